From an optimization exercise on the open Yosys and OpenROAD flow, aimed at small area, a short achievable clock period and few clock cycles per item; shortcuts taken in it are not production practice.
RTL that was checked went through simulation tests only; none was proved equivalent to the original.
Runs are listed by start time; runs that overlapped did not see each other's results, and the first one shown may already differ from the original design.
Not every run is shown, and edits may drop behaviour that the tests do not exercise.
Function not checked in runs 2, 3, 6 to 8, 10 and 30 to 34: the RTL went through the layout flow alone.
Power figures rest on the tool's default switching activity, not on a simulated workload.

`flow/constraint.sdc`:
```
create_clock -name core_clock -period 10.0 [get_ports {clk}]
set_input_delay 2.0000 -clock core_clock [delete_from_list [all_inputs] [get_ports {clk}]]
set_output_delay 2.0000 -clock core_clock [all_outputs]
set_load 0.01 [all_outputs]
```
`flow/config.mk`:
```
export PLATFORM = sky130hd
export DESIGN_NAME = soc_curve_interp_validate
export DESIGN_NICKNAME = soc_curve_interp_validate
export VERILOG_FILES = /design/flow/design.v
export SDC_FILE = /design/flow/constraint.sdc
export NUM_CORES = 4
export LEC_CHECK = 0
export CAP_MARGIN = 20
export CORE_MARGIN = 2
export CORE_UTILIZATION = 40
export SLEW_MARGIN = 20
```
`flow/run.sh`:
```
#!/bin/bash
# synth_recipe.tcl (not shown) runs the flow's synth.tcl, then flattens the netlist and writes it again
# the make line also repeats each setting of config.mk as NAME=value (left out here)
make -C /OpenROAD-flow-scripts/flow DESIGN_CONFIG=/design/flow/config.mk WORK_HOME=/design/flow/orfs CLKGATE_MAP_FILE= SYNTH_SCRIPT=/design/flow/synth_recipe.tcl finish
```
`flow/design.v`:
```
module soc_curve_interp_validate #(
  parameter int NUM_POINTS = 8
) (
  input  logic                          clk,
  input  logic                          rst,
  input  logic                          cfg_wen,
  input  logic                          cfg_index,
  input  logic [7:0]                    cfg_data,
  input  logic                          in_valid,
  output logic                          in_ready,
  input  logic [19:0]                   in_data,
  output logic                          out_valid,
  input  logic                          out_ready,
  output logic [15:0]                   out_data
);
  localparam int ROM_DEPTH      = 16;
  localparam int ADDR_W         = $clog2(ROM_DEPTH);
  localparam int VOLT_W   = 13;
  localparam int CHARGE_W = 17;
  localparam int PCT_W    = 7;
  localparam int TOL_W    = 8;
  localparam int VERR_W   = 8;
  localparam int DIV_W     = CHARGE_W;
  localparam int DIV_CNT_W = $clog2(DIV_W + 1);
  localparam int TPROD_W     = CHARGE_W + VERR_W;
  localparam int RECIP_W     = 26;
  localparam int RECIP_SHIFT = 35;
  localparam logic [RECIP_W-1:0] RECIP_1000 = 26'd34359739;
  localparam int SCALE_W     = TPROD_W + RECIP_W;
  localparam int QUOT_W      = SCALE_W - RECIP_SHIFT;
  localparam logic [TOL_W-1:0]    TOL_MAX      = 8'd255;
  localparam logic [VERR_W-1:0]   VERR_RESET   = 8'd53;
  localparam logic [PCT_W-1:0]    MIN_TOL_RESET = 7'd5;
  localparam int CFG_IDX_W = 1;
  localparam int CFG_DATA_W = 8;
  localparam logic [CFG_IDX_W-1:0] REG_VOLT_ERROR = 1'b0;
  localparam logic [CFG_IDX_W-1:0] REG_MIN_TOL    = 1'b1;
  typedef struct packed {
    logic [VOLT_W-1:0] voltage_mv;
    logic [PCT_W-1:0]  capacity_pct;
  } in_word_t;
  typedef struct packed {
    logic              is_valid;
    logic [PCT_W-1:0]  expected_pct;
    logic [TOL_W-1:0]  tolerance_pct;
  } out_word_t;
  in_word_t  in_word;
  out_word_t out_word;
  assign in_word  = in_word_t'(in_data);
  assign out_data = 16'(out_word);
  localparam logic [ADDR_W-1:0] LAST_IDX = ADDR_W'(NUM_POINTS - 1);
  localparam logic [DIV_CNT_W-1:0] SHORT_STEPS = DIV_CNT_W'(CHARGE_W);
  localparam logic [3:0] S_IDLE      = 4'd0;
  localparam logic [3:0] S_RD        = 4'd1;
  localparam logic [3:0] S_CMP       = 4'd2;
  localparam logic [3:0] S_RD_HI     = 4'd3;
  localparam logic [3:0] S_HI        = 4'd4;
  localparam logic [3:0] S_DIV_SLOPE = 4'd5;
  localparam logic [3:0] S_MUL       = 4'd6;
  localparam logic [3:0] S_CLAMP     = 4'd7;
  localparam logic [3:0] S_SCALE_EXP = 4'd8;
  localparam logic [3:0] S_SCALE_TOL = 4'd9;
  localparam logic [3:0] S_OUT       = 4'd10;
  logic [3:0] state;
  logic [VERR_W-1:0] volt_err;
  logic [PCT_W-1:0]  min_tol;
  logic [VOLT_W-1:0] x;
  logic [PCT_W-1:0]  cap;
  logic [ADDR_W-1:0]   addr;
  logic [VOLT_W-1:0]   volt_q;
  logic [CHARGE_W-1:0] charge_q;
  logic [VOLT_W-1:0]   vlo;
  logic [CHARGE_W-1:0] clo;
  logic [CHARGE_W-1:0] chi;
  logic                dx_zero;
  logic [CHARGE_W-1:0] slope;
  logic signed [31:0]  y_prod;
  logic [TPROD_W-1:0]  tprod;
  logic [CHARGE_W-1:0] est;
  logic [PCT_W-1:0]    expected;
  logic [QUOT_W-1:0]   scale_q;
  logic [VOLT_W-1:0]    div_rem;
  logic [DIV_W-1:0]     div_dq;
  logic [VOLT_W-1:0]    div_dvsr;
  logic [DIV_CNT_W-1:0] div_cnt;
  logic [VOLT_W:0]      rem_sh;
  logic [VOLT_W:0]      rem_sub;
  logic                 rem_ge;
  logic [VOLT_W-1:0]    rem_next;
  logic [DIV_W-1:0]     dq_next;
  logic                 div_last;
  logic [VOLT_W-1:0]   dx;
  logic [CHARGE_W-1:0] dy;
  logic signed [32:0]  y_sum;
  logic signed [32:0]  chi_s;
  logic signed [32:0]  clo_s;
  logic signed [32:0]  y_clamp;
  logic [TPROD_W-1:0]  scale_in;
  logic [SCALE_W-1:0]  scale_prod;
  logic [TOL_W-1:0]    tol_sel;
  logic [TOL_W+1:0]    win_hi;
  logic [TOL_W+1:0]    cap_plus;
  logic                ok;
  logic                out_free;
  always_comb begin
    rem_sh   = {div_rem, div_dq[DIV_W-1]};
    rem_sub  = rem_sh - {1'b0, div_dvsr};
    rem_ge   = rem_sh >= {1'b0, div_dvsr};
    rem_next = rem_ge ? rem_sub[VOLT_W-1:0] : rem_sh[VOLT_W-1:0];
    dq_next  = {div_dq[DIV_W-2:0], rem_ge};
    div_last = div_cnt == DIV_CNT_W'(1);
  end
  always_comb begin
    dx = volt_q - vlo;
    dy = charge_q - clo;
  end
  always_comb begin
    y_sum = 33'(y_prod) + $signed({16'd0, clo});
    chi_s = $signed({16'd0, chi});
    clo_s = $signed({16'd0, clo});
    if (chi > clo) begin
      if (y_sum > chi_s) y_clamp = chi_s;
      else if (y_sum < clo_s) y_clamp = clo_s;
      else y_clamp = y_sum;
    end else begin
      if (y_sum < chi_s) y_clamp = chi_s;
      else if (y_sum > clo_s) y_clamp = clo_s;
      else y_clamp = y_sum;
    end
  end
  always_comb begin
    scale_in   = (state == S_SCALE_EXP) ? TPROD_W'(est) : tprod;
    scale_prod = SCALE_W'(scale_in) * SCALE_W'(RECIP_1000);
  end
  always_comb begin
    if (scale_q < {{(QUOT_W-PCT_W){1'b0}}, min_tol}) tol_sel = {1'b0, min_tol};
    else if (scale_q > {{(QUOT_W-TOL_W){1'b0}}, TOL_MAX}) tol_sel = TOL_MAX;
    else tol_sel = scale_q[TOL_W-1:0];
    win_hi   = {3'd0, expected} + {2'd0, tol_sel};
    cap_plus = {3'd0, cap} + {2'd0, tol_sel};
    ok       = ({3'd0, cap} < win_hi) && (cap_plus > {3'd0, expected});
  end
  assign out_free = !out_valid || out_ready;
  assign in_ready = state == S_IDLE;
  always_ff @(posedge clk) begin
    if (rst) begin
      volt_err <= VERR_RESET;
      min_tol  <= MIN_TOL_RESET;
    end else if (cfg_wen) begin
      case (cfg_index)
        REG_VOLT_ERROR: volt_err <= cfg_data;
        REG_MIN_TOL:    min_tol  <= cfg_data[PCT_W-1:0];
        default: ;
      endcase
    end
  end
  always_ff @(posedge clk) begin
    case (addr)
      4'd0: begin volt_q <= 13'd4100; charge_q <= 17'd100000; end
      4'd1: begin volt_q <= 13'd3893; charge_q <= 17'd75000;  end
      4'd2: begin volt_q <= 13'd3783; charge_q <= 17'd57000;  end
      4'd3: begin volt_q <= 13'd3721; charge_q <= 17'd36000;  end
      4'd4: begin volt_q <= 13'd3686; charge_q <= 17'd20000;  end
      4'd5: begin volt_q <= 13'd3575; charge_q <= 17'd4000;   end
      4'd6: begin volt_q <= 13'd3487; charge_q <= 17'd2000;   end
      4'd7: begin volt_q <= 13'd3300; charge_q <= 17'd0;      end
      default: begin volt_q <= 13'd0; charge_q <= 17'd0; end
    endcase
  end
  always_ff @(posedge clk) begin
    if (rst) begin
      state     <= S_IDLE;
      out_valid <= 1'b0;
    end else begin
      if (out_valid && out_ready && state != S_OUT) out_valid <= 1'b0;
      case (state)
        S_IDLE: begin
          if (in_valid) begin
            x     <= in_word.voltage_mv;
            cap   <= in_word.capacity_pct;
            addr  <= ADDR_W'(1);
            state <= S_RD;
          end
        end
        S_RD: begin
          state <= S_CMP;
        end
        S_CMP: begin
          if (addr < LAST_IDX && x < volt_q) begin
            addr  <= addr + ADDR_W'(1);
            state <= S_RD;
          end else begin
            vlo   <= volt_q;
            clo   <= charge_q;
            addr  <= addr - ADDR_W'(1);
            state <= S_RD_HI;
          end
        end
        S_RD_HI: begin
          state <= S_HI;
        end
        S_HI: begin
          chi      <= charge_q;
          dx_zero  <= dx == '0;
          div_dq   <= dy;
          div_dvsr <= dx;
          div_rem  <= '0;
          div_cnt  <= SHORT_STEPS;
          state    <= S_DIV_SLOPE;
        end
        S_DIV_SLOPE: begin
          div_rem <= rem_next;
          div_dq  <= dq_next;
          div_cnt <= div_cnt - DIV_CNT_W'(1);
          if (div_last) begin
            slope <= dx_zero ? '0 : dq_next[CHARGE_W-1:0];
            state <= S_MUL;
          end
        end
        S_MUL: begin
          y_prod <= 32'($signed({1'b0, x}) - $signed({1'b0, vlo}))
                    * 32'($signed({1'b0, slope}));
          tprod  <= TPROD_W'(slope) * TPROD_W'(volt_err);
          state  <= S_CLAMP;
        end
        S_CLAMP: begin
          est   <= y_clamp[CHARGE_W-1:0];
          state <= S_SCALE_EXP;
        end
        S_SCALE_EXP: begin
          scale_q <= scale_prod[SCALE_W-1:RECIP_SHIFT];
          state   <= S_SCALE_TOL;
        end
        S_SCALE_TOL: begin
          expected <= scale_q[PCT_W-1:0];
          scale_q  <= scale_prod[SCALE_W-1:RECIP_SHIFT];
          state    <= S_OUT;
        end
        S_OUT: begin
          if (out_free) begin
            out_word.is_valid      <= ok;
            out_word.expected_pct  <= expected;
            out_word.tolerance_pct <= tol_sel;
            out_valid              <= 1'b1;
            state                  <= S_IDLE;
          end
        end
        default: begin
          state <= S_IDLE;
        end
      endcase
    end
  end
endmodule
```
==> flow_summary.toml, run 1 <==
[outcome]
outcome = "complete, no violations"

[setup_path]
path_delay_family = "adder cells"
critPathKind = "register to register"
path_buf_inv = 4
critPathRequiredTime_ns = 10.30
reg2reg_setup_slack_ns = 0.87
critPathMaxFanout = 7
slowest_delay_ns = 0.60
start_kind = "register"
crit_arrival_ns = 9.42
startpoint = "x[0]"
end_kind = "register"
endpoint = "y_prod[30]"
slowest_stage = "xor2_1"
cpMostUsedCell = "fa_1"
r2r-end = "y_prod[30]"
worst-r2r-cell-count = 33
reg2reg_from = "x[0]"
cp.depth = 33

[power]
seq_power_share_pct = 20.2
combPwrFrac_pct = 62.6
netSwitchingFraction_pct = 42.2
power.leakage_nw = 19.3
p_switching_mw = 3.40
p_clk_share_pct = 17.2
peakVddDrop_mv = 0.415
p_int_mw = 4.65
power_density_nw_per_um2 = 199

[detailed_routing]
routedWlPerCell_um = 17.4
drt-total-wl_um = 88000
vias = 25400
first_pass_iters = 5
wl_met3_um = 3110
drt_iter0_drc = 1246
drcViolationCount = 0
drtAntennaViolNets = 0
wl_met2_um = 42500
wl_met1_um = 39400
routed.top_layer = "met4"
viasPerCell = 5.03

[yosys]
syn-instance-count = 3732
synth-edff-count = 240
ys_types = 80
synth_area_leaders = "fa_1, edfxtp_1, ha_1"
yosysMostFrequentCell = "inv_1"
ys.flop_type = "edfxtp_1"
avgSynthCellArea_um2 = 9.94
yosys.area.top_type_share_pct = 25.9
ys_seq_area_share_pct = 21.8
synth_top_area_cell = "fa_1"
yosys_warnings = 1
syn_nets = 4816
synthTopCellsByCount = "inv_1, ha_1, fa_1"
ys_seq_elements = 284
synth_area_um2 = 37100
synthArstFlopShare_pct = 0

[global_routing]
grt_usage_pct = 19.0
antenna_found_initial = 3
grt_max_degree = 58
grt_overflow = 0
grt_pass1_vias = 26600
grt_pass1_wl_um = 142000

[timing]
fmax_mhz = 110
rsz0062_at_grt = "false"
relSlewSlack_pct = 35.2
period_needed_ns = 9.13
finalCritPeriodShare_pct = 91.3
setup_viol = 0
worstMarginPinSlew_ns = 0.972
finalHoldViolCount = 0
tns_ns = 0
skew_ns = 0.0573
maxSlewViolCount = 0

[clock_network]
cts_tree = "done"
ctsResizeCount = 0
clock-root-buffer = "clkbuf_16"
cts_setup_buffers = 0
cts.sinks = 284
path_clk_slew_ns = 0.07
htreeDepth = 2
clk_path_buf_depth = 3
cts_buffers = 36
clkLatencyLatePin_ns = 0.59
holdBufCountCts = 0

[cells_and_area]
layoutNonFillerInstCount = 5049
drive_above_1_share_pct = 4.23
fill_cells = 8867
ff_latch_area_um2 = 8090
diodes = 0
multiInputGateArea_um2 = 25800
areaGrowthSynthToFinish_pct = 9.18
num-nets-final = 4862

[flow_run]
max-cap-violations = 0

[placement]
dpl.cell_count = 4983
dp_hpwl_um = 72800
globalplace.congestion = 0.933
io_buffers = 51

[die]
core_area_um2 = 91800
die_w_um = 308
io_pins = 52
rows = 111
die_y_um = 308
dieArea_um2 = 95200
initial_utilization_pct = 40.4

[hold_path]
hold_class = "register to register"
holdPathStages = 0
-- registers in the layout, summed over array words and instances, names as in the netlist, 4 cells and up --
| name | flops |
|---|---|
| vlo | 11 |
| slope | 17 |
| div_dvsr | 13 |
| x | 13 |
| chi | 13 |
| expected | 7 |
| tprod | 25 |
| div_dq | 17 |
| est | 17 |
| out_word | 16 |
| volt_q | 11 |
| min_tol | 7 |
| scale_q | 16 |
| addr | 4 |
| div_cnt | 5 |
| div_rem | 13 |
| state | 4 |
| clo | 13 |
| cap | 7 |
| y_prod | 32 |
| charge_q | 13 |
| volt_err | 8 |
-- power groups by stage --
stage	logic (mW)	clock network, mW	registers (mW)
after floorplan	3.98	0	1.63
after global placement	5.00	0	1.65
after detailed placement	5.03	0	1.65
after CTS	5.09	1.41	1.63
after global routing	5.79	1.46	1.63
final	5.04	1.38	1.63
-- cell families after synthesis --
group,synth area share (%)
buffers and inverters,8.74
and+or+nand+nor,12.4
DFF,21.8
xor gates and xnor gates,2.55
muxes,0.897
adders and majority gates,45.1
AOI/OAI and AO/OA,8.46
-- worst min-delay path by stage --
stage,from,to
6_report,charge_q[12],chi[12]
5_1_grt,charge_q[12],chi[12]
4_1_cts,charge_q[12],chi[12]
3_5_place_dp,charge_q[12],clo[12]
3_3_place_gp,charge_q[12],chi[12]
2_1_floorplan,charge_q[3],chi[3]
-- layer usage --
layer / vias to the layer above / GRT usage, %
li1: 12200 / -
met1: 12500 / 25.1
met2: 473 / 32.6
met3: 141 / 2.05
met4: 0 / 6.11
met5: - / 0
-- area by class of cell --
class | count | share of cell area [%]
multi-input cells | 2589 | 63.8
flip-flops and latches | 284 | 20.0
inverters | 769 | 7.13
well taps | 1243 | 3.84
clock buffers | 48 | 2.54
repair buffers | 98 | 2.12
clock inverters | 18 | 0.649
-- stage by stage --
step           util (%)  power (mW)  worst slack, ns  cell area (um2)  hold slack, ns
2_1_floorplan         -        5.62             1.61            37100           0.426
3_3_place_gp       42.7        6.65             1.12            39200           0.454
3_5_place_dp       42.7        6.69            0.941            39200           0.455
4_1_cts            44.1        8.13            0.876            40500           0.446
5_1_grt            44.1        8.88            0.111            40500           0.471
6_report           44.1        8.05            0.872            40500           0.441
-- layout by cell type (no fill, tap or decap), types with 18 or more instances in the layout --
cell type	n
a211oi_1	20
a21boi_0	18
a21o_1	39
a21oi_1	130
and2_1	151
buf_4	47
clkbuf_16	37
clkdlybuf4s50_1	50
dfxtp_1	44
edfxtp_1	240
fa_1	480
ha_1	570
inv_1	768
mux2i_1	31
nand2_1	306
nand2b_1	32
nand3_1	32
nand4_1	19
nor2_1	177
nor2b_1	96
nor3_1	33
o21a_1	27
o21ai_0	91
or2_2	21
xnor2_1	78
xor2_1	30
-- worst reg2reg max path: cells and delay by family (launching register included) --
| family | cells | cell delay [ns] |
|---|---|---|
| flops | 1 | 0.35 |
| compound gates | 17 | 3.57 |
| simple gates | 2 | 0.29 |
| xor+xnor | 1 | 0.60 |
| fa+ha+maj | 9 | 3.83 |
| buf+inv | 4 | 0.19 |
Testbench counts, summed over its fixed seeds: cycles 105,048, items 3,200.
==> run 2, diff against run 1 <==
==> flow/design.v (replaced) <==
module soc_curve_interp_validate #(
  parameter int NUM_POINTS = 8
) (
  input  logic        clk,
  input  logic        rst,
  input  logic        cfg_wen,
  input  logic        cfg_index,
  input  logic [7:0]  cfg_data,
  input  logic        in_valid,
  output logic        in_ready,
  input  logic [19:0] in_data,
  output logic        out_valid,
  input  logic        out_ready,
  output logic [15:0] out_data
);
  logic [7:0] ve;
  logic [6:0] mt;
  always_ff @(posedge clk) begin
    if (rst) begin
      ve <= 8'd53;
      mt <= 7'd5;
    end else if (cfg_wen) begin
      if (cfg_index) mt <= cfg_data[6:0];
      else ve <= cfg_data;
    end
  end
  logic        busy;
  logic [2:0]  eseg;    
  logic [2:0]  ebit;
  logic [13:0] acc;
  logic [13:0] kmul;
  logic [14:0] acc_sum;
  logic [13:0] acc_next;
  logic [4:0]  t1;
  logic [5:0]  t2;
  logic [6:0]  t3;
  logic [6:0]  t4;
  logic [5:0]  t5;
  always_comb begin
    case (eseg)
      3'd0: kmul = 14'd3936;
      3'd1: kmul = 14'd5342;
      3'd2: kmul = 14'd11076;
      3'd3: kmul = 14'd14975;
      default: kmul = 14'd4719;
    endcase
    acc_sum  = {1'b0, (ebit == 3'd0) ? 14'd0 : acc} + (ve[ebit] ? {1'b0, kmul} : 15'd0);
    acc_next = acc_sum[14:1];
  end
  always_ff @(posedge clk) begin
    if (rst || (cfg_wen && !cfg_index)) begin
      busy <= 1'b1;
      eseg <= 3'd0;
      ebit <= 3'd0;
    end else if (busy) begin
      ebit <= ebit + 3'd1;
      if (ebit == 3'd7) begin
        eseg <= eseg + 3'd1;
        if (eseg == 3'd4) busy <= 1'b0;
      end
    end
  end
  always_ff @(posedge clk) begin
    acc <= acc_next;
  end
  always_ff @(posedge clk) begin
    if (busy && ebit == 3'd7) begin
      case (eseg)
        3'd0: t1 <= acc_next[11:7];
        3'd1: t2 <= acc_next[12:7];
        3'd2: t3 <= acc_next[13:7];
        3'd3: t4 <= acc_next[13:7];
        default: t5 <= acc_next[12:7];
      endcase
    end
  end
  logic [12:0] v;
  logic [6:0]  c;
  assign v = in_data[19:7];
  assign c = in_data[6:0];
  logic [6:0] e;
  logic [2:0] sg;
  logic ev_new_n24, ev_new_n25, ev_new_n26, ev_new_n27, ev_new_n28, ev_new_n29, ev_new_n30, ev_new_n31, ev_new_n32, ev_new_n33, ev_new_n34, ev_new_n35, ev_new_n36, ev_new_n37, ev_new_n38, ev_new_n39, ev_new_n41, ev_new_n42, ev_new_n43, ev_new_n44, ev_new_n45, ev_new_n46, ev_new_n47, ev_new_n48, ev_new_n49, ev_new_n50, ev_new_n51, ev_new_n52, ev_new_n53, ev_new_n54, ev_new_n55, ev_new_n56, ev_new_n57, ev_new_n58, ev_new_n59, ev_new_n60, ev_new_n61, ev_new_n62, ev_new_n63, ev_new_n64, ev_new_n65, ev_new_n66, ev_new_n67, ev_new_n68, ev_new_n69, ev_new_n70, ev_new_n71, ev_new_n72, ev_new_n73, ev_new_n74, ev_new_n75, ev_new_n76, ev_new_n77, ev_new_n78, ev_new_n79, ev_new_n80, ev_new_n81, ev_new_n82, ev_new_n83, ev_new_n84, ev_new_n85, ev_new_n86, ev_new_n87, ev_new_n88, ev_new_n89, ev_new_n90, ev_new_n91, ev_new_n92, ev_new_n93, ev_new_n94, ev_new_n95, ev_new_n96, ev_new_n97, ev_new_n98, ev_new_n99, ev_new_n100, ev_new_n101, ev_new_n102, ev_new_n103, ev_new_n104, ev_new_n105, ev_new_n106, ev_new_n107, ev_new_n108, ev_new_n109, ev_new_n110, ev_new_n111, ev_new_n112, ev_new_n113, ev_new_n114, ev_new_n115, ev_new_n116, ev_new_n117, ev_new_n118, ev_new_n119, ev_new_n120, ev_new_n121, ev_new_n122, ev_new_n123, ev_new_n124, ev_new_n125, ev_new_n126, ev_new_n127, ev_new_n128, ev_new_n129, ev_new_n130, ev_new_n131, ev_new_n132, ev_new_n133, ev_new_n134, ev_new_n135, ev_new_n136, ev_new_n137, ev_new_n138, ev_new_n139, ev_new_n140, ev_new_n141, ev_new_n142, ev_new_n143, ev_new_n144, ev_new_n145, ev_new_n146, ev_new_n147, ev_new_n148, ev_new_n149, ev_new_n150, ev_new_n151, ev_new_n152, ev_new_n153, ev_new_n154, ev_new_n155, ev_new_n156, ev_new_n157, ev_new_n158, ev_new_n159, ev_new_n160, ev_new_n161, ev_new_n162, ev_new_n163, ev_new_n164, ev_new_n165, ev_new_n166, ev_new_n167, ev_new_n168, ev_new_n169, ev_new_n171, ev_new_n172, ev_new_n173, ev_new_n174, ev_new_n177, ev_new_n178, ev_new_n179, ev_new_n180, ev_new_n181, ev_new_n182, ev_new_n183, ev_new_n184, ev_new_n185, ev_new_n186, ev_new_n187, ev_new_n188, ev_new_n189, ev_new_n190, ev_new_n191, ev_new_n192, ev_new_n193, ev_new_n194, ev_new_n195, ev_new_n196, ev_new_n197, ev_new_n198, ev_new_n199, ev_new_n200, ev_new_n201, ev_new_n202, ev_new_n203, ev_new_n204, ev_new_n205, ev_new_n206, ev_new_n207, ev_new_n208, ev_new_n209, ev_new_n210, ev_new_n211, ev_new_n212, ev_new_n213, ev_new_n214, ev_new_n215, ev_new_n216, ev_new_n217, ev_new_n218, ev_new_n219, ev_new_n220, ev_new_n221, ev_new_n222, ev_new_n223, ev_new_n224, ev_new_n225, ev_new_n226, ev_new_n227, ev_new_n228, ev_new_n229, ev_new_n230, ev_new_n231, ev_new_n232, ev_new_n233, ev_new_n234, ev_new_n235, ev_new_n236, ev_new_n237, ev_new_n238, ev_new_n239, ev_new_n241, ev_new_n242, ev_new_n243, ev_new_n244, ev_new_n245, ev_new_n246, ev_new_n247, ev_new_n248, ev_new_n249, ev_new_n250, ev_new_n251, ev_new_n252, ev_new_n253, ev_new_n254, ev_new_n255, ev_new_n256, ev_new_n257, ev_new_n258, ev_new_n259, ev_new_n260, ev_new_n261, ev_new_n262, ev_new_n263, ev_new_n264, ev_new_n265, ev_new_n266, ev_new_n267, ev_new_n268, ev_new_n269, ev_new_n270, ev_new_n271, ev_new_n272, ev_new_n273, ev_new_n274, ev_new_n275, ev_new_n276, ev_new_n277, ev_new_n278, ev_new_n279, ev_new_n280, ev_new_n281, ev_new_n282, ev_new_n283, ev_new_n284, ev_new_n285, ev_new_n286, ev_new_n287, ev_new_n288, ev_new_n289, ev_new_n290, ev_new_n291, ev_new_n292, ev_new_n293, ev_new_n294, ev_new_n295, ev_new_n296, ev_new_n297, ev_new_n298, ev_new_n299, ev_new_n300, ev_new_n301, ev_new_n302, ev_new_n303, ev_new_n304, ev_new_n305, ev_new_n306, ev_new_n307, ev_new_n308, ev_new_n309, ev_new_n310, ev_new_n311, ev_new_n312, ev_new_n313, ev_new_n314, ev_new_n315, ev_new_n316, ev_new_n317, ev_new_n318, ev_new_n319, ev_new_n320, ev_new_n321, ev_new_n322, ev_new_n323, ev_new_n324, ev_new_n325, ev_new_n326, ev_new_n327, ev_new_n328, ev_new_n330, ev_new_n331, ev_new_n332, ev_new_n333, ev_new_n334, ev_new_n335, ev_new_n336, ev_new_n337, ev_new_n338, ev_new_n339, ev_new_n340, ev_new_n341, ev_new_n342, ev_new_n343, ev_new_n344, ev_new_n345, ev_new_n346, ev_new_n347, ev_new_n348, ev_new_n349, ev_new_n350, ev_new_n351, ev_new_n352, ev_new_n353, ev_new_n354, ev_new_n355, ev_new_n356, ev_new_n357, ev_new_n358, ev_new_n359, ev_new_n360, ev_new_n361, ev_new_n362, ev_new_n363, ev_new_n364, ev_new_n365, ev_new_n366, ev_new_n367, ev_new_n368, ev_new_n369, ev_new_n370, ev_new_n371, ev_new_n372, ev_new_n373, ev_new_n374, ev_new_n375, ev_new_n376, ev_new_n377, ev_new_n378, ev_new_n379, ev_new_n380, ev_new_n381, ev_new_n382, ev_new_n383, ev_new_n384, ev_new_n385, ev_new_n386, ev_new_n387, ev_new_n388, ev_new_n389, ev_new_n390, ev_new_n391, ev_new_n392, ev_new_n393, ev_new_n394, ev_new_n395, ev_new_n396, ev_new_n397, ev_new_n398, ev_new_n399, ev_new_n400, ev_new_n401, ev_new_n402, ev_new_n403, ev_new_n404, ev_new_n405, ev_new_n406, ev_new_n407, ev_new_n408, ev_new_n409, ev_new_n410, ev_new_n411, ev_new_n412, ev_new_n413, ev_new_n414, ev_new_n415, ev_new_n416, ev_new_n417, ev_new_n418, ev_new_n419, ev_new_n420, ev_new_n421, ev_new_n422, ev_new_n423, ev_new_n424, ev_new_n425, ev_new_n426, ev_new_n427, ev_new_n428, ev_new_n429, ev_new_n430, ev_new_n431, ev_new_n432, ev_new_n433, ev_new_n434, ev_new_n435, ev_new_n436, ev_new_n437, ev_new_n438, ev_new_n439, ev_new_n441, ev_new_n442, ev_new_n443, ev_new_n445, ev_new_n446, ev_new_n447, ev_new_n448, ev_new_n449, ev_new_n450, ev_new_n452, ev_new_n453, ev_new_n454, ev_new_n455, ev_new_n456, ev_new_n457, ev_new_n458, ev_new_n459;
  assign ev_new_n24 = v[11] & v[10];
  assign ev_new_n25 = v[9] & ev_new_n24;
  assign ev_new_n26 = ~v[12] & ~ev_new_n25;
  assign ev_new_n27 = ~v[12] & ~v[8];
  assign ev_new_n28 = v[6] & v[5];
  assign ev_new_n29 = v[7] & ev_new_n28;
  assign ev_new_n30 = v[4] & ev_new_n29;
  assign ev_new_n31 = ~v[3] & ~v[2];
  assign ev_new_n32 = v[6] & ev_new_n31;
  assign ev_new_n33 = ~v[1] & ev_new_n32;
  assign ev_new_n34 = v[3] & v[2];
  assign ev_new_n35 = ~ev_new_n28 & ev_new_n34;
  assign ev_new_n36 = v[9] & ~ev_new_n35;
  assign ev_new_n37 = ~ev_new_n33 & ev_new_n36;
  assign ev_new_n38 = ev_new_n30 & ev_new_n37;
  assign ev_new_n39 = ev_new_n27 & ~ev_new_n38;
  assign e[6] = ~ev_new_n26 & ~ev_new_n39;
  assign ev_new_n41 = ~v[8] & v[4];
  assign ev_new_n42 = v[0] & ev_new_n34;
  assign ev_new_n43 = v[7] & ~ev_new_n42;
  assign ev_new_n44 = v[1] & ev_new_n42;
  assign ev_new_n45 = ~ev_new_n43 & ~ev_new_n44;
  assign ev_new_n46 = v[2] & v[1];
  assign ev_new_n47 = v[5] & v[3];
  assign ev_new_n48 = ev_new_n46 & ev_new_n47;
  assign ev_new_n49 = ev_new_n45 & ev_new_n48;
  assign ev_new_n50 = v[1] & v[0];
  assign ev_new_n51 = ev_new_n31 & ~ev_new_n50;
  assign ev_new_n52 = ~v[7] & v[4];
  assign ev_new_n53 = ~ev_new_n51 & ev_new_n52;
  assign ev_new_n54 = ~v[1] & ~v[0];
  assign ev_new_n55 = v[2] & ~ev_new_n54;
  assign ev_new_n56 = ~v[5] & ~v[3];
  assign ev_new_n57 = ev_new_n54 & ~ev_new_n56;
  assign ev_new_n58 = ~ev_new_n55 & ~ev_new_n57;
  assign ev_new_n59 = v[2] & ev_new_n58;
  assign ev_new_n60 = v[7] & ~ev_new_n50;
  assign ev_new_n61 = ~v[6] & ~v[5];
  assign ev_new_n62 = ev_new_n31 & ev_new_n61;
  assign ev_new_n63 = ~ev_new_n60 & ev_new_n62;
  assign ev_new_n64 = ~v[7] & ev_new_n47;
  assign ev_new_n65 = ~v[1] & v[0];
  assign ev_new_n66 = ev_new_n64 & ev_new_n65;
  assign ev_new_n67 = ~ev_new_n63 & ~ev_new_n66;
  assign ev_new_n68 = ~ev_new_n59 & ev_new_n67;
  assign ev_new_n69 = ~ev_new_n53 & ~ev_new_n68;
  assign ev_new_n70 = ~v[7] & v[6];
  assign ev_new_n71 = v[5] & ev_new_n50;
  assign ev_new_n72 = ~ev_new_n70 & ~ev_new_n71;
  assign ev_new_n73 = ev_new_n34 & ~ev_new_n72;
  assign ev_new_n74 = ev_new_n41 & ~ev_new_n73;
  assign ev_new_n75 = ~ev_new_n69 & ev_new_n74;
  assign ev_new_n76 = ~v[2] & ~ev_new_n50;
  assign ev_new_n77 = v[3] & ~ev_new_n76;
  assign ev_new_n78 = ~v[7] & ~v[5];
  assign ev_new_n79 = ~v[3] & ~ev_new_n46;
  assign ev_new_n80 = ev_new_n78 & ~ev_new_n79;
  assign ev_new_n81 = ~ev_new_n77 & ev_new_n80;
  assign ev_new_n82 = v[5] & ~ev_new_n55;
  assign ev_new_n83 = ev_new_n77 & ev_new_n82;
  assign ev_new_n84 = ~ev_new_n81 & ~ev_new_n83;
  assign ev_new_n85 = ~v[8] & ~v[4];
  assign ev_new_n86 = v[7] & ~ev_new_n56;
  assign ev_new_n87 = v[1] & ~ev_new_n86;
  assign ev_new_n88 = v[6] & ev_new_n46;
  assign ev_new_n89 = ev_new_n28 & ev_new_n34;
  assign ev_new_n90 = ~ev_new_n88 & ~ev_new_n89;
  assign ev_new_n91 = ~ev_new_n87 & ~ev_new_n90;
  assign ev_new_n92 = ev_new_n85 & ~ev_new_n91;
  assign ev_new_n93 = ev_new_n84 & ev_new_n92;
  assign ev_new_n94 = ~ev_new_n28 & ev_new_n54;
  assign ev_new_n95 = ~v[6] & v[2];
  assign ev_new_n96 = ~v[7] & ~v[6];
  assign ev_new_n97 = ~ev_new_n95 & ~ev_new_n96;
  assign ev_new_n98 = ev_new_n94 & ev_new_n97;
  assign ev_new_n99 = v[6] & ~v[5];
  assign ev_new_n100 = ~v[2] & ev_new_n99;
  assign ev_new_n101 = ~ev_new_n70 & ~ev_new_n100;
  assign ev_new_n102 = ~ev_new_n98 & ev_new_n101;
  assign ev_new_n103 = ev_new_n79 & ~ev_new_n102;
  assign ev_new_n104 = ~v[7] & ~ev_new_n54;
  assign ev_new_n105 = ev_new_n58 & ~ev_new_n104;
  assign ev_new_n106 = ~v[5] & ~ev_new_n34;
  assign ev_new_n107 = ev_new_n60 & ~ev_new_n106;
  assign ev_new_n108 = ~v[6] & ~ev_new_n31;
  assign ev_new_n109 = ~ev_new_n48 & ev_new_n108;
  assign ev_new_n110 = ~ev_new_n107 & ev_new_n109;
  assign ev_new_n111 = ~ev_new_n105 & ev_new_n110;
  assign ev_new_n112 = ~ev_new_n103 & ~ev_new_n111;
  assign ev_new_n113 = ev_new_n93 & ev_new_n112;
  assign ev_new_n114 = ~ev_new_n75 & ~ev_new_n113;
  assign ev_new_n115 = ~ev_new_n49 & ~ev_new_n114;
  assign ev_new_n116 = v[8] & ~v[4];
  assign ev_new_n117 = ~ev_new_n45 & ~ev_new_n116;
  assign ev_new_n118 = ~ev_new_n41 & ev_new_n99;
  assign ev_new_n119 = ~ev_new_n117 & ev_new_n118;
  assign ev_new_n120 = ~ev_new_n115 & ev_new_n119;
  assign ev_new_n121 = ~v[3] & ~ev_new_n55;
  assign ev_new_n122 = v[7] & ~ev_new_n121;
  assign ev_new_n123 = v[6] & ev_new_n122;
  assign ev_new_n124 = ~v[2] & ~v[1];
  assign ev_new_n125 = ~v[0] & ev_new_n124;
  assign ev_new_n126 = ~v[6] & ~v[3];
  assign ev_new_n127 = ev_new_n125 & ev_new_n126;
  assign ev_new_n128 = ~ev_new_n28 & ~ev_new_n127;
  assign ev_new_n129 = ~ev_new_n45 & ~ev_new_n128;
  assign ev_new_n130 = ~v[6] & v[5];
  assign ev_new_n131 = ~ev_new_n55 & ev_new_n130;
  assign ev_new_n132 = ~ev_new_n129 & ~ev_new_n131;
  assign ev_new_n133 = ~ev_new_n123 & ev_new_n132;
  assign ev_new_n134 = ev_new_n85 & ~ev_new_n133;
  assign ev_new_n135 = ~v[5] & ~ev_new_n121;
  assign ev_new_n136 = v[7] & ~ev_new_n33;
  assign ev_new_n137 = ~ev_new_n135 & ev_new_n136;
  assign ev_new_n138 = ~v[6] & ~ev_new_n51;
  assign ev_new_n139 = ev_new_n78 & ~ev_new_n138;
  assign ev_new_n140 = ev_new_n41 & ~ev_new_n139;
  assign ev_new_n141 = ~ev_new_n137 & ev_new_n140;
  assign ev_new_n142 = ~v[4] & ~v[3];
  assign ev_new_n143 = ~v[8] & v[7];
  assign ev_new_n144 = ev_new_n130 & ~ev_new_n143;
  assign ev_new_n145 = v[7] & ev_new_n99;
  assign ev_new_n146 = ~ev_new_n144 & ~ev_new_n145;
  assign ev_new_n147 = ev_new_n124 & ~ev_new_n146;
  assign ev_new_n148 = v[7] & ~v[2];
  assign ev_new_n149 = ~ev_new_n95 & ~ev_new_n148;
  assign ev_new_n150 = v[5] & ~ev_new_n149;
  assign ev_new_n151 = ~ev_new_n147 & ev_new_n150;
  assign ev_new_n152 = ev_new_n142 & ~ev_new_n151;
  assign ev_new_n153 = ~ev_new_n142 & ev_new_n146;
  assign ev_new_n154 = ~ev_new_n152 & ~ev_new_n153;
  assign ev_new_n155 = ~ev_new_n141 & ~ev_new_n154;
  assign ev_new_n156 = ~ev_new_n134 & ev_new_n155;
  assign ev_new_n157 = ~ev_new_n120 & ev_new_n156;
  assign ev_new_n158 = ~ev_new_n29 & ev_new_n157;
  assign ev_new_n159 = ~v[8] & ev_new_n130;
  assign ev_new_n160 = ~ev_new_n78 & ~ev_new_n159;
  assign ev_new_n161 = ~ev_new_n157 & ev_new_n160;
  assign ev_new_n162 = ~ev_new_n158 & ~ev_new_n161;
  assign ev_new_n163 = ev_new_n41 & ev_new_n162;
  assign ev_new_n164 = ~v[4] & ev_new_n127;
  assign ev_new_n165 = ~v[8] & ~ev_new_n164;
  assign ev_new_n166 = ~ev_new_n162 & ~ev_new_n165;
  assign ev_new_n167 = v[7] & ev_new_n25;
  assign ev_new_n168 = ~ev_new_n166 & ev_new_n167;
  assign ev_new_n169 = ~ev_new_n163 & ev_new_n168;
  assign e[5] = v[12] | ev_new_n169;
  assign ev_new_n171 = ev_new_n61 & e[5];
  assign ev_new_n172 = ~ev_new_n96 & ~ev_new_n162;
  assign ev_new_n173 = ~v[12] & ev_new_n25;
  assign ev_new_n174 = ev_new_n172 & ev_new_n173;
  assign e[4] = ~ev_new_n171 & ev_new_n174;
  assign e[3] = ~ev_new_n157 & ev_new_n173;
  assign ev_new_n177 = ~v[6] & ev_new_n157;
  assign ev_new_n178 = v[6] & v[3];
  assign ev_new_n179 = ~ev_new_n157 & ev_new_n178;
  assign ev_new_n180 = ev_new_n56 & ev_new_n85;
  assign ev_new_n181 = ~ev_new_n179 & ~ev_new_n180;
  assign ev_new_n182 = ~ev_new_n177 & ev_new_n181;
  assign ev_new_n183 = v[7] & ~v[4];
  assign ev_new_n184 = v[3] & ~ev_new_n125;
  assign ev_new_n185 = ev_new_n183 & ~ev_new_n184;
  assign ev_new_n186 = ~ev_new_n103 & ev_new_n185;
  assign ev_new_n187 = v[4] & ~ev_new_n124;
  assign ev_new_n188 = ev_new_n123 & ~ev_new_n187;
  assign ev_new_n189 = ~ev_new_n186 & ~ev_new_n188;
  assign ev_new_n190 = ~ev_new_n182 & ev_new_n189;
  assign ev_new_n191 = ~v[3] & ~v[1];
  assign ev_new_n192 = v[6] & v[4];
  assign ev_new_n193 = ~ev_new_n191 & ev_new_n192;
  assign ev_new_n194 = v[5] & ~ev_new_n193;
  assign ev_new_n195 = ~ev_new_n103 & ev_new_n194;
  assign ev_new_n196 = ~v[8] & ~ev_new_n195;
  assign ev_new_n197 = ~ev_new_n190 & ev_new_n196;
  assign ev_new_n198 = ev_new_n41 & ev_new_n184;
  assign ev_new_n199 = ~v[7] & ev_new_n42;
  assign ev_new_n200 = ~ev_new_n130 & ~ev_new_n199;
  assign ev_new_n201 = ~v[4] & ~v[1];
  assign ev_new_n202 = ~ev_new_n200 & ~ev_new_n201;
  assign ev_new_n203 = ~ev_new_n198 & ev_new_n202;
  assign ev_new_n204 = ev_new_n172 & ev_new_n203;
  assign ev_new_n205 = ~ev_new_n77 & ev_new_n96;
  assign ev_new_n206 = ~v[4] & ev_new_n205;
  assign ev_new_n207 = ~v[5] & ev_new_n50;
  assign ev_new_n208 = ev_new_n32 & ev_new_n183;
  assign ev_new_n209 = ~ev_new_n207 & ev_new_n208;
  assign ev_new_n210 = ~v[5] & ~ev_new_n209;
  assign ev_new_n211 = ~ev_new_n206 & ev_new_n210;
  assign ev_new_n212 = ~v[4] & ~ev_new_n31;
  assign ev_new_n213 = v[4] & ev_new_n31;
  assign ev_new_n214 = v[5] & ~ev_new_n70;
  assign ev_new_n215 = ~ev_new_n213 & ev_new_n214;
  assign ev_new_n216 = ~ev_new_n212 & ev_new_n215;
  assign ev_new_n217 = v[8] & ~ev_new_n216;
  assign ev_new_n218 = ~ev_new_n211 & ev_new_n217;
  assign ev_new_n219 = v[3] & ev_new_n46;
  assign ev_new_n220 = v[8] & ~ev_new_n219;
  assign ev_new_n221 = v[4] & ~ev_new_n220;
  assign ev_new_n222 = ~ev_new_n116 & ev_new_n130;
  assign ev_new_n223 = ev_new_n45 & ev_new_n222;
  assign ev_new_n224 = ~ev_new_n221 & ev_new_n223;
  assign ev_new_n225 = ~v[3] & ~ev_new_n50;
  assign ev_new_n226 = ev_new_n30 & ~ev_new_n225;
  assign ev_new_n227 = ~v[9] & ~ev_new_n226;
  assign ev_new_n228 = ev_new_n24 & ~ev_new_n38;
  assign ev_new_n229 = ~ev_new_n227 & ev_new_n228;
  assign ev_new_n230 = ~ev_new_n224 & ev_new_n229;
  assign ev_new_n231 = ~ev_new_n218 & ev_new_n230;
  assign ev_new_n232 = ~ev_new_n204 & ev_new_n231;
  assign ev_new_n233 = ~ev_new_n197 & ev_new_n232;
  assign ev_new_n234 = ~v[12] & ~ev_new_n233;
  assign ev_new_n235 = ~ev_new_n46 & ev_new_n96;
  assign ev_new_n236 = ~v[11] & ~v[10];
  assign ev_new_n237 = ~v[9] & ev_new_n236;
  assign ev_new_n238 = ev_new_n180 & ev_new_n237;
  assign ev_new_n239 = ev_new_n235 & ev_new_n238;
  assign e[2] = ~ev_new_n234 & ~ev_new_n239;
  assign ev_new_n241 = ~ev_new_n31 & ~ev_new_n225;
  assign ev_new_n242 = ev_new_n61 & ev_new_n241;
  assign ev_new_n243 = ev_new_n70 & ~ev_new_n219;
  assign ev_new_n244 = ~ev_new_n242 & ~ev_new_n243;
  assign ev_new_n245 = v[7] & ~v[0];
  assign ev_new_n246 = ~v[4] & ~ev_new_n245;
  assign ev_new_n247 = ev_new_n61 & ~ev_new_n246;
  assign ev_new_n248 = v[5] & v[4];
  assign ev_new_n249 = ev_new_n245 & ev_new_n248;
  assign ev_new_n250 = ~ev_new_n247 & ~ev_new_n249;
  assign ev_new_n251 = v[4] & v[0];
  assign ev_new_n252 = ev_new_n78 & ~ev_new_n251;
  assign ev_new_n253 = ev_new_n250 & ev_new_n252;
  assign ev_new_n254 = ev_new_n244 & ev_new_n253;
  assign ev_new_n255 = v[8] & ~ev_new_n254;
  assign ev_new_n256 = ~ev_new_n115 & ~ev_new_n255;
  assign ev_new_n257 = ~v[4] & ~ev_new_n205;
  assign ev_new_n258 = ~v[8] & ev_new_n33;
  assign ev_new_n259 = ~ev_new_n56 & ~ev_new_n76;
  assign ev_new_n260 = ~v[6] & ev_new_n47;
  assign ev_new_n261 = ~v[2] & ~ev_new_n260;
  assign ev_new_n262 = ev_new_n54 & ~ev_new_n261;
  assign ev_new_n263 = ~ev_new_n259 & ~ev_new_n262;
  assign ev_new_n264 = ~ev_new_n258 & ev_new_n263;
  assign ev_new_n265 = ~v[6] & ~ev_new_n47;
  assign ev_new_n266 = ev_new_n259 & ~ev_new_n265;
  assign ev_new_n267 = v[7] & ~ev_new_n266;
  assign ev_new_n268 = ~ev_new_n264 & ev_new_n267;
  assign ev_new_n269 = ~ev_new_n122 & ev_new_n244;
  assign ev_new_n270 = v[8] & ~ev_new_n269;
  assign ev_new_n271 = v[6] & ~ev_new_n78;
  assign ev_new_n272 = ~ev_new_n66 & ~ev_new_n271;
  assign ev_new_n273 = ~v[5] & v[3];
  assign ev_new_n274 = ev_new_n124 & ev_new_n273;
  assign ev_new_n275 = v[2] & ~ev_new_n86;
  assign ev_new_n276 = ~ev_new_n274 & ~ev_new_n275;
  assign ev_new_n277 = ~ev_new_n272 & ~ev_new_n276;
  assign ev_new_n278 = ~ev_new_n270 & ~ev_new_n277;
  assign ev_new_n279 = ~ev_new_n268 & ev_new_n278;
  assign ev_new_n280 = ~ev_new_n257 & ~ev_new_n279;
  assign ev_new_n281 = v[8] & ev_new_n130;
  assign ev_new_n282 = v[4] & v[1];
  assign ev_new_n283 = ~ev_new_n201 & ~ev_new_n282;
  assign ev_new_n284 = ~v[3] & ~ev_new_n192;
  assign ev_new_n285 = ~ev_new_n283 & ev_new_n284;
  assign ev_new_n286 = ev_new_n281 & ev_new_n285;
  assign ev_new_n287 = ev_new_n47 & ~ev_new_n70;
  assign ev_new_n288 = ev_new_n85 & ev_new_n287;
  assign ev_new_n289 = ~ev_new_n286 & ~ev_new_n288;
  assign ev_new_n290 = ~ev_new_n142 & ~ev_new_n273;
  assign ev_new_n291 = ~ev_new_n130 & ~ev_new_n192;
  assign ev_new_n292 = ev_new_n104 & ~ev_new_n291;
  assign ev_new_n293 = ~ev_new_n290 & ev_new_n292;
  assign ev_new_n294 = ~v[6] & ~ev_new_n54;
  assign ev_new_n295 = v[8] & ~ev_new_n294;
  assign ev_new_n296 = v[7] & v[4];
  assign ev_new_n297 = ev_new_n56 & ev_new_n296;
  assign ev_new_n298 = ~ev_new_n295 & ev_new_n297;
  assign ev_new_n299 = ~ev_new_n293 & ~ev_new_n298;
  assign ev_new_n300 = ev_new_n289 & ev_new_n299;
  assign ev_new_n301 = ~v[2] & ~ev_new_n300;
  assign ev_new_n302 = ~ev_new_n280 & ~ev_new_n301;
  assign ev_new_n303 = ~ev_new_n256 & ev_new_n302;
  assign ev_new_n304 = ev_new_n173 & ~ev_new_n303;
  assign ev_new_n305 = ~v[12] & v[8];
  assign ev_new_n306 = ev_new_n24 & ev_new_n305;
  assign ev_new_n307 = ~v[5] & ~v[4];
  assign ev_new_n308 = ~ev_new_n248 & ~ev_new_n307;
  assign ev_new_n309 = ev_new_n245 & ev_new_n308;
  assign ev_new_n310 = v[0] & ev_new_n81;
  assign ev_new_n311 = ~v[7] & ~v[3];
  assign ev_new_n312 = v[0] & ev_new_n273;
  assign ev_new_n313 = ~ev_new_n311 & ~ev_new_n312;
  assign ev_new_n314 = ~ev_new_n122 & ev_new_n313;
  assign ev_new_n315 = ~ev_new_n310 & ~ev_new_n314;
  assign ev_new_n316 = ~ev_new_n309 & ~ev_new_n315;
  assign ev_new_n317 = ~ev_new_n227 & ~ev_new_n316;
  assign ev_new_n318 = ev_new_n42 & ev_new_n282;
  assign ev_new_n319 = ev_new_n61 & ~ev_new_n318;
  assign ev_new_n320 = ~v[9] & ~ev_new_n319;
  assign ev_new_n321 = ~ev_new_n317 & ev_new_n320;
  assign ev_new_n322 = ev_new_n224 & ~ev_new_n321;
  assign ev_new_n323 = v[7] & ev_new_n321;
  assign ev_new_n324 = ~ev_new_n209 & ~ev_new_n323;
  assign ev_new_n325 = ~ev_new_n322 & ev_new_n324;
  assign ev_new_n326 = ev_new_n306 & ~ev_new_n325;
  assign ev_new_n327 = v[12] & ev_new_n239;
  assign ev_new_n328 = ~ev_new_n326 & ~ev_new_n327;
  assign e[1] = ev_new_n304 | ~ev_new_n328;
  assign ev_new_n330 = ~ev_new_n42 & ev_new_n307;
  assign ev_new_n331 = ~ev_new_n317 & ~ev_new_n330;
  assign ev_new_n332 = v[4] & ~ev_new_n65;
  assign ev_new_n333 = ~v[2] & ev_new_n28;
  assign ev_new_n334 = ~ev_new_n332 & ev_new_n333;
  assign ev_new_n335 = ev_new_n70 & ~ev_new_n124;
  assign ev_new_n336 = ~ev_new_n283 & ev_new_n335;
  assign ev_new_n337 = ~ev_new_n334 & ~ev_new_n336;
  assign ev_new_n338 = ~v[3] & ~ev_new_n337;
  assign ev_new_n339 = ~ev_new_n164 & ~ev_new_n338;
  assign ev_new_n340 = v[9] & ev_new_n46;
  assign ev_new_n341 = ~v[3] & v[0];
  assign ev_new_n342 = ev_new_n340 & ~ev_new_n341;
  assign ev_new_n343 = ~v[3] & ~ev_new_n340;
  assign ev_new_n344 = ~v[7] & ~ev_new_n343;
  assign ev_new_n345 = ~ev_new_n342 & ev_new_n344;
  assign ev_new_n346 = ev_new_n339 & ev_new_n345;
  assign ev_new_n347 = ~ev_new_n331 & ~ev_new_n346;
  assign ev_new_n348 = v[6] & ~ev_new_n347;
  assign ev_new_n349 = ~ev_new_n46 & ev_new_n61;
  assign ev_new_n350 = ~ev_new_n88 & ~ev_new_n349;
  assign ev_new_n351 = ev_new_n184 & ~ev_new_n350;
  assign ev_new_n352 = ~ev_new_n37 & ~ev_new_n320;
  assign ev_new_n353 = ~ev_new_n351 & ~ev_new_n352;
  assign ev_new_n354 = v[7] & ~ev_new_n353;
  assign ev_new_n355 = ~v[2] & ~ev_new_n282;
  assign ev_new_n356 = ~v[6] & ev_new_n78;
  assign ev_new_n357 = ~ev_new_n333 & ~ev_new_n356;
  assign ev_new_n358 = ~ev_new_n355 & ~ev_new_n357;
  assign ev_new_n359 = v[7] & ~ev_new_n294;
  assign ev_new_n360 = v[5] & ~ev_new_n251;
  assign ev_new_n361 = ev_new_n355 & ~ev_new_n360;
  assign ev_new_n362 = ev_new_n359 & ev_new_n361;
  assign ev_new_n363 = ~ev_new_n358 & ~ev_new_n362;
  assign ev_new_n364 = v[4] & ~ev_new_n363;
  assign ev_new_n365 = ev_new_n269 & ev_new_n364;
  assign ev_new_n366 = ev_new_n55 & ev_new_n287;
  assign ev_new_n367 = ~ev_new_n81 & ~ev_new_n366;
  assign ev_new_n368 = ~v[4] & ~ev_new_n367;
  assign ev_new_n369 = v[4] & v[2];
  assign ev_new_n370 = ~ev_new_n56 & ~ev_new_n369;
  assign ev_new_n371 = ~v[4] & ~v[2];
  assign ev_new_n372 = v[0] & ~ev_new_n371;
  assign ev_new_n373 = ev_new_n235 & ev_new_n372;
  assign ev_new_n374 = ~ev_new_n370 & ev_new_n373;
  assign ev_new_n375 = ~ev_new_n368 & ~ev_new_n374;
  assign ev_new_n376 = ~ev_new_n365 & ev_new_n375;
  assign ev_new_n377 = v[9] & ~ev_new_n376;
  assign ev_new_n378 = ~ev_new_n354 & ~ev_new_n377;
  assign ev_new_n379 = ~ev_new_n348 & ev_new_n378;
  assign ev_new_n380 = ev_new_n306 & ~ev_new_n379;
  assign ev_new_n381 = v[5] & v[2];
  assign ev_new_n382 = ~v[4] & ~ev_new_n381;
  assign ev_new_n383 = ~v[8] & ~ev_new_n382;
  assign ev_new_n384 = ~ev_new_n32 & ~ev_new_n383;
  assign ev_new_n385 = ~ev_new_n265 & ev_new_n383;
  assign ev_new_n386 = v[7] & ~ev_new_n385;
  assign ev_new_n387 = ~ev_new_n384 & ev_new_n386;
  assign ev_new_n388 = ~ev_new_n64 & ~ev_new_n387;
  assign ev_new_n389 = ~v[0] & ~ev_new_n369;
  assign ev_new_n390 = ~ev_new_n388 & ev_new_n389;
  assign ev_new_n391 = ~v[3] & ev_new_n52;
  assign ev_new_n392 = ev_new_n216 & ev_new_n391;
  assign ev_new_n393 = ev_new_n34 & ~ev_new_n250;
  assign ev_new_n394 = ev_new_n145 & ev_new_n312;
  assign ev_new_n395 = ~ev_new_n260 & ~ev_new_n394;
  assign ev_new_n396 = ev_new_n371 & ~ev_new_n395;
  assign ev_new_n397 = ~ev_new_n393 & ~ev_new_n396;
  assign ev_new_n398 = ~ev_new_n392 & ev_new_n397;
  assign ev_new_n399 = ~ev_new_n390 & ev_new_n398;
  assign ev_new_n400 = v[1] & ~ev_new_n399;
  assign ev_new_n401 = ev_new_n50 & ev_new_n183;
  assign ev_new_n402 = v[6] & ev_new_n369;
  assign ev_new_n403 = ~ev_new_n401 & ~ev_new_n402;
  assign ev_new_n404 = ev_new_n56 & ~ev_new_n403;
  assign ev_new_n405 = ~ev_new_n183 & ev_new_n260;
  assign ev_new_n406 = v[7] & ev_new_n381;
  assign ev_new_n407 = ~ev_new_n405 & ~ev_new_n406;
  assign ev_new_n408 = v[3] & ev_new_n54;
  assign ev_new_n409 = ~ev_new_n285 & ~ev_new_n408;
  assign ev_new_n410 = ~ev_new_n407 & ~ev_new_n409;
  assign ev_new_n411 = ~ev_new_n404 & ~ev_new_n410;
  assign ev_new_n412 = ~ev_new_n69 & ev_new_n411;
  assign ev_new_n413 = v[3] & ~ev_new_n363;
  assign ev_new_n414 = ev_new_n339 & ~ev_new_n413;
  assign ev_new_n415 = ev_new_n412 & ev_new_n414;
  assign ev_new_n416 = ~v[8] & ~ev_new_n415;
  assign ev_new_n417 = v[4] & ~ev_new_n54;
  assign ev_new_n418 = v[6] & ~ev_new_n417;
  assign ev_new_n419 = ~ev_new_n367 & ev_new_n418;
  assign ev_new_n420 = v[7] & ~v[1];
  assign ev_new_n421 = v[5] & ev_new_n420;
  assign ev_new_n422 = ev_new_n213 & ev_new_n421;
  assign ev_new_n423 = ~ev_new_n419 & ~ev_new_n422;
  assign ev_new_n424 = ~ev_new_n416 & ev_new_n423;
  assign ev_new_n425 = ev_new_n84 & ev_new_n154;
  assign ev_new_n426 = ev_new_n281 & ~ev_new_n425;
  assign ev_new_n427 = ev_new_n132 & ~ev_new_n420;
  assign ev_new_n428 = v[7] & ~ev_new_n132;
  assign ev_new_n429 = ~v[8] & ~v[2];
  assign ev_new_n430 = ev_new_n308 & ~ev_new_n429;
  assign ev_new_n431 = v[3] & ~ev_new_n371;
  assign ev_new_n432 = ~ev_new_n430 & ev_new_n431;
  assign ev_new_n433 = ~ev_new_n428 & ev_new_n432;
  assign ev_new_n434 = ~ev_new_n427 & ev_new_n433;
  assign ev_new_n435 = ~ev_new_n426 & ~ev_new_n434;
  assign ev_new_n436 = ev_new_n424 & ev_new_n435;
  assign ev_new_n437 = ~ev_new_n400 & ev_new_n436;
  assign ev_new_n438 = ev_new_n173 & ~ev_new_n437;
  assign ev_new_n439 = ~ev_new_n327 & ~ev_new_n438;
  assign e[0] = ev_new_n380 | ~ev_new_n439;
  assign ev_new_n441 = ev_new_n61 & ev_new_n185;
  assign ev_new_n442 = v[7] & ~ev_new_n441;
  assign ev_new_n443 = ev_new_n27 & ~ev_new_n442;
  assign sg[2] = ev_new_n26 | ev_new_n443;
  assign ev_new_n445 = ~ev_new_n25 & ~e[2];
  assign ev_new_n446 = ~ev_new_n121 & ev_new_n248;
  assign ev_new_n447 = ev_new_n96 & ~ev_new_n446;
  assign ev_new_n448 = v[8] & ~ev_new_n447;
  assign ev_new_n449 = ~ev_new_n443 & ~ev_new_n448;
  assign ev_new_n450 = ~ev_new_n445 & ~ev_new_n449;
  assign sg[1] = ~v[12] & ~ev_new_n450;
  assign ev_new_n452 = ev_new_n173 & ev_new_n448;
  assign ev_new_n453 = ~v[4] & ~ev_new_n241;
  assign ev_new_n454 = ~ev_new_n195 & ev_new_n453;
  assign ev_new_n455 = ev_new_n271 & ~ev_new_n454;
  assign ev_new_n456 = ~v[8] & ~ev_new_n441;
  assign ev_new_n457 = ~ev_new_n455 & ev_new_n456;
  assign ev_new_n458 = ev_new_n173 & ~ev_new_n457;
  assign ev_new_n459 = ~ev_new_n326 & ~ev_new_n458;
  assign sg[0] = ev_new_n452 | ev_new_n459;
  logic [2:0] t6;
  logic [1:0] t7;
  logic t67_new_n14, t67_new_n15, t67_new_n16, t67_new_n17, t67_new_n18, t67_new_n19, t67_new_n21, t67_new_n22, t67_new_n23, t67_new_n24, t67_new_n25, t67_new_n26, t67_new_n27, t67_new_n28, t67_new_n30, t67_new_n31, t67_new_n32, t67_new_n33, t67_new_n34, t67_new_n35, t67_new_n36, t67_new_n37, t67_new_n38, t67_new_n39, t67_new_n40, t67_new_n41, t67_new_n42, t67_new_n43, t67_new_n44, t67_new_n45, t67_new_n46, t67_new_n47, t67_new_n48, t67_new_n51;
  assign t67_new_n14 = ve[7] & ve[6];
  assign t67_new_n15 = ve[2] & ve[1];
  assign t67_new_n16 = ~ve[3] & ~t67_new_n15;
  assign t67_new_n17 = ve[7] & ve[5];
  assign t67_new_n18 = ve[4] & t67_new_n17;
  assign t67_new_n19 = ~t67_new_n16 & t67_new_n18;
  assign t6[2] = t67_new_n14 | t67_new_n19;
  assign t67_new_n21 = ve[1] & ve[0];
  assign t67_new_n22 = ~ve[2] & ~t67_new_n21;
  assign t67_new_n23 = ve[6] & ve[4];
  assign t67_new_n24 = ve[3] & t67_new_n23;
  assign t67_new_n25 = ~t67_new_n22 & t67_new_n24;
  assign t67_new_n26 = ve[6] & ve[5];
  assign t67_new_n27 = ~ve[7] & ~t67_new_n26;
  assign t67_new_n28 = ~t67_new_n25 & t67_new_n27;
  assign t6[1] = ~t6[2] & ~t67_new_n28;
  assign t67_new_n30 = ~ve[4] & ~ve[2];
  assign t67_new_n31 = ~ve[3] & t67_new_n30;
  assign t67_new_n32 = t67_new_n26 & ~t67_new_n31;
  assign t67_new_n33 = t6[2] & t67_new_n32;
  assign t67_new_n34 = ~t6[2] & ~t67_new_n32;
  assign t67_new_n35 = ~t67_new_n33 & ~t67_new_n34;
  assign t67_new_n36 = ~ve[1] & ~ve[0];
  assign t67_new_n37 = t67_new_n30 & t67_new_n36;
  assign t67_new_n38 = ve[7] & ~t67_new_n37;
  assign t67_new_n39 = ~ve[6] & ~t67_new_n38;
  assign t67_new_n40 = ~t67_new_n25 & ~t67_new_n39;
  assign t67_new_n41 = ~ve[5] & ~t67_new_n40;
  assign t67_new_n42 = ve[3] & t67_new_n15;
  assign t67_new_n43 = ve[7] & ~ve[3];
  assign t67_new_n44 = ~ve[5] & ~t67_new_n43;
  assign t67_new_n45 = ~ve[4] & ~t67_new_n17;
  assign t67_new_n46 = ~t67_new_n44 & t67_new_n45;
  assign t67_new_n47 = ~t67_new_n42 & t67_new_n46;
  assign t67_new_n48 = ~t67_new_n41 & ~t67_new_n47;
  assign t6[0] = ~t67_new_n35 & t67_new_n48;
  assign t7[1] = t67_new_n14 & ~t67_new_n46;
  assign t67_new_n51 = ~ve[7] & ~t67_new_n32;
  assign t7[0] = ~t7[1] & ~t67_new_n51;
  logic [6:0] t_raw, tol;
  always_comb begin
    case (sg)
      3'd1: t_raw = {2'd0, t1};
      3'd2: t_raw = {1'd0, t2};
      3'd3: t_raw = t3;
      3'd4: t_raw = t4;
      3'd5: t_raw = {1'd0, t5};
      3'd6: t_raw = {4'd0, t6};
      default: t_raw = {5'd0, t7};
    endcase
  end
  assign tol = (t_raw < mt) ? mt : t_raw;
  logic [7:0] d;
  logic [6:0] ad;
  logic ok;
  assign d  = {1'b0, c} - {1'b0, e};
  assign ad = d[7] ? 7'(-d) : d[6:0];
  assign ok = ad < tol;
  logic hold_free;
  assign hold_free = !out_valid || out_ready;
  assign in_ready  = hold_free && !busy;
  logic       q_ok;
  logic [6:0] q_e, q_t;
  always_ff @(posedge clk) begin
    if (rst) out_valid <= 1'b0;
    else if (hold_free) out_valid <= in_valid && !busy;
  end
  always_ff @(posedge clk) begin
    if (hold_free) begin
      q_ok <= ok;
      q_e  <= e;
      q_t  <= tol;
    end
  end
  assign out_data = {q_ok, q_e, 1'b0, q_t};
endmodule
==> run 2 against run 1 <==
Compared with the run above:
- first-iteration DRC count decreased by 48%
- clock skew decreased by 0.051 ns
- combinational power decreased by 93%
- largest power group is now sequential cells
- sequential share of layout area increased by 7.3 points
- area after synthesis decreased by 82%
- clock power decreased by 72%
- register-to-register slack improved by 4.8 ns
- critical path type is now input port to register
- still clean
- hold slack improved by 0.064 ns
- global-route usage increased by 1.7 points
- largest cell class unchanged
- cell count decreased by 79%
==> flow_summary.toml, run 2 <==
[yosys]
ys_seq_elements = 83
synth_area_um2 = 6850
synth_area_leaders = "edfxtp_1, dfxtp_1, ha_1"
synth-edff-count = 46
ys_types = 86
synthTopCellsByCount = "nor2_1, nand2_1, a21oi_1"
syn_nets = 905
synth_top_area_cell = "edfxtp_1"
yosysMostFrequentCell = "nor2_1"
ys_seq_area_share_pct = 31.0
yosys.area.top_type_share_pct = 20.2
ys.flop_type = "edfxtp_1"
avgSynthCellArea_um2 = 8.31
yosys_warnings = 1
syn-instance-count = 824
synthArstFlopShare_pct = 0

[die]
die_y_um = 135
dieArea_um2 = 18200
die_w_um = 135
core_area_um2 = 16600
initial_utilization_pct = 41.2
io_pins = 52
rows = 47

[timing]
finalCritPeriodShare_pct = 82.3
fmax_mhz = 122
worstMarginPinSlew_ns = 1.07
rsz0062_at_grt = "false"
tns_ns = 0
finalHoldViolCount = 0
relSlewSlack_pct = 28.3
period_needed_ns = 8.23
maxSlewViolCount = 0
setup_viol = 0
skew_ns = 0.00639

[hold_path]
hold_class = "register to register"

[setup_path]
critPathKind = "input port to register"
end_kind = "register"
crit_arrival_ns = 8.42
start_kind = "input port"
critPathRequiredTime_ns = 10.19
critPathMaxFanout = 25

[cells_and_area]
areaGrowthSynthToFinish_pct = 13.8
largest_register = "acc"
final_common_cell = "nor2_1"
utilization_pct = 46.8
diodes = 0
reg_top3 = "acc: 14 flops, ve: 8 flops"
largest_register_ffs = 14
num-nets-final = 924
drive_above_1_share_pct = 6.25
final_cell_mix = "nor2_1, nand2_1, a21oi_1"

[clock_network]
path_clk_slew_ns = 0.06
cts_buffers = 9
holdBufCountCts = 0
clock-root-buffer = "clkbuf_16"
cts_setup_buffers = 0
htreeDepth = 3
cts.sinks = 83
cts_tree = "done"
ctsResizeCount = 0
clk_path_buf_depth = 2
clkLatencyLatePin_ns = 0.33

[global_routing]
grt_max_degree = 58
grt_pass1_wl_um = 30100
grt_overflow = 0
antenna_found_initial = 0
grt_pass1_vias = 5768
grt_usage_pct = 20.6

[placement]
dp_hpwl_um = 13500
io_buffers = 50
globalplace.congestion = 0.966

[detailed_routing]
drcViolationCount = 0
first_pass_iters = 6
drt_iter0_drc = 648
viasPerCell = 5.89
vias = 6291
drtAntennaViolNets = 0
drt-total-wl_um = 18600
routedWlPerCell_um = 17.4

[power]
power_density_nw_per_um2 = 147
peakVddDrop_mv = 0.0866
power.leakage_nw = 3.06

[flow_run]
max-cap-violations = 0

[outcome]
outcome = "complete, no violations"
-- run 2: cell count changes in the layout (fill, tap and decap cells not counted), moves of 64 or more --
cell / delta
and2_1: -135
nor2_1: -95
edfxtp_1: -194
fa_1: -478
nand2_1: -227
inv_1: -726
xnor2_1: -64
a21oi_1: -68
ha_1: -525
nor2b_1: -85
-- run 2: per-stage QoR --
| stage | area, um2 | setup slack [ns] | hold WS, ns | instances | power [mW] |
|---|---|---|---|---|---|
| after floorplan | 6850 | 3.21 | 0.459 | 824 | 0.669 |
| after global placement | 7430 | 1.73 | 0.486 | 1052 | 0.758 |
| after detailed placement | 7430 | 1.53 | 0.493 | 1052 | 0.758 |
| after CTS | 7780 | 1.83 | 0.503 | 1068 | 1.15 |
| after global routing | 7790 | 1.21 | 0.542 | 1068 | 1.21 |
| final | 7790 | 1.77 | 0.505 | 1068 | 1.14 |
-- run 2: metal layers --
layer  vias to the layer above  GRT usage (%)  share of wire (%)
met3                        37           5.37                8.2
met1                      2892           29.8                 47
li1                       3067              -                  -
met5                         -              0                  0
met4                         0           5.56                1.8
met2                       295           30.5                 43
-- run 2: critical path: stages --
cell	delay (ns)
clkdlybuf4s50_1	0.98
nand3_1	0.37
mux2i_1	0.45
and3_1	0.24
a221o_1	0.14
a22oi_1	0.13
a21oi_2	0.68
mux2_2	0.41
a22o_1	0.17
nand2_1	0.05
o21ai_0	0.16
ha_1	0.34
a21oi_1	0.14
nor2b_1	0.05
o21ai_0	0.14
nand2b_1	0.12
a21oi_2	0.63
mux2i_1	0.31
ha_1	0.28
a21o_1	0.17
a21o_1	0.17
a21o_1	0.16
a21oi_1	0.11
-- run 2: area by class of cell --
cell class                      instances  area [um2]
Clock buffer                            9         225
Clock inverter                          7         128
Fill cell                            1633        8850
Inverter                               42         158
Multi-Input combinational cell        646        4310
Sequential cell                        83        2120
Tap cell                              220         275
Timing Repair Buffer                   61         578
-- run 2: cell families (layout without fill, tap and decap cells) --
kind of cell	count (synthesis)	after routing	synth area share (%)
mux	36	36	6.25
other cells	1	1	0.0548
fa+ha+maj	48	48	8.95
simple gates	310	310	22.6
buf+inv	95	119	6.28
flops	83	83	31.0
compound gates	230	230	22.2
xor+xnor	21	21	2.69
-- run 2: power by group --
part / leakage (nW) / internal, mW / total [mW] / switching [mW]
Sequential: 0.753 / 0.412 / 0.423 / 0.0113
Clock: 0.173 / 0.248 / 0.389 / 0.141
Combinational: 2.13 / 0.139 / 0.333 / 0.193
-- run 2: path summary, 6_finish.rpt --
check | start | endpoint | slack [ns] | depth (start not counted)
setup / recovery | in_data[9] | q_ok | 1.77 | 23
hold / removal | mt[5] | mt[5] | 0.51 | 2
setup reg to reg | ve[5] | q_ok | 5.72 | 18
hold reg to reg | mt[5] | mt[5] | 0.51 | 2
==> run 3, diff against run 2 <==
--- a/flow/config.mk
+++ b/flow/config.mk
@@ -5,6 +5,7 @@
 export SDC_FILE = /design/flow/constraint.sdc
 export NUM_CORES = 4
 export LEC_CHECK = 0
+export ABC_AREA = 1
 export CAP_MARGIN = 20
 export CORE_MARGIN = 2
 export CORE_UTILIZATION = 40
==> run 3 against run 2 <==
Compared with the run above:
- still clean
- design area decreased by 6.3%
- clock power decreased by 5.9%
- sequential share of layout area increased by 1.8 points
- non-clock buffer count decreased by 11
- register-to-register slack got worse by 0.17 ns
- sequential power increased by 1%
- core utilization decreased by 0.36 points
- clock skew about the same
- hold slack improved by 0.00089 ns
- global-route usage increased by 0.45 points
- critical path depth increased by 12
- worst setup slack improved by 0.92 ns
- critical endpoint unchanged
==> flow_summary.toml, run 3 <==
[clock_network]
htreeDepth = 3
path_clk_slew_ns = 0.07
clk_path_buf_depth = 2
cts_buffers = 9
ctsResizeCount = 0
cts_setup_buffers = 0
clkLatencyLatePin_ns = 0.35
clock-root-buffer = "clkbuf_16"
cts.sinks = 83
holdBufCountCts = 0
cts_tree = "done"

[placement]
io_buffers = 50
dp_hpwl_um = 13000
post_dp_cell_area_um2 = 6970
dp_slack_ns = 2.45
globalplace.congestion = 1.01

[setup_path]
crit_arrival_ns = 7.40
cpMostUsedCell = "nand2_1"
start_kind = "input port"
slowest_delay_ns = 1.04
path_delay_family = "simple AND/OR/NAND/NOR gates"
critPathKind = "input port to register"
slowest_stage = "clkdlybuf4s50_1"
critPathMaxFanout = 22
end_kind = "register"
path_buf_inv = 6
critPathRequiredTime_ns = 10.09

[timing]
finalCritPeriodShare_pct = 73.1
hold_ws_ns = 0.506
finalWorstSetupSlack_ns = 2.69
tns_ns = 0
period_needed_ns = 7.31
setup_viol = 0
finalHoldViolCount = 0
relSlewSlack_pct = 38.5
fmax_mhz = 137
rsz0062_at_grt = "false"
maxSlewViolCount = 0
skew_ns = 0.00652
worstMarginPinSlew_ns = 0.920

[cells_and_area]
fin_area_um2 = 7300
areaGrowthSynthToFinish_pct = 14.8
largest_register_ffs = 14
multiInputGateArea_um2 = 3560
num-nets-final = 994
ff_latch_area_um2 = 2120
diodes = 0
fill_cells = 1608
largest_register = "acc"
final_common_cell = "nand2_1"
reg_top3 = "acc: 14 flops, ve: 8 flops"
drive_above_1_share_pct = 6.86
final_cell_mix = "nand2_1, inv_1, nor2_1"

[global_routing]
grt_usage_pct = 21.1
antenna_found_initial = 0
grt_overflow = 0
grt_max_degree = 23
grt_pass1_wl_um = 27900
grt_pass1_vias = 5704

[hold_path]
hold_class = "register to register"

[detailed_routing]
vias = 6073
drt-total-wl_um = 17400
routedWlPerCell_um = 15.4
first_pass_iters = 5
drtAntennaViolNets = 0
viasPerCell = 5.36
drcViolationCount = 0
drt_iter0_drc = 488

[yosys]
synthTopCellsByCount = "nand2_1, inv_1, nor2_1"
synth-simple-area-share_pct = 25.0
ys_types = 54
yosysMostFrequentCell = "nand2_1"
synth_area_leaders = "edfxtp_1, dfxtp_1, nand2_1"
synth_comb_area_leader = "simple AND/OR/NAND/NOR gates"
ys_seq_area_share_pct = 33.4
synth_compound_area_share_pct = 18.4
synth_xor_area_share_pct = 3.03
synthAdderAreaFrac_pct = 9.49
synth_top_area_cell = "edfxtp_1"
yosys.area.top_type_share_pct = 21.7
avgSynthCellArea_um2 = 7.24
syn_nets = 959
ys.flop_type = "edfxtp_1"
synth.mux.area_fraction_pct = 0
yosys_warnings = 1
synthArstFlopShare_pct = 0
synth_area_um2 = 6360
synth-edff-count = 46
ys_seq_elements = 83
syn-instance-count = 878

[power]
seq_power_share_pct = 37.7
p_switching_uw = 368
combPwrFrac_pct = 30.2
power.leakage_nw = 3.29
power_density_nw_per_um2 = 156
p_int_uw = 771
peakVddDrop_mv = 0.106
p_clk_share_pct = 32.1
netSwitchingFraction_pct = 32.3

[die]
core_area_um2 = 15700
dieArea_um2 = 16900
die_w_um = 130
io_pins = 52
die_y_um = 130
rows = 46
initial_utilization_pct = 40.5

[flow_run]
max-cap-violations = 0

[outcome]
outcome = "complete, no violations"
==> run 3: cell types whose count changed after synthesis, sizes merged, moves of 12 or more <==
cell,previous run,this run
clkbuf,23,9
a21o,13,1
inv,42,135
mux2i,24,0
nand2,79,200
nand2b,14,0
buf,30,17
and2,16,2
==> run 3: path summary, 6_finish.rpt <==
| check | from | endpoint | slack (ns) | cells after the start |
|---|---|---|---|---|
| hold / removal | ve[1] | ve[1] | 0.51 | 2 |
| setup / recovery | in_data[11] | q_ok | 2.69 | 35 |
| hold reg to reg | ve[1] | ve[1] | 0.51 | 2 |
| setup reg to reg | ebit[0] | t1[4] | 5.55 | 22 |
==> run 3: final cells by class <==
class | count | share of cell area (%)
Timing Repair Buffer | 50 | 6.86
Tap cell | 216 | 3.70
Sequential cell | 83 | 29.1
Multi-Input combinational cell | 631 | 48.8
Clock buffer | 10 | 3.14
Inverter | 138 | 7.13
Clock inverter | 6 | 1.32
==> run 3: power by group through the flow <==
stage / combinational [mW] / clock (mW) / sequential [mW]
floorplan: 0.243 / 0 / 0.439
global placement: 0.341 / 0 / 0.436
detailed placement: 0.338 / 0 / 0.436
CTS: 0.341 / 0.375 / 0.429
global route: 0.388 / 0.387 / 0.433
finish: 0.344 / 0.366 / 0.429
==> run 3: cells by family (layout without fill, tap and decap cells) <==
| kind of cell | count (synthesis) | after routing |
|---|---|---|
| XOR/XNOR | 22 | 22 |
| buffers and inverters | 164 | 204 |
| other | 1 | 1 |
| adder cells (fa/ha/maj) | 47 | 47 |
| AND/OR/NAND/NOR | 369 | 369 |
| AO/OA/AOI/OAI | 192 | 192 |
| flip-flops | 83 | 83 |
==> run 3: tightest hold or removal path: stages (launching register included) <==
cell	delay, ns
dfxtp_1	0.33
inv_1	0.07
a21oi_1	0.06
==> run 3: per-layer routing <==
layer	vias up	wire (um)	GRT usage, %	share of wire, %
li1	3006	-	-	-
met1	2706	7790	27.9	45
met2	297	7710	33.3	44
met3	64	1250	3.85	7.2
met4	0	685	10.4	3.9
met5	-	0	0	0
==> run 3: per-stage QoR <==
stage | cells | power [mW] | util [%]
floorplan | 878 | 0.682 | -
global placement | 1118 | 0.777 | 44.4
detailed placement | 1118 | 0.774 | 44.4
CTS | 1134 | 1.15 | 46.4
global route | 1134 | 1.21 | 46.5
finish | 1134 | 1.14 | 46.5
==> run 4: too many edits to list; what changed since run 3 <==
flow/design.v: 599 -> 625 lines; modules unchanged: 0
  soc_curve_interp_validate: edited, 599 -> 625 lines, shown in part
==> module soc_curve_interp_validate, changes in run 4, first 44 of 1034 lines <==
@@ -26,10 +26,11 @@
   end
   logic        busy;
   logic [2:0]  eseg;    
-  logic [2:0]  ebit;
+  logic [1:0]  ebit;
   logic [13:0] acc;
-  logic [13:0] kmul;
-  logic [14:0] acc_sum;
+  logic [1:0]  vbits;
+  logic [15:0] mk;      
+  logic [15:0] acc_sum;
   logic [13:0] acc_next;
   logic [4:0]  t1;
   logic [5:0]  t2;
@@ -37,24 +38,81 @@
   logic [6:0]  t4;
   logic [5:0]  t5;
   always_comb begin
-    case (eseg)
-      3'd0: kmul = 14'd3936;
-      3'd1: kmul = 14'd5342;
-      3'd2: kmul = 14'd11076;
-      3'd3: kmul = 14'd14975;
-      default: kmul = 14'd4719;
+    case (ebit)
+      2'd0: vbits = ve[1:0];
+      2'd1: vbits = ve[3:2];
+      2'd2: vbits = ve[5:4];
+      default: vbits = ve[7:6];
     endcase
-    acc_sum  = {1'b0, (ebit == 3'd0) ? 14'd0 : acc} + (ve[ebit] ? {1'b0, kmul} : 15'd0);
-    acc_next = acc_sum[14:1];
   end
+  logic kt_new_n22, kt_new_n23, kt_new_n25, kt_new_n26, kt_new_n28, kt_new_n29, kt_new_n30, kt_new_n31, kt_new_n32, kt_new_n33, kt_new_n35, kt_new_n36, kt_new_n37, kt_new_n38, kt_new_n39, kt_new_n41, kt_new_n42, kt_new_n43, kt_new_n44, kt_new_n45, kt_new_n47, kt_new_n48, kt_new_n49, kt_new_n51, kt_new_n52, kt_new_n53, kt_new_n55, kt_new_n56, kt_new_n58, kt_new_n60, kt_new_n61, kt_new_n62, kt_new_n63, kt_new_n65, kt_new_n66, kt_new_n67, kt_new_n69, kt_new_n71, kt_new_n72, kt_new_n73, kt_new_n76;
+  assign kt_new_n22 = ~eseg[2] & vbits[0];
+  assign kt_new_n23 = eseg[1] & kt_new_n22;
+  assign mk[15] = vbits[1] & kt_new_n23;
+  assign kt_new_n25 = ~eseg[2] & vbits[1];
+  assign kt_new_n26 = ~vbits[0] & kt_new_n25;
+  assign mk[14] = eseg[1] & kt_new_n26;
+  assign kt_new_n28 = eseg[1] & ~eseg[0];
+  assign kt_new_n29 = ~eseg[1] & ~eseg[0];
+  assign kt_new_n30 = ~eseg[2] & kt_new_n29;
==> run 4 against run 3 <==
Compared with the run above:
- sequential power hardly changed
- total power increased by 4.9%
- wire length is 7.2% higher
- synthesized cell count grew 8.7%
- non-clock buffer count did not move
- combinational power up 27%
- register-to-register slack got worse by 0.34 ns
- die area increased by 3.4%
- first-iteration DRC count increased by 49%
- clock skew is 0.0075 ns higher
- worst setup slack improved by 1.0 ns
- critical endpoint is now out_data[15]
==> flow_summary.toml, run 4 <==
[die]
die_w_um = 132
die_y_um = 132
rows = 46
initial_utilization_pct = 41.1
io_pins = 52
dieArea_um2 = 17500
core_area_um2 = 16000

[cells_and_area]
num-nets-final = 1071
largest_register_ffs = 14
drive_above_1_share_pct = 4.32
fin_area_um2 = 7510
fill_cells = 1647
areaGrowthSynthToFinish_pct = 14.2
ff_latch_area_um2 = 2160
multiInputGateArea_um2 = 3710
reg_top3 = "acc: 14 flops, ve: 8 flops"
final_cell_mix = "nand2_1, inv_1, nor2_1"
final_common_cell = "nand2_1"
diodes = 0
layoutNonFillerInstCount = 1212
utilization_pct = 47.0
largest_register = "acc"

[setup_path]
critPathRequiredTime_ns = 8.00
critPathKind = "register to output pin"
end_kind = "output pin"
start_kind = "register"
crit_arrival_ns = 4.27
critPathMaxFanout = 7

[timing]
worstMarginPinSlew_ns = 1.03
fmax_mhz = 159
finalHoldViolCount = 0
setup_viol = 0
period_needed_ns = 6.27
skew_ns = 0.0140
finalCritPeriodShare_pct = 62.7
rsz0062_at_grt = "false"
tns_ns = 0
maxSlewViolCount = 0
hold_ws_ns = 0.493
relSlewSlack_pct = 31.1
finalWorstSetupSlack_ns = 3.73

[clock_network]
ctsResizeCount = 0
cts_tree = "done"
htreeDepth = 3
clkLatencyLatePin_ns = 0.35
path_clk_slew_ns = 0.06
cts_buffers = 9
clock-root-buffer = "clkbuf_16"
holdBufCountCts = 0
cts.sinks = 84
clk_path_buf_depth = 2
cts_setup_buffers = 0

[yosys]
yosys.area.top_type_share_pct = 21.9
synth_top_area_cell = "edfxtp_1"
synth_area_um2 = 6580
ys.flop_type = "edfxtp_1"
syn-instance-count = 954
yosys_warnings = 1
ys_types = 52
avgSynthCellArea_um2 = 6.90
yosysMostFrequentCell = "nand2_1"
ys_seq_elements = 84
syn_nets = 1034
synthTopCellsByCount = "nand2_1, inv_1, nor2_1"
synthArstFlopShare_pct = 0
ys_seq_area_share_pct = 32.9
synth-edff-count = 48
synth_area_leaders = "edfxtp_1, nand2_1, dfxtp_1"

[global_routing]
grt_pass1_wl_um = 30000
grt_max_degree = 19
antenna_found_initial = 0
grt_usage_pct = 21.3
grt_pass1_vias = 5999
grt_overflow = 0

[hold_path]
hold_class = "register to register"

[detailed_routing]
routedWlPerCell_um = 15.4
drcViolationCount = 0
drt-total-wl_um = 18700
drt_iter0_drc = 728
vias = 6534
drtAntennaViolNets = 0
viasPerCell = 5.39
first_pass_iters = 7

[placement]
globalplace.congestion = 1.03
dpl.cell_count = 1196
dp_slack_ns = 4.13
io_buffers = 50
dp_hpwl_um = 14500
post_dp_cell_area_um2 = 7220

[power]
peakVddDrop_mv = 0.0829
p_switching_uw = 429
power_density_nw_per_um2 = 159
p_int_uw = 765
combPwrFrac_pct = 36.7
p_clk_share_pct = 27.4
power.leakage_nw = 3.52
seq_power_share_pct = 35.9
total_power_mw = 1.19
netSwitchingFraction_pct = 35.9

[flow_run]
max-cap-violations = 0

[outcome]
outcome = "complete, no violations"
-- run 4: worst max-delay path: stages (launching register included) --
cell and delay (ns):
edfxtp_1 0.48, nand3_1 0.12, inv_1 0.14, a22o_1 0.24, a221oi_1 0.24, o21ai_0 0.21
ha_1 0.32, a21oi_1 0.14, nor2_1 0.05, a211oi_1 0.27, nand2_1 0.17, o21ai_0 0.31
inv_1 0.08, ha_1 0.29, a21oi_1 0.13, o21ai_0 0.08, a21oi_1 0.12, clkdlybuf4s50_1 0.55
-- run 4: cells by family (layout without fill, tap and decap cells) --
logic type               after synthesis  after routing  synth area share [%]
AND/OR/NAND/NOR                      438            438                  28.4
AO/OA/AOI/OAI                        186            186                  16.2
buffers and inverters                178            220                  10.8
flip-flops                            84             84                  32.9
adder cells (fa/ha/maj)               46             46                  8.86
XOR/XNOR                              21             21                  2.80
other                                  1              1                0.0570
-- run 4: metal layers --
metal | up-vias | routed length, um | track usage [%]
li1 | 3240 | - | -
met1 | 2880 | 7980 | 27.9
met2 | 338 | 8280 | 34.3
met3 | 76 | 1660 | 4.58
met4 | 0 | 765 | 8.42
met5 | - | 0 | 0
-- run 4: power by group through the flow --
stage | Sequential, mW | Combinational, mW | Clock, mW
2_1_floorplan | 0.434 | 0.307 | 0
3_3_place_gp | 0.436 | 0.435 | 0
3_5_place_dp | 0.437 | 0.434 | 0
4_1_cts | 0.429 | 0.437 | 0.334
5_1_grt | 0.433 | 0.498 | 0.348
6_report | 0.429 | 0.438 | 0.327
-- run 4: final timing paths --
path / depth (start not counted) / slack (ns) / end / from
worst max-delay path: 17 / 3.73 / out_data[15] / r_sg[1]
worst min-delay path: 2 / 0.49 / mt[6] / mt[6]
worst max register to register: 24 / 5.21 / t2[4] / ebit[0]
worst min register to register: 2 / 0.49 / mt[6] / mt[6]
-- run 4: area by class of cell --
cell class / count / share of cell area (%)
clock buffers: 11 / 3.38
clock inverters: 5 / 0.516
multi-input cells: 692 / 49.4
flip-flops and latches: 84 / 28.8
inverters: 154 / 7.69
repair buffers: 50 / 6.66
well taps: 216 / 3.60
Testbench counts for the RTL of run 4, summed over its fixed seeds: cycles 3,352, items 3,200.
==> run 5, diff against run 4 <==
--- a/flow/config.mk
+++ b/flow/config.mk
@@ -9,4 +9,5 @@
 export CAP_MARGIN = 20
 export CORE_MARGIN = 2
 export CORE_UTILIZATION = 40
+export SETUP_SLACK_MARGIN = 5
 export SLEW_MARGIN = 20
==> run 5 against run 4 <==
Compared with the run above:
- first-iteration DRC count decreased by 2.1%
- area after synthesis stayed put
- synthesized cell count stayed put
- worst setup slack gained 0.84 ns
- sequential power is essentially flat
- hold slack improved by 0.025 ns
- flip-flop and latch count did not move
- still clean on timing, DRC and antenna
- clock power about the same
- via count grew 2.3%
- cell count rose by 2.6%
- critical path type unchanged
- register-to-register slack improved by 0.39 ns
- global-route usage is 0.23 points higher
==> flow_summary.toml, run 5 <==
[setup_path]
critPathKind = "register to output pin"
critPathMaxFanout = 6
end_kind = "output pin"
crit_arrival_ns = 3.44
critPathRequiredTime_ns = 8.00
start_kind = "register"

[yosys]
yosys.area.top_type_share_pct = 21.9
avgSynthCellArea_um2 = 6.90
synth_top_area_cell = "edfxtp_1"
yosys_warnings = 1
syn_nets = 1034
synthArstFlopShare_pct = 0
synth_area_um2 = 6580
syn-instance-count = 954
yosysMostFrequentCell = "nand2_1"
ys.flop_type = "edfxtp_1"
synth_area_leaders = "edfxtp_1, nand2_1, dfxtp_1"
ys_seq_elements = 84
synth-edff-count = 48
synthTopCellsByCount = "nand2_1, inv_1, nor2_1"
ys_seq_area_share_pct = 32.9
ys_types = 52

[cells_and_area]
layoutNonFillerInstCount = 1244
diodes = 0
utilization_pct = 49.7
final_common_cell = "nand2_1"
reg_top3 = "acc: 14 flops, ve: 8 flops"
num-nets-final = 1103
largest_register_ffs = 14
final_cell_mix = "nand2_1, inv_1, nor2_1"
fin_area_um2 = 7950
areaGrowthSynthToFinish_pct = 20.9
drive_above_1_share_pct = 11.3
largest_register = "acc"

[die]
initial_utilization_pct = 41.1
die_y_um = 132
dieArea_um2 = 17500
rows = 46
io_pins = 52
die_w_um = 132
core_area_um2 = 16000

[clock_network]
cts.sinks = 84
htreeDepth = 3
clkLatencyLatePin_ns = 0.34
clk_path_buf_depth = 2
cts_buffers = 9
holdBufCountCts = 0
cts_tree = "done"
clock-root-buffer = "clkbuf_16"
path_clk_slew_ns = 0.06

[global_routing]
grt_pass1_vias = 6174
antenna_found_initial = 0
grt_overflow = 0
grt_max_degree = 19
grt_pass1_wl_um = 30700
grt_usage_pct = 21.5

[detailed_routing]
drt-total-wl_um = 19300
viasPerCell = 5.37
routedWlPerCell_um = 15.5
drt_iter0_drc = 713
drcViolationCount = 0
drtAntennaViolNets = 0
first_pass_iters = 6
vias = 6682

[timing]
maxSlewViolCount = 0
rsz0062_at_grt = "true"
tns_ns = 0
skew_ns = 0.0108
finalHoldViolCount = 0
fmax_mhz = 184
hold_ws_ns = 0.518
worstMarginPinSlew_ns = 0.912
finalWorstSetupSlack_ns = 4.56
period_needed_ns = 5.44
relSlewSlack_pct = 38.7
finalCritPeriodShare_pct = 54.4
setup_viol = 0

[power]
power.leakage_nw = 3.76
total_power_mw = 1.28
peakVddDrop_mv = 0.0833
power_density_nw_per_um2 = 161

[placement]
post_dp_cell_area_um2 = 7220
dpl.cell_count = 1196
io_buffers = 50
dp_slack_ns = 4.04
dp_hpwl_um = 14300
globalplace.congestion = 1.05

[outcome]
outcome = "complete, no violations"

[flow_run]
max-cap-violations = 0

[hold_path]
hold_class = "register to register"
-- run 5: final cells by class --
class                   count  area (um2)
clock buffers              11         254
flip-flops and latches     84        2160
repair inverters            1        7.51
multi-input cells         692        3890
inverters                 154         584
repair buffers             81         744
clock inverters             5        40.0
fillers                  1589        8050
well taps                 216         270
-- run 5: cell families (layout without fill, tap and decap cells) --
kind of cell,count (synthesis),in the layout,synth area share (%)
xor gates and xnor gates,21,21,2.80
DFF,84,84,32.9
and+or+nand+nor,438,438,28.4
other,1,1,0.0570
AOI/OAI and AO/OA,186,186,16.2
buffers and inverters,178,252,10.8
adders and majority gates,46,46,8.86
-- run 5: timing repair --
| action | CTS | global route |
|---|---|---|
| setup buffers | 25 | 6 |
| endpoints found under the setup margin | 11 | 40 |
| pin swaps | 7 | 13 |
| hold endpoints to repair | 0 | 0 |
| gates resized for setup | 54 | 40 |
| cloned | 1 | 0 |
-- run 5: report_power, final --
group	total (mW)	internal, mW	leakage (nW)	switching, mW
logic	0.522	0.208	2.85	0.314
clock network	0.325	0.186	0.147	0.138
registers	0.429	0.417	0.761	0.0124
-- run 5: per-layer routing --
metal,share of wire (%),up-vias,GRT usage [%],wire (um)
li1,-,3296,-,-
met1,44,2987,28.8,8540
met2,45,337,34.3,8700
met3,7.3,62,4.27,1410
met4,3.5,0,8.30,677
met5,0,-,0,0
-- run 5: path summary, 6_finish.rpt --
| check | from | end | slack [ns] | cells past startpoint |
|---|---|---|---|---|
| hold / removal | mt[5] | mt[5] | 0.52 | 2 |
| hold reg to reg | mt[5] | mt[5] | 0.52 | 2 |
| setup / recovery | r_sg[0] | out_data[15] | 4.56 | 18 |
| setup reg to reg | ebit[0] | t2[4] | 5.60 | 24 |
-- run 5: critical path, stage by stage (launching register included) --
cell	delay, ns
edfxtp_1	0.46
inv_2	0.09
nor3_4	0.36
a22o_1	0.20
a221oi_2	0.05
o21ai_2	0.10
ha_4	0.23
a21oi_2	0.14
nor2_2	0.06
a211oi_2	0.27
nand2_4	0.13
buf_6	0.15
o21ai_4	0.13
inv_2	0.06
ha_4	0.21
a21oi_1	0.13
o21ai_1	0.07
a21oi_1	0.13
buf_2	0.15
==> run 6, diff against run 5 <==
--- a/flow/design.v
+++ b/flow/design.v
@@ -176,7 +176,6 @@
   assign t7[0] = ~t7[1] & ~t67_new_n51;
   logic [12:0] v;
   logic [6:0]  e;
-  logic [2:0]  sg;
   assign v = in_data[19:7];
   logic ev_new_n21, ev_new_n22, ev_new_n23, ev_new_n24, ev_new_n25, ev_new_n26, ev_new_n27, ev_new_n28, ev_new_n29, ev_new_n30, ev_new_n32, ev_new_n33, ev_new_n34, ev_new_n35, ev_new_n36, ev_new_n37, ev_new_n38, ev_new_n39, ev_new_n40, ev_new_n41, ev_new_n42, ev_new_n44, ev_new_n45, ev_new_n46, ev_new_n47, ev_new_n48, ev_new_n49, ev_new_n50, ev_new_n51, ev_new_n52, ev_new_n53, ev_new_n54, ev_new_n55, ev_new_n56, ev_new_n57, ev_new_n58, ev_new_n59, ev_new_n60, ev_new_n61, ev_new_n62, ev_new_n63, ev_new_n64, ev_new_n65, ev_new_n66, ev_new_n67, ev_new_n68, ev_new_n69, ev_new_n70, ev_new_n71, ev_new_n72, ev_new_n73, ev_new_n74, ev_new_n75, ev_new_n76, ev_new_n77, ev_new_n78, ev_new_n79, ev_new_n80, ev_new_n81, ev_new_n82, ev_new_n83, ev_new_n84, ev_new_n85, ev_new_n86, ev_new_n87, ev_new_n88, ev_new_n89, ev_new_n90, ev_new_n91, ev_new_n92, ev_new_n93, ev_new_n94, ev_new_n95, ev_new_n96, ev_new_n97, ev_new_n98, ev_new_n99, ev_new_n100, ev_new_n101, ev_new_n102, ev_new_n103, ev_new_n104, ev_new_n105, ev_new_n106, ev_new_n107, ev_new_n108, ev_new_n109, ev_new_n110, ev_new_n111, ev_new_n112, ev_new_n113, ev_new_n114, ev_new_n115, ev_new_n116, ev_new_n117, ev_new_n118, ev_new_n119, ev_new_n121, ev_new_n122, ev_new_n123, ev_new_n124, ev_new_n125, ev_new_n126, ev_new_n127, ev_new_n128, ev_new_n129, ev_new_n130, ev_new_n131, ev_new_n132, ev_new_n133, ev_new_n134, ev_new_n135, ev_new_n136, ev_new_n137, ev_new_n138, ev_new_n139, ev_new_n140, ev_new_n141, ev_new_n142, ev_new_n143, ev_new_n144, ev_new_n145, ev_new_n146, ev_new_n147, ev_new_n148, ev_new_n149, ev_new_n150, ev_new_n151, ev_new_n152, ev_new_n153, ev_new_n154, ev_new_n155, ev_new_n156, ev_new_n157, ev_new_n158, ev_new_n159, ev_new_n160, ev_new_n161, ev_new_n162, ev_new_n163, ev_new_n164, ev_new_n165, ev_new_n166, ev_new_n167, ev_new_n168, ev_new_n169, ev_new_n170, ev_new_n171, ev_new_n172, ev_new_n173, ev_new_n174, ev_new_n175, ev_new_n176, ev_new_n177, ev_new_n179, ev_new_n180, ev_new_n181, ev_new_n182, ev_new_n183, ev_new_n184, ev_new_n185, ev_new_n186, ev_new_n187, ev_new_n188, ev_new_n189, ev_new_n190, ev_new_n191, ev_new_n192, ev_new_n193, ev_new_n194, ev_new_n195, ev_new_n196, ev_new_n197, ev_new_n198, ev_new_n199, ev_new_n200, ev_new_n201, ev_new_n202, ev_new_n203, ev_new_n204, ev_new_n205, ev_new_n206, ev_new_n207, ev_new_n208, ev_new_n209, ev_new_n210, ev_new_n211, ev_new_n212, ev_new_n213, ev_new_n214, ev_new_n215, ev_new_n216, ev_new_n217, ev_new_n218, ev_new_n219, ev_new_n220, ev_new_n221, ev_new_n222, ev_new_n223, ev_new_n224, ev_new_n225, ev_new_n226, ev_new_n228, ev_new_n229, ev_new_n230, ev_new_n231, ev_new_n232, ev_new_n233, ev_new_n234, ev_new_n235, ev_new_n236, ev_new_n237, ev_new_n238, ev_new_n239, ev_new_n240, ev_new_n241, ev_new_n242, ev_new_n243, ev_new_n244, ev_new_n245, ev_new_n246, ev_new_n247, ev_new_n248, ev_new_n249, ev_new_n250, ev_new_n251, ev_new_n252, ev_new_n253, ev_new_n254, ev_new_n255, ev_new_n256, ev_new_n257, ev_new_n258, ev_new_n259, ev_new_n260, ev_new_n261, ev_new_n262, ev_new_n263, ev_new_n264, ev_new_n265, ev_new_n266, ev_new_n267, ev_new_n268, ev_new_n269, ev_new_n270, ev_new_n271, ev_new_n272, ev_new_n273, ev_new_n274, ev_new_n275, ev_new_n276, ev_new_n277, ev_new_n278, ev_new_n279, ev_new_n280, ev_new_n281, ev_new_n282, ev_new_n283, ev_new_n284, ev_new_n285, ev_new_n286, ev_new_n287, ev_new_n288, ev_new_n289, ev_new_n290, ev_new_n291, ev_new_n292, ev_new_n293, ev_new_n294, ev_new_n295, ev_new_n296, ev_new_n297, ev_new_n298, ev_new_n299, ev_new_n300, ev_new_n301, ev_new_n302, ev_new_n303, ev_new_n304, ev_new_n305, ev_new_n306, ev_new_n307, ev_new_n308, ev_new_n309, ev_new_n310, ev_new_n312, ev_new_n313, ev_new_n314, ev_new_n315, ev_new_n316, ev_new_n317, ev_new_n318, ev_new_n319, ev_new_n320, ev_new_n321, ev_new_n322, ev_new_n323, ev_new_n324, ev_new_n325, ev_new_n326, ev_new_n327, ev_new_n328, ev_new_n329, ev_new_n330, ev_new_n331, ev_new_n332, ev_new_n333, ev_new_n334, ev_new_n335, ev_new_n336, ev_new_n337, ev_new_n338, ev_new_n339, ev_new_n340, ev_new_n341, ev_new_n342, ev_new_n343, ev_new_n344, ev_new_n345, ev_new_n346, ev_new_n347, ev_new_n348, ev_new_n349, ev_new_n350, ev_new_n351, ev_new_n352, ev_new_n353, ev_new_n354, ev_new_n355, ev_new_n356, ev_new_n357, ev_new_n358, ev_new_n359, ev_new_n360, ev_new_n361, ev_new_n362, ev_new_n363, ev_new_n364, ev_new_n365, ev_new_n366, ev_new_n367, ev_new_n368, ev_new_n369, ev_new_n370, ev_new_n371, ev_new_n372, ev_new_n373, ev_new_n374, ev_new_n375, ev_new_n376, ev_new_n377, ev_new_n378, ev_new_n379, ev_new_n380, ev_new_n381, ev_new_n382, ev_new_n383, ev_new_n384, ev_new_n385, ev_new_n386, ev_new_n387, ev_new_n388, ev_new_n389, ev_new_n390, ev_new_n391, ev_new_n392, ev_new_n393, ev_new_n394, ev_new_n395, ev_new_n396, ev_new_n397, ev_new_n398, ev_new_n399, ev_new_n400, ev_new_n401, ev_new_n402, ev_new_n403, ev_new_n404, ev_new_n405, ev_new_n406, ev_new_n407, ev_new_n408, ev_new_n409, ev_new_n410, ev_new_n411, ev_new_n412, ev_new_n413, ev_new_n414, ev_new_n415, ev_new_n416, ev_new_n417;
   assign ev_new_n21 = ~v[3] & ~v[2];
@@ -577,20 +576,34 @@
   assign ev_new_n416 = ev_new_n252 & ~ev_new_n415;
   assign ev_new_n417 = ~ev_new_n309 & ~ev_new_n416;
   assign e[0] = ev_new_n386 | ~ev_new_n417;
+  logic [2:0] sg;
   always_comb begin
-    if (e >= 7'd75) sg = 3'd1;
-    else if (e >= 7'd57) sg = 3'd2;
-    else if (e >= 7'd36) sg = 3'd3;
-    else if (e >= 7'd20) sg = 3'd4;
-    else if (e >= 7'd4) sg = 3'd5;
-    else if (e >= 7'd2) sg = 3'd6;
+    if (v >= 13'd3893) sg = 3'd1;
+    else if (v >= 13'd3783) sg = 3'd2;
+    else if (v >= 13'd3721) sg = 3'd3;
+    else if (v >= 13'd3686) sg = 3'd4;
+    else if (v >= 13'd3575) sg = 3'd5;
+    else if (v >= 13'd3487) sg = 3'd6;
     else sg = 3'd7;
   end
+  logic [6:0] t_raw, tol;
+  always_comb begin
+    case (sg)
+      3'd1: t_raw = {2'd0, t1};
+      3'd2: t_raw = {1'd0, t2};
+      3'd3: t_raw = t3;
+      3'd4: t_raw = t4;
+      3'd5: t_raw = {1'd0, t5};
+      3'd6: t_raw = {4'd0, t6};
+      default: t_raw = {5'd0, t7};
+    endcase
+  end
+  assign tol = (t_raw < mt) ? mt : t_raw;
   logic hold_free;
   assign hold_free = !out_valid || out_ready;
   assign in_ready  = hold_free && !busy;
   logic [6:0] r_e, r_c;
-  logic [2:0] r_sg;
+  logic [6:0] r_t;
   always_ff @(posedge clk) begin
     if (rst) out_valid <= 1'b0;
     else if (hold_free) out_valid <= in_valid && !busy;
@@ -599,27 +612,14 @@
     if (hold_free) begin
       r_e  <= e;
       r_c  <= in_data[6:0];
-      r_sg <= sg;
+      r_t  <= tol;
     end
   end
-  logic [6:0] t_raw, tol;
-  always_comb begin
-    case (r_sg)
-      3'd1: t_raw = {2'd0, t1};
-      3'd2: t_raw = {1'd0, t2};
-      3'd3: t_raw = t3;
-      3'd4: t_raw = t4;
-      3'd5: t_raw = {1'd0, t5};
-      3'd6: t_raw = {4'd0, t6};
-      default: t_raw = {5'd0, t7};
-    endcase
-  end
-  assign tol = (t_raw < mt) ? mt : t_raw;
   logic [7:0] d;
   logic [6:0] ad;
   logic ok;
   assign d  = {1'b0, r_c} - {1'b0, r_e};
   assign ad = d[7] ? 7'(-d) : d[6:0];
-  assign ok = ad < tol;
-  assign out_data = {ok, r_e, 1'b0, tol};
+  assign ok = ad < r_t;
+  assign out_data = {ok, r_e, 1'b0, r_t};
 endmodule
==> run 6 against run 5 <==
Compared with the run above:
- register-to-register slack improved by 0.09 ns
- sequential power increased by 7.5%
- maximum frequency increased by 6.8%
- total power decreased by 4.4%
- flip-flop and latch count increased by 4
- count of clock-buffer cells in the layout decreased by 2
- synthesized cell count increased by 1.0%
- non-clock buffer count decreased by 8
- largest cell class unchanged
==> flow_summary.toml, run 6 <==
[clock_network]
clk_path_buf_depth = 2
cts_tree = "done"
clock-root-buffer = "clkbuf_16"
holdBufCountCts = 0
path_clk_slew_ns = 0.07
cts_buffers = 9
htreeDepth = 3
clkLatencyLatePin_ns = 0.35
cts.sinks = 88

[yosys]
yosys_warnings = 1
syn-instance-count = 964
synth-edff-count = 52
synth_area_leaders = "edfxtp_1, nand2_1, dfxtp_1"
synthTopCellsByCount = "nand2_1, inv_1, nor2_1"
synth_top_area_cell = "edfxtp_1"
ys.flop_type = "edfxtp_1"
syn_nets = 1046
synthArstFlopShare_pct = 0
yosys.area.top_type_share_pct = 22.8
ys_seq_elements = 88
synth_area_um2 = 6850
ys_types = 56
yosysMostFrequentCell = "nand2_1"
avgSynthCellArea_um2 = 7.10
ys_seq_area_share_pct = 33.3

[die]
io_pins = 52
initial_utilization_pct = 41.1
die_w_um = 135
core_area_um2 = 16600
die_y_um = 135
dieArea_um2 = 18200
rows = 47

[flow_run]
max-cap-violations = 0

[setup_path]
reg2reg_from = "ebit[0]"
crit_arrival_ns = 3.09
end_kind = "output pin"
start_kind = "register"
critPathRequiredTime_ns = 8.00
critPathKind = "register to output pin"
r2r-end = "t4[1]"
reg2reg_setup_slack_ns = 5.69
startpoint = "r_e[1]"
critPathMaxFanout = 2
worst-r2r-cell-count = 22

[timing]
period_needed_ns = 5.09
relSlewSlack_pct = 30.9
finalWorstSetupSlack_ns = 4.91
finalCritPeriodShare_pct = 50.9
maxSlewViolCount = 0
rsz0062_at_grt = "true"
skew_ns = 0.00702
tns_ns = 0
worstMarginPinSlew_ns = 1.03
setup_viol = 0
hold_ws_ns = 0.505
finalHoldViolCount = 0
fmax_mhz = 196

[placement]
dp_hpwl_um = 15100
io_buffers = 50
dp_slack_ns = 3.84
post_dp_cell_area_um2 = 7490
globalplace.congestion = 0.987

[cells_and_area]
largest_register_ffs = 14
reg_top3 = "acc: 14 flops, ve: 8 flops"
fin_area_um2 = 8130
diodes = 0
final_cell_mix = "nand2_1, inv_1, nor2_1"
drive_above_1_share_pct = 11.1
areaGrowthSynthToFinish_pct = 18.7
largest_register = "acc"
num-nets-final = 1103
final_common_cell = "nand2_1"

[detailed_routing]
vias = 6855
drt-total-wl_um = 20000
drt_iter0_drc = 748
viasPerCell = 5.50
routedWlPerCell_um = 16.1
drcViolationCount = 0
drtAntennaViolNets = 0
first_pass_iters = 6

[hold_path]
hold_start = "mt[3]"
whs_endpoint = "mt[3]"
holdPathStages = 2
hold_class = "register to register"

[power]
power.leakage_nw = 3.71
total_power_mw = 1.22
power_density_nw_per_um2 = 150
peakVddDrop_mv = 0.0848

[global_routing]
grt_usage_pct = 22.4
grt_max_degree = 25
grt_pass1_vias = 6542
grt_pass1_wl_um = 32500
antenna_found_initial = 0
grt_overflow = 0

[outcome]
outcome = "complete, no violations"
run 6: changes by cell type in the layout (fill, tap and decap cells not counted), sizes merged, moves of 5 or more:
cell	change
buf	-10
a21oi	-5
nand3	+19
nor2	-5
inv	-9
nand2	-5
run 6: final cells by class:
cell class                 count  area (um2)
tap                          220         275
multi-input combinational    705        4040
timing repair buffer          73         681
fill                        1664        8520
sequential                    88        2280
inverter                     144         557
clock buffer                   9         225
clock inverter                 7        61.3
run 6: worst max-delay path, cell delays in order, from the launching register on:
cell	delay, ns
edfxtp_1	0.42
inv_2	0.10
ha_1	0.23
nand3_1	0.08
nand2_1	0.07
a21oi_1	0.13
o21bai_1	0.09
buf_4	0.14
buf_4	0.12
buf_4	0.12
buf_4	0.12
buf_4	0.14
xor2_4	0.14
nand3b_1	0.09
nand2_1	0.08
xor2_1	0.16
ha_1	0.26
a21oi_2	0.13
buf_2	0.13
run 6: power by group:
| group | total (mW) | internal (mW) | switching [mW] |
|---|---|---|---|
| registers | 0.461 | 0.445 | 0.0160 |
| logic | 0.434 | 0.164 | 0.270 |
| clock network | 0.326 | 0.174 | 0.152 |
| total | 1.22 | 0.782 | 0.438 |
run 6: layer usage:
metal | vias up | GRT usage, % | part of all wire, %
met3 | 73 | 5.74 | 8.3
met2 | 336 | 36.3 | 46
li1 | 3365 | - | -
met1 | 3081 | 29.0 | 43
met5 | - | 0 | 0
met4 | 0 | 7.89 | 3.5
run 6: cell families (layout without fill, tap and decap cells):
family | count (synthesis) | after routing | synth area share (%)
AOI/OAI and AO/OA | 189 | 189 | 16.7
DFF | 88 | 88 | 33.3
and+or+nand+nor | 446 | 446 | 28.4
xor gates and xnor gates | 21 | 21 | 2.69
buffers and inverters | 171 | 233 | 9.96
adders and majority gates | 48 | 48 | 8.88
other | 1 | 1 | 0.0548
run 6: worst max-delay path by stage:
stage | endpoint | slack, ns | cells past startpoint
2_1_floorplan | out_data[15] | 5.06 | 21
3_3_place_gp | r_t[1] | 3.91 | 22
3_5_place_dp | r_t[3] | 3.84 | 20
4_1_cts | out_data[15] | 4.81 | 21
5_1_grt | out_data[15] | 4.67 | 19
6_report | out_data[15] | 4.91 | 18
run 6: per-stage QoR:
stage	util (%)	std cells
after floorplan	-	964
after global placement	45.0	1208
after detailed placement	45.0	1208
after CTS	48.0	1241
after global routing	48.8	1246
final	48.8	1246
run 6: repair_timing:
action | CTS | global route
pin swaps | 14 | 12
endpoints found under the setup margin | 12 | 29
setup buffers | 17 | 4
resized for setup | 43 | 52
cloned | 0 | 1
hold endpoints to repair | 0 | 0
==> run 7, diff against run 6 <==
==> flow/flow/run.sh (new file) <==
#!/bin/bash
set -euo pipefail
MARGIN=${FLOW_SETUP_MARGIN:-6.5}
sed "s/SETUP_SLACK_MARGIN=[0-9.]*/SETUP_SLACK_MARGIN=${MARGIN}/" standard.sh > standard_margin.sh
bash standard_margin.sh > standard.log 2>&1
==> flow/standard.sh (new file) <==
#!/bin/bash
# synth_recipe.tcl (not shown) runs the flow's synth.tcl, then flattens the netlist and writes it again
# the make line also repeats each setting of config.mk as NAME=value (left out here)
make -C /OpenROAD-flow-scripts/flow DESIGN_CONFIG=/design/flow/config.mk WORK_HOME=/design/flow/orfs CLKGATE_MAP_FILE= SYNTH_SCRIPT=/design/flow/synth_recipe.tcl "${@:-finish}"
removed: flow/run.sh
==> run 7 against run 6 <==
Compared with the run above:
- design area is 27% higher
- total power is 23% higher
- first-iteration DRC count rose by 52%
- count of clock-buffer cells in the layout rose by 1
- largest cell class unchanged
- register-to-register slack better by 0.72 ns
- hold slack worse by 0.0022 ns
- area after synthesis did not move
- sequential share of layout area is 5.8 points lower
- clock power increased by 16%
==> flow_summary.toml, run 7 <==
[outcome]
outcome = "complete, no violations"

[setup_path]
crit_chain = "inv_2 > ha_4 > a21oi_2 > nand2_1 > a21oi_1 > o21bai_1 > nand2_1 > nand2_2 > a21oi_4 > nand2_1 > xnor2_1 > inv_1 > ha_4 > a21oi_2 > nand2_1 > a21oi_1 > nor2_1 > o21ai_1 > nand2_1 > a21oi_2 > buf_2"
end_kind = "output pin"
slowest_stage = "edfxtp_1"
crit_arrival_ns = 3.11
critPathKind = "register to output pin"
path_buf_inv = 3
critPathMaxFanout = 4
slowest_delay_ns = 0.41
path_delay_family = "compound AO/OA/AOI/OAI gates"
cpMostUsedCell = "nand2_1"
start_kind = "register"
critPathRequiredTime_ns = 8.00

[clock_network]
clk_path_buf_depth = 2
clock-root-buffer = "clkbuf_16"
cts_tree = "done"
cts_buffers = 9
clkLatencyLatePin_ns = 0.35
cts.sinks = 88
path_clk_slew_ns = 0.06
htreeDepth = 3

[cells_and_area]
layoutNonFillerInstCount = 1347
areaGrowthSynthToFinish_pct = 50.3
diodes = 0
fin_area_um2 = 10300
final_cell_mix = "nand2_1, inv_1, buf_4"
reg_top3 = "acc: 14 flops, ve: 8 flops"
final_common_cell = "nand2_1"
largest_register = "acc"
drive_above_1_share_pct = 35.3
utilization_pct = 61.9
num-nets-final = 1204
largest_register_ffs = 14

[detailed_routing]
drcViolationCount = 0
wl_met2_um = 11600
viasPerCell = 5.72
routed.top_layer = "met4"
vias = 7709
drt-total-wl_um = 24300
drtAntennaViolNets = 0
routedWlPerCell_um = 18.1
wl_met3_um = 2060
first_pass_iters = 8
wl_met1_um = 9290
drt_iter0_drc = 1136

[die]
core_area_um2 = 16600
io_pins = 52
rows = 47
die_w_um = 135
initial_utilization_pct = 41.1
dieArea_um2 = 18200
die_y_um = 135

[yosys]
ys_types = 56
synthArstFlopShare_pct = 0
synth-edff-count = 52
ys.flop_type = "edfxtp_1"
synthTopCellsByCount = "nand2_1, inv_1, nor2_1"
ys_seq_elements = 88
yosysMostFrequentCell = "nand2_1"
syn-instance-count = 964
yosys.area.top_type_share_pct = 22.8
syn_nets = 1046
avgSynthCellArea_um2 = 7.10
ys_seq_area_share_pct = 33.3
yosys_warnings = 1
synth_area_um2 = 6850
synth_top_area_cell = "edfxtp_1"
synth_area_leaders = "edfxtp_1, nand2_1, dfxtp_1"

[timing]
tns_ns = 0
maxSlewViolCount = 0
finalHoldViolCount = 0
setup_viol = 0
fmax_mhz = 196
relSlewSlack_pct = 29.8
skew_ns = 0.0141
finalCritPeriodShare_pct = 51.1
rsz0062_at_grt = "true"
finalWorstSetupSlack_ns = 4.89
period_needed_ns = 5.11
hold_ws_ns = 0.503
worstMarginPinSlew_ns = 1.04

[placement]
dp_hpwl_um = 15100
dp_slack_ns = 4.00
io_buffers = 50
dpl.cell_count = 1209
post_dp_cell_area_um2 = 7710
globalplace.congestion = 1.04

[power]
peakVddDrop_mv = 0.0905
power_density_nw_per_um2 = 146
power.leakage_nw = 4.49
total_power_mw = 1.50

[global_routing]
antenna_found_initial = 0
grt_pass1_wl_um = 36600
grt_pass1_vias = 7176
grt_overflow = 0
grt_usage_pct = 25.4
grt_max_degree = 23

[hold_path]
hold_class = "register to register"

[flow_run]
max-cap-violations = 0
==> run 7: cell types whose count changed in the layout (fill, tap and decap cells not counted), moves of 19 or more <==
cell,before,now
nand3_1,76,57
nand2_2,11,42
nor2_1,85,59
buf_6,1,21
buf_4,20,101
nor2_4,6,25
inv_1,129,102
nand2_1,217,172
==> run 7: cell families after synthesis <==
kind of cell,share of synthesized area [%]
AND/OR/NAND/NOR,28.4
AO/OA/AOI/OAI,16.7
buffers and inverters,9.96
flip-flops,33.3
adder cells (fa/ha/maj),8.88
XOR/XNOR,2.69
other,0.0548
==> run 7: worst paths after layout <==
path            from            to  slack [ns]  depth (start not counted)
max           r_e[2]  out_data[15]        4.89                         21
min            mt[3]         mt[3]        0.50                          2
max reg2reg  ebit[0]         t4[5]        6.41                         26
min reg2reg    mt[3]         mt[3]        0.50                          2
==> run 7: report_power, final <==
| group | internal, mW | total (mW) | leakage [nW] | switching [mW] |
|---|---|---|---|---|
| combinational | 0.286 | 0.658 | 3.52 | 0.372 |
| sequential | 0.444 | 0.461 | 0.807 | 0.0167 |
| clock | 0.230 | 0.379 | 0.166 | 0.149 |
==> run 7: layout make-up <==
| type | instances | area (um2) |
|---|---|---|
| tap | 220 | 275 |
| clock inverter | 6 | 97.6 |
| fill | 1319 | 6350 |
| timing repair buffer | 173 | 1710 |
| sequential | 88 | 2290 |
| timing repair inverter | 1 | 8.76 |
| clock buffer | 10 | 239 |
| multi-input combinational | 705 | 5050 |
| inverter | 144 | 628 |
==> run 7: tightest hold or removal path, delay by kind of cell (launching register included) <==
family                 cells  cell delay, ns
buffers and inverters      1            0.08
AO/OA/AOI/OAI              1            0.06
flip-flops                 1            0.31
==> run 7: layer usage <==
layer  vias to the layer above  global-route usage [%]
met5                         -                       0
met4                         0                    10.3
met2                       447                    42.0
met1                      3545                    32.1
li1                       3565                       -
met3                       152                    5.86
==> run 7: what timing repair did <==
item                       in CTS  in global routing
resized for setup             291                125
hold buffers                    0                  0
gates cloned                    4                  0
setup buffers                  83                 35
setup endpoints to repair      60                 58
pin swaps                      77                 77
==> run 8: too many edits to list; what changed since run 7 <==
flow/design.v: 625 -> 573 lines; modules unchanged: 0
  soc_curve_interp_validate: edited, 625 -> 573 lines, shown in part
==> module soc_curve_interp_validate as of run 8, first 52 of 573 lines <==
module soc_curve_interp_validate #(
  parameter int NUM_POINTS = 8
) (
  input  logic        clk,
  input  logic        rst,
  input  logic        cfg_wen,
  input  logic        cfg_index,
  input  logic [7:0]  cfg_data,
  input  logic        in_valid,
  output logic        in_ready,
  input  logic [19:0] in_data,
  output logic        out_valid,
  input  logic        out_ready,
  output logic [15:0] out_data
);
  logic [7:0] ve;
  logic [6:0] mt;
  always_ff @(posedge clk) begin
    if (rst) begin
      ve <= 8'd53;
      mt <= 7'd5;
    end else if (cfg_wen) begin
      if (cfg_index) mt <= cfg_data[6:0];
      else ve <= cfg_data;
    end
  end
  logic        busy;
  logic [2:0]  eseg;    
  logic [1:0]  ebit;
  logic [13:0] acc;
  logic [1:0]  vbits;
  logic [15:0] mk;      
  logic [15:0] acc_sum;
  logic [13:0] acc_next;
  logic [4:0]  t1;
  logic [5:0]  t2;
  logic [6:0]  t3;
  logic [6:0]  t4;
  logic [5:0]  t5;
  always_comb begin
    case (ebit)
      2'd0: vbits = ve[1:0];
      2'd1: vbits = ve[3:2];
      2'd2: vbits = ve[5:4];
      default: vbits = ve[7:6];
    endcase
  end
  logic kt_new_n22, kt_new_n23, kt_new_n25, kt_new_n26, kt_new_n28, kt_new_n29, kt_new_n30, kt_new_n31, kt_new_n32, kt_new_n33, kt_new_n35, kt_new_n36, kt_new_n37, kt_new_n38, kt_new_n39, kt_new_n41, kt_new_n42, kt_new_n43, kt_new_n44, kt_new_n45, kt_new_n47, kt_new_n48, kt_new_n49, kt_new_n51, kt_new_n52, kt_new_n53, kt_new_n55, kt_new_n56, kt_new_n58, kt_new_n60, kt_new_n61, kt_new_n62, kt_new_n63, kt_new_n65, kt_new_n66, kt_new_n67, kt_new_n69, kt_new_n71, kt_new_n72, kt_new_n73, kt_new_n76;
  assign kt_new_n22 = ~eseg[2] & vbits[0];
  assign kt_new_n23 = eseg[1] & kt_new_n22;
  assign mk[15] = vbits[1] & kt_new_n23;
  assign kt_new_n25 = ~eseg[2] & vbits[1];
removed: flow/flow/run.sh
removed: flow/standard.sh
==> flow/run.sh (new file) <==
#!/bin/bash
# synth_recipe.tcl (not shown) runs the flow's synth.tcl, then flattens the netlist and writes it again
# the make line also repeats each setting of config.mk as NAME=value (left out here)
make -C /OpenROAD-flow-scripts/flow DESIGN_CONFIG=/design/flow/config.mk WORK_HOME=/design/flow/orfs CLKGATE_MAP_FILE= SYNTH_SCRIPT=/design/flow/synth_recipe.tcl finish
==> run 8 against run 7 <==
Compared with the run above:
- clock power is about 10% lower
- area after synthesis grew 8.4%
- flip-flop and latch count increased by 8
- still clean on timing, DRC and antenna
- total power is 0.88% higher
- count of clock-buffer cells in the layout is 3 higher
==> flow_summary.toml, run 8 <==
[setup_path]
r2r-end = "t3[1]"
crit_arrival_ns = 5.76
critPathRequiredTime_ns = 10.10
end_kind = "register"
slowest_delay_ns = 0.40
critPathMaxFanout = 17
reg2reg_from = "ebit[0]"
start_kind = "input port"
path_delay_family = "simple AND/OR/NAND/NOR gates"
path_buf_inv = 3
worst-r2r-cell-count = 20
critPathKind = "input port to register"
slowest_stage = "fa_2"
reg2reg_setup_slack_ns = 5.64

[yosys]
yosys_warnings = 1
synth_top_area_cell = "edfxtp_1"
synth_area_leaders = "edfxtp_1, nand2_1, ha_1"
ys_seq_area_share_pct = 34.0
ys_types = 51
ys.flop_type = "edfxtp_1"
syn-instance-count = 1028
synth_area_um2 = 7420
synthArstFlopShare_pct = 0
ys_seq_elements = 96
avgSynthCellArea_um2 = 7.22
synth-edff-count = 60
syn_nets = 1127
yosys.area.top_type_share_pct = 24.3
synthTopCellsByCount = "nand2_1, inv_1, nor2_1"
yosysMostFrequentCell = "nand2_1"

[clock_network]
cts.sinks = 96
clkLatencyLatePin_ns = 0.35
htreeDepth = 3
clock-root-buffer = "clkbuf_16"
holdBufCountCts = 0
path_clk_slew_ns = 0.07
cts_tree = "done"
clk_path_buf_depth = 2
cts_buffers = 9

[detailed_routing]
drt-total-wl_um = 22400
drcViolationCount = 0
vias = 7298
first_pass_iters = 5
viasPerCell = 5.35
drtAntennaViolNets = 0
drt_iter0_drc = 505
routedWlPerCell_um = 16.4

[flow_run]
max-cap-violations = 0

[cells_and_area]
areaGrowthSynthToFinish_pct = 28.2
largest_register = "acc"
final_common_cell = "nand2_1"
drive_above_1_share_pct = 21.0
largest_register_ffs = 14
num-nets-final = 1228
final_cell_mix = "nand2_1, inv_1, nor2_1"
diodes = 0
utilization_pct = 52.6
reg_top3 = "acc: 14 flops, r_hi: 8 flops, ve: 8 flops"

[placement]
dp_slack_ns = 2.25
globalplace.congestion = 0.958
io_buffers = 50
dp_hpwl_um = 16200

[hold_path]
hold_class = "register to register"
holdPathStages = 2
hold_start = "ve[1]"
whs_endpoint = "ve[1]"

[die]
io_pins = 52
die_w_um = 140
die_y_um = 140
rows = 49
dieArea_um2 = 19700
initial_utilization_pct = 41.1
core_area_um2 = 18100

[timing]
fmax_mhz = 177
rsz0062_at_grt = "true"
finalHoldViolCount = 0
tns_ns = 0
finalCritPeriodShare_pct = 56.6
worstMarginPinSlew_ns = 0.910
setup_viol = 0
relSlewSlack_pct = 38.8
maxSlewViolCount = 0
finalWorstSetupSlack_ns = 4.34
skew_ns = 0.0144
period_needed_ns = 5.66

[power]
peakVddDrop_mv = 0.0908
power_density_nw_per_um2 = 159
power.leakage_nw = 4.45

[global_routing]
grt_overflow = 0
grt_max_degree = 31
grt_pass1_vias = 7089
grt_usage_pct = 22.5
antenna_found_initial = 0
grt_pass1_wl_um = 35300

[outcome]
outcome = "complete, no violations"
==> run 8: worst register-to-register path, cell delays in order (launching register included) <==
cell and delay (ns):
dfxtp_1 0.35, inv_1 0.11, ha_2 0.42, nand2_1 0.10
nand2_1 0.06, a221oi_1 0.05, a21oi_2 0.25, inv_1 0.14
nor2_1 0.14, inv_1 0.09, nor2_1 0.25, nand2_1 0.16
nand2_1 0.13, nand3_1 0.10, a21oi_1 0.19, ha_1 0.31
a21oi_1 0.25, nor2_1 0.06, a2111oi_0 0.36, nand2_1 0.18
xor2_1 0.40
==> run 8: timing repair <==
item                                   in CTS  in global routing
endpoints found under the hold margin       0                  0
pin swaps                                  52                 31
setup endpoints to repair                  28                 52
resized for setup                         157                 68
setup buffers                              50                 15
==> run 8: power breakdown <==
part           leakage [nW]  switching [mW]  total, mW  internal, mW
Clock                 0.145           0.148      0.341         0.193
Sequential            0.892          0.0215      0.537         0.516
Combinational          3.42           0.372      0.634         0.262
Total                  4.45           0.541       1.51         0.971
==> run 8: final cells by class <==
type                       instances  area, um2
multi-input combinational        745       4690
fill                            1688       8560
clock inverter                     3       22.5
clock buffer                      13        273
sequential                        96       2520
inverter                         160        639
timing repair buffer             117       1090
tap                              229        287
==> run 8: kinds of logic (layout without fill, tap and decap cells) <==
group	after synthesis	count (layout)	synth area share (%)
adder cells (fa/ha/maj)	65	65	11.2
AND/OR/NAND/NOR	457	457	26.1
other	1	1	0.0505
XOR/XNOR	20	20	2.36
flip-flops	96	96	34.0
AO/OA/AOI/OAI	202	202	16.0
buffers and inverters	187	293	10.4
==> run 8: worst max path at each step <==
stage,slack (ns),depth (start not counted),endpoint,from
global placement,2.31,26,r_hi[6],in_data[9]
floorplan,4.10,29,r_lo[6],in_data[15]
detailed placement,2.25,28,r_hi[6],in_data[9]
finish,4.34,29,r_hi[6],in_data[13]
CTS,4.42,33,r_lo[5],in_data[8]
global route,4.15,32,r_hi[6],in_data[8]
==> run 8: metal layers <==
metal  GRT usage [%]  up-vias  routed length, um
li1                -     3612                  -
met1            28.2     3319               9670
met2            37.1      290              10500
met3            4.41       77               1280
met4            11.2        0                893
met5               0        -                  0
==> run 8: per-stage QoR <==
| step | power, mW | area (um2) | hold WS (ns) | cells |
|---|---|---|---|---|
| floorplan | 0.914 | 7570 | 0.470 | 1028 |
| global placement | 1.05 | 8170 | 0.516 | 1282 |
| detailed placement | 1.05 | 8170 | 0.519 | 1282 |
| CTS | 1.47 | 9150 | 0.530 | 1348 |
| global route | 1.61 | 9520 | 0.553 | 1363 |
| finish | 1.51 | 9520 | 0.526 | 1363 |
==> run 9, diff against run 8 <==
--- a/flow/design.v
+++ b/flow/design.v
@@ -546,15 +546,11 @@
     endcase
   end
   assign tol = (t_raw < mt) ? mt : t_raw;
-  logic [7:0] w_hi, w_lo;
-  assign w_hi = {1'b0, in_data[6:0]} + {1'b0, tol};
-  assign w_lo = {1'b0, in_data[6:0]} - {1'b0, tol};
   logic hold_free;
   assign hold_free = !out_valid || out_ready;
   assign in_ready  = hold_free && !busy;
-  logic [6:0] r_e;
+  logic [6:0] r_e, r_c;
   logic [6:0] r_t;
-  logic [7:0] r_hi, r_lo;
   always_ff @(posedge clk) begin
     if (rst) out_valid <= 1'b0;
     else if (hold_free) out_valid <= in_valid && !busy;
@@ -562,12 +558,15 @@
   always_ff @(posedge clk) begin
     if (hold_free) begin
       r_e  <= e;
+      r_c  <= in_data[6:0];
       r_t  <= tol;
-      r_hi <= w_hi;
-      r_lo <= w_lo;
     end
   end
+  logic [7:0] d;
+  logic [6:0] ad;
   logic ok;
-  assign ok = ({1'b0, r_e} < r_hi) && (r_lo[7] || (r_e > r_lo[6:0]));
+  assign d  = {1'b0, r_c} - {1'b0, r_e};
+  assign ad = d[7] ? 7'(-d) : d[6:0];
+  assign ok = ad < r_t;
   assign out_data = {ok, r_e, 1'b0, r_t};
 endmodule
==> run 9 against run 8 <==
Compared with the run above:
- clock skew decreased by 0.0011 ns
- total power decreased by 18%
- cell count decreased by 8.9%
- maximum frequency increased by 9.8%
- hold slack got worse by 0.024 ns
- critical path depth decreased by 11
- design area decreased by 15%
- register-to-register slack improved by 0.02 ns
- combinational power decreased by 29%
- largest power group is now sequential cells
==> flow_summary.toml, run 9 <==
[outcome]
outcome = "complete, no violations"

[yosys]
yosys_warnings = 1
yosysMostFrequentCell = "nand2_1"
ys_seq_elements = 88
synth_area_leaders = "edfxtp_1, nand2_1, dfxtp_1"
yosys.area.top_type_share_pct = 23.4
syn_nets = 1034
synthArstFlopShare_pct = 0
synth-edff-count = 52
ys_seq_area_share_pct = 34.2
ys_types = 48
synth_area_um2 = 6670
avgSynthCellArea_um2 = 7.03
synthTopCellsByCount = "nand2_1, inv_1, nor2_1"
syn-instance-count = 949
synth_top_area_cell = "edfxtp_1"
ys.flop_type = "edfxtp_1"

[clock_network]
path_clk_slew_ns = 0.06
cts.sinks = 88
clk_path_buf_depth = 2
clkLatencyLatePin_ns = 0.36
cts_tree = "done"
cts_buffers = 9
htreeDepth = 3
holdBufCountCts = 0
clock-root-buffer = "clkbuf_16"

[setup_path]
end_kind = "output pin"
critPathMaxFanout = 2
critPathKind = "register to output pin"
crit_arrival_ns = 3.15
critPathRequiredTime_ns = 8.00
start_kind = "register"

[timing]
finalHoldViolCount = 0
tns_ns = 0
maxSlewViolCount = 0
period_needed_ns = 5.15
fmax_mhz = 194
worstMarginPinSlew_ns = 1.01
relSlewSlack_pct = 32.7
rsz0062_at_grt = "true"
finalCritPeriodShare_pct = 51.5
setup_viol = 0
skew_ns = 0.0133

[detailed_routing]
drt-total-wl_um = 19600
drt_iter0_drc = 663
viasPerCell = 5.33
drtAntennaViolNets = 0
first_pass_iters = 6
routedWlPerCell_um = 15.8
drcViolationCount = 0
vias = 6619

[die]
rows = 47
die_w_um = 133
core_area_um2 = 16500
io_pins = 52
dieArea_um2 = 17700
die_y_um = 133
initial_utilization_pct = 40.5

[cells_and_area]
final_common_cell = "nand2_1"
largest_register = "acc"
utilization_pct = 49.2
reg_top3 = "acc: 14 flops, ve: 8 flops"
num-nets-final = 1102
largest_register_ffs = 14
diodes = 0
areaGrowthSynthToFinish_pct = 21.5
final_cell_mix = "nand2_1, inv_1, nor2_1"
drive_above_1_share_pct = 12.7

[global_routing]
grt_pass1_wl_um = 31700
grt_usage_pct = 22.4
grt_max_degree = 23
antenna_found_initial = 0
grt_overflow = 0
grt_pass1_vias = 6355

[placement]
globalplace.congestion = 0.995
io_buffers = 50
dp_hpwl_um = 14500

[power]
power.leakage_nw = 3.74
power_density_nw_per_um2 = 153
peakVddDrop_mv = 0.106

[flow_run]
max-cap-violations = 0

[hold_path]
hold_class = "register to register"
## run 9: cells by family (layout without fill, tap and decap cells)
logic type	after synthesis	after routing	synth area share, %
xor gates and xnor gates	21	21	2.76
other	1	1	0.0562
adders and majority gates	51	51	9.68
and+or+nand+nor	451	451	28.5
AOI/OAI and AO/OA	180	180	15.5
buffers and inverters	157	230	9.30
DFF	88	88	34.2
## run 9: per-layer routing
metal	wire, um	part of all wire (%)	global-route usage [%]	up-vias
met5	0	0	0	-
met4	647	3.3	8.33	0
met3	1240	6.3	4.11	60
met2	9340	48	38.2	275
met1	8410	43	28.3	2987
li1	-	-	-	3297
## run 9: path summary, 6_finish.rpt
path | from | endpoint | slack [ns] | depth (start not counted)
max | r_e[1] | out_data[15] | 4.85 | 18
min | mt[5] | mt[5] | 0.50 | 2
max reg2reg | ebit[0] | t1[4] | 5.66 | 23
min reg2reg | mt[5] | mt[5] | 0.50 | 2
## run 9: timing repair
item / CTS / global route
endpoints found under the setup margin: 9 / 41
resized for setup: 57 / 59
setup buffers: 18 / 8
pin swaps: 17 / 22
gates cloned: 0 / 1
## run 9: area by class of cell
class	count	area, um2
repair buffers	78	729
clock buffers	10	239
clock inverters	6	48.8
well taps	220	275
inverters	136	526
flip-flops and latches	88	2280
fillers	1669	8360
multi-input cells	704	4010
## run 9: worst max-delay path, stage by stage (launching register included)
cell,delay (ns)
edfxtp_1,0.42
inv_2,0.09
ha_1,0.23
nand3_1,0.11
nand2_2,0.08
a21oi_2,0.13
o21bai_1,0.10
buf_4,0.14
buf_4,0.13
buf_6,0.11
buf_6,0.10
buf_6,0.11
xor2_4,0.14
nand3b_1,0.10
nand2_1,0.10
xor2_1,0.17
ha_1,0.26
a21oi_2,0.14
buf_2,0.14
## run 9: through the flow
stage | area (um2) | power, mW | cells | setup slack (ns) | hold WS [ns]
after floorplan | 6680 | 0.753 | 949 | 5.06 | 0.450
after global placement | 7350 | 0.877 | 1199 | 3.88 | 0.487
after detailed placement | 7350 | 0.874 | 1199 | 3.82 | 0.489
after CTS | 7890 | 1.23 | 1233 | 4.79 | 0.500
after global routing | 8110 | 1.32 | 1242 | 4.65 | 0.531
final | 8110 | 1.24 | 1242 | 4.85 | 0.501
## run 9: power breakdown
part,switching (mW),internal [mW]
clock,0.151,0.179
sequential,0.0163,0.445
combinational,0.279,0.172
total,0.446,0.796
Testbench counts for the RTL of run 9, summed over its fixed seeds: cycles 3,352, items 3,200.
==> run 10, diff against run 9 <==
--- a/flow/design.v
+++ b/flow/design.v
@@ -174,9 +174,10 @@
   assign t7[1] = t67_new_n14 & ~t67_new_n46;
   assign t67_new_n51 = ~ve[7] & ~t67_new_n32;
   assign t7[0] = ~t7[1] & ~t67_new_n51;
+  logic        r0_v;
   logic [12:0] v;
+  logic [6:0]  r0_c;
   logic [6:0]  e;
-  assign v = in_data[19:7];
   logic ev_new_n21, ev_new_n22, ev_new_n23, ev_new_n24, ev_new_n25, ev_new_n26, ev_new_n27, ev_new_n28, ev_new_n29, ev_new_n30, ev_new_n32, ev_new_n33, ev_new_n34, ev_new_n35, ev_new_n36, ev_new_n37, ev_new_n38, ev_new_n39, ev_new_n40, ev_new_n41, ev_new_n42, ev_new_n43, ev_new_n44, ev_new_n45, ev_new_n46, ev_new_n47, ev_new_n48, ev_new_n49, ev_new_n50, ev_new_n51, ev_new_n52, ev_new_n53, ev_new_n54, ev_new_n55, ev_new_n56, ev_new_n57, ev_new_n58, ev_new_n59, ev_new_n60, ev_new_n61, ev_new_n62, ev_new_n63, ev_new_n64, ev_new_n65, ev_new_n66, ev_new_n67, ev_new_n68, ev_new_n69, ev_new_n70, ev_new_n71, ev_new_n72, ev_new_n73, ev_new_n74, ev_new_n75, ev_new_n76, ev_new_n77, ev_new_n78, ev_new_n79, ev_new_n80, ev_new_n81, ev_new_n82, ev_new_n83, ev_new_n84, ev_new_n85, ev_new_n86, ev_new_n87, ev_new_n88, ev_new_n89, ev_new_n90, ev_new_n91, ev_new_n92, ev_new_n93, ev_new_n94, ev_new_n95, ev_new_n96, ev_new_n97, ev_new_n98, ev_new_n99, ev_new_n100, ev_new_n101, ev_new_n102, ev_new_n103, ev_new_n104, ev_new_n105, ev_new_n106, ev_new_n107, ev_new_n108, ev_new_n109, ev_new_n110, ev_new_n111, ev_new_n112, ev_new_n113, ev_new_n114, ev_new_n115, ev_new_n116, ev_new_n117, ev_new_n118, ev_new_n119, ev_new_n120, ev_new_n121, ev_new_n122, ev_new_n123, ev_new_n124, ev_new_n125, ev_new_n126, ev_new_n127, ev_new_n128, ev_new_n129, ev_new_n130, ev_new_n131, ev_new_n132, ev_new_n133, ev_new_n134, ev_new_n135, ev_new_n136, ev_new_n137, ev_new_n138, ev_new_n139, ev_new_n140, ev_new_n141, ev_new_n142, ev_new_n143, ev_new_n144, ev_new_n145, ev_new_n146, ev_new_n147, ev_new_n148, ev_new_n149, ev_new_n150, ev_new_n151, ev_new_n152, ev_new_n153, ev_new_n154, ev_new_n156, ev_new_n157, ev_new_n158, ev_new_n159, ev_new_n161, ev_new_n162, ev_new_n163, ev_new_n164, ev_new_n165, ev_new_n166, ev_new_n167, ev_new_n168, ev_new_n169, ev_new_n170, ev_new_n171, ev_new_n172, ev_new_n173, ev_new_n175, ev_new_n176, ev_new_n177, ev_new_n178, ev_new_n179, ev_new_n180, ev_new_n181, ev_new_n182, ev_new_n183, ev_new_n184, ev_new_n185, ev_new_n186, ev_new_n187, ev_new_n188, ev_new_n189, ev_new_n190, ev_new_n191, ev_new_n192, ev_new_n193, ev_new_n194, ev_new_n195, ev_new_n196, ev_new_n197, ev_new_n198, ev_new_n199, ev_new_n200, ev_new_n201, ev_new_n202, ev_new_n203, ev_new_n204, ev_new_n205, ev_new_n206, ev_new_n207, ev_new_n208, ev_new_n209, ev_new_n210, ev_new_n211, ev_new_n212, ev_new_n213, ev_new_n214, ev_new_n215, ev_new_n216, ev_new_n217, ev_new_n218, ev_new_n219, ev_new_n220, ev_new_n221, ev_new_n222, ev_new_n223, ev_new_n224, ev_new_n225, ev_new_n226, ev_new_n227, ev_new_n228, ev_new_n229, ev_new_n230, ev_new_n231, ev_new_n232, ev_new_n233, ev_new_n234, ev_new_n235, ev_new_n236, ev_new_n238, ev_new_n239, ev_new_n240, ev_new_n241, ev_new_n242, ev_new_n243, ev_new_n244, ev_new_n245, ev_new_n246, ev_new_n247, ev_new_n248, ev_new_n249, ev_new_n250, ev_new_n251, ev_new_n252, ev_new_n253, ev_new_n254, ev_new_n255, ev_new_n256, ev_new_n257, ev_new_n258, ev_new_n259, ev_new_n260, ev_new_n261, ev_new_n262, ev_new_n263, ev_new_n264, ev_new_n265, ev_new_n266, ev_new_n267, ev_new_n268, ev_new_n269, ev_new_n270, ev_new_n271, ev_new_n272, ev_new_n273, ev_new_n274, ev_new_n275, ev_new_n276, ev_new_n277, ev_new_n278, ev_new_n279, ev_new_n280, ev_new_n281, ev_new_n282, ev_new_n284, ev_new_n285, ev_new_n286, ev_new_n287, ev_new_n288, ev_new_n289, ev_new_n290, ev_new_n291, ev_new_n292, ev_new_n293, ev_new_n294, ev_new_n295, ev_new_n296, ev_new_n297, ev_new_n298, ev_new_n299, ev_new_n300, ev_new_n301, ev_new_n302, ev_new_n303, ev_new_n304, ev_new_n305, ev_new_n306, ev_new_n307, ev_new_n308, ev_new_n309, ev_new_n310, ev_new_n311, ev_new_n312, ev_new_n313, ev_new_n314, ev_new_n315, ev_new_n316, ev_new_n317, ev_new_n318, ev_new_n319, ev_new_n320, ev_new_n321, ev_new_n322, ev_new_n323, ev_new_n324, ev_new_n325, ev_new_n326, ev_new_n327, ev_new_n328, ev_new_n329, ev_new_n330, ev_new_n331, ev_new_n332, ev_new_n333, ev_new_n334, ev_new_n335, ev_new_n336, ev_new_n337, ev_new_n338, ev_new_n339, ev_new_n340, ev_new_n341, ev_new_n342, ev_new_n343, ev_new_n344, ev_new_n345, ev_new_n346, ev_new_n347, ev_new_n348, ev_new_n349, ev_new_n350, ev_new_n351, ev_new_n352, ev_new_n353, ev_new_n354, ev_new_n355, ev_new_n356, ev_new_n357, ev_new_n358, ev_new_n359, ev_new_n360, ev_new_n361, ev_new_n362, ev_new_n363, ev_new_n364;
   assign ev_new_n21 = v[11] & v[10];
   assign ev_new_n22 = v[9] & ev_new_n21;
@@ -546,27 +547,65 @@
     endcase
   end
   assign tol = (t_raw < mt) ? mt : t_raw;
-  logic hold_free;
-  assign hold_free = !out_valid || out_ready;
-  assign in_ready  = hold_free && !busy;
-  logic [6:0] r_e, r_c;
-  logic [6:0] r_t;
+  logic       r1_v;
+  logic [6:0] r1_e, r1_c, r1_t;
+  logic [7:0] d;
+  logic [6:0] ad;
+  logic       ok;
+  assign d  = {1'b0, r1_c} - {1'b0, r1_e};
+  assign ad = d[7] ? 7'(-d) : d[6:0];
+  assign ok = ad < r1_t;
+  logic       s_v;
+  logic       s_ok, h_ok;
+  logic [6:0] s_e, s_t, h_e, h_t;
+  logic       h_free, r1_en, r0_en;
+  assign h_free = !out_valid || out_ready;
+  assign r1_en  = !r1_v || !s_v;
+  assign r0_en  = !r0_v || r1_en;
+  assign in_ready = !busy && r0_en;
   always_ff @(posedge clk) begin
-    if (rst) out_valid <= 1'b0;
-    else if (hold_free) out_valid <= in_valid && !busy;
+    if (rst) begin
+      r0_v      <= 1'b0;
+      r1_v      <= 1'b0;
+      s_v       <= 1'b0;
+      out_valid <= 1'b0;
+    end else begin
+      if (r0_en) r0_v <= in_valid && in_ready;
+      if (r1_en) r1_v <= r0_v;
+      if (h_free) begin
+        out_valid <= s_v || r1_v;
+        s_v       <= 1'b0;
+      end else if (!s_v) begin
+        s_v       <= r1_v;
+      end
+    end
   end
   always_ff @(posedge clk) begin
-    if (hold_free) begin
-      r_e  <= e;
-      r_c  <= in_data[6:0];
-      r_t  <= tol;
+    if (r0_en) begin
+      v    <= in_data[19:7];
+      r0_c <= in_data[6:0];
+    end
+    if (r1_en) begin
+      r1_e <= e;
+      r1_c <= r0_c;
+      r1_t <= tol;
+    end
+    if (!s_v) begin
+      s_ok <= ok;
+      s_e  <= r1_e;
+      s_t  <= r1_t;
+    end
+    if (h_free) begin
+      if (s_v) begin
+        h_ok <= s_ok;
+        h_e  <= s_e;
+        h_t  <= s_t;
+      end else begin
+        h_ok <= ok;
+        h_e  <= r1_e;
+        h_t  <= r1_t;
+      end
     end
   end
-  logic [7:0] d;
-  logic [6:0] ad;
-  logic ok;
-  assign d  = {1'b0, r_c} - {1'b0, r_e};
-  assign ad = d[7] ? 7'(-d) : d[6:0];
-  assign ok = ad < r_t;
-  assign out_data = {ok, r_e, 1'b0, r_t};
+  assign out_data = {h_ok, h_e, 1'b0, h_t};
 endmodule
==> run 10 against run 9 <==
Compared with the run above:
- sequential share of layout area is 10 points higher
- highest routed layer unchanged
- clock power rose by 81%
- largest cell class unchanged
- design area increased by 19%
- maximum frequency up 17%
- critical path type is now register to register
- global-route usage down 3.2 points
==> flow_summary.toml, run 10 <==
[setup_path]
start_kind = "register"
r2r-end = "r1_t[5]"
reg2reg_from = "v[6]"
critPathRequiredTime_ns = 10.17
reg2reg_setup_slack_ns = 5.59
startpoint = "v[6]"
worst-r2r-cell-count = 18
critPathKind = "register to register"
end_kind = "register"
endpoint = "r1_t[5]"
critPathMaxFanout = 18
crit_arrival_ns = 4.58

[clock_network]
holdBufCountCts = 0
ctsResizeCount = 0
cts.sinks = 141
path_clk_slew_ns = 0.06
clk_path_buf_depth = 2
cts_tree = "done"
htreeDepth = 4
cts_setup_buffers = 0
cts_buffers = 17
clkLatencyLatePin_ns = 0.42
clock-root-buffer = "clkbuf_16"

[die]
die_w_um = 149
dieArea_um2 = 22100
rows = 52
io_pins = 52
die_y_um = 149
initial_utilization_pct = 41.1
core_area_um2 = 20400

[power]
netSwitchingFraction_pct = 30.7
p_clk_share_pct = 34.4
p_switching_uw = 532
p_int_mw = 1.20
power.leakage_nw = 4.24
combPwrFrac_pct = 23.2
power_density_nw_per_um2 = 180
peakVddDrop_mv = 0.121
seq_power_share_pct = 42.5
total_power_mw = 1.73

[detailed_routing]
first_pass_iters = 5
drt-total-wl_um = 20700
drtAntennaViolNets = 0
drcViolationCount = 0
routedWlPerCell_um = 15.2
viasPerCell = 5.13
vias = 6987
drt_iter0_drc = 642

[cells_and_area]
areaGrowthSynthToFinish_pct = 15.0
diodes = 0
reg_top3 = "acc: 14 flops, v: 13 flops, ve: 8 flops"
largest_register_ffs = 14
final_common_cell = "nand2_1"
fin_area_um2 = 9620
fill_cells = 1974
multiInputGateArea_um2 = 3970
ff_latch_area_um2 = 3690
num-nets-final = 1165
drive_above_1_share_pct = 8.05
largest_register = "acc"
final_cell_mix = "nand2_1, inv_1, nor2_1"
layoutNonFillerInstCount = 1363

[timing]
setup_viol = 0
period_needed_ns = 4.41
relSlewSlack_pct = 30.7
worstMarginPinSlew_ns = 1.03
finalHoldViolCount = 0
rsz0062_at_grt = "false"
skew_ns = 0.0101
finalCritPeriodShare_pct = 44.1
finalWorstSetupSlack_ns = 5.59
tns_ns = 0
maxSlewViolCount = 0
fmax_mhz = 227

[yosys]
synth_top_area_cell = "edfxtp_1"
synth_area_um2 = 8370
syn_nets = 1117
syn-instance-count = 1032
yosysMostFrequentCell = "nand2_1"
synth-edff-count = 87
avgSynthCellArea_um2 = 8.11
ys.flop_type = "edfxtp_1"
synth_area_leaders = "edfxtp_1, dfxtp_1, nand2_1"
yosys.area.top_type_share_pct = 31.2
synthArstFlopShare_pct = 0
synthTopCellsByCount = "nand2_1, inv_1, nor2_1"
ys_types = 56
ys_seq_elements = 141
yosys_warnings = 1
ys_seq_area_share_pct = 44.1

[placement]
io_buffers = 50
post_dp_cell_area_um2 = 9060
dp_slack_ns = 5.69
dpl.cell_count = 1331
globalplace.congestion = 0.971
dp_hpwl_um = 15900

[global_routing]
grt_max_degree = 33
grt_overflow = 0
grt_usage_pct = 19.2
grt_pass1_vias = 6592
antenna_found_initial = 0
grt_pass1_wl_um = 33500

[outcome]
outcome = "complete, no violations"

[hold_path]
hold_class = "register to register"

[flow_run]
max-cap-violations = 0
-- run 10: changes by cell type after synthesis, moves of 5 or more --
| cell | before | now |
|---|---|---|
| nand2_1 | 251 | 242 |
| inv_1 | 121 | 129 |
| nand2_2 | 3 | 12 |
| buf_6 | 1 | 7 |
| o22ai_1 | 8 | 13 |
| edfxtp_1 | 52 | 87 |
| dfxtp_1 | 36 | 54 |
| buf_2 | 10 | 2 |
-- run 10: metrics by stage --
step | utilization (%) | hold slack (ns)
floorplan | - | 0.400
global placement | 44.5 | 0.405
detailed placement | 44.5 | 0.406
CTS | 47.3 | 0.426
global route | 47.3 | 0.433
finish | 47.3 | 0.422
-- run 10: power by group through the flow --
stage / clock, mW / sequential, mW / combinational (mW)
global placement: 0 / 0.748 / 0.402
global route: 0.638 / 0.742 / 0.461
detailed placement: 0 / 0.748 / 0.401
finish: 0.596 / 0.736 / 0.402
CTS: 0.608 / 0.736 / 0.403
floorplan: 0 / 0.739 / 0.292
-- run 10: layout make-up --
cell class,count,area share (%)
clock buffers,20,4.86
clock inverters,12,1.01
inverters,145,5.68
multi-input cells,724,41.3
flip-flops and latches,141,38.4
well taps,270,3.51
repair buffers,51,5.28
-- run 10: worst max-delay path, stage by stage (launching register included) --
cell and delay (ns):
edfxtp_1 0.87, inv_2 0.27, nand2_1 0.30, nor2_1 0.11
nand3_1 0.09, nand2_1 0.05, nor2_1 0.21, a21oi_1 0.12
nand4_1 0.12, inv_1 0.11, a22oi_1 0.16, nand4_1 0.15
ha_1 0.32, a21oi_1 0.14, nor2_1 0.05, a211oi_1 0.77
nand2_4 0.15, nand2_1 0.11, nand2_1 0.05
-- run 10: metal layers --
| layer | track usage (%) | routed length, um | up-vias |
|---|---|---|---|
| met5 | 0 | 0 | - |
| met4 | 5.48 | 308 | 0 |
| met3 | 4.05 | 1210 | 31 |
| met2 | 30.5 | 9410 | 211 |
| met1 | 26.6 | 9790 | 3181 |
| li1 | - | - | 3564 |
-- run 10: worst min path at each step --
stage	startpoint	to	slack, ns	cells past startpoint
final	r0_c[1]	r1_c[1]	0.42	0
after CTS	r0_c[1]	r1_c[1]	0.43	0
after floorplan	r0_c[0]	r1_c[0]	0.40	0
after global placement	r0_c[1]	r1_c[1]	0.40	0
after global routing	r0_c[2]	r1_c[2]	0.43	0
after detailed placement	r0_c[3]	r1_c[3]	0.41	0
-- run 10: logic make-up (layout without fill, tap and decap cells) --
family / Yosys count / after routing / synth area share [%]
other cells: 1 / 1 / 0.0448
buf+inv: 167 / 228 / 8.40
xor+xnor: 21 / 21 / 2.20
fa+ha+maj: 51 / 51 / 7.71
compound gates: 193 / 193 / 13.7
simple gates: 458 / 458 / 23.8
flops: 141 / 141 / 44.1
==> run 11, diff against run 10 <==
==> flow/design.v (replaced) <==
module soc_curve_interp_validate #(
  parameter int NUM_POINTS = 8
) (
  input  logic        clk,
  input  logic        rst,
  input  logic        cfg_wen,
  input  logic        cfg_index,
  input  logic [7:0]  cfg_data,
  input  logic        in_valid,
  output logic        in_ready,
  input  logic [19:0] in_data,
  output logic        out_valid,
  input  logic        out_ready,
  output logic [15:0] out_data
);
  logic [7:0] ve;
  logic [6:0] mt;
  logic       busy;
  always_ff @(posedge clk) begin
    if (rst) begin
      ve <= 8'd53;
      mt <= 7'd5;
    end else begin
      if (cfg_wen && cfg_index) mt <= cfg_data[6:0];
      if (cfg_wen && !cfg_index) ve <= cfg_data;
      else if (busy) ve <= {ve[1:0], ve[7:2]};
    end
  end
  logic [2:0]  eseg;    
  logic [1:0]  ebit;
  logic [13:0] acc;
  logic [1:0]  vbits;
  logic [15:0] mk;      
  logic [15:0] acc_sum;
  logic [13:0] acc_next;
  logic [4:0]  t1;
  logic [5:0]  t2;
  logic [6:0]  t3;
  logic [6:0]  t4;
  logic [5:0]  t5;
  assign vbits = ve[1:0];
  logic kt_new_n22, kt_new_n23, kt_new_n25, kt_new_n26, kt_new_n28, kt_new_n29, kt_new_n30, kt_new_n31, kt_new_n32, kt_new_n33, kt_new_n35, kt_new_n36, kt_new_n37, kt_new_n38, kt_new_n39, kt_new_n41, kt_new_n42, kt_new_n43, kt_new_n44, kt_new_n45, kt_new_n47, kt_new_n48, kt_new_n49, kt_new_n51, kt_new_n52, kt_new_n53, kt_new_n55, kt_new_n56, kt_new_n58, kt_new_n60, kt_new_n61, kt_new_n62, kt_new_n63, kt_new_n65, kt_new_n66, kt_new_n67, kt_new_n69, kt_new_n71, kt_new_n72, kt_new_n73, kt_new_n76;
  assign kt_new_n22 = ~eseg[2] & vbits[0];
  assign kt_new_n23 = eseg[1] & kt_new_n22;
  assign mk[15] = vbits[1] & kt_new_n23;
  assign kt_new_n25 = ~eseg[2] & vbits[1];
  assign kt_new_n26 = ~vbits[0] & kt_new_n25;
  assign mk[14] = eseg[1] & kt_new_n26;
  assign kt_new_n28 = eseg[1] & ~eseg[0];
  assign kt_new_n29 = ~eseg[1] & ~eseg[0];
  assign kt_new_n30 = ~eseg[2] & kt_new_n29;
  assign kt_new_n31 = vbits[0] & kt_new_n29;
  assign kt_new_n32 = eseg[2] & kt_new_n31;
  assign kt_new_n33 = ~kt_new_n23 & ~kt_new_n32;
  assign mk[0] = ~kt_new_n28 & ~kt_new_n33;
  assign kt_new_n35 = ~eseg[0] & vbits[1];
  assign kt_new_n36 = ~kt_new_n22 & ~kt_new_n35;
  assign kt_new_n37 = ~eseg[1] & ~kt_new_n36;
  assign kt_new_n38 = ~kt_new_n25 & ~kt_new_n37;
  assign kt_new_n39 = ~mk[0] & kt_new_n38;
  assign mk[3] = ~kt_new_n30 & ~kt_new_n39;
  assign kt_new_n41 = ~kt_new_n28 & mk[3];
  assign kt_new_n42 = vbits[1] & kt_new_n41;
  assign kt_new_n43 = vbits[0] & ~mk[15];
  assign kt_new_n44 = ~kt_new_n23 & ~kt_new_n25;
  assign kt_new_n45 = kt_new_n43 & ~kt_new_n44;
  assign mk[13] = kt_new_n42 | kt_new_n45;
  assign kt_new_n47 = ~mk[14] & ~kt_new_n37;
  assign kt_new_n48 = kt_new_n26 & ~kt_new_n47;
  assign kt_new_n49 = mk[3] & kt_new_n43;
  assign mk[12] = kt_new_n48 | kt_new_n49;
  assign kt_new_n51 = kt_new_n22 & mk[13];
  assign kt_new_n52 = ~eseg[0] & kt_new_n26;
  assign kt_new_n53 = ~kt_new_n31 & ~kt_new_n52;
  assign mk[9] = kt_new_n51 | ~kt_new_n53;
  assign kt_new_n55 = kt_new_n22 & mk[9];
  assign kt_new_n56 = ~eseg[1] & kt_new_n25;
  assign mk[11] = kt_new_n55 | kt_new_n56;
  assign kt_new_n58 = eseg[1] & kt_new_n42;
  assign mk[10] = ~kt_new_n47 | kt_new_n58;
  assign kt_new_n60 = ~vbits[1] & kt_new_n22;
  assign kt_new_n61 = ~kt_new_n26 & ~kt_new_n60;
  assign kt_new_n62 = ~mk[12] & ~kt_new_n61;
  assign kt_new_n63 = vbits[1] & ~kt_new_n33;
  assign mk[8] = kt_new_n62 | kt_new_n63;
  assign kt_new_n65 = ~kt_new_n22 & ~kt_new_n28;
  assign kt_new_n66 = ~kt_new_n47 & kt_new_n65;
  assign kt_new_n67 = ~mk[3] & ~kt_new_n66;
  assign mk[7] = ~mk[0] & ~kt_new_n67;
  assign kt_new_n69 = kt_new_n33 & ~kt_new_n60;
  assign mk[6] = kt_new_n66 | ~kt_new_n69;
  assign kt_new_n71 = ~kt_new_n23 & ~kt_new_n26;
  assign kt_new_n72 = eseg[0] & ~kt_new_n71;
  assign kt_new_n73 = kt_new_n31 & ~kt_new_n63;
  assign mk[5] = kt_new_n72 | kt_new_n73;
  assign mk[4] = ~kt_new_n31 & kt_new_n41;
  assign kt_new_n76 = ~mk[6] & ~mk[5];
  assign mk[2] = ~kt_new_n30 & ~kt_new_n76;
  assign mk[1] = kt_new_n41 & ~mk[8];
  assign acc_sum  = {2'b0, (ebit == 2'd0) ? 14'd0 : acc} + mk;
  assign acc_next = acc_sum[15:2];
  always_ff @(posedge clk) begin
    if (rst || (cfg_wen && !cfg_index)) begin
      busy <= 1'b1;
      eseg <= 3'd0;
      ebit <= 2'd0;
    end else if (busy) begin
      ebit <= ebit + 2'd1;
      if (ebit == 2'd3) begin
        eseg <= eseg + 3'd1;
        if (eseg == 3'd4) busy <= 1'b0;
      end
    end
  end
  always_ff @(posedge clk) begin
    acc <= acc_next;
  end
  always_ff @(posedge clk) begin
    if (busy && ebit == 2'd3) begin
      case (eseg)
        3'd0: t1 <= acc_next[11:7];
        3'd1: t2 <= acc_next[12:7];
        3'd2: t3 <= acc_next[13:7];
        3'd3: t4 <= acc_next[13:7];
        default: t5 <= acc_next[12:7];
      endcase
    end
  end
  logic [2:0] t6;
  logic [1:0] t7;
  logic t67_new_n14, t67_new_n15, t67_new_n16, t67_new_n17, t67_new_n18, t67_new_n19, t67_new_n21, t67_new_n22, t67_new_n23, t67_new_n24, t67_new_n25, t67_new_n26, t67_new_n27, t67_new_n28, t67_new_n30, t67_new_n31, t67_new_n32, t67_new_n33, t67_new_n34, t67_new_n35, t67_new_n36, t67_new_n37, t67_new_n38, t67_new_n39, t67_new_n40, t67_new_n41, t67_new_n42, t67_new_n43, t67_new_n44, t67_new_n45, t67_new_n46, t67_new_n47, t67_new_n48, t67_new_n51;
  assign t67_new_n14 = ve[7] & ve[6];
  assign t67_new_n15 = ve[2] & ve[1];
  assign t67_new_n16 = ~ve[3] & ~t67_new_n15;
  assign t67_new_n17 = ve[7] & ve[5];
  assign t67_new_n18 = ve[4] & t67_new_n17;
  assign t67_new_n19 = ~t67_new_n16 & t67_new_n18;
  assign t6[2] = t67_new_n14 | t67_new_n19;
  assign t67_new_n21 = ve[1] & ve[0];
  assign t67_new_n22 = ~ve[2] & ~t67_new_n21;
  assign t67_new_n23 = ve[6] & ve[4];
  assign t67_new_n24 = ve[3] & t67_new_n23;
  assign t67_new_n25 = ~t67_new_n22 & t67_new_n24;
  assign t67_new_n26 = ve[6] & ve[5];
  assign t67_new_n27 = ~ve[7] & ~t67_new_n26;
  assign t67_new_n28 = ~t67_new_n25 & t67_new_n27;
  assign t6[1] = ~t6[2] & ~t67_new_n28;
  assign t67_new_n30 = ~ve[4] & ~ve[2];
  assign t67_new_n31 = ~ve[3] & t67_new_n30;
  assign t67_new_n32 = t67_new_n26 & ~t67_new_n31;
  assign t67_new_n33 = t6[2] & t67_new_n32;
  assign t67_new_n34 = ~t6[2] & ~t67_new_n32;
  assign t67_new_n35 = ~t67_new_n33 & ~t67_new_n34;
  assign t67_new_n36 = ~ve[1] & ~ve[0];
  assign t67_new_n37 = t67_new_n30 & t67_new_n36;
  assign t67_new_n38 = ve[7] & ~t67_new_n37;
  assign t67_new_n39 = ~ve[6] & ~t67_new_n38;
  assign t67_new_n40 = ~t67_new_n25 & ~t67_new_n39;
  assign t67_new_n41 = ~ve[5] & ~t67_new_n40;
  assign t67_new_n42 = ve[3] & t67_new_n15;
  assign t67_new_n43 = ve[7] & ~ve[3];
  assign t67_new_n44 = ~ve[5] & ~t67_new_n43;
  assign t67_new_n45 = ~ve[4] & ~t67_new_n17;
  assign t67_new_n46 = ~t67_new_n44 & t67_new_n45;
  assign t67_new_n47 = ~t67_new_n42 & t67_new_n46;
  assign t67_new_n48 = ~t67_new_n41 & ~t67_new_n47;
  assign t6[0] = ~t67_new_n35 & t67_new_n48;
  assign t7[1] = t67_new_n14 & ~t67_new_n46;
  assign t67_new_n51 = ~ve[7] & ~t67_new_n32;
  assign t7[0] = ~t7[1] & ~t67_new_n51;
  logic        r0_v;
  logic [12:0] v;
  logic [6:0]  r0_c;
  logic [6:0]  e;
  logic ev_new_n21, ev_new_n22, ev_new_n23, ev_new_n24, ev_new_n25, ev_new_n26, ev_new_n27, ev_new_n28, ev_new_n29, ev_new_n30, ev_new_n31, ev_new_n33, ev_new_n34, ev_new_n35, ev_new_n36, ev_new_n37, ev_new_n38, ev_new_n39, ev_new_n40, ev_new_n41, ev_new_n42, ev_new_n43, ev_new_n44, ev_new_n45, ev_new_n46, ev_new_n47, ev_new_n48, ev_new_n49, ev_new_n50, ev_new_n51, ev_new_n52, ev_new_n53, ev_new_n54, ev_new_n55, ev_new_n56, ev_new_n57, ev_new_n58, ev_new_n59, ev_new_n60, ev_new_n61, ev_new_n62, ev_new_n63, ev_new_n64, ev_new_n65, ev_new_n66, ev_new_n67, ev_new_n68, ev_new_n69, ev_new_n70, ev_new_n71, ev_new_n72, ev_new_n73, ev_new_n74, ev_new_n75, ev_new_n76, ev_new_n77, ev_new_n78, ev_new_n79, ev_new_n80, ev_new_n81, ev_new_n82, ev_new_n83, ev_new_n84, ev_new_n85, ev_new_n86, ev_new_n87, ev_new_n88, ev_new_n89, ev_new_n90, ev_new_n91, ev_new_n92, ev_new_n93, ev_new_n94, ev_new_n95, ev_new_n96, ev_new_n97, ev_new_n98, ev_new_n99, ev_new_n100, ev_new_n101, ev_new_n102, ev_new_n103, ev_new_n104, ev_new_n105, ev_new_n106, ev_new_n107, ev_new_n108, ev_new_n109, ev_new_n110, ev_new_n111, ev_new_n112, ev_new_n113, ev_new_n114, ev_new_n115, ev_new_n116, ev_new_n117, ev_new_n118, ev_new_n119, ev_new_n120, ev_new_n121, ev_new_n122, ev_new_n123, ev_new_n125, ev_new_n126, ev_new_n127, ev_new_n128, ev_new_n130, ev_new_n131, ev_new_n132, ev_new_n133, ev_new_n134, ev_new_n135, ev_new_n136, ev_new_n137, ev_new_n138, ev_new_n139, ev_new_n140, ev_new_n141, ev_new_n142, ev_new_n143, ev_new_n144, ev_new_n145, ev_new_n146, ev_new_n147, ev_new_n148, ev_new_n150, ev_new_n151, ev_new_n152, ev_new_n153, ev_new_n154, ev_new_n155, ev_new_n156, ev_new_n157, ev_new_n158, ev_new_n159, ev_new_n160, ev_new_n161, ev_new_n162, ev_new_n163, ev_new_n164, ev_new_n165, ev_new_n166, ev_new_n167, ev_new_n168, ev_new_n169, ev_new_n170, ev_new_n171, ev_new_n172, ev_new_n173, ev_new_n174, ev_new_n175, ev_new_n176, ev_new_n177, ev_new_n178, ev_new_n179, ev_new_n180, ev_new_n181, ev_new_n182, ev_new_n183, ev_new_n184, ev_new_n185, ev_new_n186, ev_new_n187, ev_new_n188, ev_new_n189, ev_new_n190, ev_new_n191, ev_new_n192, ev_new_n193, ev_new_n194, ev_new_n195, ev_new_n196, ev_new_n197, ev_new_n198, ev_new_n199, ev_new_n200, ev_new_n201, ev_new_n202, ev_new_n203, ev_new_n204, ev_new_n205, ev_new_n206, ev_new_n207, ev_new_n208, ev_new_n209, ev_new_n210, ev_new_n211, ev_new_n212, ev_new_n213, ev_new_n214, ev_new_n215, ev_new_n216, ev_new_n217, ev_new_n218, ev_new_n219, ev_new_n220, ev_new_n221, ev_new_n222, ev_new_n223, ev_new_n224, ev_new_n225, ev_new_n226, ev_new_n227, ev_new_n228, ev_new_n229, ev_new_n230, ev_new_n231, ev_new_n232, ev_new_n234, ev_new_n235, ev_new_n236, ev_new_n237, ev_new_n238, ev_new_n239, ev_new_n240, ev_new_n241, ev_new_n242, ev_new_n243, ev_new_n244, ev_new_n245, ev_new_n246, ev_new_n247, ev_new_n248, ev_new_n249, ev_new_n250, ev_new_n251, ev_new_n252, ev_new_n253, ev_new_n254, ev_new_n255, ev_new_n256, ev_new_n257, ev_new_n258, ev_new_n259, ev_new_n260, ev_new_n261, ev_new_n262, ev_new_n263, ev_new_n264, ev_new_n265, ev_new_n266, ev_new_n267, ev_new_n268, ev_new_n269, ev_new_n270, ev_new_n271, ev_new_n272, ev_new_n273, ev_new_n275, ev_new_n276, ev_new_n277, ev_new_n278, ev_new_n279, ev_new_n280, ev_new_n281, ev_new_n282, ev_new_n283, ev_new_n284, ev_new_n285, ev_new_n286, ev_new_n287, ev_new_n288, ev_new_n289, ev_new_n290, ev_new_n291, ev_new_n292, ev_new_n293, ev_new_n294, ev_new_n295, ev_new_n296, ev_new_n297, ev_new_n298, ev_new_n299, ev_new_n300, ev_new_n301, ev_new_n302, ev_new_n303, ev_new_n304, ev_new_n305, ev_new_n306, ev_new_n307, ev_new_n308, ev_new_n309, ev_new_n310, ev_new_n311, ev_new_n312, ev_new_n313, ev_new_n314, ev_new_n315, ev_new_n316, ev_new_n317, ev_new_n318, ev_new_n319, ev_new_n320, ev_new_n321, ev_new_n322, ev_new_n323, ev_new_n324, ev_new_n325, ev_new_n326, ev_new_n327, ev_new_n328, ev_new_n329, ev_new_n330, ev_new_n331, ev_new_n332, ev_new_n333, ev_new_n334, ev_new_n335, ev_new_n336, ev_new_n337, ev_new_n338, ev_new_n339, ev_new_n340, ev_new_n341, ev_new_n342, ev_new_n343, ev_new_n344, ev_new_n345, ev_new_n346, ev_new_n347, ev_new_n348, ev_new_n349;
  assign ev_new_n21 = v[11] & v[10];
  assign ev_new_n22 = v[9] & ev_new_n21;
  assign ev_new_n23 = v[6] & v[4];
  assign ev_new_n24 = v[7] & ev_new_n23;
  assign ev_new_n25 = ~v[2] & ~v[1];
  assign ev_new_n26 = ~v[3] & ev_new_n25;
  assign ev_new_n27 = v[5] & v[4];
  assign ev_new_n28 = ~ev_new_n26 & ev_new_n27;
  assign ev_new_n29 = ev_new_n24 & ev_new_n28;
  assign ev_new_n30 = ~v[8] & ~ev_new_n29;
  assign ev_new_n31 = ev_new_n22 & ~ev_new_n30;
  assign e[6] = v[12] | ev_new_n31;
  assign ev_new_n33 = ~v[7] & v[6];
  assign ev_new_n34 = ~v[5] & ~v[4];
  assign ev_new_n35 = ~ev_new_n27 & ~ev_new_n34;
  assign ev_new_n36 = v[1] & v[0];
  assign ev_new_n37 = v[2] & ev_new_n36;
  assign ev_new_n38 = v[3] & ev_new_n37;
  assign ev_new_n39 = ev_new_n35 & ev_new_n38;
  assign ev_new_n40 = ~v[5] & ~ev_new_n39;
  assign ev_new_n41 = ev_new_n33 & ~ev_new_n40;
  assign ev_new_n42 = ~v[8] & v[6];
  assign ev_new_n43 = v[7] & ~v[6];
  assign ev_new_n44 = v[1] & ev_new_n43;
  assign ev_new_n45 = ~v[3] & ~ev_new_n33;
  assign ev_new_n46 = v[5] & ~v[2];
  assign ev_new_n47 = ~v[4] & ev_new_n46;
  assign ev_new_n48 = ev_new_n45 & ev_new_n47;
  assign ev_new_n49 = ~ev_new_n44 & ev_new_n48;
  assign ev_new_n50 = v[8] & ev_new_n49;
  assign ev_new_n51 = ~v[1] & ~v[0];
  assign ev_new_n52 = v[2] & ~ev_new_n51;
  assign ev_new_n53 = v[7] & ~ev_new_n52;
  assign ev_new_n54 = v[5] & v[3];
  assign ev_new_n55 = ~ev_new_n53 & ev_new_n54;
  assign ev_new_n56 = ~ev_new_n27 & ~ev_new_n55;
  assign ev_new_n57 = ev_new_n43 & ~ev_new_n56;
  assign ev_new_n58 = ~v[5] & ~v[3];
  assign ev_new_n59 = ~ev_new_n26 & ~ev_new_n58;
  assign ev_new_n60 = ev_new_n24 & ~ev_new_n59;
  assign ev_new_n61 = ~v[7] & ~v[6];
  assign ev_new_n62 = ~v[2] & ~ev_new_n36;
  assign ev_new_n63 = ~ev_new_n53 & ~ev_new_n62;
  assign ev_new_n64 = ~v[3] & ~ev_new_n63;
  assign ev_new_n65 = v[3] & ~ev_new_n62;
  assign ev_new_n66 = ~v[7] & ~v[4];
  assign ev_new_n67 = ~ev_new_n65 & ev_new_n66;
  assign ev_new_n68 = ~ev_new_n64 & ~ev_new_n67;
  assign ev_new_n69 = v[5] & ev_new_n68;
  assign ev_new_n70 = ~ev_new_n61 & ~ev_new_n69;
  assign ev_new_n71 = ~ev_new_n37 & ev_new_n45;
  assign ev_new_n72 = ~ev_new_n38 & ~ev_new_n71;
  assign ev_new_n73 = ~v[4] & ev_new_n72;
  assign ev_new_n74 = ~ev_new_n70 & ev_new_n73;
  assign ev_new_n75 = ~ev_new_n60 & ~ev_new_n74;
  assign ev_new_n76 = ~ev_new_n57 & ~ev_new_n75;
  assign ev_new_n77 = ~v[5] & ~ev_new_n68;
  assign ev_new_n78 = ~v[6] & ~v[4];
  assign ev_new_n79 = ~ev_new_n23 & ~ev_new_n78;
  assign ev_new_n80 = ev_new_n77 & ev_new_n79;
  assign ev_new_n81 = v[3] & ~ev_new_n61;
  assign ev_new_n82 = ~ev_new_n36 & ev_new_n81;
  assign ev_new_n83 = v[2] & v[1];
  assign ev_new_n84 = ~v[7] & ev_new_n83;
  assign ev_new_n85 = v[7] & ~ev_new_n83;
  assign ev_new_n86 = ~ev_new_n84 & ~ev_new_n85;
  assign ev_new_n87 = v[6] & ~v[4];
  assign ev_new_n88 = v[5] & ev_new_n87;
  assign ev_new_n89 = ev_new_n86 & ev_new_n88;
  assign ev_new_n90 = ~ev_new_n54 & ~ev_new_n78;
  assign ev_new_n91 = ~ev_new_n35 & ev_new_n52;
  assign ev_new_n92 = ~ev_new_n90 & ev_new_n91;
  assign ev_new_n93 = ~ev_new_n89 & ~ev_new_n92;
  assign ev_new_n94 = ~ev_new_n82 & ~ev_new_n93;
  assign ev_new_n95 = v[3] & ev_new_n83;
  assign ev_new_n96 = ev_new_n87 & ev_new_n95;
  assign ev_new_n97 = ~v[2] & ev_new_n51;
  assign ev_new_n98 = ev_new_n78 & ev_new_n97;
  assign ev_new_n99 = ~ev_new_n96 & ~ev_new_n98;
  assign ev_new_n100 = v[7] & ~ev_new_n99;
  assign ev_new_n101 = ~ev_new_n94 & ~ev_new_n100;
  assign ev_new_n102 = ~ev_new_n80 & ev_new_n101;
  assign ev_new_n103 = ~ev_new_n76 & ev_new_n102;
  assign ev_new_n104 = ~v[8] & ~ev_new_n103;
  assign ev_new_n105 = ~ev_new_n50 & ~ev_new_n104;
  assign ev_new_n106 = ~ev_new_n42 & ev_new_n105;
  assign ev_new_n107 = ev_new_n58 & ~ev_new_n99;
  assign ev_new_n108 = ev_new_n34 & ~ev_new_n65;
  assign ev_new_n109 = v[6] & ~ev_new_n28;
  assign ev_new_n110 = ~ev_new_n108 & ev_new_n109;
  assign ev_new_n111 = ~ev_new_n107 & ~ev_new_n110;
  assign ev_new_n112 = ~ev_new_n106 & ~ev_new_n111;
  assign ev_new_n113 = ~ev_new_n41 & ~ev_new_n112;
  assign ev_new_n114 = v[7] & ~v[5];
  assign ev_new_n115 = v[6] & ev_new_n114;
  assign ev_new_n116 = ev_new_n113 & ~ev_new_n115;
  assign ev_new_n117 = v[8] & ~v[6];
  assign ev_new_n118 = ~ev_new_n42 & ~ev_new_n117;
  assign ev_new_n119 = ~ev_new_n116 & ev_new_n118;
  assign ev_new_n120 = ev_new_n116 & ~ev_new_n118;
  assign ev_new_n121 = v[7] & ev_new_n22;
  assign ev_new_n122 = ~ev_new_n120 & ev_new_n121;
  assign ev_new_n123 = ~ev_new_n119 & ev_new_n122;
  assign e[5] = v[12] | ev_new_n123;
  assign ev_new_n125 = ~v[12] & ev_new_n22;
  assign ev_new_n126 = ~ev_new_n57 & ev_new_n116;
  assign ev_new_n127 = v[8] & ev_new_n43;
  assign ev_new_n128 = ev_new_n126 & ~ev_new_n127;
  assign e[4] = ev_new_n125 & ~ev_new_n128;
  assign ev_new_n130 = ev_new_n27 & ~ev_new_n113;
  assign ev_new_n131 = ~ev_new_n35 & ~ev_new_n87;
  assign ev_new_n132 = ~ev_new_n77 & ~ev_new_n131;
  assign ev_new_n133 = ~ev_new_n69 & ev_new_n132;
  assign ev_new_n134 = ev_new_n37 & ~ev_new_n133;
  assign ev_new_n135 = ~v[7] & ~ev_new_n134;
  assign ev_new_n136 = ~ev_new_n111 & ~ev_new_n135;
  assign ev_new_n137 = ev_new_n111 & ev_new_n133;
  assign ev_new_n138 = ~ev_new_n136 & ~ev_new_n137;
  assign ev_new_n139 = ~ev_new_n130 & ev_new_n138;
  assign ev_new_n140 = ~v[8] & ~ev_new_n139;
  assign ev_new_n141 = v[8] & v[7];
  assign ev_new_n142 = ~ev_new_n126 & ~ev_new_n141;
  assign ev_new_n143 = v[5] & ~ev_new_n49;
  assign ev_new_n144 = ~v[6] & ~ev_new_n143;
  assign ev_new_n145 = v[6] & ev_new_n143;
  assign ev_new_n146 = ~ev_new_n144 & ~ev_new_n145;
  assign ev_new_n147 = ~ev_new_n142 & ev_new_n146;
  assign ev_new_n148 = ~ev_new_n140 & ~ev_new_n147;
  assign e[3] = ev_new_n125 & ~ev_new_n148;
  assign ev_new_n150 = v[12] & ~v[11];
  assign ev_new_n151 = ~v[10] & ~v[9];
  assign ev_new_n152 = ~v[8] & ev_new_n151;
  assign ev_new_n153 = ev_new_n150 & ev_new_n152;
  assign ev_new_n154 = ~v[3] & ev_new_n34;
  assign ev_new_n155 = ev_new_n61 & ~ev_new_n83;
  assign ev_new_n156 = ev_new_n154 & ev_new_n155;
  assign ev_new_n157 = ev_new_n153 & ev_new_n156;
  assign ev_new_n158 = v[12] & ~ev_new_n157;
  assign ev_new_n159 = v[5] & ev_new_n62;
  assign ev_new_n160 = v[6] & ~ev_new_n52;
  assign ev_new_n161 = ~ev_new_n97 & ~ev_new_n160;
  assign ev_new_n162 = ~ev_new_n159 & ev_new_n161;
  assign ev_new_n163 = v[7] & ev_new_n162;
  assign ev_new_n164 = ~ev_new_n72 & ~ev_new_n163;
  assign ev_new_n165 = ev_new_n78 & ~ev_new_n164;
  assign ev_new_n166 = ev_new_n61 & ~ev_new_n77;
  assign ev_new_n167 = v[4] & v[1];
  assign ev_new_n168 = ~ev_new_n83 & ~ev_new_n167;
  assign ev_new_n169 = ~v[6] & ~v[0];
  assign ev_new_n170 = ~ev_new_n168 & ev_new_n169;
  assign ev_new_n171 = ~ev_new_n25 & ~ev_new_n83;
  assign ev_new_n172 = ~v[6] & v[4];
  assign ev_new_n173 = ~ev_new_n171 & ev_new_n172;
  assign ev_new_n174 = ~v[6] & ~v[2];
  assign ev_new_n175 = ~v[4] & ~ev_new_n174;
  assign ev_new_n176 = ev_new_n171 & ev_new_n175;
  assign ev_new_n177 = ~ev_new_n173 & ~ev_new_n176;
  assign ev_new_n178 = ~ev_new_n170 & ev_new_n177;
  assign ev_new_n179 = v[5] & ev_new_n178;
  assign ev_new_n180 = ev_new_n62 & ev_new_n87;
  assign ev_new_n181 = v[3] & ~ev_new_n97;
  assign ev_new_n182 = ~ev_new_n180 & ev_new_n181;
  assign ev_new_n183 = ~ev_new_n179 & ~ev_new_n182;
  assign ev_new_n184 = ~ev_new_n166 & ev_new_n183;
  assign ev_new_n185 = ~ev_new_n74 & ev_new_n184;
  assign ev_new_n186 = ev_new_n165 & ev_new_n185;
  assign ev_new_n187 = ~ev_new_n23 & ~ev_new_n133;
  assign ev_new_n188 = ~ev_new_n186 & ev_new_n187;
  assign ev_new_n189 = v[5] & ~ev_new_n61;
  assign ev_new_n190 = v[3] & ~ev_new_n25;
  assign ev_new_n191 = ev_new_n24 & ev_new_n190;
  assign ev_new_n192 = ~ev_new_n189 & ~ev_new_n191;
  assign ev_new_n193 = ev_new_n99 & ~ev_new_n192;
  assign ev_new_n194 = ~v[8] & ~ev_new_n193;
  assign ev_new_n195 = ~ev_new_n188 & ev_new_n194;
  assign ev_new_n196 = ev_new_n61 & ev_new_n108;
  assign ev_new_n197 = ~v[6] & ~ev_new_n55;
  assign ev_new_n198 = v[2] & ~ev_new_n27;
  assign ev_new_n199 = ev_new_n53 & ~ev_new_n198;
  assign ev_new_n200 = ~v[7] & ev_new_n36;
  assign ev_new_n201 = ev_new_n198 & ev_new_n200;
  assign ev_new_n202 = ~v[3] & ~ev_new_n201;
  assign ev_new_n203 = ~ev_new_n199 & ev_new_n202;
  assign ev_new_n204 = v[6] & ~ev_new_n154;
  assign ev_new_n205 = ev_new_n62 & ~ev_new_n78;
  assign ev_new_n206 = ~ev_new_n204 & ev_new_n205;
  assign ev_new_n207 = ~ev_new_n203 & ev_new_n206;
  assign ev_new_n208 = ~ev_new_n197 & ev_new_n207;
  assign ev_new_n209 = ~ev_new_n196 & ~ev_new_n208;
  assign ev_new_n210 = ~ev_new_n143 & ev_new_n209;
  assign ev_new_n211 = ev_new_n95 & ~ev_new_n178;
  assign ev_new_n212 = v[8] & ~ev_new_n211;
  assign ev_new_n213 = ~v[8] & ev_new_n181;
  assign ev_new_n214 = ev_new_n57 & ~ev_new_n213;
  assign ev_new_n215 = ~ev_new_n212 & ~ev_new_n214;
  assign ev_new_n216 = v[9] & ~ev_new_n215;
  assign ev_new_n217 = ~ev_new_n210 & ev_new_n216;
  assign ev_new_n218 = ev_new_n29 & ev_new_n215;
  assign ev_new_n219 = ev_new_n55 & ev_new_n165;
  assign ev_new_n220 = ~v[4] & ev_new_n83;
  assign ev_new_n221 = v[5] & ~v[3];
  assign ev_new_n222 = ~ev_new_n220 & ev_new_n221;
  assign ev_new_n223 = ~ev_new_n39 & ~ev_new_n222;
  assign ev_new_n224 = ev_new_n33 & ~ev_new_n223;
  assign ev_new_n225 = ev_new_n29 & ~ev_new_n71;
  assign ev_new_n226 = ~v[9] & ~ev_new_n225;
  assign ev_new_n227 = ev_new_n21 & ~ev_new_n226;
  assign ev_new_n228 = ~ev_new_n224 & ev_new_n227;
  assign ev_new_n229 = ~ev_new_n219 & ev_new_n228;
  assign ev_new_n230 = ~ev_new_n218 & ev_new_n229;
  assign ev_new_n231 = ~ev_new_n217 & ev_new_n230;
  assign ev_new_n232 = ~ev_new_n195 & ev_new_n231;
  assign e[2] = ev_new_n158 | ev_new_n232;
  assign ev_new_n234 = v[2] & ev_new_n130;
  assign ev_new_n235 = v[7] & ~ev_new_n167;
  assign ev_new_n236 = ~ev_new_n36 & ev_new_n235;
  assign ev_new_n237 = ~ev_new_n174 & ~ev_new_n235;
  assign ev_new_n238 = ~ev_new_n236 & ~ev_new_n237;
  assign ev_new_n239 = v[2] & ev_new_n23;
  assign ev_new_n240 = ev_new_n51 & ev_new_n78;
  assign ev_new_n241 = ev_new_n58 & ~ev_new_n240;
  assign ev_new_n242 = ~ev_new_n239 & ev_new_n241;
  assign ev_new_n243 = ~ev_new_n238 & ev_new_n242;
  assign ev_new_n244 = ev_new_n185 & ~ev_new_n243;
  assign ev_new_n245 = ev_new_n24 & ev_new_n244;
  assign ev_new_n246 = v[4] & ~ev_new_n164;
  assign ev_new_n247 = ev_new_n209 & ~ev_new_n246;
  assign ev_new_n248 = ~v[6] & ev_new_n114;
  assign ev_new_n249 = ev_new_n65 & ev_new_n248;
  assign ev_new_n250 = ev_new_n215 & ~ev_new_n249;
  assign ev_new_n251 = ~ev_new_n247 & ~ev_new_n250;
  assign ev_new_n252 = ~ev_new_n245 & ~ev_new_n251;
  assign ev_new_n253 = ev_new_n105 & ev_new_n252;
  assign ev_new_n254 = ~ev_new_n58 & ~ev_new_n79;
  assign ev_new_n255 = ~ev_new_n97 & ev_new_n254;
  assign ev_new_n256 = ev_new_n195 & ev_new_n255;
  assign ev_new_n257 = ev_new_n253 & ~ev_new_n256;
  assign ev_new_n258 = ~ev_new_n234 & ev_new_n257;
  assign ev_new_n259 = ev_new_n125 & ~ev_new_n258;
  assign ev_new_n260 = ev_new_n40 & ev_new_n43;
  assign ev_new_n261 = ~v[12] & v[8];
  assign ev_new_n262 = ev_new_n21 & ev_new_n261;
  assign ev_new_n263 = ~ev_new_n41 & ev_new_n262;
  assign ev_new_n264 = ~ev_new_n260 & ev_new_n263;
  assign ev_new_n265 = ~v[7] & ev_new_n226;
  assign ev_new_n266 = ~v[5] & ~ev_new_n95;
  assign ev_new_n267 = ev_new_n90 & ~ev_new_n266;
  assign ev_new_n268 = v[7] & ~ev_new_n44;
  assign ev_new_n269 = ev_new_n267 & ~ev_new_n268;
  assign ev_new_n270 = ~ev_new_n226 & ~ev_new_n269;
  assign ev_new_n271 = ~ev_new_n265 & ~ev_new_n270;
  assign ev_new_n272 = ev_new_n264 & ev_new_n271;
  assign ev_new_n273 = ~ev_new_n157 & ~ev_new_n272;
  assign e[1] = ev_new_n259 | ~ev_new_n273;
  assign ev_new_n275 = ~v[4] & ~ev_new_n84;
  assign ev_new_n276 = ev_new_n58 & ~ev_new_n97;
  assign ev_new_n277 = ~ev_new_n275 & ev_new_n276;
  assign ev_new_n278 = ev_new_n253 & ev_new_n277;
  assign ev_new_n279 = ~ev_new_n49 & ev_new_n209;
  assign ev_new_n280 = ~ev_new_n244 & ~ev_new_n279;
  assign ev_new_n281 = ~v[2] & v[1];
  assign ev_new_n282 = ~ev_new_n200 & ~ev_new_n281;
  assign ev_new_n283 = ev_new_n23 & ~ev_new_n282;
  assign ev_new_n284 = v[4] & ev_new_n36;
  assign ev_new_n285 = v[7] & v[2];
  assign ev_new_n286 = ~ev_new_n78 & ev_new_n285;
  assign ev_new_n287 = ~ev_new_n284 & ev_new_n286;
  assign ev_new_n288 = ~ev_new_n52 & ev_new_n61;
  assign ev_new_n289 = ~v[1] & v[0];
  assign ev_new_n290 = ev_new_n66 & ev_new_n289;
  assign ev_new_n291 = ~ev_new_n288 & ~ev_new_n290;
  assign ev_new_n292 = ~ev_new_n287 & ev_new_n291;
  assign ev_new_n293 = ~ev_new_n283 & ev_new_n292;
  assign ev_new_n294 = ev_new_n155 & ev_new_n293;
  assign ev_new_n295 = ~ev_new_n280 & ~ev_new_n294;
  assign ev_new_n296 = ~ev_new_n278 & ev_new_n295;
  assign ev_new_n297 = v[9] & ~ev_new_n296;
  assign ev_new_n298 = v[4] & ~v[0];
  assign ev_new_n299 = ev_new_n26 & ev_new_n298;
  assign ev_new_n300 = v[9] & ~ev_new_n181;
  assign ev_new_n301 = ~ev_new_n299 & ev_new_n300;
  assign ev_new_n302 = ev_new_n260 & ~ev_new_n301;
  assign ev_new_n303 = ev_new_n203 & ~ev_new_n226;
  assign ev_new_n304 = v[7] & ~ev_new_n35;
  assign ev_new_n305 = ~v[9] & ~ev_new_n304;
  assign ev_new_n306 = ~v[5] & v[2];
  assign ev_new_n307 = v[7] & v[0];
  assign ev_new_n308 = ~ev_new_n298 & ~ev_new_n307;
  assign ev_new_n309 = ev_new_n306 & ~ev_new_n308;
  assign ev_new_n310 = v[3] & ~ev_new_n86;
  assign ev_new_n311 = ~ev_new_n309 & ev_new_n310;
  assign ev_new_n312 = ~ev_new_n305 & ev_new_n311;
  assign ev_new_n313 = ev_new_n204 & ~ev_new_n312;
  assign ev_new_n314 = ~ev_new_n303 & ev_new_n313;
  assign ev_new_n315 = ~ev_new_n302 & ~ev_new_n314;
  assign ev_new_n316 = ~ev_new_n297 & ev_new_n315;
  assign ev_new_n317 = ev_new_n262 & ~ev_new_n316;
  assign ev_new_n318 = v[1] & ev_new_n78;
  assign ev_new_n319 = ~ev_new_n162 & ~ev_new_n318;
  assign ev_new_n320 = ~ev_new_n76 & ev_new_n215;
  assign ev_new_n321 = ~ev_new_n319 & ~ev_new_n320;
  assign ev_new_n322 = ev_new_n215 & ~ev_new_n293;
  assign ev_new_n323 = ~ev_new_n321 & ~ev_new_n322;
  assign ev_new_n324 = ev_new_n54 & ~ev_new_n323;
  assign ev_new_n325 = ev_new_n23 & ev_new_n213;
  assign ev_new_n326 = ~ev_new_n267 & ~ev_new_n325;
  assign ev_new_n327 = ~ev_new_n114 & ev_new_n326;
  assign ev_new_n328 = ev_new_n68 & ~ev_new_n185;
  assign ev_new_n329 = ev_new_n209 & ~ev_new_n328;
  assign ev_new_n330 = ~ev_new_n178 & ~ev_new_n329;
  assign ev_new_n331 = v[7] & ev_new_n25;
  assign ev_new_n332 = ~ev_new_n326 & ev_new_n331;
  assign ev_new_n333 = ~ev_new_n330 & ~ev_new_n332;
  assign ev_new_n334 = ~ev_new_n327 & ~ev_new_n333;
  assign ev_new_n335 = ev_new_n46 & ~ev_new_n298;
  assign ev_new_n336 = ~ev_new_n167 & ~ev_new_n306;
  assign ev_new_n337 = ~ev_new_n335 & ev_new_n336;
  assign ev_new_n338 = ~v[7] & ~v[5];
  assign ev_new_n339 = ev_new_n51 & ~ev_new_n338;
  assign ev_new_n340 = ev_new_n45 & ~ev_new_n339;
  assign ev_new_n341 = ~ev_new_n54 & ~ev_new_n81;
  assign ev_new_n342 = ~ev_new_n340 & ev_new_n341;
  assign ev_new_n343 = ~ev_new_n337 & ev_new_n342;
  assign ev_new_n344 = ~ev_new_n244 & ~ev_new_n343;
  assign ev_new_n345 = ~v[8] & ~ev_new_n344;
  assign ev_new_n346 = ~ev_new_n334 & ~ev_new_n345;
  assign ev_new_n347 = ~ev_new_n324 & ev_new_n346;
  assign ev_new_n348 = ev_new_n125 & ~ev_new_n347;
  assign ev_new_n349 = ~ev_new_n157 & ~ev_new_n348;
  assign e[0] = ev_new_n317 | ~ev_new_n349;
  logic [2:0] sg;
  always_comb begin
    if (v >= 13'd3893) sg = 3'd1;
    else if (v >= 13'd3783) sg = 3'd2;
    else if (v >= 13'd3721) sg = 3'd3;
    else if (v >= 13'd3686) sg = 3'd4;
    else if (v >= 13'd3575) sg = 3'd5;
    else if (v >= 13'd3487) sg = 3'd6;
    else sg = 3'd7;
  end
  logic [6:0] t_raw;
  always_comb begin
    case (sg)
      3'd1: t_raw = {2'd0, t1};
      3'd2: t_raw = {1'd0, t2};
      3'd3: t_raw = t3;
      3'd4: t_raw = t4;
      3'd5: t_raw = {1'd0, t5};
      3'd6: t_raw = {4'd0, t6};
      default: t_raw = {5'd0, t7};
    endcase
  end
  logic       r1_v;
  logic [6:0] r1_e, r1_c, r1_t;
  logic [6:0] tol;
  logic [7:0] d;
  logic [6:0] ad;
  logic       ok;
  assign tol = (r1_t < mt) ? mt : r1_t;
  assign d   = {1'b0, r1_c} - {1'b0, r1_e};
  assign ad  = d[7] ? 7'(-d) : d[6:0];
  assign ok  = (ad < r1_t) || (ad < mt);
  logic       s_v;
  logic       s_ok, h_ok;
  logic [6:0] s_e, s_t, h_e, h_t;
  logic       h_free, r1_en, r0_en;
  assign h_free = !out_valid || out_ready;
  assign r1_en  = !r1_v || !s_v;
  assign r0_en  = !r0_v || r1_en;
  logic       r0_v_n, r1_v_n, s_v_n, busy_n;
  always_comb begin
    r0_v_n = r0_en ? (in_valid && in_ready) : r0_v;
    r1_v_n = r1_en ? r0_v : r1_v;
    s_v_n  = h_free ? 1'b0 : (s_v || r1_v);
    busy_n = (cfg_wen && !cfg_index) || (busy && !(ebit == 2'd3 && eseg == 3'd4));
  end
  always_ff @(posedge clk) begin
    if (rst) begin
      r0_v      <= 1'b0;
      r1_v      <= 1'b0;
      s_v       <= 1'b0;
      out_valid <= 1'b0;
      in_ready  <= 1'b0;
    end else begin
      r0_v      <= r0_v_n;
      r1_v      <= r1_v_n;
      s_v       <= s_v_n;
      out_valid <= h_free ? (s_v || r1_v) : 1'b1;
      in_ready  <= !busy_n && (!r0_v_n || !r1_v_n || !s_v_n);
    end
  end
  always_ff @(posedge clk) begin
    if (r0_en) begin
      v    <= in_data[19:7];
      r0_c <= in_data[6:0];
    end
    if (r1_en) begin
      r1_e <= e;
      r1_c <= r0_c;
      r1_t <= t_raw;
    end
    if (!s_v) begin
      s_ok <= ok;
      s_e  <= r1_e;
      s_t  <= tol;
    end
    if (h_free) begin
      if (s_v) begin
        h_ok <= s_ok;
        h_e  <= s_e;
        h_t  <= s_t;
      end else begin
        h_ok <= ok;
        h_e  <= r1_e;
        h_t  <= tol;
      end
    end
  end
  assign out_data = {h_ok, h_e, 1'b0, h_t};
endmodule
==> run 11 against run 10 <==
Compared with the run above:
- still clean
- maximum frequency up 11%
- total power down 2.4%
- first-iteration DRC count down 1.4%
- design area up 0.73%
- hold slack about the same
- core utilization down 0.70 points
- die area up 0.62%
- largest cell class unchanged
- highest routed layer unchanged
==> flow_summary.toml, run 11 <==
[global_routing]
met2_usage_pct = 30.6
grt_max_degree = 31
grt_overflow = 0
met1_usage_pct = 25.3
grt_pass1_wl_um = 33000
grtUsageMet3_pct = 3.94
grt_pass1_vias = 6620
antenna_found_initial = 0
grt_busiest_layer = "met2"
grt_usage_pct = 19.0

[clock_network]
clock-root-buffer = "clkbuf_16"
clkLatencyLatePin_ns = 0.43
cts_setup_buffers = 0
path_clk_slew_ns = 0.06
cts_buffers = 17
cts_tree = "done"
cts.sinks = 142
htreeDepth = 4
ctsResizeCount = 0
holdBufCountCts = 0
clk_path_buf_depth = 2

[detailed_routing]
first_pass_iters = 5
vias = 6786
drcViolationCount = 0
drt_iter0_drc = 633
drt-total-wl_um = 20200
drtAntennaViolNets = 0
routedWlPerCell_um = 15.2
viasPerCell = 5.10

[hold_path]
hold_class = "register to register"

[cells_and_area]
reg_top3 = "acc: 14 flops, v: 13 flops, ve: 8 flops"
largest_register_ffs = 14
diodes = 0
areaGrowthSynthToFinish_pct = 15.1
ff_latch_area_um2 = 3710
fill_cells = 2037
multiInputGateArea_um2 = 4060
final_cell_mix = "nand2_1, inv_1, nor2_1"
largest_register = "acc"
num-nets-final = 1137
final_common_cell = "nand2_1"
drive_above_1_share_pct = 9.00

[yosys]
synth_top_area_cell = "edfxtp_1"
ys.flop_type = "edfxtp_1"
yosys_warnings = 1
synth_area_leaders = "edfxtp_1, dfxtp_1, nand2_1"
synth-edff-count = 87
ys_types = 58
syn-instance-count = 998
syn_nets = 1093
synth_area_um2 = 8420
ys_seq_elements = 142
avgSynthCellArea_um2 = 8.44
synthArstFlopShare_pct = 0
ys_seq_area_share_pct = 44.1
yosys.area.top_type_share_pct = 31.0
synthTopCellsByCount = "nand2_1, inv_1, nor2_1"
yosysMostFrequentCell = "nand2_1"

[power]
p_switching_uw = 499
power_density_nw_per_um2 = 175
p_int_mw = 1.19
peakVddDrop_mv = 0.0928
netSwitchingFraction_pct = 29.5
combPwrFrac_pct = 21.9
seq_power_share_pct = 43.2
p_clk_share_pct = 34.9
power.leakage_nw = 4.22

[setup_path]
end_kind = "register"
critPathKind = "register to register"
crit_arrival_ns = 4.16
start_kind = "register"
critPathRequiredTime_ns = 10.18
critPathMaxFanout = 8

[die]
rows = 53
io_pins = 52
initial_utilization_pct = 40.5
die_y_um = 149
core_area_um2 = 20800
dieArea_um2 = 22200
die_w_um = 149

[timing]
finalHoldViolCount = 0
rsz0062_at_grt = "false"
relSlewSlack_pct = 33.4
finalCritPeriodShare_pct = 39.7
tns_ns = 0
fmax_mhz = 252
skew_ns = 0.0143
period_needed_ns = 3.97
hold_ws_ns = 0.423
maxSlewViolCount = 0
setup_viol = 0
worstMarginPinSlew_ns = 0.997

[placement]
io_buffers = 50
dp_hpwl_um = 15200
globalplace.congestion = 0.954

[flow_run]
max-cap-violations = 0

[outcome]
outcome = "complete, no violations"
[run 11: cell type report]
cell class	count	area share, %
clock buffer	20	4.93
clock inverter	12	0.852
inverter	132	5.21
multi-input combinational	697	41.8
sequential	142	38.3
tap	275	3.55
timing repair buffer	52	5.32
[run 11: per-layer routing]
| layer | share of wire [%] | vias to the layer above |
|---|---|---|
| li1 | - | 3459 |
| met1 | 46 | 3064 |
| met2 | 46 | 224 |
| met3 | 5.6 | 39 |
| met4 | 2.3 | 0 |
| met5 | 0 | - |
[run 11: through the flow]
step                      power (mW)  util (%)  area, um2  std cells  setup WS [ns]
after CTS                       1.71      46.5       9690       1330           6.05
after detailed placement        1.11      43.8       9130       1298           6.07
final                           1.69      46.6       9690       1330           6.03
after global placement          1.11      43.8       9130       1298           6.20
after floorplan                 1.00         -       8420        998           6.60
after global routing            1.79      46.6       9690       1330           5.54
[run 11: cell families (layout without fill, tap and decap cells)]
kind of cell,Yosys count,in the layout,synth area share (%)
compound gates,192,192,14.0
xor+xnor,22,22,2.29
fa+ha+maj,61,61,9.15
buf+inv,159,216,7.83
flops,142,142,44.1
other cells,1,1,0.0445
simple gates,421,421,22.6
[run 11: worst max-delay path: stages, from the launching register on]
cell      delay (ns)
dfxtp_1         0.49
inv_1           0.18
nor2_1          0.16
inv_1           0.08
nor2_1          0.13
inv_1           0.11
nor2_1          0.17
inv_1           0.08
nand2_1         0.10
nand3_1         0.11
nand3_1         0.12
nor2_1          0.05
nor2_1          0.11
ha_1            0.28
a21oi_1         0.20
nor2_1          0.06
a211oi_1        0.31
o21ai_4         0.13
a21oi_2         0.20
o21ai_2         0.09
a21o_4          0.22
xor2_1          0.35
[run 11: path summary, 6_finish.rpt]
check                           startpoint  endpoint  slack (ns)  cells after the start
worst max-delay path                 ve[1]     t5[1]        6.03                     21
worst min-delay path               r0_c[0]   r1_c[0]        0.42                      0
worst max register to register       ve[1]     t5[1]        6.03                     21
worst min register to register     r0_c[0]   r1_c[0]        0.42                      0
[run 11: power by group through the flow]
| stage | clock [mW] | combinational, mW | sequential, mW |
|---|---|---|---|
| 3_5_place_dp | 0 | 0.368 | 0.743 |
| 3_3_place_gp | 0 | 0.368 | 0.743 |
| 6_report | 0.591 | 0.370 | 0.731 |
| 4_1_cts | 0.608 | 0.371 | 0.731 |
| 5_1_grt | 0.634 | 0.424 | 0.737 |
| 2_1_floorplan | 0 | 0.270 | 0.734 |
Testbench counts for the RTL of run 11, summed over its fixed seeds: cycles 3,368, items 3,200.
==> run 12, diff against run 11 <==
==> flow/flow/run.sh (new file) <==
#!/bin/bash
set -euo pipefail
MARGIN=${FLOW_SETUP_MARGIN:-6.6}
sed "s/SETUP_SLACK_MARGIN=[0-9.]*/SETUP_SLACK_MARGIN=${MARGIN}/" standard.sh > standard_margin.sh
bash standard_margin.sh > standard.log 2>&1
==> flow/standard.sh (new file) <==
#!/bin/bash
# synth_recipe.tcl (not shown) runs the flow's synth.tcl, then flattens the netlist and writes it again
# the make line also repeats each setting of config.mk as NAME=value (left out here)
make -C /OpenROAD-flow-scripts/flow DESIGN_CONFIG=/design/flow/config.mk WORK_HOME=/design/flow/orfs CLKGATE_MAP_FILE= SYNTH_SCRIPT=/design/flow/synth_recipe.tcl "${@:-finish}"
removed: flow/run.sh
==> run 12 against run 11 <==
Compared with the run above:
- clock skew fell by 0.0064 ns
- worst setup slack improved by 0.55 ns
- hold slack got worse by 0.0016 ns
- register-to-register slack improved by 0.55 ns
- wire length rose by 5.0%
- sequential power barely moved
- sequential share of layout area fell by 1.7 points
- synthesized cell count did not move
- non-clock buffer count rose by 30
- count of clock-buffer cells in the layout rose by 2
- largest power group unchanged
- highest routed layer unchanged
==> flow_summary.toml, run 12 <==
[outcome]
outcome = "complete, no violations"

[timing]
rsz0062_at_grt = "true"
setup_viol = 0
finalWorstSetupSlack_ns = 6.57
maxSlewViolCount = 0
skew_ns = 0.00788
tns_ns = 0
finalHoldViolCount = 0
fmax_mhz = 292
relSlewSlack_pct = 34.5
worstMarginPinSlew_ns = 0.980
period_needed_ns = 3.43
finalCritPeriodShare_pct = 34.3

[placement]
dp_hpwl_um = 15100
dp_slack_ns = 6.22
post_dp_cell_area_um2 = 9140
io_buffers = 50
globalplace.congestion = 0.951

[yosys]
synth_top_area_cell = "edfxtp_1"
synth_compound_area_share_pct = 14.0
synth_comb_area_leader = "simple AND/OR/NAND/NOR gates"
ys.flop_type = "edfxtp_1"
synth.mux.area_fraction_pct = 0
synthArstFlopShare_pct = 0
yosys_warnings = 1
synth-simple-area-share_pct = 22.6
yosys.area.top_type_share_pct = 31.0
synth_area_um2 = 8420
avgSynthCellArea_um2 = 8.44
ys_types = 58
synth_area_leaders = "edfxtp_1, dfxtp_1, nand2_1"
synthTopCellsByCount = "nand2_1, inv_1, nor2_1"
syn_nets = 1093
synth-edff-count = 87
synth_xor_area_share_pct = 2.29
ys_seq_elements = 142
ys_seq_area_share_pct = 44.1
syn-instance-count = 998
synthAdderAreaFrac_pct = 9.15
yosysMostFrequentCell = "nand2_1"

[global_routing]
grt_pass1_wl_um = 33900
grt_overflow = 0
grt_pass1_vias = 6586
grt_max_degree = 31
antenna_found_initial = 0
grt_usage_pct = 19.5

[cells_and_area]
num-nets-final = 1167
areaGrowthSynthToFinish_pct = 21.1
final_common_cell = "nand2_1"
final_cell_mix = "nand2_1, inv_1, edfxtp_1"
reg_top3 = "acc: 14 flops, v: 13 flops, ve: 8 flops"
fill_cells = 1989
largest_register_ffs = 14
diodes = 0
ff_latch_area_um2 = 3730
fin_area_um2 = 10200
largest_register = "acc"
utilization_pct = 49.0
drive_above_1_share_pct = 15.5
multiInputGateArea_um2 = 4240

[setup_path]
start_kind = "register"
end_kind = "register"
reg2reg_from = "eseg[2]"
critPathKind = "register to register"
startpoint = "eseg[2]"
critPathRequiredTime_ns = 10.16
critPathMaxFanout = 7
crit_arrival_ns = 3.59

[hold_path]
hold_class = "register to register"
hold_start = "r0_c[0]"

[die]
initial_utilization_pct = 40.5
die_w_um = 149
dieArea_um2 = 22200
io_pins = 52
core_area_um2 = 20800
die_y_um = 149
rows = 53

[power]
power_density_nw_per_um2 = 176
combPwrFrac_pct = 23.3
total_power_mw = 1.80
seq_power_share_pct = 40.6
peakVddDrop_mv = 0.119
p_int_mw = 1.28
p_switching_uw = 523
netSwitchingFraction_pct = 29.1
power.leakage_nw = 4.45
p_clk_share_pct = 36.1

[clock_network]
cts.sinks = 142
clkLatencyLatePin_ns = 0.42
htreeDepth = 4
clk_path_buf_depth = 2
clock-root-buffer = "clkbuf_16"
cts_buffers = 17
cts_tree = "done"
path_clk_slew_ns = 0.06

[detailed_routing]
vias = 7017
drtAntennaViolNets = 0
drt-total-wl_um = 21200
viasPerCell = 5.16
first_pass_iters = 6
drcViolationCount = 0
routedWlPerCell_um = 15.6
drt_iter0_drc = 617

[flow_run]
max-cap-violations = 0
run 12: critical path, stage by stage, from the launching register on:
cell and delay, ns:
dfxtp_4 0.38, nor2_4 0.19, nand2_1 0.14, o21ai_2 0.09
inv_2 0.07, nor2_4 0.09, nor2_2 0.05, nor2_2 0.13
inv_1 0.08, nor2_2 0.12, nand2_1 0.09, nand2_1 0.11
nand2_1 0.06, o211ai_1 0.14, nand2_1 0.08, o21ai_1 0.13
ha_1 0.35, a21oi_2 0.23, o21bai_1 0.09, a21oi_1 0.30
nand2_4 0.09, nand2_2 0.07, nand2_2 0.07
run 12: logic make-up (layout without fill, tap and decap cells):
family          count (synthesis)  count (layout)
simple gates                  421             421
compound gates                192             192
buf+inv                       159             246
flops                         142             142
fa+ha+maj                      61              61
xor+xnor                       22              22
other cells                     1               1
run 12: final timing paths:
| path | end | slack, ns | depth (start not counted) |
|---|---|---|---|
| min reg2reg | r1_c[0] | 0.42 | 0 |
| max | t4[5] | 6.57 | 22 |
| min | r1_c[0] | 0.42 | 0 |
| max reg2reg | t4[5] | 6.57 | 22 |
run 12: cell type report:
cell class              count  area share (%)
clock buffers              22            5.18
clock inverters            10           0.933
inverters                 132            5.03
multi-input cells         697            41.6
flip-flops and latches    142            36.6
well taps                 275            3.37
repair buffers             82            7.30
run 12: what timing repair did:
action / 4_1_cts / 5_1_grt
setup buffers: 11 / 18
gates resized for setup: 28 / 35
hold endpoints to repair: 0 / 0
pin swaps: 7 / 24
setup endpoints to repair: 38 / 40
hold buffers: 0 / 0
run 12: through the flow:
stage	cells	hold slack, ns
global placement	1299	0.403
finish	1360	0.421
detailed placement	1299	0.411
global route	1360	0.437
floorplan	998	0.400
CTS	1342	0.423
run 12: power groups by stage:
| stage | sequential (mW) | combinational (mW) | clock [mW] |
|---|---|---|---|
| 2_1_floorplan | 0.734 | 0.270 | 0 |
| 3_3_place_gp | 0.743 | 0.367 | 0 |
| 3_5_place_dp | 0.743 | 0.370 | 0 |
| 4_1_cts | 0.731 | 0.383 | 0.663 |
| 5_1_grt | 0.736 | 0.473 | 0.684 |
| 6_report | 0.730 | 0.420 | 0.649 |
run 12: layer usage:
layer / track usage, % / part of all wire (%) / vias up
li1: - / - / 3518
met4: 6.33 / 1.7 / 0
met2: 31.1 / 46 / 253
met5: 0 / 0 / -
met1: 26.0 / 45 / 3219
met3: 4.71 / 6.4 / 27
==> run 13, diff against run 12 <==
--- a/flow/config.mk
+++ b/flow/config.mk
@@ -9,5 +9,8 @@
 export CAP_MARGIN = 20
 export CORE_MARGIN = 2
 export CORE_UTILIZATION = 40
+export CTS_BUF_LIST = sky130_fd_sc_hd__clkbuf_8
+export CTS_CLUSTER_DIAMETER = 150
+export CTS_CLUSTER_SIZE = 50
 export SETUP_SLACK_MARGIN = 5
 export SLEW_MARGIN = 20
==> run 13 against run 12 <==
Compared with the run above:
- still clean on timing, DRC and antenna
- synthesized cell count unchanged
- largest power group unchanged
- die area unchanged
- first-iteration DRC count down 7.6%
- highest routed layer unchanged
==> flow_summary.toml, run 13 <==
[setup_path]
worst-r2r-cell-count = 20
crit_chain = "inv_4 > ha_4 > nand2_4 > o21ai_2 > inv_2 > nor2_4 > nor2_2 > nor2_2 > a32o_2 > a21oi_2 > or2_1 > nor2_2 > ha_2 > nand4_1 > o21ai_4 > a21oi_2 > o21ai_2 > a21o_4 > buf_6 > xor2_4"
crit_arrival_ns = 3.51
end_kind = "register"
slowest_delay_ns = 0.36
r2r-end = "t1[1]"
critPathKind = "register to register"
critPathRequiredTime_ns = 10.19
slowest_stage = "dfxtp_4"
reg2reg_setup_slack_ns = 6.67
path_delay_family = "compound AO/OA/AOI/OAI gates"
path_buf_inv = 3
cpMostUsedCell = "nor2_2"
start_kind = "register"
reg2reg_from = "eseg[0]"
critPathMaxFanout = 6

[clock_network]
cts_tree = "done"
clk_path_buf_depth = 2
holdBufCountCts = 0
clock-root-buffer = "clkbuf_8"
path_clk_slew_ns = 0.08
cts.sinks = 142
clkLatencyLatePin_ns = 0.44
htreeDepth = 4
cts_buffers = 17

[timing]
period_needed_ns = 3.33
hold_ws_ns = 0.425
finalHoldViolCount = 0
maxSlewViolCount = 0
fmax_mhz = 301
skew_ns = 0.0121
setup_viol = 0
relSlewSlack_pct = 34.9
rsz0062_at_grt = "true"
finalCritPeriodShare_pct = 33.3
tns_ns = 0
finalWorstSetupSlack_ns = 6.67
worstMarginPinSlew_ns = 0.974

[flow_run]
max-cap-violations = 0

[yosys]
yosys_warnings = 1
synthArstFlopShare_pct = 0
ys_seq_elements = 142
yosysMostFrequentCell = "nand2_1"
synth_area_leaders = "edfxtp_1, dfxtp_1, nand2_1"
yosys.area.top_type_share_pct = 31.0
syn-instance-count = 998
synthTopCellsByCount = "nand2_1, inv_1, nor2_1"
synth_area_um2 = 8420
avgSynthCellArea_um2 = 8.44
syn_nets = 1093
synth_top_area_cell = "edfxtp_1"
ys_seq_area_share_pct = 44.1
synth-edff-count = 87
ys_types = 58
ys.flop_type = "edfxtp_1"

[detailed_routing]
drtAntennaViolNets = 0
viasPerCell = 5.14
first_pass_iters = 6
routedWlPerCell_um = 15.4
drt_iter0_drc = 570
drt-total-wl_um = 20900
drcViolationCount = 0
vias = 6969

[global_routing]
grt_overflow = 0
grt_pass1_wl_um = 33600
grt_usage_pct = 19.2
grt_pass1_vias = 6555
antenna_found_initial = 0
grt_max_degree = 31

[hold_path]
holdPathStages = 0
hold_start = "r0_c[0]"
whs_endpoint = "r1_c[0]"
hold_class = "register to register"

[die]
io_pins = 52
core_area_um2 = 20800
die_w_um = 149
initial_utilization_pct = 40.5
dieArea_um2 = 22200
rows = 53
die_y_um = 149

[cells_and_area]
num-nets-final = 1164
fill_cells = 2031
largest_register_ffs = 14
largest_register = "acc"
areaGrowthSynthToFinish_pct = 18.6
reg_top3 = "acc: 14 flops, v: 13 flops, ve: 8 flops"
final_common_cell = "nand2_1"
drive_above_1_share_pct = 15.3
final_cell_mix = "nand2_1, inv_1, edfxtp_1"
utilization_pct = 48.0
diodes = 0

[power]
power_density_nw_per_um2 = 166
peakVddDrop_mv = 0.0763
power.leakage_nw = 4.36

[placement]
io_buffers = 50
dp_hpwl_um = 15100
globalplace.congestion = 0.951
dp_slack_ns = 6.22

[outcome]
outcome = "complete, no violations"
==> run 13: per-layer routing <==
| metal | track usage (%) | up-vias | part of all wire, % | routed length (um) |
|---|---|---|---|---|
| met3 | 4.28 | 27 | 6.0 | 1250 |
| met4 | 6.05 | 0 | 1.9 | 393 |
| met5 | 0 | - | 0 | 0 |
| li1 | - | 3519 | - | - |
| met1 | 26.0 | 3190 | 46 | 9610 |
| met2 | 30.6 | 233 | 46 | 9600 |
==> run 13: final cells by class <==
type / instances / area, um2 / area share (%)
clock buffer: 19 / 262 / 2.62
inverter: 132 / 508 / 5.09
clock inverter: 13 / 185 / 1.85
timing repair buffer: 79 / 724 / 7.25
tap: 275 / 344 / 3.45
multi-input combinational: 697 / 4230 / 42.4
sequential: 142 / 3730 / 37.4
==> run 13: what timing repair did <==
item / CTS / global route
endpoints found under the hold margin: 0 / 0
pin swaps: 5 / 21
setup buffers: 10 / 16
gates resized for setup: 26 / 37
setup endpoints to repair: 38 / 41
==> run 13: worst max path at each step <==
stage / from / endpoint / slack [ns] / cells after the start
final: eseg[0] / t1[1] / 6.67 / 20
after global placement: ve[1] / t2[3] / 6.36 / 24
after detailed placement: eseg[1] / t1[3] / 6.22 / 24
after floorplan: eseg[0] / t1[3] / 6.70 / 24
after CTS: eseg[1] / t5[3] / 6.60 / 24
after global routing: ve[1] / t5[3] / 6.47 / 24
==> run 13: kinds of logic (layout without fill, tap and decap cells) <==
family	after synthesis	in the layout	synth area share (%)
buffers and inverters	159	243	7.83
adders and majority gates	61	61	9.15
DFF	142	142	44.1
other	1	1	0.0445
AOI/OAI and AO/OA	192	192	14.0
xor gates and xnor gates	22	22	2.29
and+or+nand+nor	421	421	22.6
==> run 13: through the flow <==
stage          instance area [um2]  cells  power (mW)
6_report                      9990   1357        1.65
5_1_grt                       9990   1357        1.75
4_1_cts                       9730   1341        1.64
3_5_place_dp                  9140   1299        1.11
3_3_place_gp                  9140   1299        1.11
2_1_floorplan                 8430    998        1.00
==> run 13: report_power, final <==
group / switching, mW / internal (mW)
logic: 0.243 / 0.171
clock network: 0.225 / 0.286
registers: 0.0290 / 0.700
total: 0.497 / 1.16
==> run 14, diff against run 13 <==
==> flow/flow/run.sh (replaced) <==
#!/bin/bash
set -euo pipefail
MARGIN=${FLOW_SETUP_MARGIN:-6.6}
export BUFFER_PORTS_ARGS="-buffer_cell sky130_fd_sc_hd__buf_1"
sed "s/SETUP_SLACK_MARGIN=[0-9.]*/SETUP_SLACK_MARGIN=${MARGIN}/" standard.sh > standard_margin.sh
bash standard_margin.sh > standard.log 2>&1
--- a/flow/config.mk
+++ b/flow/config.mk
@@ -9,8 +9,5 @@
 export CAP_MARGIN = 20
 export CORE_MARGIN = 2
 export CORE_UTILIZATION = 40
-export CTS_BUF_LIST = sky130_fd_sc_hd__clkbuf_8
-export CTS_CLUSTER_DIAMETER = 150
-export CTS_CLUSTER_SIZE = 50
 export SETUP_SLACK_MARGIN = 5
 export SLEW_MARGIN = 20
==> run 14 against run 13 <==
Compared with the run above:
- via count shrank 0.20%
- sequential power is essentially flat
- area after synthesis is the same
- core utilization shrank 1.1 points
- design area shrank 2.4%
- global-route usage grew 0.089 points
- register-to-register slack lost 0.08 ns
- still clean on timing, DRC and antenna
- cell count shrank 0.44%
- worst setup slack lost 0.078 ns
- clock power grew 27%
- non-clock buffer count shrank 6
- highest routed layer unchanged
==> flow_summary.toml, run 14 <==
[cells_and_area]
drive_above_1_share_pct = 14.2
largest_register = "acc"
final_cell_mix = "nand2_1, inv_1, edfxtp_1"
num-nets-final = 1158
multiInputGateArea_um2 = 4180
fill_cells = 2065
ff_latch_area_um2 = 3730
largest_register_ffs = 14
reg_top3 = "acc: 14 flops, v: 13 flops, ve: 8 flops"
areaGrowthSynthToFinish_pct = 15.8
diodes = 0
final_common_cell = "nand2_1"

[timing]
tns_ns = 0
hold_ws_ns = 0.429
finalWorstSetupSlack_ns = 6.59
rsz0062_at_grt = "true"
setup_viol = 0
finalCritPeriodShare_pct = 34.1
worstMarginPinSlew_ns = 0.954
finalHoldViolCount = 0
skew_ns = 0.00919
fmax_mhz = 294
maxSlewViolCount = 0
relSlewSlack_pct = 36.3
period_needed_ns = 3.41

[placement]
io_buffers = 50
dp_slack_ns = 6.26
globalplace.congestion = 0.984
dp_hpwl_um = 15100

[yosys]
yosys_warnings = 1
yosys.area.top_type_share_pct = 31.0
synthTopCellsByCount = "nand2_1, inv_1, nor2_1"
synth_area_um2 = 8420
ys_seq_elements = 142
syn_nets = 1093
syn-instance-count = 998
synth_top_area_cell = "edfxtp_1"
synthArstFlopShare_pct = 0
synth-edff-count = 87
yosysMostFrequentCell = "nand2_1"
ys_types = 58
ys.flop_type = "edfxtp_1"
synth_area_leaders = "edfxtp_1, dfxtp_1, nand2_1"
ys_seq_area_share_pct = 44.1
avgSynthCellArea_um2 = 8.44

[setup_path]
critPathMaxFanout = 6
critPathRequiredTime_ns = 10.15
critPathKind = "register to register"
end_kind = "register"
reg2reg_setup_slack_ns = 6.59
crit_arrival_ns = 3.56
start_kind = "register"

[global_routing]
grt_max_degree = 31
grt_pass1_wl_um = 33400
antenna_found_initial = 0
grt_usage_pct = 19.3
grt_pass1_vias = 6531
grt_overflow = 0

[detailed_routing]
drt_iter0_drc = 675
routedWlPerCell_um = 15.2
first_pass_iters = 5
drcViolationCount = 0
drt-total-wl_um = 20500
drtAntennaViolNets = 0
vias = 6955
viasPerCell = 5.15

[clock_network]
path_clk_slew_ns = 0.07
htreeDepth = 4
clkLatencyLatePin_ns = 0.42
cts.sinks = 142
clk_path_buf_depth = 2
holdBufCountCts = 0
cts_buffers = 17
cts_tree = "done"
clock-root-buffer = "clkbuf_16"

[flow_run]
max-cap-violations = 0

[hold_path]
hold_class = "register to register"

[die]
dieArea_um2 = 22200
initial_utilization_pct = 40.5
io_pins = 52
die_y_um = 149
core_area_um2 = 20800
die_w_um = 149
rows = 53

[outcome]
outcome = "complete, no violations"

[power]
power_density_nw_per_um2 = 182
total_power_mw = 1.77
peakVddDrop_mv = 0.122
power.leakage_nw = 4.24
[run 14: cell counts after synthesis]
Identical to the previous run, type by type.
[run 14: layer usage]
metal	global-route usage [%]	wire (um)
met5	0	0
met2	31.2	9570
met1	25.4	9250
met4	6.67	465
met3	4.40	1190
[run 14: where the power goes]
group / internal (mW) / switching (mW) / total (mW)
clock network: 0.391 / 0.260 / 0.651
registers: 0.701 / 0.0298 / 0.731
logic: 0.149 / 0.243 / 0.391
total: 1.24 / 0.533 / 1.77
[run 14: worst paths after layout]
check | to | cells after the start | startpoint
worst max-delay path | t2[1] | 22 | eseg[0]
worst min-delay path | r1_c[2] | 0 | r0_c[2]
worst max register to register | t2[1] | 22 | eseg[0]
worst min register to register | r1_c[2] | 0 | r0_c[2]
[run 14: layout make-up]
type | instances | share of cell area [%]
inverter | 132 | 5.24
tap | 275 | 3.53
sequential | 142 | 38.3
clock buffer | 21 | 5.16
timing repair buffer | 73 | 3.73
multi-input combinational | 697 | 42.9
clock inverter | 11 | 1.18
[run 14: worst max-delay path, cell delays in order, from the launching register on]
cell,delay (ns)
dfxtp_4,0.39
inv_4,0.05
ha_4,0.17
nand2_4,0.06
o21ai_2,0.05
inv_2,0.08
nor2_4,0.04
nor2_2,0.12
nor2_2,0.05
a32o_2,0.28
a21oi_2,0.10
or2_1,0.14
nor2_2,0.05
ha_2,0.19
a21oi_2,0.16
nor2_1,0.07
a211oi_2,0.22
o21ai_4,0.11
a21oi_2,0.17
o21ai_2,0.10
a21o_4,0.24
buf_6,0.12
xor2_4,0.16
[run 14: cells by family (layout without fill, tap and decap cells)]
| logic type | after synthesis | in the layout | share of synthesized area (%) |
|---|---|---|---|
| and+or+nand+nor | 421 | 421 | 22.6 |
| AOI/OAI and AO/OA | 192 | 192 | 14.0 |
| buffers and inverters | 159 | 237 | 7.83 |
| DFF | 142 | 142 | 44.1 |
| adders and majority gates | 61 | 61 | 9.15 |
| xor gates and xnor gates | 22 | 22 | 2.29 |
| other | 1 | 1 | 0.0445 |
[run 14: stage by stage]
step	cell area (um2)	cells	util (%)
2_1_floorplan	8430	998	-
3_3_place_gp	8830	1299	42.4
3_5_place_dp	8830	1299	42.4
4_1_cts	9580	1340	46.0
5_1_grt	9750	1351	46.8
6_report	9750	1351	46.8
[run 14: timing repair]
action / in CTS / in global routing
setup endpoints to repair: 38 / 40
pin swaps: 8 / 20
setup buffers: 9 / 11
resized for setup: 25 / 25
==> run 15, diff against run 14 <==
--- a/flow/config.mk
+++ b/flow/config.mk
@@ -9,5 +9,8 @@
 export CAP_MARGIN = 20
 export CORE_MARGIN = 2
 export CORE_UTILIZATION = 40
+export CTS_BUF_LIST = sky130_fd_sc_hd__clkbuf_8
+export CTS_CLUSTER_DIAMETER = 150
+export CTS_CLUSTER_SIZE = 50
 export SETUP_SLACK_MARGIN = 5
 export SLEW_MARGIN = 20
==> run 15 against run 14 <==
Compared with the run above:
- still clean on timing, DRC and antenna
- global-route usage decreased by 0.20 points
- synthesized cell count unchanged
- critical path depth increased by 2
- count of clock-buffer cells in the layout decreased by 2
- largest power group unchanged
- highest routed layer unchanged
==> flow_summary.toml, run 15 <==
[setup_path]
end_kind = "register"
path_buf_inv = 2
reg2reg_setup_slack_ns = 6.66
r2r-end = "t3[3]"
start_kind = "register"
slowest_stage = "dfxtp_4"
slowest_delay_ns = 0.39
worst-r2r-cell-count = 24
crit_arrival_ns = 3.52
path_delay_family = "compound AO/OA/AOI/OAI gates"
reg2reg_from = "eseg[0]"
critPathKind = "register to register"
critPathMaxFanout = 6
critPathRequiredTime_ns = 10.18
crit_chain = "inv_4 > ha_4 > nand2_4 > o21ai_2 > inv_2 > nor2_4 > nor2_2 > nor2_2 > a32o_2 > a21oi_2 > or2_1 > nor2_2 > ha_2 > a21oi_2 > nor2_1 > a211oi_2 > o21ai_4 > a21oi_2 > o21ai_2 > a21o_4 > nand2_2 > nand2_1 > nand2_1 > nand2_2"

[global_routing]
antenna_found_initial = 0
grt_pass1_wl_um = 33300
grt_overflow = 0
grt_max_degree = 31
grt_pass1_vias = 6548
grt_usage_pct = 19.1

[detailed_routing]
drt_iter0_drc = 638
vias = 6918
drt-total-wl_um = 20600
wl_met3_um = 1200
viasPerCell = 5.12
wl_met2_um = 9510
first_pass_iters = 5
routedWlPerCell_um = 15.3
drcViolationCount = 0
drtAntennaViolNets = 0
routed.top_layer = "met4"
wl_met1_um = 9430

[cells_and_area]
drive_above_1_share_pct = 14.8
final_common_cell = "nand2_1"
multiInputGateArea_um2 = 4220
largest_register_ffs = 14
reg_top3 = "acc: 14 flops, v: 13 flops, ve: 8 flops"
ff_latch_area_um2 = 3730
fill_cells = 2080
areaGrowthSynthToFinish_pct = 14.1
final_cell_mix = "nand2_1, inv_1, edfxtp_1"
num-nets-final = 1159
fin_area_um2 = 9610
diodes = 0
largest_register = "acc"

[timing]
rsz0062_at_grt = "true"
fmax_mhz = 300
finalCritPeriodShare_pct = 33.4
hold_ws_ns = 0.435
tns_ns = 0
relSlewSlack_pct = 37.1
setup_viol = 0
worstMarginPinSlew_ns = 0.941
finalHoldViolCount = 0
skew_ns = 0.0144
maxSlewViolCount = 0
period_needed_ns = 3.34
finalWorstSetupSlack_ns = 6.66

[hold_path]
hold_class = "register to register"
whs_endpoint = "r1_c[2]"
hold_start = "r0_c[2]"
holdPathStages = 0

[clock_network]
cts_tree = "done"
htreeDepth = 4
cts_buffers = 17
holdBufCountCts = 0
cts.sinks = 142
clkLatencyLatePin_ns = 0.45
path_clk_slew_ns = 0.09
clk_path_buf_depth = 2
clock-root-buffer = "clkbuf_8"

[yosys]
syn-instance-count = 998
syn_nets = 1093
synth_area_um2 = 8420
yosys.area.top_type_share_pct = 31.0
synthTopCellsByCount = "nand2_1, inv_1, nor2_1"
synth-edff-count = 87
synth_top_area_cell = "edfxtp_1"
ys_seq_elements = 142
synth_area_leaders = "edfxtp_1, dfxtp_1, nand2_1"
ys.flop_type = "edfxtp_1"
yosys_warnings = 1
ys_types = 58
synthArstFlopShare_pct = 0
avgSynthCellArea_um2 = 8.44
yosysMostFrequentCell = "nand2_1"
ys_seq_area_share_pct = 44.1

[die]
io_pins = 52
core_area_um2 = 20800
die_y_um = 149
initial_utilization_pct = 40.5
rows = 53
dieArea_um2 = 22200
die_w_um = 149

[placement]
dp_slack_ns = 6.26
io_buffers = 50
post_dp_cell_area_um2 = 8830
dp_hpwl_um = 15100
globalplace.congestion = 0.984

[power]
power_density_nw_per_um2 = 169
total_power_mw = 1.62
peakVddDrop_mv = 0.0884
power.leakage_nw = 4.16

[outcome]
outcome = "complete, no violations"

[flow_run]
max-cap-violations = 0
run 15: power breakdown:
group	internal (mW)	switching [mW]
Clock	0.266	0.238
Sequential	0.700	0.0294
Combinational	0.146	0.242
run 15: worst max path at each step:
stage                     slack (ns)     to  depth (start not counted)  startpoint
after global routing            6.38  t1[4]                         25       ve[1]
after CTS                       6.61  t5[5]                         24     eseg[1]
after global placement          6.32  t3[3]                         24       ve[1]
after floorplan                 6.70  t1[3]                         24     eseg[0]
final                           6.66  t3[3]                         24     eseg[0]
after detailed placement        6.26  t3[2]                         22       ve[1]
run 15: cell families (layout without fill, tap and decap cells):
group	after synthesis	in the layout	share of synthesized area (%)
AO/OA/AOI/OAI	192	192	14.0
XOR/XNOR	22	22	2.29
adder cells (fa/ha/maj)	61	61	9.15
buffers and inverters	159	238	7.83
flip-flops	142	142	44.1
other	1	1	0.0445
AND/OR/NAND/NOR	421	421	22.6
run 15: metal layers:
| layer | track usage (%) | vias up |
|---|---|---|
| met5 | 0 | - |
| met1 | 25.3 | 3136 |
| li1 | - | 3508 |
| met3 | 4.19 | 36 |
| met2 | 30.7 | 238 |
| met4 | 6.86 | 0 |
run 15: cell type report:
cell class | instances | area share, %
Sequential cell | 142 | 38.8
Tap cell | 275 | 3.58
Clock inverter | 13 | 1.82
Timing Repair Buffer | 74 | 3.83
Multi-Input combinational cell | 697 | 44.0
Clock buffer | 19 | 2.72
Inverter | 132 | 5.29
run 15: repair_timing:
action / in CTS / in global routing
gates resized for setup: 27 / 27
gates cloned: 0 / 0
setup buffers: 9 / 12
pin swaps: 7 / 11
setup endpoints to repair: 38 / 40
run 15: stage by stage:
stage          std cells  util, %
3_3_place_gp        1299     42.4
6_report            1352     46.2
5_1_grt             1352     46.2
3_5_place_dp        1299     42.4
4_1_cts             1340     45.2
2_1_floorplan        998        -
==> run 16, diff against run 15 <==
--- a/flow/config.mk
+++ b/flow/config.mk
@@ -10,7 +10,7 @@
 export CORE_MARGIN = 2
 export CORE_UTILIZATION = 40
 export CTS_BUF_LIST = sky130_fd_sc_hd__clkbuf_8
-export CTS_CLUSTER_DIAMETER = 150
-export CTS_CLUSTER_SIZE = 50
+export CTS_CLUSTER_DIAMETER = 300
+export CTS_CLUSTER_SIZE = 100
 export SETUP_SLACK_MARGIN = 5
 export SLEW_MARGIN = 20
==> run 16 against run 15 <==
Compared with the run above:
- cell count unchanged
- still clean on timing, DRC and antenna
- maximum frequency unchanged
- flip-flop and latch count unchanged
- largest cell class unchanged
- clock power about the same
==> flow_summary.toml, run 16 <==
[placement]
dpl.cell_count = 1299
globalplace.congestion = 0.984
io_buffers = 50
post_dp_cell_area_um2 = 8830
dp_hpwl_um = 15100

[timing]
setup_viol = 0
hold_ws_ns = 0.435
finalHoldViolCount = 0
relSlewSlack_pct = 37.1
fmax_mhz = 300
skew_ns = 0.0144
worstMarginPinSlew_ns = 0.941
rsz0062_at_grt = "true"
finalCritPeriodShare_pct = 33.4
maxSlewViolCount = 0
period_needed_ns = 3.34
tns_ns = 0

[power]
combPwrFrac_pct = 23.9
p_int_mw = 1.11
seq_power_share_pct = 45.0
p_clk_share_pct = 31.1
p_switching_uw = 509
netSwitchingFraction_pct = 31.4
power_density_nw_per_um2 = 169
peakVddDrop_mv = 0.0884
total_power_mw = 1.62
power.leakage_nw = 4.16

[cells_and_area]
largest_register = "acc"
final_common_cell = "nand2_1"
num-nets-final = 1159
areaGrowthSynthToFinish_pct = 14.1
fin_area_um2 = 9610
final_cell_mix = "nand2_1, inv_1, edfxtp_1"
reg_top3 = "acc: 14 flops, v: 13 flops, ve: 8 flops"
largest_register_ffs = 14
diodes = 0
fill_cells = 2080
layoutNonFillerInstCount = 1352
drive_above_1_share_pct = 14.8

[global_routing]
grt_overflow = 0
grt_usage_pct = 19.1
grt_pass1_vias = 6548
antenna_found_initial = 0
grt_pass1_wl_um = 33300
grt_max_degree = 31

[die]
io_pins = 52
dieArea_um2 = 22200
core_area_um2 = 20800
rows = 53
die_y_um = 149
initial_utilization_pct = 40.5
die_w_um = 149

[yosys]
synthArstFlopShare_pct = 0
yosysMostFrequentCell = "nand2_1"
synth_top_area_cell = "edfxtp_1"
synth_area_um2 = 8420
ys.flop_type = "edfxtp_1"
syn_nets = 1093
avgSynthCellArea_um2 = 8.44
ys_seq_elements = 142
yosys.area.top_type_share_pct = 31.0
syn-instance-count = 998
synth-edff-count = 87
ys_types = 58
ys_seq_area_share_pct = 44.1
synth_area_leaders = "edfxtp_1, dfxtp_1, nand2_1"
synthTopCellsByCount = "nand2_1, inv_1, nor2_1"
yosys_warnings = 1

[setup_path]
crit_chain = "inv_4 > ha_4 > nand2_4 > o21ai_2 > inv_2 > nor2_4 > nor2_2 > nor2_2 > a32o_2 > a21oi_2 > or2_1 > nor2_2 > ha_2 > a21oi_2 > nor2_1 > a211oi_2 > o21ai_4 > a21oi_2 > o21ai_2 > a21o_4 > nand2_2 > nand2_1 > nand2_1 > nand2_2"
path_delay_family = "compound AO/OA/AOI/OAI gates"
path_buf_inv = 2
crit_arrival_ns = 3.52
end_kind = "register"
critPathRequiredTime_ns = 10.18
critPathMaxFanout = 6
critPathKind = "register to register"
slowest_delay_ns = 0.39
slowest_stage = "dfxtp_4"
start_kind = "register"

[detailed_routing]
drcViolationCount = 0
viasPerCell = 5.12
drt_iter0_drc = 638
drt-total-wl_um = 20600
vias = 6918
drtAntennaViolNets = 0
routedWlPerCell_um = 15.3
first_pass_iters = 5

[clock_network]
path_clk_slew_ns = 0.09
htreeDepth = 4
clk_path_buf_depth = 2
cts_buffers = 17
cts_tree = "done"
clock-root-buffer = "clkbuf_8"
holdBufCountCts = 0
cts.sinks = 142
clkLatencyLatePin_ns = 0.45

[hold_path]
hold_class = "register to register"

[flow_run]
max-cap-violations = 0

[outcome]
outcome = "complete, no violations"
## run 16: power groups by stage
stage	sequential, mW	clock (mW)	combinational [mW]
2_1_floorplan	0.734	0	0.270
3_3_place_gp	0.743	0	0.347
3_5_place_dp	0.743	0	0.350
4_1_cts	0.730	0.516	0.365
5_1_grt	0.735	0.536	0.439
6_report	0.729	0.503	0.388
## run 16: final cells by class
class                      instances  area, um2  share of cell area [%]
tap                              275        344                    3.58
inverter                         132        508                    5.29
multi-input combinational        697       4220                    44.0
clock inverter                    13        175                    1.82
sequential                       142       3730                    38.8
timing repair buffer              74        368                    3.83
clock buffer                      19        262                    2.72
## run 16: repair_timing
action,in CTS,in global routing
endpoints found under the setup margin,38,40
pin swaps,7,11
gates resized for setup,27,27
setup buffers,9,12
gates cloned,0,0
## run 16: per-stage QoR
step / setup slack [ns] / util [%]
after floorplan: 6.70 / -
after CTS: 6.61 / 45.2
final: 6.66 / 46.2
after global routing: 6.38 / 46.2
after global placement: 6.32 / 42.4
after detailed placement: 6.26 / 42.4
## run 16: logic make-up (layout without fill, tap and decap cells)
family	count (synthesis)	after routing	share of synthesized area, %
AO/OA/AOI/OAI	192	192	14.0
XOR/XNOR	22	22	2.29
adder cells (fa/ha/maj)	61	61	9.15
buffers and inverters	159	238	7.83
flip-flops	142	142	44.1
other	1	1	0.0445
AND/OR/NAND/NOR	421	421	22.6
## run 16: final timing paths
check	from	to	slack, ns	depth (start not counted)
max	eseg[0]	t3[3]	6.66	24
min reg2reg	r0_c[2]	r1_c[2]	0.43	0
max reg2reg	eseg[0]	t3[3]	6.66	24
min	r0_c[2]	r1_c[2]	0.43	0
## run 16: metal layers
metal	up-vias	part of all wire, %	global-route usage (%)
met1	3136	46	25.3
met2	238	46	30.7
met5	-	0	0
li1	3508	-	-
met3	36	5.8	4.19
met4	0	2.3	6.86
==> run 17, diff against run 16 <==
--- a/flow/design.v
+++ b/flow/design.v
@@ -23,7 +23,7 @@
     end else begin
       if (cfg_wen && cfg_index) mt <= cfg_data[6:0];
       if (cfg_wen && !cfg_index) ve <= cfg_data;
-      else if (busy) ve <= {ve[1:0], ve[7:2]};
+      else if (busy && eseg != 3'd5) ve <= {ve[1:0], ve[7:2]};
     end
   end
   logic [2:0]  eseg;    
@@ -106,23 +106,22 @@
       ebit <= 2'd0;
     end else if (busy) begin
       ebit <= ebit + 2'd1;
-      if (ebit == 2'd3) begin
-        eseg <= eseg + 3'd1;
-        if (eseg == 3'd4) busy <= 1'b0;
-      end
+      if (ebit == 2'd3) eseg <= eseg + 3'd1;
+      if (eseg == 3'd5) busy <= 1'b0;
     end
   end
   always_ff @(posedge clk) begin
     acc <= acc_next;
   end
   always_ff @(posedge clk) begin
-    if (busy && ebit == 2'd3) begin
+    if (busy && ebit == 2'd0) begin
       case (eseg)
-        3'd0: t1 <= acc_next[11:7];
-        3'd1: t2 <= acc_next[12:7];
-        3'd2: t3 <= acc_next[13:7];
-        3'd3: t4 <= acc_next[13:7];
-        default: t5 <= acc_next[12:7];
+        3'd1: t1 <= acc[11:7];
+        3'd2: t2 <= acc[12:7];
+        3'd3: t3 <= acc[13:7];
+        3'd4: t4 <= acc[13:7];
+        3'd5: t5 <= acc[12:7];
+        default: ;
       endcase
     end
   end
@@ -547,7 +546,7 @@
     r0_v_n = r0_en ? (in_valid && in_ready) : r0_v;
     r1_v_n = r1_en ? r0_v : r1_v;
     s_v_n  = h_free ? 1'b0 : (s_v || r1_v);
-    busy_n = (cfg_wen && !cfg_index) || (busy && !(ebit == 2'd3 && eseg == 3'd4));
+    busy_n = (cfg_wen && !cfg_index) || (busy && eseg != 3'd5);
   end
   always_ff @(posedge clk) begin
     if (rst) begin
--- a/flow/config.mk
+++ b/flow/config.mk
@@ -10,7 +10,7 @@
 export CORE_MARGIN = 2
 export CORE_UTILIZATION = 40
 export CTS_BUF_LIST = sky130_fd_sc_hd__clkbuf_8
-export CTS_CLUSTER_DIAMETER = 300
-export CTS_CLUSTER_SIZE = 100
+export CTS_CLUSTER_DIAMETER = 150
+export CTS_CLUSTER_SIZE = 50
 export SETUP_SLACK_MARGIN = 5
 export SLEW_MARGIN = 20
==> run 17 against run 16 <==
Compared with the run above:
- still clean on timing, DRC and antenna
- worst setup slack improved by 0.12 ns
- synthesized cell count shrank 0.50%
- hold slack got worse by 0.0072 ns
- clock skew increased by 0.0021 ns
- sequential power grew 2%
- wire length decreased by 1.1%
- clock power increased by 4.8%
==> flow_summary.toml, run 17 <==
[hold_path]
hold_class = "register to register"

[cells_and_area]
reg_top3 = "acc: 14 flops, v: 13 flops, ve: 8 flops"
final_cell_mix = "nand2_1, inv_1, edfxtp_1"
final_common_cell = "nand2_1"
diodes = 0
fill_cells = 2066
drive_above_1_share_pct = 11.7
ff_latch_area_um2 = 3720
multiInputGateArea_um2 = 4140
largest_register_ffs = 14
num-nets-final = 1139
utilization_pct = 45.1
areaGrowthSynthToFinish_pct = 11.7
largest_register = "acc"

[placement]
io_buffers = 50
globalplace.congestion = 0.950
dp_hpwl_um = 15200

[setup_path]
crit_arrival_ns = 3.55
start_kind = "register"
reg2reg_from = "ve[0]"
startpoint = "ve[0]"
slowest_stage = "o21ai_0"
cp.depth = 18
r2r-end = "acc[10]"
reg2reg_setup_slack_ns = 6.79
endpoint = "acc[10]"
crit_chain = "inv_2 > nor2_4 > o21ai_0 > nand2_1 > nand3_1 > nand3_1 > nor2_1 > nor2_1 > ha_1 > a21oi_2 > nor2_1 > a211oi_2 > o21ai_2 > a21oi_2 > o21ai_2 > nand3_1 > nand2_1 > xor2_1"
critPathMaxFanout = 7
critPathKind = "register to register"
path_buf_inv = 1
slowest_delay_ns = 0.45
path_delay_family = "compound AO/OA/AOI/OAI gates"
end_kind = "register"
critPathRequiredTime_ns = 10.34
worst-r2r-cell-count = 18

[clock_network]
htreeDepth = 4
cts_buffers = 17
cts.sinks = 142
clk_path_buf_depth = 2
holdBufCountCts = 0
cts_tree = "done"
clock-root-buffer = "clkbuf_8"
path_clk_slew_ns = 0.09
clkLatencyLatePin_ns = 0.45

[die]
dieArea_um2 = 22200
die_w_um = 149
die_y_um = 149
rows = 53
core_area_um2 = 20800
initial_utilization_pct = 40.3
io_pins = 52

[timing]
tns_ns = 0
period_needed_ns = 3.21
finalHoldViolCount = 0
setup_viol = 0
finalCritPeriodShare_pct = 32.1
maxSlewViolCount = 0
relSlewSlack_pct = 32.5
rsz0062_at_grt = "false"
fmax_mhz = 311
worstMarginPinSlew_ns = 1.00
skew_ns = 0.0165

[yosys]
synth_area_leaders = "edfxtp_1, dfxtp_1, nand2_1"
synth_area_um2 = 8400
yosys.area.top_type_share_pct = 31.1
yosysMostFrequentCell = "nand2_1"
syn_nets = 1088
ys_seq_elements = 142
avgSynthCellArea_um2 = 8.46
synthArstFlopShare_pct = 0
yosys_warnings = 1
ys.flop_type = "edfxtp_1"
synthTopCellsByCount = "nand2_1, inv_1, edfxtp_1"
synth-edff-count = 87
ys_seq_area_share_pct = 44.2
synth_xor_area_share_pct = 2.61
syn-instance-count = 993
synthAdderAreaFrac_pct = 9.17
synth_top_area_cell = "edfxtp_1"
synth_compound_area_share_pct = 13.6
synth.mux.area_fraction_pct = 0
synth-simple-area-share_pct = 23.0
ys_types = 57
synth_comb_area_leader = "simple AND/OR/NAND/NOR gates"

[detailed_routing]
routedWlPerCell_um = 15.3
viasPerCell = 5.25
drt-total-wl_um = 20400
drt_iter0_drc = 605
drtAntennaViolNets = 0
drcViolationCount = 0
first_pass_iters = 5
vias = 6990

[power]
power.leakage_nw = 4.04
peakVddDrop_mv = 0.0815
power_density_nw_per_um2 = 172

[global_routing]
grt_overflow = 0
grt_max_degree = 31
grt_pass1_vias = 6566
antenna_found_initial = 0
grt_pass1_wl_um = 33300
grt_usage_pct = 18.9

[flow_run]
max-cap-violations = 0

[outcome]
outcome = "complete, no violations"
[run 17: repair_timing]
action | in CTS | in global routing
setup endpoints to repair | 4 | 20
gates resized for setup | 4 | 22
endpoints found under the hold margin | 0 | 0
pin swaps | 1 | 3
setup buffers | 1 | 6
[run 17: worst min path at each step]
stage	startpoint	end	cells after the start
finish	r0_c[6]	r1_c[6]	0
global route	r0_c[2]	r1_c[2]	0
CTS	r0_c[6]	r1_c[6]	0
detailed placement	r0_c[5]	r1_c[5]	0
global placement	r0_c[6]	r1_c[6]	0
floorplan	r0_c[0]	r1_c[0]	0
[run 17: cells by family (layout without fill, tap and decap cells)]
logic type / count (synthesis) / after routing
AND/OR/NAND/NOR: 420 / 420
AO/OA/AOI/OAI: 190 / 190
buffers and inverters: 154 / 218
flip-flops: 142 / 142
adder cells (fa/ha/maj): 61 / 61
XOR/XNOR: 25 / 25
other: 1 / 1
[run 17: power by group]
part	switching [mW]	total (mW)	leakage (nW)	internal, mW
logic	0.218	0.349	2.46	0.131
clock network	0.243	0.527	0.233	0.284
registers	0.0444	0.740	1.35	0.696
total	0.506	1.62	4.04	1.11
[run 17: per-layer routing]
layer,global-route usage (%),share of wire [%],up-vias
met5,0,0,-
met4,5.19,1.3,0
met3,4.40,7.2,23
met2,30.0,46,252
met1,26.0,46,3206
li1,-,-,3509
[run 17: final cells by class]
class / count / area share [%]
Clock buffer: 18 / 2.64
Tap cell: 275 / 3.67
Clock inverter: 14 / 2.11
Timing Repair Buffer: 57 / 2.56
Sequential cell: 142 / 39.7
Inverter: 129 / 5.27
Multi-Input combinational cell: 697 / 44.1
[run 17: through the flow]
stage / worst slack, ns / total power, mW / hold slack [ns] / area (um2) / cells
finish: 6.79 / 1.62 / 0.427 / 9390 / 1332
global route: 6.58 / 1.71 / 0.443 / 9390 / 1332
CTS: 6.64 / 1.62 / 0.435 / 9270 / 1326
detailed placement: 6.51 / 1.09 / 0.405 / 8800 / 1293
global placement: 6.56 / 1.08 / 0.407 / 8800 / 1293
floorplan: 6.84 / 0.998 / 0.400 / 8400 / 993
Testbench counts for the RTL of run 17, summed over its fixed seeds: cycles 3,376, items 3,200.
==> run 18, diff against run 17 <==
==> flow/flow/run.sh (replaced) <==
#!/bin/bash
set -euo pipefail
MARGIN=${FLOW_SETUP_MARGIN:-7.0}
export BUFFER_PORTS_ARGS="-buffer_cell sky130_fd_sc_hd__buf_1"
sed "s/SETUP_SLACK_MARGIN=[0-9.]*/SETUP_SLACK_MARGIN=${MARGIN}/" standard.sh > standard_margin.sh
bash standard_margin.sh > standard.log 2>&1
==> run 18 against run 17 <==
Compared with the run above:
- global-route usage increased by 0.11 points
- hold slack improved by 0.0044 ns
- cell count is 3.8% higher
- still clean
- critical path type unchanged
- design area up 7.1%
- largest power group unchanged
- critical endpoint is now acc[12]
==> flow_summary.toml, run 18 <==
[timing]
finalHoldViolCount = 0
maxSlewViolCount = 0
hold_ws_ns = 0.432
period_needed_ns = 3.01
worstMarginPinSlew_ns = 0.998
finalCritPeriodShare_pct = 30.1
tns_ns = 0
rsz0062_at_grt = "true"
skew_ns = 0.0226
fmax_mhz = 333
setup_viol = 0
relSlewSlack_pct = 32.9

[clock_network]
cts_buffers = 17
clk_path_buf_depth = 2
clkLatencyLatePin_ns = 0.47
path_clk_slew_ns = 0.09
cts.sinks = 142
htreeDepth = 4
cts_tree = "done"
holdBufCountCts = 0
clock-root-buffer = "clkbuf_8"

[placement]
dpl.cell_count = 1295
globalplace.congestion = 0.953
dp_hpwl_um = 15200
io_buffers = 50

[yosys]
syn_nets = 1088
ys_types = 57
syn-instance-count = 993
synth_area_leaders = "edfxtp_1, dfxtp_1, nand2_1"
ys.flop_type = "edfxtp_1"
synth_area_um2 = 8400
yosys_warnings = 1
ys_seq_elements = 142
synthTopCellsByCount = "nand2_1, inv_1, edfxtp_1"
synthArstFlopShare_pct = 0
avgSynthCellArea_um2 = 8.46
synth_top_area_cell = "edfxtp_1"
yosysMostFrequentCell = "nand2_1"
yosys.area.top_type_share_pct = 31.1
synth-edff-count = 87
ys_seq_area_share_pct = 44.2

[global_routing]
grt_pass1_wl_um = 33500
grt_overflow = 0
antenna_found_initial = 0
grt_usage_pct = 19.1
grt_max_degree = 31
grt_pass1_vias = 6709

[die]
core_area_um2 = 20800
die_y_um = 149
io_pins = 52
dieArea_um2 = 22200
rows = 53
initial_utilization_pct = 40.3
die_w_um = 149

[power]
total_power_mw = 1.66
peakVddDrop_mv = 0.0808
power.leakage_nw = 4.35
power_density_nw_per_um2 = 165

[hold_path]
hold_class = "register to register"

[cells_and_area]
areaGrowthSynthToFinish_pct = 19.7
drive_above_1_share_pct = 20.7
largest_register = "acc"
num-nets-final = 1189
fill_cells = 1962
utilization_pct = 48.3
largest_register_ffs = 14
diodes = 0
final_common_cell = "nand2_1"
reg_top3 = "acc: 14 flops, v: 13 flops, ve: 8 flops"
final_cell_mix = "nand2_1, inv_1, edfxtp_1"
layoutNonFillerInstCount = 1382

[setup_path]
critPathKind = "register to register"
crit_chain = "inv_4 > nor2_4 > inv_2 > nor2_4 > inv_2 > nor2_2 > inv_1 > nand2_2 > nand3_2 > nand3_2 > nor2_1 > nor2_1 > ha_1 > a21oi_2 > nor2_1 > a211oi_2 > o21ai_2 > a21oi_2 > o21ai_2 > nand2_1 > nand3_2 > xor2_1"
end_kind = "register"
critPathRequiredTime_ns = 10.35
path_delay_family = "simple AND/OR/NAND/NOR gates"
slowest_stage = "dfxtp_4"
path_buf_inv = 4
start_kind = "register"
reg2reg_setup_slack_ns = 6.99
slowest_delay_ns = 0.38
crit_arrival_ns = 3.36
critPathMaxFanout = 7

[flow_run]
max-cap-violations = 0

[detailed_routing]
drt_iter0_drc = 667
first_pass_iters = 6
routedWlPerCell_um = 15.9
vias = 7375
drcViolationCount = 0
drtAntennaViolNets = 0
viasPerCell = 5.34
drt-total-wl_um = 21900

[outcome]
outcome = "complete, no violations"
[run 18: cell counts after synthesis]
Identical to the previous run, type by type.
[run 18: kinds of logic after synthesis]
logic type                 synth area share, %
adders and majority gates                 9.17
other                                   0.0446
DFF                                       44.2
buffers and inverters                     7.33
and+or+nand+nor                           23.0
AOI/OAI and AO/OA                         13.6
xor gates and xnor gates                  2.61
[run 18: metal layers]
metal  part of all wire, %  wire length, um  vias to the layer above  global-route usage, %
li1                      -                -                     3594                      -
met5                     0                0                        -                      0
met3                   6.8             1490                       57                   3.30
met1                    44             9740                     3404                   26.0
met4                   2.4              516                        0                   6.81
met2                    46            10200                      320                   30.5
[run 18: through the flow]
| stage | setup WS, ns | instance area [um2] |
|---|---|---|
| floorplan | 7.00 | 8400 |
| finish | 6.99 | 10100 |
| global route | 6.84 | 10100 |
| detailed placement | 6.58 | 8820 |
| CTS | 6.98 | 9560 |
| global placement | 6.70 | 8810 |
[run 18: final cells by class]
class | instances | area (um2) | share of cell area (%)
clock inverter | 15 | 210 | 2.09
timing repair buffer | 107 | 637 | 6.33
sequential | 142 | 3730 | 37.1
tap | 275 | 344 | 3.42
inverter | 129 | 500 | 4.98
multi-input combinational | 697 | 4400 | 43.7
clock buffer | 17 | 234 | 2.33
[run 18: repair_timing]
item / in CTS / in global routing
gates resized for setup: 33 / 74
pin swaps: 20 / 39
setup endpoints to repair: 48 / 35
setup buffers: 27 / 28
cloned: 0 / 0
[run 18: worst paths after layout]
| path | startpoint | endpoint | depth (start not counted) |
|---|---|---|---|
| max | ve[1] | acc[12] | 22 |
| min | r0_c[3] | r1_c[3] | 0 |
| max reg2reg | ve[1] | acc[12] | 22 |
| min reg2reg | r0_c[3] | r1_c[3] | 0 |
[run 18: power by group]
part,leakage (nW),internal [mW],switching (mW),total [mW]
Combinational,2.77,0.162,0.245,0.407
Sequential,1.35,0.695,0.0387,0.734
Clock,0.230,0.276,0.247,0.523
==> run 19, diff against run 18 <==
==> flow/flow/run.sh (replaced) <==
#!/bin/bash
set -euo pipefail
MARGIN=${FLOW_SETUP_MARGIN:-6.6}
export BUFFER_PORTS_ARGS="-buffer_cell sky130_fd_sc_hd__buf_1"
sed "s/SETUP_SLACK_MARGIN=[0-9.]*/SETUP_SLACK_MARGIN=${MARGIN}/" standard.sh > standard_margin.sh
bash standard_margin.sh > standard.log 2>&1
--- a/flow/config.mk
+++ b/flow/config.mk
@@ -5,7 +5,6 @@
 export SDC_FILE = /design/flow/constraint.sdc
 export NUM_CORES = 4
 export LEC_CHECK = 0
-export ABC_AREA = 1
 export CAP_MARGIN = 20
 export CORE_MARGIN = 2
 export CORE_UTILIZATION = 40
==> run 19 against run 18 <==
Compared with the run above:
- largest power group unchanged
- highest routed layer unchanged
- cell count down 11%
- worst setup slack worse by 0.40 ns
- core utilization decreased by 1.5 points
- sequential share of layout area is 0.83 points higher
==> flow_summary.toml, run 19 <==
[global_routing]
grt_usage_pct = 18.8
grt_pass1_vias = 6401
grt_pass1_wl_um = 33400
grt_overflow = 0
antenna_found_initial = 0
grt_max_degree = 35

[outcome]
outcome = "complete, no violations"

[cells_and_area]
fill_cells = 1949
fin_area_um2 = 9840
largest_register = "acc"
diodes = 0
ff_latch_area_um2 = 3730
utilization_pct = 46.8
layoutNonFillerInstCount = 1236
areaGrowthSynthToFinish_pct = 14.9
drive_above_1_share_pct = 14.6
num-nets-final = 1043
largest_register_ffs = 14
final_common_cell = "edfxtp_1"
final_cell_mix = "edfxtp_1, nand2_1, nor2_1"
reg_top3 = "acc: 14 flops, v: 13 flops, ve: 8 flops"
multiInputGateArea_um2 = 4650

[timing]
finalWorstSetupSlack_ns = 6.60
tns_ns = 0
relSlewSlack_pct = 39.4
period_needed_ns = 3.40
skew_ns = 0.0121
worstMarginPinSlew_ns = 0.907
finalHoldViolCount = 0
finalCritPeriodShare_pct = 34.0
setup_viol = 0
rsz0062_at_grt = "true"
hold_ws_ns = 0.420
maxSlewViolCount = 0
fmax_mhz = 294

[clock_network]
clock-root-buffer = "clkbuf_8"
path_clk_slew_ns = 0.09
htreeDepth = 4
cts_tree = "done"
cts.sinks = 142
holdBufCountCts = 0
clkLatencyLatePin_ns = 0.46
cts_buffers = 17
clk_path_buf_depth = 2

[hold_path]
holdPathStages = 0
hold_start = "r0_c[5]"
hold_class = "register to register"

[detailed_routing]
routedWlPerCell_um = 16.9
viasPerCell = 5.51
first_pass_iters = 6
drtAntennaViolNets = 0
vias = 6811
drt_iter0_drc = 634
drt-total-wl_um = 20900
drcViolationCount = 0

[placement]
dp_slack_ns = 6.15
dpl.cell_count = 1173
io_buffers = 50
post_dp_cell_area_um2 = 8920
globalplace.congestion = 0.941
dp_hpwl_um = 14200

[yosys]
ys_seq_elements = 142
ys.flop_type = "edfxtp_1"
syn-instance-count = 892
synthTopCellsByCount = "edfxtp_1, nand2_1, nor2_1"
synth-edff-count = 87
synthArstFlopShare_pct = 0
yosysMostFrequentCell = "edfxtp_1"
synth_area_um2 = 8560
ys_seq_area_share_pct = 43.4
synth_top_area_cell = "edfxtp_1"
yosys_warnings = 1
syn_nets = 987
avgSynthCellArea_um2 = 9.60
synth_area_leaders = "edfxtp_1, dfxtp_1, ha_1"
yosys.area.top_type_share_pct = 30.5
ys_types = 82

[setup_path]
crit_arrival_ns = 3.79
critPathMaxFanout = 5
reg2reg_from = "eseg[0]"
end_kind = "register"
start_kind = "register"
critPathKind = "register to register"
worst-r2r-cell-count = 19
startpoint = "eseg[0]"
critPathRequiredTime_ns = 10.39

[power]
peakVddDrop_mv = 0.0832
power.leakage_nw = 3.84
total_power_mw = 1.57
power_density_nw_per_um2 = 160

[die]
die_w_um = 150
dieArea_um2 = 22600
io_pins = 52
rows = 53
core_area_um2 = 21000
initial_utilization_pct = 40.7
die_y_um = 150

[flow_run]
max-cap-violations = 0
run 19: cell count changes in the layout (fill, tap and decap cells not counted), moves of 14 or more:
cell	before	now
a21o_1	1	16
inv_1	99	42
nor2b_1	0	24
nand2b_1	0	16
mux2i_1	0	23
xnor2_1	6	20
nand2_1	199	80
buf_4	55	39
inv_2	24	3
o21ai_0	56	36
nand4_1	26	6
nand2_2	16	1
nand3_1	49	23
run 19: cell type report:
type                    count  area share [%]
clock inverters            15            2.00
inverters                  50            2.04
clock buffers              17            2.38
flip-flops and latches    142            37.9
well taps                 275            3.50
repair buffers             89            4.88
multi-input cells         648            47.3
run 19: logic make-up after synthesis:
kind of cell    Yosys count  share of synthesized area, %
compound gates          249                          19.7
fa+ha+maj                64                          9.35
mux                      26                          3.08
flops                   142                          43.4
xor+xnor                 28                          2.86
simple gates            280                          16.5
other cells               1                        0.0438
buf+inv                 102                          5.10
run 19: path summary, 6_finish.rpt:
path	end	slack, ns
max	acc[12]	6.60
min	r1_c[5]	0.42
max reg2reg	acc[12]	6.60
min reg2reg	r1_c[5]	0.42
run 19: power breakdown:
group / total (mW) / internal [mW] / switching (mW)
Clock: 0.498 / 0.236 / 0.263
Combinational: 0.357 / 0.161 / 0.196
Sequential: 0.719 / 0.680 / 0.0386
Total: 1.57 / 1.08 / 0.497
run 19: layer usage:
| metal | routed length (um) | track usage [%] | vias to the layer above | part of all wire, % |
|---|---|---|---|---|
| li1 | - | - | 3381 | - |
| met3 | 1440 | 4.33 | 35 | 6.9 |
| met1 | 9310 | 26.0 | 3127 | 45 |
| met2 | 9810 | 29.4 | 268 | 47 |
| met5 | 0 | 0 | - | 0 |
| met4 | 351 | 5.75 | 0 | 1.7 |
run 19: what timing repair did:
item | CTS | global route
endpoints found under the setup margin | 18 | 17
pin swaps | 16 | 32
gates resized for setup | 28 | 36
setup buffers | 14 | 17
run 19: critical path: stages, from the launching register on:
cell	delay, ns
dfxtp_4	0.36
inv_2	0.11
ha_4	0.15
mux2_4	0.14
nand3b_1	0.11
a31o_4	0.26
o32ai_4	0.13
o21ai_1	0.12
a21oi_1	0.19
o22ai_2	0.12
buf_4	0.15
ha_4	0.23
nand2_4	0.08
nand2_2	0.05
a21o_1	0.15
a221o_1	0.34
a21oi_2	0.20
o21ai_4	0.10
a31oi_4	0.19
xnor2_1	0.14
==> run 20, diff against run 19 <==
--- a/flow/config.mk
+++ b/flow/config.mk
@@ -5,9 +5,10 @@
 export SDC_FILE = /design/flow/constraint.sdc
 export NUM_CORES = 4
 export LEC_CHECK = 0
+export ABC_AREA = 1
 export CAP_MARGIN = 20
 export CORE_MARGIN = 2
-export CORE_UTILIZATION = 40
+export CORE_UTILIZATION = 50
 export CTS_BUF_LIST = sky130_fd_sc_hd__clkbuf_8
 export CTS_CLUSTER_DIAMETER = 150
 export CTS_CLUSTER_SIZE = 50
==> run 20 against run 19 <==
Compared with the run above:
- cell count grew 3.3%
- highest routed layer unchanged
- maximum frequency is 8.4% higher
- clock power decreased by 9.8%
- core utilization grew 9.0 points
==> flow_summary.toml, run 20 <==
[timing]
tns_ns = 0
fmax_mhz = 318
finalCritPeriodShare_pct = 31.4
finalHoldViolCount = 0
setup_viol = 0
rsz0062_at_grt = "true"
maxSlewViolCount = 0
worstMarginPinSlew_ns = 0.930
skew_ns = 0.0169
finalWorstSetupSlack_ns = 6.86
relSlewSlack_pct = 37.9
period_needed_ns = 3.14

[setup_path]
crit_arrival_ns = 3.49
r2r-end = "acc[12]"
critPathMaxFanout = 6
reg2reg_from = "eseg[0]"
slowest_stage = "dfxtp_2"
critPathKind = "register to register"
path_delay_family = "compound AO/OA/AOI/OAI gates"
start_kind = "register"
startpoint = "eseg[0]"
cpMostUsedCell = "inv_2"
worst-r2r-cell-count = 22
critPathRequiredTime_ns = 10.35
reg2reg_setup_slack_ns = 6.86
path_buf_inv = 5
crit_chain = "inv_2 > ha_2 > nand2_2 > o21ai_2 > inv_2 > nor2_4 > inv_2 > a31oi_4 > inv_2 > nor2_2 > inv_1 > a21oi_1 > ha_1 > nand2_1 > nor2_1 > a211oi_2 > o21ai_2 > a21oi_2 > o21ai_2 > nand2_1 > nand3_2 > xor2_1"
slowest_delay_ns = 0.37
end_kind = "register"

[global_routing]
antenna_found_initial = 0
grt_pass1_vias = 6569
grt_max_degree = 31
grt_usage_pct = 23.3
grt_pass1_wl_um = 33000
grt_overflow = 0

[detailed_routing]
drcViolationCount = 0
drt-total-wl_um = 20100
drt_iter0_drc = 587
drtAntennaViolNets = 0
viasPerCell = 5.40
routedWlPerCell_um = 15.7
first_pass_iters = 5
vias = 6891

[yosys]
syn-instance-count = 993
synth_area_um2 = 8400
synthArstFlopShare_pct = 0
synthTopCellsByCount = "nand2_1, inv_1, edfxtp_1"
yosys_warnings = 1
synth-edff-count = 87
yosys.area.top_type_share_pct = 31.1
synth_area_leaders = "edfxtp_1, dfxtp_1, nand2_1"
yosysMostFrequentCell = "nand2_1"
syn_nets = 1088
ys.flop_type = "edfxtp_1"
synth_top_area_cell = "edfxtp_1"
ys_types = 57
ys_seq_area_share_pct = 44.2
ys_seq_elements = 142
avgSynthCellArea_um2 = 8.46

[cells_and_area]
ff_latch_area_um2 = 3720
final_common_cell = "nand2_1"
drive_above_1_share_pct = 11.1
num-nets-final = 1139
fin_area_um2 = 9220
areaGrowthSynthToFinish_pct = 9.77
largest_register = "acc"
fill_cells = 1542
utilization_pct = 55.8
final_cell_mix = "nand2_1, inv_1, edfxtp_1"
diodes = 0
multiInputGateArea_um2 = 4110
reg_top3 = "acc: 14 flops, v: 13 flops, ve: 8 flops"
largest_register_ffs = 14

[placement]
globalplace.congestion = 0.970
dp_slack_ns = 6.51
io_buffers = 50
dp_hpwl_um = 15000
post_dp_cell_area_um2 = 8740

[outcome]
outcome = "complete, no violations"

[flow_run]
max-cap-violations = 0

[clock_network]
cts_tree = "done"
clkLatencyLatePin_ns = 0.46
clock-root-buffer = "clkbuf_8"
cts_buffers = 17
path_clk_slew_ns = 0.08
cts.sinks = 142
holdBufCountCts = 0
htreeDepth = 4
clk_path_buf_depth = 2

[die]
die_y_um = 134
core_area_um2 = 16500
initial_utilization_pct = 50.8
io_pins = 52
dieArea_um2 = 17900
die_w_um = 134
rows = 47

[hold_path]
hold_class = "register to register"
hold_start = "r0_c[2]"
holdPathStages = 0
whs_endpoint = "r1_c[2]"

[power]
total_power_mw = 1.53
peakVddDrop_mv = 0.103
power_density_nw_per_um2 = 166
power.leakage_nw = 4.00
[run 20: cells by family after synthesis]
logic type | Yosys count | synth area share (%)
adders and majority gates | 61 | 9.17
AOI/OAI and AO/OA | 190 | 13.6
buffers and inverters | 154 | 7.33
DFF | 142 | 44.2
xor gates and xnor gates | 25 | 2.61
and+or+nand+nor | 420 | 23.0
other | 1 | 0.0446
[run 20: what timing repair did]
item                                   CTS  global route
setup buffers                            1             5
gates resized for setup                  4            16
setup endpoints to repair                4            19
endpoints found under the hold margin    0             0
pin swaps                                2             4
[run 20: report_power, final]
group | internal (mW) | switching (mW) | leakage (nW)
Combinational | 0.130 | 0.218 | 2.46
Clock | 0.221 | 0.228 | 0.200
Sequential | 0.696 | 0.0416 | 1.35
Total | 1.05 | 0.487 | 4.00
[run 20: layout make-up]
class                      count  area share, %
timing repair buffer          57           2.60
clock buffer                  17           2.54
sequential                   142           40.4
clock inverter                15           1.59
multi-input combinational    697           44.6
inverter                     129           5.29
tap                          220           2.98
[run 20: how the worst max path moves through the flow]
| stage | end | slack [ns] | depth (start not counted) |
|---|---|---|---|
| final | acc[12] | 6.86 | 22 |
| after global routing | acc[12] | 6.56 | 22 |
| after CTS | acc[12] | 6.65 | 22 |
| after detailed placement | ve[0] | 6.51 | 8 |
| after global placement | ve[0] | 6.56 | 8 |
| after floorplan | ve[0] | 6.84 | 7 |
[run 20: per-stage QoR]
stage,hold slack (ns),instances
6_report,0.423,1277
5_1_grt,0.429,1277
4_1_cts,0.423,1272
3_5_place_dp,0.406,1239
3_3_place_gp,0.402,1239
2_1_floorplan,0.400,993
[run 20: metal layers]
layer	routed length (um)	vias to the layer above	GRT usage, %
met3	1270	33	4.07
met5	0	-	0
met4	430	0	8.22
met2	9010	237	36.4
met1	9380	3124	32.7
li1	-	3497	-
==> run 21, diff against run 20 <==
--- a/flow/config.mk
+++ b/flow/config.mk
@@ -8,7 +8,7 @@
 export ABC_AREA = 1
 export CAP_MARGIN = 20
 export CORE_MARGIN = 2
-export CORE_UTILIZATION = 50
+export CORE_UTILIZATION = 58
 export CTS_BUF_LIST = sky130_fd_sc_hd__clkbuf_8
 export CTS_CLUSTER_DIAMETER = 150
 export CTS_CLUSTER_SIZE = 50
==> run 21 against run 20 <==
Compared with the run above:
- clock power increased by 0.9%
- area after synthesis unchanged
- combinational power barely moved
- largest cell class unchanged
- die area shrank 13%
- non-clock buffer count grew 4
- register-to-register slack hardly changed
- critical path depth decreased by 1
- still clean
- synthesized cell count unchanged
- hold slack improved by 0.0011 ns
- worst setup slack better by 0.0049 ns
- core utilization up 10 points
==> flow_summary.toml, run 21 <==
[yosys]
yosys.area.top_type_share_pct = 31.1
synth_area_um2 = 8400
yosysMostFrequentCell = "nand2_1"
ys_seq_area_share_pct = 44.2
syn-instance-count = 993
ys.flop_type = "edfxtp_1"
synth_top_area_cell = "edfxtp_1"
synth_area_leaders = "edfxtp_1, dfxtp_1, nand2_1"
synth-edff-count = 87
synthArstFlopShare_pct = 0
syn_nets = 1088
yosys_warnings = 1
synthTopCellsByCount = "nand2_1, inv_1, edfxtp_1"
ys_types = 57
ys_seq_elements = 142
avgSynthCellArea_um2 = 8.46

[die]
initial_utilization_pct = 60.1
rows = 43
die_w_um = 124
die_y_um = 124
io_pins = 52
dieArea_um2 = 15500
core_area_um2 = 14000

[global_routing]
grt_pass1_wl_um = 31100
grt_usage_pct = 24.8
grt_max_degree = 31
grt_overflow = 0
grt_pass1_vias = 6497
antenna_found_initial = 0

[timing]
rsz0062_at_grt = "true"
finalCritPeriodShare_pct = 31.4
tns_ns = 0
worstMarginPinSlew_ns = 1.09
fmax_mhz = 319
period_needed_ns = 3.14
setup_viol = 0
maxSlewViolCount = 0
hold_ws_ns = 0.424
finalHoldViolCount = 0
relSlewSlack_pct = 26.7
skew_ns = 0.0138

[cells_and_area]
num-nets-final = 1143
diodes = 0
utilization_pct = 65.9
multiInputGateArea_um2 = 4120
final_common_cell = "nand2_1"
drive_above_1_share_pct = 11.9
largest_register_ffs = 14
ff_latch_area_um2 = 3720
fill_cells = 1211
reg_top3 = "acc: 14 flops, v: 13 flops, ve: 8 flops"
areaGrowthSynthToFinish_pct = 9.72
fin_area_um2 = 9220
final_cell_mix = "nand2_1, inv_1, edfxtp_1"
largest_register = "acc"

[placement]
io_buffers = 50
post_dp_cell_area_um2 = 8680
globalplace.congestion = 0.989
dp_hpwl_um = 14400

[clock_network]
path_clk_slew_ns = 0.09
cts_buffers = 17
cts_tree = "done"
htreeDepth = 4
clk_path_buf_depth = 2
clock-root-buffer = "clkbuf_8"
cts.sinks = 142
clkLatencyLatePin_ns = 0.46

[detailed_routing]
drtAntennaViolNets = 0
first_pass_iters = 6
wl_met3_um = 1530
routedWlPerCell_um = 15.6
vias = 6980
wl_met2_um = 8770
drt-total-wl_um = 19400
viasPerCell = 5.62
drcViolationCount = 0
routed.top_layer = "met4"
drt_iter0_drc = 602
wl_met1_um = 8660

[setup_path]
end_kind = "register"
start_kind = "register"
crit_arrival_ns = 3.49
critPathKind = "register to register"
critPathMaxFanout = 6
critPathRequiredTime_ns = 10.35

[outcome]
outcome = "complete, no violations"

[flow_run]
max-cap-violations = 0

[power]
peakVddDrop_mv = 0.147
total_power_mw = 1.54
power.leakage_nw = 4.02
power_density_nw_per_um2 = 167

[hold_path]
hold_class = "register to register"
==> run 21: area by class of cell <==
cell class | instances | area share [%]
multi-input combinational | 697 | 44.7
clock inverter | 14 | 1.55
inverter | 129 | 5.33
clock buffer | 18 | 2.69
timing repair buffer | 61 | 2.93
tap | 180 | 2.44
sequential | 142 | 40.4
==> run 21: final timing paths <==
check          start       to  slack (ns)  depth (start not counted)
max          eseg[0]  acc[12]        6.86                         21
min          r0_c[0]  r1_c[0]        0.42                          0
min reg2reg  r0_c[0]  r1_c[0]        0.42                          0
max reg2reg  eseg[0]  acc[12]        6.86                         21
==> run 21: cell families after synthesis <==
family                   after synthesis  share of synthesized area, %
AO/OA/AOI/OAI                        190                          13.6
AND/OR/NAND/NOR                      420                          23.0
other                                  1                        0.0446
XOR/XNOR                              25                          2.61
adder cells (fa/ha/maj)               61                          9.17
flip-flops                           142                          44.2
buffers and inverters                154                          7.33
==> run 21: stage by stage <==
step / cells / setup slack (ns)
finish: 1241 / 6.86
global route: 1241 / 6.59
CTS: 1230 / 6.65
detailed placement: 1198 / 6.50
global placement: 1198 / 6.58
floorplan: 993 / 6.84
==> run 21: worst max-delay path, cell delays in order (launching register included) <==
cell and delay, ns:
dfxtp_2 0.37, inv_2 0.08, ha_2 0.21, nand2_1 0.11, o21ai_2 0.14, inv_2 0.07, nor2_4 0.13, inv_2 0.06
a31oi_4 0.17, nand3_1 0.09, nand2_1 0.09, a21oi_1 0.04, or2_1 0.24, nor2_1 0.12, ha_2 0.30, nand4_1 0.10
o21ai_2 0.09, a21oi_2 0.21, o21ai_2 0.11, nand2_1 0.09, nand3_2 0.07, xor2_1 0.14
==> run 21: where the power goes <==
part,leakage [nW],switching [mW],internal (mW)
Combinational,2.47,0.215,0.132
Sequential,1.35,0.0440,0.696
Clock,0.202,0.240,0.212
Total,4.02,0.499,1.04
==> run 21: what timing repair did <==
item,4_1_cts,5_1_grt
gates cloned,0,0
gates resized for setup,3,20
endpoints found under the setup margin,4,16
pin swaps,0,6
hold buffers,0,0
setup buffers,0,11
==> run 21: metal layers <==
metal / up-vias / GRT usage [%]
met4: 0 / 7.80
met1: 3146 / 33.2
met5: - / 0
met3: 38 / 6.44
li1: 3509 / -
met2: 287 / 39.6
==> run 22, diff against run 21 <==
--- a/flow/config.mk
+++ b/flow/config.mk
@@ -8,9 +8,10 @@
 export ABC_AREA = 1
 export CAP_MARGIN = 20
 export CORE_MARGIN = 2
-export CORE_UTILIZATION = 58
+export CORE_UTILIZATION = 50
 export CTS_BUF_LIST = sky130_fd_sc_hd__clkbuf_8
 export CTS_CLUSTER_DIAMETER = 150
 export CTS_CLUSTER_SIZE = 50
+export PLACE_DENSITY = 0.75
 export SETUP_SLACK_MARGIN = 5
 export SLEW_MARGIN = 20
==> run 22 against run 21 <==
Compared with the run above:
- via count increased by 2.0%
- non-clock buffer count decreased by 7
- first-iteration DRC count increased by 32%
- die area increased by 15%
- sequential power about the same
- maximum frequency decreased by 3.7%
- clock power increased by 2%
- cell count increased by 2.7%
- combinational power decreased by 1%
- clock skew increased by 0.016 ns
- critical path type unchanged
- largest cell class unchanged
- largest power group unchanged
==> flow_summary.toml, run 22 <==
[power]
power_density_nw_per_um2 = 168
p_int_mw = 1.05
p_switching_uw = 493
seq_power_share_pct = 47.9
netSwitchingFraction_pct = 31.9
peakVddDrop_mv = 0.0895
p_clk_share_pct = 30.0
combPwrFrac_pct = 22.1
power.leakage_nw = 4.01

[setup_path]
reg2reg_from = "v[2]"
worst-r2r-cell-count = 14
end_kind = "register"
critPathMaxFanout = 14
start_kind = "register"
reg2reg_setup_slack_ns = 6.74
crit_arrival_ns = 3.49
endpoint = "r1_e[1]"
critPathRequiredTime_ns = 10.23
r2r-end = "r1_e[1]"
startpoint = "v[2]"
critPathKind = "register to register"

[global_routing]
grt_usage_pct = 22.6
antenna_found_initial = 0
grt_pass1_vias = 6558
grt_max_degree = 31
grt_overflow = 0
grt_pass1_wl_um = 32100

[yosys]
ys.flop_type = "edfxtp_1"
synth_compound_area_share_pct = 13.6
yosys_warnings = 1
syn_nets = 1088
ys_seq_area_share_pct = 44.2
synth_area_leaders = "edfxtp_1, dfxtp_1, nand2_1"
synthTopCellsByCount = "nand2_1, inv_1, edfxtp_1"
synthArstFlopShare_pct = 0
ys_types = 57
synth-edff-count = 87
synth_top_area_cell = "edfxtp_1"
ys_seq_elements = 142
avgSynthCellArea_um2 = 8.46
yosys.area.top_type_share_pct = 31.1
synthAdderAreaFrac_pct = 9.17
synth-simple-area-share_pct = 23.0
synth_comb_area_leader = "simple AND/OR/NAND/NOR gates"
yosysMostFrequentCell = "nand2_1"
synth_area_um2 = 8400
synth_xor_area_share_pct = 2.61
synth.mux.area_fraction_pct = 0
syn-instance-count = 993

[cells_and_area]
final_common_cell = "nand2_1"
num-nets-final = 1136
largest_register_ffs = 14
diodes = 0
areaGrowthSynthToFinish_pct = 9.69
largest_register = "acc"
reg_top3 = "acc: 14 flops, v: 13 flops, ve: 8 flops"
final_cell_mix = "nand2_1, inv_1, edfxtp_1"
drive_above_1_share_pct = 10.8
utilization_pct = 55.8

[placement]
globalplace.congestion = 0.987
dp_hpwl_um = 14300
io_buffers = 50

[flow_run]
max-cap-violations = 0

[timing]
relSlewSlack_pct = 32.4
rsz0062_at_grt = "true"
finalHoldViolCount = 0
fmax_mhz = 307
setup_viol = 0
maxSlewViolCount = 0
tns_ns = 0
skew_ns = 0.0295
finalCritPeriodShare_pct = 32.6
period_needed_ns = 3.26
worstMarginPinSlew_ns = 1.01

[die]
io_pins = 52
die_w_um = 134
rows = 47
die_y_um = 134
dieArea_um2 = 17900
core_area_um2 = 16500
initial_utilization_pct = 50.8

[detailed_routing]
viasPerCell = 5.59
drt_iter0_drc = 792
drcViolationCount = 0
first_pass_iters = 5
routedWlPerCell_um = 15.6
drt-total-wl_um = 19900
drtAntennaViolNets = 0
vias = 7120

[outcome]
outcome = "complete, no violations"

[clock_network]
clock-root-buffer = "clkbuf_8"
cts_buffers = 17
cts_tree = "done"
clkLatencyLatePin_ns = 0.47
htreeDepth = 4
cts.sinks = 142
clk_path_buf_depth = 2
path_clk_slew_ns = 0.11

[hold_path]
holdPathStages = 0
hold_class = "register to register"
## run 22: cell counts after synthesis
Identical to the previous run, type by type.
## run 22: power groups by stage
stage / clock network, mW / logic [mW] / registers [mW]
detailed placement: 0 / 0.329 / 0.752
global route: 0.495 / 0.390 / 0.748
finish: 0.463 / 0.342 / 0.741
global placement: 0 / 0.326 / 0.750
floorplan: 0 / 0.260 / 0.738
CTS: 0.471 / 0.331 / 0.739
## run 22: routing by layer
layer	share of wire, %	routed length (um)	global-route usage [%]
met1	43	8640	30.4
met2	46	9130	35.7
met3	9.0	1790	4.79
met4	1.7	335	8.81
met5	0	0	0
## run 22: worst min-delay path by stage
| stage | startpoint | endpoint | slack (ns) |
|---|---|---|---|
| after detailed placement | r0_c[6] | r1_c[6] | 0.41 |
| after global routing | r0_c[1] | r1_c[1] | 0.45 |
| after CTS | r0_c[1] | r1_c[1] | 0.44 |
| final | r0_c[1] | r1_c[1] | 0.43 |
| after global placement | r0_c[4] | r1_c[4] | 0.40 |
| after floorplan | r0_c[0] | r1_c[0] | 0.40 |
## run 22: final cells by class
class                   instances  area [um2]
multi-input cells             697        4120
inverters                     129         490
flip-flops and latches        142        3720
fillers                      1513        7310
well taps                     220         275
clock buffers                  18         248
repair buffers                 54         218
clock inverters                14         139
## run 22: per-stage QoR
stage / power (mW) / cell area, um2 / setup WS (ns) / instances / hold slack [ns]
2_1_floorplan: 0.998 / 8400 / 6.84 / 993 / 0.400
3_3_place_gp: 1.08 / 8730 / 6.60 / 1238 / 0.404
3_5_place_dp: 1.08 / 8730 / 6.54 / 1238 / 0.412
4_1_cts: 1.54 / 9120 / 6.62 / 1270 / 0.443
5_1_grt: 1.63 / 9220 / 6.51 / 1274 / 0.449
6_report: 1.55 / 9220 / 6.74 / 1274 / 0.434
## run 22: cell families after synthesis
kind of cell,count (synthesis)
AO/OA/AOI/OAI,190
XOR/XNOR,25
adder cells (fa/ha/maj),61
buffers and inverters,154
flip-flops,142
other,1
AND/OR/NAND/NOR,420
## run 22: critical path, stage by stage, from the launching register on
cell and delay, ns:
edfxtp_1 0.57, inv_2 0.40, ha_1 0.33, o211ai_1 0.54, nand2_1 0.11, nand2_1 0.11
nand2_1 0.06, nand2_1 0.14, o21ai_0 0.12, nand2_1 0.08, nand3_1 0.09, a31oi_1 0.22
o21ai_1 0.11, nand2_1 0.07, nand2_1 0.05
## run 22: timing repair
item / 4_1_cts / 5_1_grt
setup buffers: 0 / 4
pin swaps: 0 / 7
endpoints found under the setup margin: 4 / 14
hold buffers: 0 / 0
resized for setup: 2 / 21
==> run 23, diff against run 22 <==
==> flow/flow/run.sh (replaced) <==
#!/bin/bash
set -euo pipefail
MARGIN=${FLOW_SETUP_MARGIN:-6.3}
export BUFFER_PORTS_ARGS="-buffer_cell sky130_fd_sc_hd__buf_1"
sed "s/SETUP_SLACK_MARGIN=[0-9.]*/SETUP_SLACK_MARGIN=${MARGIN}/" standard.sh > standard_margin.sh
bash standard_margin.sh > standard.log 2>&1
--- a/flow/config.mk
+++ b/flow/config.mk
@@ -12,6 +12,5 @@
 export CTS_BUF_LIST = sky130_fd_sc_hd__clkbuf_8
 export CTS_CLUSTER_DIAMETER = 150
 export CTS_CLUSTER_SIZE = 50
-export PLACE_DENSITY = 0.75
 export SETUP_SLACK_MARGIN = 5
 export SLEW_MARGIN = 20
==> run 23 against run 22 <==
Compared with the run above:
- still clean
- core utilization shrank 0.36 points
- clock skew is 0.013 ns lower
- sequential power about the same
- cell count is essentially flat
- hold slack lost 0.011 ns
- via count is 3.3% lower
- combinational power hardly changed
- count of clock-buffer cells in the layout down 1
- highest routed layer unchanged
==> flow_summary.toml, run 23 <==
[outcome]
outcome = "complete, no violations"

[power]
p_switching_uw = 487
p_clk_share_pct = 29.4
p_int_mw = 1.04
netSwitchingFraction_pct = 31.8
seq_power_share_pct = 48.3
combPwrFrac_pct = 22.3
power.leakage_nw = 3.99
peakVddDrop_mv = 0.103
power_density_nw_per_um2 = 167

[yosys]
synth_area_leaders = "edfxtp_1, dfxtp_1, nand2_1"
yosys_warnings = 1
synthArstFlopShare_pct = 0
ys_seq_elements = 142
ys_types = 57
synth-edff-count = 87
ys.flop_type = "edfxtp_1"
syn-instance-count = 993
yosysMostFrequentCell = "nand2_1"
synth_area_um2 = 8400
yosys.area.top_type_share_pct = 31.1
synth_top_area_cell = "edfxtp_1"
synthTopCellsByCount = "nand2_1, inv_1, edfxtp_1"
avgSynthCellArea_um2 = 8.46
ys_seq_area_share_pct = 44.2
syn_nets = 1088

[setup_path]
critPathKind = "register to register"
reg2reg_setup_slack_ns = 6.63
path_delay_family = "simple AND/OR/NAND/NOR gates"
crit_chain = "clkinv_1 > ha_1 > inv_1 > o21ai_1 > nand2_1 > nand2_1 > nor2_1 > nand2_1 > inv_1 > nand2_1 > nand2_1 > nand2_1 > nand2_2 > nand3_1 > or2_1 > nand3_1 > nand2_1"
path_buf_inv = 3
worst-r2r-cell-count = 17
critPathMaxFanout = 15
cpMostUsedCell = "nand2_1"
critPathRequiredTime_ns = 10.23
reg2reg_from = "v[4]"
start_kind = "register"
slowest_stage = "edfxtp_1"
slowest_delay_ns = 0.77
crit_arrival_ns = 3.60
end_kind = "register"
r2r-end = "r1_e[5]"

[timing]
skew_ns = 0.0168
rsz0062_at_grt = "false"
finalHoldViolCount = 0
maxSlewViolCount = 0
setup_viol = 0
tns_ns = 0
relSlewSlack_pct = 36.2
finalCritPeriodShare_pct = 33.7
fmax_mhz = 297
worstMarginPinSlew_ns = 0.954
finalWorstSetupSlack_ns = 6.63
period_needed_ns = 3.37

[global_routing]
grt_pass1_wl_um = 32900
grt_max_degree = 31
grt_usage_pct = 23.2
grt_pass1_vias = 6546
grt_overflow = 0
antenna_found_initial = 0

[cells_and_area]
reg_top3 = "acc: 14 flops, v: 13 flops, ve: 8 flops"
areaGrowthSynthToFinish_pct = 8.99
largest_register_ffs = 14
final_common_cell = "nand2_1"
largest_register = "acc"
drive_above_1_share_pct = 9.50
fin_area_um2 = 9160
num-nets-final = 1135
fill_cells = 1551
final_cell_mix = "nand2_1, inv_1, edfxtp_1"
diodes = 0
utilization_pct = 55.4

[clock_network]
clock-root-buffer = "clkbuf_8"
path_clk_slew_ns = 0.09
holdBufCountCts = 0
cts_tree = "done"
cts.sinks = 142
clk_path_buf_depth = 2
clkLatencyLatePin_ns = 0.46
cts_buffers = 17
htreeDepth = 4

[detailed_routing]
vias = 6885
routedWlPerCell_um = 15.8
drt_iter0_drc = 545
drtAntennaViolNets = 0
first_pass_iters = 5
drt-total-wl_um = 20100
drcViolationCount = 0
viasPerCell = 5.41

[hold_path]
hold_start = "r0_c[2]"
whs_endpoint = "r1_c[2]"
holdPathStages = 0
hold_class = "register to register"

[placement]
dp_slack_ns = 6.51
post_dp_cell_area_um2 = 8740
dp_hpwl_um = 15000
globalplace.congestion = 0.970
io_buffers = 50

[die]
initial_utilization_pct = 50.8
dieArea_um2 = 17900
die_w_um = 134
core_area_um2 = 16500
rows = 47
io_pins = 52
die_y_um = 134

[flow_run]
max-cap-violations = 0
## run 23: cell counts after synthesis
Identical to the previous run, type by type.
## run 23: power by group through the flow
stage / registers [mW] / logic [mW] / clock network, mW
floorplan: 0.738 / 0.260 / 0
detailed placement: 0.752 / 0.335 / 0
CTS: 0.738 / 0.337 / 0.460
finish: 0.738 / 0.341 / 0.450
global route: 0.745 / 0.389 / 0.480
global placement: 0.750 / 0.332 / 0
## run 23: cell families after synthesis
| logic type | count (synthesis) | synth area share [%] |
|---|---|---|
| simple gates | 420 | 23.0 |
| compound gates | 190 | 13.6 |
| buf+inv | 154 | 7.33 |
| flops | 142 | 44.2 |
| fa+ha+maj | 61 | 9.17 |
| xor+xnor | 25 | 2.61 |
| other cells | 1 | 0.0446 |
## run 23: final cells by class
| class | instances | area, um2 | area share, % |
|---|---|---|---|
| clock inverter | 15 | 146 | 1.60 |
| clock buffer | 17 | 234 | 2.55 |
| multi-input combinational | 697 | 4090 | 44.7 |
| tap | 220 | 275 | 3.01 |
| inverter | 129 | 484 | 5.29 |
| sequential | 142 | 3720 | 40.6 |
| timing repair buffer | 53 | 210 | 2.30 |
## run 23: repair_timing
item	CTS	global route
setup endpoints to repair	0	5
gates resized for setup	0	5
setup buffers	0	2
## run 23: worst max path at each step
stage | startpoint | to | cells after the start
after detailed placement | cfg_wen | ve[0] | 8
final | v[4] | r1_e[5] | 17
after global placement | cfg_wen | ve[0] | 8
after global routing | ve[1] | acc[12] | 22
after CTS | eseg[1] | acc[12] | 22
after floorplan | cfg_wen | ve[0] | 7
## run 23: metal layers
metal,up-vias,global-route usage [%],part of all wire (%)
li1,3488,-,-
met1,3115,32.6,47
met2,245,36.3,45
met3,37,4.07,5.8
met4,0,8.22,2.3
met5,-,0,0
## run 23: metrics by stage
step	std cells	power [mW]	hold WS [ns]
floorplan	993	0.998	0.400
global placement	1239	1.08	0.402
detailed placement	1239	1.09	0.406
CTS	1271	1.54	0.423
global route	1273	1.61	0.429
finish	1273	1.53	0.423
==> run 24, diff against run 23 <==
==> flow/flow/run.sh (replaced) <==
#!/bin/bash
set -euo pipefail
MARGIN=${FLOW_SETUP_MARGIN:-6.9}
export BUFFER_PORTS_ARGS="-buffer_cell sky130_fd_sc_hd__buf_1"
sed "s/SETUP_SLACK_MARGIN=[0-9.]*/SETUP_SLACK_MARGIN=${MARGIN}/" standard.sh > standard_margin.sh
bash standard_margin.sh > standard.log 2>&1
==> run 24 against run 23 <==
Compared with the run above:
- critical path type unchanged
- clock skew fell by 0.00085 ns
- wire length increased by 3.1%
- combinational power is 15% higher
- sequential power hardly changed
- largest power group unchanged
- total power is 4.3% higher
- critical endpoint is now acc[11]
- non-clock buffer count increased by 36
- flip-flop and latch count stayed put
- clock power is 4% higher
- sequential share of layout area fell by 2.2 points
- core utilization increased by 3.5 points
- first-iteration DRC count shrank 12%
- cell count up 2.8%
==> flow_summary.toml, run 24 <==
[outcome]
outcome = "complete, no violations"

[timing]
period_needed_ns = 3.03
relSlewSlack_pct = 29.7
finalHoldViolCount = 0
fmax_mhz = 330
worstMarginPinSlew_ns = 1.05
finalCritPeriodShare_pct = 30.3
maxSlewViolCount = 0
tns_ns = 0
skew_ns = 0.0160
setup_viol = 0
hold_ws_ns = 0.425
rsz0062_at_grt = "true"

[clock_network]
clock-root-buffer = "clkbuf_8"
clk_path_buf_depth = 2
cts.sinks = 142
holdBufCountCts = 0
path_clk_slew_ns = 0.08
cts_buffers = 17
htreeDepth = 4
clkLatencyLatePin_ns = 0.45
cts_tree = "done"

[power]
peakVddDrop_mv = 0.105
power_density_nw_per_um2 = 164
total_power_mw = 1.60
power.leakage_nw = 4.19

[detailed_routing]
drt_iter0_drc = 479
drtAntennaViolNets = 0
first_pass_iters = 5
drcViolationCount = 0
routedWlPerCell_um = 15.8
viasPerCell = 5.39
vias = 7059
drt-total-wl_um = 20700

[setup_path]
path_buf_inv = 1
critPathKind = "register to register"
path_delay_family = "compound AO/OA/AOI/OAI gates"
slowest_stage = "dfxtp_4"
slowest_delay_ns = 0.38
critPathRequiredTime_ns = 10.33
critPathMaxFanout = 4
crit_chain = "buf_4 > nor2_1 > o21ai_1 > nand2_2 > nand3_2 > nand3_2 > nor2_1 > nor2_1 > ha_1 > a21oi_2 > nor2_2 > a211oi_2 > o21ai_2 > nand3_1 > nand2_2 > a21oi_4 > o21ai_2 > xor2_1"
crit_arrival_ns = 3.37
start_kind = "register"
cpMostUsedCell = "nor2_1"
end_kind = "register"

[die]
dieArea_um2 = 17900
core_area_um2 = 16500
initial_utilization_pct = 50.8
die_y_um = 134
io_pins = 52
rows = 47
die_w_um = 134

[placement]
dp_hpwl_um = 14900
globalplace.congestion = 0.958
io_buffers = 50

[global_routing]
grt_pass1_wl_um = 32700
antenna_found_initial = 0
grt_overflow = 0
grt_usage_pct = 23.0
grt_max_degree = 31
grt_pass1_vias = 6581

[yosys]
yosysMostFrequentCell = "nand2_1"
synth_top_area_cell = "edfxtp_1"
ys_seq_elements = 142
yosys.area.top_type_share_pct = 31.1
synthTopCellsByCount = "nand2_1, inv_1, edfxtp_1"
ys.flop_type = "edfxtp_1"
syn_nets = 1088
ys_types = 57
synthArstFlopShare_pct = 0
yosys_warnings = 1
synth-edff-count = 87
synth_area_leaders = "edfxtp_1, dfxtp_1, nand2_1"
synth_area_um2 = 8400
avgSynthCellArea_um2 = 8.46
syn-instance-count = 993
ys_seq_area_share_pct = 44.2

[cells_and_area]
final_cell_mix = "nand2_1, inv_1, edfxtp_1"
final_common_cell = "nand2_1"
drive_above_1_share_pct = 17.3
largest_register = "acc"
num-nets-final = 1171
fill_cells = 1479
diodes = 0
reg_top3 = "acc: 14 flops, v: 13 flops, ve: 8 flops"
largest_register_ffs = 14
areaGrowthSynthToFinish_pct = 15.8

[hold_path]
hold_class = "register to register"

[flow_run]
max-cap-violations = 0
==> run 24: path summary, 6_finish.rpt <==
check,startpoint,endpoint,slack [ns],cells past startpoint
worst max register to register,eseg[0],acc[11],6.97,18
worst max-delay path,eseg[0],acc[11],6.97,18
worst min-delay path,r0_c[5],r1_c[5],0.42,0
worst min register to register,r0_c[5],r1_c[5],0.42,0
==> run 24: through the flow <==
stage | util (%) | worst slack (ns) | cell area [um2] | instances
2_1_floorplan | - | 7.00 | 8400 | 993
3_3_place_gp | 53.0 | 6.61 | 8750 | 1240
3_5_place_dp | 53.0 | 6.58 | 8750 | 1240
4_1_cts | 56.0 | 6.89 | 9250 | 1276
5_1_grt | 58.9 | 6.76 | 9730 | 1309
6_report | 58.9 | 6.97 | 9730 | 1309
==> run 24: layout make-up <==
type	count	area (um2)	area share, %
clock buffers	18	248	2.55
clock inverters	14	158	1.62
inverters	129	503	5.17
multi-input cells	697	4330	44.5
flip-flops and latches	142	3730	38.4
well taps	220	275	2.83
repair buffers	89	484	4.98
==> run 24: power breakdown <==
| part | switching [mW] | internal, mW | leakage, nW |
|---|---|---|---|
| Combinational | 0.237 | 0.155 | 2.63 |
| Clock | 0.232 | 0.234 | 0.214 |
| Sequential | 0.0417 | 0.695 | 1.35 |
==> run 24: layer usage <==
layer | GRT usage [%] | up-vias | part of all wire [%]
met4 | 7.92 | 0 | 2.0
met1 | 31.0 | 3222 | 45
li1 | - | 3552 | -
met3 | 4.41 | 31 | 6.3
met5 | 0 | - | 0
met2 | 37.2 | 254 | 47
==> run 24: cell families after synthesis <==
family | share of synthesized area, %
adders and majority gates | 9.17
xor gates and xnor gates | 2.61
DFF | 44.2
buffers and inverters | 7.33
and+or+nand+nor | 23.0
other | 0.0446
AOI/OAI and AO/OA | 13.6
==> run 24: timing repair <==
item / 4_1_cts / 5_1_grt
setup buffers: 4 / 33
hold endpoints to repair: 0 / 0
endpoints found under the setup margin: 11 / 25
gates resized for setup: 22 / 60
pin swaps: 5 / 37
==> run 25, diff against run 24 <==
==> flow/flow/run.sh (replaced) <==
#!/bin/bash
set -euo pipefail
MARGIN=${FLOW_SETUP_MARGIN:-6.6}
export BUFFER_PORTS_ARGS="-buffer_cell sky130_fd_sc_hd__buf_1"
sed "s/SETUP_SLACK_MARGIN=[0-9.]*/SETUP_SLACK_MARGIN=${MARGIN}/" standard.sh > standard_margin.sh
bash standard_margin.sh > standard.log 2>&1
--- a/flow/config.mk
+++ b/flow/config.mk
@@ -12,5 +12,6 @@
 export CTS_BUF_LIST = sky130_fd_sc_hd__clkbuf_8
 export CTS_CLUSTER_DIAMETER = 150
 export CTS_CLUSTER_SIZE = 50
+export GPL_ROUTABILITY_DRIVEN = 0
 export SETUP_SLACK_MARGIN = 5
 export SLEW_MARGIN = 20
==> run 25 against run 24 <==
Compared with the run above:
- register-to-register slack got worse by 0.21 ns
- first-iteration DRC count increased by 28%
- critical path depth up 4
- via count decreased by 1.3%
- synthesized cell count is the same
- critical path type unchanged
- largest cell class unchanged
- largest power group unchanged
- highest routed layer unchanged
==> flow_summary.toml, run 25 <==
[clock_network]
holdBufCountCts = 0
path_clk_slew_ns = 0.09
clk_path_buf_depth = 2
cts.sinks = 142
cts_tree = "done"
cts_buffers = 17
clkLatencyLatePin_ns = 0.45
htreeDepth = 4
clock-root-buffer = "clkbuf_8"

[detailed_routing]
first_pass_iters = 6
drcViolationCount = 0
vias = 6964
routedWlPerCell_um = 15.3
drt-total-wl_um = 19700
drt_iter0_drc = 612
drtAntennaViolNets = 0
viasPerCell = 5.42

[cells_and_area]
fin_area_um2 = 9320
drive_above_1_share_pct = 12.2
final_common_cell = "nand2_1"
final_cell_mix = "nand2_1, inv_1, edfxtp_1"
reg_top3 = "acc: 14 flops, v: 13 flops, ve: 8 flops"
largest_register = "acc"
largest_register_ffs = 14
utilization_pct = 56.4
num-nets-final = 1146
areaGrowthSynthToFinish_pct = 11.0
diodes = 0

[flow_run]
max-cap-violations = 0

[timing]
finalWorstSetupSlack_ns = 6.76
rsz0062_at_grt = "true"
relSlewSlack_pct = 29.5
finalCritPeriodShare_pct = 32.4
tns_ns = 0
skew_ns = 0.0104
setup_viol = 0
period_needed_ns = 3.24
worstMarginPinSlew_ns = 1.05
fmax_mhz = 308
maxSlewViolCount = 0
finalHoldViolCount = 0

[global_routing]
antenna_found_initial = 0
met2_usage_pct = 35.9
met1_usage_pct = 30.2
grt_busiest_layer = "met2"
grt_max_degree = 31
grt_overflow = 0
grt_usage_pct = 22.4
grt_pass1_wl_um = 31900
grt_pass1_vias = 6476
grtUsageMet3_pct = 5.25

[setup_path]
path_delay_family = "compound AO/OA/AOI/OAI gates"
start_kind = "register"
cpMostUsedCell = "inv_2"
crit_chain = "inv_2 > ha_2 > nand2_2 > o21ai_2 > inv_2 > nor2_4 > inv_2 > a31oi_4 > inv_2 > nor2_2 > inv_1 > a21oi_2 > ha_1 > nand2_1 > nor2_1 > a211oi_2 > o21ai_2 > a21oi_2 > o21ai_2 > nand2_1 > nand3_2 > xor2_1"
crit_arrival_ns = 3.59
end_kind = "register"
path_buf_inv = 5
critPathKind = "register to register"
slowest_delay_ns = 0.37
slowest_stage = "dfxtp_2"
reg2reg_setup_slack_ns = 6.76
critPathMaxFanout = 6
critPathRequiredTime_ns = 10.34

[yosys]
syn-instance-count = 993
ys_seq_area_share_pct = 44.2
synthAdderAreaFrac_pct = 9.17
synthTopCellsByCount = "nand2_1, inv_1, edfxtp_1"
synth_comb_area_leader = "simple AND/OR/NAND/NOR gates"
synth_top_area_cell = "edfxtp_1"
synth.mux.area_fraction_pct = 0
ys.flop_type = "edfxtp_1"
yosys.area.top_type_share_pct = 31.1
yosysMostFrequentCell = "nand2_1"
synth-edff-count = 87
syn_nets = 1088
synth_compound_area_share_pct = 13.6
synthArstFlopShare_pct = 0
synth_area_um2 = 8400
yosys_warnings = 1
ys_types = 57
synth_xor_area_share_pct = 2.61
synth-simple-area-share_pct = 23.0
ys_seq_elements = 142
synth_area_leaders = "edfxtp_1, dfxtp_1, nand2_1"
avgSynthCellArea_um2 = 8.46

[placement]
dp_hpwl_um = 14500
post_dp_cell_area_um2 = 8740
dp_slack_ns = 6.46
io_buffers = 50

[die]
rows = 47
die_y_um = 134
dieArea_um2 = 17900
core_area_um2 = 16500
die_w_um = 134
io_pins = 52
initial_utilization_pct = 50.8

[power]
power.leakage_nw = 4.05
power_density_nw_per_um2 = 169
peakVddDrop_mv = 0.101
total_power_mw = 1.57

[outcome]
outcome = "complete, no violations"

[hold_path]
hold_class = "register to register"
-- run 25: cell count changes in the layout (fill, tap and decap cells not counted), moves of 5 or more --
cell	delta
inv_1	+7
buf_4	-24
ha_1	+6
nor2_1	+5
ha_4	-7
dfxtp_4	-5
inv_4	-5
dfxtp_2	+5
-- run 25: final cells by class --
class / instances / area [um2]
Clock inverter: 13 / 153
Clock buffer: 19 / 262
Fill cell: 1521 / 7200
Tap cell: 220 / 275
Inverter: 129 / 488
Timing Repair Buffer: 64 / 293
Sequential cell: 142 / 3720
Multi-Input combinational cell: 697 / 4130
-- run 25: through the flow --
step                std cells  hold slack (ns)
floorplan                 993            0.400
global placement         1239            0.402
detailed placement       1239            0.405
CTS                      1273            0.426
global route             1284            0.436
finish                   1284            0.423
-- run 25: report_power, final --
| group | internal, mW | switching [mW] | leakage [nW] | total, mW |
|---|---|---|---|---|
| Combinational | 0.137 | 0.221 | 2.49 | 0.358 |
| Sequential | 0.696 | 0.0418 | 1.35 | 0.738 |
| Clock | 0.241 | 0.236 | 0.210 | 0.476 |
-- run 25: per-layer routing --
layer / up-vias / share of wire (%)
li1: 3505 / -
met1: 3146 / 45
met2: 276 / 46
met3: 37 / 7.2
met4: 0 / 1.9
met5: - / 0
-- run 25: path summary, 6_finish.rpt --
kind / start / to / cells after the start
setup / recovery: eseg[0] / acc[12] / 22
hold / removal: r0_c[5] / r1_c[5] / 0
setup reg to reg: eseg[0] / acc[12] / 22
hold reg to reg: r0_c[5] / r1_c[5] / 0
-- run 25: repair_timing --
item	CTS	global route
pin swaps	1	8
setup buffers	2	11
setup endpoints to repair	6	17
gates resized for setup	2	20
gates cloned	0	0
-- run 25: cell families after synthesis --
kind of cell | Yosys count
buffers and inverters | 154
adder cells (fa/ha/maj) | 61
other | 1
flip-flops | 142
AND/OR/NAND/NOR | 420
AO/OA/AOI/OAI | 190
XOR/XNOR | 25
==> run 26, diff against run 25 <==
==> flow/flow/run.sh (replaced) <==
#!/bin/bash
set -euo pipefail
MARGIN=${FLOW_SETUP_MARGIN:-6.7}
export BUFFER_PORTS_ARGS="-buffer_cell sky130_fd_sc_hd__buf_1"
sed "s/SETUP_SLACK_MARGIN=[0-9.]*/SETUP_SLACK_MARGIN=${MARGIN}/" standard.sh > standard_margin.sh
bash standard_margin.sh > standard.log 2>&1
--- a/flow/config.mk
+++ b/flow/config.mk
@@ -12,6 +12,5 @@
 export CTS_BUF_LIST = sky130_fd_sc_hd__clkbuf_8
 export CTS_CLUSTER_DIAMETER = 150
 export CTS_CLUSTER_SIZE = 50
-export GPL_ROUTABILITY_DRIVEN = 0
 export SETUP_SLACK_MARGIN = 5
 export SLEW_MARGIN = 20
==> run 26 against run 25 <==
Compared with the run above:
- sequential power barely moved
- cell count barely moved
- count of clock-buffer cells in the layout fell by 2
- maximum frequency rose by 5.0%
- clock skew rose by 0.0064 ns
- core utilization barely moved
- flip-flop and latch count did not move
- combinational power barely moved
- largest power group unchanged
- hold slack improved by 0.00079 ns
- design area barely moved
- still clean
==> flow_summary.toml, run 26 <==
[outcome]
outcome = "complete, no violations"

[power]
power.leakage_nw = 4.05
netSwitchingFraction_pct = 31.9
power_density_nw_per_um2 = 165
p_switching_uw = 491
seq_power_share_pct = 47.8
p_int_mw = 1.05
peakVddDrop_mv = 0.101
p_clk_share_pct = 29.2
combPwrFrac_pct = 23.0

[yosys]
avgSynthCellArea_um2 = 8.46
synth_area_leaders = "edfxtp_1, dfxtp_1, nand2_1"
syn-instance-count = 993
yosys.area.top_type_share_pct = 31.1
ys_types = 57
synth_top_area_cell = "edfxtp_1"
yosysMostFrequentCell = "nand2_1"
ys.flop_type = "edfxtp_1"
synth_area_um2 = 8400
ys_seq_area_share_pct = 44.2
synthTopCellsByCount = "nand2_1, inv_1, edfxtp_1"
synthArstFlopShare_pct = 0
yosys_warnings = 1
ys_seq_elements = 142
syn_nets = 1088
synth-edff-count = 87

[placement]
globalplace.congestion = 0.970
dp_hpwl_um = 15000
io_buffers = 50
post_dp_cell_area_um2 = 8740

[setup_path]
critPathMaxFanout = 3
crit_arrival_ns = 3.44
path_buf_inv = 3
path_delay_family = "simple AND/OR/NAND/NOR gates"
crit_chain = "inv_2 > ha_4 > nand2_4 > o21ai_2 > inv_2 > nor2_4 > inv_2 > a31oi_4 > nand3_2 > nand2_2 > a21oi_1 > or2_1 > nor2_1 > ha_2 > nand4_1 > o21ai_2 > a21oi_2 > o21ai_2 > nand2_1 > nand3_2 > xor2_1"
critPathRequiredTime_ns = 10.35
end_kind = "register"
slowest_stage = "dfxtp_4"
start_kind = "register"
slowest_delay_ns = 0.36
critPathKind = "register to register"

[global_routing]
grt_pass1_wl_um = 33000
grt_usage_pct = 23.3
grt_max_degree = 31
grt_overflow = 0
antenna_found_initial = 0
grt_pass1_vias = 6585

[clock_network]
cts_buffers = 17
clk_path_buf_depth = 2
path_clk_slew_ns = 0.08
cts_tree = "done"
clock-root-buffer = "clkbuf_8"
clkLatencyLatePin_ns = 0.46
htreeDepth = 4
cts.sinks = 142

[cells_and_area]
num-nets-final = 1147
final_cell_mix = "nand2_1, inv_1, edfxtp_1"
reg_top3 = "acc: 14 flops, v: 13 flops, ve: 8 flops"
drive_above_1_share_pct = 12.3
diodes = 0
largest_register_ffs = 14
ff_latch_area_um2 = 3730
areaGrowthSynthToFinish_pct = 11.1
fin_area_um2 = 9330
final_common_cell = "nand2_1"
fill_cells = 1535
multiInputGateArea_um2 = 4150
largest_register = "acc"

[timing]
setup_viol = 0
finalCritPeriodShare_pct = 30.9
relSlewSlack_pct = 38.2
rsz0062_at_grt = "false"
tns_ns = 0
hold_ws_ns = 0.424
fmax_mhz = 324
period_needed_ns = 3.09
maxSlewViolCount = 0
worstMarginPinSlew_ns = 0.920
finalHoldViolCount = 0
skew_ns = 0.0169

[die]
die_w_um = 134
dieArea_um2 = 17900
core_area_um2 = 16500
initial_utilization_pct = 50.8
rows = 47
die_y_um = 134
io_pins = 52

[detailed_routing]
drt-total-wl_um = 20200
first_pass_iters = 5
viasPerCell = 5.42
routedWlPerCell_um = 15.7
drtAntennaViolNets = 0
drcViolationCount = 0
drt_iter0_drc = 552
vias = 6960

[flow_run]
max-cap-violations = 0

[hold_path]
hold_class = "register to register"
## run 26: cell counts after synthesis
No cell type changed its count.
## run 26: kinds of logic after synthesis
logic type,Yosys count,synth area share (%)
and+or+nand+nor,420,23.0
AOI/OAI and AO/OA,190,13.6
buffers and inverters,154,7.33
DFF,142,44.2
adders and majority gates,61,9.17
xor gates and xnor gates,25,2.61
other,1,0.0446
## run 26: routing by layer
| metal | up-vias | routed length (um) | GRT usage [%] |
|---|---|---|---|
| met4 | 0 | 468 | 8.22 |
| li1 | 3510 | - | - |
| met3 | 36 | 1310 | 4.07 |
| met5 | - | 0 | 0 |
| met2 | 252 | 9040 | 36.5 |
| met1 | 3162 | 9390 | 32.7 |
## run 26: timing repair
| item | in CTS | in global routing |
|---|---|---|
| resized for setup | 7 | 26 |
| endpoints found under the setup margin | 8 | 23 |
| pin swaps | 2 | 14 |
| hold buffers | 0 | 0 |
| setup buffers | 1 | 13 |
## run 26: layout make-up
type	instances	share of cell area [%]
Multi-Input combinational cell	697	44.5
Sequential cell	142	40.0
Inverter	129	5.26
Timing Repair Buffer	65	3.22
Tap cell	220	2.95
Clock buffer	17	2.51
Clock inverter	15	1.57
## run 26: path summary, 6_finish.rpt
| check | from | end | slack (ns) | depth (start not counted) |
|---|---|---|---|---|
| max | eseg[1] | acc[12] | 6.91 | 21 |
| min | r0_c[2] | r1_c[2] | 0.42 | 0 |
| max reg2reg | eseg[1] | acc[12] | 6.91 | 21 |
| min reg2reg | r0_c[2] | r1_c[2] | 0.42 | 0 |
## run 26: power by group through the flow
stage	Combinational [mW]	Sequential, mW	Clock [mW]
3_3_place_gp	0.332	0.750	0
3_5_place_dp	0.335	0.752	0
5_1_grt	0.403	0.743	0.480
4_1_cts	0.338	0.738	0.460
2_1_floorplan	0.260	0.738	0
6_report	0.355	0.736	0.450
## run 26: per-stage QoR
stage	util [%]	worst slack [ns]	power, mW	instances
after floorplan	-	6.84	0.998	993
after global placement	52.9	6.56	1.08	1239
after detailed placement	52.9	6.51	1.09	1239
after CTS	55.4	6.71	1.54	1272
after global routing	56.5	6.66	1.63	1285
final	56.5	6.91	1.54	1285
==> run 27, diff against run 26 <==
--- a/flow/config.mk
+++ b/flow/config.mk
@@ -6,11 +6,11 @@
 export NUM_CORES = 4
 export LEC_CHECK = 0
 export ABC_AREA = 1
-export CAP_MARGIN = 20
+export CAP_MARGIN = 0
 export CORE_MARGIN = 2
 export CORE_UTILIZATION = 50
 export CTS_BUF_LIST = sky130_fd_sc_hd__clkbuf_8
 export CTS_CLUSTER_DIAMETER = 150
 export CTS_CLUSTER_SIZE = 50
 export SETUP_SLACK_MARGIN = 5
-export SLEW_MARGIN = 20
+export SLEW_MARGIN = 0
==> run 27 against run 26 <==
Compared with the run above:
- critical endpoint unchanged
- flip-flop and latch count is the same
- maximum frequency shrank 1.0%
- largest power group unchanged
- register-to-register slack lost 0.03 ns
- wire length shrank 0.18%
- worst setup slack lost 0.032 ns
==> flow_summary.toml, run 27 <==
[hold_path]
hold_class = "register to register"

[clock_network]
path_clk_slew_ns = 0.08
cts_tree = "done"
cts_buffers = 17
clock-root-buffer = "clkbuf_8"
clk_path_buf_depth = 2
cts.sinks = 142
htreeDepth = 4
clkLatencyLatePin_ns = 0.45

[timing]
maxSlewViolCount = 0
period_needed_ns = 3.12
setup_viol = 0
worstMarginPinSlew_ns = 1.16
finalHoldViolCount = 0
fmax_mhz = 320
finalCritPeriodShare_pct = 31.2
skew_ns = 0.0162
finalWorstSetupSlack_ns = 6.88
relSlewSlack_pct = 22.6
rsz0062_at_grt = "true"
tns_ns = 0

[yosys]
syn_nets = 1088
synthTopCellsByCount = "nand2_1, inv_1, edfxtp_1"
synth-edff-count = 87
yosysMostFrequentCell = "nand2_1"
synth_area_leaders = "edfxtp_1, dfxtp_1, nand2_1"
ys_types = 57
ys_seq_area_share_pct = 44.2
synth_area_um2 = 8400
synthArstFlopShare_pct = 0
avgSynthCellArea_um2 = 8.46
syn-instance-count = 993
yosys.area.top_type_share_pct = 31.1
synth_top_area_cell = "edfxtp_1"
yosys_warnings = 1
ys.flop_type = "edfxtp_1"
ys_seq_elements = 142

[cells_and_area]
ff_latch_area_um2 = 3730
num-nets-final = 1147
largest_register_ffs = 14
final_common_cell = "nand2_1"
largest_register = "acc"
fill_cells = 1530
multiInputGateArea_um2 = 4140
areaGrowthSynthToFinish_pct = 10.9
reg_top3 = "acc: 14 flops, v: 13 flops, ve: 8 flops"
final_cell_mix = "nand2_1, inv_1, edfxtp_1"
diodes = 0
utilization_pct = 56.4
layoutNonFillerInstCount = 1285
drive_above_1_share_pct = 12.1

[die]
dieArea_um2 = 17900
io_pins = 52
die_w_um = 134
core_area_um2 = 16500
rows = 47
initial_utilization_pct = 50.8
die_y_um = 134

[placement]
dp_slack_ns = 6.51
io_buffers = 50
dpl.cell_count = 1239
globalplace.congestion = 0.970
dp_hpwl_um = 15000

[setup_path]
slowest_delay_ns = 0.36
end_kind = "register"
path_buf_inv = 3
crit_arrival_ns = 3.46
path_delay_family = "simple AND/OR/NAND/NOR gates"
start_kind = "register"
critPathKind = "register to register"
slowest_stage = "dfxtp_4"
crit_chain = "inv_2 > ha_4 > nand2_4 > o21ai_2 > inv_2 > nor2_4 > inv_2 > a31oi_4 > nand3_2 > nand2_2 > a21oi_1 > or2_1 > nor2_1 > ha_2 > nand4_1 > o21ai_2 > a21oi_2 > o21ai_2 > nand2_1 > nand3_2 > xor2_1"
critPathRequiredTime_ns = 10.34
critPathMaxFanout = 3

[global_routing]
grt_usage_pct = 23.3
grt_max_degree = 31
grt_pass1_vias = 6585
grt_pass1_wl_um = 33000
grt_overflow = 0
antenna_found_initial = 0

[detailed_routing]
viasPerCell = 5.42
vias = 6961
drcViolationCount = 0
drtAntennaViolNets = 0
routedWlPerCell_um = 15.7
drt_iter0_drc = 540
first_pass_iters = 6
drt-total-wl_um = 20200

[power]
peakVddDrop_mv = 0.0991
power_density_nw_per_um2 = 165
total_power_mw = 1.54
power.leakage_nw = 4.05

[flow_run]
max-cap-violations = 0

[outcome]
outcome = "complete, no violations"
[run 27: cell count changes in the layout (fill, tap and decap cells not counted)]
cell     change
a21oi_1      +1
a21oi_2      -1
dfxtp_2      +1
dfxtp_4      -1
nor3_1       +1
nor3_2       -1
[run 27: worst paths after layout]
kind,from,cells past startpoint,slack [ns],to
max,eseg[1],21,6.88,acc[12]
max reg2reg,eseg[1],21,6.88,acc[12]
min,r0_c[2],0,0.42,r1_c[2]
min reg2reg,r0_c[2],0,0.42,r1_c[2]
[run 27: what timing repair did]
action / CTS / global route
endpoints found under the setup margin: 8 / 45
setup buffers: 1 / 13
pin swaps: 2 / 14
gates resized for setup: 7 / 25
hold buffers: 0 / 0
[run 27: cell families (layout without fill, tap and decap cells)]
kind of cell               Yosys count  count (layout)  synth area share (%)
and+or+nand+nor                    420             420                  23.0
AOI/OAI and AO/OA                  190             190                  13.6
buffers and inverters              154             226                  7.33
DFF                                142             142                  44.2
adders and majority gates           61              61                  9.17
xor gates and xnor gates            25              25                  2.61
other                                1               1                0.0446
[run 27: final cells by class]
cell class / count / share of cell area, %
timing repair buffer: 65 / 3.22
multi-input combinational: 697 / 44.5
clock buffer: 17 / 2.51
clock inverter: 15 / 1.57
sequential: 142 / 40.0
inverter: 129 / 5.26
tap: 220 / 2.95
[run 27: layer usage]
layer  vias to the layer above  track usage [%]  wire (um)
li1                       3508                -          -
met1                      3168             32.7       9390
met2                       248             36.5       9090
met3                        37             4.07       1260
met4                         0             8.22        432
met5                         -                0          0
[run 27: report_power, final]
| part | internal [mW] | switching (mW) | leakage, nW | total [mW] |
|---|---|---|---|---|
| clock | 0.221 | 0.228 | 0.200 | 0.449 |
| sequential | 0.695 | 0.0409 | 1.35 | 0.736 |
| combinational | 0.133 | 0.220 | 2.50 | 0.353 |
| total | 1.05 | 0.489 | 4.05 | 1.54 |
[run 27: through the flow]
step | area [um2] | hold WS [ns]
after global placement | 8740 | 0.402
after CTS | 9150 | 0.423
after detailed placement | 8740 | 0.406
after floorplan | 8400 | 0.400
final | 9320 | 0.424
after global routing | 9320 | 0.429
==> run 28, diff against run 27 <==
--- a/flow/config.mk
+++ b/flow/config.mk
@@ -6,11 +6,12 @@
 export NUM_CORES = 4
 export LEC_CHECK = 0
 export ABC_AREA = 1
-export CAP_MARGIN = 0
+export CAP_MARGIN = 20
 export CORE_MARGIN = 2
 export CORE_UTILIZATION = 50
 export CTS_BUF_LIST = sky130_fd_sc_hd__clkbuf_8
 export CTS_CLUSTER_DIAMETER = 150
 export CTS_CLUSTER_SIZE = 50
 export SETUP_SLACK_MARGIN = 5
-export SLEW_MARGIN = 0
+export SLEW_MARGIN = 20
+export TNS_END_PERCENT = 10
==> run 28 against run 27 <==
Compared with the run above:
- still clean on timing, DRC and antenna
- sequential share of layout area is essentially flat
- total power is essentially flat
- global-route usage is the same
- maximum frequency shrank 0.95%
- core utilization is essentially flat
- critical path type unchanged
- critical endpoint is now h_ok
- largest cell class unchanged
==> flow_summary.toml, run 28 <==
[timing]
worstMarginPinSlew_ns = 0.936
fmax_mhz = 317
finalHoldViolCount = 0
rsz0062_at_grt = "true"
setup_viol = 0
maxSlewViolCount = 0
finalCritPeriodShare_pct = 31.5
hold_ws_ns = 0.423
relSlewSlack_pct = 37.5
tns_ns = 0
finalWorstSetupSlack_ns = 6.85
skew_ns = 0.0177
period_needed_ns = 3.15

[clock_network]
cts.sinks = 142
cts_tree = "done"
htreeDepth = 4
clock-root-buffer = "clkbuf_8"
clkLatencyLatePin_ns = 0.46
holdBufCountCts = 0
cts_buffers = 17
path_clk_slew_ns = 0.08
clk_path_buf_depth = 2

[yosys]
ys.flop_type = "edfxtp_1"
synth_area_um2 = 8400
syn-instance-count = 993
ys_seq_elements = 142
ys_seq_area_share_pct = 44.2
ys_types = 57
synth-edff-count = 87
avgSynthCellArea_um2 = 8.46
yosysMostFrequentCell = "nand2_1"
yosys.area.top_type_share_pct = 31.1
yosys_warnings = 1
synthTopCellsByCount = "nand2_1, inv_1, edfxtp_1"
synth_top_area_cell = "edfxtp_1"
synth_area_leaders = "edfxtp_1, dfxtp_1, nand2_1"
syn_nets = 1088
synthArstFlopShare_pct = 0

[outcome]
outcome = "complete, no violations"

[global_routing]
grt_usage_pct = 23.3
grt_max_degree = 31
antenna_found_initial = 0
grt_pass1_vias = 6585
grt_overflow = 0
grt_pass1_wl_um = 33000

[flow_run]
max-cap-violations = 0

[detailed_routing]
first_pass_iters = 5
drt-total-wl_um = 20200
drcViolationCount = 0
drt_iter0_drc = 563
drtAntennaViolNets = 0
vias = 6950
routedWlPerCell_um = 15.7
viasPerCell = 5.41

[placement]
globalplace.congestion = 0.970
dp_slack_ns = 6.51
io_buffers = 50
dp_hpwl_um = 15000
dpl.cell_count = 1239

[die]
die_w_um = 134
core_area_um2 = 16500
dieArea_um2 = 17900
rows = 47
die_y_um = 134
initial_utilization_pct = 50.8
io_pins = 52

[cells_and_area]
areaGrowthSynthToFinish_pct = 10.9
reg_top3 = "acc: 14 flops, v: 13 flops, ve: 8 flops"
layoutNonFillerInstCount = 1285
final_cell_mix = "nand2_1, inv_1, edfxtp_1"
drive_above_1_share_pct = 12.1
largest_register_ffs = 14
diodes = 0
final_common_cell = "nand2_1"
num-nets-final = 1147
fill_cells = 1537
largest_register = "acc"

[setup_path]
crit_arrival_ns = 3.43
critPathRequiredTime_ns = 10.28
critPathMaxFanout = 7
end_kind = "register"
critPathKind = "register to register"
start_kind = "register"

[power]
power.leakage_nw = 4.05
power_density_nw_per_um2 = 165
peakVddDrop_mv = 0.101

[hold_path]
hold_class = "register to register"
-- run 28: logic make-up (layout without fill, tap and decap cells) --
kind of cell    Yosys count  after routing  synth area share, %
other cells               1              1               0.0446
fa+ha+maj                61             61                 9.17
simple gates            420            420                 23.0
xor+xnor                 25             25                 2.61
buf+inv                 154            226                 7.33
compound gates          190            190                 13.6
flops                   142            142                 44.2
-- run 28: path summary, 6_finish.rpt --
| check | cells after the start | slack [ns] | from | to |
|---|---|---|---|---|
| max | 18 | 6.85 | r1_e[2] | h_ok |
| min reg2reg | 0 | 0.42 | r0_c[2] | r1_c[2] |
| min | 0 | 0.42 | r0_c[2] | r1_c[2] |
| max reg2reg | 18 | 6.85 | r1_e[2] | h_ok |
-- run 28: layer usage --
metal	vias up	wire, um	global-route usage [%]
met3	30	1370	4.07
met4	0	403	8.22
met2	273	8980	36.5
met1	3127	9420	32.7
li1	3520	-	-
met5	-	0	0
-- run 28: stage by stage --
stage               area [um2]  power [mW]  util, %
global route              9320        1.62     56.4
detailed placement        8740        1.09     52.9
global placement          8740        1.08     52.9
CTS                       9150        1.54     55.4
floorplan                 8400       0.998        -
finish                    9320        1.54     56.4
-- run 28: critical path, cell delays in order (launching register included) --
cell and delay, ns:
edfxtp_1 0.38, inv_1 0.08, ha_1 0.27, a21oi_1 0.15, nand2_1 0.09, a21oi_1 0.13, o21bai_1 0.11, nand2_1 0.08
nand2_1 0.04, a21oi_1 0.38, nand2_1 0.12, xor2_1 0.15, inv_1 0.08, ha_1 0.30, a21oi_1 0.15, nand2_1 0.08
nand4_1 0.07, o211ai_1 0.09, a31oi_1 0.23
-- run 28: area by class of cell --
cell class / instances / area, um2 / area share (%)
multi-input combinational: 697 / 4140 / 44.4
inverter: 129 / 490 / 5.26
clock inverter: 15 / 146 / 1.57
clock buffer: 17 / 234 / 2.51
sequential: 142 / 3730 / 40.1
timing repair buffer: 65 / 300 / 3.22
tap: 220 / 275 / 2.95
-- run 28: power breakdown --
part | switching (mW) | internal, mW
combinational | 0.220 | 0.133
clock | 0.229 | 0.221
sequential | 0.0410 | 0.695
-- run 28: what timing repair did --
| item | 4_1_cts | 5_1_grt |
|---|---|---|
| gates resized for setup | 7 | 23 |
| pin swaps | 2 | 14 |
| setup endpoints to repair | 8 | 23 |
| setup buffers | 1 | 13 |
==> run 29, diff against run 28 <==
--- a/flow/config.mk
+++ b/flow/config.mk
@@ -14,4 +14,4 @@
 export CTS_CLUSTER_SIZE = 50
 export SETUP_SLACK_MARGIN = 5
 export SLEW_MARGIN = 20
-export TNS_END_PERCENT = 10
+export TNS_END_PERCENT = 0
==> run 29 against run 28 <==
Compared with the run above:
- still clean
- synthesized cell count stayed put
- sequential share of layout area is 0.32 points higher
- register-to-register slack worse by 0.04 ns
- core utilization is 0.67 points lower
- die area stayed put
- critical path type unchanged
==> flow_summary.toml, run 29 <==
[timing]
setup_viol = 0
hold_ws_ns = 0.423
maxSlewViolCount = 0
relSlewSlack_pct = 37.7
fmax_mhz = 313
rsz0062_at_grt = "true"
period_needed_ns = 3.19
finalCritPeriodShare_pct = 31.9
tns_ns = 0
skew_ns = 0.0180
worstMarginPinSlew_ns = 0.933
finalHoldViolCount = 0

[cells_and_area]
final_cell_mix = "nand2_1, inv_1, edfxtp_1"
areaGrowthSynthToFinish_pct = 9.59
fill_cells = 1548
diodes = 0
fin_area_um2 = 9210
drive_above_1_share_pct = 10.5
num-nets-final = 1137
largest_register_ffs = 14
final_common_cell = "nand2_1"
reg_top3 = "acc: 14 flops, v: 13 flops, ve: 8 flops"
largest_register = "acc"

[setup_path]
critPathMaxFanout = 6
start_kind = "register"
critPathRequiredTime_ns = 10.35
crit_arrival_ns = 3.54
critPathKind = "register to register"
end_kind = "register"

[placement]
globalplace.congestion = 0.970
post_dp_cell_area_um2 = 8740
io_buffers = 50
dp_hpwl_um = 15000

[detailed_routing]
drtAntennaViolNets = 0
routedWlPerCell_um = 15.8
drt_iter0_drc = 494
first_pass_iters = 5
drt-total-wl_um = 20200
drcViolationCount = 0
viasPerCell = 5.42
vias = 6915

[yosys]
yosysMostFrequentCell = "nand2_1"
ys_types = 57
synth_area_leaders = "edfxtp_1, dfxtp_1, nand2_1"
avgSynthCellArea_um2 = 8.46
yosys.area.top_type_share_pct = 31.1
ys_seq_elements = 142
yosys_warnings = 1
synthTopCellsByCount = "nand2_1, inv_1, edfxtp_1"
synth-edff-count = 87
syn-instance-count = 993
ys_seq_area_share_pct = 44.2
synthArstFlopShare_pct = 0
ys.flop_type = "edfxtp_1"
syn_nets = 1088
synth_area_um2 = 8400
synth_top_area_cell = "edfxtp_1"

[clock_network]
cts_buffers = 17
path_clk_slew_ns = 0.08
clock-root-buffer = "clkbuf_8"
htreeDepth = 4
clk_path_buf_depth = 2
cts_tree = "done"
clkLatencyLatePin_ns = 0.46
cts.sinks = 142
holdBufCountCts = 0

[die]
initial_utilization_pct = 50.8
io_pins = 52
core_area_um2 = 16500
die_y_um = 134
rows = 47
die_w_um = 134
dieArea_um2 = 17900

[power]
peakVddDrop_mv = 0.103
power_density_nw_per_um2 = 167
power.leakage_nw = 3.99

[flow_run]
max-cap-violations = 0

[global_routing]
grt_pass1_vias = 6585
antenna_found_initial = 0
grt_pass1_wl_um = 33000
grt_overflow = 0
grt_max_degree = 31
grt_usage_pct = 23.3

[outcome]
outcome = "complete, no violations"

[hold_path]
hold_class = "register to register"
run 29: changes by cell type in the layout (fill, tap and decap cells not counted), moves of 2 or more:
cell and delta:
nor2_2 -2, dfxtp_1 +2, inv_1 +2, dfxtp_4 -5, nor2_1 +2, buf_4 -10, dfxtp_2 +3
run 29: path summary, 6_finish.rpt:
path / endpoint / depth (start not counted) / from / slack (ns)
max: acc[12] / 21 / eseg[0] / 6.81
min: r1_c[2] / 0 / r0_c[2] / 0.42
max reg2reg: acc[12] / 21 / eseg[0] / 6.81
min reg2reg: r1_c[2] / 0 / r0_c[2] / 0.42
run 29: repair_timing:
item                       CTS  global route
gates resized for setup      7             8
hold endpoints to repair     0             0
setup endpoints to repair    8            23
setup buffers                1             3
pin swaps                    2             3
run 29: layout make-up:
class	count	area (um2)	area share, %
timing repair buffer	55	225	2.45
tap	220	275	2.99
clock buffer	17	234	2.54
clock inverter	15	146	1.59
inverter	129	488	5.30
multi-input combinational	697	4120	44.8
sequential	142	3720	40.4
run 29: cells by family after synthesis:
| group | after synthesis | synth area share [%] |
|---|---|---|
| buffers and inverters | 154 | 7.33 |
| other | 1 | 0.0446 |
| XOR/XNOR | 25 | 2.61 |
| flip-flops | 142 | 44.2 |
| AO/OA/AOI/OAI | 190 | 13.6 |
| AND/OR/NAND/NOR | 420 | 23.0 |
| adder cells (fa/ha/maj) | 61 | 9.17 |
run 29: where the power goes:
| group | switching [mW] | internal (mW) | total (mW) |
|---|---|---|---|
| registers | 0.0417 | 0.696 | 0.738 |
| clock network | 0.229 | 0.221 | 0.450 |
| logic | 0.218 | 0.129 | 0.347 |
| total | 0.489 | 1.05 | 1.53 |
run 29: per-stage QoR:
| stage | power [mW] | util (%) | setup slack (ns) | std cells |
|---|---|---|---|---|
| after floorplan | 0.998 | - | 6.84 | 993 |
| after global placement | 1.08 | 52.9 | 6.56 | 1239 |
| after detailed placement | 1.09 | 52.9 | 6.51 | 1239 |
| after CTS | 1.54 | 55.4 | 6.71 | 1272 |
| after global routing | 1.62 | 55.7 | 6.50 | 1275 |
| final | 1.53 | 55.7 | 6.81 | 1275 |
run 29: routing by layer:
layer  up-vias  global-route usage (%)  share of wire (%)
met2       257                    36.5                 45
met5         -                       0                  0
met4         0                    8.22                2.2
li1       3492                       -                  -
met3        32                    4.07                6.4
met1      3134                    32.7                 47
run 29: critical path, stage by stage, from the launching register on:
cell and delay, ns:
dfxtp_2 0.36, inv_1 0.15, ha_4 0.18, nand2_2 0.08, o21ai_2 0.13, inv_2 0.07
nor2_4 0.14, inv_2 0.06, a31oi_4 0.18, nand3_1 0.10, nand2_1 0.09, a21oi_1 0.04
or2_1 0.25, nor2_1 0.12, ha_2 0.30, nand4_1 0.12, o21ai_2 0.10, a21oi_2 0.20
o21ai_2 0.11, nand2_1 0.08, nand3_2 0.08, xor2_1 0.14
==> run 30, diff against run 29 <==
--- a/flow/design.v
+++ b/flow/design.v
@@ -533,7 +533,7 @@
   assign tol = (r1_t < mt) ? mt : r1_t;
   assign d   = {1'b0, r1_c} - {1'b0, r1_e};
   assign ad  = d[7] ? 7'(-d) : d[6:0];
-  assign ok  = (ad < r1_t) || (ad < mt);
+  assign ok  = ad < tol;
   logic       s_v;
   logic       s_ok, h_ok;
   logic [6:0] s_e, s_t, h_e, h_t;
@@ -541,12 +541,13 @@
   assign h_free = !out_valid || out_ready;
   assign r1_en  = !r1_v || !s_v;
   assign r0_en  = !r0_v || r1_en;
-  logic       r0_v_n, r1_v_n, s_v_n, busy_n;
+  logic       r0_v_n, r1_v_n, s_v_n, busy_n, busy_long_n;
   always_comb begin
     r0_v_n = r0_en ? (in_valid && in_ready) : r0_v;
     r1_v_n = r1_en ? r0_v : r1_v;
     s_v_n  = h_free ? 1'b0 : (s_v || r1_v);
     busy_n = (cfg_wen && !cfg_index) || (busy && eseg != 3'd5);
+    busy_long_n = (cfg_wen && !cfg_index) || (busy && eseg != 3'd5 && !(eseg == 3'd4 && ebit == 2'd3));
   end
   always_ff @(posedge clk) begin
     if (rst) begin
@@ -560,7 +561,7 @@
       r1_v      <= r1_v_n;
       s_v       <= s_v_n;
       out_valid <= h_free ? (s_v || r1_v) : 1'b1;
-      in_ready  <= !busy_n && (!r0_v_n || !r1_v_n || !s_v_n);
+      in_ready  <= !busy_long_n && (!r0_v_n || !r1_v_n || !s_v_n);
     end
   end
   always_ff @(posedge clk) begin
--- a/flow/config.mk
+++ b/flow/config.mk
@@ -14,4 +14,3 @@
 export CTS_CLUSTER_SIZE = 50
 export SETUP_SLACK_MARGIN = 5
 export SLEW_MARGIN = 20
-export TNS_END_PERCENT = 0
==> run 30 against run 29 <==
Compared with the run above:
- non-clock buffer count grew 15
- wire length decreased by 4.5%
- clock power shrank 2%
- critical path depth shrank 8
- design area is 0.42% lower
- via count shrank 1.6%
==> flow_summary.toml, run 30 <==
[timing]
tns_ns = 0
relSlewSlack_pct = 34.7
period_needed_ns = 3.16
worstMarginPinSlew_ns = 0.978
rsz0062_at_grt = "true"
hold_ws_ns = 0.420
finalWorstSetupSlack_ns = 6.84
setup_viol = 0
fmax_mhz = 317
maxSlewViolCount = 0
skew_ns = 0.0194
finalCritPeriodShare_pct = 31.6
finalHoldViolCount = 0

[cells_and_area]
largest_register_ffs = 14
diodes = 0
num-nets-final = 1128
reg_top3 = "acc: 14 flops, v: 13 flops, ve: 8 flops"
final_common_cell = "nand2_1"
largest_register = "acc"
fin_area_um2 = 9170
utilization_pct = 57.5
final_cell_mix = "nand2_1, inv_1, edfxtp_1"
layoutNonFillerInstCount = 1268
fill_cells = 1514
areaGrowthSynthToFinish_pct = 11.9
drive_above_1_share_pct = 12.4

[setup_path]
slowest_delay_ns = 0.74
reg2reg_from = "v[4]"
slowest_stage = "edfxtp_1"
path_buf_inv = 3
reg2reg_setup_slack_ns = 6.84
critPathMaxFanout = 14
critPathKind = "register to register"
worst-r2r-cell-count = 13
start_kind = "register"
crit_arrival_ns = 3.37
crit_chain = "ha_1 > inv_1 > nor4_2 > nand2_1 > nand3_2 > inv_2 > nand2_2 > nand2_2 > a21oi_4 > inv_2 > nand3_1 > nand4_1 > a21o_1"
path_delay_family = "simple AND/OR/NAND/NOR gates"
r2r-end = "r1_t[3]"
critPathRequiredTime_ns = 10.21
end_kind = "register"

[yosys]
yosys_warnings = 1
syn-instance-count = 976
synthTopCellsByCount = "nand2_1, inv_1, nor2_1"
synth_top_area_cell = "edfxtp_1"
synth_xor_area_share_pct = 2.46
synth-edff-count = 87
synth_area_um2 = 8190
yosys.area.top_type_share_pct = 31.9
yosysMostFrequentCell = "nand2_1"
synthAdderAreaFrac_pct = 8.49
synth_area_leaders = "edfxtp_1, dfxtp_1, nand2_1"
ys_seq_area_share_pct = 45.3
syn_nets = 1065
synth_compound_area_share_pct = 13.5
synthArstFlopShare_pct = 0
ys_seq_elements = 142
ys.flop_type = "edfxtp_1"
avgSynthCellArea_um2 = 8.39
ys_types = 57
synth.mux.area_fraction_pct = 0
synth_comb_area_leader = "simple AND/OR/NAND/NOR gates"
synth-simple-area-share_pct = 22.3

[power]
p_clk_share_pct = 29.5
total_power_mw = 1.49
netSwitchingFraction_pct = 31.6
peakVddDrop_mv = 0.110
p_int_mw = 1.02
power_density_nw_per_um2 = 163
seq_power_share_pct = 48.8
combPwrFrac_pct = 21.7
power.leakage_nw = 3.98
p_switching_uw = 471

[detailed_routing]
first_pass_iters = 5
viasPerCell = 5.36
drcViolationCount = 0
drtAntennaViolNets = 0
routedWlPerCell_um = 15.2
vias = 6801
drt_iter0_drc = 543
drt-total-wl_um = 19200

[die]
rows = 46
io_pins = 52
initial_utilization_pct = 51.4
dieArea_um2 = 17400
die_w_um = 132
die_y_um = 132
core_area_um2 = 15900

[placement]
globalplace.congestion = 0.947
io_buffers = 50
dpl.cell_count = 1216
dp_slack_ns = 6.18
post_dp_cell_area_um2 = 8510
dp_hpwl_um = 14200

[clock_network]
path_clk_slew_ns = 0.09
cts_buffers = 17
cts_tree = "done"
holdBufCountCts = 0
cts.sinks = 142
htreeDepth = 4
clkLatencyLatePin_ns = 0.45
clk_path_buf_depth = 2
clock-root-buffer = "clkbuf_8"

[global_routing]
grt_pass1_wl_um = 30800
grt_overflow = 0
grt_max_degree = 32
grt_usage_pct = 22.2
grt_pass1_vias = 6189
antenna_found_initial = 0

[outcome]
outcome = "complete, no violations"

[hold_path]
whs_endpoint = "r1_c[2]"
holdPathStages = 0
hold_start = "r0_c[2]"
hold_class = "register to register"

[flow_run]
max-cap-violations = 0
==> run 30: cell types whose count changed in the layout (fill, tap and decap cells not counted), moves of 4 or more <==
cell	change
nand2_1	-17
buf_4	+15
nand4_1	-11
nand2_2	+10
nand3_1	+9
ha_1	-7
inv_1	+7
inv_2	-7
a211oi_1	+6
a31oi_1	-4
clkinv_4	+4
dfxtp_4	+4
o2111ai_1	-4
==> run 30: metal layers <==
metal | global-route usage, % | routed length (um) | vias to the layer above | share of wire [%]
li1 | - | - | 3437 | -
met2 | 33.8 | 8600 | 231 | 45
met3 | 4.34 | 1130 | 26 | 5.9
met5 | 0 | 0 | - | 0
met4 | 7.55 | 268 | 0 | 1.4
met1 | 31.6 | 9240 | 3107 | 48
==> run 30: repair_timing <==
item | in CTS | in global routing
pin swaps | 2 | 14
setup endpoints to repair | 12 | 21
setup buffers | 1 | 19
gates resized for setup | 14 | 30
==> run 30: layout make-up <==
class	instances	area [um2]	share of cell area, %
multi-input combinational	676	3940	43.0
sequential	142	3730	40.7
tap	216	270	2.95
clock inverter	14	131	1.43
inverter	132	507	5.53
timing repair buffer	70	338	3.68
clock buffer	18	248	2.70
==> run 30: logic make-up after synthesis <==
group                    count (synthesis)
AND/OR/NAND/NOR                        412
AO/OA/AOI/OAI                          185
buffers and inverters                  158
flip-flops                             142
adder cells (fa/ha/maj)                 55
XOR/XNOR                                23
other                                    1
==> run 30: worst max-delay path by stage <==
stage	slack [ns]	endpoint	from	depth (start not counted)
final	6.84	r1_t[3]	v[4]	13
after global placement	6.24	ve[1]	cfg_wen	8
after detailed placement	6.18	ve[4]	cfg_wen	7
after CTS	6.69	acc[13]	ve[1]	25
after floorplan	6.91	acc[13]	eseg[1]	25
after global routing	6.55	acc[13]	ve[1]	25
==> run 30: power groups by stage <==
stage / Clock [mW] / Combinational [mW] / Sequential [mW]
6_report: 0.440 / 0.324 / 0.728
5_1_grt: 0.474 / 0.367 / 0.735
4_1_cts: 0.451 / 0.303 / 0.730
3_5_place_dp: 0 / 0.299 / 0.744
3_3_place_gp: 0 / 0.300 / 0.742
2_1_floorplan: 0 / 0.240 / 0.727
==> run 31, diff against run 30 <==
==> flow/flow/run.sh (replaced) <==
#!/bin/bash
set -euo pipefail
MARGIN=${FLOW_SETUP_MARGIN:-6.9}
export BUFFER_PORTS_ARGS="-buffer_cell sky130_fd_sc_hd__buf_1"
sed "s/SETUP_SLACK_MARGIN=[0-9.]*/SETUP_SLACK_MARGIN=${MARGIN}/" standard.sh > standard_margin.sh
bash standard_margin.sh > standard.log 2>&1
--- a/flow/config.mk
+++ b/flow/config.mk
@@ -14,3 +14,4 @@
 export CTS_CLUSTER_SIZE = 50
 export SETUP_SLACK_MARGIN = 5
 export SLEW_MARGIN = 20
+export TNS_END_PERCENT = 0
==> run 31 against run 30 <==
Compared with the run above:
- register-to-register slack lost 0.04 ns
- flip-flop and latch count is the same
- area after synthesis is the same
- maximum frequency shrank 1.3%
- worst setup slack lost 0.043 ns
- critical path depth grew 12
- core utilization shrank 0.42 points
- sequential power is essentially flat
- synthesized cell count is the same
- critical endpoint is now acc[13]
==> flow_summary.toml, run 31 <==
[outcome]
outcome = "complete, no violations"

[clock_network]
clkLatencyLatePin_ns = 0.45
cts_buffers = 17
cts.sinks = 142
path_clk_slew_ns = 0.09
holdBufCountCts = 0
htreeDepth = 4
clock-root-buffer = "clkbuf_8"
clk_path_buf_depth = 2
cts_tree = "done"

[power]
netSwitchingFraction_pct = 31.5
total_power_mw = 1.49
seq_power_share_pct = 49.0
p_switching_uw = 468
peakVddDrop_mv = 0.110
combPwrFrac_pct = 21.4
p_int_mw = 1.02
p_clk_share_pct = 29.6
power.leakage_nw = 3.95
power_density_nw_per_um2 = 163

[setup_path]
end_kind = "register"
critPathKind = "register to register"
slowest_delay_ns = 0.37
start_kind = "register"
critPathRequiredTime_ns = 10.34
slowest_stage = "dfxtp_4"
worst-r2r-cell-count = 25
crit_arrival_ns = 3.54
cpMostUsedCell = "nand2_1"
critPathMaxFanout = 8

[global_routing]
grt_overflow = 0
met2_usage_pct = 33.9
grt_usage_pct = 22.2
grt_pass1_wl_um = 30900
grt_busiest_layer = "met2"
antenna_found_initial = 0
grt_pass1_vias = 6180
grtUsageMet3_pct = 4.34
met1_usage_pct = 31.6
grt_max_degree = 32

[detailed_routing]
drtAntennaViolNets = 0
drt-total-wl_um = 19100
routedWlPerCell_um = 15.1
drcViolationCount = 0
drt_iter0_drc = 516
vias = 6777
viasPerCell = 5.37
first_pass_iters = 5

[cells_and_area]
final_cell_mix = "nand2_1, inv_1, edfxtp_1"
reg_top3 = "acc: 14 flops, v: 13 flops, ve: 8 flops"
largest_register = "acc"
drive_above_1_share_pct = 11.6
fin_area_um2 = 9100
multiInputGateArea_um2 = 3930
final_common_cell = "nand2_1"
ff_latch_area_um2 = 3730
largest_register_ffs = 14
layoutNonFillerInstCount = 1262
diodes = 0
fill_cells = 1524
num-nets-final = 1122
areaGrowthSynthToFinish_pct = 11.1

[timing]
maxSlewViolCount = 0
worstMarginPinSlew_ns = 0.937
rsz0062_at_grt = "true"
finalCritPeriodShare_pct = 32.0
setup_viol = 0
fmax_mhz = 312
period_needed_ns = 3.20
relSlewSlack_pct = 37.1
skew_ns = 0.0204
tns_ns = 0
hold_ws_ns = 0.420
finalHoldViolCount = 0

[hold_path]
hold_class = "register to register"
holdPathStages = 0

[placement]
dp_hpwl_um = 14200
dpl.cell_count = 1216
io_buffers = 50
post_dp_cell_area_um2 = 8510
globalplace.congestion = 0.947

[yosys]
yosysMostFrequentCell = "nand2_1"
synth_area_um2 = 8190
ys_seq_area_share_pct = 45.3
synth_top_area_cell = "edfxtp_1"
synth-edff-count = 87
yosys.area.top_type_share_pct = 31.9
syn_nets = 1065
yosys_warnings = 1
ys_seq_elements = 142
ys.flop_type = "edfxtp_1"
synthTopCellsByCount = "nand2_1, inv_1, nor2_1"
synthArstFlopShare_pct = 0
avgSynthCellArea_um2 = 8.39
syn-instance-count = 976
synth_area_leaders = "edfxtp_1, dfxtp_1, nand2_1"
ys_types = 57

[die]
rows = 46
die_y_um = 132
die_w_um = 132
core_area_um2 = 15900
dieArea_um2 = 17400
initial_utilization_pct = 51.4
io_pins = 52

[flow_run]
max-cap-violations = 0
run 31: final cells by class:
type | count | share of cell area [%]
multi-input cells | 676 | 43.1
flip-flops and latches | 142 | 41.0
inverters | 132 | 5.53
repair buffers | 64 | 3.22
well taps | 216 | 2.97
clock buffers | 18 | 2.72
clock inverters | 14 | 1.44
run 31: cells by family (layout without fill, tap and decap cells):
group | after synthesis | in the layout | synth area share (%)
simple gates | 412 | 412 | 22.3
xor+xnor | 23 | 23 | 2.46
fa+ha+maj | 55 | 55 | 8.49
buf+inv | 158 | 228 | 7.91
other cells | 1 | 1 | 0.0458
flops | 142 | 142 | 45.3
compound gates | 185 | 185 | 13.5
run 31: timing repair:
item / CTS / global route
gates resized for setup: 9 / 30
pin swaps: 1 / 7
setup buffers: 1 / 13
endpoints found under the setup margin: 39 / 57
cloned: 0 / 0
run 31: worst paths after layout:
check / slack [ns] / endpoint / start
hold / removal: 0.42 / r1_c[2] / r0_c[2]
setup reg to reg: 6.80 / acc[13] / ve[1]
hold reg to reg: 0.42 / r1_c[2] / r0_c[2]
setup / recovery: 6.80 / acc[13] / ve[1]
run 31: through the flow:
stage	utilization, %	setup slack, ns
5_1_grt	57.1	6.48
4_1_cts	56.0	6.63
6_report	57.1	6.80
3_5_place_dp	53.4	6.18
3_3_place_gp	53.3	6.24
2_1_floorplan	-	6.91
run 31: power groups by stage:
stage	registers [mW]	clock network (mW)	logic, mW
finish	0.728	0.440	0.318
global route	0.735	0.474	0.362
CTS	0.730	0.451	0.303
detailed placement	0.744	0	0.299
global placement	0.742	0	0.300
floorplan	0.727	0	0.240
run 31: critical path, delay by kind of cell, from the launching register on:
family / cells / cell delay (ns)
adder cells (fa/ha/maj): 1 / 0.29
AO/OA/AOI/OAI: 6 / 0.83
flip-flops: 1 / 0.37
buffers and inverters: 4 / 0.32
AND/OR/NAND/NOR: 14 / 1.28
run 31: layer usage:
layer / part of all wire (%) / vias to the layer above
met2: 45 / 236
li1: - / 3427
met3: 6.0 / 27
met4: 1.5 / 0
met5: 0 / -
met1: 48 / 3087
==> run 32, diff against run 31 <==
==> flow/flow/run.sh (replaced) <==
#!/bin/bash
set -euo pipefail
MARGIN=${FLOW_SETUP_MARGIN:-7.2}
export BUFFER_PORTS_ARGS="-buffer_cell sky130_fd_sc_hd__buf_1"
sed "s/SETUP_SLACK_MARGIN=[0-9.]*/SETUP_SLACK_MARGIN=${MARGIN}/" standard.sh > standard_margin.sh
bash standard_margin.sh > standard.log 2>&1
==> run 32 against run 31 <==
Compared with the run above:
- clock power decreased by 5.5%
- maximum frequency increased by 2.4%
- still clean on timing, DRC and antenna
- sequential share of layout area decreased by 1.3 points
- largest power group unchanged
- sequential power decreased by 0.5%
- highest routed layer unchanged
==> flow_summary.toml, run 32 <==
[die]
io_pins = 52
initial_utilization_pct = 51.4
rows = 46
die_w_um = 132
dieArea_um2 = 17400
die_y_um = 132
core_area_um2 = 15900

[cells_and_area]
largest_register_ffs = 14
ff_latch_area_um2 = 3730
num-nets-final = 1151
largest_register = "acc"
layoutNonFillerInstCount = 1291
drive_above_1_share_pct = 15.5
diodes = 0
final_common_cell = "nand2_1"
utilization_pct = 59.1
fill_cells = 1425
reg_top3 = "acc: 14 flops, v: 13 flops, ve: 8 flops"
final_cell_mix = "nand2_1, inv_1, edfxtp_1"
areaGrowthSynthToFinish_pct = 15.0
multiInputGateArea_um2 = 4030

[clock_network]
clk_path_buf_depth = 2
clock-root-buffer = "clkbuf_8"
path_clk_slew_ns = 0.08
htreeDepth = 4
cts.sinks = 142
cts_tree = "done"
clkLatencyLatePin_ns = 0.45
cts_buffers = 17

[timing]
finalWorstSetupSlack_ns = 6.87
period_needed_ns = 3.13
worstMarginPinSlew_ns = 1.00
rsz0062_at_grt = "true"
maxSlewViolCount = 0
hold_ws_ns = 0.425
tns_ns = 0
skew_ns = 0.0110
fmax_mhz = 320
setup_viol = 0
relSlewSlack_pct = 32.8
finalHoldViolCount = 0
finalCritPeriodShare_pct = 31.3

[yosys]
avgSynthCellArea_um2 = 8.39
synth_area_leaders = "edfxtp_1, dfxtp_1, nand2_1"
synth_top_area_cell = "edfxtp_1"
ys_seq_area_share_pct = 45.3
synth-simple-area-share_pct = 22.3
synth_xor_area_share_pct = 2.46
synth-edff-count = 87
ys.flop_type = "edfxtp_1"
yosys.area.top_type_share_pct = 31.9
synth_comb_area_leader = "simple AND/OR/NAND/NOR gates"
synthAdderAreaFrac_pct = 8.49
ys_seq_elements = 142
syn_nets = 1065
yosysMostFrequentCell = "nand2_1"
synthTopCellsByCount = "nand2_1, inv_1, nor2_1"
syn-instance-count = 976
synth_area_um2 = 8190
synthArstFlopShare_pct = 0
synth.mux.area_fraction_pct = 0
synth_compound_area_share_pct = 13.5
yosys_warnings = 1
ys_types = 57

[setup_path]
reg2reg_setup_slack_ns = 6.87
end_kind = "register"
worst-r2r-cell-count = 25
endpoint = "acc[13]"
crit_arrival_ns = 3.47
critPathMaxFanout = 5
r2r-end = "acc[13]"
critPathRequiredTime_ns = 10.34
critPathKind = "register to register"
startpoint = "ve[0]"
start_kind = "register"
reg2reg_from = "ve[0]"

[power]
power.leakage_nw = 4.11
peakVddDrop_mv = 0.123
power_density_nw_per_um2 = 159

[detailed_routing]
drtAntennaViolNets = 0
routedWlPerCell_um = 15.7
drt-total-wl_um = 20300
viasPerCell = 5.45
drt_iter0_drc = 688
vias = 7030
first_pass_iters = 5
drcViolationCount = 0

[global_routing]
grt_overflow = 0
grt_pass1_wl_um = 32100
grt_pass1_vias = 6477
antenna_found_initial = 0
grt_max_degree = 32
grt_usage_pct = 23.0

[placement]
dp_hpwl_um = 14100
dp_slack_ns = 6.50
globalplace.congestion = 0.939
dpl.cell_count = 1217
io_buffers = 50

[outcome]
outcome = "complete, no violations"

[hold_path]
hold_class = "register to register"

[flow_run]
max-cap-violations = 0
## run 32: cell counts after synthesis
No cell type changed its count.
## run 32: layout make-up
class                           instances  share of cell area [%]
Multi-Input combinational cell        676                    42.8
Sequential cell                       142                    39.6
Tap cell                              216                    2.87
Timing Repair Buffer                   93                    5.43
Clock buffer                           18                    2.63
Clock inverter                         14                    1.13
Inverter                              132                    5.54
## run 32: report_power, final
part           switching, mW  leakage, nW  total, mW  internal [mW]
combinational          0.213         2.56      0.354          0.141
sequential            0.0359         1.36      0.724          0.688
clock                  0.233        0.192      0.416          0.183
total                  0.482         4.11       1.49           1.01
## run 32: repair_timing
item,in CTS,in global routing
setup buffers,24,18
resized for setup,34,33
endpoints found under the setup margin,71,59
hold buffers,0,0
pin swaps,14,27
## run 32: metrics by stage
step | area [um2] | power [mW]
3_3_place_gp | 8550 | 1.05
6_report | 9420 | 1.49
2_1_floorplan | 8230 | 0.968
3_5_place_dp | 8550 | 1.04
4_1_cts | 9170 | 1.48
5_1_grt | 9420 | 1.58
## run 32: how the worst min path moves through the flow
stage,from,end,slack [ns],cells past startpoint
floorplan,r0_c[0],r1_c[0],0.40,0
global placement,r0_c[1],r1_c[1],0.41,0
detailed placement,r0_c[3],r1_c[3],0.41,0
CTS,r0_c[3],r1_c[3],0.43,0
global route,r0_c[2],r1_c[2],0.43,0
finish,r0_c[3],r1_c[3],0.43,0
## run 32: logic make-up after synthesis
logic type / Yosys count
buf+inv: 158
fa+ha+maj: 55
compound gates: 185
flops: 142
simple gates: 412
xor+xnor: 23
other cells: 1
## run 32: routing by layer
layer  wire (um)  global-route usage [%]  part of all wire, %  vias to the layer above
met1        9140                    31.8                   45                     3170
met4         601                    9.66                  3.0                        0
met2        9100                    35.5                   45                      323
met3        1450                    4.50                  7.1                       53
met5           0                       0                    0                        -
li1            -                       -                    -                     3484
## run 32: worst max-delay path: stages, from the launching register on
cell	delay, ns
dfxtp_4	0.37
inv_4	0.05
nor2_4	0.20
nand2_4	0.08
o21ai_2	0.06
inv_2	0.08
nor2_4	0.10
inv_2	0.05
a31oi_4	0.22
inv_2	0.08
nor2_4	0.14
nand2_1	0.12
nand2_2	0.11
nand2_1	0.08
o211ai_2	0.10
nand2_1	0.07
o21ai_1	0.14
ha_1	0.30
buf_4	0.15
buf_4	0.14
nand2_1	0.06
nor2_1	0.04
nand2_1	0.07
nand2_1	0.07
nand2_1	0.07
o21ai_1	0.05
==> run 33, diff against run 32 <==
--- a/flow/design.v
+++ b/flow/design.v
@@ -503,15 +503,59 @@
   assign ev_new_n349 = ~ev_new_n157 & ~ev_new_n348;
   assign e[0] = ev_new_n317 | ~ev_new_n349;
   logic [2:0] sg;
-  always_comb begin
-    if (v >= 13'd3893) sg = 3'd1;
-    else if (v >= 13'd3783) sg = 3'd2;
-    else if (v >= 13'd3721) sg = 3'd3;
-    else if (v >= 13'd3686) sg = 3'd4;
-    else if (v >= 13'd3575) sg = 3'd5;
-    else if (v >= 13'd3487) sg = 3'd6;
-    else sg = 3'd7;
-  end
+  logic sg_new_n17, sg_new_n18, sg_new_n19, sg_new_n20, sg_new_n21, sg_new_n22, sg_new_n23, sg_new_n24, sg_new_n25, sg_new_n26, sg_new_n27, sg_new_n29, sg_new_n30, sg_new_n31, sg_new_n32, sg_new_n33, sg_new_n34, sg_new_n35, sg_new_n36, sg_new_n37, sg_new_n38, sg_new_n39, sg_new_n40, sg_new_n41, sg_new_n42, sg_new_n43, sg_new_n44, sg_new_n45, sg_new_n46, sg_new_n47, sg_new_n48, sg_new_n50, sg_new_n51, sg_new_n52, sg_new_n53, sg_new_n54, sg_new_n55, sg_new_n56, sg_new_n57, sg_new_n58, sg_new_n59, sg_new_n60, sg_new_n61, sg_new_n62, sg_new_n63, sg_new_n64, sg_new_n65, sg_new_n66, sg_new_n67;
+  assign sg_new_n17 = v[11] & v[10];
+  assign sg_new_n18 = v[9] & sg_new_n17;
+  assign sg_new_n19 = ~v[1] & ~v[0];
+  assign sg_new_n20 = ~v[2] & sg_new_n19;
+  assign sg_new_n21 = v[3] & ~sg_new_n20;
+  assign sg_new_n22 = ~v[6] & ~v[5];
+  assign sg_new_n23 = ~v[4] & sg_new_n22;
+  assign sg_new_n24 = ~sg_new_n21 & sg_new_n23;
+  assign sg_new_n25 = v[7] & ~sg_new_n24;
+  assign sg_new_n26 = ~v[8] & ~sg_new_n25;
+  assign sg_new_n27 = sg_new_n18 & ~sg_new_n26;
+  assign sg[2] = ~v[12] & ~sg_new_n27;
+  assign sg_new_n29 = v[5] & v[4];
+  assign sg_new_n30 = v[2] & ~sg_new_n19;
+  assign sg_new_n31 = ~v[3] & ~sg_new_n30;
+  assign sg_new_n32 = sg_new_n29 & ~sg_new_n31;
+  assign sg_new_n33 = v[8] & ~v[7];
+  assign sg_new_n34 = ~v[6] & sg_new_n33;
+  assign sg_new_n35 = sg_new_n18 & sg_new_n34;
+  assign sg_new_n36 = ~sg_new_n32 & sg_new_n35;
+  assign sg_new_n37 = sg_new_n18 & ~sg_new_n25;
+  assign sg_new_n38 = ~sg_new_n36 & sg_new_n37;
+  assign sg_new_n39 = v[8] & v[7];
+  assign sg_new_n40 = sg_new_n17 & sg_new_n39;
+  assign sg_new_n41 = v[2] & v[1];
+  assign sg_new_n42 = v[0] & sg_new_n41;
+  assign sg_new_n43 = ~v[3] & ~sg_new_n42;
+  assign sg_new_n44 = v[6] & sg_new_n29;
+  assign sg_new_n45 = ~sg_new_n43 & sg_new_n44;
+  assign sg_new_n46 = ~v[9] & ~sg_new_n45;
+  assign sg_new_n47 = sg_new_n40 & ~sg_new_n46;
+  assign sg_new_n48 = ~v[12] & ~sg_new_n47;
+  assign sg[1] = ~sg_new_n38 & sg_new_n48;
+  assign sg_new_n50 = v[7] & sg_new_n24;
+  assign sg_new_n51 = ~v[7] & ~sg_new_n41;
+  assign sg_new_n52 = v[5] & ~sg_new_n51;
+  assign sg_new_n53 = ~v[4] & sg_new_n43;
+  assign sg_new_n54 = ~sg_new_n52 & sg_new_n53;
+  assign sg_new_n55 = ~v[7] & ~v[5];
+  assign sg_new_n56 = v[6] & ~sg_new_n55;
+  assign sg_new_n57 = ~sg_new_n54 & sg_new_n56;
+  assign sg_new_n58 = ~sg_new_n50 & ~sg_new_n57;
+  assign sg_new_n59 = ~v[8] & sg_new_n18;
+  assign sg_new_n60 = ~sg_new_n58 & sg_new_n59;
+  assign sg_new_n61 = v[4] & v[3];
+  assign sg_new_n62 = sg_new_n42 & sg_new_n61;
+  assign sg_new_n63 = sg_new_n22 & ~sg_new_n62;
+  assign sg_new_n64 = sg_new_n40 & ~sg_new_n63;
+  assign sg_new_n65 = sg_new_n46 & sg_new_n64;
+  assign sg_new_n66 = ~sg_new_n36 & ~sg_new_n65;
+  assign sg_new_n67 = ~sg_new_n60 & sg_new_n66;
+  assign sg[0] = v[12] | sg_new_n67;
   logic [6:0] t_raw;
   always_comb begin
     case (sg)
@@ -527,13 +571,144 @@
   logic       r1_v;
   logic [6:0] r1_e, r1_c, r1_t;
   logic [6:0] tol;
-  logic [7:0] d;
-  logic [6:0] ad;
   logic       ok;
-  assign tol = (r1_t < mt) ? mt : r1_t;
-  assign d   = {1'b0, r1_c} - {1'b0, r1_e};
-  assign ad  = d[7] ? 7'(-d) : d[6:0];
-  assign ok  = ad < tol;
+  logic sb_new_n37, sb_new_n38, sb_new_n39, sb_new_n40, sb_new_n41, sb_new_n42, sb_new_n43, sb_new_n44, sb_new_n45, sb_new_n46, sb_new_n47, sb_new_n48, sb_new_n49, sb_new_n50, sb_new_n51, sb_new_n52, sb_new_n53, sb_new_n54, sb_new_n55, sb_new_n56, sb_new_n57, sb_new_n58, sb_new_n59, sb_new_n60, sb_new_n61, sb_new_n62, sb_new_n63, sb_new_n64, sb_new_n65, sb_new_n66, sb_new_n67, sb_new_n68, sb_new_n69, sb_new_n70, sb_new_n71, sb_new_n72, sb_new_n73, sb_new_n74, sb_new_n75, sb_new_n76, sb_new_n77, sb_new_n78, sb_new_n79, sb_new_n80, sb_new_n81, sb_new_n82, sb_new_n83, sb_new_n84, sb_new_n85, sb_new_n86, sb_new_n87, sb_new_n89, sb_new_n90, sb_new_n91, sb_new_n92, sb_new_n93, sb_new_n94, sb_new_n95, sb_new_n96, sb_new_n97, sb_new_n98, sb_new_n99, sb_new_n100, sb_new_n101, sb_new_n102, sb_new_n103, sb_new_n104, sb_new_n105, sb_new_n106, sb_new_n107, sb_new_n108, sb_new_n109, sb_new_n110, sb_new_n111, sb_new_n112, sb_new_n113, sb_new_n114, sb_new_n115, sb_new_n116, sb_new_n117, sb_new_n119, sb_new_n120, sb_new_n121, sb_new_n122, sb_new_n123, sb_new_n125, sb_new_n126, sb_new_n127, sb_new_n128, sb_new_n129, sb_new_n130, sb_new_n132, sb_new_n133, sb_new_n134, sb_new_n135, sb_new_n136, sb_new_n137, sb_new_n139, sb_new_n140, sb_new_n141, sb_new_n142, sb_new_n144, sb_new_n145, sb_new_n146, sb_new_n147, sb_new_n148, sb_new_n149, sb_new_n150, sb_new_n151, sb_new_n152, sb_new_n153, sb_new_n154, sb_new_n156, sb_new_n157, sb_new_n158, sb_new_n159, sb_new_n160, sb_new_n161, sb_new_n162, sb_new_n163, sb_new_n164, sb_new_n165, sb_new_n166, sb_new_n167, sb_new_n168, sb_new_n169, sb_new_n170, sb_new_n171;
+  assign sb_new_n37 = r1_c[5] & ~r1_e[5];
+  assign sb_new_n38 = ~r1_c[6] & r1_e[6];
+  assign sb_new_n39 = ~sb_new_n37 & sb_new_n38;
+  assign sb_new_n40 = ~r1_c[5] & r1_e[5];
+  assign sb_new_n41 = r1_c[6] & ~r1_e[6];
+  assign sb_new_n42 = ~sb_new_n40 & sb_new_n41;
+  assign sb_new_n43 = ~sb_new_n39 & ~sb_new_n42;
+  assign sb_new_n44 = r1_c[2] & ~r1_e[2];
+  assign sb_new_n45 = ~r1_c[2] & r1_e[2];
+  assign sb_new_n46 = ~sb_new_n44 & ~sb_new_n45;
+  assign sb_new_n47 = ~r1_c[1] & r1_e[1];
+  assign sb_new_n48 = ~r1_e[0] & ~sb_new_n47;
+  assign sb_new_n49 = r1_c[1] & ~r1_e[1];
+  assign sb_new_n50 = ~sb_new_n44 & ~sb_new_n49;
+  assign sb_new_n51 = ~sb_new_n48 & sb_new_n50;
+  assign sb_new_n52 = ~r1_c[3] & r1_e[3];
+  assign sb_new_n53 = ~sb_new_n45 & ~sb_new_n52;
+  assign sb_new_n54 = ~sb_new_n51 & sb_new_n53;
+  assign sb_new_n55 = r1_c[4] & ~r1_e[4];
+  assign sb_new_n56 = r1_c[3] & ~r1_e[3];
+  assign sb_new_n57 = ~sb_new_n55 & ~sb_new_n56;
+  assign sb_new_n58 = ~sb_new_n54 & sb_new_n57;
+  assign sb_new_n59 = ~r1_c[4] & r1_e[4];
+  assign sb_new_n60 = ~sb_new_n58 & ~sb_new_n59;
+  assign sb_new_n61 = ~sb_new_n37 & ~sb_new_n60;
+  assign sb_new_n62 = ~sb_new_n38 & ~sb_new_n40;
+  assign sb_new_n63 = ~sb_new_n61 & sb_new_n62;
+  assign sb_new_n64 = ~sb_new_n41 & ~sb_new_n63;
+  assign sb_new_n65 = ~sb_new_n47 & ~sb_new_n64;
+  assign sb_new_n66 = ~sb_new_n49 & sb_new_n64;
+  assign sb_new_n67 = ~sb_new_n65 & ~sb_new_n66;
+  assign sb_new_n68 = sb_new_n46 & ~sb_new_n67;
+  assign sb_new_n69 = ~sb_new_n44 & ~sb_new_n64;
+  assign sb_new_n70 = ~sb_new_n45 & sb_new_n64;
+  assign sb_new_n71 = ~sb_new_n69 & ~sb_new_n70;
+  assign sb_new_n72 = ~sb_new_n68 & ~sb_new_n71;
+  assign sb_new_n73 = ~sb_new_n52 & ~sb_new_n56;
+  assign sb_new_n74 = sb_new_n72 & sb_new_n73;
+  assign sb_new_n75 = ~sb_new_n52 & ~sb_new_n64;
+  assign sb_new_n76 = ~sb_new_n56 & sb_new_n64;
+  assign sb_new_n77 = ~sb_new_n75 & ~sb_new_n76;
+  assign sb_new_n78 = ~sb_new_n74 & ~sb_new_n77;
+  assign sb_new_n79 = ~sb_new_n55 & ~sb_new_n59;
+  assign sb_new_n80 = ~sb_new_n78 & sb_new_n79;
+  assign sb_new_n81 = ~sb_new_n59 & ~sb_new_n64;
+  assign sb_new_n82 = ~sb_new_n55 & sb_new_n64;
+  assign sb_new_n83 = ~sb_new_n81 & ~sb_new_n82;
+  assign sb_new_n84 = ~sb_new_n80 & ~sb_new_n83;
+  assign sb_new_n85 = ~sb_new_n37 & ~sb_new_n40;
+  assign sb_new_n86 = ~sb_new_n84 & sb_new_n85;
+  assign sb_new_n87 = ~sb_new_n43 & ~sb_new_n86;
+  assign tol[6] = r1_t[6] | mt[6];
+  assign sb_new_n89 = sb_new_n87 & ~tol[6];
+  assign sb_new_n90 = sb_new_n84 & ~sb_new_n85;
+  assign sb_new_n91 = ~sb_new_n86 & ~sb_new_n90;
+  assign sb_new_n92 = mt[0] & mt[1];
+  assign sb_new_n93 = r1_t[1] & ~sb_new_n92;
+  assign sb_new_n94 = ~mt[0] & ~mt[1];
+  assign sb_new_n95 = r1_t[2] & ~mt[2];
+  assign sb_new_n96 = ~sb_new_n94 & ~sb_new_n95;
+  assign sb_new_n97 = ~sb_new_n93 & sb_new_n96;
+  assign sb_new_n98 = ~r1_t[2] & mt[2];
+  assign sb_new_n99 = ~r1_t[3] & mt[3];
+  assign sb_new_n100 = ~sb_new_n98 & ~sb_new_n99;
+  assign sb_new_n101 = ~sb_new_n97 & sb_new_n100;
+  assign sb_new_n102 = r1_t[4] & ~mt[4];
+  assign sb_new_n103 = r1_t[3] & ~mt[3];
+  assign sb_new_n104 = ~sb_new_n102 & ~sb_new_n103;
+  assign sb_new_n105 = ~sb_new_n101 & sb_new_n104;
+  assign sb_new_n106 = ~r1_t[4] & mt[4];
+  assign sb_new_n107 = ~r1_t[5] & mt[5];
+  assign sb_new_n108 = ~sb_new_n106 & ~sb_new_n107;
+  assign sb_new_n109 = ~sb_new_n105 & sb_new_n108;
+  assign sb_new_n110 = r1_t[5] & ~mt[5];
+  assign sb_new_n111 = r1_t[6] & ~mt[6];
+  assign sb_new_n112 = ~sb_new_n110 & ~sb_new_n111;
+  assign sb_new_n113 = ~sb_new_n109 & sb_new_n112;
+  assign sb_new_n114 = ~r1_t[6] & mt[6];
+  assign sb_new_n115 = ~sb_new_n113 & ~sb_new_n114;
+  assign sb_new_n116 = ~mt[5] & ~sb_new_n115;
+  assign sb_new_n117 = ~r1_t[5] & sb_new_n115;
+  assign tol[5] = ~sb_new_n116 & ~sb_new_n117;
+  assign sb_new_n119 = ~sb_new_n91 & ~tol[5];
+  assign sb_new_n120 = sb_new_n78 & ~sb_new_n79;
+  assign sb_new_n121 = ~sb_new_n80 & ~sb_new_n120;
+  assign sb_new_n122 = ~mt[4] & ~sb_new_n115;
+  assign sb_new_n123 = ~r1_t[4] & sb_new_n115;
+  assign tol[4] = ~sb_new_n122 & ~sb_new_n123;
+  assign sb_new_n125 = ~sb_new_n121 & ~tol[4];
+  assign sb_new_n126 = sb_new_n121 & tol[4];
+  assign sb_new_n127 = ~sb_new_n72 & ~sb_new_n73;
+  assign sb_new_n128 = ~sb_new_n74 & ~sb_new_n127;
+  assign sb_new_n129 = ~mt[3] & ~sb_new_n115;
+  assign sb_new_n130 = ~r1_t[3] & sb_new_n115;
+  assign tol[3] = ~sb_new_n129 & ~sb_new_n130;
+  assign sb_new_n132 = ~sb_new_n128 & ~tol[3];
+  assign sb_new_n133 = sb_new_n128 & tol[3];
+  assign sb_new_n134 = ~sb_new_n46 & sb_new_n67;
+  assign sb_new_n135 = ~sb_new_n68 & ~sb_new_n134;
+  assign sb_new_n136 = ~mt[2] & ~sb_new_n115;
+  assign sb_new_n137 = ~r1_t[2] & sb_new_n115;
+  assign tol[2] = ~sb_new_n136 & ~sb_new_n137;
+  assign sb_new_n139 = sb_new_n135 & ~tol[2];
+  assign sb_new_n140 = ~sb_new_n47 & ~sb_new_n49;
+  assign sb_new_n141 = ~mt[1] & ~sb_new_n115;
+  assign sb_new_n142 = ~r1_t[1] & sb_new_n115;
+  assign tol[1] = ~sb_new_n141 & ~sb_new_n142;
+  assign sb_new_n144 = ~sb_new_n140 & ~tol[1];
+  assign sb_new_n145 = r1_e[0] & sb_new_n64;
+  assign sb_new_n146 = r1_c[0] & ~sb_new_n64;
+  assign sb_new_n147 = ~r1_c[0] & ~r1_e[0];
+  assign sb_new_n148 = ~sb_new_n146 & ~sb_new_n147;
+  assign sb_new_n149 = ~sb_new_n145 & sb_new_n148;
+  assign sb_new_n150 = sb_new_n140 & tol[1];
+  assign sb_new_n151 = r1_c[0] & r1_e[0];
+  assign sb_new_n152 = ~sb_new_n147 & ~sb_new_n151;
+  assign sb_new_n153 = ~mt[0] & ~sb_new_n115;
+  assign sb_new_n154 = ~r1_t[0] & sb_new_n115;
+  assign tol[0] = ~sb_new_n153 & ~sb_new_n154;
+  assign sb_new_n156 = ~sb_new_n152 & tol[0];
+  assign sb_new_n157 = ~sb_new_n150 & ~sb_new_n156;
+  assign sb_new_n158 = ~sb_new_n149 & sb_new_n157;
+  assign sb_new_n159 = ~sb_new_n144 & ~sb_new_n158;
+  assign sb_new_n160 = ~sb_new_n135 & tol[2];
+  assign sb_new_n161 = ~sb_new_n159 & ~sb_new_n160;
+  assign sb_new_n162 = ~sb_new_n139 & ~sb_new_n161;
+  assign sb_new_n163 = ~sb_new_n133 & ~sb_new_n162;
+  assign sb_new_n164 = ~sb_new_n132 & ~sb_new_n163;
+  assign sb_new_n165 = ~sb_new_n126 & ~sb_new_n164;
+  assign sb_new_n166 = ~sb_new_n125 & ~sb_new_n165;
+  assign sb_new_n167 = ~sb_new_n119 & sb_new_n166;
+  assign sb_new_n168 = ~sb_new_n87 & tol[6];
+  assign sb_new_n169 = sb_new_n91 & tol[5];
+  assign sb_new_n170 = ~sb_new_n168 & ~sb_new_n169;
+  assign sb_new_n171 = ~sb_new_n167 & sb_new_n170;
+  assign ok = ~sb_new_n89 & ~sb_new_n171;
   logic       s_v;
   logic       s_ok, h_ok;
   logic [6:0] s_e, s_t, h_e, h_t;
==> flow/flow/run.sh (replaced) <==
#!/bin/bash
set -euo pipefail
MARGIN=${FLOW_SETUP_MARGIN:-6.7}
export BUFFER_PORTS_ARGS="-buffer_cell sky130_fd_sc_hd__buf_1"
sed "s/SETUP_SLACK_MARGIN=[0-9.]*/SETUP_SLACK_MARGIN=${MARGIN}/" standard.sh > standard_margin.sh
bash standard_margin.sh > standard.log 2>&1
--- a/flow/config.mk
+++ b/flow/config.mk
@@ -14,4 +14,3 @@
 export CTS_CLUSTER_SIZE = 50
 export SETUP_SLACK_MARGIN = 5
 export SLEW_MARGIN = 20
-export TNS_END_PERCENT = 0
==> run 33 against run 32 <==
Compared with the run above:
- still clean
- via count fell by 3.5%
- combinational power decreased by 8.8%
- hold slack lost 0.0027 ns
- maximum frequency down 7.6%
- register-to-register slack worse by 0.26 ns
- area after synthesis shrank 2.0%
- cell count fell by 1.2%
- design area shrank 2.5%
- total power increased by 1.2%
- core utilization shrank 0.84 points
- largest cell class unchanged
- highest routed layer unchanged
==> flow_summary.toml, run 33 <==
[flow_run]
max-cap-violations = 0

[yosys]
ys_types = 54
yosysMostFrequentCell = "nand2_1"
yosys.area.top_type_share_pct = 32.5
syn_nets = 1054
yosys_warnings = 1
synthTopCellsByCount = "nand2_1, inv_1, nor2_1"
ys.flop_type = "edfxtp_1"
syn-instance-count = 974
synth-edff-count = 87
synth_area_leaders = "edfxtp_1, dfxtp_1, nand2_1"
synth_top_area_cell = "edfxtp_1"
synthArstFlopShare_pct = 0
ys_seq_elements = 142
ys_seq_area_share_pct = 46.2
avgSynthCellArea_um2 = 8.25
synth_area_um2 = 8030

[setup_path]
slowest_stage = "edfxtp_1"
slowest_delay_ns = 0.40
critPathKind = "register to register"
reg2reg_setup_slack_ns = 6.62
start_kind = "register"
cpMostUsedCell = "nand2_1"
critPathRequiredTime_ns = 10.21
crit_arrival_ns = 3.59
critPathMaxFanout = 2
end_kind = "register"

[outcome]
outcome = "complete, no violations"

[detailed_routing]
drt-total-wl_um = 19600
drtAntennaViolNets = 0
first_pass_iters = 5
drcViolationCount = 0
vias = 6787
drt_iter0_drc = 590
routedWlPerCell_um = 15.4
viasPerCell = 5.32

[die]
die_y_um = 131
initial_utilization_pct = 50.9
rows = 46
io_pins = 52
die_w_um = 131
dieArea_um2 = 17100
core_area_um2 = 15800

[cells_and_area]
diodes = 0
final_cell_mix = "nand2_1, inv_1, nor2_1"
drive_above_1_share_pct = 14.7
fill_cells = 1479
areaGrowthSynthToFinish_pct = 14.4
final_common_cell = "nand2_1"
largest_register = "acc"
fin_area_um2 = 9190
reg_top3 = "acc: 14 flops, v: 13 flops, ve: 8 flops"
num-nets-final = 1127
largest_register_ffs = 14

[global_routing]
grt_pass1_vias = 6150
grt_max_degree = 29
antenna_found_initial = 0
grt_overflow = 0
grt_usage_pct = 23.2
grt_pass1_wl_um = 30500

[placement]
io_buffers = 50
globalplace.congestion = 0.961
dp_hpwl_um = 14000
post_dp_cell_area_um2 = 8390

[timing]
finalHoldViolCount = 0
setup_viol = 0
finalCritPeriodShare_pct = 33.8
fmax_mhz = 296
rsz0062_at_grt = "true"
worstMarginPinSlew_ns = 0.975
tns_ns = 0
relSlewSlack_pct = 34.5
skew_ns = 0.0173
maxSlewViolCount = 0
period_needed_ns = 3.38

[clock_network]
htreeDepth = 4
cts_tree = "done"
cts.sinks = 142
holdBufCountCts = 0
clock-root-buffer = "clkbuf_8"
clkLatencyLatePin_ns = 0.46
cts_buffers = 17
path_clk_slew_ns = 0.08
clk_path_buf_depth = 2

[power]
power_density_nw_per_um2 = 165
peakVddDrop_mv = 0.107
power.leakage_nw = 4.06

[hold_path]
hold_class = "register to register"
==> run 33: changes by cell type after synthesis, moves of 5 or more <==
cell     delta
nor2_1      +8
o21ai_0     -7
nand2_1    +26
xnor2_1     -5
nand2_2     -6
ha_1        -8
nand3_1    -15
o22ai_1     +6
a21oi_1    -17
xor2_1      -5
inv_1      +13
==> run 33: metrics by stage <==
step	std cells	hold WS, ns	utilization, %	setup WS, ns	total power, mW
after global routing	1276	0.423	58.3	6.35	1.59
final	1276	0.423	58.3	6.62	1.51
after global placement	1220	0.406	53.2	6.17	1.03
after detailed placement	1220	0.406	53.2	6.11	1.03
after CTS	1255	0.422	56.2	6.56	1.49
after floorplan	974	0.400	-	6.81	0.952
==> run 33: worst max-delay path, delay by kind of cell, from the launching register on <==
kind            cells  cell delay (ns)
simple gates       14             0.93
fa+ha+maj           5             1.06
buf+inv             2             0.08
flops               1             0.40
compound gates      5             0.47
mux                 1             0.21
==> run 33: cell families after synthesis <==
family | Yosys count | synth area share (%)
compound gates | 175 | 13.6
xor+xnor | 13 | 1.42
fa+ha+maj | 46 | 7.17
buf+inv | 167 | 8.21
flops | 142 | 46.2
mux | 1 | 0.125
other cells | 1 | 0.0467
simple gates | 429 | 23.2
==> run 33: worst paths after layout <==
check / start / cells past startpoint / end
setup / recovery: r1_e[3] / 27 / h_ok
hold / removal: r0_c[3] / 0 / r1_c[3]
setup reg to reg: r1_e[3] / 27 / h_ok
hold reg to reg: r0_c[3] / 0 / r1_c[3]
==> run 33: where the power goes <==
| group | internal, mW | switching (mW) |
|---|---|---|
| Sequential | 0.689 | 0.0416 |
| Combinational | 0.125 | 0.198 |
| Clock | 0.228 | 0.230 |
| Total | 1.04 | 0.469 |
==> run 33: cell type report <==
cell class,count,area (um2),area share [%]
sequential,142,3730,40.6
multi-input combinational,665,3860,42.0
timing repair buffer,75,375,4.09
tap,216,270,2.94
clock inverter,14,140,1.53
inverter,146,563,6.13
clock buffer,18,248,2.70
==> run 33: timing repair <==
item / CTS / global route
hold endpoints to repair: 0 / 0
gates cloned: 0 / 0
pin swaps: 15 / 29
gates resized for setup: 22 / 51
setup endpoints to repair: 16 / 19
setup buffers: 3 / 21
==> run 33: layer usage <==
metal	vias to the layer above	routed length (um)	GRT usage, %
met5	-	0	0
met4	0	448	8.26
met3	33	1170	4.44
met2	236	8860	36.0
met1	3091	9140	32.5
li1	3427	-	-
==> run 34, diff against run 33 <==
==> flow/flow/run.sh (replaced) <==
#!/bin/bash
set -euo pipefail
MARGIN=${FLOW_SETUP_MARGIN:-6.9}
export BUFFER_PORTS_ARGS="-buffer_cell sky130_fd_sc_hd__buf_1"
sed "s/SETUP_SLACK_MARGIN=[0-9.]*/SETUP_SLACK_MARGIN=${MARGIN}/" standard.sh > standard_margin.sh
bash standard_margin.sh > standard.log 2>&1
==> run 34 against run 33 <==
Compared with the run above:
- still clean on timing, DRC and antenna
- clock power decreased by 7.7%
- total power decreased by 0.66%
- critical path depth increased by 1
- core utilization increased by 2.2 points
- clock skew decreased by 0.0055 ns
==> flow_summary.toml, run 34 <==
[yosys]
synth_area_leaders = "edfxtp_1, dfxtp_1, nand2_1"
synth_top_area_cell = "edfxtp_1"
ys_seq_area_share_pct = 46.2
yosysMostFrequentCell = "nand2_1"
avgSynthCellArea_um2 = 8.25
synth_area_um2 = 8030
yosys_warnings = 1
syn-instance-count = 974
synthArstFlopShare_pct = 0
synth-edff-count = 87
ys.flop_type = "edfxtp_1"
synthTopCellsByCount = "nand2_1, inv_1, nor2_1"
syn_nets = 1054
ys_types = 54
yosys.area.top_type_share_pct = 32.5
ys_seq_elements = 142

[cells_and_area]
reg_top3 = "acc: 14 flops, v: 13 flops, ve: 8 flops"
drive_above_1_share_pct = 18.7
multiInputGateArea_um2 = 3970
final_cell_mix = "nand2_1, inv_1, edfxtp_1"
fin_area_um2 = 9530
final_common_cell = "nand2_1"
fill_cells = 1392
ff_latch_area_um2 = 3730
num-nets-final = 1160
largest_register = "acc"
diodes = 0
largest_register_ffs = 14
areaGrowthSynthToFinish_pct = 18.7

[die]
rows = 46
io_pins = 52
die_w_um = 131
initial_utilization_pct = 50.9
dieArea_um2 = 17100
core_area_um2 = 15800
die_y_um = 131

[global_routing]
grt_overflow = 0
antenna_found_initial = 0
grt_pass1_wl_um = 30600
grt_usage_pct = 23.5
grt_pass1_vias = 6041
grt_max_degree = 29

[setup_path]
cpMostUsedCell = "nand2_1"
slowest_delay_ns = 0.41
start_kind = "register"
critPathMaxFanout = 2
end_kind = "register"
slowest_stage = "edfxtp_1"
critPathRequiredTime_ns = 10.20
crit_arrival_ns = 3.59
critPathKind = "register to register"

[outcome]
outcome = "complete, no violations"

[clock_network]
cts_tree = "done"
path_clk_slew_ns = 0.09
holdBufCountCts = 0
htreeDepth = 4
cts_buffers = 17
cts.sinks = 142
clock-root-buffer = "clkbuf_8"
clk_path_buf_depth = 2
clkLatencyLatePin_ns = 0.46

[timing]
worstMarginPinSlew_ns = 1.03
finalWorstSetupSlack_ns = 6.61
maxSlewViolCount = 0
skew_ns = 0.0118
rsz0062_at_grt = "true"
tns_ns = 0
finalCritPeriodShare_pct = 33.9
fmax_mhz = 295
finalHoldViolCount = 0
setup_viol = 0
period_needed_ns = 3.39
relSlewSlack_pct = 30.5

[power]
peakVddDrop_mv = 0.109
power_density_nw_per_um2 = 158
power.leakage_nw = 4.24

[detailed_routing]
drcViolationCount = 0
vias = 6980
viasPerCell = 5.33
first_pass_iters = 7
drtAntennaViolNets = 0
drt-total-wl_um = 20500
routedWlPerCell_um = 15.7
drt_iter0_drc = 591

[flow_run]
max-cap-violations = 0

[placement]
globalplace.congestion = 0.998
post_dp_cell_area_um2 = 8400
io_buffers = 50
dp_hpwl_um = 14100
dp_slack_ns = 6.14

[hold_path]
hold_class = "register to register"
## run 34: cell counts after synthesis
No cell type changed its count.
## run 34: final cells by class
class | instances | share of cell area, %
timing repair buffer | 108 | 6.71
tap | 216 | 2.84
inverter | 146 | 5.96
clock buffer | 18 | 2.60
clock inverter | 14 | 1.08
multi-input combinational | 665 | 41.7
sequential | 142 | 39.2
## run 34: worst max-delay path: cells and delay by family, from the launching register on
family	cells	cell delay [ns]
compound gates	5	0.46
fa+ha+maj	5	0.95
buf+inv	3	0.22
flops	1	0.41
mux	1	0.22
simple gates	14	0.87
## run 34: final timing paths
check	start	endpoint	slack, ns	cells past startpoint
max	r1_e[1]	h_ok	6.61	28
min	r0_c[3]	r1_c[3]	0.42	0
min reg2reg	r0_c[3]	r1_c[3]	0.42	0
max reg2reg	r1_e[1]	h_ok	6.61	28
## run 34: routing by layer
metal / global-route usage [%] / vias up / wire [um]
met5: 0 / - / 0
met4: 7.70 / 0 / 397
met3: 5.09 / 37 / 1450
met2: 36.6 / 308 / 9380
met1: 32.8 / 3147 / 9290
li1: - / 3488 / -
## run 34: power by group
part | internal (mW) | total (mW) | leakage (nW) | switching (mW)
Combinational | 0.141 | 0.350 | 2.69 | 0.210
Clock | 0.199 | 0.422 | 0.201 | 0.223
Sequential | 0.689 | 0.729 | 1.35 | 0.0400
Total | 1.03 | 1.50 | 4.24 | 0.473
## run 34: logic make-up (layout without fill, tap and decap cells)
group,after synthesis,in the layout,synth area share (%)
and+or+nand+nor,429,429,23.2
AOI/OAI and AO/OA,175,175,13.6
DFF,142,142,46.2
xor gates and xnor gates,13,13,1.42
buffers and inverters,167,286,8.21
adders and majority gates,46,46,7.17
muxes,1,1,0.125
other,1,1,0.0467
## run 34: timing repair
item | CTS | global route
cloned | 0 | 0
resized for setup | 37 | 63
setup endpoints to repair | 41 | 49
pin swaps | 24 | 41
setup buffers | 14 | 43
## run 34: stage by stage
| step | power [mW] | utilization (%) | std cells | hold WS [ns] |
|---|---|---|---|---|
| 2_1_floorplan | 0.954 | - | 974 | 0.400 |
| 3_3_place_gp | 1.03 | 53.3 | 1220 | 0.401 |
| 3_5_place_dp | 1.03 | 53.3 | 1220 | 0.407 |
| 4_1_cts | 1.47 | 56.8 | 1266 | 0.426 |
| 5_1_grt | 1.59 | 60.4 | 1309 | 0.435 |
| 6_report | 1.50 | 60.4 | 1309 | 0.424 |
==> run 35, diff against run 34 <==
--- a/flow/design.v
+++ b/flow/design.v
@@ -571,144 +571,13 @@
   logic       r1_v;
   logic [6:0] r1_e, r1_c, r1_t;
   logic [6:0] tol;
+  logic [7:0] d;
+  logic [6:0] ad;
   logic       ok;
-  logic sb_new_n37, sb_new_n38, sb_new_n39, sb_new_n40, sb_new_n41, sb_new_n42, sb_new_n43, sb_new_n44, sb_new_n45, sb_new_n46, sb_new_n47, sb_new_n48, sb_new_n49, sb_new_n50, sb_new_n51, sb_new_n52, sb_new_n53, sb_new_n54, sb_new_n55, sb_new_n56, sb_new_n57, sb_new_n58, sb_new_n59, sb_new_n60, sb_new_n61, sb_new_n62, sb_new_n63, sb_new_n64, sb_new_n65, sb_new_n66, sb_new_n67, sb_new_n68, sb_new_n69, sb_new_n70, sb_new_n71, sb_new_n72, sb_new_n73, sb_new_n74, sb_new_n75, sb_new_n76, sb_new_n77, sb_new_n78, sb_new_n79, sb_new_n80, sb_new_n81, sb_new_n82, sb_new_n83, sb_new_n84, sb_new_n85, sb_new_n86, sb_new_n87, sb_new_n89, sb_new_n90, sb_new_n91, sb_new_n92, sb_new_n93, sb_new_n94, sb_new_n95, sb_new_n96, sb_new_n97, sb_new_n98, sb_new_n99, sb_new_n100, sb_new_n101, sb_new_n102, sb_new_n103, sb_new_n104, sb_new_n105, sb_new_n106, sb_new_n107, sb_new_n108, sb_new_n109, sb_new_n110, sb_new_n111, sb_new_n112, sb_new_n113, sb_new_n114, sb_new_n115, sb_new_n116, sb_new_n117, sb_new_n119, sb_new_n120, sb_new_n121, sb_new_n122, sb_new_n123, sb_new_n125, sb_new_n126, sb_new_n127, sb_new_n128, sb_new_n129, sb_new_n130, sb_new_n132, sb_new_n133, sb_new_n134, sb_new_n135, sb_new_n136, sb_new_n137, sb_new_n139, sb_new_n140, sb_new_n141, sb_new_n142, sb_new_n144, sb_new_n145, sb_new_n146, sb_new_n147, sb_new_n148, sb_new_n149, sb_new_n150, sb_new_n151, sb_new_n152, sb_new_n153, sb_new_n154, sb_new_n156, sb_new_n157, sb_new_n158, sb_new_n159, sb_new_n160, sb_new_n161, sb_new_n162, sb_new_n163, sb_new_n164, sb_new_n165, sb_new_n166, sb_new_n167, sb_new_n168, sb_new_n169, sb_new_n170, sb_new_n171;
-  assign sb_new_n37 = r1_c[5] & ~r1_e[5];
-  assign sb_new_n38 = ~r1_c[6] & r1_e[6];
-  assign sb_new_n39 = ~sb_new_n37 & sb_new_n38;
-  assign sb_new_n40 = ~r1_c[5] & r1_e[5];
-  assign sb_new_n41 = r1_c[6] & ~r1_e[6];
-  assign sb_new_n42 = ~sb_new_n40 & sb_new_n41;
-  assign sb_new_n43 = ~sb_new_n39 & ~sb_new_n42;
-  assign sb_new_n44 = r1_c[2] & ~r1_e[2];
-  assign sb_new_n45 = ~r1_c[2] & r1_e[2];
-  assign sb_new_n46 = ~sb_new_n44 & ~sb_new_n45;
-  assign sb_new_n47 = ~r1_c[1] & r1_e[1];
-  assign sb_new_n48 = ~r1_e[0] & ~sb_new_n47;
-  assign sb_new_n49 = r1_c[1] & ~r1_e[1];
-  assign sb_new_n50 = ~sb_new_n44 & ~sb_new_n49;
-  assign sb_new_n51 = ~sb_new_n48 & sb_new_n50;
-  assign sb_new_n52 = ~r1_c[3] & r1_e[3];
-  assign sb_new_n53 = ~sb_new_n45 & ~sb_new_n52;
-  assign sb_new_n54 = ~sb_new_n51 & sb_new_n53;
-  assign sb_new_n55 = r1_c[4] & ~r1_e[4];
-  assign sb_new_n56 = r1_c[3] & ~r1_e[3];
-  assign sb_new_n57 = ~sb_new_n55 & ~sb_new_n56;
-  assign sb_new_n58 = ~sb_new_n54 & sb_new_n57;
-  assign sb_new_n59 = ~r1_c[4] & r1_e[4];
-  assign sb_new_n60 = ~sb_new_n58 & ~sb_new_n59;
-  assign sb_new_n61 = ~sb_new_n37 & ~sb_new_n60;
-  assign sb_new_n62 = ~sb_new_n38 & ~sb_new_n40;
-  assign sb_new_n63 = ~sb_new_n61 & sb_new_n62;
-  assign sb_new_n64 = ~sb_new_n41 & ~sb_new_n63;
-  assign sb_new_n65 = ~sb_new_n47 & ~sb_new_n64;
-  assign sb_new_n66 = ~sb_new_n49 & sb_new_n64;
-  assign sb_new_n67 = ~sb_new_n65 & ~sb_new_n66;
-  assign sb_new_n68 = sb_new_n46 & ~sb_new_n67;
-  assign sb_new_n69 = ~sb_new_n44 & ~sb_new_n64;
-  assign sb_new_n70 = ~sb_new_n45 & sb_new_n64;
-  assign sb_new_n71 = ~sb_new_n69 & ~sb_new_n70;
-  assign sb_new_n72 = ~sb_new_n68 & ~sb_new_n71;
-  assign sb_new_n73 = ~sb_new_n52 & ~sb_new_n56;
-  assign sb_new_n74 = sb_new_n72 & sb_new_n73;
-  assign sb_new_n75 = ~sb_new_n52 & ~sb_new_n64;
-  assign sb_new_n76 = ~sb_new_n56 & sb_new_n64;
-  assign sb_new_n77 = ~sb_new_n75 & ~sb_new_n76;
-  assign sb_new_n78 = ~sb_new_n74 & ~sb_new_n77;
-  assign sb_new_n79 = ~sb_new_n55 & ~sb_new_n59;
-  assign sb_new_n80 = ~sb_new_n78 & sb_new_n79;
-  assign sb_new_n81 = ~sb_new_n59 & ~sb_new_n64;
-  assign sb_new_n82 = ~sb_new_n55 & sb_new_n64;
-  assign sb_new_n83 = ~sb_new_n81 & ~sb_new_n82;
-  assign sb_new_n84 = ~sb_new_n80 & ~sb_new_n83;
-  assign sb_new_n85 = ~sb_new_n37 & ~sb_new_n40;
-  assign sb_new_n86 = ~sb_new_n84 & sb_new_n85;
-  assign sb_new_n87 = ~sb_new_n43 & ~sb_new_n86;
-  assign tol[6] = r1_t[6] | mt[6];
-  assign sb_new_n89 = sb_new_n87 & ~tol[6];
-  assign sb_new_n90 = sb_new_n84 & ~sb_new_n85;
-  assign sb_new_n91 = ~sb_new_n86 & ~sb_new_n90;
-  assign sb_new_n92 = mt[0] & mt[1];
-  assign sb_new_n93 = r1_t[1] & ~sb_new_n92;
-  assign sb_new_n94 = ~mt[0] & ~mt[1];
-  assign sb_new_n95 = r1_t[2] & ~mt[2];
-  assign sb_new_n96 = ~sb_new_n94 & ~sb_new_n95;
-  assign sb_new_n97 = ~sb_new_n93 & sb_new_n96;
-  assign sb_new_n98 = ~r1_t[2] & mt[2];
-  assign sb_new_n99 = ~r1_t[3] & mt[3];
-  assign sb_new_n100 = ~sb_new_n98 & ~sb_new_n99;
-  assign sb_new_n101 = ~sb_new_n97 & sb_new_n100;
-  assign sb_new_n102 = r1_t[4] & ~mt[4];
-  assign sb_new_n103 = r1_t[3] & ~mt[3];
-  assign sb_new_n104 = ~sb_new_n102 & ~sb_new_n103;
-  assign sb_new_n105 = ~sb_new_n101 & sb_new_n104;
-  assign sb_new_n106 = ~r1_t[4] & mt[4];
-  assign sb_new_n107 = ~r1_t[5] & mt[5];
-  assign sb_new_n108 = ~sb_new_n106 & ~sb_new_n107;
-  assign sb_new_n109 = ~sb_new_n105 & sb_new_n108;
-  assign sb_new_n110 = r1_t[5] & ~mt[5];
-  assign sb_new_n111 = r1_t[6] & ~mt[6];
-  assign sb_new_n112 = ~sb_new_n110 & ~sb_new_n111;
-  assign sb_new_n113 = ~sb_new_n109 & sb_new_n112;
-  assign sb_new_n114 = ~r1_t[6] & mt[6];
-  assign sb_new_n115 = ~sb_new_n113 & ~sb_new_n114;
-  assign sb_new_n116 = ~mt[5] & ~sb_new_n115;
-  assign sb_new_n117 = ~r1_t[5] & sb_new_n115;
-  assign tol[5] = ~sb_new_n116 & ~sb_new_n117;
-  assign sb_new_n119 = ~sb_new_n91 & ~tol[5];
-  assign sb_new_n120 = sb_new_n78 & ~sb_new_n79;
-  assign sb_new_n121 = ~sb_new_n80 & ~sb_new_n120;
-  assign sb_new_n122 = ~mt[4] & ~sb_new_n115;
-  assign sb_new_n123 = ~r1_t[4] & sb_new_n115;
-  assign tol[4] = ~sb_new_n122 & ~sb_new_n123;
-  assign sb_new_n125 = ~sb_new_n121 & ~tol[4];
-  assign sb_new_n126 = sb_new_n121 & tol[4];
-  assign sb_new_n127 = ~sb_new_n72 & ~sb_new_n73;
-  assign sb_new_n128 = ~sb_new_n74 & ~sb_new_n127;
-  assign sb_new_n129 = ~mt[3] & ~sb_new_n115;
-  assign sb_new_n130 = ~r1_t[3] & sb_new_n115;
-  assign tol[3] = ~sb_new_n129 & ~sb_new_n130;
-  assign sb_new_n132 = ~sb_new_n128 & ~tol[3];
-  assign sb_new_n133 = sb_new_n128 & tol[3];
-  assign sb_new_n134 = ~sb_new_n46 & sb_new_n67;
-  assign sb_new_n135 = ~sb_new_n68 & ~sb_new_n134;
-  assign sb_new_n136 = ~mt[2] & ~sb_new_n115;
-  assign sb_new_n137 = ~r1_t[2] & sb_new_n115;
-  assign tol[2] = ~sb_new_n136 & ~sb_new_n137;
-  assign sb_new_n139 = sb_new_n135 & ~tol[2];
-  assign sb_new_n140 = ~sb_new_n47 & ~sb_new_n49;
-  assign sb_new_n141 = ~mt[1] & ~sb_new_n115;
-  assign sb_new_n142 = ~r1_t[1] & sb_new_n115;
-  assign tol[1] = ~sb_new_n141 & ~sb_new_n142;
-  assign sb_new_n144 = ~sb_new_n140 & ~tol[1];
-  assign sb_new_n145 = r1_e[0] & sb_new_n64;
-  assign sb_new_n146 = r1_c[0] & ~sb_new_n64;
-  assign sb_new_n147 = ~r1_c[0] & ~r1_e[0];
-  assign sb_new_n148 = ~sb_new_n146 & ~sb_new_n147;
-  assign sb_new_n149 = ~sb_new_n145 & sb_new_n148;
-  assign sb_new_n150 = sb_new_n140 & tol[1];
-  assign sb_new_n151 = r1_c[0] & r1_e[0];
-  assign sb_new_n152 = ~sb_new_n147 & ~sb_new_n151;
-  assign sb_new_n153 = ~mt[0] & ~sb_new_n115;
-  assign sb_new_n154 = ~r1_t[0] & sb_new_n115;
-  assign tol[0] = ~sb_new_n153 & ~sb_new_n154;
-  assign sb_new_n156 = ~sb_new_n152 & tol[0];
-  assign sb_new_n157 = ~sb_new_n150 & ~sb_new_n156;
-  assign sb_new_n158 = ~sb_new_n149 & sb_new_n157;
-  assign sb_new_n159 = ~sb_new_n144 & ~sb_new_n158;
-  assign sb_new_n160 = ~sb_new_n135 & tol[2];
-  assign sb_new_n161 = ~sb_new_n159 & ~sb_new_n160;
-  assign sb_new_n162 = ~sb_new_n139 & ~sb_new_n161;
-  assign sb_new_n163 = ~sb_new_n133 & ~sb_new_n162;
-  assign sb_new_n164 = ~sb_new_n132 & ~sb_new_n163;
-  assign sb_new_n165 = ~sb_new_n126 & ~sb_new_n164;
-  assign sb_new_n166 = ~sb_new_n125 & ~sb_new_n165;
-  assign sb_new_n167 = ~sb_new_n119 & sb_new_n166;
-  assign sb_new_n168 = ~sb_new_n87 & tol[6];
-  assign sb_new_n169 = sb_new_n91 & tol[5];
-  assign sb_new_n170 = ~sb_new_n168 & ~sb_new_n169;
-  assign sb_new_n171 = ~sb_new_n167 & sb_new_n170;
-  assign ok = ~sb_new_n89 & ~sb_new_n171;
+  assign tol = (r1_t < mt) ? mt : r1_t;
+  assign d   = {1'b0, r1_c} - {1'b0, r1_e};
+  assign ad  = d[7] ? 7'(-d) : d[6:0];
+  assign ok  = ad < tol;
   logic       s_v;
   logic       s_ok, h_ok;
   logic [6:0] s_e, s_t, h_e, h_t;
==> flow/flow/run.sh (replaced) <==
#!/bin/bash
set -euo pipefail
MARGIN=${FLOW_SETUP_MARGIN:-6.7}
export BUFFER_PORTS_ARGS="-buffer_cell sky130_fd_sc_hd__buf_1"
sed "s/SETUP_SLACK_MARGIN=[0-9.]*/SETUP_SLACK_MARGIN=${MARGIN}/" standard.sh > standard_margin.sh
bash standard_margin.sh > standard.log 2>&1
==> run 35 against run 34 <==
Compared with the run above:
- die area decreased by 0.60%
- still clean on timing, DRC and antenna
- highest routed layer unchanged
- largest power group unchanged
- wire length shrank 7.7%
- critical path depth is 5 lower
- total power up 2.1%
- maximum frequency is 8.1% higher
- design area down 5.2%
- non-clock buffer count shrank 37
==> flow_summary.toml, run 35 <==
[outcome]
outcome = "complete, no violations"

[clock_network]
holdBufCountCts = 0
htreeDepth = 4
clk_path_buf_depth = 2
cts_tree = "done"
clkLatencyLatePin_ns = 0.46
clock-root-buffer = "clkbuf_8"
cts.sinks = 142
cts_buffers = 17
path_clk_slew_ns = 0.08

[power]
power_density_nw_per_um2 = 170
power.leakage_nw = 3.99
peakVddDrop_mv = 0.0975

[setup_path]
r2r-end = "acc[11]"
slowest_delay_ns = 0.37
crit_arrival_ns = 3.52
end_kind = "register"
reg2reg_setup_slack_ns = 6.86
crit_chain = "clkinv_4 > ha_4 > nand2_4 > o21ai_2 > inv_2 > nor2_4 > inv_2 > a31o_4 > o21ai_2 > a21oi_1 > or2_1 > nor2_1 > ha_2 > a21oi_2 > o21a_1 > o21ai_4 > nand3_2 > nand2_4 > nand2_4 > o21ai_4 > nand2_1 > nand2_1 > xor2_1"
start_kind = "register"
cpMostUsedCell = "nand2_4"
critPathRequiredTime_ns = 10.38
worst-r2r-cell-count = 23
path_delay_family = "compound AO/OA/AOI/OAI gates"
slowest_stage = "dfxtp_4"
reg2reg_from = "eseg[1]"
critPathMaxFanout = 4
path_buf_inv = 3
critPathKind = "register to register"

[detailed_routing]
drcViolationCount = 0
viasPerCell = 5.27
routedWlPerCell_um = 15.2
first_pass_iters = 7
vias = 6565
drtAntennaViolNets = 0
drt-total-wl_um = 18900
drt_iter0_drc = 531

[cells_and_area]
largest_register = "acc"
final_common_cell = "nand2_1"
fill_cells = 1514
largest_register_ffs = 14
areaGrowthSynthToFinish_pct = 13.2
final_cell_mix = "nand2_1, inv_1, nor2_1"
reg_top3 = "acc: 14 flops, v: 13 flops, ve: 8 flops"
utilization_pct = 57.3
diodes = 0
num-nets-final = 1104
fin_area_um2 = 9030
drive_above_1_share_pct = 10.4

[die]
die_y_um = 130
io_pins = 52
initial_utilization_pct = 50.6
dieArea_um2 = 17000
rows = 46
core_area_um2 = 15800
die_w_um = 130

[timing]
hold_ws_ns = 0.419
tns_ns = 0
maxSlewViolCount = 0
finalCritPeriodShare_pct = 31.4
finalHoldViolCount = 0
setup_viol = 0
fmax_mhz = 319
period_needed_ns = 3.14
worstMarginPinSlew_ns = 0.991
rsz0062_at_grt = "true"
relSlewSlack_pct = 33.4
skew_ns = 0.0135

[yosys]
ys_types = 55
synth.mux.area_fraction_pct = 0
ys_seq_area_share_pct = 46.5
syn-instance-count = 947
synth-simple-area-share_pct = 20.6
avgSynthCellArea_um2 = 8.43
yosys_warnings = 1
synthAdderAreaFrac_pct = 8.40
synth_area_um2 = 7980
synth-edff-count = 87
synth_xor_area_share_pct = 2.85
synthArstFlopShare_pct = 0
synth_comb_area_leader = "simple AND/OR/NAND/NOR gates"
syn_nets = 1034
ys.flop_type = "edfxtp_1"
yosysMostFrequentCell = "nand2_1"
ys_seq_elements = 142
synth_top_area_cell = "edfxtp_1"
synth_area_leaders = "edfxtp_1, dfxtp_1, nand2_1"
synthTopCellsByCount = "nand2_1, inv_1, nor2_1"
yosys.area.top_type_share_pct = 32.7
synth_compound_area_share_pct = 14.2

[hold_path]
holdPathStages = 0
hold_class = "register to register"
whs_endpoint = "r1_c[5]"
hold_start = "r0_c[5]"

[placement]
globalplace.congestion = 0.953
io_buffers = 50
post_dp_cell_area_um2 = 8350
dp_hpwl_um = 13600

[global_routing]
grt_pass1_wl_um = 29900
antenna_found_initial = 0
grt_usage_pct = 22.8
met1_usage_pct = 32.4
grt_busiest_layer = "met2"
grt_overflow = 0
grtUsageMet3_pct = 4.88
grt_pass1_vias = 5918
met2_usage_pct = 34.9
grt_max_degree = 32

[flow_run]
max-cap-violations = 0
## run 35: through the flow
step           power, mW  cells  setup WS, ns
2_1_floorplan      0.961    947          6.93
3_3_place_gp        1.04   1193          6.22
4_1_cts             1.52   1226          6.70
3_5_place_dp        1.04   1193          6.14
5_1_grt             1.63   1246          6.62
6_report            1.53   1246          6.86
## run 35: metal layers
| metal | vias up | share of wire (%) |
|---|---|---|
| li1 | 3344 | - |
| met5 | - | 0 |
| met2 | 196 | 46 |
| met1 | 2990 | 47 |
| met4 | 0 | 1.9 |
| met3 | 35 | 5.3 |
## run 35: power by group
group,total (mW),switching [mW],internal (mW),leakage [nW]
clock network,0.478,0.232,0.247,0.219
registers,0.727,0.0379,0.689,1.35
logic,0.328,0.201,0.127,2.42
total,1.53,0.471,1.06,3.99
## run 35: what timing repair did
item | CTS | global route
gates cloned | 0 | 0
endpoints found under the setup margin | 10 | 15
resized for setup | 9 | 35
setup buffers | 1 | 20
pin swaps | 1 | 16
## run 35: how the worst max path moves through the flow
stage	from	to	slack, ns	cells past startpoint
final	eseg[1]	acc[11]	6.86	23
after global routing	eseg[1]	acc[11]	6.62	23
after CTS	ve[1]	acc[12]	6.70	21
after detailed placement	cfg_wen	ve[3]	6.14	8
after global placement	cfg_wen	ve[6]	6.22	8
after floorplan	cfg_wen	ve[1]	6.93	7
## run 35: layout make-up
| cell class | instances | area, um2 | share of cell area (%) |
|---|---|---|---|
| Multi-Input combinational cell | 654 | 3780 | 41.8 |
| Sequential cell | 142 | 3730 | 41.3 |
| Inverter | 131 | 508 | 5.62 |
| Timing Repair Buffer | 71 | 345 | 3.82 |
| Tap cell | 216 | 270 | 2.99 |
| Clock buffer | 17 | 234 | 2.59 |
| Clock inverter | 15 | 168 | 1.86 |
## run 35: cell families after synthesis
family	Yosys count
simple gates	385
compound gates	189
buf+inv	151
flops	142
fa+ha+maj	53
xor+xnor	26
other cells	1
Testbench counts for the RTL of run 35, summed over its fixed seeds: cycles 3,368, items 3,200.
==> run 36, diff against run 35 <==
==> flow/flow/run.sh (replaced) <==
#!/bin/bash
set -euo pipefail
MARGIN=${FLOW_SETUP_MARGIN:-6.9}
export BUFFER_PORTS_ARGS="-buffer_cell sky130_fd_sc_hd__buf_1"
sed "s/SETUP_SLACK_MARGIN=[0-9.]*/SETUP_SLACK_MARGIN=${MARGIN}/" standard.sh > standard_margin.sh
bash standard_margin.sh > standard.log 2>&1
==> run 36 against run 35 <==
Compared with the run above:
- still clean
- first-iteration DRC count rose by 1.9%
- hold slack got worse by 0.0011 ns
- flip-flop and latch count unchanged
- critical path depth fell by 1
- worst setup slack lost 0.026 ns
- count of clock-buffer cells in the layout did not move
- core utilization up 1.3 points
- cell count grew 1.0%
- clock skew is 0.00057 ns higher
- global-route usage up 0.14 points
- design area rose by 2.2%
==> flow_summary.toml, run 36 <==
[die]
dieArea_um2 = 17000
die_y_um = 130
core_area_um2 = 15800
rows = 46
die_w_um = 130
io_pins = 52
initial_utilization_pct = 50.6

[detailed_routing]
vias = 6690
first_pass_iters = 6
drcViolationCount = 0
drtAntennaViolNets = 0
drt-total-wl_um = 19200
drt_iter0_drc = 541
viasPerCell = 5.31
routedWlPerCell_um = 15.3

[setup_path]
path_delay_family = "compound AO/OA/AOI/OAI gates"
crit_arrival_ns = 3.55
reg2reg_setup_slack_ns = 6.84
path_buf_inv = 4
start_kind = "register"
critPathRequiredTime_ns = 10.39
end_kind = "register"
crit_chain = "inv_6 > ha_4 > nand2_4 > o21ai_2 > inv_2 > nor2_4 > inv_2 > a31o_4 > o21ai_2 > a21oi_1 > or2_1 > nor2_1 > ha_2 > a21oi_2 > o21a_1 > o21ai_4 > buf_12 > a21oi_4 > o21bai_4 > nand4_1 > nand2_1 > xor2_1"
cp.depth = 22
slowest_stage = "dfxtp_4"
critPathKind = "register to register"
critPathMaxFanout = 5
worst-r2r-cell-count = 22
reg2reg_from = "eseg[1]"
r2r-end = "acc[12]"
slowest_delay_ns = 0.38
startpoint = "eseg[1]"

[cells_and_area]
largest_register_ffs = 14
largest_register = "acc"
drive_above_1_share_pct = 13.0
final_cell_mix = "nand2_1, inv_1, nor2_1"
areaGrowthSynthToFinish_pct = 15.7
final_common_cell = "nand2_1"
utilization_pct = 58.6
reg_top3 = "acc: 14 flops, v: 13 flops, ve: 8 flops"
num-nets-final = 1117
diodes = 0

[clock_network]
cts_tree = "done"
clock-root-buffer = "clkbuf_8"
holdBufCountCts = 0
htreeDepth = 4
clk_path_buf_depth = 2
cts.sinks = 142
clkLatencyLatePin_ns = 0.46
cts_buffers = 17
path_clk_slew_ns = 0.08

[timing]
finalHoldViolCount = 0
relSlewSlack_pct = 32.1
finalCritPeriodShare_pct = 31.6
tns_ns = 0
maxSlewViolCount = 0
period_needed_ns = 3.16
worstMarginPinSlew_ns = 1.01
fmax_mhz = 316
rsz0062_at_grt = "true"
skew_ns = 0.0141
setup_viol = 0

[global_routing]
grt_usage_pct = 22.9
antenna_found_initial = 0
grt_pass1_vias = 5960
grt_pass1_wl_um = 30100
grt_max_degree = 32
grt_overflow = 0

[placement]
io_buffers = 50
dp_hpwl_um = 13600
globalplace.congestion = 0.953

[yosys]
ys_types = 55
syn_nets = 1034
synth_top_area_cell = "edfxtp_1"
syn-instance-count = 947
yosys_warnings = 1
synthArstFlopShare_pct = 0
synth_area_um2 = 7980
ys_seq_elements = 142
yosysMostFrequentCell = "nand2_1"
ys.flop_type = "edfxtp_1"
synth-edff-count = 87
avgSynthCellArea_um2 = 8.43
synth_area_leaders = "edfxtp_1, dfxtp_1, nand2_1"
synthTopCellsByCount = "nand2_1, inv_1, nor2_1"
ys_seq_area_share_pct = 46.5
yosys.area.top_type_share_pct = 32.7

[power]
power_density_nw_per_um2 = 169
peakVddDrop_mv = 0.102
power.leakage_nw = 4.07

[hold_path]
hold_class = "register to register"
holdPathStages = 0
hold_start = "r0_c[5]"
whs_endpoint = "r1_c[5]"

[flow_run]
max-cap-violations = 0

[outcome]
outcome = "complete, no violations"
## run 36: cell count changes in the layout (fill, tap and decap cells not counted), sizes merged
cell,delta
buf,+13
clkinv,-1
inv,+1
## run 36: stage by stage
| step | hold WS (ns) | power (mW) | setup slack, ns | instances | area [um2] |
|---|---|---|---|---|---|
| after detailed placement | 0.406 | 1.04 | 6.14 | 1193 | 8350 |
| after global placement | 0.401 | 1.04 | 6.22 | 1193 | 8350 |
| after floorplan | 0.400 | 0.961 | 6.93 | 947 | 7980 |
| after global routing | 0.423 | 1.65 | 6.64 | 1259 | 9230 |
| final | 0.418 | 1.56 | 6.84 | 1259 | 9230 |
| after CTS | 0.420 | 1.52 | 6.87 | 1230 | 8830 |
## run 36: worst max-delay path by stage
stage                     slack (ns)      end
after floorplan                 6.93    ve[1]
after global placement          6.22    ve[6]
after detailed placement        6.14    ve[3]
after CTS                       6.87  acc[11]
after global routing            6.64  acc[13]
final                           6.84  acc[12]
## run 36: layer usage
layer | GRT usage [%] | up-vias | wire length, um
met5 | 0 | - | 0
met4 | 7.51 | 0 | 363
met3 | 4.88 | 34 | 1010
met2 | 35.4 | 214 | 8890
met1 | 32.4 | 3075 | 8980
li1 | - | 3367 | -
## run 36: kinds of logic after synthesis
logic type      Yosys count  synth area share (%)
compound gates          189                  14.2
xor+xnor                 26                  2.85
fa+ha+maj                53                  8.40
buf+inv                 151                  7.41
flops                   142                  46.5
other cells               1                0.0470
simple gates            385                  20.6
## run 36: layout make-up
cell class	count	area (um2)
fillers	1495	6540
flip-flops and latches	142	3730
inverters	131	508
clock inverters	15	168
clock buffers	17	234
multi-input cells	654	3860
repair buffers	84	459
well taps	216	270
## run 36: worst register-to-register path, cell delays in order, from the launching register on
cell and delay, ns:
dfxtp_4 0.38, inv_6 0.07, ha_4 0.16, nand2_4 0.05
o21ai_2 0.13, inv_2 0.06, nor2_4 0.09, inv_2 0.04
a31o_4 0.25, o21ai_2 0.13, a21oi_1 0.05, or2_1 0.26
nor2_1 0.13, ha_2 0.19, a21oi_2 0.05, o21a_1 0.20
o21ai_4 0.10, buf_12 0.13, a21oi_4 0.06, o21bai_4 0.16
nand4_1 0.12, nand2_1 0.12, xor2_1 0.14
## run 36: timing repair
action,4_1_cts,5_1_grt
endpoints found under the setup margin,31,28
cloned,0,0
gates resized for setup,20,47
pin swaps,4,33
setup buffers,5,29
hold endpoints to repair,0,0
## run 36: power by group
| part | total [mW] | internal, mW | switching [mW] |
|---|---|---|---|
| clock | 0.481 | 0.247 | 0.234 |
| combinational | 0.355 | 0.142 | 0.213 |
| sequential | 0.725 | 0.689 | 0.0362 |
| total | 1.56 | 1.08 | 0.483 |
==> run 37, diff against run 36 <==
==> flow/flow/run.sh (replaced) <==
#!/bin/bash
set -euo pipefail
MARGIN=${FLOW_SETUP_MARGIN:-6.7}
export BUFFER_PORTS_ARGS="-buffer_cell sky130_fd_sc_hd__buf_1"
sed "s/SETUP_SLACK_MARGIN=[0-9.]*/SETUP_SLACK_MARGIN=${MARGIN}/" standard.sh > standard_margin.sh
bash standard_margin.sh > standard.log 2>&1
--- a/flow/config.mk
+++ b/flow/config.mk
@@ -8,7 +8,7 @@
 export ABC_AREA = 1
 export CAP_MARGIN = 20
 export CORE_MARGIN = 2
-export CORE_UTILIZATION = 50
+export CORE_UTILIZATION = 55
 export CTS_BUF_LIST = sky130_fd_sc_hd__clkbuf_8
 export CTS_CLUSTER_DIAMETER = 150
 export CTS_CLUSTER_SIZE = 50
==> run 37 against run 36 <==
Compared with the run above:
- still clean
- non-clock buffer count shrank 8
- count of clock-buffer cells in the layout is the same
- worst setup slack lost 0.20 ns
- global-route usage grew 3.3 points
- core utilization grew 4.5 points
- clock skew shrank 0.0019 ns
- critical endpoint unchanged
- largest cell class unchanged
==> flow_summary.toml, run 37 <==
[clock_network]
clkLatencyLatePin_ns = 0.45
holdBufCountCts = 0
cts_tree = "done"
cts.sinks = 142
htreeDepth = 4
path_clk_slew_ns = 0.08
cts_buffers = 17
clk_path_buf_depth = 2
clock-root-buffer = "clkbuf_8"

[setup_path]
slowest_delay_ns = 0.38
crit_arrival_ns = 3.74
start_kind = "register"
crit_chain = "inv_6 > ha_4 > nand2_4 > o21ai_4 > inv_2 > nor2_4 > inv_2 > a31o_4 > o21ai_2 > a21oi_1 > or2_1 > nor2_1 > ha_2 > a21oi_2 > o21a_1 > o21ai_4 > buf_4 > a21oi_4 > o21bai_4 > nand4_1 > nand2_1 > xor2_1"
end_kind = "register"
critPathMaxFanout = 5
critPathRequiredTime_ns = 10.38
slowest_stage = "dfxtp_4"
critPathKind = "register to register"

[power]
p_clk_share_pct = 30.5
p_int_mw = 1.07
power.leakage_nw = 4.01
netSwitchingFraction_pct = 30.6
power_density_nw_per_um2 = 170
p_switching_uw = 471
seq_power_share_pct = 47.5
combPwrFrac_pct = 22.0
peakVddDrop_mv = 0.120

[detailed_routing]
drt-total-wl_um = 20500
drtAntennaViolNets = 0
routedWlPerCell_um = 16.8
drcViolationCount = 0
drt_iter0_drc = 628
vias = 6925
viasPerCell = 5.68
first_pass_iters = 7

[die]
dieArea_um2 = 15500
die_w_um = 124
rows = 44
io_pins = 52
core_area_um2 = 14400
die_y_um = 124
initial_utilization_pct = 55.6

[cells_and_area]
final_cell_mix = "nand2_1, inv_1, nor2_1"
final_common_cell = "nand2_1"
diodes = 0
num-nets-final = 1109
largest_register_ffs = 14
areaGrowthSynthToFinish_pct = 13.4
reg_top3 = "acc: 14 flops, v: 13 flops, ve: 8 flops"
drive_above_1_share_pct = 10.6
largest_register = "acc"

[timing]
hold_ws_ns = 0.421
period_needed_ns = 3.36
finalHoldViolCount = 0
worstMarginPinSlew_ns = 0.985
maxSlewViolCount = 0
skew_ns = 0.0122
tns_ns = 0
finalCritPeriodShare_pct = 33.6
rsz0062_at_grt = "true"
fmax_mhz = 297
relSlewSlack_pct = 33.8
setup_viol = 0

[outcome]
outcome = "complete, no violations"

[global_routing]
grt_max_degree = 32
grt_pass1_wl_um = 32800
antenna_found_initial = 0
grt_overflow = 0
grt_usage_pct = 26.3
grt_pass1_vias = 6670

[yosys]
syn_nets = 1034
ys_seq_area_share_pct = 46.5
synth_area_um2 = 7980
yosysMostFrequentCell = "nand2_1"
synth_xor_area_share_pct = 2.85
yosys_warnings = 1
synthAdderAreaFrac_pct = 8.40
synthArstFlopShare_pct = 0
synth-simple-area-share_pct = 20.6
synth_comb_area_leader = "simple AND/OR/NAND/NOR gates"
synth-edff-count = 87
avgSynthCellArea_um2 = 8.43
yosys.area.top_type_share_pct = 32.7
synth_top_area_cell = "edfxtp_1"
synthTopCellsByCount = "nand2_1, inv_1, nor2_1"
synth.mux.area_fraction_pct = 0
ys_types = 55
synth_compound_area_share_pct = 14.2
syn-instance-count = 947
ys_seq_elements = 142
ys.flop_type = "edfxtp_1"
synth_area_leaders = "edfxtp_1, dfxtp_1, nand2_1"

[placement]
dp_hpwl_um = 14700
io_buffers = 50
globalplace.congestion = 0.938

[hold_path]
hold_class = "register to register"

[flow_run]
max-cap-violations = 0
[run 37: cell counts after synthesis]
No cell type changed its count.
[run 37: power by group through the flow]
stage	sequential, mW	combinational (mW)	clock [mW]
after floorplan	0.728	0.233	0
after global placement	0.741	0.292	0
after detailed placement	0.742	0.301	0
after CTS	0.729	0.308	0.475
after global routing	0.735	0.379	0.502
final	0.730	0.339	0.469
[run 37: what timing repair did]
action,CTS,global route
setup buffers,2,23
gates resized for setup,10,33
pin swaps,2,21
setup endpoints to repair,10,34
[run 37: logic make-up (layout without fill, tap and decap cells)]
| kind of cell | count (synthesis) | count (layout) |
|---|---|---|
| compound gates | 189 | 189 |
| xor+xnor | 26 | 26 |
| flops | 142 | 142 |
| buf+inv | 151 | 239 |
| other cells | 1 | 1 |
| simple gates | 385 | 385 |
| fa+ha+maj | 53 | 53 |
[run 37: critical path: cells and delay by family (launching register included)]
family	cells	cell delay [ns]
fa+ha+maj	2	0.36
xor+xnor	1	0.17
simple gates	6	0.81
compound gates	9	1.22
buf+inv	4	0.36
flops	1	0.38
[run 37: cell type report]
type | count | area, um2
Clock inverter | 15 | 174
Clock buffer | 17 | 234
Timing Repair Buffer | 76 | 383
Fill cell | 1184 | 5310
Sequential cell | 142 | 3730
Tap cell | 184 | 230
Multi-Input combinational cell | 654 | 3800
Inverter | 131 | 504
[run 37: path summary, 6_finish.rpt]
| path | to | from | cells past startpoint | slack, ns |
|---|---|---|---|---|
| setup reg to reg | acc[12] | eseg[1] | 22 | 6.64 |
| hold / removal | r1_c[2] | r0_c[2] | 0 | 0.42 |
| hold reg to reg | r1_c[2] | r0_c[2] | 0 | 0.42 |
| setup / recovery | acc[12] | eseg[1] | 22 | 6.64 |
[run 37: routing by layer]
metal	vias up	global-route usage, %	share of wire [%]
li1	3346	-	-
met1	3244	34.4	43
met2	278	42.5	48
met3	57	5.58	6.4
met4	0	11.0	3.1
met5	-	0	0
[run 37: stage by stage]
stage	setup WS, ns	area, um2	total power, mW	instances	util (%)
after floorplan	6.93	7980	0.961	947	-
after global placement	6.33	8310	1.03	1162	57.9
after detailed placement	6.12	8310	1.04	1162	57.9
after CTS	6.72	8760	1.51	1196	61.0
after global routing	6.52	9060	1.62	1219	63.0
final	6.64	9060	1.54	1219	63.0
==> run 38, diff against run 37 <==
--- a/flow/config.mk
+++ b/flow/config.mk
@@ -8,9 +8,10 @@
 export ABC_AREA = 1
 export CAP_MARGIN = 20
 export CORE_MARGIN = 2
-export CORE_UTILIZATION = 55
+export CORE_UTILIZATION = 50
 export CTS_BUF_LIST = sky130_fd_sc_hd__clkbuf_8
 export CTS_CLUSTER_DIAMETER = 150
 export CTS_CLUSTER_SIZE = 50
 export SETUP_SLACK_MARGIN = 5
 export SLEW_MARGIN = 20
+export TNS_END_PERCENT = 0
==> run 38 against run 37 <==
Compared with the run above:
- design area fell by 2.4%
- non-clock buffer count fell by 21
- sequential share of layout area rose by 0.96 points
- clock power rose by 2%
- count of clock-buffer cells in the layout did not move
- worst setup slack improved by 0.14 ns
- critical path type unchanged
==> flow_summary.toml, run 38 <==
[cells_and_area]
final_cell_mix = "nand2_1, inv_1, nor2_1"
final_common_cell = "nand2_1"
num-nets-final = 1088
areaGrowthSynthToFinish_pct = 10.7
diodes = 0
layoutNonFillerInstCount = 1230
reg_top3 = "acc: 14 flops, v: 13 flops, ve: 8 flops"
drive_above_1_share_pct = 7.69
largest_register = "acc"
largest_register_ffs = 14

[yosys]
synth_area_um2 = 7980
ys.flop_type = "edfxtp_1"
avgSynthCellArea_um2 = 8.43
syn-instance-count = 947
yosys.area.top_type_share_pct = 32.7
synthArstFlopShare_pct = 0
yosysMostFrequentCell = "nand2_1"
ys_types = 55
synth-edff-count = 87
ys_seq_area_share_pct = 46.5
synthTopCellsByCount = "nand2_1, inv_1, nor2_1"
ys_seq_elements = 142
synth_top_area_cell = "edfxtp_1"
syn_nets = 1034
synth_area_leaders = "edfxtp_1, dfxtp_1, nand2_1"
yosys_warnings = 1

[power]
power_density_nw_per_um2 = 172
peakVddDrop_mv = 0.0906
power.leakage_nw = 3.90

[placement]
io_buffers = 50
globalplace.congestion = 0.953
dpl.cell_count = 1193
dp_hpwl_um = 13600

[die]
rows = 46
core_area_um2 = 15800
io_pins = 52
dieArea_um2 = 17000
die_w_um = 130
die_y_um = 130
initial_utilization_pct = 50.6

[clock_network]
cts_buffers = 17
clock-root-buffer = "clkbuf_8"
cts.sinks = 142
htreeDepth = 4
path_clk_slew_ns = 0.08
cts_tree = "done"
clkLatencyLatePin_ns = 0.46
clk_path_buf_depth = 2

[detailed_routing]
drt_iter0_drc = 485
drtAntennaViolNets = 0
vias = 6465
viasPerCell = 5.26
routedWlPerCell_um = 15.0
drt-total-wl_um = 18500
drcViolationCount = 0
first_pass_iters = 5

[setup_path]
r2r-end = "r1_t[0]"
end_kind = "register"
reg2reg_setup_slack_ns = 6.78
critPathMaxFanout = 14
critPathRequiredTime_ns = 10.17
worst-r2r-cell-count = 13
path_buf_inv = 1
slowest_stage = "edfxtp_1"
start_kind = "register"
crit_arrival_ns = 3.39
crit_chain = "inv_1 > ha_1 > o211ai_1 > nand2_1 > o21ai_0 > nand3_1 > nand3_1 > nand2_1 > nand2_1 > nor2_1 > nor2_1 > o211ai_1 > nand4_1"
critPathKind = "register to register"
reg2reg_from = "v[7]"
cpMostUsedCell = "nand2_1"
path_delay_family = "simple AND/OR/NAND/NOR gates"
slowest_delay_ns = 0.63

[timing]
worstMarginPinSlew_ns = 1.01
relSlewSlack_pct = 32.3
finalHoldViolCount = 0
setup_viol = 0
finalCritPeriodShare_pct = 32.2
skew_ns = 0.0146
period_needed_ns = 3.22
rsz0062_at_grt = "true"
fmax_mhz = 310
tns_ns = 0
maxSlewViolCount = 0

[global_routing]
grt_pass1_vias = 5897
grt_usage_pct = 22.8
grt_max_degree = 32
antenna_found_initial = 0
grt_pass1_wl_um = 29800
grt_overflow = 0

[hold_path]
hold_class = "register to register"
whs_endpoint = "r1_c[5]"
hold_start = "r0_c[5]"
holdPathStages = 0

[flow_run]
max-cap-violations = 0

[outcome]
outcome = "complete, no violations"
run 38: cell counts after synthesis:
Identical to the previous run, type by type.
run 38: kinds of logic after synthesis:
group | Yosys count | share of synthesized area, %
simple gates | 385 | 20.6
compound gates | 189 | 14.2
buf+inv | 151 | 7.41
flops | 142 | 46.5
fa+ha+maj | 53 | 8.40
xor+xnor | 26 | 2.85
other cells | 1 | 0.0470
run 38: stage by stage:
step                power, mW  setup slack [ns]  instance area [um2]  util [%]  hold WS [ns]
finish                   1.52              6.78                 8830      56.0         0.418
detailed placement       1.04              6.14                 8350      52.9         0.406
global placement         1.04              6.22                 8350      52.9         0.401
floorplan               0.961              6.93                 7980         -         0.400
global route             1.61              6.48                 8830      56.0         0.423
CTS                      1.52              6.56                 8760      55.5         0.420
run 38: how the worst max path moves through the flow:
stage	from	end	slack (ns)	cells after the start
after detailed placement	cfg_wen	ve[3]	6.14	8
after global placement	cfg_wen	ve[6]	6.22	8
final	v[7]	r1_t[0]	6.78	13
after global routing	ve[1]	acc[13]	6.48	22
after CTS	eseg[1]	acc[11]	6.56	23
after floorplan	cfg_wen	ve[1]	6.93	7
run 38: layer usage:
layer / wire (um) / vias up / track usage [%]
li1: - / 3307 / -
met1: 8940 / 2927 / 32.4
met2: 8270 / 199 / 34.7
met3: 942 / 32 / 4.88
met4: 310 / 0 / 7.51
met5: 0 / - / 0
run 38: cell type report:
type,instances,area (um2)
tap,216,270
multi-input combinational,654,3710
timing repair buffer,55,225
clock buffer,17,234
fill,1531,6940
clock inverter,15,168
sequential,142,3720
inverter,131,503
run 38: timing repair:
| action | CTS | global route |
|---|---|---|
| resized for setup | 3 | 15 |
| setup buffers | 0 | 5 |
| pin swaps | 0 | 2 |
| hold buffers | 0 | 0 |
| endpoints found under the setup margin | 10 | 21 |
| cloned | 0 | 0 |
run 38: report_power, final:
group          internal, mW  switching [mW]
Clock                 0.247           0.232
Combinational         0.117           0.192
Sequential            0.690          0.0398
Total                  1.05           0.463
==> run 39, diff against run 38 <==
==> flow/flow/run.sh (replaced) <==
#!/bin/bash
set -euo pipefail
MARGIN=${FLOW_SETUP_MARGIN:-6.8}
export BUFFER_PORTS_ARGS="-buffer_cell sky130_fd_sc_hd__buf_1"
sed "s/SETUP_SLACK_MARGIN=[0-9.]*/SETUP_SLACK_MARGIN=${MARGIN}/" standard.sh > standard_margin.sh
bash standard_margin.sh > standard.log 2>&1
--- a/flow/config.mk
+++ b/flow/config.mk
@@ -14,4 +14,3 @@
 export CTS_CLUSTER_SIZE = 50
 export SETUP_SLACK_MARGIN = 5
 export SLEW_MARGIN = 20
-export TNS_END_PERCENT = 0
==> run 39 against run 38 <==
Compared with the run above:
- still clean on timing, DRC and antenna
- total power increased by 1.6%
- register-to-register slack improved by 0.04 ns
- first-iteration DRC count increased by 6.2%
- critical path depth increased by 9
- non-clock buffer count increased by 21
- critical endpoint is now acc[12]
- largest power group unchanged
==> flow_summary.toml, run 39 <==
[cells_and_area]
areaGrowthSynthToFinish_pct = 13.9
layoutNonFillerInstCount = 1251
num-nets-final = 1109
utilization_pct = 57.7
diodes = 0
largest_register_ffs = 14
reg_top3 = "acc: 14 flops, v: 13 flops, ve: 8 flops"
final_cell_mix = "nand2_1, inv_1, nor2_1"
final_common_cell = "nand2_1"
largest_register = "acc"
drive_above_1_share_pct = 10.9

[clock_network]
clock-root-buffer = "clkbuf_8"
cts.sinks = 142
path_clk_slew_ns = 0.08
clkLatencyLatePin_ns = 0.46
holdBufCountCts = 0
cts_buffers = 17
htreeDepth = 4
clk_path_buf_depth = 2
cts_tree = "done"

[timing]
tns_ns = 0
finalWorstSetupSlack_ns = 6.82
setup_viol = 0
finalCritPeriodShare_pct = 31.8
skew_ns = 0.0153
rsz0062_at_grt = "true"
relSlewSlack_pct = 33.2
fmax_mhz = 315
period_needed_ns = 3.18
maxSlewViolCount = 0
worstMarginPinSlew_ns = 0.994
finalHoldViolCount = 0

[setup_path]
r2r-end = "acc[12]"
start_kind = "register"
critPathRequiredTime_ns = 10.39
startpoint = "eseg[1]"
crit_arrival_ns = 3.57
reg2reg_setup_slack_ns = 6.82
worst-r2r-cell-count = 22
endpoint = "acc[12]"
critPathKind = "register to register"
reg2reg_from = "eseg[1]"
critPathMaxFanout = 4
end_kind = "register"

[global_routing]
grt_pass1_wl_um = 29900
grt_max_degree = 32
grt_pass1_vias = 5914
grt_usage_pct = 22.9
grt_overflow = 0
antenna_found_initial = 0

[flow_run]
max-cap-violations = 0

[yosys]
ys_seq_area_share_pct = 46.5
ys_seq_elements = 142
syn-instance-count = 947
ys_types = 55
synthArstFlopShare_pct = 0
synth-edff-count = 87
synthTopCellsByCount = "nand2_1, inv_1, nor2_1"
synth_area_um2 = 7980
syn_nets = 1034
avgSynthCellArea_um2 = 8.43
yosys.area.top_type_share_pct = 32.7
yosysMostFrequentCell = "nand2_1"
synth_top_area_cell = "edfxtp_1"
synth_area_leaders = "edfxtp_1, dfxtp_1, nand2_1"
yosys_warnings = 1
ys.flop_type = "edfxtp_1"

[placement]
dpl.cell_count = 1193
io_buffers = 50
dp_slack_ns = 6.14
globalplace.congestion = 0.953
dp_hpwl_um = 13600

[detailed_routing]
routedWlPerCell_um = 15.1
drt-total-wl_um = 18900
drt_iter0_drc = 515
viasPerCell = 5.25
vias = 6569
drcViolationCount = 0
first_pass_iters = 5
drtAntennaViolNets = 0

[die]
dieArea_um2 = 17000
rows = 46
core_area_um2 = 15800
die_w_um = 130
initial_utilization_pct = 50.6
die_y_um = 130
io_pins = 52

[power]
peakVddDrop_mv = 0.0943
power_density_nw_per_um2 = 170
total_power_mw = 1.54
power.leakage_nw = 4.02

[outcome]
outcome = "complete, no violations"

[hold_path]
hold_class = "register to register"
run 39: cell counts after synthesis:
No cell type changed its count.
run 39: per-stage QoR:
stage | area [um2] | hold slack (ns)
6_report | 9090 | 0.419
5_1_grt | 9090 | 0.423
4_1_cts | 8790 | 0.420
3_5_place_dp | 8350 | 0.406
3_3_place_gp | 8350 | 0.401
2_1_floorplan | 7980 | 0.400
run 39: power by group:
group	internal (mW)	leakage, nW	total, mW	switching, mW
registers	0.689	1.35	0.726	0.0369
logic	0.132	2.46	0.336	0.204
clock network	0.247	0.219	0.480	0.233
run 39: area by class of cell:
| cell class | instances | area [um2] |
|---|---|---|
| Fill cell | 1506 | 6680 |
| Clock buffer | 17 | 234 |
| Tap cell | 216 | 270 |
| Inverter | 131 | 508 |
| Sequential cell | 142 | 3730 |
| Timing Repair Buffer | 76 | 387 |
| Clock inverter | 15 | 168 |
| Multi-Input combinational cell | 654 | 3800 |
run 39: repair_timing:
| item | CTS | global route |
|---|---|---|
| gates resized for setup | 14 | 33 |
| pin swaps | 1 | 22 |
| endpoints found under the setup margin | 13 | 18 |
| setup buffers | 1 | 25 |
run 39: metal layers:
layer / wire (um) / vias up / GRT usage (%)
met3: 902 / 29 / 4.88
met2: 8620 / 198 / 35.0
met5: 0 / - / 0
met1: 9000 / 2993 / 32.5
met4: 346 / 0 / 7.51
li1: - / 3349 / -
run 39: cell families (layout without fill, tap and decap cells):
kind of cell | after synthesis | in the layout | share of synthesized area (%)
compound gates | 189 | 189 | 14.2
buf+inv | 151 | 239 | 7.41
simple gates | 385 | 385 | 20.6
flops | 142 | 142 | 46.5
fa+ha+maj | 53 | 53 | 8.40
xor+xnor | 26 | 26 | 2.85
other cells | 1 | 1 | 0.0470
run 39: worst min path at each step:
stage | from | to | slack [ns] | cells past startpoint
2_1_floorplan | r0_c[0] | r1_c[0] | 0.40 | 0
3_3_place_gp | r0_c[1] | r1_c[1] | 0.40 | 0
3_5_place_dp | r0_c[2] | r1_c[2] | 0.41 | 0
4_1_cts | r0_c[5] | r1_c[5] | 0.42 | 0
5_1_grt | r0_c[5] | r1_c[5] | 0.42 | 0
6_report | r0_c[5] | r1_c[5] | 0.42 | 0
run 39: critical path, cell delays in order (launching register included):
cell      delay [ns]
dfxtp_4         0.37
inv_6           0.07
ha_4            0.16
nand2_4         0.05
o21ai_2         0.13
inv_2           0.06
nor2_4          0.13
inv_2           0.04
a31o_4          0.25
o21ai_2         0.15
a21oi_1         0.05
or2_1           0.25
nor2_1          0.13
ha_2            0.19
a21oi_2         0.05
o21a_1          0.21
o21ai_4         0.09
buf_6           0.13
a21oi_4         0.06
o21bai_4        0.18
nand4_1         0.11
nand2_1         0.11
xor2_1          0.14
==> run 40, diff against run 39 <==
==> flow/flow/run.sh (replaced) <==
#!/bin/bash
set -euo pipefail
MARGIN=${FLOW_SETUP_MARGIN:-6.9}
export BUFFER_PORTS_ARGS="-buffer_cell sky130_fd_sc_hd__buf_1"
sed "s/SETUP_SLACK_MARGIN=[0-9.]*/SETUP_SLACK_MARGIN=${MARGIN}/" standard.sh > standard_margin.sh
bash standard_margin.sh > standard.log 2>&1
--- a/flow/config.mk
+++ b/flow/config.mk
@@ -14,3 +14,4 @@
 export CTS_CLUSTER_SIZE = 50
 export SETUP_SLACK_MARGIN = 5
 export SLEW_MARGIN = 20
+export TNS_END_PERCENT = 0
==> run 40 against run 39 <==
Compared with the run above:
- critical endpoint unchanged
- flip-flop and latch count unchanged
- total power is 0.32% lower
- die area did not move
- design area shrank 0.48%
- still clean on timing, DRC and antenna
- wire length is 0.25% higher
- via count up 0.94%
- largest power group unchanged
==> flow_summary.toml, run 40 <==
[outcome]
outcome = "complete, no violations"

[clock_network]
htreeDepth = 4
cts_tree = "done"
clkLatencyLatePin_ns = 0.46
cts_buffers = 17
clock-root-buffer = "clkbuf_8"
cts.sinks = 142
path_clk_slew_ns = 0.08
clk_path_buf_depth = 2
holdBufCountCts = 0

[placement]
dp_slack_ns = 6.14
globalplace.congestion = 0.953
dp_hpwl_um = 13600
dpl.cell_count = 1193
io_buffers = 50

[die]
die_w_um = 130
die_y_um = 130
dieArea_um2 = 17000
rows = 46
initial_utilization_pct = 50.6
core_area_um2 = 15800
io_pins = 52

[cells_and_area]
multiInputGateArea_um2 = 3780
final_common_cell = "nand2_1"
largest_register = "acc"
reg_top3 = "acc: 14 flops, v: 13 flops, ve: 8 flops"
fill_cells = 1515
final_cell_mix = "nand2_1, inv_1, nor2_1"
num-nets-final = 1104
layoutNonFillerInstCount = 1246
areaGrowthSynthToFinish_pct = 13.4
drive_above_1_share_pct = 10.4
largest_register_ffs = 14
ff_latch_area_um2 = 3730
diodes = 0

[global_routing]
grt_max_degree = 32
met2_usage_pct = 34.9
grt_busiest_layer = "met2"
grt_usage_pct = 22.8
grt_overflow = 0
grt_pass1_vias = 5915
met1_usage_pct = 32.4
antenna_found_initial = 0
grtUsageMet3_pct = 4.88
grt_pass1_wl_um = 29900

[timing]
tns_ns = 0
finalCritPeriodShare_pct = 31.7
rsz0062_at_grt = "true"
skew_ns = 0.0141
relSlewSlack_pct = 33.0
finalHoldViolCount = 0
period_needed_ns = 3.17
finalWorstSetupSlack_ns = 6.83
worstMarginPinSlew_ns = 0.998
setup_viol = 0
maxSlewViolCount = 0
fmax_mhz = 315

[yosys]
synthTopCellsByCount = "nand2_1, inv_1, nor2_1"
ys.flop_type = "edfxtp_1"
yosys_warnings = 1
synth_comb_area_leader = "simple AND/OR/NAND/NOR gates"
ys_seq_elements = 142
synth_xor_area_share_pct = 2.85
avgSynthCellArea_um2 = 8.43
synth-simple-area-share_pct = 20.6
synthArstFlopShare_pct = 0
syn-instance-count = 947
synth_area_um2 = 7980
ys_types = 55
synthAdderAreaFrac_pct = 8.40
synth.mux.area_fraction_pct = 0
synth-edff-count = 87
yosys.area.top_type_share_pct = 32.7
synth_area_leaders = "edfxtp_1, dfxtp_1, nand2_1"
synth_compound_area_share_pct = 14.2
synth_top_area_cell = "edfxtp_1"
syn_nets = 1034
ys_seq_area_share_pct = 46.5
yosysMostFrequentCell = "nand2_1"

[hold_path]
holdPathStages = 0
hold_class = "register to register"

[detailed_routing]
viasPerCell = 5.32
vias = 6631
drt-total-wl_um = 18900
routedWlPerCell_um = 15.2
drcViolationCount = 0
first_pass_iters = 6
drt_iter0_drc = 521
drtAntennaViolNets = 0

[power]
peakVddDrop_mv = 0.0973
power_density_nw_per_um2 = 170
power.leakage_nw = 4.00
total_power_mw = 1.54

[setup_path]
start_kind = "register"
crit_arrival_ns = 3.56
critPathRequiredTime_ns = 10.38
critPathKind = "register to register"
worst-r2r-cell-count = 22
end_kind = "register"
critPathMaxFanout = 4

[flow_run]
max-cap-violations = 0
==> run 40: cell counts after synthesis <==
No cell type changed its count.
==> run 40: timing repair <==
action	in CTS	in global routing
endpoints found under the setup margin	31	31
pin swaps	1	17
gates resized for setup	7	37
setup buffers	1	20
==> run 40: per-stage QoR <==
step / area, um2 / hold slack [ns] / util, %
after floorplan: 7980 / 0.400 / -
after global placement: 8350 / 0.401 / 52.9
after detailed placement: 8350 / 0.406 / 52.9
after CTS: 8770 / 0.420 / 55.6
after global routing: 9050 / 0.423 / 57.4
final: 9050 / 0.420 / 57.4
==> run 40: cell families (layout without fill, tap and decap cells) <==
logic type | Yosys count | after routing
simple gates | 385 | 385
compound gates | 189 | 189
buf+inv | 151 | 234
flops | 142 | 142
fa+ha+maj | 53 | 53
xor+xnor | 26 | 26
other cells | 1 | 1
==> run 40: final cells by class <==
class	count	area share, %
tap	216	2.99
sequential	142	41.2
inverter	131	5.61
multi-input combinational	654	41.8
timing repair buffer	71	3.95
clock buffer	17	2.59
clock inverter	15	1.85
==> run 40: final timing paths <==
kind            from  slack, ns  endpoint
max reg2reg  eseg[1]       6.83   acc[12]
max          eseg[1]       6.83   acc[12]
min          r0_c[5]       0.42   r1_c[5]
min reg2reg  r0_c[5]       0.42   r1_c[5]
==> run 40: critical path: stages (launching register included) <==
cell and delay, ns:
dfxtp_4 0.37, clkinv_4 0.06, ha_4 0.16, nand2_4 0.05
o21ai_2 0.13, inv_2 0.06, nor2_4 0.13, inv_2 0.04
a31o_4 0.25, o21ai_2 0.15, a21oi_1 0.05, or2_1 0.25
nor2_1 0.13, ha_2 0.19, a21oi_2 0.05, o21a_1 0.21
o21ai_4 0.10, buf_12 0.14, a21oi_4 0.06, o21bai_4 0.16
nand4_1 0.11, nand2_1 0.11, xor2_1 0.14
==> run 40: report_power, final <==
part	total [mW]	leakage (nW)	switching, mW	internal, mW
Combinational	0.329	2.43	0.201	0.128
Clock	0.480	0.219	0.233	0.247
Sequential	0.728	1.35	0.0387	0.689
Total	1.54	4.00	0.472	1.06
==> run 40: per-layer routing <==
layer	wire length, um	share of wire, %	vias to the layer above
met5	0	0	-
met4	342	1.8	0
met3	1040	5.5	28
met2	8670	46	229
met1	8860	47	3030
li1	-	-	3344

==> re-timing with driven ports <==
No port has a modelled driver above. Below, the same layouts with a new extraction and two added sets of constraints.
Step 1, drivers: a clkbuf_16 drives clk and a buf_2 each remaining input, both assumed.
Step 2 adds t to the input delays and takes it off the output delays; t is the mean of the earliest and latest rising clock arrival at the registers after step 1. Input paths then give back, and output paths get back, about the clock's delay inside the block.
Slacks: ideal / step 1 / step 2; pairs: ideal / step 1.
| run | t, ns | slack for setup (ns) | worst hold slack (ns) | latest minus earliest clock arrival (ns) | worst slew at a driven data input, ns |
|---|---|---|---|---|---|
| run 1 | 0.627 | 0.872 / 0.872 / 0.872 | 0.441 / 0.441 / 0.441 | 0.058 / 0.057 | 0.07 |
| run 2 | 0.367 | 1.770 / 1.781 / 1.414 | 0.505 / 0.505 / 0.505 | 0.008 / 0.008 | 0.04 |
| run 3 | 0.387 | 2.693 / 2.707 / 2.321 | 0.506 / 0.506 / 0.506 | 0.007 / 0.007 | 0.04 |
| run 4 | 0.383 | 3.726 / 3.681 / 4.064 | 0.493 / 0.493 / 0.493 | 0.014 / 0.014 | 0.05 |
| run 5 | 0.377 | 4.564 / 4.519 / 4.896 | 0.518 / 0.518 / 0.518 | 0.011 / 0.010 | 0.05 |
| run 6 | 0.388 | 4.909 / 4.866 / 4.839 | 0.505 / 0.505 / 0.505 | 0.009 / 0.009 | 0.05 |
| run 7 | 0.389 | 4.893 / 4.847 / 5.131 | 0.503 / 0.503 / 0.503 | 0.014 / 0.015 | 0.14 |
| run 8 | 0.390 | 4.343 / 4.326 / 3.936 | 0.526 / 0.526 / 0.526 | 0.015 / 0.014 | 0.07 |
| run 9 | 0.397 | 4.846 / 4.802 / 4.849 | 0.501 / 0.501 / 0.501 | 0.014 / 0.013 | 0.04 |
| run 10 | 0.454 | 5.587 / 5.587 / 5.587 | 0.422 / 0.422 / 0.422 | 0.011 / 0.010 | 0.04 |
| run 11 | 0.467 | 6.029 / 6.029 / 6.029 | 0.423 / 0.423 / 0.423 | 0.015 / 0.015 | 0.04 |
| run 12 | 0.468 | 6.575 / 6.575 / 6.433 | 0.421 / 0.421 / 0.421 | 0.009 / 0.009 | 0.04 |
| run 13 | 0.477 | 6.673 / 6.663 / 6.432 | 0.425 / 0.425 / 0.425 | 0.012 / 0.013 | 0.04 |
| run 14 | 0.463 | 6.594 / 6.594 / 6.594 | 0.429 / 0.429 / 0.429 | 0.009 / 0.009 | 0.04 |
| run 15 | 0.480 | 6.665 / 6.665 / 6.665 | 0.435 / 0.435 / 0.435 | 0.015 / 0.015 | 0.04 |
| run 16 | 0.480 | 6.665 / 6.665 / 6.665 | 0.435 / 0.435 / 0.435 | 0.015 / 0.015 | 0.04 |
| run 17 | 0.484 | 6.785 / 6.785 / 6.463 | 0.427 / 0.427 / 0.427 | 0.021 / 0.020 | 0.04 |
| run 18 | 0.494 | 6.993 / 6.990 / 6.706 | 0.432 / 0.432 / 0.432 | 0.023 / 0.023 | 0.04 |
| run 19 | 0.499 | 6.597 / 6.597 / 6.403 | 0.420 / 0.420 / 0.420 | 0.014 / 0.015 | 0.03 |
| run 20 | 0.489 | 6.860 / 6.860 / 6.438 | 0.423 / 0.423 / 0.423 | 0.017 / 0.017 | 0.04 |
| run 21 | 0.489 | 6.865 / 6.865 / 6.465 | 0.424 / 0.424 / 0.424 | 0.014 / 0.014 | 0.03 |
| run 22 | 0.489 | 6.743 / 6.743 / 6.518 | 0.434 / 0.434 / 0.434 | 0.030 / 0.030 | 0.04 |
| run 23 | 0.493 | 6.628 / 6.628 / 6.441 | 0.423 / 0.423 / 0.423 | 0.016 / 0.016 | 0.04 |
| run 24 | 0.484 | 6.967 / 6.967 / 6.648 | 0.425 / 0.425 / 0.425 | 0.016 / 0.016 | 0.03 |
| run 25 | 0.486 | 6.756 / 6.756 / 6.410 | 0.423 / 0.423 / 0.423 | 0.011 / 0.011 | 0.04 |
| run 26 | 0.490 | 6.911 / 6.911 / 6.643 | 0.424 / 0.424 / 0.424 | 0.017 / 0.017 | 0.04 |
| run 27 | 0.483 | 6.879 / 6.879 / 6.641 | 0.424 / 0.424 / 0.424 | 0.017 / 0.016 | 0.04 |
| run 28 | 0.488 | 6.849 / 6.849 / 6.427 | 0.423 / 0.423 / 0.423 | 0.018 / 0.018 | 0.04 |
| run 29 | 0.492 | 6.807 / 6.807 / 6.461 | 0.423 / 0.423 / 0.423 | 0.018 / 0.018 | 0.04 |
| run 30 | 0.484 | 6.842 / 6.842 / 6.559 | 0.420 / 0.420 / 0.420 | 0.021 / 0.020 | 0.04 |
| run 31 | 0.484 | 6.799 / 6.799 / 6.378 | 0.420 / 0.420 / 0.420 | 0.022 / 0.022 | 0.04 |
| run 32 | 0.489 | 6.874 / 6.874 / 6.648 | 0.425 / 0.425 / 0.425 | 0.012 / 0.012 | 0.03 |
| run 33 | 0.489 | 6.618 / 6.618 / 6.448 | 0.423 / 0.423 / 0.423 | 0.018 / 0.017 | 0.03 |
| run 34 | 0.489 | 6.609 / 6.609 / 6.597 | 0.424 / 0.424 / 0.424 | 0.013 / 0.014 | 0.04 |
| run 35 | 0.487 | 6.862 / 6.862 / 6.494 | 0.419 / 0.419 / 0.419 | 0.015 / 0.016 | 0.05 |
| run 36 | 0.490 | 6.836 / 6.836 / 6.644 | 0.418 / 0.418 / 0.418 | 0.016 / 0.016 | 0.06 |
| run 37 | 0.486 | 6.636 / 6.636 / 6.468 | 0.421 / 0.421 / 0.421 | 0.012 / 0.013 | 0.05 |
| run 38 | 0.486 | 6.777 / 6.777 / 6.384 | 0.418 / 0.418 / 0.418 | 0.016 / 0.017 | 0.05 |
| run 39 | 0.489 | 6.821 / 6.821 / 6.534 | 0.419 / 0.419 / 0.419 | 0.016 / 0.016 | 0.05 |
| run 40 | 0.490 | 6.829 / 6.829 / 6.404 | 0.420 / 0.420 / 0.420 | 0.016 / 0.017 | 0.05 |
After both steps every run listed still meets setup and hold. For run 40, which loses most, drivers alone change the setup slack by 0.000 ns; drivers and shift together by -0.425 ns.
